Context: an optimization exercise on an open-source flow, tuned for small area. The choices shown serve that exercise and are no tape-out recipe. At most, simulation tests tie the RTL to the original design; equivalence was not proved. The runs stand in the order in which they began. Some may have run side by side, so a run need not build on the results above it, and the first need not be the original design. The series may have gaps, and a smaller design here may also do less where the tests do not look. Only the layout flow was run in runs 12, 13, 18, 19, 21 and 22; the RTL was not checked for function there. No activity file was given, so power comes from the tool's default toggle rates.

`flow/design.v`:
```
module fse_lms_updater #(
   parameter int NUM_TAPS = 9,
   parameter int NBT_IN   = 8,
   parameter int NBF_IN   = 7,
   parameter int NBT_TAPS = 8,
   parameter int NBF_TAPS = 5,
   parameter int NBT_Y    = 12,
   parameter int NBF_Y    = 9,
   parameter int NBT_ACC  = 20,
   parameter int NBF_ACC  = 17,
   parameter int MU_SHIFT = 8,
   parameter int DEC_LVL  = 362
) (
   input  logic                         clk,
   input  logic                         i_reset,
   input  logic [NBT_IN-1:0]            i_is_data_I,
   input  logic [NBT_IN-1:0]            i_is_data_Q,
   input  logic                         i_ctrl,
   input  logic                         i_baud,
   input  logic [NBT_Y-1:0]             i_fse_I,
   input  logic [NBT_Y-1:0]             i_fse_Q,
   input  logic                         i_en_rx,
   input  logic                         i_en_lms,
   output logic [NUM_TAPS*NBT_TAPS-1:0] o_taps_I,
   output logic [NUM_TAPS*NBT_TAPS-1:0] o_taps_Q,
   output logic                         o_en_taps,
   output logic                         o_overrun
);
   localparam int CTR     = NUM_TAPS / 2;
   localparam int KW      = $clog2(NUM_TAPS);
   localparam int NBT_E   = NBT_Y + 1;
   localparam int NBT_P   = NBT_E + NBT_IN + 1;
   localparam int SH_L    = NBF_ACC - NBF_Y - NBF_IN;
   localparam int NBT_D   = NBT_P + SH_L;
   localparam int NBT_W   = ((NBT_D > NBT_ACC) ? NBT_D : NBT_ACC) + 2;
   localparam int SH_T    = NBF_ACC - NBF_TAPS;
   localparam int ACC_MAX = 2**(NBT_ACC-1) - 1;
   localparam int ACC_MIN = -(2**(NBT_ACC-1));
   localparam int TAP_MAX = 2**(NBT_TAPS-1) - 1;
   localparam int TAP_MIN = -(2**(NBT_TAPS-1));
   localparam logic [KW-1:0] K_LAST = NUM_TAPS - 1;
   localparam logic signed [NBT_W-1:0]   W_ACC_MAX = ACC_MAX;
   localparam logic signed [NBT_W-1:0]   W_ACC_MIN = ACC_MIN;
   localparam logic signed [NBT_ACC-1:0] A_ACC_MAX = ACC_MAX;
   localparam logic signed [NBT_ACC-1:0] A_ACC_MIN = ACC_MIN;
   localparam logic signed [NBT_ACC-1:0] A_TAP_MAX = TAP_MAX;
   localparam logic signed [NBT_ACC-1:0] A_TAP_MIN = TAP_MIN;
   localparam logic signed [NBT_E-1:0]   E_DEC_P   = DEC_LVL;
   localparam logic signed [NBT_E-1:0]   E_DEC_N   = -DEC_LVL;
   localparam logic signed [NBT_ACC-1:0] ACC_ONE   = 1 << NBF_ACC;
   localparam logic [NBT_TAPS-1:0]       TAP_ONE   = 1 << NBF_TAPS;
   localparam logic [1:0] S_IDLE = 2'd0, S_ERR = 2'd1, S_UPD = 2'd2, S_COMMIT = 2'd3;
   logic [1:0]                r_state;
   logic [KW-1:0]             r_k;
   logic [NUM_TAPS*NBT_IN-1:0]  r_xI, r_xQ, r_rI, r_rQ;
   logic signed [NBT_Y-1:0]   r_yI, r_yQ;
   logic signed [NBT_E-1:0]   r_eI, r_eQ;
   logic [NUM_TAPS*NBT_ACC-1:0] r_accI, r_accQ;
   logic signed [NBT_IN-1:0]  w_rIk, w_rQk;
   logic signed [NBT_ACC-1:0] w_aIk, w_aQk;
   logic signed [NBT_E-1:0]   w_eIn, w_eQn;
   logic signed [NBT_P-1:0]   w_eIx, w_eQx, w_rIx, w_rQx, w_pR, w_pI;
   logic signed [NBT_W-1:0]   w_pRw, w_pIw, w_aIw, w_aQw;
   logic signed [NBT_W-1:0]   w_dR, w_dI, w_lkI, w_lkQ, w_nI, w_nQ;
   logic signed [NBT_ACC-1:0] w_sI, w_sQ;
   function automatic logic [NBT_TAPS-1:0] sat_tap(input logic signed [NBT_ACC-1:0] v);
      logic signed [NBT_ACC-1:0] s;
      s = v >>> SH_T;
      if (s > A_TAP_MAX)      sat_tap = A_TAP_MAX[NBT_TAPS-1:0];
      else if (s < A_TAP_MIN) sat_tap = A_TAP_MIN[NBT_TAPS-1:0];
      else                    sat_tap = s[NBT_TAPS-1:0];
   endfunction
   assign w_rIk = r_rI[r_k*NBT_IN +: NBT_IN];
   assign w_rQk = r_rQ[r_k*NBT_IN +: NBT_IN];
   assign w_aIk = r_accI[r_k*NBT_ACC +: NBT_ACC];
   assign w_aQk = r_accQ[r_k*NBT_ACC +: NBT_ACC];
   assign w_eIx = r_eI;
   assign w_eQx = r_eQ;
   assign w_rIx = w_rIk;
   assign w_rQx = w_rQk;
   assign w_pR  = w_eIx * w_rIx + w_eQx * w_rQx;
   assign w_pI  = w_eQx * w_rIx - w_eIx * w_rQx;
   assign w_pRw = w_pR;
   assign w_pIw = w_pI;
   assign w_dR  = (w_pRw <<< SH_L) >>> MU_SHIFT;
   assign w_dI  = (w_pIw <<< SH_L) >>> MU_SHIFT;
   assign w_aIw = w_aIk;
   assign w_aQw = w_aQk;
   assign w_lkI = '0;
   assign w_lkQ = '0;
   assign w_nI = w_aIw - w_dR - w_lkI;
   assign w_nQ = w_aQw - w_dI - w_lkQ;
   assign w_sI = (w_nI > W_ACC_MAX) ? A_ACC_MAX : ((w_nI < W_ACC_MIN) ? A_ACC_MIN : w_nI[NBT_ACC-1:0]);
   assign w_sQ = (w_nQ > W_ACC_MAX) ? A_ACC_MAX : ((w_nQ < W_ACC_MIN) ? A_ACC_MIN : w_nQ[NBT_ACC-1:0]);
   assign w_eIn = r_yI - (r_yI[NBT_Y-1] ? E_DEC_N : E_DEC_P);
   assign w_eQn = r_yQ - (r_yQ[NBT_Y-1] ? E_DEC_N : E_DEC_P);
   always_ff @(posedge clk or posedge i_reset) begin
      if (i_reset) begin
         r_state   <= S_IDLE;
         r_k       <= '0;
         r_yI      <= '0;
         r_yQ      <= '0;
         r_eI      <= '0;
         r_eQ      <= '0;
         o_en_taps <= 1'b0;
         o_overrun <= 1'b0;
         o_taps_Q  <= '0;
         r_xI      <= '0;
         r_xQ      <= '0;
         r_rI      <= '0;
         r_rQ      <= '0;
         r_accQ    <= '0;
         for (int k = 0; k < NUM_TAPS; k++) begin
            r_accI[k*NBT_ACC +: NBT_ACC]     <= (k == CTR) ? ACC_ONE : '0;
            o_taps_I[k*NBT_TAPS +: NBT_TAPS] <= (k == CTR) ? TAP_ONE : '0;
         end
      end else if (!i_en_rx) begin
         r_state   <= S_IDLE;
         r_k       <= '0;
         r_yI      <= '0;
         r_yQ      <= '0;
         r_eI      <= '0;
         r_eQ      <= '0;
         o_en_taps <= 1'b0;
         o_overrun <= 1'b0;
         o_taps_Q  <= '0;
         r_xI      <= '0;
         r_xQ      <= '0;
         r_rI      <= '0;
         r_rQ      <= '0;
         r_accQ    <= '0;
         for (int k = 0; k < NUM_TAPS; k++) begin
            r_accI[k*NBT_ACC +: NBT_ACC]     <= (k == CTR) ? ACC_ONE : '0;
            o_taps_I[k*NBT_TAPS +: NBT_TAPS] <= (k == CTR) ? TAP_ONE : '0;
         end
      end else begin
         if (i_ctrl) begin
            r_xI <= {r_xI[(NUM_TAPS-1)*NBT_IN-1:0], i_is_data_I};
            r_xQ <= {r_xQ[(NUM_TAPS-1)*NBT_IN-1:0], i_is_data_Q};
         end
         if (i_baud && r_state != S_IDLE) o_overrun <= 1'b1;
         o_en_taps <= 1'b0;
         case (r_state)
            S_IDLE: begin
               if (i_baud && i_en_lms) begin
                  r_yI    <= i_fse_I;
                  r_yQ    <= i_fse_Q;
                  r_rI    <= r_xI;
                  r_rQ    <= r_xQ;
                  r_state <= S_ERR;
               end
            end
            S_ERR: begin
               r_eI    <= w_eIn;
               r_eQ    <= w_eQn;
               r_k     <= '0;
               r_state <= S_UPD;
            end
            S_UPD: begin
               r_accI[r_k*NBT_ACC +: NBT_ACC] <= w_sI;
               r_accQ[r_k*NBT_ACC +: NBT_ACC] <= w_sQ;
               if (r_k == K_LAST) r_state <= S_COMMIT;
               else               r_k     <= r_k + 1'b1;
            end
            S_COMMIT: begin
               for (int k = 0; k < NUM_TAPS; k++) begin
                  o_taps_I[k*NBT_TAPS +: NBT_TAPS] <= sat_tap(r_accI[k*NBT_ACC +: NBT_ACC]);
                  o_taps_Q[k*NBT_TAPS +: NBT_TAPS] <= sat_tap(r_accQ[k*NBT_ACC +: NBT_ACC]);
               end
               o_en_taps <= 1'b1;
               r_state   <= S_IDLE;
            end
            default: r_state <= S_IDLE;
         endcase
      end
   end
endmodule
```
`flow/run.sh`:
```
#!/bin/bash
# synth_recipe.tcl (not shown) runs the flow's synth.tcl, then flattens the netlist and writes it again
# the make line also repeats each setting of config.mk as NAME=value (left out here)
make -C /OpenROAD-flow-scripts/flow DESIGN_CONFIG=/design/flow/config.mk WORK_HOME=/design/flow/orfs CLKGATE_MAP_FILE= SYNTH_SCRIPT=/design/flow/synth_recipe.tcl finish
```
`flow/constraint.sdc`:
```
create_clock -name core_clock -period 13.0 [get_ports {clk}]
set_input_delay 2.6000 -clock core_clock [delete_from_list [all_inputs] [get_ports {clk}]]
set_output_delay 2.6000 -clock core_clock [all_outputs]
set_load 0.01 [all_outputs]
```
`flow/config.mk`:
```
export PLATFORM = sky130hd
export DESIGN_NAME = fse_lms_updater
export DESIGN_NICKNAME = fse_lms_updater
export VERILOG_FILES = /design/flow/design.v
export SDC_FILE = /design/flow/constraint.sdc
export NUM_CORES = 4
export LEC_CHECK = 0
export CAP_MARGIN = 20
export CORE_MARGIN = 2
export CORE_UTILIZATION = 40
export SLEW_MARGIN = 20
```
==> results.py, run 1 <==
metrics = {
    "outcome": {
        "status": "finished clean",
    },
    "timing": {
        "fmax_ghz": 0.0807,
        "fin_crit_ns": 12.39,
        "worstMarginPinSlew_ns": 1.27,
        "slew_headroom_pct": 14.4,
        "setup_violations": 0,
        "hold-worst-slack_ns": 0.480,
        "fin_crit_sh_pct": 95.3,
        "hold_viol": 0,
        "final_max_slew_viol_count": 0,
        "skew_ns": 0.0669,
    },
    "final_layout": {
        "num-nets-final": 7063,
        "final_cells": 8495,
        "area_growth_pct": 14.3,
        "final_cell_area_um2": 68600,
        "final_util_pct": 45.9,
        "drive_gt1_share_pct": 9.79,
    },
    "global_route": {
        "grt_max_degree": 200,
        "grt.total_usage_pct": 32.7,
        "antenna_found_initial": 12,
        "grt_pass1_wl_mm": 364,
        "grt_pass1_vias": 51000,
        "grt_overflow": 0,
    },
    "synthesis": {
        "async_flop_share_pct": 100,
        "syn_avg_cell_area_um2": 9.58,
        "ys_warn_count": 1,
        "yosysUniqueCellTypes": 113,
        "synthesis.area_um2": 60000,
        "syn_inst": 6266,
        "ys.flop_type": "dfrtp_1",
        "yosys_register_bits": 850,
        "synth-seq-area-share_pct": 35.4,
        "synth_edf_count": 0,
    },
    "worst_setup_path": {
        "crit_arrival_ns": 12.95,
        "cp_slowest_cell": "a22oi_1",
        "critPathCaptureType": "flop",
        "critPathMaxStageDelay_ns": 0.74,
        "worstSetupPathType": "reg2reg",
        "cp.required_ns": 13.56,
        "worstSetupStartpointType": "flop",
        "worst-path-max-fanout": 18,
        "crit_top_cell": "fa_1",
    },
    "floorplan": {
        "die_w_um": 391,
        "start_util_pct": 40.2,
        "io-pin-count": 192,
        "core_region_area_um2": 149000,
        "die_area_um2": 153000,
        "rows": 142,
        "die_h_um": 391,
    },
    "clock_tree": {
        "cts_tree": "built",
        "htree_levels": 3,
        "root_buffer": "clkbuf_16",
        "cts_buffers": 95,
        "clockBufferDepth": 3,
        "clock-sinks": 850,
        "clk_latency_ns": 0.75,
        "cts.clk_slew.worst_paths_ns": 0.06,
    },
    "power": {
        "p_leak_nw": 30.2,
        "p_per_area_nw_per_um2": 252,
        "ir_drop_mv": 0.642,
    },
    "detailed_routing": {
        "dr.pass1.iters": 9,
        "ant_nets": 0,
        "vias_per_cell": 6.00,
        "wl_per_cell_um": 29.4,
        "drtIter0Drc": 6418,
        "num_vias": 51000,
        "wl_mm": 250,
        "drc": 0,
    },
    "place": {
        "placed_area_um2": 65000,
        "placed_cells": 8312,
        "place_congestion": 1.05,
        "place.port_buffers": 191,
        "dp_hpwl_mm": 182,
    },
    "hold_path": {
        "hp-class": "reg2reg",
    },
    "run": {
        "cap_violations": 0,
    },
}
## stage by stage
stage | worst slack [ns] | TNS (ns) | total power [W]
2_1_floorplan | -1.28 | -1084.15 | 0.00951
3_3_place_gp | 0.437 | 0 | 0.0137
3_5_place_dp | 0.324 | 0 | 0.0136
4_1_cts | 0.398 | 0 | 0.0167
5_1_grt | -0.00159 | -0.00159 | 0.0178
6_report | 0.614 | 0 | 0.0173
## Yosys cell counts, drive strengths merged (37+ instances only)
| cell | instances | area share (%) |
|---|---|---|
| nand2 | 926 | 5.8 |
| dfrtp | 848 | 35 |
| nor2 | 601 | 3.8 |
| inv | 533 | 3.3 |
| fa | 422 | 14 |
| mux2i | 389 | 6.5 |
| a21oi | 382 | 3.2 |
| o21ai | 359 | 3.0 |
| clkbuf | 303 | 1.9 |
| and2 | 223 | 2.3 |
| ha | 200 | 4.2 |
| mux4 | 110 | 4.1 |
| a22o | 97 | 1.4 |
| nand3 | 66 | 0.55 |
| xnor2 | 64 | 0.93 |
| nor3 | 58 | 0.50 |
| buf | 53 | 0.39 |
| a21o | 48 | 0.60 |
| o21a | 43 | 0.54 |
| a31oi | 42 | 0.46 |
| xor2 | 37 | 0.54 |
## final cells by class
| cell class | count | area [µm²] |
|---|---|---|
| fill | 14300 | 80800 |
| multi-input combinational | 4525 | 35800 |
| sequential | 850 | 21300 |
| timing repair buffer | 387 | 3480 |
| clock buffer | 129 | 2690 |
| tap | 2016 | 2520 |
| inverter | 536 | 2020 |
| clock inverter | 49 | 812 |
| antenna | 3 | 7.51 |
## per-layer routing
metal  GRT usage [%]  wire [µm]  vias to the layer above
met5           0.223        207                        -
met1            45.7     105000                    26000
met3            8.95      26600                      682
met2            46.9     105000                     2745
li1                -          -                    21500
met4            15.0      13500                       24
## worst max-delay path: cells and delay by family, from the launching register on
kind / cells / cell delay [ns]
simple gates: 14 / 2.43
buf+inv: 7 / 1.20
compound gates: 12 / 4.35
xor+xnor: 1 / 0.15
flops: 1 / 0.64
fa+ha+maj: 8 / 3.42
## kinds of logic after synthesis
family / count (synthesis) / synth area share [%]
buffers and inverters: 892 / 5.64
multiplexers: 503 / 10.7
AO/OA/AOI/OAI: 1295 / 14.0
adder cells (fa/ha/maj): 622 / 18.2
XOR/XNOR: 101 / 1.47
AND/OR/NAND/NOR: 2003 / 14.4
flip-flops: 850 / 35.4
## worst paths after layout
check                           start     endpoint  slack (ns)  depth (start not counted)
min reg2reg                r_accI[46]   r_accI[46]        0.48                          2
min                        r_accI[46]   r_accI[46]        0.48                          2
max in group asynchronous     i_reset  r_accI[107]        7.93                          5
min in group asynchronous     i_reset     r_xQ[33]        2.23                          2
max reg2reg                    r_k[0]  r_accI[128]        0.61                         42
max                            r_k[0]  r_accI[128]        0.61                         42
## cell usage in the layout, fill, tap and decap left out, types with 189 or more instances in the layout
| cell type | instances |
|---|---|
| ha_1 | 196 |
| nor2_1 | 588 |
| inv_1 | 530 |
| dfrtp_1 | 844 |
| clkdlybuf4s50_1 | 189 |
| and2_1 | 221 |
| nand2_1 | 923 |
| a21oi_1 | 361 |
| mux2i_1 | 386 |
| o21ai_0 | 318 |
| fa_1 | 422 |
## state kept, by name, summed over array words and instances, names as in the netlist
name,count
r_accI,180
r_accQ,180
o_taps_I,72
o_taps_Q,72
r_rI,72
r_rQ,72
r_xI,72
r_xQ,72
r_eI,13
r_eQ,13
r_yI,12
r_yQ,12
r_k,4
r_state,2
o_en_taps,1
o_overrun,1
## where the power goes
part           internal, W  leakage, nW  total [W]  switching (W)
clock              0.00179         1.70    0.00304        0.00125
sequential         0.00273         11.8    0.00300       0.000263
combinational      0.00337         16.7     0.0112        0.00787
total              0.00789         30.2     0.0173        0.00938
## timing repair
action / 4_1_cts / 5_1_grt
gates resized for setup: 0 / 8
hold buffers: 0 / 0
setup buffers: 0 / 1
endpoints found under the setup margin: 0 / 215
==> inputs of run 2 (changes only) <==
==> flow/design.v (replaced) <==
module fse_lms_updater (
   input  logic         clk,
   input  logic         i_reset,
   input  logic [7:0]   i_is_data_I,
   input  logic [7:0]   i_is_data_Q,
   input  logic         i_ctrl,
   input  logic         i_baud,
   input  logic [11:0]  i_fse_I,
   input  logic [11:0]  i_fse_Q,
   input  logic         i_en_rx,
   input  logic         i_en_lms,
   output logic [71:0]  o_taps_I,
   output logic [71:0]  o_taps_Q,
   output logic         o_en_taps,
   output logic         o_overrun
);
   logic [3:0]  r_cnt;
   logic        r_stale;       
   logic [3:0]  r_fill;        
   logic [3:0]  r_ptr;         
   logic        w_idle, w_acc, w_step, w_commit;
   assign w_idle   = (r_cnt == 4'd0);
   assign w_acc    = w_idle & i_baud & i_en_lms;
   assign w_step   = w_acc | ((r_cnt != 4'd0) & (r_cnt <= 4'd8));
   assign w_commit = (r_cnt == 4'd11);
   logic [71:0] r_xI, r_xQ;
   always_ff @(posedge clk) begin
      if (i_ctrl) begin
         r_xI <= {r_xI[63:0], i_is_data_I};
         r_xQ <= {r_xQ[63:0], i_is_data_Q};
      end
   end
   logic [3:0] w_pos;
   assign w_pos = w_idle ? 4'd8 : r_ptr;
   logic signed [7:0] w_rI, w_rQ;
   logic              w_valid;
   assign w_valid = (w_pos < r_fill);
   assign w_rI = w_valid ? r_xI[w_pos*8 +: 8] : 8'sd0;
   assign w_rQ = w_valid ? r_xQ[w_pos*8 +: 8] : 8'sd0;
   logic signed [11:0] r_eI, r_eQ, w_eInI, w_eInQ, w_eI, w_eQ;
   assign w_eInI = i_fse_I[11] ? (i_fse_I + 12'sd362) : (i_fse_I - 12'sd362);
   assign w_eInQ = i_fse_Q[11] ? (i_fse_Q + 12'sd362) : (i_fse_Q - 12'sd362);
   always_ff @(posedge clk) begin
      if (w_idle) begin
         r_eI <= w_eInI;
         r_eQ <= w_eInQ;
      end
   end
   assign w_eI = w_idle ? w_eInI : r_eI;
   assign w_eQ = w_idle ? w_eInQ : r_eQ;
   logic [179:0] r_aI, r_aQ;
   logic signed [19:0] w_hI, w_hQ;
   assign w_hI = r_stale ? ((r_cnt == 4'd4) ? 20'sh20000 : 20'sd0) : r_aI[19:0];
   assign w_hQ = r_stale ? 20'sd0 : r_aQ[19:0];
   logic signed [19:0] w_pR, w_pI;
   assign w_pR = w_eI * w_rI + w_eQ * w_rQ;
   assign w_pI = w_eQ * w_rI - w_eI * w_rQ;
   logic signed [20:0] w_nI, w_nQ;
   assign w_nI = w_hI - (w_pR >>> 7);
   assign w_nQ = w_hQ - (w_pI >>> 7);
   logic [19:0] w_sI, w_sQ;
   assign w_sI = (w_nI[20] != w_nI[19]) ? {w_nI[20], {19{~w_nI[20]}}} : w_nI[19:0];
   assign w_sQ = (w_nQ[20] != w_nQ[19]) ? {w_nQ[20], {19{~w_nQ[20]}}} : w_nQ[19:0];
   always_ff @(posedge clk) begin
      if (w_step) begin
         r_aI <= {w_sI, r_aI[179:20]};
         r_aQ <= {w_sQ, r_aQ[179:20]};
      end
   end
   logic [71:0] r_tI, r_tQ;
   always_ff @(posedge clk) begin
      if (w_commit) begin
         for (int k = 0; k < 9; k++) begin
            r_tI[k*8 +: 8] <= r_aI[(8-k)*20 + 12 +: 8];
            r_tQ[k*8 +: 8] <= r_aQ[(8-k)*20 + 12 +: 8];
         end
      end
   end
   localparam logic [71:0] TAPS_I_RST = 72'h20 << 32;
   assign o_taps_I = r_stale ? TAPS_I_RST : r_tI;
   assign o_taps_Q = r_stale ? 72'd0 : r_tQ;
   always_ff @(posedge clk or posedge i_reset) begin
      if (i_reset) begin
         r_cnt     <= 4'd0;
         r_stale   <= 1'b1;
         r_fill    <= 4'd0;
         o_en_taps <= 1'b0;
         o_overrun <= 1'b0;
      end else if (!i_en_rx) begin
         r_cnt     <= 4'd0;
         r_stale   <= 1'b1;
         r_fill    <= 4'd0;
         o_en_taps <= 1'b0;
         o_overrun <= 1'b0;
      end else begin
         if (i_ctrl && r_fill != 4'd9) r_fill <= r_fill + 4'd1;
         if (i_baud && !w_idle) o_overrun <= 1'b1;
         o_en_taps <= w_commit;
         if (w_commit) begin
            r_cnt   <= 4'd0;
            r_stale <= 1'b0;
         end else if (w_acc || !w_idle) begin
            r_cnt   <= r_cnt + 4'd1;
         end
      end
   end
   always_ff @(posedge clk) begin
      if (w_step) r_ptr <= w_pos - 4'd1 + {3'd0, i_ctrl};
   end
endmodule
==> run 2 against run 1 <==
Effect of this change:
- global-route usage is 14 points lower
- worst setup slack gained 0.0068 ns
- hold slack worse by 0.067 ns
- synthesized area shrank 33%
- critical path depth rose by 2
- synthesized cell count decreased by 48%
- wire length is 62% lower
- maximum frequency hardly changed
- die area shrank 33%
- register-to-register slack gained 0.64 ns
- sequential cell count down 163
- clock skew shrank 0.039 ns
- critical endpoint is now r_aI[177]
==> results.py, run 2 <==
metrics = {
    "worst_setup_path": {
        "cp_slowest_cell": "fa_1",
        "worstSetupPathType": "in2reg",
        "r2r-start": "r_cnt[0]",
        "worst-path-max-fanout": 6,
        "critPathCaptureType": "flop",
        "worstSetupStartpointType": "primary input",
        "r2r-end": "r_aI[177]",
        "worst-r2r-setup-slack_ns": 1.25,
        "critPathMaxStageDelay_ns": 0.58,
        "r2r_cells": 41,
        "cp.required_ns": 13.36,
        "crit_arrival_ns": 12.74,
    },
    "clock_tree": {
        "clockBufferDepth": 3,
        "cts_tree": "built",
        "cts.clk_slew.worst_paths_ns": 0.06,
        "htree_levels": 3,
        "cts_buffers": 74,
        "clock-sinks": 687,
        "ctsHoldBuffers": 0,
        "root_buffer": "clkbuf_16",
        "clk_latency_ns": 0.64,
    },
    "synthesis": {
        "syn_avg_cell_area_um2": 12.5,
        "syn_inst": 3234,
        "yosys_register_bits": 687,
        "yosys.cell_count.top_type": "edfxtp_1",
        "synthesis.area_um2": 40300,
        "synth_comb_area_leader": "adder cells",
        "ys_warn_count": 1,
        "synth_edf_count": 652,
        "ys.flop_type": "edfxtp_1",
        "async_flop_share_pct": 1.60,
        "synth-seq-area-share_pct": 50.5,
        "synth_top_cells_by_area": "edfxtp_1, fa_1, ha_1",
        "muxShareOfSynthArea_pct": 0.767,
        "synth_compound_area_share_pct": 4.94,
        "yosysUniqueCellTypes": 80,
        "yosys-top-cells-count": "edfxtp_1, inv_1, fa_1, nor2_1, nand2_1",
        "yosysTopAreaCell": "edfxtp_1",
        "synth_top_area_share_pct": 48.6,
        "yosys.area_share.xor_xnor_pct": 2.36,
        "synthAdderAreaFrac_pct": 24.7,
        "synthSimpleGateAreaFrac_pct": 10.9,
    },
    "floorplan": {
        "start_util_pct": 40.3,
        "rows": 116,
        "die_w_um": 321,
        "die_h_um": 321,
        "core_region_area_um2": 100000,
        "die_area_um2": 103000,
        "io-pin-count": 192,
    },
    "hold_path": {
        "hp-class": "reg2reg",
        "hold_depth": 0,
        "worstHoldStart": "r_aI[106]",
        "min_to": "r_aI[86]",
    },
    "global_route": {
        "antenna_found_initial": 1,
        "grt_pass1_wl_mm": 150,
        "grt_overflow": 0,
        "grt_max_degree": 185,
        "grt_pass1_vias": 25800,
        "grt.total_usage_pct": 18.9,
    },
    "detailed_routing": {
        "wl_per_cell_um": 19.2,
        "drc": 0,
        "wl_mm": 94.9,
        "ant_nets": 0,
        "dr.pass1.iters": 6,
        "vias_per_cell": 4.96,
        "drtIter0Drc": 1888,
        "num_vias": 24600,
    },
    "final_layout": {
        "area_growth_pct": 17.8,
        "largestRegisters": "r_aI x180, r_aQ x180",
        "layout_common_cells": "edfxtp_1, inv_1, fa_1",
        "final_common_cell": "edfxtp_1",
        "num-nets-final": 4203,
        "n_fill_cell": 8867,
        "drive_gt1_share_pct": 9.80,
    },
    "place": {
        "dp_hpwl_mm": 69.1,
        "place_congestion": 0.959,
        "place.port_buffers": 191,
    },
    "timing": {
        "setup_violations": 0,
        "skew_ns": 0.0279,
        "fin_crit_ns": 12.38,
        "finalSetupTns_ns": 0,
        "fin_crit_sh_pct": 95.2,
        "worstMarginPinSlew_ns": 1.04,
        "hold_viol": 0,
        "final_max_slew_viol_count": 0,
        "fmax_ghz": 0.0808,
        "slew_headroom_pct": 31.0,
    },
    "outcome": {
        "status": "finished clean",
    },
    "run": {
        "cap_violations": 0,
    },
}
run 2: worst max-delay path by stage:
stage                      from        end  slack (ns)
floorplan           i_fse_Q[11]  r_aI[177]        0.55
global placement    i_fse_Q[11]  r_aI[166]       -0.09
detailed placement  i_fse_Q[11]  r_aI[166]       -0.19
CTS                 i_fse_Q[11]  r_aI[166]        0.42
global route        i_fse_Q[11]  r_aI[177]       -0.02
finish              i_fse_Q[11]  r_aI[177]        0.62
run 2: critical path: cells and delay by family:
kind / cells / cell delay (ns)
compound gates: 14 / 2.86
xor+xnor: 1 / 0.17
fa+ha+maj: 10 / 4.36
buf+inv: 12 / 1.97
simple gates: 7 / 0.77
run 2: repair_timing:
action / in CTS / in global routing
gates resized for setup: 0 / 11
setup endpoints to repair: 0 / 32
setup buffers: 0 / 2
hold endpoints to repair: 0 / 0
run 2: stage by stage:
step | hold WS (ns) | utilization [%] | setup WS [ns] | cells | cell area [µm²]
5_1_grt | 0.418 | 47.5 | -0.0171 | 4951 | 47500
3_3_place_gp | 0.400 | 45.0 | -0.0894 | 4813 | 45000
4_1_cts | 0.414 | 47.4 | 0.418 | 4949 | 47400
2_1_floorplan | 0.400 | - | 0.555 | 3234 | 40300
6_report | 0.413 | 47.5 | 0.621 | 4952 | 47500
3_5_place_dp | 0.405 | 45.0 | -0.186 | 4813 | 45000
run 2: per-layer routing:
metal	wire length, µm	vias to the layer above	part of all wire (%)	track usage, %
met3	7160	160	7.5	4.43
met1	41200	12300	43	25.9
li1	-	11400	-	-
met5	0	-	0	0
met2	44100	753	46	29.9
met4	2450	0	2.6	5.63
run 2: kinds of logic after synthesis:
family                     after synthesis
adders and majority gates              567
DFF                                    687
buffers and inverters                  623
muxes                                   27
AOI/OAI and AO/OA                      288
and+or+nand+nor                        936
xor gates and xnor gates               106
run 2: area by class of cell:
class / instances / area (µm²) / share of cell area, %
diodes: 1 / 2.50 / 0.00527
multi-input cells: 1924 / 17700 / 37.3
clock buffers: 87 / 1940 / 4.09
flip-flops and latches: 687 / 20300 / 42.9
repair buffers: 394 / 3490 / 7.35
well taps: 1298 / 1620 / 3.42
inverters: 512 / 1920 / 4.05
clock inverters: 49 / 445 / 0.938
Power of run 2 is left out: the tool's default activity adds up to more than one toggle a clock period on the data nets, which glitch-free logic cannot reach.
## Run 3: large edit since run 2, in outline
flow/design.v: 110 -> 1355 lines; modules unchanged: 0
  fse_lms_updater: edited, 110 -> 1355 lines, shown in part
==> module fse_lms_updater, changes in run 3, first 43 of 1310 lines <==
@@ -21,7 +21,7 @@
    logic        w_idle, w_acc, w_step, w_commit;
    assign w_idle   = (r_cnt == 4'd0);
    assign w_acc    = w_idle & i_baud & i_en_lms;
-   assign w_step   = w_acc | ((r_cnt != 4'd0) & (r_cnt <= 4'd8));
+   assign w_step   = (r_cnt != 4'd0) & (r_cnt <= 4'd9);
    assign w_commit = (r_cnt == 4'd11);
    logic [71:0] r_xI, r_xQ;
    always_ff @(posedge clk) begin
@@ -32,12 +32,15 @@
    end
    logic [3:0] w_pos;
    assign w_pos = w_idle ? 4'd8 : r_ptr;
-   logic signed [7:0] w_rI, w_rQ;
    logic              w_valid;
+   logic signed [7:0] r_rI, r_rQ;
    assign w_valid = (w_pos < r_fill);
-   assign w_rI = w_valid ? r_xI[w_pos*8 +: 8] : 8'sd0;
-   assign w_rQ = w_valid ? r_xQ[w_pos*8 +: 8] : 8'sd0;
-   logic signed [11:0] r_eI, r_eQ, w_eInI, w_eInQ, w_eI, w_eQ;
+   always_ff @(posedge clk) begin
+      r_rI  <= w_valid ? r_xI[w_pos*8 +: 8] : 8'sd0;
+      r_rQ  <= w_valid ? r_xQ[w_pos*8 +: 8] : 8'sd0;
+      r_ptr <= w_pos - 4'd1 + {3'd0, i_ctrl};
+   end
+   logic signed [11:0] r_eI, r_eQ, w_eInI, w_eInQ;
    assign w_eInI = i_fse_I[11] ? (i_fse_I + 12'sd362) : (i_fse_I - 12'sd362);
    assign w_eInQ = i_fse_Q[11] ? (i_fse_Q + 12'sd362) : (i_fse_Q - 12'sd362);
    always_ff @(posedge clk) begin
@@ -46,18 +49,1263 @@
          r_eQ <= w_eInQ;
       end
    end
-   assign w_eI = w_idle ? w_eInI : r_eI;
-   assign w_eQ = w_idle ? w_eInQ : r_eQ;
    logic [179:0] r_aI, r_aQ;
    logic signed [19:0] w_hI, w_hQ;
-   assign w_hI = r_stale ? ((r_cnt == 4'd4) ? 20'sh20000 : 20'sd0) : r_aI[19:0];
+   assign w_hI = r_stale ? ((r_cnt == 4'd5) ? 20'sh20000 : 20'sd0) : r_aI[19:0];
    assign w_hQ = r_stale ? 20'sd0 : r_aQ[19:0];
-   logic signed [19:0] w_pR, w_pI;
-   assign w_pR = w_eI * w_rI + w_eQ * w_rQ;
-   assign w_pI = w_eQ * w_rI - w_eI * w_rQ;
==> run 3 against run 2 <==
Effect of this change:
- register-to-register slack gained 0.68 ns
- sequential cell count grew 16
- clock-buffer cell count grew 4
- clock skew grew 0.013 ns
- hold slack lost 0.0062 ns
- global-route usage shrank 2.5 points
- synthesized area shrank 8.0%
- final cell count shrank 16%
- worst setup slack gained 1.3 ns
- wire length shrank 20%
- sequential share of layout area grew 5.9 points
- critical path type is now reg2reg
- critical endpoint is now r_aI[171]
==> results.py, run 3 <==
metrics = {
    "hold_path": {
        "hp-class": "reg2reg",
    },
    "floorplan": {
        "io-pin-count": 192,
        "rows": 111,
        "core_region_area_um2": 91800,
        "start_util_pct": 40.4,
        "die_area_um2": 95200,
        "die_w_um": 309,
        "die_h_um": 309,
    },
    "outcome": {
        "status": "finished clean",
    },
    "synthesis": {
        "yosys-top-cells-count": "edfxtp_1, inv_1, fa_1, and2_1, nand2_1",
        "ys.flop_type": "edfxtp_1",
        "syn_avg_cell_area_um2": 14.0,
        "synthesis.area_um2": 37100,
        "async_flop_share_pct": 1.56,
        "yosys.cell_count.top_type": "edfxtp_1",
        "ys_warn_count": 1,
        "syn_inst": 2649,
        "synth_top_area_share_pct": 54.4,
        "synth_top_cells_by_area": "edfxtp_1, fa_1, inv_1",
        "yosysUniqueCellTypes": 72,
        "synth-seq-area-share_pct": 56.2,
        "yosys_register_bits": 703,
        "yosysTopAreaCell": "edfxtp_1",
        "synth_edf_count": 672,
    },
    "final_layout": {
        "regArea_um2": 20900,
        "multi_input_area_um2": 14200,
        "final_cell_area_um2": 42800,
        "final_cells": 4139,
        "num-nets-final": 3314,
        "final_common_cell": "edfxtp_1",
        "n_fill_cell": 8036,
        "area_growth_pct": 15.4,
        "largestRegisters": "r_aI x180, r_aQ x180",
        "drive_gt1_share_pct": 5.81,
        "layout_common_cells": "edfxtp_1, inv_1, fa_1",
    },
    "clock_tree": {
        "clockBufferDepth": 3,
        "ctsHoldBuffers": 0,
        "cts_buffers": 75,
        "cts_tree": "built",
        "post_cts_resized": 0,
        "cts.clk_slew.worst_paths_ns": 0.06,
        "clock-sinks": 703,
        "clk_latency_ns": 0.63,
        "root_buffer": "clkbuf_16",
        "htree_levels": 3,
        "cts_setup_buffers": 0,
    },
    "global_route": {
        "met3_usage_pct": 2.41,
        "met1_usage_pct": 21.7,
        "grt_overflow": 0,
        "antenna_found_initial": 1,
        "grt_pass1_wl_mm": 122,
        "busiest_layer": "met2",
        "grt_max_degree": 187,
        "gr-usage-met2_pct": 27.8,
        "grt.total_usage_pct": 16.4,
        "grt_pass1_vias": 21900,
    },
    "worst_setup_path": {
        "cpLargestDelayFamily": "adder cells",
        "worst-r2r-setup-slack_ns": 1.93,
        "critPathCaptureType": "flop",
        "worstSetupStartpointType": "flop",
        "crit_arrival_ns": 11.38,
        "crit_buf_inv": 6,
        "cp_slowest_cell": "nor2_1",
        "cp.required_ns": 13.32,
        "critPathMaxStageDelay_ns": 0.78,
        "worst-path-max-fanout": 17,
        "worstSetupPathType": "reg2reg",
        "crit_top_cell": "fa_1",
    },
    "place": {
        "placed_area_um2": 40300,
        "dp_hpwl_mm": 51.3,
        "placed_cells": 4000,
        "place.port_buffers": 191,
        "place_congestion": 0.805,
    },
    "timing": {
        "fin_crit_ns": 11.07,
        "fmax_ghz": 0.0904,
        "final_max_slew_viol_count": 0,
        "fin_crit_sh_pct": 85.1,
        "rsz0062_at_grt": "false",
        "worstMarginPinSlew_ns": 1.11,
        "skew_ns": 0.0413,
        "finalSetupTns_ns": 0,
        "hold_viol": 0,
        "setup_violations": 0,
        "slew_headroom_pct": 25.8,
    },
    "detailed_routing": {
        "drtIter0Drc": 1182,
        "drc": 0,
        "dr.pass1.iters": 5,
        "wl_per_cell_um": 18.3,
        "vias_per_cell": 4.81,
        "ant_nets": 0,
        "wl_mm": 75.8,
        "num_vias": 19900,
    },
    "run": {
        "cap_violations": 0,
    },
}
run 3: cell count changes after synthesis, sizes merged, moves of 18 or more:
cell    before  now
fa         381  355
a21o        39    8
nand2      262  182
o21bai      19    1
ha         183   79
xor2        29   10
and2        37  243
inv        502  419
o22ai        4   28
xnor2       76   27
nor2b      200  172
nand3       72   12
edfxtp     652  672
nor2       297   33
run 3: metrics by stage:
stage | hold slack, ns | util, % | worst slack, ns
4_1_cts | 0.408 | 46.6 | 1.89
5_1_grt | 0.420 | 46.6 | 1.31
3_3_place_gp | 0.400 | 43.9 | 2.10
6_report | 0.407 | 46.6 | 1.93
2_1_floorplan | 0.400 | - | 1.56
3_5_place_dp | 0.405 | 43.9 | 1.87
run 3: cell families (layout without fill, tap and decap cells):
family                   after synthesis  count (layout)  synth area share (%)
AND/OR/NAND/NOR                      709             709                  10.5
flip-flops                           703             703                  56.2
buffers and inverters                518             763                  5.45
adder cells (fa/ha/maj)              438             438                  21.9
AO/OA/AOI/OAI                        202             202                  3.56
multiplexers                          42              42                  1.44
XOR/XNOR                              37              37                 0.874
other                                  0               2                     0
run 3: cell type report:
class | instances | area share (%)
Antenna cell | 2 | 0.0117
Clock buffer | 91 | 4.60
Clock inverter | 46 | 1.27
Inverter | 420 | 3.71
Multi-Input combinational cell | 1428 | 33.3
Sequential cell | 703 | 48.7
Tap cell | 1243 | 3.63
Timing Repair Buffer | 206 | 4.78
run 3: worst paths after layout:
check | from | end | depth (start not counted)
max in group asynchronous | i_reset | r_stale | 2
max reg2reg | r_eI[0] | r_aI[171] | 33
min | r_aI[84] | r_aI[64] | 0
min in group asynchronous | i_reset | o_overrun | 2
min reg2reg | r_aI[84] | r_aI[64] | 0
max | r_eI[0] | r_aI[171] | 33
run 3: layer usage:
metal	up-vias	part of all wire, %
li1	9073	-
met5	-	0
met3	131	3.7
met4	0	2.5
met2	417	50
met1	10300	44
Power of run 3 is left out for the same reason.
==> inputs of run 4 (changes only) <==
--- a/flow/design.v
+++ b/flow/design.v
@@ -678,10 +678,16 @@
    wire dpr_t616 = (dpr_t563 & dpr_t562) | (dpr_t563 & dpr_t614) | (dpr_t562 & dpr_t614);
    wire dpr_t617 = dpr_t565 ^ dpr_t564 ^ dpr_t616;
    wire dpr_t618 = (dpr_t565 & dpr_t564) | (dpr_t565 & dpr_t616) | (dpr_t564 & dpr_t616);
-   wire [11:0] dpr_ha = {1'b1, dpr_t212, dpr_t585, dpr_t583, dpr_t581, dpr_t579, dpr_t577, dpr_t575, dpr_t573, dpr_t571, dpr_t569, dpr_t567};
-   wire [11:0] dpr_hb = {1'b0, dpr_t586, dpr_t584, dpr_t582, dpr_t580, dpr_t578, dpr_t576, dpr_t574, dpr_t572, dpr_t570, dpr_t568, dpr_t566};
-   wire [11:0] dpr_hs = dpr_ha + dpr_hb + {11'd0, dpr_t618};
-   assign w_nI = {dpr_hs, dpr_t617, dpr_t615, dpr_t613, dpr_t611, dpr_t609, dpr_t607, dpr_t605, dpr_t603, dpr_t601};
+   wire dpr_t619 = dpr_t567 ^ dpr_t566 ^ dpr_t618;
+   wire dpr_t620 = (dpr_t567 & dpr_t566) | (dpr_t567 & dpr_t618) | (dpr_t566 & dpr_t618);
+   wire dpr_t621 = dpr_t569 ^ dpr_t568 ^ dpr_t620;
+   wire dpr_t622 = (dpr_t569 & dpr_t568) | (dpr_t569 & dpr_t620) | (dpr_t568 & dpr_t620);
+   wire dpr_t623 = dpr_t571 ^ dpr_t570 ^ dpr_t622;
+   wire dpr_t624 = (dpr_t571 & dpr_t570) | (dpr_t571 & dpr_t622) | (dpr_t570 & dpr_t622);
+   wire [8:0] dpr_ha = {1'b1, dpr_t212, dpr_t585, dpr_t583, dpr_t581, dpr_t579, dpr_t577, dpr_t575, dpr_t573};
+   wire [8:0] dpr_hb = {1'b0, dpr_t586, dpr_t584, dpr_t582, dpr_t580, dpr_t578, dpr_t576, dpr_t574, dpr_t572};
+   wire [8:0] dpr_hs = dpr_ha + dpr_hb + {8'd0, dpr_t624};
+   assign w_nI = {dpr_hs, dpr_t623, dpr_t621, dpr_t619, dpr_t617, dpr_t615, dpr_t613, dpr_t611, dpr_t609, dpr_t607, dpr_t605, dpr_t603, dpr_t601};
    wire dpi_t1 = ~(w_eQ[0] & w_rI[0]);
    wire dpi_t2 = (w_eI[0] & w_rQ[0]);
    wire dpi_t3 = ~(w_eQ[0] & w_rI[1]);
@@ -1302,10 +1308,16 @@
    wire dpi_t618 = (dpi_t565 & dpi_t564) | (dpi_t565 & dpi_t616) | (dpi_t564 & dpi_t616);
    wire dpi_t619 = dpi_t567 ^ dpi_t566 ^ dpi_t618;
    wire dpi_t620 = (dpi_t567 & dpi_t566) | (dpi_t567 & dpi_t618) | (dpi_t566 & dpi_t618);
-   wire [11:0] dpi_ha = {1'b1, dpi_t212, dpi_t587, dpi_t585, dpi_t583, dpi_t581, dpi_t579, dpi_t577, dpi_t575, dpi_t573, dpi_t571, dpi_t569};
-   wire [11:0] dpi_hb = {1'b0, dpi_t588, dpi_t586, dpi_t584, dpi_t582, dpi_t580, dpi_t578, dpi_t576, dpi_t574, dpi_t572, dpi_t570, dpi_t568};
-   wire [11:0] dpi_hs = dpi_ha + dpi_hb + {11'd0, dpi_t620};
-   assign w_nQ = {dpi_hs, dpi_t619, dpi_t617, dpi_t615, dpi_t613, dpi_t611, dpi_t609, dpi_t607, dpi_t605, dpi_t603};
+   wire dpi_t621 = dpi_t569 ^ dpi_t568 ^ dpi_t620;
+   wire dpi_t622 = (dpi_t569 & dpi_t568) | (dpi_t569 & dpi_t620) | (dpi_t568 & dpi_t620);
+   wire dpi_t623 = dpi_t571 ^ dpi_t570 ^ dpi_t622;
+   wire dpi_t624 = (dpi_t571 & dpi_t570) | (dpi_t571 & dpi_t622) | (dpi_t570 & dpi_t622);
+   wire dpi_t625 = dpi_t573 ^ dpi_t572 ^ dpi_t624;
+   wire dpi_t626 = (dpi_t573 & dpi_t572) | (dpi_t573 & dpi_t624) | (dpi_t572 & dpi_t624);
+   wire [8:0] dpi_ha = {1'b1, dpi_t212, dpi_t587, dpi_t585, dpi_t583, dpi_t581, dpi_t579, dpi_t577, dpi_t575};
+   wire [8:0] dpi_hb = {1'b0, dpi_t588, dpi_t586, dpi_t584, dpi_t582, dpi_t580, dpi_t578, dpi_t576, dpi_t574};
+   wire [8:0] dpi_hs = dpi_ha + dpi_hb + {8'd0, dpi_t626};
+   assign w_nQ = {dpi_hs, dpi_t625, dpi_t623, dpi_t621, dpi_t619, dpi_t617, dpi_t615, dpi_t613, dpi_t611, dpi_t609, dpi_t607, dpi_t605, dpi_t603};
    logic [19:0] w_sI, w_sQ;
    assign w_sI = (w_nI[20] != w_nI[19]) ? {w_nI[20], {19{~w_nI[20]}}} : w_nI[19:0];
    assign w_sQ = (w_nQ[20] != w_nQ[19]) ? {w_nQ[20], {19{~w_nQ[20]}}} : w_nQ[19:0];
==> run 4 against run 3 <==
Effect of this change:
- sequential cell count unchanged
- clock skew up 0.0049 ns
- register-to-register slack worse by 1.3 ns
- hold slack about the same
==> results.py, run 4 <==
metrics = {
    "synthesis": {
        "syn_inst": 2690,
        "ys.flop_type": "edfxtp_1",
        "ys_warn_count": 1,
        "synthesis.area_um2": 37000,
        "yosysTopAreaCell": "edfxtp_1",
        "yosys-top-cells-count": "edfxtp_1, inv_1, fa_1, and2_1, nand2_1",
        "synth_top_cells_by_area": "edfxtp_1, fa_1, inv_1",
        "synth-seq-area-share_pct": 56.3,
        "synth_edf_count": 672,
        "syn_avg_cell_area_um2": 13.8,
        "yosys.cell_count.top_type": "edfxtp_1",
        "yosysUniqueCellTypes": 63,
        "synth_top_area_share_pct": 54.5,
        "yosys_register_bits": 703,
        "async_flop_share_pct": 1.56,
    },
    "worst_setup_path": {
        "r2r-start": "r_eI[2]",
        "cp-startpoint": "r_eI[2]",
        "worst-path-max-fanout": 19,
        "worstSetupStartpointType": "flop",
        "worstSetupPathType": "reg2reg",
        "crit_arrival_ns": 12.72,
        "crit_top_cell": "fa_1",
        "r2r-end": "r_aI[175]",
        "critPathCaptureType": "flop",
        "worst-r2r-setup-slack_ns": 0.61,
        "crit_path_end": "r_aI[175]",
        "r2r_cells": 32,
        "cp.required_ns": 13.33,
        "cp_slowest_cell": "edfxtp_1",
        "critPathMaxStageDelay_ns": 0.66,
    },
    "clock_tree": {
        "htree_levels": 3,
        "root_buffer": "clkbuf_16",
        "clk_latency_ns": 0.64,
        "cts_setup_buffers": 0,
        "clock-sinks": 703,
        "cts.clk_slew.worst_paths_ns": 0.06,
        "cts_buffers": 76,
        "cts_tree": "built",
        "clockBufferDepth": 3,
    },
    "outcome": {
        "status": "finished clean",
    },
    "global_route": {
        "grt_max_degree": 182,
        "grt_pass1_wl_mm": 121,
        "grt.total_usage_pct": 16.3,
        "grt_pass1_vias": 21600,
        "antenna_found_initial": 0,
        "grt_overflow": 0,
    },
    "detailed_routing": {
        "wl_per_cell_um": 18.2,
        "dr.pass1.iters": 5,
        "vias_per_cell": 4.84,
        "wl_mm": 75.3,
        "drtIter0Drc": 1429,
        "ant_nets": 0,
        "num_vias": 20000,
        "drc": 0,
    },
    "timing": {
        "hold_viol": 0,
        "fmax_ghz": 0.0807,
        "fin_crit_ns": 12.39,
        "rsz0062_at_grt": "false",
        "slew_headroom_pct": 31.8,
        "setup_violations": 0,
        "fin_ws_ns": 0.611,
        "fin_crit_sh_pct": 95.3,
        "final_max_slew_viol_count": 0,
        "worstMarginPinSlew_ns": 1.02,
        "skew_ns": 0.0462,
        "finalSetupTns_ns": 0,
        "hold-worst-slack_ns": 0.407,
    },
    "final_layout": {
        "num-nets-final": 3373,
        "final_util_pct": 46.7,
        "largestRegisters": "r_aI x180, r_aQ x180",
        "drive_gt1_share_pct": 6.60,
        "final_common_cell": "edfxtp_1",
        "layout_common_cells": "edfxtp_1, inv_1, fa_1",
        "diodes": 0,
        "area_growth_pct": 15.7,
    },
    "floorplan": {
        "die_h_um": 308,
        "die_w_um": 308,
        "core_region_area_um2": 91700,
        "die_area_um2": 95000,
        "io-pin-count": 192,
        "start_util_pct": 40.4,
        "rows": 111,
    },
    "run": {
        "cap_violations": 0,
    },
    "place": {
        "place_congestion": 0.822,
        "dp_hpwl_mm": 52.2,
        "place.port_buffers": 191,
        "dp_slack_ns": 0.540,
    },
    "hold_path": {
        "hp-class": "reg2reg",
    },
}
[run 4: area by class of cell]
type,count,area (µm²)
fill,7969,48800
sequential,703,20900
multi-input combinational,1450,14100
timing repair buffer,230,2240
clock buffer,91,1980
inverter,432,1630
tap,1186,1480
clock inverter,47,510
[run 4: per-layer routing]
layer | global-route usage [%] | vias to the layer above | share of wire [%]
met5 | 0 | - | 0
met4 | 5.33 | 0 | 2.7
met3 | 2.41 | 134 | 4.2
met2 | 26.9 | 466 | 49
met1 | 22.3 | 10300 | 44
li1 | - | 9148 | -
[run 4: worst min path at each step]
stage	from	endpoint	slack (ns)	cells past startpoint
finish	r_aI[103]	r_aI[83]	0.41	0
global placement	r_aI[51]	r_aI[31]	0.40	0
CTS	r_aQ[67]	r_aQ[47]	0.40	0
detailed placement	r_aI[142]	r_aI[122]	0.40	0
global route	r_aQ[67]	r_aQ[47]	0.41	0
floorplan	r_aI[20]	r_aI[0]	0.40	0
[run 4: cell families after synthesis]
family                     after synthesis  share of synthesized area [%]
adders and majority gates              435                           22.0
xor gates and xnor gates                27                          0.639
AOI/OAI and AO/OA                      201                           3.56
muxes                                   34                          0.977
buffers and inverters                  537                           5.56
DFF                                    703                           56.3
and+or+nand+nor                        753                           10.9
[run 4: per-stage QoR]
step / cell area, µm² / instances
floorplan: 37000 / 2690
global placement: 40300 / 3999
detailed placement: 40300 / 4001
CTS: 42800 / 4139
global route: 42800 / 4139
finish: 42800 / 4139
[run 4: repair_timing]
action                                  in CTS  in global routing
hold buffers                                 0                  0
endpoints found under the setup margin       0                  6
gates resized for setup                      0                  1
[run 4: worst max-delay path, delay by kind of cell, from the launching register on]
kind / cells / cell delay (ns)
simple gates: 3 / 0.64
fa+ha+maj: 19 / 8.81
buf+inv: 5 / 0.28
flops: 1 / 0.66
compound gates: 5 / 1.71
Power of run 4 is left out for the same reason.
--- run 5: outline of the changes from run 4 ---
flow/design.v: 1367 -> 1363 lines; modules unchanged: 0
  fse_lms_updater: edited, 1367 -> 1355 lines, shown in part
  lms_fa: new, 4 lines
  lms_ha: new, 4 lines
==> module fse_lms_updater as of run 5, first 53 of 1355 lines <==
module fse_lms_updater (
   input  logic         clk,
   input  logic         i_reset,
   input  logic [7:0]   i_is_data_I,
   input  logic [7:0]   i_is_data_Q,
   input  logic         i_ctrl,
   input  logic         i_baud,
   input  logic [11:0]  i_fse_I,
   input  logic [11:0]  i_fse_Q,
   input  logic         i_en_rx,
   input  logic         i_en_lms,
   output logic [71:0]  o_taps_I,
   output logic [71:0]  o_taps_Q,
   output logic         o_en_taps,
   output logic         o_overrun
);
   logic [3:0]  r_cnt;
   logic        r_stale;       
   logic [3:0]  r_fill;        
   logic [3:0]  r_ptr;         
   logic        w_idle, w_acc, w_step, w_commit;
   assign w_idle   = (r_cnt == 4'd0);
   assign w_acc    = w_idle & i_baud & i_en_lms;
   assign w_step   = (r_cnt != 4'd0) & (r_cnt <= 4'd9);
   assign w_commit = (r_cnt == 4'd11);
   logic [71:0] r_xI, r_xQ;
   always_ff @(posedge clk) begin
      if (i_ctrl) begin
         r_xI <= {r_xI[63:0], i_is_data_I};
         r_xQ <= {r_xQ[63:0], i_is_data_Q};
      end
   end
   logic [3:0] w_pos;
   assign w_pos = w_idle ? 4'd8 : r_ptr;
   logic              w_valid;
   logic signed [7:0] r_rI, r_rQ;
   assign w_valid = (w_pos < r_fill);
   always_ff @(posedge clk) begin
      r_rI  <= w_valid ? r_xI[w_pos*8 +: 8] : 8'sd0;
      r_rQ  <= w_valid ? r_xQ[w_pos*8 +: 8] : 8'sd0;
      r_ptr <= w_pos - 4'd1 + {3'd0, i_ctrl};
   end
   logic signed [11:0] r_eI, r_eQ, w_eInI, w_eInQ;
   assign w_eInI = i_fse_I[11] ? (i_fse_I + 12'sd362) : (i_fse_I - 12'sd362);
   assign w_eInQ = i_fse_Q[11] ? (i_fse_Q + 12'sd362) : (i_fse_Q - 12'sd362);
   always_ff @(posedge clk) begin
      if (w_idle) begin
         r_eI <= w_eInI;
         r_eQ <= w_eInQ;
      end
   end
   logic [179:0] r_aI, r_aQ;
   logic signed [19:0] w_hI, w_hQ;
==> module lms_fa as of run 5 <==
module lms_fa (input logic a, input logic b, input logic c, output logic s, output logic co);
   assign s  = a ^ b ^ c;
   assign co = (a & b) | (a & c) | (b & c);
endmodule
==> module lms_ha as of run 5 <==
module lms_ha (input logic a, input logic b, output logic s, output logic co);
   assign s  = a ^ b;
   assign co = a & b;
endmodule
--- a/flow/config.mk
+++ b/flow/config.mk
@@ -9,3 +9,4 @@
 export CORE_MARGIN = 2
 export CORE_UTILIZATION = 40
 export SLEW_MARGIN = 20
+export SYNTH_HIERARCHICAL = 1
==> run 5 against run 4 <==
Effect of this change:
- maximum frequency rose by 7.1%
- hold slack worse by 0.022 ns
- utilization is 0.12 points higher
- still clean
- register-to-register slack improved by 0.82 ns
- clock skew is 0.0084 ns higher
- sequential cell count is the same
- die area down 2.5%
- design area is 1.9% lower
- final cell count decreased by 8.6%
- synthesized area decreased by 2.5%
- non-clock buffer count decreased by 6
- highest routed layer unchanged
- synthesized cell count is 13% lower
==> results.py, run 5 <==
metrics = {
    "timing": {
        "fin_crit_sh_pct": 89.0,
        "worstMarginPinSlew_ns": 1.16,
        "final_max_slew_viol_count": 0,
        "fin_crit_ns": 11.57,
        "hold_viol": 0,
        "hold-worst-slack_ns": 0.385,
        "finalSetupTns_ns": 0,
        "slew_headroom_pct": 22.8,
        "setup_violations": 0,
        "rsz0062_at_grt": "false",
        "fin_ws_ns": 1.43,
        "skew_ns": 0.0546,
        "fmax_ghz": 0.0865,
    },
    "synthesis": {
        "synth_edf_count": 672,
        "yosys-top-cells-count": "edfxtp_1, fa_1, nand2_1, nor2b_1, and2_1",
        "synthesis.area_um2": 36100,
        "ys.flop_type": "edfxtp_1",
        "yosys.cell_count.top_type": "edfxtp_1",
        "async_flop_share_pct": 1.56,
        "syn_inst": 2334,
        "syn_avg_cell_area_um2": 15.5,
        "yosysTopAreaCell": "edfxtp_1",
        "ys_warn_count": 7,
        "synth-seq-area-share_pct": 57.8,
        "synth_top_cells_by_area": "edfxtp_1, fa_1, nor2b_1",
        "yosysUniqueCellTypes": 60,
        "synth_top_area_share_pct": 55.9,
        "yosys_register_bits": 703,
    },
    "final_layout": {
        "num-nets-final": 3055,
        "drive_gt1_share_pct": 6.14,
        "final_cells": 3781,
        "final_common_cell": "edfxtp_1",
        "area_growth_pct": 16.5,
        "diodes": 0,
        "layout_common_cells": "edfxtp_1, fa_1, nand2_1",
        "largestRegisters": "r_aI x180, r_aQ x180",
    },
    "floorplan": {
        "die_h_um": 304,
        "core_region_area_um2": 89700,
        "die_w_um": 304,
        "die_area_um2": 92600,
        "start_util_pct": 40.2,
        "io-pin-count": 192,
        "rows": 110,
    },
    "global_route": {
        "grt_overflow": 0,
        "antenna_found_initial": 1,
        "grt_max_degree": 189,
        "grt.total_usage_pct": 16.6,
        "grt_pass1_vias": 20900,
        "grt_pass1_wl_mm": 120,
    },
    "worst_setup_path": {
        "critPathCaptureType": "flop",
        "cp.required_ns": 13.30,
        "critPathMaxStageDelay_ns": 0.98,
        "worstSetupStartpointType": "flop",
        "crit_arrival_ns": 11.87,
        "cp_slowest_cell": "dfxtp_1",
        "worstSetupPathType": "reg2reg",
        "crit_top_cell": "fa_1",
        "worst-path-max-fanout": 24,
    },
    "detailed_routing": {
        "vias_per_cell": 5.10,
        "drtIter0Drc": 1441,
        "wl_per_cell_um": 20.1,
        "dr.pass1.iters": 6,
        "ant_nets": 0,
        "wl_mm": 76.1,
        "drc": 0,
        "num_vias": 19300,
    },
    "clock_tree": {
        "ctsHoldBuffers": 0,
        "cts_tree": "built",
        "post_cts_resized": 0,
        "htree_levels": 3,
        "cts_setup_buffers": 0,
        "root_buffer": "clkbuf_16",
        "cts_buffers": 76,
        "clk_latency_ns": 0.63,
        "cts.clk_slew.worst_paths_ns": 0.06,
        "clock-sinks": 703,
        "clockBufferDepth": 3,
    },
    "place": {
        "dp_slack_ns": 1.52,
        "place_congestion": 0.821,
        "dp_hpwl_mm": 50.3,
        "place.port_buffers": 191,
        "placed_cells": 3645,
    },
    "run": {
        "cap_violations": 0,
    },
    "hold_path": {
        "hp-class": "reg2reg",
    },
    "outcome": {
        "status": "finished clean",
    },
}
[run 5: changes by cell type in the layout (fill, tap and decap cells not counted), moves of 18 or more]
cell	delta
conb_1	+28
nor2b_1	+26
o21ai_0	-37
nand3_1	-19
o21ai_1	-18
a211o_1	+32
nand2_1	+58
nand2b_1	-28
fa_1	+19
inv_1	-382
and3_1	+32
and2_1	-103
[run 5: critical path: cells and delay by family (launching register included)]
family	cells	cell delay, ns
flops	1	0.98
compound gates	4	1.17
fa+ha+maj	20	8.22
buf+inv	2	0.14
simple gates	2	0.70
[run 5: cells by family (layout without fill, tap and decap cells)]
logic type,after synthesis,after routing,synth area share (%)
AOI/OAI and AO/OA,217,217,4.45
xor gates and xnor gates,33,33,0.801
adders and majority gates,461,461,23.9
buffers and inverters,165,409,1.81
DFF,703,703,57.8
muxes,33,33,0.915
other,1,28,0.0104
and+or+nand+nor,721,721,10.3
[run 5: per-stage QoR]
stage | cell area (µm²) | utilization (%)
after detailed placement | 39400 | 43.9
after CTS | 42000 | 46.8
after floorplan | 36200 | -
after global routing | 42000 | 46.8
final | 42000 | 46.8
after global placement | 39400 | 43.9
[run 5: worst paths after layout]
| path | start | endpoint | slack (ns) | cells past startpoint |
|---|---|---|---|---|
| min in group asynchronous | i_reset | r_fill[3] | 2.28 | 2 |
| worst max register to register | r_rI[2] | r_aI[176] | 1.43 | 28 |
| worst min register to register | r_aQ[106] | r_aQ[86] | 0.39 | 0 |
| worst max-delay path | r_rI[2] | r_aI[176] | 1.43 | 28 |
| worst min-delay path | r_aQ[106] | r_aQ[86] | 0.39 | 0 |
| max in group asynchronous | i_reset | r_stale | 10.39 | 2 |
[run 5: cell type report]
cell class | instances | area, µm²
Fill cell | 7744 | 47700
Sequential cell | 703 | 20900
Multi-Input combinational cell | 1493 | 14700
Timing Repair Buffer | 224 | 2210
Clock buffer | 95 | 1990
Tap cell | 1176 | 1470
Clock inverter | 40 | 606
Inverter | 50 | 193
[run 5: metal layers]
layer	GRT usage [%]	up-vias	wire length, µm
met5	0	-	0
met2	27.6	479	37900
met3	2.62	120	3380
met1	22.7	10100	33200
li1	-	8562	-
met4	4.52	0	1570
[run 5: modules after synthesis, one instance, submodules excluded]
module           cell area, µm²  copies in the design  cells inside
lms_fa                     20.0                   374             1
lms_ha                     12.5                    33             1
fse_lms_updater           28200                     1          1927
Power of run 5 is left out for the same reason.
==> inputs of run 6 (changes only) <==
--- a/flow/config.mk
+++ b/flow/config.mk
@@ -8,5 +8,6 @@
 export CAP_MARGIN = 20
 export CORE_MARGIN = 2
 export CORE_UTILIZATION = 40
+export CTS_BUF_LIST = sky130_fd_sc_hd__clkbuf_4
 export SLEW_MARGIN = 20
 export SYNTH_HIERARCHICAL = 1
==> run 6 against run 5 <==
Effect of this change:
- utilization down 0.29 points
- critical path depth did not move
- largest cell class unchanged
- maximum frequency rose by 0.26%
- register-to-register slack better by 0.03 ns
- highest routed layer unchanged
- still clean
- sequential share of layout area rose by 0.31 points
- clock-buffer cell count increased by 160
==> results.py, run 6 <==
metrics = {
    "timing": {
        "rsz0062_at_grt": "false",
        "hold_viol": 0,
        "final_max_slew_viol_count": 0,
        "setup_violations": 0,
        "fmax_ghz": 0.0867,
        "slew_headroom_pct": 24.6,
        "fin_crit_ns": 11.54,
        "skew_ns": 0.0766,
        "worstMarginPinSlew_ns": 1.13,
        "finalSetupTns_ns": 0,
        "fin_crit_sh_pct": 88.7,
    },
    "worst_setup_path": {
        "r2r-end": "r_aI[176]",
        "r2r_cells": 28,
        "critPathMaxStageDelay_ns": 0.97,
        "cp-startpoint": "r_rI[2]",
        "cp_slowest_cell": "dfxtp_1",
        "critPathCaptureType": "flop",
        "worstSetupStartpointType": "flop",
        "crit_top_cell": "fa_1",
        "r2r-start": "r_rI[2]",
        "crit_arrival_ns": 12.19,
        "worst-path-max-fanout": 24,
        "worstSetupPathType": "reg2reg",
        "crit_path_end": "r_aI[176]",
        "worst-r2r-setup-slack_ns": 1.46,
        "cp.required_ns": 13.65,
    },
    "final_layout": {
        "area_growth_pct": 15.8,
        "largestRegisters": "r_aI x180, r_aQ x180",
        "num-nets-final": 3161,
        "final_common_cell": "edfxtp_1",
        "layout_common_cells": "edfxtp_1, fa_1, nand2_1",
        "final_cell_area_um2": 41800,
        "drive_gt1_share_pct": 11.6,
    },
    "synthesis": {
        "yosysTopAreaCell": "edfxtp_1",
        "synthSimpleGateAreaFrac_pct": 10.3,
        "yosys_register_bits": 703,
        "synth_top_area_share_pct": 55.9,
        "syn_inst": 2334,
        "ys_warn_count": 7,
        "synth_compound_area_share_pct": 4.45,
        "yosysUniqueCellTypes": 60,
        "synthAdderAreaFrac_pct": 23.9,
        "yosys.area_share.xor_xnor_pct": 0.801,
        "yosys-top-cells-count": "edfxtp_1, fa_1, nand2_1, nor2b_1, and2_1",
        "synthesis.area_um2": 36100,
        "yosys.cell_count.top_type": "edfxtp_1",
        "synth-seq-area-share_pct": 57.8,
        "ys.flop_type": "edfxtp_1",
        "muxShareOfSynthArea_pct": 0.915,
        "synth_top_cells_by_area": "edfxtp_1, fa_1, nor2b_1",
        "syn_avg_cell_area_um2": 15.5,
        "synth_edf_count": 672,
        "synth_comb_area_leader": "adder cells",
        "async_flop_share_pct": 1.56,
    },
    "detailed_routing": {
        "ant_nets": 0,
        "drtIter0Drc": 1565,
        "wl_per_cell_um": 19.3,
        "drc": 0,
        "dr.pass1.iters": 6,
        "vias_per_cell": 4.99,
        "num_vias": 19900,
        "wl_mm": 76.9,
    },
    "clock_tree": {
        "clock-sinks": 703,
        "clockBufferDepth": 3,
        "cts_buffers": 182,
        "ctsHoldBuffers": 0,
        "post_cts_resized": 0,
        "cts_tree": "built",
        "cts.clk_slew.worst_paths_ns": 0.06,
        "htree_levels": 4,
        "cts_setup_buffers": 0,
        "clk_latency_ns": 1.03,
        "root_buffer": "clkbuf_4",
    },
    "floorplan": {
        "rows": 110,
        "die_area_um2": 92600,
        "start_util_pct": 40.2,
        "die_w_um": 304,
        "die_h_um": 304,
        "core_region_area_um2": 89700,
        "io-pin-count": 192,
    },
    "hold_path": {
        "hp-class": "reg2reg",
    },
    "run": {
        "cap_violations": 0,
    },
    "global_route": {
        "grt_overflow": 0,
        "grt_pass1_vias": 21900,
        "grt_max_degree": 189,
        "grt_pass1_wl_mm": 122,
        "grt.total_usage_pct": 17.0,
        "antenna_found_initial": 4,
    },
    "place": {
        "dp_hpwl_mm": 50.3,
        "place_congestion": 0.821,
        "placed_area_um2": 39400,
        "place.port_buffers": 191,
    },
    "outcome": {
        "status": "finished clean",
    },
}
==> run 6: cell count changes in the layout (fill, tap and decap cells not counted), sizes merged <==
cell / before / now
diode: 0 / 6
bufinv: 11 / 4
clkinvlp: 3 / 0
clkinv: 20 / 60
inv: 56 / 55
clkbuf: 95 / 255
==> run 6: cell type report <==
cell class	instances	area, µm²
Sequential cell	703	20900
Tap cell	1176	1470
Timing Repair Buffer	224	2200
Clock buffer	255	1910
Multi-Input combinational cell	1493	14700
Fill cell	7892	48000
Clock inverter	69	414
Antenna cell	6	15.0
Inverter	50	193
==> run 6: per-module statistics from Yosys (local to each module, per instance) <==
| module | cell area, µm² | flip-flops and latches | cells | times used |
|---|---|---|---|---|
| fse_lms_updater | 28200 | 703 | 1927 | 1 |
| lms_fa | 20.0 | 0 | 1 | 374 |
| lms_ha | 12.5 | 0 | 1 | 33 |
==> run 6: worst max-delay path, delay by kind of cell (launching register included) <==
| kind | cells | cell delay [ns] |
|---|---|---|
| DFF | 1 | 0.97 |
| buffers and inverters | 2 | 0.14 |
| AOI/OAI and AO/OA | 4 | 1.13 |
| adders and majority gates | 20 | 8.21 |
| and+or+nand+nor | 2 | 0.68 |
==> run 6: worst min-delay path by stage <==
stage / startpoint / to / slack [ns] / cells past startpoint
after detailed placement: r_aI[143] / r_aI[123] / 0.40 / 0
after CTS: r_aQ[168] / r_aQ[148] / 0.37 / 0
final: r_aQ[168] / r_aQ[148] / 0.38 / 0
after global placement: r_aQ[167] / r_aQ[147] / 0.40 / 0
after floorplan: r_aI[20] / r_aI[0] / 0.40 / 0
after global routing: r_aQ[168] / r_aQ[148] / 0.37 / 0
==> run 6: stage by stage <==
step / std cells / util (%) / hold WS (ns) / setup slack (ns)
2_1_floorplan: 2361 / - / 0.400 / 1.58
3_3_place_gp: 3645 / 43.9 / 0.401 / 1.81
3_5_place_dp: 3645 / 43.9 / 0.405 / 1.52
4_1_cts: 3969 / 46.5 / 0.366 / 1.42
5_1_grt: 3975 / 46.5 / 0.371 / 1.00
6_report: 3976 / 46.5 / 0.382 / 1.46
==> run 6: layer usage <==
metal,vias to the layer above,GRT usage (%),share of wire [%]
met5,-,0,0
met4,0,5.85,2.2
met3,158,3.75,5.1
met2,570,27.9,50
met1,10200,22.4,43
li1,8927,-,-
==> run 6: logic make-up after synthesis <==
kind of cell	after synthesis
AOI/OAI and AO/OA	217
xor gates and xnor gates	33
adders and majority gates	461
buffers and inverters	165
DFF	703
muxes	33
other	1
and+or+nand+nor	721
Power of run 6 is left out for the same reason.
==> inputs of run 7 (changes only) <==
--- a/flow/design.v
+++ b/flow/design.v
@@ -41,18 +41,27 @@
       r_ptr <= w_pos - 4'd1 + {3'd0, i_ctrl};
    end
    logic signed [11:0] r_eI, r_eQ, w_eInI, w_eInQ;
-   assign w_eInI = i_fse_I[11] ? (i_fse_I + 12'sd362) : (i_fse_I - 12'sd362);
-   assign w_eInQ = i_fse_Q[11] ? (i_fse_Q + 12'sd362) : (i_fse_Q - 12'sd362);
+   localparam logic [11:0] DEC = 12'd362;
+   logic [12:0] w_ceI, w_ceQ;
+   assign w_ceI[0] = ~i_fse_I[11];
+   assign w_ceQ[0] = ~i_fse_Q[11];
+   for (genvar i = 0; i < 12; i++) begin : g_err
+      logic w_kI, w_kQ;
+      assign w_kI = DEC[i] ? i_fse_I[11] : ~i_fse_I[11];
+      assign w_kQ = DEC[i] ? i_fse_Q[11] : ~i_fse_Q[11];
+      lms_fa u_faI (.a(i_fse_I[i]), .b(w_kI), .c(w_ceI[i]), .s(w_eInI[i]), .co(w_ceI[i+1]));
+      lms_fa u_faQ (.a(i_fse_Q[i]), .b(w_kQ), .c(w_ceQ[i]), .s(w_eInQ[i]), .co(w_ceQ[i+1]));
+   end
    always_ff @(posedge clk) begin
       if (w_idle) begin
          r_eI <= w_eInI;
          r_eQ <= w_eInQ;
       end
    end
-   logic [179:0] r_aI, r_aQ;
+   logic [179:0] r_aIn, r_aQn;
    logic signed [19:0] w_hI, w_hQ;
-   assign w_hI = r_stale ? ((r_cnt == 4'd5) ? 20'sh20000 : 20'sd0) : r_aI[19:0];
-   assign w_hQ = r_stale ? 20'sd0 : r_aQ[19:0];
+   assign w_hI = r_stale ? ((r_cnt == 4'd5) ? 20'sh20000 : 20'sd0) : ~r_aIn[19:0];
+   assign w_hQ = r_stale ? 20'sd0 : ~r_aQn[19:0];
    logic signed [11:0] w_eI, w_eQ;
    logic signed [7:0]  w_rI, w_rQ;
    assign w_eI = r_eI;
@@ -1311,22 +1320,22 @@
    assign w_sQ = (w_nQ[20] != w_nQ[19]) ? {w_nQ[20], {19{~w_nQ[20]}}} : w_nQ[19:0];
    always_ff @(posedge clk) begin
       if (w_step) begin
-         r_aI <= {w_sI, r_aI[179:20]};
-         r_aQ <= {w_sQ, r_aQ[179:20]};
+         r_aIn <= {~w_sI, r_aIn[179:20]};
+         r_aQn <= {~w_sQ, r_aQn[179:20]};
       end
    end
-   logic [71:0] r_tI, r_tQ;
+   logic [71:0] r_tIn, r_tQn;
    always_ff @(posedge clk) begin
       if (w_commit) begin
          for (int k = 0; k < 9; k++) begin
-            r_tI[k*8 +: 8] <= r_aI[(8-k)*20 + 12 +: 8];
-            r_tQ[k*8 +: 8] <= r_aQ[(8-k)*20 + 12 +: 8];
+            r_tIn[k*8 +: 8] <= r_aIn[(8-k)*20 + 12 +: 8];
+            r_tQn[k*8 +: 8] <= r_aQn[(8-k)*20 + 12 +: 8];
          end
       end
    end
    localparam logic [71:0] TAPS_I_RST = 72'h20 << 32;
-   assign o_taps_I = r_stale ? TAPS_I_RST : r_tI;
-   assign o_taps_Q = r_stale ? 72'd0 : r_tQ;
+   assign o_taps_I = r_stale ? TAPS_I_RST : ~r_tIn;
+   assign o_taps_Q = r_stale ? 72'd0 : ~r_tQn;
    always_ff @(posedge clk or posedge i_reset) begin
       if (i_reset) begin
          r_cnt     <= 4'd0;
@@ -1357,6 +1366,10 @@
    assign s  = a ^ b ^ c;
    assign co = (a & b) | (a & c) | (b & c);
 endmodule
+module lms_bsel (input logic one, input logic two, input logic neg, input logic x, input logic xm,
+                 output logic pp);
+   assign pp = ((one & x) | (two & xm)) ^ neg;
+endmodule
 module lms_ha (input logic a, input logic b, output logic s, output logic co);
    assign s  = a ^ b;
    assign co = a & b;
==> run 7 against run 6 <==
Effect of this change:
- hold slack about the same
- via count down 6.6%
- register-to-register slack better by 0.37 ns
- global-route usage down 0.15 points
- clock skew down 0.014 ns
==> results.py, run 7 <==
metrics = {
    "worst_setup_path": {
        "critPathMaxStageDelay_ns": 0.99,
        "worst-path-max-fanout": 24,
        "worstSetupStartpointType": "flop",
        "worst-r2r-setup-slack_ns": 1.83,
        "r2r-end": "r_aQn[160]",
        "cp.required_ns": 13.69,
        "crit_path_end": "r_aQn[160]",
        "crit_arrival_ns": 11.86,
        "cp-startpoint": "r_rI[2]",
        "critPathCaptureType": "flop",
        "cp_slowest_cell": "dfxtp_1",
        "r2r-start": "r_rI[2]",
        "r2r_cells": 28,
        "crit_top_cell": "fa_1",
        "worstSetupPathType": "reg2reg",
    },
    "detailed_routing": {
        "drtIter0Drc": 1354,
        "wl_per_cell_um": 19.4,
        "ant_nets": 0,
        "num_vias": 18500,
        "vias_per_cell": 4.95,
        "wl_mm": 72.5,
        "drc": 0,
        "dr.pass1.iters": 6,
    },
    "outcome": {
        "status": "finished clean",
    },
    "clock_tree": {
        "ctsHoldBuffers": 0,
        "cts_setup_buffers": 0,
        "clk_latency_ns": 1.06,
        "htree_levels": 4,
        "cts.clk_slew.worst_paths_ns": 0.06,
        "root_buffer": "clkbuf_4",
        "clockBufferDepth": 3,
        "cts_buffers": 176,
        "post_cts_resized": 0,
        "clock-sinks": 703,
        "cts_tree": "built",
    },
    "run": {
        "cap_violations": 0,
    },
    "global_route": {
        "grt_pass1_wl_mm": 116,
        "grt_max_degree": 185,
        "grt_pass1_vias": 20700,
        "antenna_found_initial": 4,
        "grt.total_usage_pct": 16.8,
        "grt_overflow": 0,
    },
    "timing": {
        "setup_violations": 0,
        "final_max_slew_viol_count": 0,
        "fin_crit_sh_pct": 85.9,
        "hold-worst-slack_ns": 0.382,
        "skew_ns": 0.0627,
        "worstMarginPinSlew_ns": 1.05,
        "slew_headroom_pct": 30.2,
        "fin_crit_ns": 11.17,
        "finalSetupTns_ns": 0,
        "rsz0062_at_grt": "false",
        "fmax_ghz": 0.0895,
        "hold_viol": 0,
    },
    "floorplan": {
        "rows": 108,
        "start_util_pct": 40.3,
        "die_w_um": 300,
        "die_area_um2": 89900,
        "core_region_area_um2": 86800,
        "die_h_um": 300,
        "io-pin-count": 192,
    },
    "synthesis": {
        "async_flop_share_pct": 1.56,
        "synth-seq-area-share_pct": 59.6,
        "ys_warn_count": 7,
        "synth_edf_count": 672,
        "synth_top_area_share_pct": 57.7,
        "yosys_register_bits": 703,
        "yosys-top-cells-count": "edfxtp_1, fa_1, nand2_1, nor2_1, and2_1",
        "syn_avg_cell_area_um2": 16.3,
        "yosysTopAreaCell": "edfxtp_1",
        "ys.flop_type": "edfxtp_1",
        "yosys.cell_count.top_type": "edfxtp_1",
        "synth_top_cells_by_area": "edfxtp_1, fa_1, nand2_1",
        "syn_inst": 2142,
        "yosysUniqueCellTypes": 70,
        "synthesis.area_um2": 35000,
    },
    "final_layout": {
        "final_common_cell": "edfxtp_1",
        "layout_common_cells": "edfxtp_1, fa_1, nand2_1",
        "drive_gt1_share_pct": 13.8,
        "area_growth_pct": 15.6,
        "largestRegisters": "r_aIn x180, r_aQn x180",
        "num-nets-final": 2978,
        "final_util_pct": 46.6,
        "final_cells": 3746,
    },
    "place": {
        "place_congestion": 0.818,
        "dp_hpwl_mm": 48.2,
        "place.port_buffers": 191,
        "placed_cells": 3444,
    },
    "hold_path": {
        "hp-class": "reg2reg",
    },
}
[run 7: cell types whose count changed after synthesis, moves of 19 or more]
| cell | delta |
|---|---|
| a211o_1 | -33 |
| a21oi_1 | -19 |
| a31oi_1 | -20 |
| and3_1 | -32 |
| fa_1 | +22 |
| inv_1 | -21 |
| mux2i_1 | -33 |
| mux4_2 | +32 |
| nor2_1 | +170 |
| nor2b_1 | -180 |
| o21ai_0 | +25 |
[run 7: final cells by class]
class	count	area (µm²)
Clock buffer	247	1850
Inverter	30	120
Timing Repair Buffer	212	2080
Sequential cell	703	20900
Clock inverter	51	325
Multi-Input combinational cell	1344	13700
Tap cell	1155	1450
Antenna cell	4	10.0
Fill cell	7582	46300
[run 7: logic make-up after synthesis]
family,Yosys count,synth area share [%]
buffers and inverters,122,1.47
adders and majority gates,466,25.3
and+or+nand+nor,660,8.44
AOI/OAI and AO/OA,137,2.61
DFF,703,59.6
xor gates and xnor gates,21,0.526
muxes,32,2.06
other,1,0.0107
[run 7: metrics by stage]
stage / instance area (µm²) / setup slack [ns]
after global routing: 40400 / 1.25
after global placement: 38200 / 1.99
after floorplan: 35100 / 1.56
final: 40400 / 1.83
after CTS: 40400 / 1.78
after detailed placement: 38200 / 1.78
[run 7: how the worst min path moves through the flow]
| stage | start | endpoint | slack [ns] | cells after the start |
|---|---|---|---|---|
| floorplan | r_aIn[20] | r_aIn[0] | 0.40 | 0 |
| global placement | r_aQn[167] | r_aQn[147] | 0.40 | 0 |
| detailed placement | r_aIn[30] | r_aIn[10] | 0.40 | 0 |
| CTS | r_aQn[120] | r_aQn[100] | 0.36 | 0 |
| global route | r_aQn[105] | r_aQn[85] | 0.36 | 0 |
| finish | r_aQn[120] | r_aQn[100] | 0.38 | 0 |
[run 7: worst max-delay path, delay by kind of cell (launching register included)]
family	cells	cell delay [ns]
AND/OR/NAND/NOR	3	0.32
flip-flops	1	0.99
AO/OA/AOI/OAI	4	1.28
buffers and inverters	1	0.08
adder cells (fa/ha/maj)	20	8.19
[run 7: per-module statistics from Yosys, one instance, submodules excluded]
module,cells,flops+latches
lms_fa,1,0
lms_ha,1,0
fse_lms_updater,1711,703
[run 7: layer usage]
metal | vias to the layer above | global-route usage (%) | part of all wire, %
met2 | 529 | 26.5 | 49
li1 | 8161 | - | -
met5 | - | 0 | 0.046
met3 | 130 | 3.85 | 4.7
met4 | 4 | 5.89 | 2.1
met1 | 9718 | 23.2 | 45
Power of run 7 is left out for the same reason.
==> inputs of run 8 (changes only) <==
--- a/flow/config.mk
+++ b/flow/config.mk
@@ -8,6 +8,8 @@
 export CAP_MARGIN = 20
 export CORE_MARGIN = 2
 export CORE_UTILIZATION = 40
-export CTS_BUF_LIST = sky130_fd_sc_hd__clkbuf_4
+export CTS_BUF_LIST = sky130_fd_sc_hd__clkbuf_16
+export CTS_CLUSTER_DIAMETER = 80
+export CTS_CLUSTER_SIZE = 30
 export SLEW_MARGIN = 20
 export SYNTH_HIERARCHICAL = 1
==> run 8 against run 7 <==
Effect of this change:
- critical path type unchanged
- final cell count fell by 6.4%
- hold slack improved by 0.035 ns
- register-to-register slack improved by 0.03 ns
- largest cell class unchanged
- sequential cell count did not move
- maximum frequency rose by 0.30%
- clock-buffer cell count fell by 210
- highest routed layer is now met4
- global-route usage fell by 0.81 points
- synthesized cell count did not move
- clock skew fell by 0.040 ns
- still clean on timing, DRC and antenna
- die area did not move
==> results.py, run 8 <==
metrics = {
    "clock_tree": {
        "clockBufferDepth": 3,
        "clk_latency_ns": 0.61,
        "post_cts_resized": 0,
        "cts_buffers": 37,
        "root_buffer": "clkbuf_16",
        "ctsHoldBuffers": 0,
        "clock-sinks": 703,
        "cts_setup_buffers": 0,
        "cts.clk_slew.worst_paths_ns": 0.10,
        "htree_levels": 2,
        "cts_tree": "built",
    },
    "floorplan": {
        "core_region_area_um2": 86800,
        "rows": 108,
        "die_h_um": 300,
        "start_util_pct": 40.3,
        "die_area_um2": 89900,
        "die_w_um": 300,
        "io-pin-count": 192,
    },
    "worst_setup_path": {
        "worstSetupStartpointType": "flop",
        "worst-path-max-fanout": 24,
        "crit_arrival_ns": 11.45,
        "cp.required_ns": 13.32,
        "critPathCaptureType": "flop",
        "worstSetupPathType": "reg2reg",
    },
    "timing": {
        "final_max_slew_viol_count": 0,
        "rsz0062_at_grt": "false",
        "skew_ns": 0.0227,
        "fmax_ghz": 0.0898,
        "worstMarginPinSlew_ns": 1.06,
        "slew_headroom_pct": 29.5,
        "fin_crit_ns": 11.13,
        "hold_viol": 0,
        "finalSetupTns_ns": 0,
        "setup_violations": 0,
        "fin_crit_sh_pct": 85.6,
    },
    "synthesis": {
        "yosys_register_bits": 703,
        "synth_top_area_share_pct": 57.7,
        "yosys.cell_count.top_type": "edfxtp_1",
        "yosys-top-cells-count": "edfxtp_1, fa_1, nand2_1, nor2_1, and2_1",
        "synth_edf_count": 672,
        "synth_top_cells_by_area": "edfxtp_1, fa_1, nand2_1",
        "syn_inst": 2142,
        "ys.flop_type": "edfxtp_1",
        "async_flop_share_pct": 1.56,
        "ys_warn_count": 7,
        "synth-seq-area-share_pct": 59.6,
        "yosysUniqueCellTypes": 70,
        "yosysTopAreaCell": "edfxtp_1",
        "syn_avg_cell_area_um2": 16.3,
        "synthesis.area_um2": 35000,
    },
    "detailed_routing": {
        "drtIter0Drc": 1442,
        "vias_per_cell": 5.00,
        "num_vias": 17500,
        "wl_mm": 69.9,
        "dr.pass1.iters": 7,
        "ant_nets": 0,
        "wl_per_cell_um": 20.0,
        "drc": 0,
    },
    "global_route": {
        "grt_overflow": 0,
        "grt.total_usage_pct": 16.0,
        "antenna_found_initial": 0,
        "grt_pass1_wl_mm": 112,
        "grt_pass1_vias": 19400,
        "grt_max_degree": 185,
    },
    "outcome": {
        "status": "finished clean",
    },
    "final_layout": {
        "final_common_cell": "edfxtp_1",
        "diodes": 0,
        "drive_gt1_share_pct": 6.38,
        "area_growth_pct": 12.9,
        "layout_common_cells": "edfxtp_1, fa_1, nand2_1",
        "final_util_pct": 45.5,
        "largestRegisters": "r_aIn x180, r_aQn x180",
        "n_fill_cell": 7507,
        "num-nets-final": 2839,
    },
    "place": {
        "place.port_buffers": 191,
        "dp_hpwl_mm": 48.2,
        "place_congestion": 0.818,
    },
    "hold_path": {
        "hp-class": "reg2reg",
    },
    "run": {
        "cap_violations": 0,
    },
}
## run 8: path summary, 6_finish.rpt
kind                            startpoint    endpoint  slack, ns  depth (start not counted)
worst max-delay path               r_rI[3]  r_aIn[173]       1.87                         27
worst min-delay path            r_aQn[145]  r_aQn[125]       0.42                          0
worst max register to register     r_rI[3]  r_aIn[173]       1.87                         27
worst min register to register  r_aQn[145]  r_aQn[125]       0.42                          0
max in group asynchronous          i_reset   o_en_taps      10.22                          2
min in group asynchronous          i_reset    r_cnt[1]       2.38                          2
## run 8: layout make-up
class / count / area, µm² / area share (%)
inverters: 30 / 120 / 0.304
flip-flops and latches: 703 / 20900 / 52.8
multi-input cells: 1344 / 13700 / 34.7
clock buffers: 37 / 926 / 2.34
well taps: 1155 / 1450 / 3.66
clock inverters: 25 / 350 / 0.887
repair buffers: 212 / 2080 / 5.27
## run 8: logic make-up (layout without fill, tap and decap cells)
logic type | after synthesis | after routing | share of synthesized area, %
fa+ha+maj | 466 | 466 | 25.3
flops | 703 | 703 | 59.6
compound gates | 137 | 137 | 2.61
simple gates | 660 | 660 | 8.44
buf+inv | 122 | 304 | 1.47
mux | 32 | 32 | 2.06
other cells | 1 | 28 | 0.0107
xor+xnor | 21 | 21 | 0.526
## run 8: per-module statistics from Yosys, one instance, submodules excluded
| module | area, µm² | copies in the design | flops+latches | cells inside |
|---|---|---|---|---|
| fse_lms_updater | 26600 | 1 | 703 | 1711 |
| lms_fa | 20.0 | 398 | 0 | 1 |
| lms_ha | 12.5 | 33 | 0 | 1 |
## run 8: through the flow
| step | area (µm²) | setup slack (ns) | hold WS, ns | std cells |
|---|---|---|---|---|
| 3_3_place_gp | 38200 | 1.99 | 0.401 | 3444 |
| 5_1_grt | 39500 | 1.28 | 0.414 | 3506 |
| 2_1_floorplan | 35100 | 1.56 | 0.400 | 2169 |
| 4_1_cts | 39500 | 1.79 | 0.414 | 3506 |
| 6_report | 39500 | 1.87 | 0.417 | 3506 |
| 3_5_place_dp | 38200 | 1.78 | 0.405 | 3444 |
## run 8: metal layers
layer  vias up  GRT usage [%]  wire, µm
met5         -              0         0
met4         0           3.58      1220
met3        91           1.94      2680
met2       411           26.1     34000
met1      9288           23.2     32100
li1       7729              -         -
## run 8: critical path, cell delays in order (launching register included)
cell	delay, ns
dfxtp_1	1.01
nand2_1	0.18
fa_1	0.53
fa_1	0.52
fa_1	0.52
fa_1	0.53
fa_1	0.52
fa_1	0.45
fa_1	0.40
fa_1	0.41
fa_1	0.39
fa_1	0.38
fa_1	0.42
fa_1	0.40
fa_1	0.39
fa_1	0.40
fa_1	0.40
fa_1	0.39
fa_1	0.39
fa_1	0.41
inv_1	0.09
fa_1	0.21
nor2b_1	0.08
o21ba_1	0.19
o31a_1	0.35
a2111oi_2	0.31
a211o_2	0.41
o21ai_0	0.17
Power of run 8 is left out for the same reason.
==> inputs of run 9 (changes only) <==
--- a/flow/config.mk
+++ b/flow/config.mk
@@ -8,8 +8,8 @@
 export CAP_MARGIN = 20
 export CORE_MARGIN = 2
 export CORE_UTILIZATION = 40
-export CTS_BUF_LIST = sky130_fd_sc_hd__clkbuf_16
-export CTS_CLUSTER_DIAMETER = 80
-export CTS_CLUSTER_SIZE = 30
+export CTS_BUF_LIST = sky130_fd_sc_hd__clkbuf_8
+export CTS_CLUSTER_DIAMETER = 60
+export CTS_CLUSTER_SIZE = 20
 export SLEW_MARGIN = 20
 export SYNTH_HIERARCHICAL = 1
==> run 9 against run 8 <==
Effect of this change:
- highest routed layer unchanged
- non-clock buffer count unchanged
- maximum frequency decreased by 0.29%
- still clean on timing, DRC and antenna
- first-iteration DRC count decreased by 1.4%
- final cell count increased by 0.86%
- wire length increased by 0.88%
==> results.py, run 9 <==
metrics = {
    "outcome": {
        "status": "finished clean",
    },
    "synthesis": {
        "async_flop_share_pct": 1.56,
        "syn_avg_cell_area_um2": 16.3,
        "synth_top_area_share_pct": 57.7,
        "synthesis.area_um2": 35000,
        "synth_top_cells_by_area": "edfxtp_1, fa_1, nand2_1",
        "synth_edf_count": 672,
        "yosysTopAreaCell": "edfxtp_1",
        "ys.flop_type": "edfxtp_1",
        "ys_warn_count": 7,
        "yosys-top-cells-count": "edfxtp_1, fa_1, nand2_1, nor2_1, and2_1",
        "yosys_register_bits": 703,
        "syn_inst": 2142,
        "yosysUniqueCellTypes": 70,
        "yosys.cell_count.top_type": "edfxtp_1",
        "synth-seq-area-share_pct": 59.6,
    },
    "floorplan": {
        "rows": 108,
        "die_w_um": 300,
        "die_area_um2": 89900,
        "core_region_area_um2": 86800,
        "io-pin-count": 192,
        "die_h_um": 300,
        "start_util_pct": 40.3,
    },
    "run": {
        "cap_violations": 0,
    },
    "clock_tree": {
        "cts.clk_slew.worst_paths_ns": 0.11,
        "htree_levels": 2,
        "clk_latency_ns": 0.73,
        "ctsHoldBuffers": 0,
        "clock-sinks": 703,
        "cts_tree": "built",
        "clockBufferDepth": 3,
        "post_cts_resized": 0,
        "cts_buffers": 54,
        "root_buffer": "clkbuf_8",
        "cts_setup_buffers": 0,
    },
    "final_layout": {
        "final_cell_area_um2": 39400,
        "drive_gt1_share_pct": 7.35,
        "regArea_um2": 20900,
        "multi_input_area_um2": 13700,
        "final_util_pct": 45.4,
        "final_common_cell": "edfxtp_1",
        "num-nets-final": 2856,
        "n_fill_cell": 7524,
        "final_cells": 3536,
        "layout_common_cells": "edfxtp_1, fa_1, nand2_1",
        "area_growth_pct": 12.7,
        "largestRegisters": "r_aIn x180, r_aQn x180",
    },
    "global_route": {
        "grt.total_usage_pct": 16.1,
        "grt_pass1_vias": 19500,
        "grt_max_degree": 185,
        "grt_pass1_wl_mm": 113,
        "grt_overflow": 0,
        "antenna_found_initial": 1,
    },
    "timing": {
        "fmax_ghz": 0.0895,
        "skew_ns": 0.0652,
        "fin_crit_ns": 11.17,
        "final_max_slew_viol_count": 0,
        "hold_viol": 0,
        "fin_crit_sh_pct": 85.9,
        "worstMarginPinSlew_ns": 1.09,
        "finalSetupTns_ns": 0,
        "rsz0062_at_grt": "false",
        "setup_violations": 0,
        "slew_headroom_pct": 27.2,
    },
    "place": {
        "placed_area_um2": 38200,
        "dp_hpwl_mm": 48.2,
        "placed_cells": 3444,
        "place.port_buffers": 191,
        "place_congestion": 0.818,
    },
    "detailed_routing": {
        "vias_per_cell": 5.01,
        "dr.pass1.iters": 6,
        "num_vias": 17700,
        "wl_per_cell_um": 20.0,
        "ant_nets": 0,
        "wl_mm": 70.6,
        "drtIter0Drc": 1422,
        "drc": 0,
    },
    "worst_setup_path": {
        "worst-path-max-fanout": 24,
        "crit_arrival_ns": 11.58,
        "critPathCaptureType": "flop",
        "worstSetupPathType": "reg2reg",
        "crit_top_cell": "fa_1",
        "cp-startpoint": "r_rI[3]",
        "critPathMaxStageDelay_ns": 1.05,
        "r2r_cells": 27,
        "r2r-start": "r_rI[3]",
        "cp.depth": 27,
        "crit_buf_inv": 1,
        "crit_path_end": "r_aIn[176]",
        "cp_slowest_cell": "dfxtp_1",
        "cp.required_ns": 13.41,
        "worstSetupStartpointType": "flop",
        "cpLargestDelayFamily": "adder cells",
        "worst-r2r-setup-slack_ns": 1.83,
        "r2r-end": "r_aIn[176]",
    },
    "hold_path": {
        "hp-class": "reg2reg",
        "worstHoldStart": "r_aIn[108]",
    },
}
==> run 9: stage by stage <==
stage,hold slack [ns],worst slack [ns]
final,0.396,1.83
after global routing,0.397,1.28
after CTS,0.395,1.78
after detailed placement,0.405,1.78
after global placement,0.401,1.99
after floorplan,0.400,1.56
==> run 9: per-module statistics from Yosys (local to each module, per instance) <==
module | flip-flops and latches | cell area (µm²) | copies in the design
lms_ha | 0 | 12.5 | 33
fse_lms_updater | 703 | 26600 | 1
lms_fa | 0 | 20.0 | 398
==> run 9: area by class of cell <==
| cell class | count | area share [%] |
|---|---|---|
| multi-input cells | 1344 | 34.8 |
| inverters | 30 | 0.305 |
| clock buffers | 55 | 1.92 |
| flip-flops and latches | 703 | 52.9 |
| well taps | 1155 | 3.67 |
| diodes | 1 | 0.00635 |
| repair buffers | 212 | 5.28 |
| clock inverters | 36 | 1.08 |
==> run 9: worst min-delay path by stage <==
| stage | cells past startpoint | slack [ns] | end |
|---|---|---|---|
| 2_1_floorplan | 0 | 0.40 | r_aIn[0] |
| 3_3_place_gp | 0 | 0.40 | r_aQn[147] |
| 3_5_place_dp | 0 | 0.40 | r_aIn[10] |
| 4_1_cts | 0 | 0.40 | r_aIn[88] |
| 5_1_grt | 0 | 0.40 | r_aIn[88] |
| 6_report | 0 | 0.40 | r_aIn[88] |
==> run 9: kinds of logic after synthesis <==
family / after synthesis / synth area share [%]
buffers and inverters: 122 / 1.47
xor gates and xnor gates: 21 / 0.526
other: 1 / 0.0107
muxes: 32 / 2.06
and+or+nand+nor: 660 / 8.44
AOI/OAI and AO/OA: 137 / 2.61
adders and majority gates: 466 / 25.3
DFF: 703 / 59.6
==> run 9: layer usage <==
layer,GRT usage (%),share of wire (%)
met4,3.80,1.7
met3,2.24,4.4
met5,0,0
met1,23.4,45
met2,26.1,48
Power of run 9 is left out for the same reason.
==> inputs of run 10 (changes only) <==
==> flow/flow/run.sh (new file) <==
#!/bin/bash
# Own layout flow: the standard synthesis and ORFS flow (standard.sh), with
# minimum-size port buffers and a clock tree built without dummy loads from
# larger sink clusters. ORFS writes each tool's full log under orfs/logs/;
# the make output of each run goes to a log file here.
set -euo pipefail
bash standard.sh synth > make_synth.log 2>&1
export BUFFER_PORTS_ARGS="-buffer_cell sky130_fd_sc_hd__buf_1"
export CTS_ARGS="-sink_clustering_enable -repair_clock_nets -dont_use_dummy_load -buf_list sky130_fd_sc_hd__clkbuf_16 -sink_clustering_size 30 -sink_clustering_max_diameter 80"
bash standard.sh finish > make_layout.log 2>&1
==> flow/standard.sh (new file) <==
#!/bin/bash
# synth_recipe.tcl (not shown) runs the flow's synth.tcl, then flattens the netlist and writes it again
# the make line also repeats each setting of config.mk as NAME=value (left out here)
make -C /OpenROAD-flow-scripts/flow DESIGN_CONFIG=/design/flow/config.mk WORK_HOME=/design/flow/orfs CLKGATE_MAP_FILE= SYNTH_SCRIPT=/design/flow/synth_recipe.tcl "${@:-finish}"
--- a/flow/config.mk
+++ b/flow/config.mk
@@ -8,8 +8,5 @@
 export CAP_MARGIN = 20
 export CORE_MARGIN = 2
 export CORE_UTILIZATION = 40
-export CTS_BUF_LIST = sky130_fd_sc_hd__clkbuf_8
-export CTS_CLUSTER_DIAMETER = 60
-export CTS_CLUSTER_SIZE = 20
 export SLEW_MARGIN = 20
 export SYNTH_HIERARCHICAL = 1
removed: flow/run.sh
==> run 10 against run 9 <==
Effect of this change:
- still clean on timing, DRC and antenna
- first-iteration DRC count grew 3.1%
- non-clock buffer count is the same
- design area shrank 3.8%
- highest routed layer unchanged
- critical path depth grew 1
- utilization shrank 1.7 points
- sequential share of layout area grew 2.1 points
==> results.py, run 10 <==
metrics = {
    "outcome": {
        "status": "finished clean",
    },
    "synthesis": {
        "synth-seq-area-share_pct": 59.6,
        "yosys.cell_count.top_type": "edfxtp_1",
        "yosysUniqueCellTypes": 70,
        "synthesis.area_um2": 35000,
        "syn_avg_cell_area_um2": 16.3,
        "synth_top_area_share_pct": 57.7,
        "yosysTopAreaCell": "edfxtp_1",
        "async_flop_share_pct": 1.56,
        "syn_inst": 2142,
        "yosys-top-cells-count": "edfxtp_1, fa_1, nand2_1, nor2_1, and2_1",
        "ys.flop_type": "edfxtp_1",
        "synth_top_cells_by_area": "edfxtp_1, fa_1, nand2_1",
        "ys_warn_count": 7,
        "yosys_register_bits": 703,
        "synth_edf_count": 672,
    },
    "clock_tree": {
        "htree_levels": 2,
        "post_cts_resized": 0,
        "cts_setup_buffers": 0,
        "clk_latency_ns": 0.59,
        "clockBufferDepth": 3,
        "cts.clk_slew.worst_paths_ns": 0.10,
        "cts_tree": "built",
        "ctsHoldBuffers": 0,
        "root_buffer": "clkbuf_16",
        "cts_buffers": 35,
        "clock-sinks": 703,
    },
    "timing": {
        "finalSetupTns_ns": 0,
        "final_max_slew_viol_count": 0,
        "rsz0062_at_grt": "false",
        "slew_headroom_pct": 28.3,
        "fin_crit_sh_pct": 86.4,
        "worstMarginPinSlew_ns": 1.07,
        "hold_viol": 0,
        "fin_crit_ns": 11.23,
        "setup_violations": 0,
        "fmax_ghz": 0.0890,
        "skew_ns": 0.109,
    },
    "floorplan": {
        "die_h_um": 300,
        "rows": 108,
        "core_region_area_um2": 86800,
        "die_w_um": 300,
        "die_area_um2": 89900,
        "io-pin-count": 192,
        "start_util_pct": 40.3,
    },
    "worst_setup_path": {
        "worstSetupPathType": "reg2reg",
        "cp.required_ns": 13.30,
        "crit_arrival_ns": 11.53,
        "r2r-end": "r_aIn[176]",
        "cp_slowest_cell": "dfxtp_1",
        "worst-path-max-fanout": 24,
        "critPathCaptureType": "flop",
        "worst-r2r-setup-slack_ns": 1.77,
        "r2r_cells": 28,
        "crit_top_cell": "fa_1",
        "cp-startpoint": "r_rI[2]",
        "worstSetupStartpointType": "flop",
        "critPathMaxStageDelay_ns": 0.97,
        "crit_path_end": "r_aIn[176]",
        "r2r-start": "r_rI[2]",
    },
    "global_route": {
        "grt_pass1_vias": 19500,
        "grt_pass1_wl_mm": 111,
        "grt_max_degree": 90,
        "antenna_found_initial": 0,
        "grt_overflow": 0,
        "grt.total_usage_pct": 15.7,
    },
    "detailed_routing": {
        "ant_nets": 0,
        "dr.pass1.iters": 5,
        "drtIter0Drc": 1466,
        "num_vias": 17500,
        "wl_per_cell_um": 19.8,
        "vias_per_cell": 5.03,
        "drc": 0,
        "wl_mm": 68.8,
    },
    "final_layout": {
        "diodes": 0,
        "layout_common_cells": "edfxtp_1, fa_1, nand2_1",
        "area_growth_pct": 8.38,
        "regArea_um2": 20900,
        "final_common_cell": "edfxtp_1",
        "drive_gt1_share_pct": 5.42,
        "multi_input_area_um2": 13700,
        "largestRegisters": "r_aIn x180, r_aQn x180",
        "num-nets-final": 2837,
        "n_fill_cell": 7669,
    },
    "place": {
        "place_congestion": 0.816,
        "dp_hpwl_mm": 47.2,
        "place.port_buffers": 191,
    },
    "hold_path": {
        "hp-class": "reg2reg",
    },
    "run": {
        "cap_violations": 0,
    },
}
run 10: per-layer routing:
layer  up-vias  track usage, %  share of wire (%)
met2       421            25.5                 48
met4         0            4.18                2.1
met5         -               0                  0
li1       7682               -                  -
met3        94            2.15                3.9
met1      9305            22.5                 46
run 10: layout make-up:
cell class / instances / area share [%]
repair buffers: 212 / 2.32
multi-input cells: 1344 / 36.2
flip-flops and latches: 703 / 55.0
clock buffers: 35 / 2.31
inverters: 30 / 0.317
well taps: 1155 / 3.81
run 10: modules after synthesis, one instance, submodules excluded:
module,cell area [µm²],flops+latches,cells,copies in the design
lms_fa,20.0,0,1,398
lms_ha,12.5,0,1,33
fse_lms_updater,26600,703,1711,1
run 10: cell families after synthesis:
kind of cell               after synthesis  share of synthesized area (%)
other                                    1                         0.0107
and+or+nand+nor                        660                           8.44
adders and majority gates              466                           25.3
xor gates and xnor gates                21                          0.526
AOI/OAI and AO/OA                      137                           2.61
buffers and inverters                  122                           1.47
DFF                                    703                           59.6
muxes                                   32                           2.06
run 10: worst min-delay path by stage:
stage	start	end	depth (start not counted)
after floorplan	r_aIn[20]	r_aIn[0]	0
after global placement	r_aIn[91]	r_aIn[71]	0
after detailed placement	r_aIn[89]	r_aIn[69]	0
after CTS	r_aQn[120]	r_aQn[100]	0
after global routing	r_aQn[120]	r_aQn[100]	0
final	r_aQn[120]	r_aQn[100]	0
run 10: critical path: cells and delay by family (launching register included):
| kind | cells | cell delay, ns |
|---|---|---|
| adder cells (fa/ha/maj) | 20 | 8.21 |
| buffers and inverters | 1 | 0.08 |
| AND/OR/NAND/NOR | 2 | 0.21 |
| AO/OA/AOI/OAI | 5 | 1.47 |
| flip-flops | 1 | 0.97 |
run 10: through the flow:
step                      hold slack (ns)  util, %  setup slack (ns)  instances  cell area (µm²)
after floorplan                     0.400        -              1.56       2169            35100
after global placement              0.400     42.7              2.00       3444            37000
after detailed placement            0.405     42.7              1.73       3444            37000
after CTS                           0.356     43.7              1.75       3479            37900
after global routing                0.377     43.7              1.40       3479            37900
final                               0.365     43.7              1.77       3479            37900
Power of run 10 is left out for the same reason.
==> inputs of run 11 (changes only) <==
--- a/flow/flow/run.sh
+++ b/flow/flow/run.sh
@@ -7,4 +7,5 @@
 bash standard.sh synth > make_synth.log 2>&1
 export BUFFER_PORTS_ARGS="-buffer_cell sky130_fd_sc_hd__buf_1"
 export CTS_ARGS="-sink_clustering_enable -repair_clock_nets -dont_use_dummy_load -buf_list sky130_fd_sc_hd__clkbuf_16 -sink_clustering_size 30 -sink_clustering_max_diameter 80"
+export RECOVER_POWER=100
 bash standard.sh finish > make_layout.log 2>&1
==> run 11 against run 10 <==
Effect of this change:
- the layout now fails its checks (max-capacitance violations, max-slew violations)
- final cell count is the same
- maximum frequency shrank 1.6%
- first-iteration DRC count grew 7.1%
- register-to-register slack lost 0.19 ns
- global-route usage is the same
- sequential cell count is the same
- hold slack is essentially flat
- synthesized area is the same
- via count is essentially flat
- utilization shrank 0.12 points
- die area is the same
- synthesized cell count is the same
- largest cell class unchanged
==> results.py, run 11 <==
metrics = {
    "outcome": {
        "status": "finished with violations",
        "failed_checks": "max-capacitance violations, max-slew violations",
    },
    "synthesis": {
        "synth_edf_count": 672,
        "yosysUniqueCellTypes": 70,
        "syn_inst": 2142,
        "ys_warn_count": 7,
        "yosysTopAreaCell": "edfxtp_1",
        "yosys-top-cells-count": "edfxtp_1, fa_1, nand2_1, nor2_1, and2_1",
        "yosys.cell_count.top_type": "edfxtp_1",
        "synthesis.area_um2": 35000,
        "syn_avg_cell_area_um2": 16.3,
        "synth_top_cells_by_area": "edfxtp_1, fa_1, nand2_1",
        "ys.flop_type": "edfxtp_1",
        "async_flop_share_pct": 1.56,
        "synth_top_area_share_pct": 57.7,
        "yosys_register_bits": 703,
        "synth-seq-area-share_pct": 59.6,
    },
    "floorplan": {
        "core_region_area_um2": 86800,
        "io-pin-count": 192,
        "rows": 108,
        "start_util_pct": 40.3,
        "die_w_um": 300,
        "die_area_um2": 89900,
        "die_h_um": 300,
    },
    "worst_setup_path": {
        "worstSetupStartpointType": "flop",
        "r2r_cells": 28,
        "worst-path-max-fanout": 24,
        "r2r-start": "r_rI[2]",
        "cp_slowest_cell": "dfxtp_1",
        "crit_top_cell": "fa_1",
        "worstSetupPathType": "reg2reg",
        "r2r-end": "r_aIn[176]",
        "cp.required_ns": 13.31,
        "crit_arrival_ns": 11.72,
        "worst-r2r-setup-slack_ns": 1.58,
        "critPathMaxStageDelay_ns": 0.96,
        "critPathCaptureType": "flop",
    },
    "place": {
        "place_congestion": 0.816,
        "dp_hpwl_mm": 47.2,
        "place.port_buffers": 191,
        "dp_slack_ns": 1.73,
        "placed_area_um2": 37000,
    },
    "final_layout": {
        "num-nets-final": 2837,
        "final_cell_area_um2": 37800,
        "diodes": 0,
        "final_common_cell": "edfxtp_1",
        "area_growth_pct": 8.09,
        "n_fill_cell": 7684,
        "layout_common_cells": "edfxtp_1, fa_1, nand2_1",
        "largestRegisters": "r_aIn x180, r_aQn x180",
        "drive_gt1_share_pct": 4.43,
    },
    "detailed_routing": {
        "route.met2.wl_mm": 33.2,
        "top_layer_used": "met4",
        "vias_per_cell": 5.03,
        "dr.pass1.iters": 5,
        "wl_mm": 68.8,
        "drtIter0Drc": 1570,
        "wl_per_cell_um": 19.8,
        "m1WireLength_mm": 31.5,
        "drc": 0,
        "ant_nets": 0,
        "num_vias": 17500,
        "route.met3.wl_mm": 2.58,
    },
    "hold_path": {
        "hold_depth": 0,
        "min_to": "r_aQn[100]",
        "hp-class": "reg2reg",
        "worstHoldStart": "r_aQn[120]",
    },
    "timing": {
        "worstMarginPinSlew_ns": 4.09,
        "rsz0062_at_grt": "false",
        "final_max_slew_viol_count": 906,
        "hold-worst-slack_ns": 0.365,
        "hold_viol": 0,
        "fin_crit_ns": 11.42,
        "slew_headroom_pct": -172,
        "setup_violations": 0,
        "fmax_ghz": 0.0876,
        "fin_ws_ns": 1.58,
        "finalSetupTns_ns": 0,
        "fin_crit_sh_pct": 87.8,
        "skew_ns": 0.107,
    },
    "global_route": {
        "grt.total_usage_pct": 15.7,
        "antenna_found_initial": 0,
        "grt_max_degree": 90,
        "grt_pass1_vias": 19500,
        "grt_pass1_wl_mm": 111,
        "grt_overflow": 0,
    },
    "clock_tree": {
        "root_buffer": "clkbuf_16",
        "post_cts_resized": 0,
        "htree_levels": 2,
        "cts_setup_buffers": 0,
        "clk_latency_ns": 0.59,
        "cts_tree": "built",
        "clock-sinks": 703,
        "clockBufferDepth": 3,
        "ctsHoldBuffers": 0,
        "cts.clk_slew.worst_paths_ns": 0.10,
        "cts_buffers": 35,
    },
    "run": {
        "cap_violations": 14,
    },
}
-- run 11: cell counts after synthesis --
Identical to the previous run, type by type.
-- run 11: how the worst max path moves through the flow --
| stage | from | to | slack (ns) | depth (start not counted) |
|---|---|---|---|---|
| finish | r_rI[2] | r_aIn[176] | 1.58 | 28 |
| CTS | r_rI[2] | r_aIn[176] | 1.75 | 28 |
| global placement | r_rI[2] | r_aIn[177] | 2.00 | 28 |
| global route | r_cnt[0] | r_aQn[22] | 0.82 | 8 |
| detailed placement | r_rI[2] | r_aIn[176] | 1.73 | 28 |
| floorplan | r_cnt[3] | r_aIn[0] | 1.56 | 1 |
-- run 11: per-module statistics from Yosys, one instance, submodules excluded --
module	copies in the design	cells inside	area (µm²)	flops+latches
lms_fa	398	1	20.0	0
fse_lms_updater	1	1711	26600	703
lms_ha	33	1	12.5	0
-- run 11: per-stage QoR --
stage / instances / util [%]
global placement: 3444 / 42.7
global route: 3479 / 43.6
floorplan: 2169 / -
finish: 3479 / 43.6
CTS: 3479 / 43.7
detailed placement: 3444 / 42.7
-- run 11: routing by layer --
metal | GRT usage (%) | up-vias
li1 | - | 7679
met1 | 22.5 | 9336
met2 | 25.5 | 404
met3 | 2.15 | 91
met4 | 4.18 | 0
met5 | 0 | -
-- run 11: cells by family after synthesis --
group                      after synthesis  synth area share [%]
xor gates and xnor gates                21                 0.526
and+or+nand+nor                        660                  8.44
buffers and inverters                  122                  1.47
DFF                                    703                  59.6
adders and majority gates              466                  25.3
muxes                                   32                  2.06
AOI/OAI and AO/OA                      137                  2.61
other                                    1                0.0107
-- run 11: worst max-delay path: cells and delay by family, from the launching register on --
family | cells | cell delay (ns)
AOI/OAI and AO/OA | 5 | 1.66
and+or+nand+nor | 2 | 0.21
buffers and inverters | 1 | 0.08
adders and majority gates | 20 | 8.21
DFF | 1 | 0.96
-- run 11: cell type report --
cell class	count	area, µm²	area share, %
clock buffers	35	876	2.32
flip-flops and latches	703	20900	55.1
well taps	1155	1450	3.82
inverters	30	115	0.304
multi-input cells	1344	13700	36.2
repair buffers	212	840	2.22
Power of run 11 is left out for the same reason.
--- run 12: outline of the changes from run 11 ---
flow/design.v: 1376 -> 1783 lines; modules unchanged: 2
  fse_lms_updater: edited, 1364 -> 1769 lines, shown in part
  lms_aoi22: new, 3 lines
  lms_xnor: new, 3 lines
  removed: lms_bsel
==> module fse_lms_updater, changes in run 12, first 35 of 2642 lines <==
@@ -33,11 +33,38 @@
    logic [3:0] w_pos;
    assign w_pos = w_idle ? 4'd8 : r_ptr;
    logic              w_valid;
-   logic signed [7:0] r_rI, r_rQ;
+   logic [7:0]  w_xrI, w_xrQ;
+   logic [11:0] w_brI, w_brQ, r_rI, r_rQ;
    assign w_valid = (w_pos < r_fill);
+   assign w_xrI = w_valid ? r_xI[w_pos*8 +: 8] : 8'd0;
+   assign w_xrQ = w_valid ? r_xQ[w_pos*8 +: 8] : 8'd0;
+   assign w_brI[0]   = w_xrI[0] ^ 1'b0;
+   assign w_brI[1] = (w_xrI[1] & ~w_xrI[0] & ~1'b0) | (~w_xrI[1] & w_xrI[0] & 1'b0);
+   assign w_brI[2] = w_xrI[1];
+   assign w_brI[3]   = w_xrI[2] ^ w_xrI[1];
+   assign w_brI[4] = (w_xrI[3] & ~w_xrI[2] & ~w_xrI[1]) | (~w_xrI[3] & w_xrI[2] & w_xrI[1]);
+   assign w_brI[5] = w_xrI[3];
+   assign w_brI[6]   = w_xrI[4] ^ w_xrI[3];
+   assign w_brI[7] = (w_xrI[5] & ~w_xrI[4] & ~w_xrI[3]) | (~w_xrI[5] & w_xrI[4] & w_xrI[3]);
+   assign w_brI[8] = w_xrI[5];
+   assign w_brI[9]   = w_xrI[6] ^ w_xrI[5];
+   assign w_brI[10] = (w_xrI[7] & ~w_xrI[6] & ~w_xrI[5]) | (~w_xrI[7] & w_xrI[6] & w_xrI[5]);
+   assign w_brI[11] = w_xrI[7];
+   assign w_brQ[0]   = w_xrQ[0] ^ 1'b0;
+   assign w_brQ[1] = (w_xrQ[1] & ~w_xrQ[0] & ~1'b0) | (~w_xrQ[1] & w_xrQ[0] & 1'b0);
+   assign w_brQ[2] = w_xrQ[1];
+   assign w_brQ[3]   = w_xrQ[2] ^ w_xrQ[1];
+   assign w_brQ[4] = (w_xrQ[3] & ~w_xrQ[2] & ~w_xrQ[1]) | (~w_xrQ[3] & w_xrQ[2] & w_xrQ[1]);
+   assign w_brQ[5] = w_xrQ[3];
+   assign w_brQ[6]   = w_xrQ[4] ^ w_xrQ[3];
+   assign w_brQ[7] = (w_xrQ[5] & ~w_xrQ[4] & ~w_xrQ[3]) | (~w_xrQ[5] & w_xrQ[4] & w_xrQ[3]);
+   assign w_brQ[8] = w_xrQ[5];
+   assign w_brQ[9]   = w_xrQ[6] ^ w_xrQ[5];
+   assign w_brQ[10] = (w_xrQ[7] & ~w_xrQ[6] & ~w_xrQ[5]) | (~w_xrQ[7] & w_xrQ[6] & w_xrQ[5]);
+   assign w_brQ[11] = w_xrQ[7];
    always_ff @(posedge clk) begin
==> module lms_aoi22 as of run 12 <==
module lms_aoi22 (input logic a1, input logic a2, input logic b1, input logic b2, output logic y);
   assign y = ~((a1 & a2) | (b1 & b2));
endmodule
==> module lms_xnor as of run 12 <==
module lms_xnor (input logic a, input logic b, output logic y);
   assign y = ~(a ^ b);
endmodule
==> flow/flow/run.sh (replaced) <==
#!/bin/bash
# Own layout flow: the standard synthesis (standard.sh synth, unchanged),
# then the drive-1 resizing of flow/downsize.tcl on the synthesized netlist,
# then the standard ORFS layout (standard.sh finish) with minimum-size port
# buffers and a clock tree built without dummy loads from larger sink
# clusters. ORFS writes each tool's full log under orfs/logs/; the output of
# each command run here goes to a log file of its own in this folder.
set -euo pipefail
bash standard.sh synth > make_synth.log 2>&1
R=orfs/results/${FLOW_PLATFORM}/fse_lms_updater/base
LIB_FILE=${FLOW_HOME}/platforms/${FLOW_PLATFORM}/lib/sky130_fd_sc_hd__tt_025C_1v80.lib \
ODB=$R/1_synth.odb MAX_FANOUT=4 \
  openroad -no_init -exit flow/downsize.tcl > downsize.log 2>&1
touch $R/1_synth.sdc
export BUFFER_PORTS_ARGS="-buffer_cell sky130_fd_sc_hd__buf_1"
export CTS_ARGS="-sink_clustering_enable -repair_clock_nets -dont_use_dummy_load -buf_list sky130_fd_sc_hd__clkbuf_16 -sink_clustering_size 30 -sink_clustering_max_diameter 80"
bash standard.sh finish > make_layout.log 2>&1
==> flow/flow/downsize.tcl (new file) <==
# Resize the synthesized netlist's logic cells to drive strength 1 where the
# drive-1 cell is smaller and the cell drives few loads (ABC maps the small
# tree cells of the datapath with drive-2 cells). Registers, buffers,
# inverters and clock cells are left alone; the placement's repair_design and
# repair_timing size cells up again where slew or timing need it.
read_liberty $::env(LIB_FILE)
read_db $::env(ODB)
set lib [lindex [get_libs *] 0]
set n 0
set saved 0.0
foreach inst [get_cells *] {
  set m [get_property $inst ref_name]
  if {![regexp {^(sky130_fd_sc_hd__([a-z0-9]+))_([0-9]+)$} $m -> base fn drive]} { continue }
  if {$drive == 1} { continue }
  if {[regexp {^(df|edf|sdf|dl|buf|clk|inv|bufinv|conb|tap|fill|decap|diode|dly|probe|lpflow)} $fn]} { continue }
  set small [get_lib_cells -quiet */${base}_1]
  if {$small eq ""} { continue }
  set a_old [get_property [get_lib_cells */$m] area]
  set a_new [get_property $small area]
  if {$a_new >= $a_old} { continue }
  set fo 0
  foreach p [get_pins -of_objects $inst -filter "direction == output"] {
    set net [get_nets -quiet -of_objects $p]
    if {$net ne ""} { incr fo [llength [get_pins -quiet -of_objects $net -filter "direction == input"]] }
  }
  if {$fo > $::env(MAX_FANOUT)} { continue }
  replace_cell [get_full_name $inst] ${base}_1
  incr n
  set saved [expr {$saved + $a_old - $a_new}]
}
puts "downsize: resized $n cells, saved [format %.1f $saved] um2"
write_db $::env(ODB)
==> run 12 against run 11 <==
Effect of this change:
- now clean on timing, DRC and antenna
- global-route usage up 0.93 points
- via count is 6.5% higher
- non-clock buffer count up 7
- register-to-register slack worse by 0.18 ns
- synthesized cell count rose by 0.33%
- first-iteration DRC count rose by 13%
- sequential share of layout area is 1.1 points higher
- wire length up 6.0%
==> results.py, run 12 <==
metrics = {
    "final_layout": {
        "regArea_um2": 21000,
        "drive_gt1_share_pct": 4.00,
        "final_cells": 3544,
        "area_growth_pct": 9.63,
        "diodes": 0,
        "multi_input_area_um2": 12900,
        "n_fill_cell": 7599,
        "final_common_cell": "edfxtp_1",
        "largestRegisters": "r_aIn x180, r_aQn x180",
        "layout_common_cells": "edfxtp_1, fa_1, nor2_1",
        "num-nets-final": 2772,
    },
    "clock_tree": {
        "clockBufferDepth": 3,
        "clk_latency_ns": 0.60,
        "cts_setup_buffers": 0,
        "post_cts_resized": 0,
        "cts_buffers": 38,
        "cts_tree": "built",
        "cts.clk_slew.worst_paths_ns": 0.11,
        "root_buffer": "clkbuf_16",
        "htree_levels": 2,
        "ctsHoldBuffers": 0,
        "clock-sinks": 711,
    },
    "worst_setup_path": {
        "worst-r2r-setup-slack_ns": 1.41,
        "r2r-end": "r_aQn[169]",
        "r2r-start": "r_rI[3]",
        "r2r_cells": 29,
        "worstSetupPathType": "reg2reg",
        "cp-startpoint": "r_rI[3]",
        "crit_top_cell": "fa_1",
        "critPathCaptureType": "flop",
        "cp.required_ns": 13.26,
        "critPathMaxStageDelay_ns": 0.92,
        "crit_path_end": "r_aQn[169]",
        "cp_slowest_cell": "dfxtp_1",
        "worst-path-max-fanout": 26,
        "worstSetupStartpointType": "flop",
        "crit_arrival_ns": 11.85,
    },
    "timing": {
        "skew_ns": 0.0899,
        "hold_viol": 0,
        "final_max_slew_viol_count": 0,
        "setup_violations": 0,
        "fin_crit_sh_pct": 89.2,
        "rsz0062_at_grt": "false",
        "finalSetupTns_ns": 0,
        "fin_crit_ns": 11.59,
        "fmax_ghz": 0.0863,
        "slew_headroom_pct": 21.6,
        "worstMarginPinSlew_ns": 1.18,
    },
    "detailed_routing": {
        "dr.pass1.iters": 6,
        "drc": 0,
        "vias_per_cell": 5.26,
        "wl_per_cell_um": 20.6,
        "wl_mm": 72.9,
        "ant_nets": 0,
        "num_vias": 18600,
        "drtIter0Drc": 1774,
    },
    "outcome": {
        "status": "finished clean",
    },
    "global_route": {
        "grt_overflow": 0,
        "grt_pass1_vias": 19000,
        "grt.total_usage_pct": 16.7,
        "grt_max_degree": 200,
        "antenna_found_initial": 1,
        "grt_pass1_wl_mm": 113,
    },
    "floorplan": {
        "rows": 107,
        "start_util_pct": 40.2,
        "die_w_um": 296,
        "die_area_um2": 87600,
        "die_h_um": 296,
        "io-pin-count": 192,
        "core_region_area_um2": 84900,
    },
    "place": {
        "placed_cells": 3506,
        "place_congestion": 0.835,
        "place.port_buffers": 191,
        "dp_hpwl_mm": 49.0,
    },
    "synthesis": {
        "syn_avg_cell_area_um2": 15.9,
        "synthesis.area_um2": 34100,
        "syn_inst": 2149,
        "ys_warn_count": 7,
    },
    "hold_path": {
        "hold_depth": 0,
        "hp-class": "reg2reg",
    },
    "run": {
        "cap_violations": 0,
    },
}
## run 12: worst max-delay path: cells and delay by family (launching register included)
kind                       cells  cell delay (ns)
adders and majority gates     20             8.35
AOI/OAI and AO/OA              6             1.64
DFF                            1             0.92
xor gates and xnor gates       1             0.18
and+or+nand+nor                1             0.15
buffers and inverters          1             0.10
## run 12: how the worst min path moves through the flow
stage / start / to / slack [ns]
2_1_floorplan: r_aIn[20] / r_aIn[0] / 0.40
3_3_place_gp: r_aQn[42] / r_aQn[22] / 0.40
3_5_place_dp: r_aIn[86] / r_aIn[66] / 0.40
4_1_cts: r_aQn[46] / r_aQn[26] / 0.36
5_1_grt: r_aQn[86] / r_aQn[66] / 0.36
6_report: r_aQn[46] / r_aQn[26] / 0.35
## run 12: final cells by class
cell class,count,share of cell area (%)
Sequential cell,711,56.2
Multi-Input combinational cell,1394,34.5
Tap cell,1144,3.83
Timing Repair Buffer,219,2.56
Clock buffer,38,2.54
Inverter,38,0.408
## run 12: per-stage QoR
step | cell area [µm²] | hold WS, ns | utilization, % | setup WS (ns)
global placement | 36400 | 0.401 | 42.9 | 1.75
CTS | 37400 | 0.357 | 44.1 | 1.49
finish | 37400 | 0.350 | 44.1 | 1.41
detailed placement | 36400 | 0.405 | 42.9 | 1.48
floorplan | 34300 | 0.400 | - | 1.17
global route | 37400 | 0.365 | 44.1 | 0.875
## run 12: per-layer routing
layer	vias up	track usage, %	share of wire (%)
met2	584	26.2	46
li1	8394	-	-
met3	98	2.76	6.4
met5	-	0	0.014
met1	9565	24.1	45
met4	2	4.37	2.4
Power of run 12 is left out for the same reason.
==> run 13: too many edits to list; what changed since run 12 <==
flow/design.v: 1783 -> 1372 lines; modules unchanged: 2
  fse_lms_updater: edited, 1769 -> 1364 lines, shown in part
  removed: lms_aoi22, lms_xnor
==> module fse_lms_updater as of run 13, first 51 of 1364 lines <==
module fse_lms_updater (
   input  logic         clk,
   input  logic         i_reset,
   input  logic [7:0]   i_is_data_I,
   input  logic [7:0]   i_is_data_Q,
   input  logic         i_ctrl,
   input  logic         i_baud,
   input  logic [11:0]  i_fse_I,
   input  logic [11:0]  i_fse_Q,
   input  logic         i_en_rx,
   input  logic         i_en_lms,
   output logic [71:0]  o_taps_I,
   output logic [71:0]  o_taps_Q,
   output logic         o_en_taps,
   output logic         o_overrun
);
   logic [3:0]  r_cnt;
   logic        r_stale;       
   logic [3:0]  r_fill;        
   logic [3:0]  r_ptr;         
   logic        w_idle, w_acc, w_step, w_commit;
   assign w_idle   = (r_cnt == 4'd0);
   assign w_acc    = w_idle & i_baud & i_en_lms;
   assign w_step   = (r_cnt != 4'd0) & (r_cnt <= 4'd9);
   assign w_commit = (r_cnt == 4'd11);
   logic [71:0] r_xI, r_xQ;
   always_ff @(posedge clk) begin
      if (i_ctrl) begin
         r_xI <= {r_xI[63:0], i_is_data_I};
         r_xQ <= {r_xQ[63:0], i_is_data_Q};
      end
   end
   logic [3:0] w_pos;
   assign w_pos = w_idle ? 4'd8 : r_ptr;
   logic              w_valid;
   logic signed [7:0] r_rI, r_rQ;
   assign w_valid = (w_pos < r_fill);
   always_ff @(posedge clk) begin
      r_rI  <= w_valid ? r_xI[w_pos*8 +: 8] : 8'sd0;
      r_rQ  <= w_valid ? r_xQ[w_pos*8 +: 8] : 8'sd0;
      r_ptr <= w_pos - 4'd1 + {3'd0, i_ctrl};
   end
   logic signed [11:0] r_eI, r_eQ, w_eInI, w_eInQ;
   localparam logic [11:0] DEC = 12'd362;
   logic [12:0] w_ceI, w_ceQ;
   assign w_ceI[0] = ~i_fse_I[11];
   assign w_ceQ[0] = ~i_fse_Q[11];
   for (genvar i = 0; i < 12; i++) begin : g_err
      logic w_kI, w_kQ;
      assign w_kI = DEC[i] ? i_fse_I[11] : ~i_fse_I[11];
      assign w_kQ = DEC[i] ? i_fse_Q[11] : ~i_fse_Q[11];
==> run 13 against run 12 <==
Effect of this change:
- critical path type unchanged
- synthesized area grew 2.4%
- sequential cell count shrank 8
- final cell count down 1.9%
==> results.py, run 13 <==
metrics = {
    "clock_tree": {
        "ctsHoldBuffers": 0,
        "clockBufferDepth": 3,
        "cts_tree": "built",
        "htree_levels": 2,
        "cts_buffers": 37,
        "clock-sinks": 703,
        "cts_setup_buffers": 0,
        "cts.clk_slew.worst_paths_ns": 0.11,
        "root_buffer": "clkbuf_16",
        "post_cts_resized": 0,
        "clk_latency_ns": 0.60,
    },
    "timing": {
        "setup_violations": 0,
        "slew_headroom_pct": 23.1,
        "finalSetupTns_ns": 0,
        "hold-worst-slack_ns": 0.339,
        "fin_crit_sh_pct": 86.0,
        "hold_viol": 0,
        "fin_crit_ns": 11.18,
        "rsz0062_at_grt": "false",
        "fmax_ghz": 0.0895,
        "skew_ns": 0.0947,
        "final_max_slew_viol_count": 0,
        "worstMarginPinSlew_ns": 1.15,
    },
    "floorplan": {
        "die_area_um2": 89700,
        "rows": 108,
        "die_h_um": 299,
        "start_util_pct": 40.3,
        "die_w_um": 299,
        "core_region_area_um2": 86600,
        "io-pin-count": 192,
    },
    "synthesis": {
        "ys_warn_count": 7,
        "synth_top_area_share_pct": 57.7,
        "async_flop_share_pct": 1.56,
        "yosys_register_bits": 703,
        "syn_inst": 2142,
        "synth_edf_count": 672,
        "yosys-stat-area_um2": 35000,
        "yosys-top-cells-count": "edfxtp_1, fa_1, nand2_1, nor2_1, and2_1",
        "syn_avg_cell_area_um2": 16.3,
        "synthesis.area_um2": 34900,
        "synth-seq-area-share_pct": 59.6,
        "ys.flop_type": "edfxtp_1",
        "yosysTopAreaCell": "edfxtp_1",
        "yosysUniqueCellTypes": 70,
        "yosys.cell_count.top_type": "edfxtp_1",
        "synth_top_cells_by_area": "edfxtp_1, fa_1, nand2_1",
    },
    "worst_setup_path": {
        "cp.required_ns": 13.28,
        "worstSetupStartpointType": "flop",
        "critPathCaptureType": "flop",
        "crit_arrival_ns": 11.45,
        "crit_top_cell": "fa_1",
        "worstSetupPathType": "reg2reg",
        "cp_slowest_cell": "dfxtp_1",
        "worst-path-max-fanout": 24,
        "critPathMaxStageDelay_ns": 0.97,
    },
    "place": {
        "placed_area_um2": 36900,
        "place.port_buffers": 191,
        "place_congestion": 0.830,
        "dp_hpwl_mm": 47.9,
    },
    "hold_path": {
        "hp-class": "reg2reg",
    },
    "final_layout": {
        "final_util_pct": 43.8,
        "num-nets-final": 2833,
        "area_growth_pct": 8.51,
        "diodes": 0,
        "final_common_cell": "edfxtp_1",
        "layout_common_cells": "edfxtp_1, fa_1, nand2_1",
        "largestRegisters": "r_aIn x180, r_aQn x180",
        "final_cell_area_um2": 37900,
        "drive_gt1_share_pct": 4.57,
    },
    "global_route": {
        "grt.total_usage_pct": 16.2,
        "busiest_layer": "met2",
        "met3_usage_pct": 2.57,
        "met1_usage_pct": 22.5,
        "grt_pass1_vias": 19400,
        "grt_overflow": 0,
        "grt_pass1_wl_mm": 113,
        "grt_max_degree": 189,
        "antenna_found_initial": 2,
        "gr-usage-met2_pct": 26.7,
    },
    "detailed_routing": {
        "vias_per_cell": 5.04,
        "drc": 0,
        "dr.pass1.iters": 5,
        "num_vias": 17500,
        "wl_per_cell_um": 20.3,
        "wl_mm": 70.7,
        "ant_nets": 0,
        "drtIter0Drc": 1619,
    },
    "outcome": {
        "status": "finished clean",
    },
    "run": {
        "cap_violations": 0,
    },
}
-- run 13: final cells by class --
cell class / instances / area (µm²)
fill: 7561 / 48700
sequential: 703 / 20900
multi-input combinational: 1344 / 13700
tap: 1155 / 1450
clock buffer: 37 / 926
timing repair buffer: 206 / 878
inverter: 30 / 120
-- run 13: final timing paths --
path	end	slack (ns)	from	cells past startpoint
max	r_aQn[171]	1.82	r_rI[2]	28
min	r_aIn[29]	0.34	r_aIn[49]	0
max reg2reg	r_aQn[171]	1.82	r_rI[2]	28
min reg2reg	r_aIn[29]	0.34	r_aIn[49]	0
max in group asynchronous	r_stale	10.55	i_reset	2
min in group asynchronous	r_fill[3]	2.10	i_reset	2
-- run 13: cells by family after synthesis --
family / after synthesis / synth area share (%)
multiplexers: 32 / 2.06
buffers and inverters: 122 / 1.47
XOR/XNOR: 21 / 0.526
other: 1 / 0.0107
flip-flops: 703 / 59.6
AND/OR/NAND/NOR: 660 / 8.44
AO/OA/AOI/OAI: 137 / 2.61
adder cells (fa/ha/maj): 466 / 25.3
-- run 13: Yosys stat by module, one instance, submodules excluded --
module,flip-flops and latches,copies in the design
lms_fa,0,398
fse_lms_updater,703,1
lms_ha,0,33
-- run 13: stage by stage --
stage,setup WS (ns),cells
global route,1.33,3475
finish,1.82,3475
CTS,1.81,3474
detailed placement,1.75,3437
global placement,2.04,3437
floorplan,1.58,2169
-- run 13: per-layer routing --
layer / wire (µm) / part of all wire, %
met3: 3260 / 4.6
met1: 30800 / 44
met2: 35000 / 49
met5: 13 / 0.018
met4: 1600 / 2.3
-- run 13: critical path: cells and delay by family, from the launching register on --
kind	cells	cell delay (ns)
AO/OA/AOI/OAI	4	1.27
adder cells (fa/ha/maj)	20	8.21
buffers and inverters	1	0.08
flip-flops	1	0.97
AND/OR/NAND/NOR	3	0.35
Power of run 13 is left out for the same reason.
## Run 14: large edit since run 13, in outline
flow/design.v: 1372 -> 1749 lines; modules unchanged: 2
  fse_lms_updater: edited, 1364 -> 1735 lines, shown in part
  lms_aoi22: new, 3 lines
  lms_xnor: new, 3 lines
==> module fse_lms_updater, changes in run 14, first 35 of 2698 lines <==
@@ -33,11 +33,38 @@
    logic [3:0] w_pos;
    assign w_pos = w_idle ? 4'd8 : r_ptr;
    logic              w_valid;
-   logic signed [7:0] r_rI, r_rQ;
+   logic [7:0]  w_xrI, w_xrQ;
+   logic [11:0] w_brI, w_brQ, r_rI, r_rQ;
    assign w_valid = (w_pos < r_fill);
+   assign w_xrI = w_valid ? r_xI[w_pos*8 +: 8] : 8'd0;
+   assign w_xrQ = w_valid ? r_xQ[w_pos*8 +: 8] : 8'd0;
+   assign w_brI[0]   = w_xrI[0] ^ 1'b0;
+   assign w_brI[1] = (w_xrI[1] & ~w_xrI[0] & ~1'b0) | (~w_xrI[1] & w_xrI[0] & 1'b0);
+   assign w_brI[2] = w_xrI[1];
+   assign w_brI[3]   = w_xrI[2] ^ w_xrI[1];
+   assign w_brI[4] = (w_xrI[3] & ~w_xrI[2] & ~w_xrI[1]) | (~w_xrI[3] & w_xrI[2] & w_xrI[1]);
+   assign w_brI[5] = w_xrI[3];
+   assign w_brI[6]   = w_xrI[4] ^ w_xrI[3];
+   assign w_brI[7] = (w_xrI[5] & ~w_xrI[4] & ~w_xrI[3]) | (~w_xrI[5] & w_xrI[4] & w_xrI[3]);
+   assign w_brI[8] = w_xrI[5];
+   assign w_brI[9]   = w_xrI[6] ^ w_xrI[5];
+   assign w_brI[10] = (w_xrI[7] & ~w_xrI[6] & ~w_xrI[5]) | (~w_xrI[7] & w_xrI[6] & w_xrI[5]);
+   assign w_brI[11] = w_xrI[7];
+   assign w_brQ[0]   = w_xrQ[0] ^ 1'b0;
+   assign w_brQ[1] = (w_xrQ[1] & ~w_xrQ[0] & ~1'b0) | (~w_xrQ[1] & w_xrQ[0] & 1'b0);
+   assign w_brQ[2] = w_xrQ[1];
+   assign w_brQ[3]   = w_xrQ[2] ^ w_xrQ[1];
+   assign w_brQ[4] = (w_xrQ[3] & ~w_xrQ[2] & ~w_xrQ[1]) | (~w_xrQ[3] & w_xrQ[2] & w_xrQ[1]);
+   assign w_brQ[5] = w_xrQ[3];
+   assign w_brQ[6]   = w_xrQ[4] ^ w_xrQ[3];
+   assign w_brQ[7] = (w_xrQ[5] & ~w_xrQ[4] & ~w_xrQ[3]) | (~w_xrQ[5] & w_xrQ[4] & w_xrQ[3]);
+   assign w_brQ[8] = w_xrQ[5];
+   assign w_brQ[9]   = w_xrQ[6] ^ w_xrQ[5];
+   assign w_brQ[10] = (w_xrQ[7] & ~w_xrQ[6] & ~w_xrQ[5]) | (~w_xrQ[7] & w_xrQ[6] & w_xrQ[5]);
+   assign w_brQ[11] = w_xrQ[7];
    always_ff @(posedge clk) begin
==> module lms_aoi22 as of run 14 <==
module lms_aoi22 (input logic a1, input logic a2, input logic b1, input logic b2, output logic y);
   assign y = ~((a1 & a2) | (b1 & b2));
endmodule
==> module lms_xnor as of run 14 <==
module lms_xnor (input logic a, input logic b, output logic y);
   assign y = ~(a ^ b);
endmodule
==> run 14 against run 13 <==
Effect of this change:
- register-to-register slack got worse by 0.20 ns
- critical endpoint is now r_aQn[173]
- non-clock buffer count increased by 22
- maximum frequency shrank 1.7%
- largest cell class unchanged
- global-route usage is 0.49 points higher
- wire length is 2.1% higher
==> results.py, run 14 <==
metrics = {
    "outcome": {
        "status": "finished clean",
    },
    "clock_tree": {
        "clk_latency_ns": 0.60,
        "htree_levels": 2,
        "clockBufferDepth": 3,
        "cts_buffers": 39,
        "post_cts_resized": 0,
        "cts_tree": "built",
        "cts_setup_buffers": 0,
        "root_buffer": "clkbuf_16",
        "ctsHoldBuffers": 0,
        "clock-sinks": 711,
        "cts.clk_slew.worst_paths_ns": 0.09,
    },
    "hold_path": {
        "worstHoldStart": "r_aQn[40]",
        "hp-class": "reg2reg",
    },
    "global_route": {
        "antenna_found_initial": 0,
        "grt_pass1_wl_mm": 111,
        "grt_overflow": 0,
        "grt_pass1_vias": 18700,
        "grt_max_degree": 194,
        "grt.total_usage_pct": 16.7,
    },
    "floorplan": {
        "core_region_area_um2": 83700,
        "die_h_um": 295,
        "io-pin-count": 192,
        "rows": 106,
        "die_area_um2": 86800,
        "die_w_um": 295,
        "start_util_pct": 40.4,
    },
    "timing": {
        "finalSetupTns_ns": 0,
        "final_max_slew_viol_count": 0,
        "slew_headroom_pct": 28.6,
        "fmax_ghz": 0.0879,
        "hold_viol": 0,
        "rsz0062_at_grt": "false",
        "skew_ns": 0.0891,
        "worstMarginPinSlew_ns": 1.07,
        "fin_crit_ns": 11.37,
        "fin_crit_sh_pct": 87.5,
        "setup_violations": 0,
    },
    "final_layout": {
        "n_fill_cell": 7436,
        "diodes": 0,
        "regArea_um2": 21000,
        "drive_gt1_share_pct": 5.64,
        "area_growth_pct": 9.57,
        "multi_input_area_um2": 12200,
        "num-nets-final": 2698,
        "layout_common_cells": "edfxtp_1, fa_1, xnor2_1",
        "largestRegisters": "r_aIn x180, r_aQn x180",
        "final_common_cell": "edfxtp_1",
        "final_cells": 3476,
    },
    "synthesis": {
        "syn_avg_cell_area_um2": 15.9,
        "syn_inst": 2120,
        "synthesis.area_um2": 33800,
        "ys_warn_count": 7,
    },
    "worst_setup_path": {
        "r2r-start": "r_rI[0]",
        "cp-startpoint": "r_rI[0]",
        "cp_slowest_cell": "dfxtp_1",
        "crit_top_cell": "fa_1",
        "critPathCaptureType": "flop",
        "worst-path-max-fanout": 26,
        "worst-r2r-setup-slack_ns": 1.63,
        "worstSetupStartpointType": "flop",
        "worstSetupPathType": "reg2reg",
        "crit_arrival_ns": 11.66,
        "cp.required_ns": 13.28,
        "critPathMaxStageDelay_ns": 0.89,
    },
    "place": {
        "place_congestion": 0.843,
        "dp_hpwl_mm": 48.9,
        "placed_cells": 3437,
        "place.port_buffers": 191,
    },
    "run": {
        "cap_violations": 0,
    },
    "detailed_routing": {
        "ant_nets": 0,
        "num_vias": 18100,
        "vias_per_cell": 5.22,
        "dr.pass1.iters": 5,
        "drc": 0,
        "drtIter0Drc": 1557,
        "wl_mm": 72.2,
        "wl_per_cell_um": 20.8,
    },
}
## run 14: routing by layer
layer,global-route usage [%],share of wire [%]
met1,22.8,44
met2,27.5,48
met3,3.16,5.8
met4,4.21,2.3
met5,0,0
## run 14: critical path, delay by kind of cell, from the launching register on
family	cells	cell delay, ns
XOR/XNOR	1	0.18
flip-flops	1	0.89
adder cells (fa/ha/maj)	20	8.08
AND/OR/NAND/NOR	1	0.15
AO/OA/AOI/OAI	6	1.66
buffers and inverters	3	0.18
## run 14: per-stage QoR
stage | setup slack (ns) | instance area (µm²) | hold slack, ns | util, %
6_report | 1.63 | 37000 | 0.339 | 44.2
5_1_grt | 1.14 | 37000 | 0.328 | 44.2
4_1_cts | 1.71 | 37000 | 0.332 | 44.2
3_5_place_dp | 1.67 | 36000 | 0.405 | 43.1
3_3_place_gp | 1.87 | 36000 | 0.401 | 43.1
2_1_floorplan | 1.50 | 33800 | 0.400 | -
## run 14: layout make-up
cell class | count | area share, %
Timing Repair Buffer | 228 | 2.77
Inverter | 105 | 1.09
Clock buffer | 39 | 2.64
Sequential cell | 711 | 56.8
Multi-Input combinational cell | 1259 | 32.9
Tap cell | 1134 | 3.83
## run 14: final timing paths
path,depth (start not counted),to
worst max register to register,31,r_aQn[173]
worst max-delay path,31,r_aQn[173]
max in group asynchronous,2,r_cnt[2]
worst min-delay path,0,r_aQn[20]
worst min register to register,0,r_aQn[20]
min in group asynchronous,2,r_cnt[1]
Power of run 14 is left out for the same reason.
==> inputs of run 15 (changes only) <==
--- a/flow/flow/run.sh
+++ b/flow/flow/run.sh
@@ -13,5 +13,5 @@
   openroad -no_init -exit flow/downsize.tcl > downsize.log 2>&1
 touch $R/1_synth.sdc
 export BUFFER_PORTS_ARGS="-buffer_cell sky130_fd_sc_hd__buf_1"
-export CTS_ARGS="-sink_clustering_enable -repair_clock_nets -dont_use_dummy_load -buf_list sky130_fd_sc_hd__clkbuf_16 -sink_clustering_size 30 -sink_clustering_max_diameter 80"
+export CTS_ARGS="-sink_clustering_enable -repair_clock_nets -dont_use_dummy_load -buf_list sky130_fd_sc_hd__clkbuf_16 -sink_clustering_size 36 -sink_clustering_max_diameter 80"
 bash standard.sh finish > make_layout.log 2>&1
==> run 15 against run 14 <==
Effect of this change:
- die area stayed put
- highest routed layer unchanged
- first-iteration DRC count is 4.4% lower
- worst setup slack better by 0.015 ns
- critical path type unchanged
==> results.py, run 15 <==
metrics = {
    "worst_setup_path": {
        "worstSetupStartpointType": "flop",
        "cp_slowest_cell": "dfxtp_1",
        "r2r_cells": 31,
        "crit_arrival_ns": 11.67,
        "cp.required_ns": 13.31,
        "critPathCaptureType": "flop",
        "worst-path-max-fanout": 15,
        "critPathMaxStageDelay_ns": 0.85,
        "crit_top_cell": "fa_1",
        "worstSetupPathType": "reg2reg",
    },
    "clock_tree": {
        "post_cts_resized": 0,
        "root_buffer": "clkbuf_16",
        "htree_levels": 2,
        "cts.clk_slew.worst_paths_ns": 0.09,
        "clockBufferDepth": 3,
        "cts_buffers": 36,
        "ctsHoldBuffers": 0,
        "cts_setup_buffers": 0,
        "clock-sinks": 711,
        "cts_tree": "built",
        "clk_latency_ns": 0.59,
    },
    "detailed_routing": {
        "ant_nets": 0,
        "route.met3.wl_mm": 4.23,
        "vias_per_cell": 5.21,
        "drtIter0Drc": 1489,
        "drc": 0,
        "route.met2.wl_mm": 34.9,
        "top_layer_used": "met4",
        "wl_mm": 72.1,
        "wl_per_cell_um": 20.7,
        "num_vias": 18100,
        "m1WireLength_mm": 31.4,
        "dr.pass1.iters": 5,
    },
    "floorplan": {
        "io-pin-count": 192,
        "rows": 106,
        "core_region_area_um2": 83700,
        "start_util_pct": 40.4,
        "die_w_um": 295,
        "die_area_um2": 86800,
        "die_h_um": 295,
    },
    "final_layout": {
        "n_fill_cell": 7452,
        "largestRegisters": "r_aIn x180, r_aQn x180",
        "drive_gt1_share_pct": 5.52,
        "final_common_cell": "edfxtp_1",
        "num-nets-final": 2695,
        "layout_common_cells": "edfxtp_1, fa_1, xnor2_1",
        "area_growth_pct": 9.35,
        "diodes": 0,
    },
    "timing": {
        "hold_viol": 0,
        "rsz0062_at_grt": "false",
        "skew_ns": 0.0866,
        "worstMarginPinSlew_ns": 1.07,
        "fmax_ghz": 0.0880,
        "setup_violations": 0,
        "fin_crit_ns": 11.36,
        "final_max_slew_viol_count": 0,
        "slew_headroom_pct": 28.9,
        "fin_crit_sh_pct": 87.4,
        "finalSetupTns_ns": 0,
    },
    "synthesis": {
        "synthesis.area_um2": 33800,
        "syn_avg_cell_area_um2": 15.9,
        "syn_inst": 2120,
        "ys_warn_count": 7,
    },
    "place": {
        "place_congestion": 0.843,
        "dp_hpwl_mm": 48.9,
        "place.port_buffers": 191,
    },
    "global_route": {
        "grt.total_usage_pct": 16.6,
        "grt_overflow": 0,
        "grt_pass1_vias": 18700,
        "grt_pass1_wl_mm": 111,
        "antenna_found_initial": 0,
        "grt_max_degree": 194,
    },
    "outcome": {
        "status": "finished clean",
    },
    "hold_path": {
        "hp-class": "reg2reg",
        "hold_depth": 0,
    },
    "run": {
        "cap_violations": 0,
    },
}
[run 15: metrics by stage]
step	hold WS (ns)	worst slack, ns	cells	instance area (µm²)	utilization (%)
after floorplan	0.400	1.50	2120	33800	-
after global placement	0.401	1.87	3437	36000	43.1
after detailed placement	0.405	1.67	3437	36000	43.1
after CTS	0.353	1.69	3473	36900	44.1
after global routing	0.351	1.13	3473	36900	44.1
final	0.352	1.64	3473	36900	44.1
[run 15: cell type report]
cell class | instances | area, µm² | area share (%)
clock buffer | 36 | 901 | 2.44
inverter | 105 | 404 | 1.09
tap | 1134 | 1420 | 3.84
timing repair buffer | 228 | 1020 | 2.77
multi-input combinational | 1259 | 12200 | 32.9
sequential | 711 | 21000 | 56.9
[run 15: worst max-delay path, delay by kind of cell, from the launching register on]
family | cells | cell delay (ns)
adders and majority gates | 19 | 7.71
AOI/OAI and AO/OA | 5 | 1.15
buffers and inverters | 5 | 1.04
DFF | 1 | 0.85
xor gates and xnor gates | 1 | 0.33
and+or+nand+nor | 1 | 0.07
[run 15: metal layers]
metal | global-route usage, % | vias up
met5 | 0 | -
met1 | 22.7 | 9324
met4 | 4.01 | 0
met2 | 27.6 | 530
met3 | 3.18 | 96
li1 | - | 8135
[run 15: worst paths after layout]
| check | startpoint | slack, ns | end |
|---|---|---|---|
| max | r_rQ[2] | 1.64 | r_aIn[172] |
| min | r_aQn[40] | 0.35 | r_aQn[20] |
| max reg2reg | r_rQ[2] | 1.64 | r_aIn[172] |
| min reg2reg | r_aQn[40] | 0.35 | r_aQn[20] |
| max in group asynchronous | i_reset | 10.68 | o_en_taps |
| min in group asynchronous | i_reset | 1.97 | r_cnt[1] |
Power of run 15 is left out for the same reason.
==> inputs of run 16 (changes only) <==
--- a/flow/design.v
+++ b/flow/design.v
@@ -856,41 +856,47 @@
    wire dpr_t558 = ~dpr_t329;
    wire dpr_t559 = ~dpr_t330;
    wire dpr_t560 = ~dpr_t331;
-   wire dpr_t561 = ~dpr_t515;
-   wire dpr_t562, dpr_t563;
-   lms_fa u_dpr_t562 (.a(dpr_t517), .b(dpr_t516), .c(dpr_t515), .s(dpr_t562), .co(dpr_t563));
-   wire dpr_t564, dpr_t565;
-   lms_fa u_dpr_t564 (.a(dpr_t519), .b(dpr_t518), .c(dpr_t563), .s(dpr_t564), .co(dpr_t565));
-   wire dpr_t566, dpr_t567;
-   lms_fa u_dpr_t566 (.a(dpr_t521), .b(dpr_t520), .c(dpr_t565), .s(dpr_t566), .co(dpr_t567));
+   wire dpr_t561 = dpr_t515 & 1'b1;
+   wire dpr_t562 = (dpr_t517 & dpr_t516) | (dpr_t517 & dpr_t561) | (dpr_t516 & dpr_t561);
+   wire dpr_t563 = (dpr_t519 & dpr_t518) | (dpr_t519 & dpr_t562) | (dpr_t518 & dpr_t562);
+   wire dpr_t564 = (dpr_t521 & dpr_t520) | (dpr_t521 & dpr_t563) | (dpr_t520 & dpr_t563);
+   wire dpr_t565 = (dpr_t523 & dpr_t522) | (dpr_t523 & dpr_t564) | (dpr_t522 & dpr_t564);
+   wire dpr_t566 = (dpr_t525 & dpr_t524) | (dpr_t525 & dpr_t565) | (dpr_t524 & dpr_t565);
+   wire dpr_t567 = (dpr_t527 & dpr_t526) | (dpr_t527 & dpr_t566) | (dpr_t526 & dpr_t566);
    wire dpr_t568, dpr_t569;
-   lms_fa u_dpr_t568 (.a(dpr_t523), .b(dpr_t522), .c(dpr_t567), .s(dpr_t568), .co(dpr_t569));
+   lms_fa u_dpr_t568 (.a(dpr_t529), .b(dpr_t528), .c(dpr_t567), .s(dpr_t568), .co(dpr_t569));
    wire dpr_t570, dpr_t571;
-   lms_fa u_dpr_t570 (.a(dpr_t525), .b(dpr_t524), .c(dpr_t569), .s(dpr_t570), .co(dpr_t571));
+   lms_fa u_dpr_t570 (.a(dpr_t531), .b(dpr_t530), .c(dpr_t569), .s(dpr_t570), .co(dpr_t571));
    wire dpr_t572, dpr_t573;
-   lms_fa u_dpr_t572 (.a(dpr_t527), .b(dpr_t526), .c(dpr_t571), .s(dpr_t572), .co(dpr_t573));
+   lms_fa u_dpr_t572 (.a(dpr_t533), .b(dpr_t532), .c(dpr_t571), .s(dpr_t572), .co(dpr_t573));
    wire dpr_t574, dpr_t575;
-   lms_fa u_dpr_t574 (.a(dpr_t529), .b(dpr_t528), .c(dpr_t573), .s(dpr_t574), .co(dpr_t575));
+   lms_fa u_dpr_t574 (.a(dpr_t535), .b(dpr_t534), .c(dpr_t573), .s(dpr_t574), .co(dpr_t575));
    wire dpr_t576, dpr_t577;
-   lms_fa u_dpr_t576 (.a(dpr_t531), .b(dpr_t530), .c(dpr_t575), .s(dpr_t576), .co(dpr_t577));
+   lms_fa u_dpr_t576 (.a(dpr_t537), .b(dpr_t536), .c(dpr_t575), .s(dpr_t576), .co(dpr_t577));
    wire dpr_t578, dpr_t579;
-   lms_fa u_dpr_t578 (.a(dpr_t533), .b(dpr_t532), .c(dpr_t577), .s(dpr_t578), .co(dpr_t579));
+   lms_fa u_dpr_t578 (.a(dpr_t539), .b(dpr_t538), .c(dpr_t577), .s(dpr_t578), .co(dpr_t579));
    wire dpr_t580, dpr_t581;
-   lms_fa u_dpr_t580 (.a(dpr_t535), .b(dpr_t534), .c(dpr_t579), .s(dpr_t580), .co(dpr_t581));
+   lms_fa u_dpr_t580 (.a(dpr_t541), .b(dpr_t540), .c(dpr_t579), .s(dpr_t580), .co(dpr_t581));
    wire dpr_t582, dpr_t583;
-   lms_fa u_dpr_t582 (.a(dpr_t537), .b(dpr_t536), .c(dpr_t581), .s(dpr_t582), .co(dpr_t583));
+   lms_fa u_dpr_t582 (.a(dpr_t543), .b(dpr_t542), .c(dpr_t581), .s(dpr_t582), .co(dpr_t583));
    wire dpr_t584, dpr_t585;
-   lms_fa u_dpr_t584 (.a(dpr_t539), .b(dpr_t538), .c(dpr_t583), .s(dpr_t584), .co(dpr_t585));
+   lms_fa u_dpr_t584 (.a(dpr_t545), .b(dpr_t544), .c(dpr_t583), .s(dpr_t584), .co(dpr_t585));
    wire dpr_t586, dpr_t587;
-   lms_fa u_dpr_t586 (.a(dpr_t541), .b(dpr_t540), .c(dpr_t585), .s(dpr_t586), .co(dpr_t587));
+   lms_fa u_dpr_t586 (.a(dpr_t547), .b(dpr_t546), .c(dpr_t585), .s(dpr_t586), .co(dpr_t587));
    wire dpr_t588, dpr_t589;
-   lms_fa u_dpr_t588 (.a(dpr_t543), .b(dpr_t542), .c(dpr_t587), .s(dpr_t588), .co(dpr_t589));
+   lms_fa u_dpr_t588 (.a(dpr_t549), .b(dpr_t548), .c(dpr_t587), .s(dpr_t588), .co(dpr_t589));
    wire dpr_t590, dpr_t591;
-   lms_fa u_dpr_t590 (.a(dpr_t545), .b(dpr_t544), .c(dpr_t589), .s(dpr_t590), .co(dpr_t591));
-   wire [11:0] dpr_ha = {1'b1, dpr_t332, dpr_t560, dpr_t559, dpr_t558, dpr_t557, dpr_t556, dpr_t555, dpr_t553, dpr_t551, dpr_t549, dpr_t547};
-   wire [11:0] dpr_hb = {1'b0, dpr_t331, dpr_t330, dpr_t329, dpr_t328, dpr_t327, dpr_t326, dpr_t554, dpr_t552, dpr_t550, dpr_t548, dpr_t546};
-   wire [11:0] dpr_hs = dpr_ha + dpr_hb + {11'd0, dpr_t591};
-   assign w_nI = {dpr_hs, dpr_t590, dpr_t588, dpr_t586, dpr_t584, dpr_t582, dpr_t580, dpr_t578, dpr_t576, dpr_t574};
+   lms_fa u_dpr_t590 (.a(dpr_t551), .b(dpr_t550), .c(dpr_t589), .s(dpr_t590), .co(dpr_t591));
+   wire dpr_t592, dpr_t593;
+   lms_fa u_dpr_t592 (.a(dpr_t553), .b(dpr_t552), .c(dpr_t591), .s(dpr_t592), .co(dpr_t593));
+   wire dpr_t594, dpr_t595;
+   lms_fa u_dpr_t594 (.a(dpr_t555), .b(dpr_t554), .c(dpr_t593), .s(dpr_t594), .co(dpr_t595));
+   wire dpr_t596, dpr_t597;
+   lms_fa u_dpr_t596 (.a(dpr_t556), .b(dpr_t326), .c(dpr_t595), .s(dpr_t596), .co(dpr_t597));
+   wire [5:0] dpr_ha = {1'b1, dpr_t332, dpr_t560, dpr_t559, dpr_t558, dpr_t557};
+   wire [5:0] dpr_hb = {1'b0, dpr_t331, dpr_t330, dpr_t329, dpr_t328, dpr_t327};
+   wire [5:0] dpr_hs = dpr_ha + dpr_hb + {5'd0, dpr_t597};
+   assign w_nI = {dpr_hs, dpr_t596, dpr_t594, dpr_t592, dpr_t590, dpr_t588, dpr_t586, dpr_t584, dpr_t582, dpr_t580, dpr_t578, dpr_t576, dpr_t574, dpr_t572, dpr_t570, dpr_t568};
    wire dpi_t1_one = w_rI[0];
    wire dpi_t1_two = w_rI[1];
    wire dpi_t1_neg = ~w_rI[2];
@@ -1651,41 +1657,47 @@
    wire dpi_t558 = ~dpi_t329;
    wire dpi_t559 = ~dpi_t330;
    wire dpi_t560 = ~dpi_t331;
-   wire dpi_t561 = ~dpi_t515;
-   wire dpi_t562, dpi_t563;
-   lms_fa u_dpi_t562 (.a(dpi_t517), .b(dpi_t516), .c(dpi_t515), .s(dpi_t562), .co(dpi_t563));
-   wire dpi_t564, dpi_t565;
-   lms_fa u_dpi_t564 (.a(dpi_t519), .b(dpi_t518), .c(dpi_t563), .s(dpi_t564), .co(dpi_t565));
-   wire dpi_t566, dpi_t567;
-   lms_fa u_dpi_t566 (.a(dpi_t521), .b(dpi_t520), .c(dpi_t565), .s(dpi_t566), .co(dpi_t567));
+   wire dpi_t561 = dpi_t515 & 1'b1;
+   wire dpi_t562 = (dpi_t517 & dpi_t516) | (dpi_t517 & dpi_t561) | (dpi_t516 & dpi_t561);
+   wire dpi_t563 = (dpi_t519 & dpi_t518) | (dpi_t519 & dpi_t562) | (dpi_t518 & dpi_t562);
+   wire dpi_t564 = (dpi_t521 & dpi_t520) | (dpi_t521 & dpi_t563) | (dpi_t520 & dpi_t563);
+   wire dpi_t565 = (dpi_t523 & dpi_t522) | (dpi_t523 & dpi_t564) | (dpi_t522 & dpi_t564);
+   wire dpi_t566 = (dpi_t525 & dpi_t524) | (dpi_t525 & dpi_t565) | (dpi_t524 & dpi_t565);
+   wire dpi_t567 = (dpi_t527 & dpi_t526) | (dpi_t527 & dpi_t566) | (dpi_t526 & dpi_t566);
    wire dpi_t568, dpi_t569;
-   lms_fa u_dpi_t568 (.a(dpi_t523), .b(dpi_t522), .c(dpi_t567), .s(dpi_t568), .co(dpi_t569));
+   lms_fa u_dpi_t568 (.a(dpi_t529), .b(dpi_t528), .c(dpi_t567), .s(dpi_t568), .co(dpi_t569));
    wire dpi_t570, dpi_t571;
-   lms_fa u_dpi_t570 (.a(dpi_t525), .b(dpi_t524), .c(dpi_t569), .s(dpi_t570), .co(dpi_t571));
+   lms_fa u_dpi_t570 (.a(dpi_t531), .b(dpi_t530), .c(dpi_t569), .s(dpi_t570), .co(dpi_t571));
    wire dpi_t572, dpi_t573;
-   lms_fa u_dpi_t572 (.a(dpi_t527), .b(dpi_t526), .c(dpi_t571), .s(dpi_t572), .co(dpi_t573));
+   lms_fa u_dpi_t572 (.a(dpi_t533), .b(dpi_t532), .c(dpi_t571), .s(dpi_t572), .co(dpi_t573));
    wire dpi_t574, dpi_t575;
-   lms_fa u_dpi_t574 (.a(dpi_t529), .b(dpi_t528), .c(dpi_t573), .s(dpi_t574), .co(dpi_t575));
+   lms_fa u_dpi_t574 (.a(dpi_t535), .b(dpi_t534), .c(dpi_t573), .s(dpi_t574), .co(dpi_t575));
    wire dpi_t576, dpi_t577;
-   lms_fa u_dpi_t576 (.a(dpi_t531), .b(dpi_t530), .c(dpi_t575), .s(dpi_t576), .co(dpi_t577));
+   lms_fa u_dpi_t576 (.a(dpi_t537), .b(dpi_t536), .c(dpi_t575), .s(dpi_t576), .co(dpi_t577));
    wire dpi_t578, dpi_t579;
-   lms_fa u_dpi_t578 (.a(dpi_t533), .b(dpi_t532), .c(dpi_t577), .s(dpi_t578), .co(dpi_t579));
+   lms_fa u_dpi_t578 (.a(dpi_t539), .b(dpi_t538), .c(dpi_t577), .s(dpi_t578), .co(dpi_t579));
    wire dpi_t580, dpi_t581;
-   lms_fa u_dpi_t580 (.a(dpi_t535), .b(dpi_t534), .c(dpi_t579), .s(dpi_t580), .co(dpi_t581));
+   lms_fa u_dpi_t580 (.a(dpi_t541), .b(dpi_t540), .c(dpi_t579), .s(dpi_t580), .co(dpi_t581));
    wire dpi_t582, dpi_t583;
-   lms_fa u_dpi_t582 (.a(dpi_t537), .b(dpi_t536), .c(dpi_t581), .s(dpi_t582), .co(dpi_t583));
+   lms_fa u_dpi_t582 (.a(dpi_t543), .b(dpi_t542), .c(dpi_t581), .s(dpi_t582), .co(dpi_t583));
    wire dpi_t584, dpi_t585;
-   lms_fa u_dpi_t584 (.a(dpi_t539), .b(dpi_t538), .c(dpi_t583), .s(dpi_t584), .co(dpi_t585));
+   lms_fa u_dpi_t584 (.a(dpi_t545), .b(dpi_t544), .c(dpi_t583), .s(dpi_t584), .co(dpi_t585));
    wire dpi_t586, dpi_t587;
-   lms_fa u_dpi_t586 (.a(dpi_t541), .b(dpi_t540), .c(dpi_t585), .s(dpi_t586), .co(dpi_t587));
+   lms_fa u_dpi_t586 (.a(dpi_t547), .b(dpi_t546), .c(dpi_t585), .s(dpi_t586), .co(dpi_t587));
    wire dpi_t588, dpi_t589;
-   lms_fa u_dpi_t588 (.a(dpi_t543), .b(dpi_t542), .c(dpi_t587), .s(dpi_t588), .co(dpi_t589));
+   lms_fa u_dpi_t588 (.a(dpi_t549), .b(dpi_t548), .c(dpi_t587), .s(dpi_t588), .co(dpi_t589));
    wire dpi_t590, dpi_t591;
-   lms_fa u_dpi_t590 (.a(dpi_t545), .b(dpi_t544), .c(dpi_t589), .s(dpi_t590), .co(dpi_t591));
-   wire [11:0] dpi_ha = {1'b1, dpi_t332, dpi_t560, dpi_t559, dpi_t558, dpi_t557, dpi_t556, dpi_t555, dpi_t553, dpi_t551, dpi_t549, dpi_t547};
-   wire [11:0] dpi_hb = {1'b0, dpi_t331, dpi_t330, dpi_t329, dpi_t328, dpi_t327, dpi_t326, dpi_t554, dpi_t552, dpi_t550, dpi_t548, dpi_t546};
-   wire [11:0] dpi_hs = dpi_ha + dpi_hb + {11'd0, dpi_t591};
-   assign w_nQ = {dpi_hs, dpi_t590, dpi_t588, dpi_t586, dpi_t584, dpi_t582, dpi_t580, dpi_t578, dpi_t576, dpi_t574};
+   lms_fa u_dpi_t590 (.a(dpi_t551), .b(dpi_t550), .c(dpi_t589), .s(dpi_t590), .co(dpi_t591));
+   wire dpi_t592, dpi_t593;
+   lms_fa u_dpi_t592 (.a(dpi_t553), .b(dpi_t552), .c(dpi_t591), .s(dpi_t592), .co(dpi_t593));
+   wire dpi_t594, dpi_t595;
+   lms_fa u_dpi_t594 (.a(dpi_t555), .b(dpi_t554), .c(dpi_t593), .s(dpi_t594), .co(dpi_t595));
+   wire dpi_t596, dpi_t597;
+   lms_fa u_dpi_t596 (.a(dpi_t556), .b(dpi_t326), .c(dpi_t595), .s(dpi_t596), .co(dpi_t597));
+   wire [5:0] dpi_ha = {1'b1, dpi_t332, dpi_t560, dpi_t559, dpi_t558, dpi_t557};
+   wire [5:0] dpi_hb = {1'b0, dpi_t331, dpi_t330, dpi_t329, dpi_t328, dpi_t327};
+   wire [5:0] dpi_hs = dpi_ha + dpi_hb + {5'd0, dpi_t597};
+   assign w_nQ = {dpi_hs, dpi_t596, dpi_t594, dpi_t592, dpi_t590, dpi_t588, dpi_t586, dpi_t584, dpi_t582, dpi_t580, dpi_t578, dpi_t576, dpi_t574, dpi_t572, dpi_t570, dpi_t568};
    logic [19:0] w_sI, w_sQ;
    assign w_sI = (w_nI[20] != w_nI[19]) ? {w_nI[20], {19{~w_nI[20]}}} : w_nI[19:0];
    assign w_sQ = (w_nQ[20] != w_nQ[19]) ? {w_nQ[20], {19{~w_nQ[20]}}} : w_nQ[19:0];
--- a/flow/flow/run.sh
+++ b/flow/flow/run.sh
@@ -13,5 +13,5 @@
   openroad -no_init -exit flow/downsize.tcl > downsize.log 2>&1
 touch $R/1_synth.sdc
 export BUFFER_PORTS_ARGS="-buffer_cell sky130_fd_sc_hd__buf_1"
-export CTS_ARGS="-sink_clustering_enable -repair_clock_nets -dont_use_dummy_load -buf_list sky130_fd_sc_hd__clkbuf_16 -sink_clustering_size 36 -sink_clustering_max_diameter 80"
+export CTS_ARGS="-sink_clustering_enable -repair_clock_nets -dont_use_dummy_load -buf_list sky130_fd_sc_hd__clkbuf_16 -sink_clustering_size 30 -sink_clustering_max_diameter 80"
 bash standard.sh finish > make_layout.log 2>&1
==> run 16 against run 15 <==
Effect of this change:
- register-to-register slack worse by 0.95 ns
- clock-buffer cell count is 1 higher
- hold slack better by 0.0059 ns
==> results.py, run 16 <==
metrics = {
    "global_route": {
        "grt_max_degree": 100,
        "grt_overflow": 0,
        "grt_pass1_wl_mm": 111,
        "grt_pass1_vias": 18800,
        "grt.total_usage_pct": 16.6,
        "antenna_found_initial": 0,
    },
    "floorplan": {
        "die_h_um": 294,
        "io-pin-count": 192,
        "die_w_um": 294,
        "core_region_area_um2": 83300,
        "start_util_pct": 40.3,
        "rows": 106,
        "die_area_um2": 86100,
    },
    "worst_setup_path": {
        "crit_arrival_ns": 12.70,
        "r2r_cells": 34,
        "cpLargestDelayFamily": "adder cells",
        "worst-r2r-setup-slack_ns": 0.69,
        "r2r-end": "r_aQn[175]",
        "cp.required_ns": 13.40,
        "cp-startpoint": "r_eQ[4]",
        "crit_buf_inv": 2,
        "worstSetupStartpointType": "flop",
        "r2r-start": "r_eQ[4]",
        "critPathCaptureType": "flop",
        "crit_top_cell": "fa_1",
        "worst-path-max-fanout": 19,
        "cp_slowest_cell": "edfxtp_1",
        "critPathMaxStageDelay_ns": 0.84,
        "worstSetupPathType": "reg2reg",
    },
    "timing": {
        "worstMarginPinSlew_ns": 1.00,
        "setup_violations": 0,
        "hold_viol": 0,
        "fin_crit_sh_pct": 94.7,
        "slew_headroom_pct": 33.2,
        "fmax_ghz": 0.0813,
        "skew_ns": 0.0667,
        "final_max_slew_viol_count": 0,
        "rsz0062_at_grt": "false",
        "finalSetupTns_ns": 0,
        "hold-worst-slack_ns": 0.358,
        "fin_crit_ns": 12.31,
    },
    "hold_path": {
        "hp-class": "reg2reg",
        "hold_depth": 0,
        "worstHoldStart": "r_aIn[143]",
        "min_to": "r_aIn[123]",
    },
    "clock_tree": {
        "cts.clk_slew.worst_paths_ns": 0.11,
        "cts_buffers": 37,
        "htree_levels": 2,
        "clk_latency_ns": 0.58,
        "cts_setup_buffers": 0,
        "cts_tree": "built",
        "post_cts_resized": 0,
        "ctsHoldBuffers": 0,
        "root_buffer": "clkbuf_16",
        "clock-sinks": 711,
        "clockBufferDepth": 3,
    },
    "detailed_routing": {
        "wl_mm": 72.1,
        "dr.pass1.iters": 6,
        "ant_nets": 0,
        "vias_per_cell": 5.22,
        "drc": 0,
        "wl_per_cell_um": 20.8,
        "num_vias": 18100,
        "drtIter0Drc": 1565,
    },
    "final_layout": {
        "final_common_cell": "edfxtp_1",
        "area_growth_pct": 9.96,
        "diodes": 0,
        "layout_common_cells": "edfxtp_1, fa_1, xnor2_1",
        "n_fill_cell": 7408,
        "final_util_pct": 44.3,
        "largestRegisters": "r_aIn x180, r_aQn x180",
        "num-nets-final": 2733,
        "drive_gt1_share_pct": 6.57,
        "final_cell_area_um2": 36900,
    },
    "run": {
        "cap_violations": 0,
    },
    "place": {
        "placed_area_um2": 35900,
        "place.port_buffers": 191,
        "place_congestion": 0.901,
        "dp_hpwl_mm": 50.8,
    },
    "synthesis": {
        "ys_warn_count": 7,
        "syn_avg_cell_area_um2": 15.7,
        "synthesis.area_um2": 33500,
        "syn_inst": 2141,
    },
    "outcome": {
        "status": "finished clean",
    },
}
## run 16: through the flow
stage	setup WS (ns)	instances
global placement	0.783	3432
floorplan	1.17	2141
CTS	0.639	3469
global route	0.0986	3469
finish	0.694	3469
detailed placement	0.657	3432
## run 16: metal layers
| layer | part of all wire (%) | global-route usage [%] | vias to the layer above |
|---|---|---|---|
| met5 | 0 | 0 | - |
| met4 | 2.2 | 4.27 | 0 |
| met3 | 3.5 | 1.79 | 75 |
| met2 | 49 | 28.2 | 401 |
| met1 | 45 | 23.0 | 9384 |
| li1 | - | - | 8239 |
## run 16: layout make-up
| cell class | count | area [µm²] | share of cell area [%] |
|---|---|---|---|
| inverters | 103 | 404 | 1.10 |
| flip-flops and latches | 711 | 21000 | 57.0 |
| well taps | 1080 | 1350 | 3.67 |
| multi-input cells | 1271 | 11900 | 32.2 |
| repair buffers | 267 | 1290 | 3.50 |
| clock buffers | 37 | 926 | 2.51 |
## run 16: how the worst max path moves through the flow
stage	depth (start not counted)	endpoint
6_report	34	r_aQn[175]
5_1_grt	37	r_aIn[177]
4_1_cts	34	r_aQn[176]
3_5_place_dp	34	r_aQn[176]
3_3_place_gp	34	r_aIn[178]
2_1_floorplan	8	r_aIn[0]
Power of run 16 is left out for the same reason.
==> inputs of run 17 (changes only) <==
--- a/flow/config.mk
+++ b/flow/config.mk
@@ -8,5 +8,6 @@
 export CAP_MARGIN = 20
 export CORE_MARGIN = 2
 export CORE_UTILIZATION = 40
+export GPL_TIMING_DRIVEN = 0
 export SLEW_MARGIN = 20
 export SYNTH_HIERARCHICAL = 1
==> run 17 against run 16 <==
Effect of this change:
- clock-buffer cell count grew 1
- still clean
- synthesized area is the same
- critical path depth grew 5
- global-route usage grew 0.28 points
- register-to-register slack lost 0.19 ns
- hold slack gained 0.0076 ns
- utilization grew 1.1 points
- critical path type unchanged
- worst setup slack lost 0.19 ns
- wire length grew 2.2%
- die area is the same
- non-clock buffer count grew 61
- design area grew 2.4%
==> results.py, run 17 <==
metrics = {
    "outcome": {
        "status": "finished clean",
    },
    "worst_setup_path": {
        "crit_path_end": "r_aIn[162]",
        "worstSetupStartpointType": "flop",
        "cp-startpoint": "r_eI[0]",
        "crit_arrival_ns": 12.84,
        "critPathCaptureType": "flop",
        "worst-r2r-setup-slack_ns": 0.50,
        "cp_slowest_cell": "edfxtp_1",
        "cp.required_ns": 13.34,
        "r2r-start": "r_eI[0]",
        "r2r-end": "r_aIn[162]",
        "critPathMaxStageDelay_ns": 0.56,
        "r2r_cells": 39,
        "worstSetupPathType": "reg2reg",
        "worst-path-max-fanout": 8,
        "crit_top_cell": "fa_1",
    },
    "timing": {
        "fin_crit_ns": 12.50,
        "skew_ns": 0.0906,
        "hold-worst-slack_ns": 0.366,
        "fin_crit_sh_pct": 96.1,
        "rsz0062_at_grt": "false",
        "hold_viol": 0,
        "fin_ws_ns": 0.502,
        "slew_headroom_pct": 25.3,
        "worstMarginPinSlew_ns": 1.12,
        "final_max_slew_viol_count": 0,
        "fmax_ghz": 0.0800,
        "setup_violations": 0,
    },
    "place": {
        "dp_hpwl_mm": 50.3,
        "place.port_buffers": 191,
        "dp_slack_ns": -0.892,
        "place_congestion": 0.822,
    },
    "final_layout": {
        "final_common_cell": "edfxtp_1",
        "n_fill_cell": 7288,
        "largestRegisters": "r_aIn x180, r_aQn x180",
        "area_growth_pct": 12.6,
        "drive_gt1_share_pct": 8.77,
        "layout_common_cells": "edfxtp_1, fa_1, xnor2_1",
        "num-nets-final": 2795,
    },
    "detailed_routing": {
        "drtIter0Drc": 1627,
        "drc": 0,
        "ant_nets": 0,
        "num_vias": 18700,
        "vias_per_cell": 5.29,
        "dr.pass1.iters": 6,
        "wl_mm": 73.7,
        "wl_per_cell_um": 20.9,
    },
    "clock_tree": {
        "cts.clk_slew.worst_paths_ns": 0.09,
        "clockBufferDepth": 3,
        "cts_buffers": 38,
        "cts_tree": "built",
        "htree_levels": 2,
        "clock-sinks": 711,
        "clk_latency_ns": 0.59,
        "root_buffer": "clkbuf_16",
    },
    "floorplan": {
        "start_util_pct": 40.3,
        "io-pin-count": 192,
        "die_area_um2": 86100,
        "die_w_um": 294,
        "rows": 106,
        "core_region_area_um2": 83300,
        "die_h_um": 294,
    },
    "run": {
        "cap_violations": 0,
    },
    "global_route": {
        "met3_usage_pct": 1.89,
        "met1_usage_pct": 22.5,
        "grt_pass1_wl_mm": 113,
        "grt_pass1_vias": 19500,
        "busiest_layer": "met2",
        "antenna_found_initial": 4,
        "grt_overflow": 0,
        "gr-usage-met2_pct": 28.8,
        "grt.total_usage_pct": 16.9,
        "grt_max_degree": 109,
    },
    "synthesis": {
        "ys_warn_count": 7,
        "synthesis.area_um2": 33500,
        "syn_inst": 2141,
        "syn_avg_cell_area_um2": 15.7,
    },
    "hold_path": {
        "hold_depth": 0,
        "hp-class": "reg2reg",
    },
}
run 17: area by class of cell:
type / instances / area [µm²] / area share [%]
diodes: 1 / 2.50 / 0.00663
plain buffers: 55 / 256 / 0.679
clock buffers: 38 / 951 / 2.52
inverters: 103 / 432 / 1.14
multi-input cells: 1271 / 11900 / 31.5
flip-flops and latches: 711 / 21100 / 55.8
well taps: 1080 / 1350 / 3.58
repair buffers: 273 / 1810 / 4.79
run 17: layer usage:
layer	vias up	share of wire, %
met2	569	49
li1	8398	-
met4	0	3.2
met5	-	0
met3	145	4.7
met1	9564	43
run 17: metrics by stage:
step	util [%]	TNS, ns	instances	instance area [µm²]
global route	45.3	0	3531	37800
detailed placement	43.4	-16.44	3435	36200
CTS	44.7	0	3481	37200
floorplan	-	0	2141	33500
finish	45.3	0	3532	37800
global placement	42.7	-1032.26	3412	35600
run 17: how the worst min path moves through the flow:
stage,start,to,slack [ns]
6_report,r_aIn[141],r_aIn[121],0.37
3_5_place_dp,r_aIn[128],r_aIn[108],0.40
2_1_floorplan,r_aIn[20],r_aIn[0],0.40
3_3_place_gp,r_aIn[105],r_aIn[85],0.40
4_1_cts,r_aIn[141],r_aIn[121],0.37
5_1_grt,r_aIn[141],r_aIn[121],0.37
run 17: worst max-delay path: cells and delay by family, from the launching register on:
kind,cells,cell delay [ns]
xor gates and xnor gates,2,0.48
buffers and inverters,5,0.76
DFF,1,0.56
adders and majority gates,21,8.85
and+or+nand+nor,4,0.31
AOI/OAI and AO/OA,7,1.34
run 17: timing repair:
action	4_1_cts	5_1_grt
gates resized for setup	15	26
endpoints found under the setup margin	29	31
hold buffers	0	0
setup buffers	8	51
Power of run 17 is left out for the same reason.
==> inputs of run 18 (changes only) <==
--- a/flow/design.v
+++ b/flow/design.v
@@ -101,401 +101,401 @@
    wire dpr_t1_neg = ~w_rI[2];
    wire dpr_t2;
    wire dpr_t3 = ~(dpr_t1_one & w_eI[0]);
-   lms_xnor u_dpr_t2 (.a(dpr_t3), .b(dpr_t1_neg), .y(dpr_t2));
+   lms_xor u_dpr_t2 (.a(dpr_t3), .b(w_rI[2]), .y(dpr_t2));
    wire dpr_t4;
    wire dpr_t5;
    lms_aoi22 u_dpr_t5 (.a1(dpr_t1_one), .a2(w_eI[1]), .b1(dpr_t1_two), .b2(w_eI[0]), .y(dpr_t5));
-   lms_xnor u_dpr_t4 (.a(dpr_t5), .b(dpr_t1_neg), .y(dpr_t4));
+   lms_xor u_dpr_t4 (.a(dpr_t5), .b(w_rI[2]), .y(dpr_t4));
    wire dpr_t6;
    wire dpr_t7;
    lms_aoi22 u_dpr_t7 (.a1(dpr_t1_one), .a2(w_eI[2]), .b1(dpr_t1_two), .b2(w_eI[1]), .y(dpr_t7));
-   lms_xnor u_dpr_t6 (.a(dpr_t7), .b(dpr_t1_neg), .y(dpr_t6));
+   lms_xor u_dpr_t6 (.a(dpr_t7), .b(w_rI[2]), .y(dpr_t6));
    wire dpr_t8;
    wire dpr_t9;
    lms_aoi22 u_dpr_t9 (.a1(dpr_t1_one), .a2(w_eI[3]), .b1(dpr_t1_two), .b2(w_eI[2]), .y(dpr_t9));
-   lms_xnor u_dpr_t8 (.a(dpr_t9), .b(dpr_t1_neg), .y(dpr_t8));
+   lms_xor u_dpr_t8 (.a(dpr_t9), .b(w_rI[2]), .y(dpr_t8));
    wire dpr_t10;
    wire dpr_t11;
    lms_aoi22 u_dpr_t11 (.a1(dpr_t1_one), .a2(w_eI[4]), .b1(dpr_t1_two), .b2(w_eI[3]), .y(dpr_t11));
-   lms_xnor u_dpr_t10 (.a(dpr_t11), .b(dpr_t1_neg), .y(dpr_t10));
+   lms_xor u_dpr_t10 (.a(dpr_t11), .b(w_rI[2]), .y(dpr_t10));
    wire dpr_t12;
    wire dpr_t13;
    lms_aoi22 u_dpr_t13 (.a1(dpr_t1_one), .a2(w_eI[5]), .b1(dpr_t1_two), .b2(w_eI[4]), .y(dpr_t13));
-   lms_xnor u_dpr_t12 (.a(dpr_t13), .b(dpr_t1_neg), .y(dpr_t12));
+   lms_xor u_dpr_t12 (.a(dpr_t13), .b(w_rI[2]), .y(dpr_t12));
    wire dpr_t14;
    wire dpr_t15;
    lms_aoi22 u_dpr_t15 (.a1(dpr_t1_one), .a2(w_eI[6]), .b1(dpr_t1_two), .b2(w_eI[5]), .y(dpr_t15));
-   lms_xnor u_dpr_t14 (.a(dpr_t15), .b(dpr_t1_neg), .y(dpr_t14));
+   lms_xor u_dpr_t14 (.a(dpr_t15), .b(w_rI[2]), .y(dpr_t14));
    wire dpr_t16;
    wire dpr_t17;
    lms_aoi22 u_dpr_t17 (.a1(dpr_t1_one), .a2(w_eI[7]), .b1(dpr_t1_two), .b2(w_eI[6]), .y(dpr_t17));
-   lms_xnor u_dpr_t16 (.a(dpr_t17), .b(dpr_t1_neg), .y(dpr_t16));
+   lms_xor u_dpr_t16 (.a(dpr_t17), .b(w_rI[2]), .y(dpr_t16));
    wire dpr_t18;
    wire dpr_t19;
    lms_aoi22 u_dpr_t19 (.a1(dpr_t1_one), .a2(w_eI[8]), .b1(dpr_t1_two), .b2(w_eI[7]), .y(dpr_t19));
-   lms_xnor u_dpr_t18 (.a(dpr_t19), .b(dpr_t1_neg), .y(dpr_t18));
+   lms_xor u_dpr_t18 (.a(dpr_t19), .b(w_rI[2]), .y(dpr_t18));
    wire dpr_t20;
    wire dpr_t21;
    lms_aoi22 u_dpr_t21 (.a1(dpr_t1_one), .a2(w_eI[9]), .b1(dpr_t1_two), .b2(w_eI[8]), .y(dpr_t21));
-   lms_xnor u_dpr_t20 (.a(dpr_t21), .b(dpr_t1_neg), .y(dpr_t20));
+   lms_xor u_dpr_t20 (.a(dpr_t21), .b(w_rI[2]), .y(dpr_t20));
    wire dpr_t22;
    wire dpr_t23;
    lms_aoi22 u_dpr_t23 (.a1(dpr_t1_one), .a2(w_eI[10]), .b1(dpr_t1_two), .b2(w_eI[9]), .y(dpr_t23));
-   lms_xnor u_dpr_t22 (.a(dpr_t23), .b(dpr_t1_neg), .y(dpr_t22));
+   lms_xor u_dpr_t22 (.a(dpr_t23), .b(w_rI[2]), .y(dpr_t22));
    wire dpr_t24;
    wire dpr_t25;
    lms_aoi22 u_dpr_t25 (.a1(dpr_t1_one), .a2(w_eI[11]), .b1(dpr_t1_two), .b2(w_eI[10]), .y(dpr_t25));
-   lms_xnor u_dpr_t24 (.a(dpr_t25), .b(dpr_t1_neg), .y(dpr_t24));
+   lms_xor u_dpr_t24 (.a(dpr_t25), .b(w_rI[2]), .y(dpr_t24));
    wire dpr_t26_one = w_rI[3];
    wire dpr_t26_two = w_rI[4];
    wire dpr_t26_neg = ~w_rI[5];
    wire dpr_t27;
    wire dpr_t28 = ~(dpr_t26_one & w_eI[0]);
-   lms_xnor u_dpr_t27 (.a(dpr_t28), .b(dpr_t26_neg), .y(dpr_t27));
+   lms_xor u_dpr_t27 (.a(dpr_t28), .b(w_rI[5]), .y(dpr_t27));
    wire dpr_t29;
    wire dpr_t30;
    lms_aoi22 u_dpr_t30 (.a1(dpr_t26_one), .a2(w_eI[1]), .b1(dpr_t26_two), .b2(w_eI[0]), .y(dpr_t30));
-   lms_xnor u_dpr_t29 (.a(dpr_t30), .b(dpr_t26_neg), .y(dpr_t29));
+   lms_xor u_dpr_t29 (.a(dpr_t30), .b(w_rI[5]), .y(dpr_t29));
    wire dpr_t31;
    wire dpr_t32;
    lms_aoi22 u_dpr_t32 (.a1(dpr_t26_one), .a2(w_eI[2]), .b1(dpr_t26_two), .b2(w_eI[1]), .y(dpr_t32));
-   lms_xnor u_dpr_t31 (.a(dpr_t32), .b(dpr_t26_neg), .y(dpr_t31));
+   lms_xor u_dpr_t31 (.a(dpr_t32), .b(w_rI[5]), .y(dpr_t31));
    wire dpr_t33;
    wire dpr_t34;
    lms_aoi22 u_dpr_t34 (.a1(dpr_t26_one), .a2(w_eI[3]), .b1(dpr_t26_two), .b2(w_eI[2]), .y(dpr_t34));
-   lms_xnor u_dpr_t33 (.a(dpr_t34), .b(dpr_t26_neg), .y(dpr_t33));
+   lms_xor u_dpr_t33 (.a(dpr_t34), .b(w_rI[5]), .y(dpr_t33));
    wire dpr_t35;
    wire dpr_t36;
    lms_aoi22 u_dpr_t36 (.a1(dpr_t26_one), .a2(w_eI[4]), .b1(dpr_t26_two), .b2(w_eI[3]), .y(dpr_t36));
-   lms_xnor u_dpr_t35 (.a(dpr_t36), .b(dpr_t26_neg), .y(dpr_t35));
+   lms_xor u_dpr_t35 (.a(dpr_t36), .b(w_rI[5]), .y(dpr_t35));
    wire dpr_t37;
    wire dpr_t38;
    lms_aoi22 u_dpr_t38 (.a1(dpr_t26_one), .a2(w_eI[5]), .b1(dpr_t26_two), .b2(w_eI[4]), .y(dpr_t38));
-   lms_xnor u_dpr_t37 (.a(dpr_t38), .b(dpr_t26_neg), .y(dpr_t37));
+   lms_xor u_dpr_t37 (.a(dpr_t38), .b(w_rI[5]), .y(dpr_t37));
    wire dpr_t39;
    wire dpr_t40;
    lms_aoi22 u_dpr_t40 (.a1(dpr_t26_one), .a2(w_eI[6]), .b1(dpr_t26_two), .b2(w_eI[5]), .y(dpr_t40));
-   lms_xnor u_dpr_t39 (.a(dpr_t40), .b(dpr_t26_neg), .y(dpr_t39));
+   lms_xor u_dpr_t39 (.a(dpr_t40), .b(w_rI[5]), .y(dpr_t39));
    wire dpr_t41;
    wire dpr_t42;
    lms_aoi22 u_dpr_t42 (.a1(dpr_t26_one), .a2(w_eI[7]), .b1(dpr_t26_two), .b2(w_eI[6]), .y(dpr_t42));
-   lms_xnor u_dpr_t41 (.a(dpr_t42), .b(dpr_t26_neg), .y(dpr_t41));
+   lms_xor u_dpr_t41 (.a(dpr_t42), .b(w_rI[5]), .y(dpr_t41));
    wire dpr_t43;
    wire dpr_t44;
    lms_aoi22 u_dpr_t44 (.a1(dpr_t26_one), .a2(w_eI[8]), .b1(dpr_t26_two), .b2(w_eI[7]), .y(dpr_t44));
-   lms_xnor u_dpr_t43 (.a(dpr_t44), .b(dpr_t26_neg), .y(dpr_t43));
+   lms_xor u_dpr_t43 (.a(dpr_t44), .b(w_rI[5]), .y(dpr_t43));
    wire dpr_t45;
    wire dpr_t46;
    lms_aoi22 u_dpr_t46 (.a1(dpr_t26_one), .a2(w_eI[9]), .b1(dpr_t26_two), .b2(w_eI[8]), .y(dpr_t46));
-   lms_xnor u_dpr_t45 (.a(dpr_t46), .b(dpr_t26_neg), .y(dpr_t45));
+   lms_xor u_dpr_t45 (.a(dpr_t46), .b(w_rI[5]), .y(dpr_t45));
    wire dpr_t47;
    wire dpr_t48;
    lms_aoi22 u_dpr_t48 (.a1(dpr_t26_one), .a2(w_eI[10]), .b1(dpr_t26_two), .b2(w_eI[9]), .y(dpr_t48));
-   lms_xnor u_dpr_t47 (.a(dpr_t48), .b(dpr_t26_neg), .y(dpr_t47));
+   lms_xor u_dpr_t47 (.a(dpr_t48), .b(w_rI[5]), .y(dpr_t47));
    wire dpr_t49;
    wire dpr_t50;
    lms_aoi22 u_dpr_t50 (.a1(dpr_t26_one), .a2(w_eI[11]), .b1(dpr_t26_two), .b2(w_eI[10]), .y(dpr_t50));
-   lms_xnor u_dpr_t49 (.a(dpr_t50), .b(dpr_t26_neg), .y(dpr_t49));
+   lms_xor u_dpr_t49 (.a(dpr_t50), .b(w_rI[5]), .y(dpr_t49));
    wire dpr_t51_one = w_rI[6];
    wire dpr_t51_two = w_rI[7];
    wire dpr_t51_neg = ~w_rI[8];
    wire dpr_t52;
    wire dpr_t53 = ~(dpr_t51_one & w_eI[0]);
-   lms_xnor u_dpr_t52 (.a(dpr_t53), .b(dpr_t51_neg), .y(dpr_t52));
+   lms_xor u_dpr_t52 (.a(dpr_t53), .b(w_rI[8]), .y(dpr_t52));
    wire dpr_t54;
    wire dpr_t55;
    lms_aoi22 u_dpr_t55 (.a1(dpr_t51_one), .a2(w_eI[1]), .b1(dpr_t51_two), .b2(w_eI[0]), .y(dpr_t55));
-   lms_xnor u_dpr_t54 (.a(dpr_t55), .b(dpr_t51_neg), .y(dpr_t54));
+   lms_xor u_dpr_t54 (.a(dpr_t55), .b(w_rI[8]), .y(dpr_t54));
    wire dpr_t56;
    wire dpr_t57;
    lms_aoi22 u_dpr_t57 (.a1(dpr_t51_one), .a2(w_eI[2]), .b1(dpr_t51_two), .b2(w_eI[1]), .y(dpr_t57));
-   lms_xnor u_dpr_t56 (.a(dpr_t57), .b(dpr_t51_neg), .y(dpr_t56));
+   lms_xor u_dpr_t56 (.a(dpr_t57), .b(w_rI[8]), .y(dpr_t56));
    wire dpr_t58;
    wire dpr_t59;
    lms_aoi22 u_dpr_t59 (.a1(dpr_t51_one), .a2(w_eI[3]), .b1(dpr_t51_two), .b2(w_eI[2]), .y(dpr_t59));
-   lms_xnor u_dpr_t58 (.a(dpr_t59), .b(dpr_t51_neg), .y(dpr_t58));
+   lms_xor u_dpr_t58 (.a(dpr_t59), .b(w_rI[8]), .y(dpr_t58));
    wire dpr_t60;
    wire dpr_t61;
    lms_aoi22 u_dpr_t61 (.a1(dpr_t51_one), .a2(w_eI[4]), .b1(dpr_t51_two), .b2(w_eI[3]), .y(dpr_t61));
-   lms_xnor u_dpr_t60 (.a(dpr_t61), .b(dpr_t51_neg), .y(dpr_t60));
+   lms_xor u_dpr_t60 (.a(dpr_t61), .b(w_rI[8]), .y(dpr_t60));
    wire dpr_t62;
    wire dpr_t63;
    lms_aoi22 u_dpr_t63 (.a1(dpr_t51_one), .a2(w_eI[5]), .b1(dpr_t51_two), .b2(w_eI[4]), .y(dpr_t63));
-   lms_xnor u_dpr_t62 (.a(dpr_t63), .b(dpr_t51_neg), .y(dpr_t62));
+   lms_xor u_dpr_t62 (.a(dpr_t63), .b(w_rI[8]), .y(dpr_t62));
    wire dpr_t64;
    wire dpr_t65;
    lms_aoi22 u_dpr_t65 (.a1(dpr_t51_one), .a2(w_eI[6]), .b1(dpr_t51_two), .b2(w_eI[5]), .y(dpr_t65));
-   lms_xnor u_dpr_t64 (.a(dpr_t65), .b(dpr_t51_neg), .y(dpr_t64));
+   lms_xor u_dpr_t64 (.a(dpr_t65), .b(w_rI[8]), .y(dpr_t64));
    wire dpr_t66;
    wire dpr_t67;
    lms_aoi22 u_dpr_t67 (.a1(dpr_t51_one), .a2(w_eI[7]), .b1(dpr_t51_two), .b2(w_eI[6]), .y(dpr_t67));
-   lms_xnor u_dpr_t66 (.a(dpr_t67), .b(dpr_t51_neg), .y(dpr_t66));
+   lms_xor u_dpr_t66 (.a(dpr_t67), .b(w_rI[8]), .y(dpr_t66));
    wire dpr_t68;
    wire dpr_t69;
    lms_aoi22 u_dpr_t69 (.a1(dpr_t51_one), .a2(w_eI[8]), .b1(dpr_t51_two), .b2(w_eI[7]), .y(dpr_t69));
-   lms_xnor u_dpr_t68 (.a(dpr_t69), .b(dpr_t51_neg), .y(dpr_t68));
+   lms_xor u_dpr_t68 (.a(dpr_t69), .b(w_rI[8]), .y(dpr_t68));
    wire dpr_t70;
    wire dpr_t71;
    lms_aoi22 u_dpr_t71 (.a1(dpr_t51_one), .a2(w_eI[9]), .b1(dpr_t51_two), .b2(w_eI[8]), .y(dpr_t71));
-   lms_xnor u_dpr_t70 (.a(dpr_t71), .b(dpr_t51_neg), .y(dpr_t70));
+   lms_xor u_dpr_t70 (.a(dpr_t71), .b(w_rI[8]), .y(dpr_t70));
    wire dpr_t72;
    wire dpr_t73;
    lms_aoi22 u_dpr_t73 (.a1(dpr_t51_one), .a2(w_eI[10]), .b1(dpr_t51_two), .b2(w_eI[9]), .y(dpr_t73));
-   lms_xnor u_dpr_t72 (.a(dpr_t73), .b(dpr_t51_neg), .y(dpr_t72));
+   lms_xor u_dpr_t72 (.a(dpr_t73), .b(w_rI[8]), .y(dpr_t72));
    wire dpr_t74;
    wire dpr_t75;
    lms_aoi22 u_dpr_t75 (.a1(dpr_t51_one), .a2(w_eI[11]), .b1(dpr_t51_two), .b2(w_eI[10]), .y(dpr_t75));
-   lms_xnor u_dpr_t74 (.a(dpr_t75), .b(dpr_t51_neg), .y(dpr_t74));
+   lms_xor u_dpr_t74 (.a(dpr_t75), .b(w_rI[8]), .y(dpr_t74));
    wire dpr_t76_one = w_rI[9];
    wire dpr_t76_two = w_rI[10];
    wire dpr_t76_neg = ~w_rI[11];
    wire dpr_t77;
    wire dpr_t78 = ~(dpr_t76_one & w_eI[0]);
-   lms_xnor u_dpr_t77 (.a(dpr_t78), .b(dpr_t76_neg), .y(dpr_t77));
+   lms_xor u_dpr_t77 (.a(dpr_t78), .b(w_rI[11]), .y(dpr_t77));
    wire dpr_t79;
    wire dpr_t80;
    lms_aoi22 u_dpr_t80 (.a1(dpr_t76_one), .a2(w_eI[1]), .b1(dpr_t76_two), .b2(w_eI[0]), .y(dpr_t80));
-   lms_xnor u_dpr_t79 (.a(dpr_t80), .b(dpr_t76_neg), .y(dpr_t79));
+   lms_xor u_dpr_t79 (.a(dpr_t80), .b(w_rI[11]), .y(dpr_t79));
    wire dpr_t81;
    wire dpr_t82;
    lms_aoi22 u_dpr_t82 (.a1(dpr_t76_one), .a2(w_eI[2]), .b1(dpr_t76_two), .b2(w_eI[1]), .y(dpr_t82));
-   lms_xnor u_dpr_t81 (.a(dpr_t82), .b(dpr_t76_neg), .y(dpr_t81));
+   lms_xor u_dpr_t81 (.a(dpr_t82), .b(w_rI[11]), .y(dpr_t81));
    wire dpr_t83;
    wire dpr_t84;
    lms_aoi22 u_dpr_t84 (.a1(dpr_t76_one), .a2(w_eI[3]), .b1(dpr_t76_two), .b2(w_eI[2]), .y(dpr_t84));
-   lms_xnor u_dpr_t83 (.a(dpr_t84), .b(dpr_t76_neg), .y(dpr_t83));
+   lms_xor u_dpr_t83 (.a(dpr_t84), .b(w_rI[11]), .y(dpr_t83));
    wire dpr_t85;
    wire dpr_t86;
    lms_aoi22 u_dpr_t86 (.a1(dpr_t76_one), .a2(w_eI[4]), .b1(dpr_t76_two), .b2(w_eI[3]), .y(dpr_t86));
-   lms_xnor u_dpr_t85 (.a(dpr_t86), .b(dpr_t76_neg), .y(dpr_t85));
+   lms_xor u_dpr_t85 (.a(dpr_t86), .b(w_rI[11]), .y(dpr_t85));
    wire dpr_t87;
    wire dpr_t88;
    lms_aoi22 u_dpr_t88 (.a1(dpr_t76_one), .a2(w_eI[5]), .b1(dpr_t76_two), .b2(w_eI[4]), .y(dpr_t88));
-   lms_xnor u_dpr_t87 (.a(dpr_t88), .b(dpr_t76_neg), .y(dpr_t87));
+   lms_xor u_dpr_t87 (.a(dpr_t88), .b(w_rI[11]), .y(dpr_t87));
    wire dpr_t89;
    wire dpr_t90;
    lms_aoi22 u_dpr_t90 (.a1(dpr_t76_one), .a2(w_eI[6]), .b1(dpr_t76_two), .b2(w_eI[5]), .y(dpr_t90));
-   lms_xnor u_dpr_t89 (.a(dpr_t90), .b(dpr_t76_neg), .y(dpr_t89));
+   lms_xor u_dpr_t89 (.a(dpr_t90), .b(w_rI[11]), .y(dpr_t89));
    wire dpr_t91;
    wire dpr_t92;
    lms_aoi22 u_dpr_t92 (.a1(dpr_t76_one), .a2(w_eI[7]), .b1(dpr_t76_two), .b2(w_eI[6]), .y(dpr_t92));
-   lms_xnor u_dpr_t91 (.a(dpr_t92), .b(dpr_t76_neg), .y(dpr_t91));
+   lms_xor u_dpr_t91 (.a(dpr_t92), .b(w_rI[11]), .y(dpr_t91));
    wire dpr_t93;
    wire dpr_t94;
    lms_aoi22 u_dpr_t94 (.a1(dpr_t76_one), .a2(w_eI[8]), .b1(dpr_t76_two), .b2(w_eI[7]), .y(dpr_t94));
-   lms_xnor u_dpr_t93 (.a(dpr_t94), .b(dpr_t76_neg), .y(dpr_t93));
+   lms_xor u_dpr_t93 (.a(dpr_t94), .b(w_rI[11]), .y(dpr_t93));
    wire dpr_t95;
    wire dpr_t96;
    lms_aoi22 u_dpr_t96 (.a1(dpr_t76_one), .a2(w_eI[9]), .b1(dpr_t76_two), .b2(w_eI[8]), .y(dpr_t96));
-   lms_xnor u_dpr_t95 (.a(dpr_t96), .b(dpr_t76_neg), .y(dpr_t95));
+   lms_xor u_dpr_t95 (.a(dpr_t96), .b(w_rI[11]), .y(dpr_t95));
    wire dpr_t97;
    wire dpr_t98;
    lms_aoi22 u_dpr_t98 (.a1(dpr_t76_one), .a2(w_eI[10]), .b1(dpr_t76_two), .b2(w_eI[9]), .y(dpr_t98));
-   lms_xnor u_dpr_t97 (.a(dpr_t98), .b(dpr_t76_neg), .y(dpr_t97));
+   lms_xor u_dpr_t97 (.a(dpr_t98), .b(w_rI[11]), .y(dpr_t97));
    wire dpr_t99;
    wire dpr_t100;
    lms_aoi22 u_dpr_t100 (.a1(dpr_t76_one), .a2(w_eI[11]), .b1(dpr_t76_two), .b2(w_eI[10]), .y(dpr_t100));
-   lms_xnor u_dpr_t99 (.a(dpr_t100), .b(dpr_t76_neg), .y(dpr_t99));
+   lms_xor u_dpr_t99 (.a(dpr_t100), .b(w_rI[11]), .y(dpr_t99));
    wire dpr_t101_one = w_rQ[0];
    wire dpr_t101_two = w_rQ[1];
    wire dpr_t101_neg = ~w_rQ[2];
    wire dpr_t102;
    wire dpr_t103 = ~(dpr_t101_one & w_eQ[0]);
-   lms_xnor u_dpr_t102 (.a(dpr_t103), .b(dpr_t101_neg), .y(dpr_t102));
+   lms_xor u_dpr_t102 (.a(dpr_t103), .b(w_rQ[2]), .y(dpr_t102));
    wire dpr_t104;
    wire dpr_t105;
    lms_aoi22 u_dpr_t105 (.a1(dpr_t101_one), .a2(w_eQ[1]), .b1(dpr_t101_two), .b2(w_eQ[0]), .y(dpr_t105));
-   lms_xnor u_dpr_t104 (.a(dpr_t105), .b(dpr_t101_neg), .y(dpr_t104));
+   lms_xor u_dpr_t104 (.a(dpr_t105), .b(w_rQ[2]), .y(dpr_t104));
    wire dpr_t106;
    wire dpr_t107;
    lms_aoi22 u_dpr_t107 (.a1(dpr_t101_one), .a2(w_eQ[2]), .b1(dpr_t101_two), .b2(w_eQ[1]), .y(dpr_t107));
-   lms_xnor u_dpr_t106 (.a(dpr_t107), .b(dpr_t101_neg), .y(dpr_t106));
+   lms_xor u_dpr_t106 (.a(dpr_t107), .b(w_rQ[2]), .y(dpr_t106));
    wire dpr_t108;
    wire dpr_t109;
    lms_aoi22 u_dpr_t109 (.a1(dpr_t101_one), .a2(w_eQ[3]), .b1(dpr_t101_two), .b2(w_eQ[2]), .y(dpr_t109));
-   lms_xnor u_dpr_t108 (.a(dpr_t109), .b(dpr_t101_neg), .y(dpr_t108));
+   lms_xor u_dpr_t108 (.a(dpr_t109), .b(w_rQ[2]), .y(dpr_t108));
    wire dpr_t110;
    wire dpr_t111;
    lms_aoi22 u_dpr_t111 (.a1(dpr_t101_one), .a2(w_eQ[4]), .b1(dpr_t101_two), .b2(w_eQ[3]), .y(dpr_t111));
-   lms_xnor u_dpr_t110 (.a(dpr_t111), .b(dpr_t101_neg), .y(dpr_t110));
+   lms_xor u_dpr_t110 (.a(dpr_t111), .b(w_rQ[2]), .y(dpr_t110));
    wire dpr_t112;
    wire dpr_t113;
    lms_aoi22 u_dpr_t113 (.a1(dpr_t101_one), .a2(w_eQ[5]), .b1(dpr_t101_two), .b2(w_eQ[4]), .y(dpr_t113));
-   lms_xnor u_dpr_t112 (.a(dpr_t113), .b(dpr_t101_neg), .y(dpr_t112));
+   lms_xor u_dpr_t112 (.a(dpr_t113), .b(w_rQ[2]), .y(dpr_t112));
    wire dpr_t114;
    wire dpr_t115;
    lms_aoi22 u_dpr_t115 (.a1(dpr_t101_one), .a2(w_eQ[6]), .b1(dpr_t101_two), .b2(w_eQ[5]), .y(dpr_t115));
-   lms_xnor u_dpr_t114 (.a(dpr_t115), .b(dpr_t101_neg), .y(dpr_t114));
+   lms_xor u_dpr_t114 (.a(dpr_t115), .b(w_rQ[2]), .y(dpr_t114));
    wire dpr_t116;
    wire dpr_t117;
    lms_aoi22 u_dpr_t117 (.a1(dpr_t101_one), .a2(w_eQ[7]), .b1(dpr_t101_two), .b2(w_eQ[6]), .y(dpr_t117));
-   lms_xnor u_dpr_t116 (.a(dpr_t117), .b(dpr_t101_neg), .y(dpr_t116));
+   lms_xor u_dpr_t116 (.a(dpr_t117), .b(w_rQ[2]), .y(dpr_t116));
    wire dpr_t118;
    wire dpr_t119;
    lms_aoi22 u_dpr_t119 (.a1(dpr_t101_one), .a2(w_eQ[8]), .b1(dpr_t101_two), .b2(w_eQ[7]), .y(dpr_t119));
-   lms_xnor u_dpr_t118 (.a(dpr_t119), .b(dpr_t101_neg), .y(dpr_t118));
+   lms_xor u_dpr_t118 (.a(dpr_t119), .b(w_rQ[2]), .y(dpr_t118));
    wire dpr_t120;
    wire dpr_t121;
    lms_aoi22 u_dpr_t121 (.a1(dpr_t101_one), .a2(w_eQ[9]), .b1(dpr_t101_two), .b2(w_eQ[8]), .y(dpr_t121));
-   lms_xnor u_dpr_t120 (.a(dpr_t121), .b(dpr_t101_neg), .y(dpr_t120));
+   lms_xor u_dpr_t120 (.a(dpr_t121), .b(w_rQ[2]), .y(dpr_t120));
    wire dpr_t122;
    wire dpr_t123;
    lms_aoi22 u_dpr_t123 (.a1(dpr_t101_one), .a2(w_eQ[10]), .b1(dpr_t101_two), .b2(w_eQ[9]), .y(dpr_t123));
-   lms_xnor u_dpr_t122 (.a(dpr_t123), .b(dpr_t101_neg), .y(dpr_t122));
+   lms_xor u_dpr_t122 (.a(dpr_t123), .b(w_rQ[2]), .y(dpr_t122));
    wire dpr_t124;
    wire dpr_t125;
    lms_aoi22 u_dpr_t125 (.a1(dpr_t101_one), .a2(w_eQ[11]), .b1(dpr_t101_two), .b2(w_eQ[10]), .y(dpr_t125));
-   lms_xnor u_dpr_t124 (.a(dpr_t125), .b(dpr_t101_neg), .y(dpr_t124));
+   lms_xor u_dpr_t124 (.a(dpr_t125), .b(w_rQ[2]), .y(dpr_t124));
    wire dpr_t126_one = w_rQ[3];
    wire dpr_t126_two = w_rQ[4];
    wire dpr_t126_neg = ~w_rQ[5];
    wire dpr_t127;
    wire dpr_t128 = ~(dpr_t126_one & w_eQ[0]);
-   lms_xnor u_dpr_t127 (.a(dpr_t128), .b(dpr_t126_neg), .y(dpr_t127));
+   lms_xor u_dpr_t127 (.a(dpr_t128), .b(w_rQ[5]), .y(dpr_t127));
    wire dpr_t129;
    wire dpr_t130;
    lms_aoi22 u_dpr_t130 (.a1(dpr_t126_one), .a2(w_eQ[1]), .b1(dpr_t126_two), .b2(w_eQ[0]), .y(dpr_t130));
-   lms_xnor u_dpr_t129 (.a(dpr_t130), .b(dpr_t126_neg), .y(dpr_t129));
+   lms_xor u_dpr_t129 (.a(dpr_t130), .b(w_rQ[5]), .y(dpr_t129));
    wire dpr_t131;
    wire dpr_t132;
    lms_aoi22 u_dpr_t132 (.a1(dpr_t126_one), .a2(w_eQ[2]), .b1(dpr_t126_two), .b2(w_eQ[1]), .y(dpr_t132));
-   lms_xnor u_dpr_t131 (.a(dpr_t132), .b(dpr_t126_neg), .y(dpr_t131));
+   lms_xor u_dpr_t131 (.a(dpr_t132), .b(w_rQ[5]), .y(dpr_t131));
    wire dpr_t133;
    wire dpr_t134;
    lms_aoi22 u_dpr_t134 (.a1(dpr_t126_one), .a2(w_eQ[3]), .b1(dpr_t126_two), .b2(w_eQ[2]), .y(dpr_t134));
-   lms_xnor u_dpr_t133 (.a(dpr_t134), .b(dpr_t126_neg), .y(dpr_t133));
+   lms_xor u_dpr_t133 (.a(dpr_t134), .b(w_rQ[5]), .y(dpr_t133));
    wire dpr_t135;
    wire dpr_t136;
    lms_aoi22 u_dpr_t136 (.a1(dpr_t126_one), .a2(w_eQ[4]), .b1(dpr_t126_two), .b2(w_eQ[3]), .y(dpr_t136));
-   lms_xnor u_dpr_t135 (.a(dpr_t136), .b(dpr_t126_neg), .y(dpr_t135));
+   lms_xor u_dpr_t135 (.a(dpr_t136), .b(w_rQ[5]), .y(dpr_t135));
    wire dpr_t137;
    wire dpr_t138;
    lms_aoi22 u_dpr_t138 (.a1(dpr_t126_one), .a2(w_eQ[5]), .b1(dpr_t126_two), .b2(w_eQ[4]), .y(dpr_t138));
-   lms_xnor u_dpr_t137 (.a(dpr_t138), .b(dpr_t126_neg), .y(dpr_t137));
+   lms_xor u_dpr_t137 (.a(dpr_t138), .b(w_rQ[5]), .y(dpr_t137));
    wire dpr_t139;
    wire dpr_t140;
    lms_aoi22 u_dpr_t140 (.a1(dpr_t126_one), .a2(w_eQ[6]), .b1(dpr_t126_two), .b2(w_eQ[5]), .y(dpr_t140));
-   lms_xnor u_dpr_t139 (.a(dpr_t140), .b(dpr_t126_neg), .y(dpr_t139));
+   lms_xor u_dpr_t139 (.a(dpr_t140), .b(w_rQ[5]), .y(dpr_t139));
    wire dpr_t141;
    wire dpr_t142;
    lms_aoi22 u_dpr_t142 (.a1(dpr_t126_one), .a2(w_eQ[7]), .b1(dpr_t126_two), .b2(w_eQ[6]), .y(dpr_t142));
-   lms_xnor u_dpr_t141 (.a(dpr_t142), .b(dpr_t126_neg), .y(dpr_t141));
+   lms_xor u_dpr_t141 (.a(dpr_t142), .b(w_rQ[5]), .y(dpr_t141));
    wire dpr_t143;
    wire dpr_t144;
    lms_aoi22 u_dpr_t144 (.a1(dpr_t126_one), .a2(w_eQ[8]), .b1(dpr_t126_two), .b2(w_eQ[7]), .y(dpr_t144));
-   lms_xnor u_dpr_t143 (.a(dpr_t144), .b(dpr_t126_neg), .y(dpr_t143));
+   lms_xor u_dpr_t143 (.a(dpr_t144), .b(w_rQ[5]), .y(dpr_t143));
    wire dpr_t145;
    wire dpr_t146;
    lms_aoi22 u_dpr_t146 (.a1(dpr_t126_one), .a2(w_eQ[9]), .b1(dpr_t126_two), .b2(w_eQ[8]), .y(dpr_t146));
-   lms_xnor u_dpr_t145 (.a(dpr_t146), .b(dpr_t126_neg), .y(dpr_t145));
+   lms_xor u_dpr_t145 (.a(dpr_t146), .b(w_rQ[5]), .y(dpr_t145));
    wire dpr_t147;
    wire dpr_t148;
    lms_aoi22 u_dpr_t148 (.a1(dpr_t126_one), .a2(w_eQ[10]), .b1(dpr_t126_two), .b2(w_eQ[9]), .y(dpr_t148));
-   lms_xnor u_dpr_t147 (.a(dpr_t148), .b(dpr_t126_neg), .y(dpr_t147));
+   lms_xor u_dpr_t147 (.a(dpr_t148), .b(w_rQ[5]), .y(dpr_t147));
    wire dpr_t149;
    wire dpr_t150;
    lms_aoi22 u_dpr_t150 (.a1(dpr_t126_one), .a2(w_eQ[11]), .b1(dpr_t126_two), .b2(w_eQ[10]), .y(dpr_t150));
-   lms_xnor u_dpr_t149 (.a(dpr_t150), .b(dpr_t126_neg), .y(dpr_t149));
+   lms_xor u_dpr_t149 (.a(dpr_t150), .b(w_rQ[5]), .y(dpr_t149));
    wire dpr_t151_one = w_rQ[6];
    wire dpr_t151_two = w_rQ[7];
    wire dpr_t151_neg = ~w_rQ[8];
    wire dpr_t152;
    wire dpr_t153 = ~(dpr_t151_one & w_eQ[0]);
-   lms_xnor u_dpr_t152 (.a(dpr_t153), .b(dpr_t151_neg), .y(dpr_t152));
+   lms_xor u_dpr_t152 (.a(dpr_t153), .b(w_rQ[8]), .y(dpr_t152));
    wire dpr_t154;
    wire dpr_t155;
    lms_aoi22 u_dpr_t155 (.a1(dpr_t151_one), .a2(w_eQ[1]), .b1(dpr_t151_two), .b2(w_eQ[0]), .y(dpr_t155));
-   lms_xnor u_dpr_t154 (.a(dpr_t155), .b(dpr_t151_neg), .y(dpr_t154));
+   lms_xor u_dpr_t154 (.a(dpr_t155), .b(w_rQ[8]), .y(dpr_t154));
    wire dpr_t156;
    wire dpr_t157;
    lms_aoi22 u_dpr_t157 (.a1(dpr_t151_one), .a2(w_eQ[2]), .b1(dpr_t151_two), .b2(w_eQ[1]), .y(dpr_t157));
-   lms_xnor u_dpr_t156 (.a(dpr_t157), .b(dpr_t151_neg), .y(dpr_t156));
+   lms_xor u_dpr_t156 (.a(dpr_t157), .b(w_rQ[8]), .y(dpr_t156));
    wire dpr_t158;
    wire dpr_t159;
    lms_aoi22 u_dpr_t159 (.a1(dpr_t151_one), .a2(w_eQ[3]), .b1(dpr_t151_two), .b2(w_eQ[2]), .y(dpr_t159));
-   lms_xnor u_dpr_t158 (.a(dpr_t159), .b(dpr_t151_neg), .y(dpr_t158));
+   lms_xor u_dpr_t158 (.a(dpr_t159), .b(w_rQ[8]), .y(dpr_t158));
    wire dpr_t160;
    wire dpr_t161;
    lms_aoi22 u_dpr_t161 (.a1(dpr_t151_one), .a2(w_eQ[4]), .b1(dpr_t151_two), .b2(w_eQ[3]), .y(dpr_t161));
-   lms_xnor u_dpr_t160 (.a(dpr_t161), .b(dpr_t151_neg), .y(dpr_t160));
+   lms_xor u_dpr_t160 (.a(dpr_t161), .b(w_rQ[8]), .y(dpr_t160));
    wire dpr_t162;
    wire dpr_t163;
    lms_aoi22 u_dpr_t163 (.a1(dpr_t151_one), .a2(w_eQ[5]), .b1(dpr_t151_two), .b2(w_eQ[4]), .y(dpr_t163));
-   lms_xnor u_dpr_t162 (.a(dpr_t163), .b(dpr_t151_neg), .y(dpr_t162));
+   lms_xor u_dpr_t162 (.a(dpr_t163), .b(w_rQ[8]), .y(dpr_t162));
    wire dpr_t164;
    wire dpr_t165;
    lms_aoi22 u_dpr_t165 (.a1(dpr_t151_one), .a2(w_eQ[6]), .b1(dpr_t151_two), .b2(w_eQ[5]), .y(dpr_t165));
-   lms_xnor u_dpr_t164 (.a(dpr_t165), .b(dpr_t151_neg), .y(dpr_t164));
+   lms_xor u_dpr_t164 (.a(dpr_t165), .b(w_rQ[8]), .y(dpr_t164));
    wire dpr_t166;
    wire dpr_t167;
    lms_aoi22 u_dpr_t167 (.a1(dpr_t151_one), .a2(w_eQ[7]), .b1(dpr_t151_two), .b2(w_eQ[6]), .y(dpr_t167));
-   lms_xnor u_dpr_t166 (.a(dpr_t167), .b(dpr_t151_neg), .y(dpr_t166));
+   lms_xor u_dpr_t166 (.a(dpr_t167), .b(w_rQ[8]), .y(dpr_t166));
    wire dpr_t168;
    wire dpr_t169;
    lms_aoi22 u_dpr_t169 (.a1(dpr_t151_one), .a2(w_eQ[8]), .b1(dpr_t151_two), .b2(w_eQ[7]), .y(dpr_t169));
-   lms_xnor u_dpr_t168 (.a(dpr_t169), .b(dpr_t151_neg), .y(dpr_t168));
+   lms_xor u_dpr_t168 (.a(dpr_t169), .b(w_rQ[8]), .y(dpr_t168));
    wire dpr_t170;
    wire dpr_t171;
    lms_aoi22 u_dpr_t171 (.a1(dpr_t151_one), .a2(w_eQ[9]), .b1(dpr_t151_two), .b2(w_eQ[8]), .y(dpr_t171));
-   lms_xnor u_dpr_t170 (.a(dpr_t171), .b(dpr_t151_neg), .y(dpr_t170));
+   lms_xor u_dpr_t170 (.a(dpr_t171), .b(w_rQ[8]), .y(dpr_t170));
    wire dpr_t172;
    wire dpr_t173;
    lms_aoi22 u_dpr_t173 (.a1(dpr_t151_one), .a2(w_eQ[10]), .b1(dpr_t151_two), .b2(w_eQ[9]), .y(dpr_t173));
-   lms_xnor u_dpr_t172 (.a(dpr_t173), .b(dpr_t151_neg), .y(dpr_t172));
+   lms_xor u_dpr_t172 (.a(dpr_t173), .b(w_rQ[8]), .y(dpr_t172));
    wire dpr_t174;
    wire dpr_t175;
    lms_aoi22 u_dpr_t175 (.a1(dpr_t151_one), .a2(w_eQ[11]), .b1(dpr_t151_two), .b2(w_eQ[10]), .y(dpr_t175));
-   lms_xnor u_dpr_t174 (.a(dpr_t175), .b(dpr_t151_neg), .y(dpr_t174));
+   lms_xor u_dpr_t174 (.a(dpr_t175), .b(w_rQ[8]), .y(dpr_t174));
    wire dpr_t176_one = w_rQ[9];
    wire dpr_t176_two = w_rQ[10];
    wire dpr_t176_neg = ~w_rQ[11];
    wire dpr_t177;
    wire dpr_t178 = ~(dpr_t176_one & w_eQ[0]);
-   lms_xnor u_dpr_t177 (.a(dpr_t178), .b(dpr_t176_neg), .y(dpr_t177));
+   lms_xor u_dpr_t177 (.a(dpr_t178), .b(w_rQ[11]), .y(dpr_t177));
    wire dpr_t179;
    wire dpr_t180;
    lms_aoi22 u_dpr_t180 (.a1(dpr_t176_one), .a2(w_eQ[1]), .b1(dpr_t176_two), .b2(w_eQ[0]), .y(dpr_t180));
-   lms_xnor u_dpr_t179 (.a(dpr_t180), .b(dpr_t176_neg), .y(dpr_t179));
+   lms_xor u_dpr_t179 (.a(dpr_t180), .b(w_rQ[11]), .y(dpr_t179));
    wire dpr_t181;
    wire dpr_t182;
    lms_aoi22 u_dpr_t182 (.a1(dpr_t176_one), .a2(w_eQ[2]), .b1(dpr_t176_two), .b2(w_eQ[1]), .y(dpr_t182));
-   lms_xnor u_dpr_t181 (.a(dpr_t182), .b(dpr_t176_neg), .y(dpr_t181));
+   lms_xor u_dpr_t181 (.a(dpr_t182), .b(w_rQ[11]), .y(dpr_t181));
    wire dpr_t183;
    wire dpr_t184;
    lms_aoi22 u_dpr_t184 (.a1(dpr_t176_one), .a2(w_eQ[3]), .b1(dpr_t176_two), .b2(w_eQ[2]), .y(dpr_t184));
-   lms_xnor u_dpr_t183 (.a(dpr_t184), .b(dpr_t176_neg), .y(dpr_t183));
+   lms_xor u_dpr_t183 (.a(dpr_t184), .b(w_rQ[11]), .y(dpr_t183));
    wire dpr_t185;
    wire dpr_t186;
    lms_aoi22 u_dpr_t186 (.a1(dpr_t176_one), .a2(w_eQ[4]), .b1(dpr_t176_two), .b2(w_eQ[3]), .y(dpr_t186));
-   lms_xnor u_dpr_t185 (.a(dpr_t186), .b(dpr_t176_neg), .y(dpr_t185));
+   lms_xor u_dpr_t185 (.a(dpr_t186), .b(w_rQ[11]), .y(dpr_t185));
    wire dpr_t187;
    wire dpr_t188;
    lms_aoi22 u_dpr_t188 (.a1(dpr_t176_one), .a2(w_eQ[5]), .b1(dpr_t176_two), .b2(w_eQ[4]), .y(dpr_t188));
-   lms_xnor u_dpr_t187 (.a(dpr_t188), .b(dpr_t176_neg), .y(dpr_t187));
+   lms_xor u_dpr_t187 (.a(dpr_t188), .b(w_rQ[11]), .y(dpr_t187));
    wire dpr_t189;
    wire dpr_t190;
    lms_aoi22 u_dpr_t190 (.a1(dpr_t176_one), .a2(w_eQ[6]), .b1(dpr_t176_two), .b2(w_eQ[5]), .y(dpr_t190));
-   lms_xnor u_dpr_t189 (.a(dpr_t190), .b(dpr_t176_neg), .y(dpr_t189));
+   lms_xor u_dpr_t189 (.a(dpr_t190), .b(w_rQ[11]), .y(dpr_t189));
    wire dpr_t191;
    wire dpr_t192;
    lms_aoi22 u_dpr_t192 (.a1(dpr_t176_one), .a2(w_eQ[7]), .b1(dpr_t176_two), .b2(w_eQ[6]), .y(dpr_t192));
-   lms_xnor u_dpr_t191 (.a(dpr_t192), .b(dpr_t176_neg), .y(dpr_t191));
+   lms_xor u_dpr_t191 (.a(dpr_t192), .b(w_rQ[11]), .y(dpr_t191));
    wire dpr_t193;
    wire dpr_t194;
    lms_aoi22 u_dpr_t194 (.a1(dpr_t176_one), .a2(w_eQ[8]), .b1(dpr_t176_two), .b2(w_eQ[7]), .y(dpr_t194));
-   lms_xnor u_dpr_t193 (.a(dpr_t194), .b(dpr_t176_neg), .y(dpr_t193));
+   lms_xor u_dpr_t193 (.a(dpr_t194), .b(w_rQ[11]), .y(dpr_t193));
    wire dpr_t195;
    wire dpr_t196;
    lms_aoi22 u_dpr_t196 (.a1(dpr_t176_one), .a2(w_eQ[9]), .b1(dpr_t176_two), .b2(w_eQ[8]), .y(dpr_t196));
-   lms_xnor u_dpr_t195 (.a(dpr_t196), .b(dpr_t176_neg), .y(dpr_t195));
+   lms_xor u_dpr_t195 (.a(dpr_t196), .b(w_rQ[11]), .y(dpr_t195));
    wire dpr_t197;
    wire dpr_t198;
    lms_aoi22 u_dpr_t198 (.a1(dpr_t176_one), .a2(w_eQ[10]), .b1(dpr_t176_two), .b2(w_eQ[9]), .y(dpr_t198));
-   lms_xnor u_dpr_t197 (.a(dpr_t198), .b(dpr_t176_neg), .y(dpr_t197));
+   lms_xor u_dpr_t197 (.a(dpr_t198), .b(w_rQ[11]), .y(dpr_t197));
    wire dpr_t199;
    wire dpr_t200;
    lms_aoi22 u_dpr_t200 (.a1(dpr_t176_one), .a2(w_eQ[11]), .b1(dpr_t176_two), .b2(w_eQ[10]), .y(dpr_t200));
-   lms_xnor u_dpr_t199 (.a(dpr_t200), .b(dpr_t176_neg), .y(dpr_t199));
+   lms_xor u_dpr_t199 (.a(dpr_t200), .b(w_rQ[11]), .y(dpr_t199));
    wire dpr_t201 = dpr_t2;
    wire dpr_t202 = dpr_t1_neg;
    wire dpr_t203 = dpr_t102;
@@ -902,201 +902,201 @@
    wire dpi_t1_neg = ~w_rI[2];
    wire dpi_t2;
    wire dpi_t3 = ~(dpi_t1_one & w_eQ[0]);
-   lms_xnor u_dpi_t2 (.a(dpi_t3), .b(dpi_t1_neg), .y(dpi_t2));
+   lms_xor u_dpi_t2 (.a(dpi_t3), .b(w_rI[2]), .y(dpi_t2));
    wire dpi_t4;
    wire dpi_t5;
    lms_aoi22 u_dpi_t5 (.a1(dpi_t1_one), .a2(w_eQ[1]), .b1(dpi_t1_two), .b2(w_eQ[0]), .y(dpi_t5));
-   lms_xnor u_dpi_t4 (.a(dpi_t5), .b(dpi_t1_neg), .y(dpi_t4));
+   lms_xor u_dpi_t4 (.a(dpi_t5), .b(w_rI[2]), .y(dpi_t4));
    wire dpi_t6;
    wire dpi_t7;
    lms_aoi22 u_dpi_t7 (.a1(dpi_t1_one), .a2(w_eQ[2]), .b1(dpi_t1_two), .b2(w_eQ[1]), .y(dpi_t7));
-   lms_xnor u_dpi_t6 (.a(dpi_t7), .b(dpi_t1_neg), .y(dpi_t6));
+   lms_xor u_dpi_t6 (.a(dpi_t7), .b(w_rI[2]), .y(dpi_t6));
    wire dpi_t8;
    wire dpi_t9;
    lms_aoi22 u_dpi_t9 (.a1(dpi_t1_one), .a2(w_eQ[3]), .b1(dpi_t1_two), .b2(w_eQ[2]), .y(dpi_t9));
-   lms_xnor u_dpi_t8 (.a(dpi_t9), .b(dpi_t1_neg), .y(dpi_t8));
+   lms_xor u_dpi_t8 (.a(dpi_t9), .b(w_rI[2]), .y(dpi_t8));
    wire dpi_t10;
    wire dpi_t11;
    lms_aoi22 u_dpi_t11 (.a1(dpi_t1_one), .a2(w_eQ[4]), .b1(dpi_t1_two), .b2(w_eQ[3]), .y(dpi_t11));
-   lms_xnor u_dpi_t10 (.a(dpi_t11), .b(dpi_t1_neg), .y(dpi_t10));
+   lms_xor u_dpi_t10 (.a(dpi_t11), .b(w_rI[2]), .y(dpi_t10));
    wire dpi_t12;
    wire dpi_t13;
    lms_aoi22 u_dpi_t13 (.a1(dpi_t1_one), .a2(w_eQ[5]), .b1(dpi_t1_two), .b2(w_eQ[4]), .y(dpi_t13));
-   lms_xnor u_dpi_t12 (.a(dpi_t13), .b(dpi_t1_neg), .y(dpi_t12));
+   lms_xor u_dpi_t12 (.a(dpi_t13), .b(w_rI[2]), .y(dpi_t12));
    wire dpi_t14;
    wire dpi_t15;
    lms_aoi22 u_dpi_t15 (.a1(dpi_t1_one), .a2(w_eQ[6]), .b1(dpi_t1_two), .b2(w_eQ[5]), .y(dpi_t15));
-   lms_xnor u_dpi_t14 (.a(dpi_t15), .b(dpi_t1_neg), .y(dpi_t14));
+   lms_xor u_dpi_t14 (.a(dpi_t15), .b(w_rI[2]), .y(dpi_t14));
    wire dpi_t16;
    wire dpi_t17;
    lms_aoi22 u_dpi_t17 (.a1(dpi_t1_one), .a2(w_eQ[7]), .b1(dpi_t1_two), .b2(w_eQ[6]), .y(dpi_t17));
-   lms_xnor u_dpi_t16 (.a(dpi_t17), .b(dpi_t1_neg), .y(dpi_t16));
+   lms_xor u_dpi_t16 (.a(dpi_t17), .b(w_rI[2]), .y(dpi_t16));
    wire dpi_t18;
    wire dpi_t19;
    lms_aoi22 u_dpi_t19 (.a1(dpi_t1_one), .a2(w_eQ[8]), .b1(dpi_t1_two), .b2(w_eQ[7]), .y(dpi_t19));
-   lms_xnor u_dpi_t18 (.a(dpi_t19), .b(dpi_t1_neg), .y(dpi_t18));
+   lms_xor u_dpi_t18 (.a(dpi_t19), .b(w_rI[2]), .y(dpi_t18));
    wire dpi_t20;
    wire dpi_t21;
    lms_aoi22 u_dpi_t21 (.a1(dpi_t1_one), .a2(w_eQ[9]), .b1(dpi_t1_two), .b2(w_eQ[8]), .y(dpi_t21));
-   lms_xnor u_dpi_t20 (.a(dpi_t21), .b(dpi_t1_neg), .y(dpi_t20));
+   lms_xor u_dpi_t20 (.a(dpi_t21), .b(w_rI[2]), .y(dpi_t20));
    wire dpi_t22;
    wire dpi_t23;
    lms_aoi22 u_dpi_t23 (.a1(dpi_t1_one), .a2(w_eQ[10]), .b1(dpi_t1_two), .b2(w_eQ[9]), .y(dpi_t23));
-   lms_xnor u_dpi_t22 (.a(dpi_t23), .b(dpi_t1_neg), .y(dpi_t22));
+   lms_xor u_dpi_t22 (.a(dpi_t23), .b(w_rI[2]), .y(dpi_t22));
    wire dpi_t24;
    wire dpi_t25;
    lms_aoi22 u_dpi_t25 (.a1(dpi_t1_one), .a2(w_eQ[11]), .b1(dpi_t1_two), .b2(w_eQ[10]), .y(dpi_t25));
-   lms_xnor u_dpi_t24 (.a(dpi_t25), .b(dpi_t1_neg), .y(dpi_t24));
+   lms_xor u_dpi_t24 (.a(dpi_t25), .b(w_rI[2]), .y(dpi_t24));
    wire dpi_t26_one = w_rI[3];
    wire dpi_t26_two = w_rI[4];
    wire dpi_t26_neg = ~w_rI[5];
    wire dpi_t27;
    wire dpi_t28 = ~(dpi_t26_one & w_eQ[0]);
-   lms_xnor u_dpi_t27 (.a(dpi_t28), .b(dpi_t26_neg), .y(dpi_t27));
+   lms_xor u_dpi_t27 (.a(dpi_t28), .b(w_rI[5]), .y(dpi_t27));
    wire dpi_t29;
    wire dpi_t30;
    lms_aoi22 u_dpi_t30 (.a1(dpi_t26_one), .a2(w_eQ[1]), .b1(dpi_t26_two), .b2(w_eQ[0]), .y(dpi_t30));
-   lms_xnor u_dpi_t29 (.a(dpi_t30), .b(dpi_t26_neg), .y(dpi_t29));
+   lms_xor u_dpi_t29 (.a(dpi_t30), .b(w_rI[5]), .y(dpi_t29));
    wire dpi_t31;
    wire dpi_t32;
    lms_aoi22 u_dpi_t32 (.a1(dpi_t26_one), .a2(w_eQ[2]), .b1(dpi_t26_two), .b2(w_eQ[1]), .y(dpi_t32));
-   lms_xnor u_dpi_t31 (.a(dpi_t32), .b(dpi_t26_neg), .y(dpi_t31));
+   lms_xor u_dpi_t31 (.a(dpi_t32), .b(w_rI[5]), .y(dpi_t31));
    wire dpi_t33;
    wire dpi_t34;
    lms_aoi22 u_dpi_t34 (.a1(dpi_t26_one), .a2(w_eQ[3]), .b1(dpi_t26_two), .b2(w_eQ[2]), .y(dpi_t34));
-   lms_xnor u_dpi_t33 (.a(dpi_t34), .b(dpi_t26_neg), .y(dpi_t33));
+   lms_xor u_dpi_t33 (.a(dpi_t34), .b(w_rI[5]), .y(dpi_t33));
    wire dpi_t35;
    wire dpi_t36;
    lms_aoi22 u_dpi_t36 (.a1(dpi_t26_one), .a2(w_eQ[4]), .b1(dpi_t26_two), .b2(w_eQ[3]), .y(dpi_t36));
-   lms_xnor u_dpi_t35 (.a(dpi_t36), .b(dpi_t26_neg), .y(dpi_t35));
+   lms_xor u_dpi_t35 (.a(dpi_t36), .b(w_rI[5]), .y(dpi_t35));
    wire dpi_t37;
    wire dpi_t38;
    lms_aoi22 u_dpi_t38 (.a1(dpi_t26_one), .a2(w_eQ[5]), .b1(dpi_t26_two), .b2(w_eQ[4]), .y(dpi_t38));
-   lms_xnor u_dpi_t37 (.a(dpi_t38), .b(dpi_t26_neg), .y(dpi_t37));
+   lms_xor u_dpi_t37 (.a(dpi_t38), .b(w_rI[5]), .y(dpi_t37));
    wire dpi_t39;
    wire dpi_t40;
    lms_aoi22 u_dpi_t40 (.a1(dpi_t26_one), .a2(w_eQ[6]), .b1(dpi_t26_two), .b2(w_eQ[5]), .y(dpi_t40));
-   lms_xnor u_dpi_t39 (.a(dpi_t40), .b(dpi_t26_neg), .y(dpi_t39));
+   lms_xor u_dpi_t39 (.a(dpi_t40), .b(w_rI[5]), .y(dpi_t39));
    wire dpi_t41;
    wire dpi_t42;
    lms_aoi22 u_dpi_t42 (.a1(dpi_t26_one), .a2(w_eQ[7]), .b1(dpi_t26_two), .b2(w_eQ[6]), .y(dpi_t42));
-   lms_xnor u_dpi_t41 (.a(dpi_t42), .b(dpi_t26_neg), .y(dpi_t41));
+   lms_xor u_dpi_t41 (.a(dpi_t42), .b(w_rI[5]), .y(dpi_t41));
    wire dpi_t43;
    wire dpi_t44;
    lms_aoi22 u_dpi_t44 (.a1(dpi_t26_one), .a2(w_eQ[8]), .b1(dpi_t26_two), .b2(w_eQ[7]), .y(dpi_t44));
-   lms_xnor u_dpi_t43 (.a(dpi_t44), .b(dpi_t26_neg), .y(dpi_t43));
+   lms_xor u_dpi_t43 (.a(dpi_t44), .b(w_rI[5]), .y(dpi_t43));
    wire dpi_t45;
    wire dpi_t46;
    lms_aoi22 u_dpi_t46 (.a1(dpi_t26_one), .a2(w_eQ[9]), .b1(dpi_t26_two), .b2(w_eQ[8]), .y(dpi_t46));
-   lms_xnor u_dpi_t45 (.a(dpi_t46), .b(dpi_t26_neg), .y(dpi_t45));
+   lms_xor u_dpi_t45 (.a(dpi_t46), .b(w_rI[5]), .y(dpi_t45));
    wire dpi_t47;
    wire dpi_t48;
    lms_aoi22 u_dpi_t48 (.a1(dpi_t26_one), .a2(w_eQ[10]), .b1(dpi_t26_two), .b2(w_eQ[9]), .y(dpi_t48));
-   lms_xnor u_dpi_t47 (.a(dpi_t48), .b(dpi_t26_neg), .y(dpi_t47));
+   lms_xor u_dpi_t47 (.a(dpi_t48), .b(w_rI[5]), .y(dpi_t47));
    wire dpi_t49;
    wire dpi_t50;
    lms_aoi22 u_dpi_t50 (.a1(dpi_t26_one), .a2(w_eQ[11]), .b1(dpi_t26_two), .b2(w_eQ[10]), .y(dpi_t50));
-   lms_xnor u_dpi_t49 (.a(dpi_t50), .b(dpi_t26_neg), .y(dpi_t49));
+   lms_xor u_dpi_t49 (.a(dpi_t50), .b(w_rI[5]), .y(dpi_t49));
    wire dpi_t51_one = w_rI[6];
    wire dpi_t51_two = w_rI[7];
    wire dpi_t51_neg = ~w_rI[8];
    wire dpi_t52;
    wire dpi_t53 = ~(dpi_t51_one & w_eQ[0]);
-   lms_xnor u_dpi_t52 (.a(dpi_t53), .b(dpi_t51_neg), .y(dpi_t52));
+   lms_xor u_dpi_t52 (.a(dpi_t53), .b(w_rI[8]), .y(dpi_t52));
    wire dpi_t54;
    wire dpi_t55;
    lms_aoi22 u_dpi_t55 (.a1(dpi_t51_one), .a2(w_eQ[1]), .b1(dpi_t51_two), .b2(w_eQ[0]), .y(dpi_t55));
-   lms_xnor u_dpi_t54 (.a(dpi_t55), .b(dpi_t51_neg), .y(dpi_t54));
+   lms_xor u_dpi_t54 (.a(dpi_t55), .b(w_rI[8]), .y(dpi_t54));
    wire dpi_t56;
    wire dpi_t57;
    lms_aoi22 u_dpi_t57 (.a1(dpi_t51_one), .a2(w_eQ[2]), .b1(dpi_t51_two), .b2(w_eQ[1]), .y(dpi_t57));
-   lms_xnor u_dpi_t56 (.a(dpi_t57), .b(dpi_t51_neg), .y(dpi_t56));
+   lms_xor u_dpi_t56 (.a(dpi_t57), .b(w_rI[8]), .y(dpi_t56));
    wire dpi_t58;
    wire dpi_t59;
    lms_aoi22 u_dpi_t59 (.a1(dpi_t51_one), .a2(w_eQ[3]), .b1(dpi_t51_two), .b2(w_eQ[2]), .y(dpi_t59));
-   lms_xnor u_dpi_t58 (.a(dpi_t59), .b(dpi_t51_neg), .y(dpi_t58));
+   lms_xor u_dpi_t58 (.a(dpi_t59), .b(w_rI[8]), .y(dpi_t58));
    wire dpi_t60;
    wire dpi_t61;
    lms_aoi22 u_dpi_t61 (.a1(dpi_t51_one), .a2(w_eQ[4]), .b1(dpi_t51_two), .b2(w_eQ[3]), .y(dpi_t61));
-   lms_xnor u_dpi_t60 (.a(dpi_t61), .b(dpi_t51_neg), .y(dpi_t60));
+   lms_xor u_dpi_t60 (.a(dpi_t61), .b(w_rI[8]), .y(dpi_t60));
    wire dpi_t62;
    wire dpi_t63;
    lms_aoi22 u_dpi_t63 (.a1(dpi_t51_one), .a2(w_eQ[5]), .b1(dpi_t51_two), .b2(w_eQ[4]), .y(dpi_t63));
-   lms_xnor u_dpi_t62 (.a(dpi_t63), .b(dpi_t51_neg), .y(dpi_t62));
+   lms_xor u_dpi_t62 (.a(dpi_t63), .b(w_rI[8]), .y(dpi_t62));
    wire dpi_t64;
    wire dpi_t65;
    lms_aoi22 u_dpi_t65 (.a1(dpi_t51_one), .a2(w_eQ[6]), .b1(dpi_t51_two), .b2(w_eQ[5]), .y(dpi_t65));
-   lms_xnor u_dpi_t64 (.a(dpi_t65), .b(dpi_t51_neg), .y(dpi_t64));
+   lms_xor u_dpi_t64 (.a(dpi_t65), .b(w_rI[8]), .y(dpi_t64));
    wire dpi_t66;
    wire dpi_t67;
    lms_aoi22 u_dpi_t67 (.a1(dpi_t51_one), .a2(w_eQ[7]), .b1(dpi_t51_two), .b2(w_eQ[6]), .y(dpi_t67));
-   lms_xnor u_dpi_t66 (.a(dpi_t67), .b(dpi_t51_neg), .y(dpi_t66));
+   lms_xor u_dpi_t66 (.a(dpi_t67), .b(w_rI[8]), .y(dpi_t66));
    wire dpi_t68;
    wire dpi_t69;
    lms_aoi22 u_dpi_t69 (.a1(dpi_t51_one), .a2(w_eQ[8]), .b1(dpi_t51_two), .b2(w_eQ[7]), .y(dpi_t69));
-   lms_xnor u_dpi_t68 (.a(dpi_t69), .b(dpi_t51_neg), .y(dpi_t68));
+   lms_xor u_dpi_t68 (.a(dpi_t69), .b(w_rI[8]), .y(dpi_t68));
    wire dpi_t70;
    wire dpi_t71;
    lms_aoi22 u_dpi_t71 (.a1(dpi_t51_one), .a2(w_eQ[9]), .b1(dpi_t51_two), .b2(w_eQ[8]), .y(dpi_t71));
-   lms_xnor u_dpi_t70 (.a(dpi_t71), .b(dpi_t51_neg), .y(dpi_t70));
+   lms_xor u_dpi_t70 (.a(dpi_t71), .b(w_rI[8]), .y(dpi_t70));
    wire dpi_t72;
    wire dpi_t73;
    lms_aoi22 u_dpi_t73 (.a1(dpi_t51_one), .a2(w_eQ[10]), .b1(dpi_t51_two), .b2(w_eQ[9]), .y(dpi_t73));
-   lms_xnor u_dpi_t72 (.a(dpi_t73), .b(dpi_t51_neg), .y(dpi_t72));
+   lms_xor u_dpi_t72 (.a(dpi_t73), .b(w_rI[8]), .y(dpi_t72));
    wire dpi_t74;
    wire dpi_t75;
    lms_aoi22 u_dpi_t75 (.a1(dpi_t51_one), .a2(w_eQ[11]), .b1(dpi_t51_two), .b2(w_eQ[10]), .y(dpi_t75));
-   lms_xnor u_dpi_t74 (.a(dpi_t75), .b(dpi_t51_neg), .y(dpi_t74));
+   lms_xor u_dpi_t74 (.a(dpi_t75), .b(w_rI[8]), .y(dpi_t74));
    wire dpi_t76_one = w_rI[9];
    wire dpi_t76_two = w_rI[10];
    wire dpi_t76_neg = ~w_rI[11];
    wire dpi_t77;
    wire dpi_t78 = ~(dpi_t76_one & w_eQ[0]);
-   lms_xnor u_dpi_t77 (.a(dpi_t78), .b(dpi_t76_neg), .y(dpi_t77));
+   lms_xor u_dpi_t77 (.a(dpi_t78), .b(w_rI[11]), .y(dpi_t77));
    wire dpi_t79;
    wire dpi_t80;
    lms_aoi22 u_dpi_t80 (.a1(dpi_t76_one), .a2(w_eQ[1]), .b1(dpi_t76_two), .b2(w_eQ[0]), .y(dpi_t80));
-   lms_xnor u_dpi_t79 (.a(dpi_t80), .b(dpi_t76_neg), .y(dpi_t79));
+   lms_xor u_dpi_t79 (.a(dpi_t80), .b(w_rI[11]), .y(dpi_t79));
    wire dpi_t81;
    wire dpi_t82;
    lms_aoi22 u_dpi_t82 (.a1(dpi_t76_one), .a2(w_eQ[2]), .b1(dpi_t76_two), .b2(w_eQ[1]), .y(dpi_t82));
-   lms_xnor u_dpi_t81 (.a(dpi_t82), .b(dpi_t76_neg), .y(dpi_t81));
+   lms_xor u_dpi_t81 (.a(dpi_t82), .b(w_rI[11]), .y(dpi_t81));
    wire dpi_t83;
    wire dpi_t84;
    lms_aoi22 u_dpi_t84 (.a1(dpi_t76_one), .a2(w_eQ[3]), .b1(dpi_t76_two), .b2(w_eQ[2]), .y(dpi_t84));
-   lms_xnor u_dpi_t83 (.a(dpi_t84), .b(dpi_t76_neg), .y(dpi_t83));
+   lms_xor u_dpi_t83 (.a(dpi_t84), .b(w_rI[11]), .y(dpi_t83));
    wire dpi_t85;
    wire dpi_t86;
    lms_aoi22 u_dpi_t86 (.a1(dpi_t76_one), .a2(w_eQ[4]), .b1(dpi_t76_two), .b2(w_eQ[3]), .y(dpi_t86));
-   lms_xnor u_dpi_t85 (.a(dpi_t86), .b(dpi_t76_neg), .y(dpi_t85));
+   lms_xor u_dpi_t85 (.a(dpi_t86), .b(w_rI[11]), .y(dpi_t85));
    wire dpi_t87;
    wire dpi_t88;
    lms_aoi22 u_dpi_t88 (.a1(dpi_t76_one), .a2(w_eQ[5]), .b1(dpi_t76_two), .b2(w_eQ[4]), .y(dpi_t88));
-   lms_xnor u_dpi_t87 (.a(dpi_t88), .b(dpi_t76_neg), .y(dpi_t87));
+   lms_xor u_dpi_t87 (.a(dpi_t88), .b(w_rI[11]), .y(dpi_t87));
    wire dpi_t89;
    wire dpi_t90;
    lms_aoi22 u_dpi_t90 (.a1(dpi_t76_one), .a2(w_eQ[6]), .b1(dpi_t76_two), .b2(w_eQ[5]), .y(dpi_t90));
-   lms_xnor u_dpi_t89 (.a(dpi_t90), .b(dpi_t76_neg), .y(dpi_t89));
+   lms_xor u_dpi_t89 (.a(dpi_t90), .b(w_rI[11]), .y(dpi_t89));
    wire dpi_t91;
    wire dpi_t92;
    lms_aoi22 u_dpi_t92 (.a1(dpi_t76_one), .a2(w_eQ[7]), .b1(dpi_t76_two), .b2(w_eQ[6]), .y(dpi_t92));
-   lms_xnor u_dpi_t91 (.a(dpi_t92), .b(dpi_t76_neg), .y(dpi_t91));
+   lms_xor u_dpi_t91 (.a(dpi_t92), .b(w_rI[11]), .y(dpi_t91));
    wire dpi_t93;
    wire dpi_t94;
    lms_aoi22 u_dpi_t94 (.a1(dpi_t76_one), .a2(w_eQ[8]), .b1(dpi_t76_two), .b2(w_eQ[7]), .y(dpi_t94));
-   lms_xnor u_dpi_t93 (.a(dpi_t94), .b(dpi_t76_neg), .y(dpi_t93));
+   lms_xor u_dpi_t93 (.a(dpi_t94), .b(w_rI[11]), .y(dpi_t93));
    wire dpi_t95;
    wire dpi_t96;
    lms_aoi22 u_dpi_t96 (.a1(dpi_t76_one), .a2(w_eQ[9]), .b1(dpi_t76_two), .b2(w_eQ[8]), .y(dpi_t96));
-   lms_xnor u_dpi_t95 (.a(dpi_t96), .b(dpi_t76_neg), .y(dpi_t95));
+   lms_xor u_dpi_t95 (.a(dpi_t96), .b(w_rI[11]), .y(dpi_t95));
    wire dpi_t97;
    wire dpi_t98;
    lms_aoi22 u_dpi_t98 (.a1(dpi_t76_one), .a2(w_eQ[10]), .b1(dpi_t76_two), .b2(w_eQ[9]), .y(dpi_t98));
-   lms_xnor u_dpi_t97 (.a(dpi_t98), .b(dpi_t76_neg), .y(dpi_t97));
+   lms_xor u_dpi_t97 (.a(dpi_t98), .b(w_rI[11]), .y(dpi_t97));
    wire dpi_t99;
    wire dpi_t100;
    lms_aoi22 u_dpi_t100 (.a1(dpi_t76_one), .a2(w_eQ[11]), .b1(dpi_t76_two), .b2(w_eQ[10]), .y(dpi_t100));
-   lms_xnor u_dpi_t99 (.a(dpi_t100), .b(dpi_t76_neg), .y(dpi_t99));
+   lms_xor u_dpi_t99 (.a(dpi_t100), .b(w_rI[11]), .y(dpi_t99));
    wire dpi_t101_one = w_rQ[0];
    wire dpi_t101_two = w_rQ[1];
    wire dpi_t101_neg = w_rQ[2];
@@ -1752,6 +1752,9 @@
 module lms_aoi22 (input logic a1, input logic a2, input logic b1, input logic b2, output logic y);
    assign y = ~((a1 & a2) | (b1 & b2));
 endmodule
+module lms_xor (input logic a, input logic b, output logic y);
+   assign y = a ^ b;
+endmodule
 module lms_xnor (input logic a, input logic b, output logic y);
    assign y = ~(a ^ b);
 endmodule
==> run 18 against run 17 <==
Effect of this change:
- still clean on timing, DRC and antenna
- global-route usage is 0.15 points higher
- maximum frequency shrank 0.60%
- wire length decreased by 1.1%
- hold slack got worse by 0.0063 ns
- first-iteration DRC count is 7.9% higher
- worst setup slack worse by 0.075 ns
- clock-buffer cell count down 4
==> results.py, run 18 <==
metrics = {
    "outcome": {
        "status": "finished clean",
    },
    "detailed_routing": {
        "ant_nets": 0,
        "num_vias": 18300,
        "drtIter0Drc": 1755,
        "dr.pass1.iters": 6,
        "vias_per_cell": 5.32,
        "wl_mm": 72.8,
        "drc": 0,
        "wl_per_cell_um": 21.2,
    },
    "clock_tree": {
        "cts_tree": "built",
        "cts_buffers": 34,
        "htree_levels": 2,
        "clock-sinks": 711,
        "clk_latency_ns": 0.60,
        "clockBufferDepth": 3,
        "ctsHoldBuffers": 0,
        "cts.clk_slew.worst_paths_ns": 0.12,
        "root_buffer": "clkbuf_16",
    },
    "floorplan": {
        "die_area_um2": 85700,
        "start_util_pct": 40.5,
        "rows": 105,
        "die_h_um": 293,
        "io-pin-count": 192,
        "core_region_area_um2": 82400,
        "die_w_um": 293,
    },
    "worst_setup_path": {
        "critPathCaptureType": "flop",
        "cp.required_ns": 13.41,
        "worst-path-max-fanout": 10,
        "worstSetupStartpointType": "flop",
        "worstSetupPathType": "reg2reg",
        "worst-r2r-setup-slack_ns": 0.43,
        "crit_arrival_ns": 12.99,
        "cp-startpoint": "r_eI[0]",
        "r2r-start": "r_eI[0]",
        "critPathMaxStageDelay_ns": 0.54,
        "crit_top_cell": "fa_1",
        "cp_slowest_cell": "fa_1",
    },
    "final_layout": {
        "area_growth_pct": 12.1,
        "largestRegisters": "r_aIn x180, r_aQn x180",
        "drive_gt1_share_pct": 8.22,
        "final_common_cell": "edfxtp_1",
        "num-nets-final": 2715,
        "layout_common_cells": "edfxtp_1, fa_1, nor2_1",
    },
    "global_route": {
        "grt_pass1_vias": 19100,
        "grt_max_degree": 106,
        "grt.total_usage_pct": 17.1,
        "grt_pass1_wl_mm": 113,
        "antenna_found_initial": 2,
        "grt_overflow": 0,
    },
    "timing": {
        "final_max_slew_viol_count": 0,
        "skew_ns": 0.0985,
        "fin_crit_ns": 12.57,
        "hold_viol": 0,
        "setup_violations": 0,
        "fin_crit_sh_pct": 96.7,
        "worstMarginPinSlew_ns": 1.19,
        "fin_ws_ns": 0.427,
        "rsz0062_at_grt": "false",
        "fmax_ghz": 0.0795,
        "slew_headroom_pct": 20.6,
    },
    "synthesis": {
        "syn_avg_cell_area_um2": 16.0,
        "syn_inst": 2091,
        "synthesis.area_um2": 33400,
        "ys_warn_count": 7,
    },
    "place": {
        "dp_slack_ns": -0.810,
        "place_congestion": 0.827,
        "dp_hpwl_mm": 49.3,
        "place.port_buffers": 191,
    },
    "run": {
        "cap_violations": 0,
    },
    "hold_path": {
        "hp-class": "reg2reg",
        "worstHoldStart": "r_aIn[140]",
    },
}
## run 18: critical path: cells and delay by family, from the launching register on
family / cells / cell delay (ns)
adder cells (fa/ha/maj): 23 / 9.59
AO/OA/AOI/OAI: 5 / 0.79
buffers and inverters: 4 / 0.68
XOR/XNOR: 2 / 0.50
AND/OR/NAND/NOR: 4 / 0.48
flip-flops: 1 / 0.44
## run 18: final cells by class
class	instances	area, µm²
diodes	1	2.50
plain buffers	51	256
clock buffers	34	851
fillers	7125	45000
inverters	103	394
multi-input cells	1226	11800
flip-flops and latches	711	21100
well taps	1070	1340
repair buffers	246	1690
## run 18: timing repair
| action | 4_1_cts | 5_1_grt |
|---|---|---|
| gates resized for setup | 18 | 34 |
| pin swaps | 0 | 5 |
| setup buffers | 11 | 13 |
| gates cloned | 0 | 0 |
| endpoints found under the setup margin | 38 | 35 |
## run 18: layer usage
metal  vias to the layer above  track usage, %  share of wire (%)
met2                       733            26.6                 46
met5                         -           0.454              0.076
met1                      9301            24.0                 44
li1                       8154               -                  -
met3                       116            3.63                7.1
met4                         2            5.25                2.8
## run 18: through the flow
stage	instance area [µm²]	std cells	utilization [%]	hold slack [ns]	setup TNS (ns)
2_1_floorplan	33400	2091	-	0.400	0
3_3_place_gp	35400	3352	43.0	0.400	-889.82
3_5_place_dp	36200	3382	43.9	0.405	-21.43
4_1_cts	37200	3427	45.1	0.358	0
5_1_grt	37400	3441	45.4	0.354	0
6_report	37400	3442	45.4	0.359	0
## run 18: worst paths after layout
path                         endpoint  depth (start not counted)
max                        r_aIn[176]                         38
min                        r_aIn[120]                          0
max reg2reg                r_aIn[176]                         38
min reg2reg                r_aIn[120]                          0
max in group asynchronous    r_cnt[2]                          2
min in group asynchronous   r_fill[0]                          2
Power of run 18 is left out for the same reason.
==> inputs of run 19 (changes only) <==
--- a/flow/config.mk
+++ b/flow/config.mk
@@ -8,6 +8,5 @@
 export CAP_MARGIN = 20
 export CORE_MARGIN = 2
 export CORE_UTILIZATION = 40
-export GPL_TIMING_DRIVEN = 0
 export SLEW_MARGIN = 20
 export SYNTH_HIERARCHICAL = 1
==> run 19 against run 18 <==
Effect of this change:
- die area did not move
- worst setup slack improved by 0.13 ns
- first-iteration DRC count shrank 10%
- sequential share of layout area up 1.1 points
==> results.py, run 19 <==
metrics = {
    "place": {
        "dp_hpwl_mm": 48.8,
        "dp_slack_ns": 0.466,
        "placed_cells": 3367,
        "place.port_buffers": 191,
        "place_congestion": 0.887,
    },
    "timing": {
        "hold-worst-slack_ns": 0.361,
        "fin_ws_ns": 0.553,
        "setup_violations": 0,
        "hold_viol": 0,
        "finalSetupTns_ns": 0,
        "fin_crit_ns": 12.45,
        "final_max_slew_viol_count": 0,
        "fmax_ghz": 0.0803,
        "rsz0062_at_grt": "false",
        "skew_ns": 0.0854,
        "worstMarginPinSlew_ns": 1.05,
        "slew_headroom_pct": 30.2,
        "fin_crit_sh_pct": 95.7,
    },
    "final_layout": {
        "largestRegisters": "r_aIn x180, r_aQn x180",
        "layout_common_cells": "edfxtp_1, fa_1, nor2_1",
        "multi_input_area_um2": 11700,
        "regArea_um2": 21000,
        "final_cells": 3403,
        "diodes": 0,
        "area_growth_pct": 9.80,
        "drive_gt1_share_pct": 6.64,
        "num-nets-final": 2677,
        "final_common_cell": "edfxtp_1",
        "n_fill_cell": 7248,
    },
    "global_route": {
        "grt.total_usage_pct": 16.5,
        "antenna_found_initial": 0,
        "grt_pass1_wl_mm": 110,
        "grt_pass1_vias": 18500,
        "grt_max_degree": 179,
        "grt_overflow": 0,
    },
    "detailed_routing": {
        "ant_nets": 0,
        "drtIter0Drc": 1574,
        "num_vias": 17900,
        "route.met2.wl_mm": 33.4,
        "route.met3.wl_mm": 3.73,
        "m1WireLength_mm": 32.1,
        "wl_per_cell_um": 20.9,
        "vias_per_cell": 5.27,
        "top_layer_used": "met4",
        "dr.pass1.iters": 7,
        "wl_mm": 71.0,
        "drc": 0,
    },
    "clock_tree": {
        "clockBufferDepth": 3,
        "cts_buffers": 36,
        "htree_levels": 2,
        "clk_latency_ns": 0.60,
        "cts_tree": "built",
        "cts.clk_slew.worst_paths_ns": 0.11,
        "cts_setup_buffers": 0,
        "post_cts_resized": 0,
        "ctsHoldBuffers": 0,
        "clock-sinks": 711,
        "root_buffer": "clkbuf_16",
    },
    "synthesis": {
        "syn_inst": 2091,
        "ys_warn_count": 7,
        "synthesis.area_um2": 33400,
        "syn_avg_cell_area_um2": 16.0,
    },
    "worst_setup_path": {
        "worstSetupPathType": "reg2reg",
        "worstSetupStartpointType": "flop",
        "cp-startpoint": "r_eI[3]",
        "critPathCaptureType": "flop",
        "cp.required_ns": 13.43,
        "r2r-start": "r_eI[3]",
        "crit_top_cell": "fa_1",
        "cp_slowest_cell": "edfxtp_1",
        "crit_arrival_ns": 12.88,
        "worst-path-max-fanout": 18,
        "critPathMaxStageDelay_ns": 0.74,
    },
    "outcome": {
        "status": "finished clean",
    },
    "run": {
        "cap_violations": 0,
    },
    "floorplan": {
        "die_area_um2": 85700,
        "die_w_um": 293,
        "die_h_um": 293,
        "io-pin-count": 192,
        "rows": 105,
        "core_region_area_um2": 82400,
        "start_util_pct": 40.5,
    },
    "hold_path": {
        "hp-class": "reg2reg",
        "worstHoldStart": "r_aQn[168]",
    },
}
-- run 19: worst paths after layout --
check | slack (ns) | depth (start not counted) | end
max reg2reg | 0.55 | 37 | r_aIn[178]
min in group asynchronous | 1.97 | 2 | r_fill[2]
max in group asynchronous | 10.65 | 2 | r_stale
min reg2reg | 0.36 | 0 | r_aQn[148]
min | 0.36 | 0 | r_aQn[148]
max | 0.55 | 37 | r_aIn[178]
-- run 19: final cells by class --
cell class,instances,area share [%]
Timing Repair Buffer,257,3.37
Multi-Input combinational cell,1226,32.0
Sequential cell,711,57.4
Tap cell,1070,3.66
Clock buffer,36,2.46
Inverter,103,1.07
-- run 19: critical path, delay by kind of cell, from the launching register on --
family,cells,cell delay [ns]
flops,1,0.74
buf+inv,3,0.36
xor+xnor,2,0.47
fa+ha+maj,23,9.44
simple gates,3,0.27
compound gates,6,1.05
-- run 19: through the flow --
step | cell area (µm²) | util [%]
after floorplan | 33400 | -
after global placement | 35700 | 43.3
after detailed placement | 35700 | 43.3
after CTS | 36600 | 44.4
after global routing | 36600 | 44.5
final | 36600 | 44.5
-- run 19: routing by layer --
metal | up-vias | GRT usage (%)
met2 | 538 | 26.4
met5 | - | 0
met3 | 95 | 2.57
li1 | 8072 | -
met1 | 9228 | 23.6
met4 | 0 | 4.70
Power of run 19 is left out for the same reason.
==> inputs of run 20 (changes only) <==
==> flow/design.v: back to that of run 16 <==
--- a/flow/config.mk
+++ b/flow/config.mk
@@ -7,6 +7,6 @@
 export LEC_CHECK = 0
 export CAP_MARGIN = 20
 export CORE_MARGIN = 2
-export CORE_UTILIZATION = 40
+export CORE_UTILIZATION = 55
 export SLEW_MARGIN = 20
 export SYNTH_HIERARCHICAL = 1
==> run 20 against run 19 <==
Effect of this change:
- hold slack improved by 0.013 ns
- sequential cell count did not move
- die area down 27%
- clock-buffer cell count shrank 1
- non-clock buffer count grew 5
- final cell count is 7.0% lower
- global-route usage up 7.1 points
- critical path type unchanged
- clock skew grew 0.038 ns
- synthesized area is 0.51% higher
- wire length is 4.3% higher
- worst setup slack improved by 0.12 ns
- still clean on timing, DRC and antenna
- design area shrank 0.60%
==> results.py, run 20 <==
metrics = {
    "hold_path": {
        "worstHoldStart": "r_xI[24]",
        "hp-class": "reg2reg",
        "hold_depth": 0,
        "min_to": "r_xI[32]",
    },
    "final_layout": {
        "multi_input_area_um2": 11900,
        "n_fill_cell": 4685,
        "layout_common_cells": "edfxtp_1, fa_1, xnor2_1",
        "regArea_um2": 21000,
        "diodes": 0,
        "final_common_cell": "edfxtp_1",
        "largestRegisters": "r_aIn x180, r_aQn x180",
        "drive_gt1_share_pct": 6.30,
        "num-nets-final": 2726,
        "area_growth_pct": 8.58,
    },
    "global_route": {
        "grt_overflow": 0,
        "antenna_found_initial": 0,
        "grt_max_degree": 89,
        "grt_pass1_wl_mm": 112,
        "grt.total_usage_pct": 23.7,
        "grt_pass1_vias": 18300,
    },
    "worst_setup_path": {
        "worstSetupStartpointType": "flop",
        "critPathMaxStageDelay_ns": 0.53,
        "worst-r2r-setup-slack_ns": 0.67,
        "r2r-end": "r_aQn[173]",
        "worst-path-max-fanout": 19,
        "r2r-start": "r_rI[5]",
        "crit_arrival_ns": 12.69,
        "cp_slowest_cell": "fa_1",
        "worstSetupPathType": "reg2reg",
        "critPathCaptureType": "flop",
        "crit_top_cell": "fa_1",
        "cp.required_ns": 13.36,
        "r2r_cells": 35,
    },
    "timing": {
        "finalSetupTns_ns": 0,
        "slew_headroom_pct": 29.6,
        "skew_ns": 0.123,
        "final_max_slew_viol_count": 0,
        "fin_crit_sh_pct": 94.8,
        "setup_violations": 0,
        "fin_crit_ns": 12.33,
        "worstMarginPinSlew_ns": 1.06,
        "fmax_ghz": 0.0811,
        "hold_viol": 0,
        "rsz0062_at_grt": "false",
    },
    "synthesis": {
        "ys_warn_count": 7,
        "synthesis.area_um2": 33500,
        "syn_inst": 2141,
        "syn_avg_cell_area_um2": 15.7,
    },
    "place": {
        "dp_hpwl_mm": 51.9,
        "place_congestion": 0.866,
        "place.port_buffers": 191,
    },
    "outcome": {
        "status": "finished clean",
    },
    "run": {
        "cap_violations": 0,
    },
    "detailed_routing": {
        "dr.pass1.iters": 6,
        "wl_mm": 74.0,
        "drc": 0,
        "num_vias": 18400,
        "drtIter0Drc": 1745,
        "wl_per_cell_um": 23.4,
        "vias_per_cell": 5.82,
        "ant_nets": 0,
    },
    "clock_tree": {
        "root_buffer": "clkbuf_16",
        "clockBufferDepth": 3,
        "cts_tree": "built",
        "clk_latency_ns": 0.59,
        "cts.clk_slew.worst_paths_ns": 0.11,
        "cts_buffers": 35,
        "clock-sinks": 711,
        "htree_levels": 2,
        "ctsHoldBuffers": 0,
    },
    "floorplan": {
        "die_area_um2": 62900,
        "die_w_um": 251,
        "core_region_area_um2": 60400,
        "io-pin-count": 192,
        "start_util_pct": 55.5,
        "rows": 90,
        "die_h_um": 251,
    },
}
-- run 20: cell types whose count changed in the layout (fill, tap and decap cells not counted), moves of 9 or more --
cell	previous run	this run
a21o_1	9	0
o21ai_0	67	89
nand2_1	48	58
xor2_1	151	5
nand3_1	5	21
a21oi_1	12	23
xnor2_1	73	218
-- run 20: cell type report --
cell class,instances,share of cell area [%]
tap,782,2.69
multi-input combinational,1271,32.6
timing repair buffer,262,3.44
sequential,711,57.7
clock buffer,35,2.41
inverter,103,1.11
-- run 20: worst max-delay path by stage --
stage                        start          to  slack, ns  depth (start not counted)
after floorplan           r_cnt[0]    r_aIn[0]       1.17                          8
after global placement     r_rI[5]  r_aQn[177]       0.77                         35
after detailed placement   r_rI[5]  r_aQn[160]       0.61                         35
after CTS                  r_eI[4]  r_aIn[163]       0.65                         34
after global routing       r_rI[5]  r_aQn[165]     0.0006                         35
final                      r_rI[5]  r_aQn[173]       0.67                         35
-- run 20: timing repair --
action	CTS	global route
resized for setup	0	0
setup buffers	0	2
endpoints found under the setup margin	0	6
-- run 20: per-stage QoR --
stage	setup slack, ns	instance area [µm²]	utilization (%)	std cells	hold WS (ns)
after global placement	0.773	35500	58.8	3127	0.401
after CTS	0.646	36400	60.3	3162	0.370
after floorplan	1.17	33500	-	2141	0.400
after global routing	0.000579	36400	60.3	3164	0.385
final	0.674	36400	60.3	3164	0.374
after detailed placement	0.605	35500	58.8	3127	0.405
-- run 20: routing by layer --
metal	wire, µm	track usage, %	up-vias
li1	-	-	8233
met1	33600	36.1	9497
met2	34700	36.5	623
met3	4030	3.06	75
met4	1700	6.14	0
met5	0	0	-
-- run 20: worst max-delay path, delay by kind of cell (launching register included) --
family	cells	cell delay, ns
xor+xnor	2	0.40
flops	1	0.34
simple gates	3	0.58
fa+ha+maj	22	9.24
compound gates	4	0.67
buf+inv	4	0.90
Power of run 20 is left out for the same reason.
==> inputs of run 21 (changes only) <==
==> flow/design.v: back to that of run 18 <==
==> run 21 against run 20 <==
Effect of this change:
- critical path depth rose by 2
- global-route usage fell by 0.93 points
- critical endpoint is now r_aIn[178]
- worst setup slack got worse by 0.082 ns
- critical path type unchanged
- non-clock buffer count fell by 6
- largest cell class unchanged
==> results.py, run 21 <==
metrics = {
    "global_route": {
        "grt.total_usage_pct": 22.7,
        "grt_max_degree": 197,
        "antenna_found_initial": 0,
        "grt_pass1_vias": 18100,
        "grt_pass1_wl_mm": 109,
        "grt_overflow": 0,
    },
    "worst_setup_path": {
        "cp_slowest_cell": "fa_1",
        "crit_top_cell": "fa_1",
        "crit_arrival_ns": 12.68,
        "worst-path-max-fanout": 19,
        "worstSetupPathType": "reg2reg",
        "critPathMaxStageDelay_ns": 0.54,
        "worstSetupStartpointType": "flop",
        "cp.required_ns": 13.27,
        "critPathCaptureType": "flop",
    },
    "detailed_routing": {
        "wl_mm": 70.7,
        "drtIter0Drc": 1604,
        "num_vias": 17900,
        "vias_per_cell": 5.75,
        "wl_per_cell_um": 22.7,
        "dr.pass1.iters": 6,
        "drc": 0,
        "ant_nets": 0,
    },
    "floorplan": {
        "start_util_pct": 55.5,
        "die_w_um": 250,
        "io-pin-count": 192,
        "core_region_area_um2": 60100,
        "die_h_um": 250,
        "rows": 90,
        "die_area_um2": 62600,
    },
    "final_layout": {
        "num-nets-final": 2675,
        "diodes": 0,
        "layout_common_cells": "edfxtp_1, fa_1, nor2_1",
        "n_fill_cell": 4625,
        "largestRegisters": "r_aIn x180, r_aQn x180",
        "drive_gt1_share_pct": 6.44,
        "final_common_cell": "edfxtp_1",
        "area_growth_pct": 8.61,
    },
    "timing": {
        "rsz0062_at_grt": "false",
        "hold_viol": 0,
        "skew_ns": 0.0879,
        "setup_violations": 0,
        "fin_crit_ns": 12.41,
        "slew_headroom_pct": 25.5,
        "final_max_slew_viol_count": 0,
        "fmax_ghz": 0.0806,
        "finalSetupTns_ns": 0,
        "fin_crit_sh_pct": 95.4,
        "worstMarginPinSlew_ns": 1.12,
    },
    "clock_tree": {
        "htree_levels": 2,
        "cts_buffers": 35,
        "clk_latency_ns": 0.59,
        "cts.clk_slew.worst_paths_ns": 0.10,
        "ctsHoldBuffers": 0,
        "clockBufferDepth": 3,
        "root_buffer": "clkbuf_16",
        "clock-sinks": 711,
        "cts_tree": "built",
    },
    "place": {
        "dp_hpwl_mm": 49.0,
        "place.port_buffers": 191,
        "place_congestion": 0.890,
    },
    "run": {
        "cap_violations": 0,
    },
    "hold_path": {
        "hp-class": "reg2reg",
    },
    "synthesis": {
        "syn_avg_cell_area_um2": 16.0,
        "ys_warn_count": 7,
        "synthesis.area_um2": 33400,
        "syn_inst": 2091,
    },
    "outcome": {
        "status": "finished clean",
    },
}
-- run 21: cell types whose count changed in the layout (fill, tap and decap cells not counted), sizes merged, moves of 7 or more --
cell | before | now
a21o | 0 | 9
o21ai | 90 | 68
nand2 | 58 | 51
xnor2 | 218 | 73
xor2 | 5 | 152
nand3 | 21 | 5
a21oi | 24 | 15
-- run 21: final timing paths --
kind / slack [ns] / startpoint / cells after the start / end
worst min-delay path: 0.36 / r_aQn[150] / 0 / r_aQn[130]
worst max-delay path: 0.59 / r_eI[2] / 37 / r_aIn[178]
worst max register to register: 0.59 / r_eI[2] / 37 / r_aIn[178]
worst min register to register: 0.36 / r_aQn[150] / 0 / r_aQn[130]
max in group asynchronous: 10.67 / i_reset / 2 / r_stale
min in group asynchronous: 1.98 / i_reset / 2 / r_fill[1]
-- run 21: area by class of cell --
class	instances	area, µm²	share of cell area, %
clock buffer	35	876	2.42
sequential	711	21000	58.0
inverter	103	392	1.08
tap	782	978	2.70
timing repair buffer	256	1230	3.41
multi-input combinational	1226	11700	32.4
-- run 21: per-stage QoR --
| step | std cells | setup WS, ns | hold slack [ns] | area (µm²) | util, % |
|---|---|---|---|---|---|
| 2_1_floorplan | 2091 | 0.827 | 0.400 | 33400 | - |
| 3_3_place_gp | 3078 | 0.712 | 0.400 | 35300 | 58.8 |
| 3_5_place_dp | 3078 | 0.549 | 0.405 | 35300 | 58.8 |
| 4_1_cts | 3113 | 0.526 | 0.358 | 36200 | 60.2 |
| 5_1_grt | 3113 | 0.0279 | 0.352 | 36200 | 60.2 |
| 6_report | 3113 | 0.592 | 0.364 | 36200 | 60.2 |
-- run 21: what timing repair did --
action / in CTS / in global routing
resized for setup: 0 / 1
endpoints found under the hold margin: 0 / 0
setup buffers: 0 / 0
setup endpoints to repair: 0 / 7
-- run 21: metal layers --
| layer | up-vias | share of wire, % | track usage, % |
|---|---|---|---|
| li1 | 8065 | - | - |
| met4 | 0 | 2.0 | 5.01 |
| met5 | - | 0 | 0 |
| met1 | 9223 | 46 | 34.2 |
| met2 | 518 | 48 | 36.0 |
| met3 | 87 | 4.6 | 2.88 |
-- run 21: worst max-delay path: cells and delay by family, from the launching register on --
| kind | cells | cell delay (ns) |
|---|---|---|
| AO/OA/AOI/OAI | 6 | 1.04 |
| XOR/XNOR | 2 | 0.34 |
| adder cells (fa/ha/maj) | 23 | 9.44 |
| buffers and inverters | 3 | 0.37 |
| flip-flops | 1 | 0.35 |
| AND/OR/NAND/NOR | 3 | 0.61 |
Power of run 21 is left out for the same reason.
==> inputs of run 22 (changes only) <==
--- a/flow/flow/run.sh
+++ b/flow/flow/run.sh
@@ -13,5 +13,5 @@
   openroad -no_init -exit flow/downsize.tcl > downsize.log 2>&1
 touch $R/1_synth.sdc
 export BUFFER_PORTS_ARGS="-buffer_cell sky130_fd_sc_hd__buf_1"
-export CTS_ARGS="-sink_clustering_enable -repair_clock_nets -dont_use_dummy_load -buf_list sky130_fd_sc_hd__clkbuf_16 -sink_clustering_size 30 -sink_clustering_max_diameter 80"
+export CTS_ARGS="-sink_clustering_enable -repair_clock_nets -dont_use_dummy_load -buf_list sky130_fd_sc_hd__clkbuf_16 -sink_clustering_size 26 -sink_clustering_max_diameter 70"
 bash standard.sh finish > make_layout.log 2>&1
--- a/flow/config.mk
+++ b/flow/config.mk
@@ -7,6 +7,6 @@
 export LEC_CHECK = 0
 export CAP_MARGIN = 20
 export CORE_MARGIN = 2
-export CORE_UTILIZATION = 55
+export CORE_UTILIZATION = 65
 export SLEW_MARGIN = 20
 export SYNTH_HIERARCHICAL = 1
==> run 22 against run 21 <==
Effect of this change:
- critical path type unchanged
- sequential cell count unchanged
- via count rose by 1.3%
- design area about the same
- synthesized cell count did not move
- non-clock buffer count rose by 3
- hold slack improved by 0.0049 ns
==> results.py, run 22 <==
metrics = {
    "outcome": {
        "status": "finished clean",
    },
    "final_layout": {
        "diodes": 0,
        "final_common_cell": "edfxtp_1",
        "regArea_um2": 21000,
        "num-nets-final": 2681,
        "layout_common_cells": "edfxtp_1, fa_1, nor2_1",
        "n_fill_cell": 3330,
        "largestRegisters": "r_aIn x180, r_aQn x180",
        "multi_input_area_um2": 11700,
        "area_growth_pct": 8.58,
        "drive_gt1_share_pct": 6.80,
    },
    "global_route": {
        "grt_pass1_vias": 18200,
        "grt_overflow": 0,
        "antenna_found_initial": 1,
        "grt_pass1_wl_mm": 107,
        "grt_max_degree": 188,
        "grt.total_usage_pct": 26.8,
    },
    "place": {
        "place_congestion": 0.912,
        "place.port_buffers": 191,
        "dp_hpwl_mm": 48.3,
    },
    "timing": {
        "fin_crit_sh_pct": 95.9,
        "finalSetupTns_ns": 0,
        "final_max_slew_viol_count": 0,
        "hold_viol": 0,
        "skew_ns": 0.0823,
        "fin_crit_ns": 12.47,
        "rsz0062_at_grt": "false",
        "worstMarginPinSlew_ns": 0.974,
        "slew_headroom_pct": 35.1,
        "fmax_ghz": 0.0802,
        "setup_violations": 0,
    },
    "detailed_routing": {
        "ant_nets": 0,
        "wl_per_cell_um": 23.1,
        "vias_per_cell": 6.01,
        "drc": 0,
        "wl_mm": 69.7,
        "dr.pass1.iters": 6,
        "num_vias": 18100,
        "drtIter0Drc": 1708,
    },
    "clock_tree": {
        "htree_levels": 2,
        "clock-sinks": 711,
        "root_buffer": "clkbuf_16",
        "clk_latency_ns": 0.60,
        "ctsHoldBuffers": 0,
        "clockBufferDepth": 3,
        "cts_tree": "built",
        "cts_buffers": 38,
        "cts.clk_slew.worst_paths_ns": 0.09,
    },
    "worst_setup_path": {
        "crit_arrival_ns": 12.83,
        "critPathMaxStageDelay_ns": 0.54,
        "cp.required_ns": 13.36,
        "worstSetupStartpointType": "flop",
        "worst-path-max-fanout": 19,
        "crit_top_cell": "fa_1",
        "worst-r2r-setup-slack_ns": 0.53,
        "critPathCaptureType": "flop",
        "r2r-start": "r_eQ[2]",
        "worstSetupPathType": "reg2reg",
        "cp_slowest_cell": "fa_1",
        "cp-startpoint": "r_eQ[2]",
    },
    "hold_path": {
        "worstHoldStart": "r_aQn[43]",
        "hp-class": "reg2reg",
    },
    "floorplan": {
        "die_w_um": 231,
        "start_util_pct": 65.4,
        "die_h_um": 231,
        "rows": 83,
        "core_region_area_um2": 51000,
        "die_area_um2": 53100,
        "io-pin-count": 192,
    },
    "synthesis": {
        "synthesis.area_um2": 33400,
        "ys_warn_count": 7,
        "syn_inst": 2091,
        "syn_avg_cell_area_um2": 16.0,
    },
    "run": {
        "cap_violations": 0,
    },
}
==> run 22: cell types whose count changed in the layout (fill, tap and decap cells not counted) <==
| cell | change |
|---|---|
| buf_4 | +2 |
| nor2_1 | -1 |
| buf_6 | +1 |
| nor2_4 | +1 |
| clkbuf_16 | +3 |
| nand2_1 | -1 |
| nand2_2 | +1 |
| o21ai_0 | -4 |
| o21ai_1 | +4 |
| a22oi_1 | -1 |
| a22oi_2 | +1 |
==> run 22: critical path, delay by kind of cell, from the launching register on <==
family	cells	cell delay, ns
AOI/OAI and AO/OA	6	1.06
xor gates and xnor gates	2	0.61
adders and majority gates	23	9.55
and+or+nand+nor	3	0.47
DFF	1	0.40
buffers and inverters	2	0.17
==> run 22: cell type report <==
cell class                      count  share of cell area [%]
Multi-Input combinational cell   1226                    32.4
Sequential cell                   711                    58.0
Tap cell                          680                    2.35
Clock buffer                       38                    2.63
Inverter                          103                    1.08
Timing Repair Buffer              259                    3.48
==> run 22: worst paths after layout <==
check	cells after the start	end
max in group asynchronous	2	r_stale
worst max-delay path	36	r_aQn[164]
worst min-delay path	0	r_aQn[23]
worst max register to register	36	r_aQn[164]
worst min register to register	0	r_aQn[23]
min in group asynchronous	2	r_cnt[0]
==> run 22: metal layers <==
layer  up-vias  wire, µm  track usage [%]
met4         0      1950             7.78
li1       8072         -                -
met3        98      4640             4.68
met1      9304     29800             39.4
met5         -         0                0
met2       648     33400             42.0
==> run 22: what timing repair did <==
item,CTS,global route
hold endpoints to repair,0,0
setup endpoints to repair,0,38
setup buffers,0,4
gates resized for setup,0,10
==> run 22: metrics by stage <==
stage	hold slack (ns)	instances	util, %	instance area (µm²)	setup slack (ns)
final	0.369	3017	71.0	36200	0.529
after CTS	0.367	3012	70.9	36100	0.0903
after global placement	0.400	2974	69.0	35200	0.556
after detailed placement	0.405	2974	69.0	35200	0.145
after global routing	0.362	3017	71.0	36200	0.0172
after floorplan	0.400	2091	-	33400	0.827
Power of run 22 is left out for the same reason.
==> inputs of run 23 (changes only) <==
--- a/flow/design.v
+++ b/flow/design.v
@@ -17,7 +17,7 @@
    logic [3:0]  r_cnt;
    logic        r_stale;       
    logic [3:0]  r_fill;        
-   logic [3:0]  r_ptr;         
+   logic [8:0]  r_poh;         
    logic        w_idle, w_acc, w_step, w_commit;
    assign w_idle   = (r_cnt == 4'd0);
    assign w_acc    = w_idle & i_baud & i_en_lms;
@@ -30,14 +30,21 @@
          r_xQ <= {r_xQ[63:0], i_is_data_Q};
       end
    end
-   logic [3:0] w_pos;
-   assign w_pos = w_idle ? 4'd8 : r_ptr;
-   logic              w_valid;
-   logic [7:0]  w_xrI, w_xrQ;
+   logic [8:0] w_poh, w_sel;
+   assign w_poh = w_idle ? 9'h100 : r_poh;
+   for (genvar i = 0; i < 9; i++) begin : g_sel
+      assign w_sel[i] = w_poh[i] & (r_fill > 4'(i));
+   end
+   logic [7:0]        w_xrI, w_xrQ;
+   always_comb begin
+      w_xrI = 8'd0;
+      w_xrQ = 8'd0;
+      for (int i = 0; i < 9; i++) begin
+         w_xrI = w_xrI | ({8{w_sel[i]}} & r_xI[i*8 +: 8]);
+         w_xrQ = w_xrQ | ({8{w_sel[i]}} & r_xQ[i*8 +: 8]);
+      end
+   end
    logic [11:0] w_brI, w_brQ, r_rI, r_rQ;
-   assign w_valid = (w_pos < r_fill);
-   assign w_xrI = w_valid ? r_xI[w_pos*8 +: 8] : 8'd0;
-   assign w_xrQ = w_valid ? r_xQ[w_pos*8 +: 8] : 8'd0;
    assign w_brI[0]   = w_xrI[0] ^ 1'b0;
    assign w_brI[1] = (w_xrI[1] & ~w_xrI[0] & ~1'b0) | (~w_xrI[1] & w_xrI[0] & 1'b0);
    assign w_brI[2] = w_xrI[1];
@@ -65,7 +72,7 @@
    always_ff @(posedge clk) begin
       r_rI  <= w_brI;
       r_rQ  <= w_brQ;
-      r_ptr <= w_pos - 4'd1 + {3'd0, i_ctrl};
+      r_poh <= i_ctrl ? w_poh : {1'b0, w_poh[8:1]};
    end
    logic signed [11:0] r_eI, r_eQ, w_eInI, w_eInQ;
    localparam logic [11:0] DEC = 12'd362;
--- a/flow/flow/run.sh
+++ b/flow/flow/run.sh
@@ -13,5 +13,5 @@
   openroad -no_init -exit flow/downsize.tcl > downsize.log 2>&1
 touch $R/1_synth.sdc
 export BUFFER_PORTS_ARGS="-buffer_cell sky130_fd_sc_hd__buf_1"
-export CTS_ARGS="-sink_clustering_enable -repair_clock_nets -dont_use_dummy_load -buf_list sky130_fd_sc_hd__clkbuf_16 -sink_clustering_size 26 -sink_clustering_max_diameter 70"
+export CTS_ARGS="-sink_clustering_enable -repair_clock_nets -dont_use_dummy_load -buf_list sky130_fd_sc_hd__clkbuf_16 -sink_clustering_size 30 -sink_clustering_max_diameter 80"
 bash standard.sh finish > make_layout.log 2>&1
--- a/flow/config.mk
+++ b/flow/config.mk
@@ -7,6 +7,6 @@
 export LEC_CHECK = 0
 export CAP_MARGIN = 20
 export CORE_MARGIN = 2
-export CORE_UTILIZATION = 65
+export CORE_UTILIZATION = 55
 export SLEW_MARGIN = 20
 export SYNTH_HIERARCHICAL = 1
==> run 23 against run 22 <==
Effect of this change:
- design area decreased by 0.45%
- clock-buffer cell count decreased by 4
- sequential cell count increased by 5
- non-clock buffer count decreased by 7
- maximum frequency decreased by 0.10%
- synthesized cell count decreased by 0.81%
- sequential share of layout area increased by 0.54 points
- via count decreased by 1.4%
- global-route usage decreased by 3.8 points
- wire length increased by 2.6%
- register-to-register slack about the same
- largest cell class unchanged
==> results.py, run 23 <==
metrics = {
    "final_layout": {
        "largestRegisters": "r_aIn x180, r_aQn x180",
        "multi_input_area_um2": 11500,
        "drive_gt1_share_pct": 5.59,
        "regArea_um2": 21100,
        "final_cells": 3091,
        "final_common_cell": "edfxtp_1",
        "area_growth_pct": 8.53,
        "layout_common_cells": "edfxtp_1, fa_1, a22oi_1",
        "num-nets-final": 2650,
        "diodes": 0,
        "n_fill_cell": 4647,
    },
    "timing": {
        "fin_crit_ns": 12.48,
        "worstMarginPinSlew_ns": 1.15,
        "finalSetupTns_ns": 0,
        "final_max_slew_viol_count": 0,
        "skew_ns": 0.0913,
        "fmax_ghz": 0.0801,
        "fin_crit_sh_pct": 96.0,
        "slew_headroom_pct": 23.2,
        "hold_viol": 0,
        "setup_violations": 0,
        "rsz0062_at_grt": "false",
    },
    "global_route": {
        "grt_max_degree": 185,
        "grt.total_usage_pct": 23.0,
        "grt_pass1_vias": 18000,
        "antenna_found_initial": 0,
        "grt_overflow": 0,
        "grt_pass1_wl_mm": 109,
    },
    "power": {
        "clkPwrFrac_pct": 19.2,
        "sw_frac_of_total_pct": 28.1,
        "seqPwrFrac_pct": 66.4,
        "p_leak_nw": 11.8,
        "combPwrFrac_pct": 14.4,
        "power.switching_w": 0.00164,
        "p_per_area_nw_per_um2": 162,
        "power.internal_w": 0.00419,
        "ir_drop_mv": 0.305,
    },
    "synthesis": {
        "syn_inst": 2074,
        "synthesis.area_um2": 33200,
        "ys_warn_count": 7,
        "syn_avg_cell_area_um2": 16.0,
    },
    "worst_setup_path": {
        "worstSetupPathType": "reg2reg",
        "crit_top_cell": "fa_1",
        "crit_arrival_ns": 12.87,
        "cpLargestDelayFamily": "adder cells",
        "worst-path-max-fanout": 18,
        "worstSetupStartpointType": "flop",
        "r2r_cells": 38,
        "crit_buf_inv": 4,
        "r2r-start": "r_eQ[4]",
        "cp.required_ns": 13.39,
        "critPathCaptureType": "flop",
        "r2r-end": "r_aQn[163]",
        "cp_slowest_cell": "fa_1",
        "critPathMaxStageDelay_ns": 0.53,
        "worst-r2r-setup-slack_ns": 0.52,
    },
    "detailed_routing": {
        "dr.pass1.iters": 6,
        "vias_per_cell": 5.78,
        "drtIter0Drc": 1679,
        "wl_mm": 71.5,
        "ant_nets": 0,
        "num_vias": 17900,
        "wl_per_cell_um": 23.1,
        "drc": 0,
    },
    "clock_tree": {
        "root_buffer": "clkbuf_16",
        "clockBufferDepth": 3,
        "clk_latency_ns": 0.59,
        "ctsHoldBuffers": 0,
        "cts_tree": "built",
        "clock-sinks": 716,
        "cts.clk_slew.worst_paths_ns": 0.10,
        "cts_buffers": 34,
        "htree_levels": 2,
    },
    "place": {
        "place_congestion": 0.908,
        "placed_cells": 3053,
        "dp_hpwl_mm": 49.1,
        "place.port_buffers": 191,
    },
    "floorplan": {
        "die_area_um2": 62400,
        "io-pin-count": 192,
        "start_util_pct": 55.3,
        "core_region_area_um2": 60000,
        "die_w_um": 250,
        "die_h_um": 250,
        "rows": 90,
    },
    "outcome": {
        "status": "finished clean",
    },
    "hold_path": {
        "min_to": "r_aQn[149]",
        "hp-class": "reg2reg",
        "worstHoldStart": "r_aQn[169]",
        "hold_depth": 0,
    },
    "run": {
        "cap_violations": 0,
    },
}
[run 23: what timing repair did]
| action | in CTS | in global routing |
|---|---|---|
| endpoints found under the setup margin | 0 | 37 |
| setup buffers | 0 | 4 |
| resized for setup | 0 | 8 |
[run 23: worst max-delay path by stage]
| stage | start | to | slack [ns] | cells after the start |
|---|---|---|---|---|
| 6_report | r_eQ[4] | r_aQn[163] | 0.52 | 38 |
| 2_1_floorplan | r_rI[2] | r_aQn[169] | 0.83 | 36 |
| 5_1_grt | r_eQ[4] | r_aQn[171] | 0.006 | 38 |
| 3_5_place_dp | r_eQ[4] | r_aQn[163] | 0.40 | 37 |
| 3_3_place_gp | r_eI[1] | r_aIn[178] | 0.70 | 36 |
| 4_1_cts | r_eQ[4] | r_aQn[171] | 0.33 | 37 |
[run 23: stage by stage]
step / setup WS (ns) / total power (W) / instance area (µm²) / utilization [%] / hold WS [ns]
2_1_floorplan: 0.827 / 0.00457 / 33200 / - / 0.400
3_3_place_gp: 0.695 / 0.00471 / 35200 / 58.6 / 0.400
3_5_place_dp: 0.395 / 0.00476 / 35200 / 58.6 / 0.405
4_1_cts: 0.334 / 0.00588 / 36000 / 60.0 / 0.341
5_1_grt: 0.00558 / 0.00610 / 36100 / 60.1 / 0.346
6_report: 0.517 / 0.00583 / 36100 / 60.1 / 0.348
[run 23: worst register-to-register path, delay by kind of cell, from the launching register on]
family	cells	cell delay, ns
compound gates	6	1.07
xor+xnor	2	0.61
fa+ha+maj	23	9.42
buf+inv	4	0.59
flops	1	0.38
simple gates	3	0.27
[run 23: layout make-up]
cell class | instances | share of cell area [%]
clock buffers | 34 | 2.36
well taps | 782 | 2.71
multi-input cells | 1208 | 32.0
flip-flops and latches | 716 | 58.6
inverters | 99 | 1.04
repair buffers | 252 | 3.34
[run 23: power by group through the flow]
stage | registers, W | clock network, W | logic [W]
2_1_floorplan | 0.00412 | 0 | 0.000450
3_3_place_gp | 0.00390 | 0 | 0.000816
3_5_place_dp | 0.00392 | 0 | 0.000835
4_1_cts | 0.00388 | 0.00117 | 0.000834
5_1_grt | 0.00394 | 0.00123 | 0.000929
6_report | 0.00387 | 0.00112 | 0.000840
[run 23: metal layers]
metal	up-vias	global-route usage [%]	wire length (µm)
li1	8034	-	-
met1	9191	34.0	31900
met5	-	0	0
met2	555	36.0	33700
met3	84	3.91	4240
met4	0	5.59	1600
--- run 24: outline of the changes from run 23 ---
flow/design.v: 1771 -> 1745 lines; modules unchanged: 5
  fse_lms_updater: edited, 1754 -> 1728 lines, shown in part
==> module fse_lms_updater, changes in run 24, first 40 of 1993 lines <==
@@ -94,8 +94,8 @@
    end
    logic [179:0] r_aIn, r_aQn;
    logic signed [19:0] w_hI, w_hQ;
-   assign w_hI = r_stale ? ((r_cnt == 4'd5) ? 20'sh20000 : 20'sd0) : ~r_aIn[19:0];
-   assign w_hQ = r_stale ? 20'sd0 : ~r_aQn[19:0];
+   assign w_hI = r_stale ? ((r_cnt == 4'd5) ? ~20'sh20000 : ~20'sd0) : r_aIn[19:0];
+   assign w_hQ = r_stale ? ~20'sd0 : r_aQn[19:0];
    logic signed [11:0] w_eI, w_eQ;
    logic [11:0]        w_rI, w_rQ;
    assign w_eI = r_eI;
@@ -105,404 +105,404 @@
    logic [20:0] w_nI, w_nQ;
    wire dpr_t1_one = w_rI[0];
    wire dpr_t1_two = w_rI[1];
-   wire dpr_t1_neg = ~w_rI[2];
+   wire dpr_t1_neg = w_rI[2];
    wire dpr_t2;
    wire dpr_t3 = ~(dpr_t1_one & w_eI[0]);
-   lms_xor u_dpr_t2 (.a(dpr_t3), .b(w_rI[2]), .y(dpr_t2));
+   lms_xnor u_dpr_t2 (.a(dpr_t3), .b(dpr_t1_neg), .y(dpr_t2));
    wire dpr_t4;
    wire dpr_t5;
    lms_aoi22 u_dpr_t5 (.a1(dpr_t1_one), .a2(w_eI[1]), .b1(dpr_t1_two), .b2(w_eI[0]), .y(dpr_t5));
-   lms_xor u_dpr_t4 (.a(dpr_t5), .b(w_rI[2]), .y(dpr_t4));
+   lms_xnor u_dpr_t4 (.a(dpr_t5), .b(dpr_t1_neg), .y(dpr_t4));
    wire dpr_t6;
    wire dpr_t7;
    lms_aoi22 u_dpr_t7 (.a1(dpr_t1_one), .a2(w_eI[2]), .b1(dpr_t1_two), .b2(w_eI[1]), .y(dpr_t7));
-   lms_xor u_dpr_t6 (.a(dpr_t7), .b(w_rI[2]), .y(dpr_t6));
+   lms_xnor u_dpr_t6 (.a(dpr_t7), .b(dpr_t1_neg), .y(dpr_t6));
    wire dpr_t8;
    wire dpr_t9;
    lms_aoi22 u_dpr_t9 (.a1(dpr_t1_one), .a2(w_eI[3]), .b1(dpr_t1_two), .b2(w_eI[2]), .y(dpr_t9));
-   lms_xor u_dpr_t8 (.a(dpr_t9), .b(w_rI[2]), .y(dpr_t8));
+   lms_xnor u_dpr_t8 (.a(dpr_t9), .b(dpr_t1_neg), .y(dpr_t8));
    wire dpr_t10;
    wire dpr_t11;
    lms_aoi22 u_dpr_t11 (.a1(dpr_t1_one), .a2(w_eI[4]), .b1(dpr_t1_two), .b2(w_eI[3]), .y(dpr_t11));
-   lms_xor u_dpr_t10 (.a(dpr_t11), .b(w_rI[2]), .y(dpr_t10));
==> run 24 against run 23 <==
Effect of this change:
- maximum frequency increased by 0.46%
- critical endpoint is now r_aIn[173]
- still clean
- largest cell class unchanged
- wire length decreased by 3.9%
- combinational power decreased by 2%
- clock power decreased by 5%
- critical path type unchanged
- sequential share of layout area increased by 0.64 points
- clock skew increased by 0.0064 ns
- synthesized area decreased by 0.63%
==> results.py, run 24 <==
metrics = {
    "outcome": {
        "status": "finished clean",
    },
    "final_layout": {
        "layout_common_cells": "edfxtp_1, fa_1, a22oi_1",
        "num-nets-final": 2564,
        "largestRegisters": "r_aIn x180, r_aQn x180",
        "regArea_um2": 21100,
        "diodes": 0,
        "n_fill_cell": 4490,
        "multi_input_area_um2": 11400,
        "drive_gt1_share_pct": 5.95,
        "final_common_cell": "edfxtp_1",
        "final_cell_area_um2": 35700,
        "area_growth_pct": 8.04,
    },
    "worst_setup_path": {
        "r2r-start": "r_rI[0]",
        "crit_arrival_ns": 12.95,
        "cp.required_ns": 13.52,
        "critPathMaxStageDelay_ns": 0.55,
        "crit_top_cell": "fa_1",
        "critPathCaptureType": "flop",
        "worst-path-max-fanout": 17,
        "cp_slowest_cell": "fa_1",
        "r2r-end": "r_aIn[173]",
        "worstSetupStartpointType": "flop",
        "worstSetupPathType": "reg2reg",
        "worst-r2r-setup-slack_ns": 0.57,
        "r2r_cells": 34,
    },
    "clock_tree": {
        "cts_tree": "built",
        "cts_buffers": 31,
        "cts_setup_buffers": 0,
        "post_cts_resized": 0,
        "htree_levels": 1,
        "ctsHoldBuffers": 0,
        "cts.clk_slew.worst_paths_ns": 0.11,
        "clockBufferDepth": 3,
        "clk_latency_ns": 0.65,
        "root_buffer": "clkbuf_16",
        "clock-sinks": 716,
    },
    "detailed_routing": {
        "dr.pass1.iters": 8,
        "wl_mm": 68.7,
        "drtIter0Drc": 1736,
        "drc": 0,
        "wl_per_cell_um": 22.8,
        "vias_per_cell": 5.83,
        "num_vias": 17500,
        "ant_nets": 0,
    },
    "power": {
        "p_per_area_nw_per_um2": 160,
        "p_leak_nw": 11.8,
        "ir_drop_mv": 0.284,
        "total_power_w": 0.00572,
    },
    "timing": {
        "rsz0062_at_grt": "false",
        "skew_ns": 0.0977,
        "fin_crit_sh_pct": 95.6,
        "setup_violations": 0,
        "fin_crit_ns": 12.43,
        "final_max_slew_viol_count": 0,
        "hold_viol": 0,
        "worstMarginPinSlew_ns": 1.12,
        "fmax_ghz": 0.0805,
        "finalSetupTns_ns": 0,
        "slew_headroom_pct": 25.2,
    },
    "place": {
        "place_congestion": 0.844,
        "dp_hpwl_mm": 46.4,
        "place.port_buffers": 191,
        "placed_area_um2": 34900,
    },
    "synthesis": {
        "syn_avg_cell_area_um2": 16.4,
        "ys_warn_count": 7,
        "synthesis.area_um2": 33000,
        "syn_inst": 2012,
    },
    "floorplan": {
        "die_area_um2": 62000,
        "rows": 89,
        "die_w_um": 249,
        "core_region_area_um2": 59100,
        "start_util_pct": 55.8,
        "io-pin-count": 192,
        "die_h_um": 249,
    },
    "global_route": {
        "grt_pass1_vias": 17900,
        "grt_overflow": 0,
        "grt_pass1_wl_mm": 105,
        "antenna_found_initial": 2,
        "grt_max_degree": 193,
        "grt.total_usage_pct": 22.0,
    },
    "run": {
        "cap_violations": 0,
    },
    "hold_path": {
        "min_to": "r_aIn[23]",
        "hp-class": "reg2reg",
        "worstHoldStart": "r_aIn[43]",
        "hold_depth": 0,
    },
}
run 24: layout make-up:
cell class,count,area share [%]
well taps,773,2.71
flip-flops and latches,716,59.2
inverters,64,0.688
clock buffers,31,2.18
repair buffers,245,3.20
multi-input cells,1179,32.0
run 24: metrics by stage:
step	setup slack [ns]	std cells	hold WS (ns)	utilization (%)
2_1_floorplan	0.585	2012	0.400	-
3_3_place_gp	0.815	2977	0.401	59.0
3_5_place_dp	0.566	2977	0.405	59.0
4_1_cts	0.602	3008	0.342	60.3
5_1_grt	0.0253	3008	0.354	60.3
6_report	0.574	3008	0.359	60.3
run 24: worst max path at each step:
| stage | startpoint | end | depth (start not counted) |
|---|---|---|---|
| global route | r_rI[0] | r_aQn[164] | 35 |
| finish | r_rI[0] | r_aIn[173] | 34 |
| CTS | r_rI[0] | r_aIn[173] | 34 |
| detailed placement | r_rI[0] | r_aIn[174] | 34 |
| global placement | r_rI[0] | r_aQn[164] | 35 |
| floorplan | r_rI[2] | r_aQn[166] | 36 |
run 24: per-layer routing:
metal	up-vias	global-route usage [%]	part of all wire (%)
li1	7871	-	-
met1	9080	32.1	44
met2	494	36.0	49
met3	96	2.74	5.0
met4	2	4.88	1.8
met5	-	0	0.016
run 24: worst max-delay path: cells and delay by family, from the launching register on:
family / cells / cell delay [ns]
buf+inv: 3 / 0.44
xor+xnor: 2 / 0.34
flops: 1 / 0.54
compound gates: 4 / 0.65
simple gates: 1 / 0.53
fa+ha+maj: 24 / 9.80
run 24: power by group:
part | total, W | internal, W | switching, W
Clock | 0.00106 | 0.000424 | 0.000632
Sequential | 0.00384 | 0.00353 | 0.000305
Combinational | 0.000823 | 0.000152 | 0.000671
==> inputs of run 25 (changes only) <==
--- a/flow/design.v
+++ b/flow/design.v
@@ -883,14 +883,10 @@
    lms_fa u_dpr_t577 (.a(dpr_t538), .b(dpr_t537), .c(dpr_t576), .s(dpr_t577), .co(dpr_t578));
    wire dpr_t579, dpr_t580;
    lms_fa u_dpr_t579 (.a(dpr_t540), .b(dpr_t539), .c(dpr_t578), .s(dpr_t579), .co(dpr_t580));
-   wire dpr_t581, dpr_t582;
-   lms_fa u_dpr_t581 (.a(dpr_t542), .b(dpr_t541), .c(dpr_t580), .s(dpr_t581), .co(dpr_t582));
-   wire dpr_t583, dpr_t584;
-   lms_fa u_dpr_t583 (.a(dpr_t543), .b(dpr_t326), .c(dpr_t582), .s(dpr_t583), .co(dpr_t584));
-   wire [5:0] dpr_ha = {1'b1, dpr_t332, dpr_t547, dpr_t546, dpr_t545, dpr_t544};
-   wire [5:0] dpr_hb = {1'b0, dpr_t331, dpr_t330, dpr_t329, dpr_t328, dpr_t327};
-   wire [5:0] dpr_hs = dpr_ha + dpr_hb + {5'd0, dpr_t584};
-   assign w_nI = {dpr_hs, dpr_t583, dpr_t581, dpr_t579, dpr_t577, dpr_t575, dpr_t573, dpr_t571, dpr_t569, dpr_t567, dpr_t565, dpr_t563, dpr_t561, dpr_t559, dpr_t557, dpr_t555};
+   wire [7:0] dpr_ha = {1'b1, dpr_t332, dpr_t547, dpr_t546, dpr_t545, dpr_t544, dpr_t543, dpr_t542};
+   wire [7:0] dpr_hb = {1'b0, dpr_t331, dpr_t330, dpr_t329, dpr_t328, dpr_t327, dpr_t326, dpr_t541};
+   wire [7:0] dpr_hs = dpr_ha + dpr_hb + {7'd0, dpr_t580};
+   assign w_nI = {dpr_hs, dpr_t579, dpr_t577, dpr_t575, dpr_t573, dpr_t571, dpr_t569, dpr_t567, dpr_t565, dpr_t563, dpr_t561, dpr_t559, dpr_t557, dpr_t555};
    wire dpi_t1_one = w_rI[0];
    wire dpi_t1_two = w_rI[1];
    wire dpi_t1_neg = w_rI[2];
@@ -1671,14 +1667,10 @@
    lms_fa u_dpi_t577 (.a(dpi_t538), .b(dpi_t537), .c(dpi_t576), .s(dpi_t577), .co(dpi_t578));
    wire dpi_t579, dpi_t580;
    lms_fa u_dpi_t579 (.a(dpi_t540), .b(dpi_t539), .c(dpi_t578), .s(dpi_t579), .co(dpi_t580));
-   wire dpi_t581, dpi_t582;
-   lms_fa u_dpi_t581 (.a(dpi_t542), .b(dpi_t541), .c(dpi_t580), .s(dpi_t581), .co(dpi_t582));
-   wire dpi_t583, dpi_t584;
-   lms_fa u_dpi_t583 (.a(dpi_t543), .b(dpi_t326), .c(dpi_t582), .s(dpi_t583), .co(dpi_t584));
-   wire [5:0] dpi_ha = {1'b1, dpi_t332, dpi_t547, dpi_t546, dpi_t545, dpi_t544};
-   wire [5:0] dpi_hb = {1'b0, dpi_t331, dpi_t330, dpi_t329, dpi_t328, dpi_t327};
-   wire [5:0] dpi_hs = dpi_ha + dpi_hb + {5'd0, dpi_t584};
-   assign w_nQ = {dpi_hs, dpi_t583, dpi_t581, dpi_t579, dpi_t577, dpi_t575, dpi_t573, dpi_t571, dpi_t569, dpi_t567, dpi_t565, dpi_t563, dpi_t561, dpi_t559, dpi_t557, dpi_t555};
+   wire [7:0] dpi_ha = {1'b1, dpi_t332, dpi_t547, dpi_t546, dpi_t545, dpi_t544, dpi_t543, dpi_t542};
+   wire [7:0] dpi_hb = {1'b0, dpi_t331, dpi_t330, dpi_t329, dpi_t328, dpi_t327, dpi_t326, dpi_t541};
+   wire [7:0] dpi_hs = dpi_ha + dpi_hb + {7'd0, dpi_t580};
+   assign w_nQ = {dpi_hs, dpi_t579, dpi_t577, dpi_t575, dpi_t573, dpi_t571, dpi_t569, dpi_t567, dpi_t565, dpi_t563, dpi_t561, dpi_t559, dpi_t557, dpi_t555};
    logic [19:0] w_sI, w_sQ;
    assign w_sI = (w_nI[20] != w_nI[19]) ? {w_nI[20], {19{~w_nI[20]}}} : w_nI[19:0];
    assign w_sQ = (w_nQ[20] != w_nQ[19]) ? {w_nQ[20], {19{~w_nQ[20]}}} : w_nQ[19:0];
==> run 25 against run 24 <==
Effect of this change:
- still clean
- sequential share of layout area rose by 0.10 points
- critical endpoint is now r_aQn[176]
- clock power rose by 7%
- via count fell by 1.2%
- sequential power barely moved
- highest routed layer is now met4
- clock-buffer cell count rose by 4
- die area fell by 0.50%
- critical path type unchanged
==> results.py, run 25 <==
metrics = {
    "timing": {
        "finalSetupTns_ns": 0,
        "hold_viol": 0,
        "fin_ws_ns": 0.843,
        "final_max_slew_viol_count": 0,
        "skew_ns": 0.0674,
        "hold-worst-slack_ns": 0.386,
        "rsz0062_at_grt": "false",
        "fmax_ghz": 0.0823,
        "fin_crit_ns": 12.16,
        "worstMarginPinSlew_ns": 1.14,
        "setup_violations": 0,
        "fin_crit_sh_pct": 93.5,
        "slew_headroom_pct": 23.6,
    },
    "detailed_routing": {
        "dr.pass1.iters": 6,
        "vias_per_cell": 5.76,
        "num_vias": 17300,
        "drc": 0,
        "drtIter0Drc": 1672,
        "wl_per_cell_um": 22.3,
        "wl_mm": 67.0,
        "ant_nets": 0,
    },
    "hold_path": {
        "hp-class": "reg2reg",
    },
    "global_route": {
        "grt_max_degree": 198,
        "grt_pass1_wl_mm": 104,
        "grt_overflow": 0,
        "antenna_found_initial": 1,
        "grt_pass1_vias": 17600,
        "grt.total_usage_pct": 22.2,
    },
    "synthesis": {
        "syn_inst": 2010,
        "ys_warn_count": 7,
        "synthesis.area_um2": 32800,
        "syn_avg_cell_area_um2": 16.3,
    },
    "final_layout": {
        "area_growth_pct": 8.42,
        "drive_gt1_share_pct": 5.50,
        "final_common_cell": "edfxtp_1",
        "layout_common_cells": "edfxtp_1, fa_1, a22oi_1",
        "largestRegisters": "r_aIn x180, r_aQn x180",
        "num-nets-final": 2564,
        "n_fill_cell": 4514,
        "final_cell_area_um2": 35600,
        "diodes": 0,
    },
    "worst_setup_path": {
        "critPathCaptureType": "flop",
        "r2r_cells": 32,
        "cp.required_ns": 13.33,
        "critPathMaxStageDelay_ns": 0.93,
        "cp-startpoint": "r_rI[0]",
        "worst-r2r-setup-slack_ns": 0.84,
        "cp_slowest_cell": "dfxtp_1",
        "r2r-start": "r_rI[0]",
        "crit_arrival_ns": 12.49,
        "r2r-end": "r_aQn[176]",
        "crit_buf_inv": 1,
        "worstSetupPathType": "reg2reg",
        "worstSetupStartpointType": "flop",
        "worst-path-max-fanout": 26,
        "cpLargestDelayFamily": "adder cells",
        "crit_path_end": "r_aQn[176]",
        "crit_top_cell": "fa_1",
        "cp.depth": 32,
    },
    "power": {
        "p_leak_nw": 11.7,
        "p_per_area_nw_per_um2": 159,
        "total_power_w": 0.00567,
        "ir_drop_mv": 0.273,
    },
    "clock_tree": {
        "clockBufferDepth": 3,
        "cts.clk_slew.worst_paths_ns": 0.10,
        "clock-sinks": 716,
        "post_cts_resized": 0,
        "clk_latency_ns": 0.57,
        "ctsHoldBuffers": 0,
        "cts_setup_buffers": 0,
        "root_buffer": "clkbuf_16",
        "cts_buffers": 35,
        "htree_levels": 2,
        "cts_tree": "built",
    },
    "floorplan": {
        "die_h_um": 248,
        "rows": 89,
        "start_util_pct": 55.6,
        "core_region_area_um2": 59000,
        "io-pin-count": 192,
        "die_area_um2": 61700,
        "die_w_um": 248,
    },
    "place": {
        "place.port_buffers": 191,
        "dp_hpwl_mm": 44.3,
        "dp_slack_ns": 0.947,
        "place_congestion": 0.857,
        "placed_area_um2": 34700,
    },
    "outcome": {
        "status": "finished clean",
    },
    "run": {
        "cap_violations": 0,
    },
}
## run 25: where the power goes
part	switching (W)	leakage [nW]	internal, W
clock	0.000650	0.431	0.000484
sequential	0.000353	6.52	0.00350
combinational	0.000557	4.79	0.000123
total	0.00156	11.7	0.00411
## run 25: worst min-delay path by stage
| stage | start | endpoint | slack, ns | depth (start not counted) |
|---|---|---|---|---|
| after global placement | r_aIn[171] | r_aIn[151] | 0.40 | 0 |
| after detailed placement | r_aIn[128] | r_aIn[108] | 0.40 | 0 |
| after CTS | r_aQn[90] | r_aQn[70] | 0.38 | 0 |
| after global routing | r_aQn[90] | r_aQn[70] | 0.39 | 0 |
| after floorplan | r_aIn[20] | r_aIn[0] | 0.40 | 0 |
| final | r_aQn[90] | r_aQn[70] | 0.39 | 0 |
## run 25: per-layer routing
layer | global-route usage [%] | wire length (µm)
met1 | 32.9 | 30000
met2 | 35.0 | 31700
met3 | 3.54 | 3910
met4 | 5.04 | 1400
met5 | 0 | 0
## run 25: final cells by class
type | instances | area, µm² | share of cell area, %
multi-input cells | 1187 | 11300 | 31.8
inverters | 63 | 241 | 0.678
repair buffers | 234 | 1060 | 2.98
well taps | 773 | 967 | 2.72
flip-flops and latches | 716 | 21100 | 59.3
clock buffers | 35 | 876 | 2.46
## run 25: metrics by stage
| stage | util, % | cells |
|---|---|---|
| after global routing | 60.3 | 3008 |
| after floorplan | - | 2010 |
| after detailed placement | 58.8 | 2973 |
| after global placement | 58.8 | 2973 |
| after CTS | 60.3 | 3008 |
| final | 60.3 | 3008 |
==> inputs of run 26 (changes only) <==
--- a/flow/config.mk
+++ b/flow/config.mk
@@ -5,8 +5,8 @@
 export SDC_FILE = /design/flow/constraint.sdc
 export NUM_CORES = 4
 export LEC_CHECK = 0
-export CAP_MARGIN = 20
+export CAP_MARGIN = 5
 export CORE_MARGIN = 2
 export CORE_UTILIZATION = 55
-export SLEW_MARGIN = 20
+export SLEW_MARGIN = 5
 export SYNTH_HIERARCHICAL = 1
==> run 26 against run 25 <==
Effect of this change:
- worst setup slack got worse by 0.0081 ns
- critical path type unchanged
- synthesized area did not move
- non-clock buffer count did not move
- via count rose by 0.32%
- die area did not move
- first-iteration DRC count rose by 0.72%
- critical endpoint unchanged
- register-to-register slack barely moved
==> results.py, run 26 <==
metrics = {
    "worst_setup_path": {
        "crit_top_cell": "fa_1",
        "worstSetupPathType": "reg2reg",
        "critPathMaxStageDelay_ns": 0.93,
        "worst-path-max-fanout": 26,
        "worstSetupStartpointType": "flop",
        "cp.required_ns": 13.33,
        "crit_arrival_ns": 12.50,
        "cp_slowest_cell": "dfxtp_1",
        "critPathCaptureType": "flop",
    },
    "detailed_routing": {
        "drtIter0Drc": 1684,
        "wl_mm": 67.0,
        "drc": 0,
        "num_vias": 17400,
        "vias_per_cell": 5.78,
        "wl_per_cell_um": 22.3,
        "ant_nets": 0,
        "dr.pass1.iters": 7,
    },
    "power": {
        "p_leak_nw": 11.7,
        "combPwrFrac_pct": 12.0,
        "power.switching_w": 0.00156,
        "power.internal_w": 0.00411,
        "sw_frac_of_total_pct": 27.5,
        "seqPwrFrac_pct": 68.0,
        "p_per_area_nw_per_um2": 159,
        "ir_drop_mv": 0.273,
        "clkPwrFrac_pct": 20.0,
    },
    "run": {
        "cap_violations": 0,
    },
    "floorplan": {
        "die_h_um": 248,
        "core_region_area_um2": 59000,
        "start_util_pct": 55.6,
        "die_w_um": 248,
        "rows": 89,
        "io-pin-count": 192,
        "die_area_um2": 61700,
    },
    "clock_tree": {
        "clk_latency_ns": 0.57,
        "clockBufferDepth": 3,
        "cts.clk_slew.worst_paths_ns": 0.10,
        "cts_tree": "built",
        "root_buffer": "clkbuf_16",
        "ctsHoldBuffers": 0,
        "cts_setup_buffers": 0,
        "cts_buffers": 35,
        "clock-sinks": 716,
        "post_cts_resized": 0,
        "htree_levels": 2,
    },
    "synthesis": {
        "ys_warn_count": 7,
        "syn_inst": 2010,
        "syn_avg_cell_area_um2": 16.3,
        "synthesis.area_um2": 32800,
    },
    "final_layout": {
        "num-nets-final": 2564,
        "area_growth_pct": 8.40,
        "layout_common_cells": "edfxtp_1, fa_1, a22oi_1",
        "drive_gt1_share_pct": 5.46,
        "final_common_cell": "edfxtp_1",
        "diodes": 0,
        "final_cells": 3008,
        "largestRegisters": "r_aIn x180, r_aQn x180",
    },
    "timing": {
        "slew_headroom_pct": 21.4,
        "hold_viol": 0,
        "fmax_ghz": 0.0822,
        "skew_ns": 0.0664,
        "finalSetupTns_ns": 0,
        "setup_violations": 0,
        "final_max_slew_viol_count": 0,
        "worstMarginPinSlew_ns": 1.18,
        "rsz0062_at_grt": "false",
        "fin_ws_ns": 0.835,
        "fin_crit_sh_pct": 93.6,
        "fin_crit_ns": 12.16,
    },
    "place": {
        "place.port_buffers": 191,
        "place_congestion": 0.857,
        "dp_hpwl_mm": 44.3,
        "placed_cells": 2973,
        "dp_slack_ns": 0.947,
    },
    "global_route": {
        "antenna_found_initial": 1,
        "grt_overflow": 0,
        "grt.total_usage_pct": 22.2,
        "grt_pass1_wl_mm": 104,
        "grt_pass1_vias": 17600,
        "grt_max_degree": 198,
    },
    "outcome": {
        "status": "finished clean",
    },
    "hold_path": {
        "hp-class": "reg2reg",
    },
}
## run 26: changes by cell type in the layout (fill, tap and decap cells not counted)
cell / previous run / this run
buf_4: 41 / 42
dfxtp_1: 31 / 32
dfxtp_2: 2 / 1
buf_6: 1 / 0
## run 26: per-stage QoR
stage | instance area (µm²) | utilization, % | total power (W) | hold WS [ns]
2_1_floorplan | 32800 | - | 0.00445 | 0.400
3_3_place_gp | 34700 | 58.8 | 0.00455 | 0.401
3_5_place_dp | 34700 | 58.8 | 0.00459 | 0.405
4_1_cts | 35600 | 60.3 | 0.00573 | 0.384
5_1_grt | 35600 | 60.3 | 0.00593 | 0.391
6_report | 35600 | 60.3 | 0.00566 | 0.387
## run 26: final timing paths
| kind | from | to | slack [ns] | depth (start not counted) |
|---|---|---|---|---|
| setup reg to reg | r_rI[0] | r_aQn[176] | 0.84 | 32 |
| max in group asynchronous | i_reset | r_stale | 10.70 | 2 |
| hold / removal | r_aQn[90] | r_aQn[70] | 0.39 | 0 |
| min in group asynchronous | i_reset | r_fill[0] | 1.97 | 2 |
| hold reg to reg | r_aQn[90] | r_aQn[70] | 0.39 | 0 |
| setup / recovery | r_rI[0] | r_aQn[176] | 0.84 | 32 |
## run 26: area by class of cell
type,count,area (µm²)
Fill cell,4515,23400
Sequential cell,716,21100
Multi-Input combinational cell,1187,11300
Timing Repair Buffer,234,1060
Tap cell,773,967
Clock buffer,35,876
Inverter,63,241
## run 26: critical path, delay by kind of cell, from the launching register on
kind / cells / cell delay, ns
xor gates and xnor gates: 1 / 0.19
and+or+nand+nor: 2 / 0.19
adders and majority gates: 22 / 8.92
buffers and inverters: 1 / 0.09
AOI/OAI and AO/OA: 6 / 1.61
DFF: 1 / 0.93
## run 26: power by group through the flow
stage	Clock (W)	Combinational (W)	Sequential (W)
after detailed placement	0	0.000698	0.00390
after CTS	0.00118	0.000694	0.00385
final	0.00113	0.000679	0.00385
after floorplan	0	0.000404	0.00404
after global placement	0	0.000677	0.00387
after global routing	0.00125	0.000759	0.00392
## run 26: per-layer routing
metal	vias to the layer above	share of wire (%)	track usage, %
met5	-	0	0
met4	0	2.1	5.04
met3	91	5.8	3.54
met2	521	47	35.0
met1	8954	45	32.9
li1	7830	-	-
==> inputs of run 27 (changes only) <==
--- a/flow/flow/run.sh
+++ b/flow/flow/run.sh
@@ -13,5 +13,5 @@
   openroad -no_init -exit flow/downsize.tcl > downsize.log 2>&1
 touch $R/1_synth.sdc
 export BUFFER_PORTS_ARGS="-buffer_cell sky130_fd_sc_hd__buf_1"
-export CTS_ARGS="-sink_clustering_enable -repair_clock_nets -dont_use_dummy_load -buf_list sky130_fd_sc_hd__clkbuf_16 -sink_clustering_size 30 -sink_clustering_max_diameter 80"
+export CTS_ARGS="-sink_clustering_enable -repair_clock_nets -dont_use_dummy_load -buf_list \"sky130_fd_sc_hd__clkbuf_8 sky130_fd_sc_hd__clkbuf_16\" -sink_clustering_size 20 -sink_clustering_max_diameter 50"
 bash standard.sh finish > make_layout.log 2>&1
--- a/flow/config.mk
+++ b/flow/config.mk
@@ -5,8 +5,8 @@
 export SDC_FILE = /design/flow/constraint.sdc
 export NUM_CORES = 4
 export LEC_CHECK = 0
-export CAP_MARGIN = 5
+export CAP_MARGIN = 20
 export CORE_MARGIN = 2
 export CORE_UTILIZATION = 55
-export SLEW_MARGIN = 5
+export SLEW_MARGIN = 20
 export SYNTH_HIERARCHICAL = 1
==> run 27 against run 26 <==
Effect of this change:
- via count increased by 0.60%
- wire length increased by 1.0%
- still clean on timing, DRC and antenna
- global-route usage increased by 0.30 points
- critical path type unchanged
- worst setup slack improved by 0.012 ns
- clock-buffer cell count increased by 26
- critical path depth unchanged
- highest routed layer unchanged
- sequential cell count unchanged
- clock power increased by 36%
- synthesized cell count unchanged
- utilization increased by 1.1 points
==> results.py, run 27 <==
metrics = {
    "timing": {
        "final_max_slew_viol_count": 0,
        "rsz0062_at_grt": "false",
        "fin_crit_ns": 12.15,
        "skew_ns": 0.0973,
        "worstMarginPinSlew_ns": 1.16,
        "fin_crit_sh_pct": 93.5,
        "finalSetupTns_ns": 0,
        "hold_viol": 0,
        "setup_violations": 0,
        "fmax_ghz": 0.0823,
        "slew_headroom_pct": 22.8,
    },
    "detailed_routing": {
        "drtIter0Drc": 1592,
        "vias_per_cell": 5.77,
        "num_vias": 17500,
        "ant_nets": 0,
        "drc": 0,
        "wl_mm": 67.7,
        "dr.pass1.iters": 6,
        "wl_per_cell_um": 22.3,
    },
    "power": {
        "p_per_area_nw_per_um2": 168,
        "power.switching_w": 0.00163,
        "sw_frac_of_total_pct": 26.9,
        "power.internal_w": 0.00445,
        "clkPwrFrac_pct": 25.3,
        "combPwrFrac_pct": 11.2,
        "ir_drop_mv": 0.281,
        "seqPwrFrac_pct": 63.5,
        "total_power_w": 0.00608,
        "p_leak_nw": 12.1,
    },
    "worst_setup_path": {
        "crit_arrival_ns": 12.49,
        "worstSetupStartpointType": "flop",
        "r2r-start": "r_rI[0]",
        "worstSetupPathType": "reg2reg",
        "worst-path-max-fanout": 26,
        "critPathCaptureType": "flop",
        "cp.required_ns": 13.34,
        "cp_slowest_cell": "dfxtp_1",
        "crit_top_cell": "fa_1",
        "critPathMaxStageDelay_ns": 0.93,
        "cp-startpoint": "r_rI[0]",
    },
    "floorplan": {
        "die_h_um": 248,
        "io-pin-count": 192,
        "core_region_area_um2": 59000,
        "start_util_pct": 55.6,
        "rows": 89,
        "die_area_um2": 61700,
        "die_w_um": 248,
    },
    "global_route": {
        "grt.total_usage_pct": 22.5,
        "grt_pass1_vias": 17800,
        "grt_max_degree": 198,
        "antenna_found_initial": 1,
        "grt_overflow": 0,
        "grt_pass1_wl_mm": 105,
    },
    "hold_path": {
        "hp-class": "reg2reg",
        "worstHoldStart": "r_aIn[164]",
    },
    "place": {
        "placed_cells": 2973,
        "place_congestion": 0.857,
        "dp_hpwl_mm": 44.3,
        "placed_area_um2": 34700,
        "place.port_buffers": 191,
    },
    "clock_tree": {
        "post_cts_resized": 0,
        "htree_levels": 2,
        "cts_tree": "built",
        "cts_setup_buffers": 0,
        "ctsHoldBuffers": 0,
        "cts_buffers": 61,
        "clockBufferDepth": 3,
        "clock-sinks": 716,
        "root_buffer": "clkbuf_16",
        "cts.clk_slew.worst_paths_ns": 0.06,
        "clk_latency_ns": 0.64,
    },
    "final_layout": {
        "final_cell_area_um2": 36300,
        "final_common_cell": "edfxtp_1",
        "area_growth_pct": 10.4,
        "layout_common_cells": "edfxtp_1, fa_1, a22oi_1",
        "final_cells": 3034,
        "final_util_pct": 61.4,
        "num-nets-final": 2590,
        "largestRegisters": "r_aIn x180, r_aQn x180",
        "drive_gt1_share_pct": 6.59,
        "diodes": 0,
    },
    "synthesis": {
        "syn_avg_cell_area_um2": 16.3,
        "synthesis.area_um2": 32800,
        "ys_warn_count": 7,
        "syn_inst": 2010,
    },
    "run": {
        "cap_violations": 0,
    },
    "outcome": {
        "status": "finished clean",
    },
}
## run 27: worst max-delay path: cells and delay by family, from the launching register on
| kind | cells | cell delay, ns |
|---|---|---|
| AOI/OAI and AO/OA | 6 | 1.57 |
| xor gates and xnor gates | 1 | 0.19 |
| adders and majority gates | 22 | 8.95 |
| buffers and inverters | 1 | 0.09 |
| DFF | 1 | 0.93 |
| and+or+nand+nor | 2 | 0.18 |
## run 27: path summary, 6_finish.rpt
kind	slack, ns	end	cells past startpoint
setup / recovery	0.85	r_aQn[176]	32
max in group asynchronous	10.75	r_stale	2
min in group asynchronous	1.91	r_cnt[1]	2
hold / removal	0.34	r_aIn[144]	0
hold reg to reg	0.34	r_aIn[144]	0
setup reg to reg	0.85	r_aQn[176]	32
## run 27: layout make-up
class                           count  area, µm²
Sequential cell                   716      21100
Inverter                           63        241
Clock buffer                       61       1530
Tap cell                          773        967
Fill cell                        4459      22800
Timing Repair Buffer              234       1060
Multi-Input combinational cell   1187      11300
## run 27: power by group through the flow
stage          sequential [W]  clock, W  combinational [W]
2_1_floorplan         0.00404         0           0.000404
3_3_place_gp          0.00387         0           0.000677
3_5_place_dp          0.00390         0           0.000698
4_1_cts               0.00386   0.00159           0.000694
5_1_grt               0.00392   0.00167           0.000758
6_report              0.00386   0.00154           0.000681
## run 27: stage by stage
step                      worst slack, ns  hold slack [ns]
final                               0.847            0.342
after global routing                0.283            0.351
after CTS                           0.891            0.349
after detailed placement            0.947            0.405
after global placement               1.09            0.401
after floorplan                      1.55            0.400
## run 27: layer usage
layer | wire (µm) | global-route usage (%)
met5 | 0 | 0
met4 | 1380 | 5.57
met3 | 4440 | 4.20
met2 | 32000 | 35.2
met1 | 29800 | 33.0
==> inputs of run 28 (changes only) <==
--- a/flow/flow/run.sh
+++ b/flow/flow/run.sh
@@ -13,5 +13,5 @@
   openroad -no_init -exit flow/downsize.tcl > downsize.log 2>&1
 touch $R/1_synth.sdc
 export BUFFER_PORTS_ARGS="-buffer_cell sky130_fd_sc_hd__buf_1"
-export CTS_ARGS="-sink_clustering_enable -repair_clock_nets -dont_use_dummy_load -buf_list \"sky130_fd_sc_hd__clkbuf_8 sky130_fd_sc_hd__clkbuf_16\" -sink_clustering_size 20 -sink_clustering_max_diameter 50"
+export CTS_ARGS="-sink_clustering_enable -repair_clock_nets -dont_use_dummy_load -buf_list sky130_fd_sc_hd__clkbuf_16 -sink_clustering_size 30 -sink_clustering_max_diameter 80"
 bash standard.sh finish > make_layout.log 2>&1
--- a/flow/config.mk
+++ b/flow/config.mk
@@ -7,6 +7,6 @@
 export LEC_CHECK = 0
 export CAP_MARGIN = 20
 export CORE_MARGIN = 2
-export CORE_UTILIZATION = 55
+export CORE_UTILIZATION = 65
 export SLEW_MARGIN = 20
 export SYNTH_HIERARCHICAL = 1
==> run 28 against run 27 <==
Effect of this change:
- still clean on timing, DRC and antenna
- worst setup slack better by 0.13 ns
- clock skew down 0.036 ns
- via count fell by 0.11%
- utilization grew 9.2 points
- power down 8.5%
- clock-buffer cell count fell by 31
- highest routed layer unchanged
==> results.py, run 28 <==
metrics = {
    "outcome": {
        "status": "finished clean",
    },
    "floorplan": {
        "start_util_pct": 65.6,
        "die_w_um": 229,
        "die_h_um": 229,
        "die_area_um2": 52300,
        "io-pin-count": 192,
        "rows": 82,
        "core_region_area_um2": 50100,
    },
    "worst_setup_path": {
        "cp.required_ns": 13.32,
        "critPathCaptureType": "flop",
        "crit_top_cell": "fa_1",
        "worstSetupStartpointType": "flop",
        "critPathMaxStageDelay_ns": 0.85,
        "crit_arrival_ns": 12.35,
        "cp_slowest_cell": "dfxtp_1",
        "worstSetupPathType": "reg2reg",
        "worst-path-max-fanout": 24,
    },
    "final_layout": {
        "num-nets-final": 2558,
        "n_fill_cell": 3331,
        "area_growth_pct": 7.63,
        "final_common_cell": "edfxtp_1",
        "drive_gt1_share_pct": 5.11,
        "diodes": 0,
        "largestRegisters": "r_aIn x180, r_aQn x180",
        "layout_common_cells": "edfxtp_1, fa_1, a22oi_1",
    },
    "clock_tree": {
        "post_cts_resized": 0,
        "htree_levels": 1,
        "root_buffer": "clkbuf_16",
        "cts_buffers": 30,
        "clockBufferDepth": 3,
        "clock-sinks": 716,
        "cts_setup_buffers": 0,
        "cts.clk_slew.worst_paths_ns": 0.10,
        "ctsHoldBuffers": 0,
        "clk_latency_ns": 0.63,
        "cts_tree": "built",
    },
    "place": {
        "dp_hpwl_mm": 43.1,
        "place_congestion": 0.898,
        "place.port_buffers": 191,
        "dp_slack_ns": 1.03,
    },
    "detailed_routing": {
        "wl_mm": 64.3,
        "vias_per_cell": 6.03,
        "dr.pass1.iters": 6,
        "drtIter0Drc": 1668,
        "ant_nets": 0,
        "num_vias": 17500,
        "drc": 0,
        "wl_per_cell_um": 22.2,
    },
    "power": {
        "p_leak_nw": 11.7,
        "sw_frac_of_total_pct": 27.4,
        "p_per_area_nw_per_um2": 157,
        "power.internal_w": 0.00404,
        "seqPwrFrac_pct": 69.6,
        "combPwrFrac_pct": 11.9,
        "power.switching_w": 0.00153,
        "ir_drop_mv": 0.298,
        "clkPwrFrac_pct": 18.6,
    },
    "timing": {
        "skew_ns": 0.0611,
        "fin_ws_ns": 0.973,
        "worstMarginPinSlew_ns": 1.19,
        "hold_viol": 0,
        "fin_crit_sh_pct": 92.5,
        "finalSetupTns_ns": 0,
        "setup_violations": 0,
        "final_max_slew_viol_count": 0,
        "fmax_ghz": 0.0831,
        "slew_headroom_pct": 20.8,
        "rsz0062_at_grt": "false",
        "fin_crit_ns": 12.03,
    },
    "synthesis": {
        "syn_inst": 2010,
        "ys_warn_count": 7,
        "synthesis.area_um2": 32800,
        "syn_avg_cell_area_um2": 16.3,
    },
    "global_route": {
        "grt.total_usage_pct": 25.0,
        "grt_pass1_vias": 17600,
        "antenna_found_initial": 0,
        "grt_pass1_wl_mm": 101,
        "grt_max_degree": 191,
        "grt_overflow": 0,
    },
    "hold_path": {
        "hp-class": "reg2reg",
    },
    "run": {
        "cap_violations": 0,
    },
}
==> run 28: final timing paths <==
kind / startpoint / to / slack (ns) / depth (start not counted)
worst max-delay path: r_rI[4] / r_aQn[173] / 0.97 / 32
min in group asynchronous: i_reset / r_fill[0] / 1.92 / 2
worst max register to register: r_rI[4] / r_aQn[173] / 0.97 / 32
worst min-delay path: r_aIn[146] / r_aIn[126] / 0.38 / 0
max in group asynchronous: i_reset / r_stale / 10.76 / 2
worst min register to register: r_aIn[146] / r_aIn[126] / 0.38 / 0
==> run 28: metal layers <==
metal  up-vias  routed length, µm  global-route usage [%]
li1       7818                  -                       -
met1      8918              28000                    37.2
met2       639              30500                    39.8
met3       106               4260                    3.84
met4         0               1500                    6.35
met5         -                  0                       0
==> run 28: power by group through the flow <==
| stage | clock network [W] | logic, W | registers (W) |
|---|---|---|---|
| floorplan | 0 | 0.000404 | 0.00404 |
| global placement | 0 | 0.000651 | 0.00388 |
| detailed placement | 0 | 0.000669 | 0.00391 |
| CTS | 0.00106 | 0.000665 | 0.00386 |
| global route | 0.00114 | 0.000730 | 0.00393 |
| finish | 0.00103 | 0.000661 | 0.00387 |
==> run 28: cell type report <==
cell class / count / area, µm² / area share, %
clock buffers: 30 / 751 / 2.12
inverters: 63 / 241 / 0.683
multi-input cells: 1187 / 11300 / 32.1
flip-flops and latches: 716 / 21100 / 59.8
well taps: 672 / 841 / 2.38
repair buffers: 233 / 1050 / 2.97
==> run 28: critical path, delay by kind of cell, from the launching register on <==
kind	cells	cell delay [ns]
adder cells (fa/ha/maj)	22	8.85
flip-flops	1	0.85
buffers and inverters	1	0.09
AND/OR/NAND/NOR	2	0.20
AO/OA/AOI/OAI	6	1.50
XOR/XNOR	1	0.25
==> run 28: through the flow <==
stage | cell area (µm²) | power (W) | util (%) | hold slack (ns) | cells
2_1_floorplan | 32800 | 0.00445 | - | 0.400 | 2010
6_report | 35300 | 0.00556 | 70.6 | 0.381 | 2901
3_3_place_gp | 34600 | 0.00453 | 69.1 | 0.400 | 2871
4_1_cts | 35300 | 0.00559 | 70.6 | 0.381 | 2901
3_5_place_dp | 34600 | 0.00457 | 69.1 | 0.405 | 2871
5_1_grt | 35300 | 0.00580 | 70.6 | 0.387 | 2901
==> inputs of run 29 (changes only) <==
--- a/flow/config.mk
+++ b/flow/config.mk
@@ -7,6 +7,6 @@
 export LEC_CHECK = 0
 export CAP_MARGIN = 20
 export CORE_MARGIN = 2
-export CORE_UTILIZATION = 65
+export CORE_UTILIZATION = 72
 export SLEW_MARGIN = 20
 export SYNTH_HIERARCHICAL = 1
==> run 29 against run 28 <==
Effect of this change:
- combinational power is 3% higher
- final cell count is 2.5% lower
- utilization is 7.4 points higher
- sequential share of layout area is 0.18 points higher
- first-iteration DRC count is 36% higher
- sequential cell count stayed put
- non-clock buffer count is 2 lower
- clock skew is 0.021 ns higher
- sequential power hardly changed
- clock power hardly changed
- worst setup slack worse by 0.14 ns
- wire length is 6.0% higher
- critical endpoint is now r_aIn[177]
- largest cell class unchanged
- largest power group unchanged
==> results.py, run 29 <==
metrics = {
    "worst_setup_path": {
        "cp.required_ns": 13.48,
        "worstSetupStartpointType": "flop",
        "crit_top_cell": "fa_1",
        "worst-path-max-fanout": 19,
        "crit_arrival_ns": 12.65,
        "critPathCaptureType": "flop",
        "cp_slowest_cell": "dfxtp_1",
        "critPathMaxStageDelay_ns": 0.99,
        "worstSetupPathType": "reg2reg",
    },
    "final_layout": {
        "area_growth_pct": 7.30,
        "layout_common_cells": "edfxtp_1, fa_1, a22oi_1",
        "final_cell_area_um2": 35200,
        "final_util_pct": 78.0,
        "drive_gt1_share_pct": 4.94,
        "num-nets-final": 2555,
        "final_common_cell": "edfxtp_1",
        "largestRegisters": "r_aIn x180, r_aQn x180",
        "final_cells": 2828,
    },
    "detailed_routing": {
        "wl_per_cell_um": 24.1,
        "ant_nets": 0,
        "dr.pass1.iters": 7,
        "drc": 0,
        "num_vias": 18000,
        "vias_per_cell": 6.38,
        "drtIter0Drc": 2262,
        "wl_mm": 68.1,
    },
    "power": {
        "ir_drop_mv": 0.311,
        "total_power_w": 0.00560,
        "p_leak_nw": 11.7,
        "p_per_area_nw_per_um2": 159,
    },
    "run": {
        "cap_violations": 0,
    },
    "clock_tree": {
        "clock-sinks": 716,
        "htree_levels": 1,
        "clk_latency_ns": 0.64,
        "post_cts_resized": 0,
        "cts.clk_slew.worst_paths_ns": 0.12,
        "cts_buffers": 29,
        "cts_setup_buffers": 0,
        "ctsHoldBuffers": 0,
        "clockBufferDepth": 3,
        "cts_tree": "built",
        "root_buffer": "clkbuf_16",
    },
    "timing": {
        "setup_violations": 0,
        "slew_headroom_pct": 21.9,
        "fmax_ghz": 0.0822,
        "rsz0062_at_grt": "false",
        "skew_ns": 0.0824,
        "fin_crit_sh_pct": 93.6,
        "worstMarginPinSlew_ns": 1.17,
        "final_max_slew_viol_count": 0,
        "finalSetupTns_ns": 0,
        "hold_viol": 0,
        "fin_crit_ns": 12.17,
    },
    "floorplan": {
        "die_w_um": 218,
        "io-pin-count": 192,
        "die_area_um2": 47300,
        "rows": 78,
        "start_util_pct": 72.7,
        "die_h_um": 218,
        "core_region_area_um2": 45200,
    },
    "place": {
        "place_congestion": 0.901,
        "dp_hpwl_mm": 44.6,
        "placed_cells": 2796,
        "placed_area_um2": 34500,
        "place.port_buffers": 191,
    },
    "synthesis": {
        "ys_warn_count": 7,
        "syn_avg_cell_area_um2": 16.3,
        "syn_inst": 2010,
        "synthesis.area_um2": 32800,
    },
    "hold_path": {
        "hp-class": "reg2reg",
    },
    "global_route": {
        "grt.total_usage_pct": 29.5,
        "grt_pass1_wl_mm": 105,
        "grt_max_degree": 192,
        "grt_overflow": 0,
        "grt_pass1_vias": 18400,
        "antenna_found_initial": 1,
    },
    "outcome": {
        "status": "finished clean",
    },
}
run 29: final timing paths:
kind / from / endpoint / slack [ns] / cells after the start
hold reg to reg: r_aIn[45] / r_aIn[25] / 0.37 / 0
setup reg to reg: r_rI[5] / r_aIn[177] / 0.83 / 32
hold / removal: r_aIn[45] / r_aIn[25] / 0.37 / 0
setup / recovery: r_rI[5] / r_aIn[177] / 0.83 / 32
min in group asynchronous: i_reset / r_cnt[0] / 1.92 / 2
max in group asynchronous: i_reset / r_stale / 10.76 / 2
run 29: worst max-delay path: cells and delay by family, from the launching register on:
family	cells	cell delay, ns
buf+inv	2	0.46
compound gates	6	1.71
simple gates	1	0.06
fa+ha+maj	23	8.84
flops	1	0.99
run 29: area by class of cell:
| class | instances | area (µm²) |
|---|---|---|
| antenna | 2 | 5.00 |
| clock buffer | 29 | 726 |
| fill | 2500 | 9950 |
| inverter | 63 | 241 |
| multi-input combinational | 1187 | 11300 |
| sequential | 716 | 21100 |
| tap | 600 | 751 |
| timing repair buffer | 231 | 1050 |
run 29: per-stage QoR:
step	setup slack (ns)	hold WS [ns]
2_1_floorplan	1.55	0.400
3_3_place_gp	1.26	0.401
3_5_place_dp	1.00	0.405
4_1_cts	0.892	0.371
5_1_grt	0.454	0.390
6_report	0.831	0.374
run 29: power by group:
group | switching, W | internal [W]
Clock | 0.000622 | 0.000399
Sequential | 0.000394 | 0.00350
Combinational | 0.000545 | 0.000135
run 29: layer usage:
layer | up-vias | part of all wire, % | track usage [%]
li1 | 7820 | - | -
met1 | 9172 | 41 | 42.5
met2 | 937 | 49 | 48.4
met3 | 103 | 8.3 | 4.45
met4 | 0 | 2.0 | 7.56
met5 | - | 0 | 0
==> inputs of run 30 (changes only) <==
--- a/flow/config.mk
+++ b/flow/config.mk
@@ -7,6 +7,6 @@
 export LEC_CHECK = 0
 export CAP_MARGIN = 20
 export CORE_MARGIN = 2
-export CORE_UTILIZATION = 72
+export CORE_UTILIZATION = 70
 export SLEW_MARGIN = 20
 export SYNTH_HIERARCHICAL = 1
==> run 30 against run 29 <==
Effect of this change:
- die area is 2.8% higher
- global-route usage is 2.0 points lower
- utilization is 2.1 points lower
- combinational power is 2% lower
- maximum frequency is 0.41% higher
- critical path depth stayed put
- first-iteration DRC count is 3.4% lower
- hold slack hardly changed
- wire length is 4.1% lower
- clock power hardly changed
- non-clock buffer count stayed put
- critical path type unchanged
- largest cell class unchanged
- highest routed layer unchanged
==> results.py, run 30 <==
metrics = {
    "timing": {
        "rsz0062_at_grt": "false",
        "fin_ws_ns": 0.880,
        "fin_crit_sh_pct": 93.2,
        "setup_violations": 0,
        "finalSetupTns_ns": 0,
        "fin_crit_ns": 12.12,
        "skew_ns": 0.0598,
        "fmax_ghz": 0.0825,
        "final_max_slew_viol_count": 0,
        "slew_headroom_pct": 27.5,
        "worstMarginPinSlew_ns": 1.09,
        "hold_viol": 0,
    },
    "final_layout": {
        "diodes": 0,
        "final_cells": 2834,
        "largestRegisters": "r_aIn x180, r_aQn x180",
        "num-nets-final": 2556,
        "drive_gt1_share_pct": 4.98,
        "layout_common_cells": "edfxtp_1, fa_1, a22oi_1",
        "area_growth_pct": 7.33,
        "final_common_cell": "edfxtp_1",
    },
    "worst_setup_path": {
        "worstSetupStartpointType": "flop",
        "crit_top_cell": "fa_1",
        "crit_buf_inv": 1,
        "cp.depth": 32,
        "worst-path-max-fanout": 24,
        "r2r_cells": 32,
        "critPathMaxStageDelay_ns": 0.88,
        "cpLargestDelayFamily": "adder cells",
        "crit_arrival_ns": 12.49,
        "cp-startpoint": "r_rI[1]",
        "worst-r2r-setup-slack_ns": 0.88,
        "r2r-start": "r_rI[1]",
        "cp.required_ns": 13.37,
        "r2r-end": "r_aQn[176]",
        "critPathCaptureType": "flop",
        "cp_slowest_cell": "dfxtp_1",
        "worstSetupPathType": "reg2reg",
        "crit_path_end": "r_aQn[176]",
    },
    "detailed_routing": {
        "vias_per_cell": 6.28,
        "dr.pass1.iters": 9,
        "num_vias": 17800,
        "drc": 0,
        "drtIter0Drc": 2184,
        "ant_nets": 0,
        "wl_mm": 65.4,
        "wl_per_cell_um": 23.1,
    },
    "global_route": {
        "grt_overflow": 0,
        "grt_pass1_vias": 17800,
        "grt_pass1_wl_mm": 101,
        "grt_max_degree": 181,
        "grt.total_usage_pct": 27.5,
        "antenna_found_initial": 0,
    },
    "synthesis": {
        "syn_inst": 2010,
        "synthesis.area_um2": 32800,
        "syn_avg_cell_area_um2": 16.3,
        "ys_warn_count": 7,
    },
    "place": {
        "dp_slack_ns": 1.01,
        "place_congestion": 0.891,
        "dp_hpwl_mm": 43.3,
        "place.port_buffers": 191,
        "placed_cells": 2804,
    },
    "floorplan": {
        "rows": 79,
        "core_region_area_um2": 46500,
        "die_area_um2": 48700,
        "start_util_pct": 70.7,
        "io-pin-count": 192,
        "die_w_um": 221,
        "die_h_um": 221,
    },
    "hold_path": {
        "hp-class": "reg2reg",
        "worstHoldStart": "r_aQn[108]",
        "hold_depth": 0,
    },
    "outcome": {
        "status": "finished clean",
    },
    "clock_tree": {
        "post_cts_resized": 0,
        "clockBufferDepth": 3,
        "cts_tree": "built",
        "cts_buffers": 30,
        "clock-sinks": 716,
        "root_buffer": "clkbuf_16",
        "cts.clk_slew.worst_paths_ns": 0.10,
        "clk_latency_ns": 0.63,
        "htree_levels": 1,
        "ctsHoldBuffers": 0,
        "cts_setup_buffers": 0,
    },
    "run": {
        "cap_violations": 0,
    },
    "power": {
        "ir_drop_mv": 0.180,
        "p_leak_nw": 11.7,
        "p_per_area_nw_per_um2": 158,
    },
}
run 30: cell type report:
cell class	count	area [µm²]
fill	2691	11200
timing repair buffer	231	1030
sequential	716	21100
tap	607	759
clock buffer	30	751
multi-input combinational	1187	11300
inverter	63	241
run 30: worst min-delay path by stage:
stage	endpoint	slack (ns)
after floorplan	r_aIn[0]	0.40
after global placement	r_aQn[124]	0.40
after detailed placement	r_aIn[103]	0.40
after CTS	r_aQn[88]	0.38
after global routing	r_aQn[88]	0.37
final	r_aQn[88]	0.37
run 30: layer usage:
| layer | track usage [%] | part of all wire (%) | vias up |
|---|---|---|---|
| met5 | 0 | 0 | - |
| met4 | 5.78 | 1.9 | 0 |
| met3 | 4.18 | 8.1 | 104 |
| met2 | 44.2 | 48 | 838 |
| met1 | 41.0 | 42 | 9030 |
| li1 | - | - | 7821 |
run 30: power breakdown:
group / switching, W / internal, W
Clock: 0.000626 / 0.000412
Combinational: 0.000543 / 0.000121
Sequential: 0.000378 / 0.00350
Total: 0.00155 / 0.00403
run 30: stage by stage:
step / hold slack [ns] / cell area (µm²) / util, % / total power [W]
after floorplan: 0.400 / 32800 / - / 0.00445
after global placement: 0.400 / 34500 / 74.2 / 0.00451
after detailed placement: 0.405 / 34500 / 74.2 / 0.00458
after CTS: 0.377 / 35200 / 75.9 / 0.00559
after global routing: 0.372 / 35200 / 75.9 / 0.00580
final: 0.373 / 35200 / 75.9 / 0.00558
run 30: worst reg2reg max path: cells and delay by family (launching register included):
kind,cells,cell delay (ns)
AO/OA/AOI/OAI,6,1.57
XOR/XNOR,1,0.28
adder cells (fa/ha/maj),22,8.86
buffers and inverters,1,0.09
flip-flops,1,0.88
AND/OR/NAND/NOR,2,0.22
==> inputs of run 31 (changes only) <==
--- a/flow/flow/run.sh
+++ b/flow/flow/run.sh
@@ -9,7 +9,7 @@
 bash standard.sh synth > make_synth.log 2>&1
 R=orfs/results/${FLOW_PLATFORM}/fse_lms_updater/base
 LIB_FILE=${FLOW_HOME}/platforms/${FLOW_PLATFORM}/lib/sky130_fd_sc_hd__tt_025C_1v80.lib \
-ODB=$R/1_synth.odb MAX_FANOUT=4 \
+ODB=$R/1_synth.odb MAX_FANOUT=16 \
   openroad -no_init -exit flow/downsize.tcl > downsize.log 2>&1
 touch $R/1_synth.sdc
 export BUFFER_PORTS_ARGS="-buffer_cell sky130_fd_sc_hd__buf_1"
==> run 31 against run 30 <==
Effect of this change:
- clock power is essentially flat
- critical path type unchanged
- die area is the same
- still clean on timing, DRC and antenna
- non-clock buffer count stayed put
- maximum frequency did not move
- clock-buffer cell count is the same
==> results.py, run 31 <==
metrics = {
    "clock_tree": {
        "cts.clk_slew.worst_paths_ns": 0.10,
        "ctsHoldBuffers": 0,
        "clockBufferDepth": 3,
        "cts_setup_buffers": 0,
        "clk_latency_ns": 0.63,
        "post_cts_resized": 0,
        "root_buffer": "clkbuf_16",
        "cts_buffers": 30,
        "clock-sinks": 716,
        "cts_tree": "built",
        "htree_levels": 1,
    },
    "worst_setup_path": {
        "cp_slowest_cell": "dfxtp_1",
        "worst-path-max-fanout": 24,
        "cp.required_ns": 13.37,
        "crit_arrival_ns": 12.49,
        "worstSetupStartpointType": "flop",
        "crit_top_cell": "fa_1",
        "critPathMaxStageDelay_ns": 0.88,
        "worstSetupPathType": "reg2reg",
        "critPathCaptureType": "flop",
    },
    "timing": {
        "fin_crit_sh_pct": 93.2,
        "fin_ws_ns": 0.880,
        "worstMarginPinSlew_ns": 1.09,
        "setup_violations": 0,
        "final_max_slew_viol_count": 0,
        "fmax_ghz": 0.0825,
        "fin_crit_ns": 12.12,
        "finalSetupTns_ns": 0,
        "hold_viol": 0,
        "slew_headroom_pct": 27.5,
        "rsz0062_at_grt": "false",
        "hold-worst-slack_ns": 0.373,
        "skew_ns": 0.0598,
    },
    "final_layout": {
        "layout_common_cells": "edfxtp_1, fa_1, a22oi_1",
        "drive_gt1_share_pct": 4.98,
        "diodes": 0,
        "area_growth_pct": 7.33,
        "final_util_pct": 75.9,
        "n_fill_cell": 2691,
        "final_common_cell": "edfxtp_1",
        "num-nets-final": 2556,
        "largestRegisters": "r_aIn x180, r_aQn x180",
    },
    "floorplan": {
        "io-pin-count": 192,
        "die_w_um": 221,
        "die_h_um": 221,
        "core_region_area_um2": 46500,
        "start_util_pct": 70.7,
        "die_area_um2": 48700,
        "rows": 79,
    },
    "detailed_routing": {
        "vias_per_cell": 6.28,
        "drtIter0Drc": 2184,
        "drc": 0,
        "num_vias": 17800,
        "wl_mm": 65.4,
        "ant_nets": 0,
        "wl_per_cell_um": 23.1,
        "dr.pass1.iters": 9,
    },
    "place": {
        "place.port_buffers": 191,
        "dp_hpwl_mm": 43.3,
        "place_congestion": 0.891,
        "dp_slack_ns": 1.01,
    },
    "power": {
        "p_per_area_nw_per_um2": 158,
        "total_power_w": 0.00558,
        "clkPwrFrac_pct": 18.6,
        "power.switching_w": 0.00155,
        "seqPwrFrac_pct": 69.5,
        "power.internal_w": 0.00403,
        "sw_frac_of_total_pct": 27.7,
        "ir_drop_mv": 0.180,
        "p_leak_nw": 11.7,
        "combPwrFrac_pct": 11.9,
    },
    "outcome": {
        "status": "finished clean",
    },
    "synthesis": {
        "synthesis.area_um2": 32800,
        "ys_warn_count": 7,
        "syn_inst": 2010,
        "syn_avg_cell_area_um2": 16.3,
    },
    "global_route": {
        "grt.total_usage_pct": 27.5,
        "grt_pass1_vias": 17800,
        "antenna_found_initial": 0,
        "grt_pass1_wl_mm": 101,
        "grt_overflow": 0,
        "grt_max_degree": 181,
    },
    "hold_path": {
        "hp-class": "reg2reg",
    },
    "run": {
        "cap_violations": 0,
    },
}
==> run 31: power by group through the flow <==
stage,combinational [W],clock (W),sequential [W]
final,0.000665,0.00104,0.00388
after global routing,0.000733,0.00113,0.00394
after CTS,0.000666,0.00106,0.00387
after detailed placement,0.000668,0,0.00391
after global placement,0.000641,0,0.00387
after floorplan,0.000404,0,0.00404
==> run 31: area by class of cell <==
cell class | instances | area [µm²] | area share (%)
repair buffers | 231 | 1030 | 2.93
flip-flops and latches | 716 | 21100 | 59.9
well taps | 607 | 759 | 2.15
multi-input cells | 1187 | 11300 | 32.2
inverters | 63 | 241 | 0.685
clock buffers | 30 | 751 | 2.13
==> run 31: per-stage QoR <==
step | cells | instance area, µm²
after floorplan | 2010 | 32800
after global placement | 2804 | 34500
after detailed placement | 2804 | 34500
after CTS | 2834 | 35200
after global routing | 2834 | 35200
final | 2834 | 35200
==> run 31: worst max-delay path: cells and delay by family, from the launching register on <==
kind	cells	cell delay, ns
AO/OA/AOI/OAI	6	1.56
AND/OR/NAND/NOR	2	0.22
flip-flops	1	0.88
adder cells (fa/ha/maj)	22	8.86
buffers and inverters	1	0.09
XOR/XNOR	1	0.28
==> run 31: per-layer routing <==
metal / vias up / routed length [µm] / GRT usage, %
met3: 104 / 5270 / 4.18
met5: - / 0 / 0
met2: 838 / 31400 / 44.2
met1: 9030 / 27500 / 41.0
li1: 7821 / - / -
met4: 0 / 1270 / 5.78
==> run 31: final timing paths <==
| path | start | to | slack (ns) | cells after the start |
|---|---|---|---|---|
| max reg2reg | r_rI[1] | r_aQn[176] | 0.88 | 32 |
| min in group asynchronous | i_reset | o_en_taps | 1.92 | 2 |
| min | r_aQn[108] | r_aQn[88] | 0.37 | 0 |
| min reg2reg | r_aQn[108] | r_aQn[88] | 0.37 | 0 |
| max in group asynchronous | i_reset | r_stale | 10.76 | 2 |
| max | r_rI[1] | r_aQn[176] | 0.88 | 32 |
==> inputs of run 32 (changes only) <==
--- a/flow/flow/run.sh
+++ b/flow/flow/run.sh
@@ -9,7 +9,7 @@
 bash standard.sh synth > make_synth.log 2>&1
 R=orfs/results/${FLOW_PLATFORM}/fse_lms_updater/base
 LIB_FILE=${FLOW_HOME}/platforms/${FLOW_PLATFORM}/lib/sky130_fd_sc_hd__tt_025C_1v80.lib \
-ODB=$R/1_synth.odb MAX_FANOUT=16 \
+ODB=$R/1_synth.odb MAX_FANOUT=4 \
   openroad -no_init -exit flow/downsize.tcl > downsize.log 2>&1
 touch $R/1_synth.sdc
 export BUFFER_PORTS_ARGS="-buffer_cell sky130_fd_sc_hd__buf_1"
--- a/flow/config.mk
+++ b/flow/config.mk
@@ -8,5 +8,6 @@
 export CAP_MARGIN = 20
 export CORE_MARGIN = 2
 export CORE_UTILIZATION = 70
+export GPL_ROUTABILITY_DRIVEN = 0
 export SLEW_MARGIN = 20
 export SYNTH_HIERARCHICAL = 1
==> run 32 against run 31 <==
Effect of this change:
- still clean
- die area unchanged
- worst setup slack improved by 0.0018 ns
- utilization decreased by 0.086 points
- first-iteration DRC count decreased by 0.55%
- sequential share of layout area increased by 0.068 points
- sequential power about the same
- clock power about the same
- via count about the same
- final cell count decreased by 0.21%
- power decreased by 0.32%
- largest cell class unchanged
- largest power group unchanged
==> results.py, run 32 <==
metrics = {
    "final_layout": {
        "largestRegisters": "r_aIn x180, r_aQn x180",
        "diodes": 0,
        "drive_gt1_share_pct": 4.82,
        "final_util_pct": 75.8,
        "area_growth_pct": 7.20,
        "final_common_cell": "edfxtp_1",
        "num-nets-final": 2550,
        "n_fill_cell": 2755,
        "layout_common_cells": "edfxtp_1, fa_1, a22oi_1",
    },
    "clock_tree": {
        "post_cts_resized": 0,
        "ctsHoldBuffers": 0,
        "cts_setup_buffers": 0,
        "cts.clk_slew.worst_paths_ns": 0.11,
        "clockBufferDepth": 3,
        "root_buffer": "clkbuf_16",
        "cts_buffers": 30,
        "clock-sinks": 716,
        "clk_latency_ns": 0.63,
        "htree_levels": 1,
        "cts_tree": "built",
    },
    "worst_setup_path": {
        "cpLargestDelayFamily": "adder cells",
        "crit_arrival_ns": 12.49,
        "crit_buf_inv": 1,
        "critPathMaxStageDelay_ns": 0.92,
        "critPathCaptureType": "flop",
        "worst-path-max-fanout": 26,
        "worstSetupStartpointType": "flop",
        "cp.required_ns": 13.37,
        "cp_slowest_cell": "dfxtp_1",
        "worstSetupPathType": "reg2reg",
        "crit_top_cell": "fa_1",
    },
    "detailed_routing": {
        "dr.pass1.iters": 9,
        "vias_per_cell": 6.29,
        "wl_mm": 64.4,
        "ant_nets": 0,
        "drc": 0,
        "drtIter0Drc": 2172,
        "num_vias": 17800,
        "wl_per_cell_um": 22.8,
    },
    "global_route": {
        "grt_overflow": 0,
        "grt_pass1_wl_mm": 99.0,
        "grt_max_degree": 199,
        "grt_pass1_vias": 17700,
        "antenna_found_initial": 0,
        "grt.total_usage_pct": 26.9,
    },
    "timing": {
        "skew_ns": 0.0641,
        "fin_crit_sh_pct": 93.2,
        "slew_headroom_pct": 29.0,
        "fin_crit_ns": 12.12,
        "final_max_slew_viol_count": 0,
        "worstMarginPinSlew_ns": 1.06,
        "rsz0062_at_grt": "false",
        "fmax_ghz": 0.0825,
        "hold_viol": 0,
        "finalSetupTns_ns": 0,
        "setup_violations": 0,
    },
    "synthesis": {
        "ys_warn_count": 7,
        "syn_avg_cell_area_um2": 16.3,
        "synthesis.area_um2": 32800,
        "syn_inst": 2010,
    },
    "hold_path": {
        "hp-class": "reg2reg",
    },
    "run": {
        "cap_violations": 0,
    },
    "place": {
        "dp_hpwl_mm": 42.2,
        "place.port_buffers": 191,
    },
    "floorplan": {
        "start_util_pct": 70.7,
        "die_area_um2": 48700,
        "die_w_um": 221,
        "rows": 79,
        "die_h_um": 221,
        "io-pin-count": 192,
        "core_region_area_um2": 46500,
    },
    "power": {
        "ir_drop_mv": 0.255,
        "p_leak_nw": 11.6,
        "p_per_area_nw_per_um2": 158,
        "total_power_w": 0.00556,
    },
    "outcome": {
        "status": "finished clean",
    },
}
run 32: layout make-up:
type / count / area (µm²) / area share, %
tap: 607 / 759 / 2.16
clock buffer: 30 / 751 / 2.13
multi-input combinational: 1187 / 11300 / 32.2
timing repair buffer: 225 / 988 / 2.81
inverter: 63 / 241 / 0.686
sequential: 716 / 21100 / 60.0
run 32: per-stage QoR:
stage               cell area, µm²  setup slack [ns]  cells  hold slack [ns]
finish                       35200             0.882   2828            0.374
global route                 35200             0.339   2828            0.389
CTS                          35200             0.882   2828            0.379
detailed placement           34400              1.02   2798            0.405
global placement             34400              1.17   2798            0.401
floorplan                    32800              1.55   2010            0.400
run 32: power breakdown:
group          internal, W  leakage [nW]  switching (W)
combinational     0.000116          4.74       0.000506
clock             0.000412         0.370       0.000621
sequential         0.00350          6.52       0.000408
run 32: path summary, 6_finish.rpt:
path	endpoint	startpoint	depth (start not counted)	slack, ns
setup / recovery	r_aQn[176]	r_rI[3]	32	0.88
hold / removal	r_aQn[109]	r_aQn[129]	0	0.37
setup reg to reg	r_aQn[176]	r_rI[3]	32	0.88
hold reg to reg	r_aQn[109]	r_aQn[129]	0	0.37
max in group asynchronous	r_stale	i_reset	2	10.76
min in group asynchronous	r_cnt[3]	i_reset	2	1.91
run 32: per-layer routing:
| metal | vias up | GRT usage [%] | routed length, µm |
|---|---|---|---|
| met2 | 859 | 43.2 | 30900 |
| met1 | 9028 | 39.4 | 26800 |
| met3 | 93 | 4.48 | 5210 |
| met4 | 0 | 6.84 | 1450 |
| met5 | - | 0 | 0 |
| li1 | 7797 | - | - |
==> inputs of run 33 (changes only) <==
--- a/flow/config.mk
+++ b/flow/config.mk
@@ -8,6 +8,6 @@
 export CAP_MARGIN = 20
 export CORE_MARGIN = 2
 export CORE_UTILIZATION = 70
-export GPL_ROUTABILITY_DRIVEN = 0
+export PLACE_DENSITY_LB_ADDON = 0.0
 export SLEW_MARGIN = 20
 export SYNTH_HIERARCHICAL = 1
==> run 33 against run 32 <==
Effect of this change:
- wire length up 4.2%
- non-clock buffer count grew 4
- still clean
- sequential share of layout area about the same
- critical endpoint is now r_aQn[167]
- clock-buffer cell count is the same
- sequential cell count unchanged
- design area barely moved
- global-route usage grew 1.2 points
- largest cell class unchanged
- sequential power is essentially flat
==> results.py, run 33 <==
metrics = {
    "place": {
        "place.port_buffers": 191,
        "placed_cells": 2802,
        "dp_hpwl_mm": 44.5,
        "place_congestion": 0.923,
    },
    "detailed_routing": {
        "drtIter0Drc": 2033,
        "top_layer_used": "met5",
        "ant_nets": 0,
        "route.met2.wl_mm": 32.8,
        "wl_per_cell_um": 23.7,
        "route.met3.wl_mm": 5.32,
        "wl_mm": 67.1,
        "dr.pass1.iters": 7,
        "vias_per_cell": 6.27,
        "num_vias": 17800,
        "m1WireLength_mm": 27.7,
        "drc": 0,
    },
    "floorplan": {
        "rows": 79,
        "die_h_um": 221,
        "die_area_um2": 48700,
        "io-pin-count": 192,
        "die_w_um": 221,
        "core_region_area_um2": 46500,
        "start_util_pct": 70.7,
    },
    "final_layout": {
        "regArea_um2": 21100,
        "n_fill_cell": 2708,
        "final_util_pct": 75.8,
        "drive_gt1_share_pct": 4.90,
        "area_growth_pct": 7.27,
        "multi_input_area_um2": 11300,
        "final_cells": 2832,
        "final_common_cell": "edfxtp_1",
        "diodes": 0,
        "largestRegisters": "r_aIn x180, r_aQn x180",
        "num-nets-final": 2554,
        "layout_common_cells": "edfxtp_1, fa_1, a22oi_1",
    },
    "worst_setup_path": {
        "r2r-end": "r_aQn[167]",
        "worst-r2r-setup-slack_ns": 0.76,
        "cp.required_ns": 13.43,
        "r2r-start": "r_rI[3]",
        "r2r_cells": 32,
        "worstSetupPathType": "reg2reg",
        "critPathMaxStageDelay_ns": 0.90,
        "worst-path-max-fanout": 26,
        "worstSetupStartpointType": "flop",
        "crit_top_cell": "fa_1",
        "crit_arrival_ns": 12.67,
        "critPathCaptureType": "flop",
        "cp_slowest_cell": "dfxtp_1",
    },
    "global_route": {
        "grt_max_degree": 195,
        "grt_overflow": 0,
        "grt.total_usage_pct": 28.1,
        "grt_pass1_vias": 17700,
        "antenna_found_initial": 1,
        "grt_pass1_wl_mm": 102,
    },
    "outcome": {
        "status": "finished clean",
    },
    "clock_tree": {
        "cts_setup_buffers": 0,
        "cts_buffers": 30,
        "clockBufferDepth": 3,
        "root_buffer": "clkbuf_16",
        "post_cts_resized": 0,
        "cts.clk_slew.worst_paths_ns": 0.10,
        "clk_latency_ns": 0.62,
        "cts_tree": "built",
        "clock-sinks": 716,
        "ctsHoldBuffers": 0,
        "htree_levels": 1,
    },
    "synthesis": {
        "syn_avg_cell_area_um2": 16.3,
        "ys_warn_count": 7,
        "syn_inst": 2010,
        "synthesis.area_um2": 32800,
    },
    "timing": {
        "skew_ns": 0.0650,
        "fin_crit_sh_pct": 94.2,
        "final_max_slew_viol_count": 0,
        "worstMarginPinSlew_ns": 1.05,
        "rsz0062_at_grt": "false",
        "finalSetupTns_ns": 0,
        "fmax_ghz": 0.0817,
        "fin_crit_ns": 12.24,
        "hold-worst-slack_ns": 0.367,
        "setup_violations": 0,
        "slew_headroom_pct": 28.4,
        "hold_viol": 0,
    },
    "hold_path": {
        "hold_depth": 0,
        "min_to": "r_aQn[67]",
        "worstHoldStart": "r_aQn[87]",
        "hp-class": "reg2reg",
    },
    "power": {
        "p_per_area_nw_per_um2": 159,
        "ir_drop_mv": 0.273,
        "p_leak_nw": 11.7,
    },
    "run": {
        "cap_violations": 0,
    },
}
[run 33: through the flow]
stage / setup WS (ns) / power [W] / cell area [µm²]
6_report: 0.759 / 0.00559 / 35200
5_1_grt: 0.249 / 0.00581 / 35200
4_1_cts: 0.908 / 0.00561 / 35200
3_5_place_dp: 0.943 / 0.00459 / 34500
3_3_place_gp: 1.25 / 0.00452 / 34500
2_1_floorplan: 1.55 / 0.00445 / 32800
[run 33: layer usage]
layer	up-vias	track usage [%]
met2	762	46.0
met5	-	0
met1	9090	40.3
li1	7816	-
met3	96	5.18
met4	2	6.31
[run 33: final cells by class]
class | instances | area share (%)
clock buffers | 30 | 2.13
inverters | 63 | 0.685
multi-input cells | 1187 | 32.2
flip-flops and latches | 716 | 60.0
well taps | 607 | 2.16
repair buffers | 229 | 2.90
[run 33: how the worst max path moves through the flow]
stage | startpoint | to | slack, ns | cells after the start
floorplan | r_rI[2] | r_aIn[177] | 1.55 | 33
global placement | r_rI[3] | r_aQn[162] | 1.25 | 32
detailed placement | r_rI[3] | r_aIn[177] | 0.94 | 32
CTS | r_rI[3] | r_aQn[167] | 0.91 | 32
global route | r_rI[3] | r_aIn[177] | 0.25 | 32
finish | r_rI[3] | r_aQn[167] | 0.76 | 32
[run 33: power breakdown]
group / total (W) / switching, W / internal (W)
logic: 0.000659 / 0.000538 / 0.000120
clock network: 0.00103 / 0.000613 / 0.000412
registers: 0.00390 / 0.000403 / 0.00350
total: 0.00559 / 0.00156 / 0.00403
[run 33: critical path, delay by kind of cell, from the launching register on]
| kind | cells | cell delay [ns] |
|---|---|---|
| adder cells (fa/ha/maj) | 22 | 8.84 |
| flip-flops | 1 | 0.90 |
| AO/OA/AOI/OAI | 5 | 0.89 |
| multiplexers | 1 | 0.86 |
| XOR/XNOR | 1 | 0.25 |
| AND/OR/NAND/NOR | 2 | 0.21 |
| buffers and inverters | 1 | 0.09 |

[what the ideal ports hide]
Ports are ideal in the flow. The routed layouts listed here were re-timed in OpenROAD. Step 1 assumes that a clkbuf_16 drives the clock port and a buf_2 every other input. Step 2 times the ports against the registers' clock, not the clock port: input delays grow and output delays shrink by t, the midpoint of the rising clock arrivals with the driver on. a / b / c = ideal / step 1 / step 2; a / b = the first two.
| run | t, ns | slack for setup (ns) | latest minus earliest clock arrival (ns) | worst slew at a driven data input, ns |
|---|---|---|---|---|
| run 1 | 0.809 | 0.614 / 0.614 / 0.614 | 0.067 / 0.067 | 0.11 |
| run 2 | 0.690 | 0.621 / 0.658 / -0.032 | 0.029 / 0.029 | 0.05 |
| run 3 | 0.668 | 1.933 / 1.933 / 1.933 | 0.042 / 0.042 | 0.05 |
| run 4 | 0.675 | 0.611 / 0.611 / 0.611 | 0.048 / 0.048 | 0.05 |
| run 5 | 0.672 | 1.434 / 1.434 / 1.434 | 0.061 / 0.060 | 0.04 |
| run 6 | 1.049 | 1.463 / 1.463 / 1.463 | 0.082 / 0.082 | 0.04 |
| run 7 | 1.089 | 1.832 / 1.832 / 1.832 | 0.069 / 0.069 | 0.09 |
| run 8 | 0.657 | 1.866 / 1.866 / 1.866 | 0.024 / 0.024 | 0.09 |
| run 9 | 0.756 | 1.833 / 1.833 / 1.833 | 0.066 / 0.065 | 0.09 |
| run 10 | 0.602 | 1.770 / 1.770 / 1.770 | 0.109 / 0.110 | 0.09 |
| run 11 | 0.602 | 1.585 / 1.585 / 1.585 | 0.110 / 0.109 | 0.09 |
| run 12 | 0.615 | 1.408 / 1.408 / 1.408 | 0.091 / 0.091 | 0.04 |
| run 13 | 0.621 | 1.824 / 1.824 / 1.824 | 0.108 / 0.108 | 0.12 |
| run 14 | 0.618 | 1.625 / 1.625 / 1.625 | 0.100 / 0.100 | 0.04 |
| run 15 | 0.621 | 1.641 / 1.641 / 1.641 | 0.106 / 0.105 | 0.04 |
| run 16 | 0.621 | 0.694 / 0.694 / 0.694 | 0.080 / 0.079 | 0.04 |
| run 17 | 0.613 | 0.502 / 0.502 / 0.502 | 0.090 / 0.091 | 0.04 |
| run 18 | 0.612 | 0.427 / 0.427 / 0.427 | 0.102 / 0.102 | 0.04 |
| run 19 | 0.619 | 0.553 / 0.553 / 0.553 | 0.088 / 0.089 | 0.07 |
| run 20 | 0.595 | 0.674 / 0.674 / 0.674 | 0.124 / 0.124 | 0.04 |
| run 21 | 0.608 | 0.592 / 0.592 / 0.592 | 0.092 / 0.093 | 0.05 |
| run 22 | 0.623 | 0.529 / 0.529 / 0.529 | 0.084 / 0.083 | 0.04 |
| run 23 | 0.616 | 0.517 / 0.517 / 0.517 | 0.097 / 0.098 | 0.04 |
| run 24 | 0.664 | 0.574 / 0.574 / 0.574 | 0.097 / 0.098 | 0.07 |
| run 25 | 0.609 | 0.843 / 0.843 / 0.843 | 0.096 / 0.097 | 0.04 |
| run 26 | 0.608 | 0.835 / 0.835 / 0.835 | 0.093 / 0.094 | 0.04 |
| run 27 | 0.655 | 0.847 / 0.847 / 0.847 | 0.103 / 0.103 | 0.04 |
| run 28 | 0.659 | 0.973 / 0.973 / 0.973 | 0.065 / 0.066 | 0.05 |
| run 29 | 0.655 | 0.831 / 0.831 / 0.831 | 0.093 / 0.092 | 0.04 |
| run 30 | 0.658 | 0.880 / 0.880 / 0.880 | 0.065 / 0.065 | 0.04 |
| run 31 | 0.658 | 0.880 / 0.880 / 0.880 | 0.065 / 0.065 | 0.04 |
| run 32 | 0.656 | 0.882 / 0.882 / 0.882 | 0.068 / 0.068 | 0.03 |
| run 33 | 0.653 | 0.759 / 0.759 / 0.759 | 0.067 / 0.067 | 0.05 |
With both steps, setup timing fails in run 2, where it was met with ideal ports. For run 2, which loses most, drivers alone change the setup slack by +0.037 ns; drivers and shift together by -0.653 ns.
